This is an optimization exercise on Yosys and OpenROAD, whose aim is small area, a short achievable clock period and few clock cycles per item, not a production implementation.
At most, simulation tests tie the RTL to the original design; equivalence was not proved.
Order is by start time. A run may have started before the one above it ended, and the first run may already hold edits.
Some runs may be left out. An edit can pass the tests and still lose a function that they never use.
Function not checked in runs 9 to 12, 14, 27, 28, 30, 31 and 36: the RTL went through the layout flow alone.

--- flow/config.mk ---
export PLATFORM = sky130hd
export DESIGN_NAME = source_line_tokenizer_core
export DESIGN_NICKNAME = source_line_tokenizer_core
export VERILOG_FILES = /design/flow/design.v
export SDC_FILE = /design/flow/constraint.sdc
export NUM_CORES = 4
export LEC_CHECK = 0
export CAP_MARGIN = 20
export CORE_MARGIN = 2
export CORE_UTILIZATION = 40
export PLACE_DENSITY = 0.6
export SLEW_MARGIN = 20
--- flow/constraint.sdc ---
create_clock -name core_clock -period 7.5 [get_ports {i_clk}]
set_input_delay 1.5000 -clock core_clock [delete_from_list [all_inputs] [get_ports {i_clk}]]
set_output_delay 1.5000 -clock core_clock [all_outputs]
set_load 0.01 [all_outputs]
--- flow/design.v ---
`timescale 1ns / 1ps
module source_line_tokenizer_core (
    input  logic        i_clk,
    input  logic        i_rst_n,
    input  logic        i_in_valid,
    output logic        o_in_ready,
    input  logic [8:0]  i_in_data,
    output logic        o_out_valid,
    input  logic        i_out_ready,
    output logic [44:0] o_out_data
);
    localparam int LINE_WIDTH = 16;
    localparam int COL_WIDTH  = 12;
    localparam int MAX_RES    = 3;
    localparam int FIFO_AW    = 2;
    localparam int FIFO_DEPTH = 1 << FIFO_AW;
    localparam int BEAT_W     = 45;
    localparam int BUNDLE_W   = MAX_RES * BEAT_W + 2;
    localparam logic [7:0] CH_QUOTE  = 8'd34;
    localparam logic [7:0] CH_HASH   = 8'd35;
    localparam logic [7:0] CH_LBRACE = 8'h7B;
    localparam logic [7:0] CH_RBRACE = 8'h7D;
    localparam logic [7:0] CH_LPAREN = 8'h28;
    localparam logic [7:0] CH_RPAREN = 8'h29;
    localparam logic [7:0] CH_SEMI   = 8'h3B;
    localparam logic [7:0] CH_BANG   = 8'h21;
    localparam logic [7:0] CH_EQ     = 8'h3D;
    localparam logic [7:0] CH_DOT    = 8'h2E;
    localparam logic [7:0] CH_MINUS  = 8'h2D;
    localparam logic [7:0] CH_PLUS   = 8'h2B;
    localparam logic [7:0] CH_STAR   = 8'h2A;
    localparam logic [7:0] CH_SLASH  = 8'h2F;
    localparam logic [7:0] CH_BSLASH = 8'h5C;
    localparam logic [7:0] CH_UNDER  = 8'h5F;
    localparam logic [7:0] CH_ZERO   = 8'h30;
    localparam logic [7:0] CH_LOW_T  = 8'h74;
    localparam logic [7:0] CH_LOW_R  = 8'h72;
    localparam logic [7:0] CH_LOW_N  = 8'h6E;
    localparam logic [7:0] CH_TAB    = 8'd9;
    localparam logic [7:0] CH_LF     = 8'd10;
    localparam logic [7:0] CH_CR     = 8'd13;
    localparam logic [7:0] CH_NUL    = 8'd0;
    localparam logic [1:0] K_LEXEME = 2'd0;
    localparam logic [1:0] K_DONE   = 2'd1;
    localparam logic [1:0] K_ERROR  = 2'd2;
    localparam logic [3:0] TT_IDENT  = 4'd0;
    localparam logic [3:0] TT_INT    = 4'd1;
    localparam logic [3:0] TT_FLOAT  = 4'd2;
    localparam logic [3:0] TT_STRING = 4'd3;
    localparam logic [3:0] TT_OP     = 4'd4;
    localparam logic [3:0] TT_LBRACE = 4'd5;
    localparam logic [3:0] TT_RBRACE = 4'd6;
    localparam logic [3:0] TT_LPAREN = 4'd7;
    localparam logic [3:0] TT_RPAREN = 4'd8;
    localparam logic [3:0] TT_SEMI   = 4'd9;
    localparam logic [1:0] E_BAD_NUMBER = 2'd0;
    localparam logic [1:0] E_BAD_ESCAPE = 2'd1;
    localparam logic [1:0] E_UNCLOSED   = 2'd2;
    localparam logic [1:0] E_UNEXPECTED = 2'd3;
    localparam logic [3:0] M_IDLE    = 4'd0;
    localparam logic [3:0] M_IDENT   = 4'd1;
    localparam logic [3:0] M_NUMBER  = 4'd2;
    localparam logic [3:0] M_NEG     = 4'd3;
    localparam logic [3:0] M_DBL     = 4'd4;
    localparam logic [3:0] M_STRING  = 4'd5;
    localparam logic [3:0] M_ESCAPE  = 4'd6;
    localparam logic [3:0] M_COMMENT = 4'd7;
    localparam logic [3:0] M_ERROR   = 4'd8;
    function automatic logic is_space(input logic [7:0] c);
        is_space = ((c == 8'd32) || (c == CH_TAB) || (c == 8'd12) || (c == 8'd11) || (c == CH_CR));
    endfunction
    function automatic logic is_letter(input logic [7:0] c);
        is_letter = ((c >= 8'h61 && c <= 8'h7A) || (c >= 8'h41 && c <= 8'h5A) || (c == CH_UNDER));
    endfunction
    function automatic logic is_digit(input logic [7:0] c);
        is_digit = ((c >= 8'h30) && (c <= 8'h39));
    endfunction
    function automatic logic [BEAT_W-1:0] mk(input logic [1:0] k, input logic [3:0] ty,
                                             input logic [7:0] b,
                                             input logic [LINE_WIDTH-1:0] ln,
                                             input logic [COL_WIDTH-1:0] col,
                                             input logic [1:0] e);
        mk = {k, ty, b, ln, col, e, 1'b0};
    endfunction
    logic [3:0]            r_mode, n_mode;
    logic [LINE_WIDTH-1:0] r_line, n_line;
    logic [COL_WIDTH-1:0]  r_col, n_col;
    logic [COL_WIDTH-1:0]  r_tstart, n_tstart;
    logic [1:0]            r_dots, n_dots;
    logic                  r_lastdot, n_lastdot;
    logic [BUNDLE_W-1:0]   r_fifo [0:FIFO_DEPTH-1];
    logic [FIFO_AW-1:0]    r_wptr, r_rptr;
    logic [FIFO_AW:0]      r_count;
    logic [1:0]            r_sub;
    logic [BEAT_W-1:0]     res [0:MAX_RES-1];
    logic [1:0]            cnt;
    logic                  fin;
    logic                  fin_ok;
    logic                  in_acc;
    logic                  out_acc;
    logic                  push;
    logic                  pop;
    logic [7:0]            c;
    logic                  act;
    logic [BUNDLE_W-1:0]   head;
    logic [1:0]            head_n;
    assign o_in_ready  = (r_count != (FIFO_AW+1)'(FIFO_DEPTH));
    assign in_acc      = i_in_valid && o_in_ready;
    assign c           = i_in_data[7:0];
    assign act         = i_in_data[8];
    assign head        = r_fifo[r_rptr];
    assign head_n      = head[1:0];
    assign o_out_valid = (r_count != '0);
    assign o_out_data  = head[2 + BEAT_W * r_sub +: BEAT_W];
    assign out_acc     = o_out_valid && i_out_ready;
    assign pop         = out_acc && (r_sub == head_n - 2'd1);
    assign push        = in_acc && (cnt != 2'd0);
    always_comb begin
        n_mode    = r_mode;
        n_line    = r_line;
        n_col     = r_col;
        n_tstart  = r_tstart;
        n_dots    = r_dots;
        n_lastdot = r_lastdot;
        for (int i = 0; i < MAX_RES; i++) begin
            res[i] = '0;
        end
        cnt       = 2'd0;
        fin       = 1'b0;
        fin_ok    = 1'b1;
        if (in_acc && r_mode != M_ERROR) begin
            if (act) begin
                fin = 1'b1;
            end else begin
                if (r_col != '1) begin
                    n_col = r_col + COL_WIDTH'(1);
                end
                case (r_mode)
                    M_IDENT: begin
                        if (is_letter(c) || is_digit(c)) begin
                            res[cnt] = mk(K_LEXEME, TT_IDENT, c, r_line, r_col, E_BAD_NUMBER);
                            cnt = cnt + 2'd1;
                        end else begin
                            fin = 1'b1;
                        end
                    end
                    M_NUMBER: begin
                        if (is_digit(c)) begin
                            res[cnt] = mk(K_LEXEME, TT_INT, c, r_line, r_col, E_BAD_NUMBER);
                            cnt = cnt + 2'd1;
                            n_lastdot = 1'b0;
                        end else if (c == CH_DOT) begin
                            res[cnt] = mk(K_LEXEME, TT_INT, c, r_line, r_col, E_BAD_NUMBER);
                            cnt = cnt + 2'd1;
                            if (r_dots != 2'd2) begin
                                n_dots = r_dots + 2'd1;
                            end
                            n_lastdot = 1'b1;
                        end else begin
                            fin = 1'b1;
                        end
                    end
                    M_NEG: begin
                        if (is_digit(c)) begin
                            res[cnt] = mk(K_LEXEME, TT_INT, c, r_line, r_col, E_BAD_NUMBER);
                            cnt = cnt + 2'd1;
                            n_mode    = M_NUMBER;
                            n_dots    = 2'd0;
                            n_lastdot = 1'b0;
                        end else begin
                            fin = 1'b1;
                        end
                    end
                    M_DBL: begin
                        if (c == CH_EQ) begin
                            res[cnt] = mk(K_LEXEME, TT_OP, c, r_line, r_col, E_BAD_NUMBER);
                            cnt = cnt + 2'd1;
                            res[cnt] = mk(K_DONE, TT_OP, CH_NUL, r_line, r_tstart, E_BAD_NUMBER);
                            cnt = cnt + 2'd1;
                            n_mode = M_IDLE;
                        end else begin
                            fin = 1'b1;
                        end
                    end
                    M_STRING: begin
                        if (c == CH_QUOTE) begin
                            res[cnt] = mk(K_DONE, TT_STRING, CH_NUL, r_line, r_tstart,
                                          E_BAD_NUMBER);
                            cnt = cnt + 2'd1;
                            n_mode = M_IDLE;
                        end else if (c == CH_BSLASH) begin
                            n_mode = M_ESCAPE;
                        end else begin
                            res[cnt] = mk(K_LEXEME, TT_STRING, c, r_line, r_col, E_BAD_NUMBER);
                            cnt = cnt + 2'd1;
                        end
                    end
                    M_ESCAPE: begin
                        n_mode = M_STRING;
                        if (c == CH_LOW_T) begin
                            res[cnt] = mk(K_LEXEME, TT_STRING, CH_TAB, r_line, r_col,
                                          E_BAD_NUMBER);
                            cnt = cnt + 2'd1;
                        end else if (c == CH_LOW_R) begin
                            res[cnt] = mk(K_LEXEME, TT_STRING, CH_CR, r_line, r_col,
                                          E_BAD_NUMBER);
                            cnt = cnt + 2'd1;
                        end else if (c == CH_LOW_N) begin
                            res[cnt] = mk(K_LEXEME, TT_STRING, CH_LF, r_line, r_col,
                                          E_BAD_NUMBER);
                            cnt = cnt + 2'd1;
                        end else if (c == CH_QUOTE) begin
                            res[cnt] = mk(K_LEXEME, TT_STRING, CH_QUOTE, r_line, r_col,
                                          E_BAD_NUMBER);
                            cnt = cnt + 2'd1;
                        end else if (c == CH_ZERO) begin
                            res[cnt] = mk(K_LEXEME, TT_STRING, CH_NUL, r_line, r_col,
                                          E_BAD_NUMBER);
                            cnt = cnt + 2'd1;
                        end else begin
                            res[cnt] = mk(K_ERROR, TT_IDENT, CH_NUL, r_line, r_col,
                                          E_BAD_ESCAPE);
                            cnt = cnt + 2'd1;
                            n_mode = M_ERROR;
                        end
                    end
                    M_COMMENT: begin
                    end
                    default: begin
                        fin = 1'b1;
                    end
                endcase
            end
            if (fin) begin
                case (r_mode)
                    M_IDENT: begin
                        res[cnt] = mk(K_DONE, TT_IDENT, CH_NUL, r_line, r_tstart, E_BAD_NUMBER);
                        cnt = cnt + 2'd1;
                    end
                    M_NUMBER: begin
                        if (r_lastdot || r_dots == 2'd2) begin
                            res[cnt] = mk(K_ERROR, TT_IDENT, CH_NUL, r_line, r_tstart,
                                          E_BAD_NUMBER);
                            cnt = cnt + 2'd1;
                            fin_ok = 1'b0;
                        end else begin
                            res[cnt] = mk(K_DONE, (r_dots == 2'd1) ? TT_FLOAT : TT_INT,
                                          CH_NUL, r_line, r_tstart, E_BAD_NUMBER);
                            cnt = cnt + 2'd1;
                        end
                    end
                    M_NEG, M_DBL: begin
                        res[cnt] = mk(K_DONE, TT_OP, CH_NUL, r_line, r_tstart, E_BAD_NUMBER);
                        cnt = cnt + 2'd1;
                    end
                    M_STRING, M_ESCAPE: begin
                        res[cnt] = mk(K_ERROR, TT_IDENT, CH_NUL, r_line, r_tstart, E_UNCLOSED);
                        cnt = cnt + 2'd1;
                        fin_ok = 1'b0;
                    end
                    default: begin
                    end
                endcase
                n_mode = fin_ok ? M_IDLE : M_ERROR;
            end
            if (fin && fin_ok) begin
                if (act) begin
                    if (r_line != '1) begin
                        n_line = r_line + LINE_WIDTH'(1);
                    end
                    n_col = COL_WIDTH'(1);
                end else begin
                    n_tstart = r_col;
                    if (is_space(c)) begin
                    end else if (c == CH_HASH) begin
                        n_mode = M_COMMENT;
                    end else if (c == CH_LBRACE) begin
                        res[cnt] = mk(K_DONE, TT_LBRACE, CH_NUL, r_line, r_col, E_BAD_NUMBER);
                        cnt = cnt + 2'd1;
                    end else if (c == CH_RBRACE) begin
                        res[cnt] = mk(K_DONE, TT_RBRACE, CH_NUL, r_line, r_col, E_BAD_NUMBER);
                        cnt = cnt + 2'd1;
                    end else if (c == CH_LPAREN) begin
                        res[cnt] = mk(K_DONE, TT_LPAREN, CH_NUL, r_line, r_col, E_BAD_NUMBER);
                        cnt = cnt + 2'd1;
                    end else if (c == CH_RPAREN) begin
                        res[cnt] = mk(K_DONE, TT_RPAREN, CH_NUL, r_line, r_col, E_BAD_NUMBER);
                        cnt = cnt + 2'd1;
                    end else if (c == CH_SEMI) begin
                        res[cnt] = mk(K_DONE, TT_SEMI, CH_NUL, r_line, r_col, E_BAD_NUMBER);
                        cnt = cnt + 2'd1;
                    end else if (is_letter(c)) begin
                        res[cnt] = mk(K_LEXEME, TT_IDENT, c, r_line, r_col, E_BAD_NUMBER);
                        cnt = cnt + 2'd1;
                        n_mode = M_IDENT;
                    end else if (is_digit(c)) begin
                        res[cnt] = mk(K_LEXEME, TT_INT, c, r_line, r_col, E_BAD_NUMBER);
                        cnt = cnt + 2'd1;
                        n_mode    = M_NUMBER;
                        n_dots    = 2'd0;
                        n_lastdot = 1'b0;
                    end else if (c == CH_MINUS) begin
                        res[cnt] = mk(K_LEXEME, TT_OP, c, r_line, r_col, E_BAD_NUMBER);
                        cnt = cnt + 2'd1;
                        n_mode = M_NEG;
                    end else if (c == CH_QUOTE) begin
                        n_mode = M_STRING;
                    end else if (c == CH_EQ || c == CH_BANG) begin
                        res[cnt] = mk(K_LEXEME, TT_OP, c, r_line, r_col, E_BAD_NUMBER);
                        cnt = cnt + 2'd1;
                        n_mode = M_DBL;
                    end else if (c == CH_PLUS || c == CH_STAR || c == CH_SLASH) begin
                        res[cnt] = mk(K_LEXEME, TT_OP, c, r_line, r_col, E_BAD_NUMBER);
                        cnt = cnt + 2'd1;
                        res[cnt] = mk(K_DONE, TT_OP, CH_NUL, r_line, r_col, E_BAD_NUMBER);
                        cnt = cnt + 2'd1;
                    end else begin
                        res[cnt] = mk(K_ERROR, TT_IDENT, CH_NUL, r_line, r_col,
                                      E_UNEXPECTED);
                        cnt = cnt + 2'd1;
                        n_mode = M_ERROR;
                    end
                end
            end
        end
        for (int i = 0; i < MAX_RES; i++) begin
            res[i][0] = (cnt != 2'd0) && (2'(i) == cnt - 2'd1);
            if (2'(i) >= cnt) begin
                res[i] = '0;
            end
        end
    end
    always_ff @(posedge i_clk) begin
        if (!i_rst_n) begin
            r_mode    <= M_IDLE;
            r_line    <= LINE_WIDTH'(1);
            r_col     <= COL_WIDTH'(1);
            r_tstart  <= COL_WIDTH'(1);
            r_dots    <= 2'd0;
            r_lastdot <= 1'b0;
            r_wptr    <= '0;
            r_rptr    <= '0;
            r_count   <= '0;
            r_sub     <= 2'd0;
        end else begin
            r_mode    <= n_mode;
            r_line    <= n_line;
            r_col     <= n_col;
            r_tstart  <= n_tstart;
            r_dots    <= n_dots;
            r_lastdot <= n_lastdot;
            if (push) begin
                r_wptr <= r_wptr + FIFO_AW'(1);
            end
            if (pop) begin
                r_rptr <= r_rptr + FIFO_AW'(1);
                r_sub  <= 2'd0;
            end else if (out_acc) begin
                r_sub <= r_sub + 2'd1;
            end
            r_count <= r_count + (FIFO_AW+1)'(push) - (FIFO_AW+1)'(pop);
        end
    end
    always_ff @(posedge i_clk) begin
        if (push) begin
            r_fifo[r_wptr] <= {res[2], res[1], res[0], cnt};
        end
    end
endmodule
--- flow/run.sh ---
#!/bin/bash
# synth_recipe.tcl (not shown) runs the flow's synth.tcl, then flattens the netlist and writes it again
# the make line also repeats each setting of config.mk as NAME=value (left out here)
make -C /OpenROAD-flow-scripts/flow DESIGN_CONFIG=/design/flow/config.mk WORK_HOME=/design/flow/orfs CLKGATE_MAP_FILE= SYNTH_SCRIPT=/design/flow/synth_recipe.tcl finish
==> results of run 1 <==
==> cells by family after synthesis <==
group,after synthesis
AO/OA/AOI/OAI,270
XOR/XNOR,22
adder cells (fa/ha/maj),21
buffers and inverters,142
flip-flops,606
multiplexers,199
other,1
AND/OR/NAND/NOR,513
==> per-layer routing <==
layer  share of wire  wire, um  up-vias
met5         0.00012         8        -
li1                -         -     7078
met3           0.048      3200      115
met4           0.025      1660        2
met2            0.48     31600      456
met1            0.45     29600     8213
==> state kept, by name, indices dropped and copies added, names as in the netlist, named ones only <==
register / flops
r_fifo: 548
r_line: 16
r_col: 12
r_tstart: 12
r_mode: 4
r_count: 3
r_dots: 2
r_rptr: 2
r_sub: 2
r_wptr: 2
r_lastdot: 1
==> cell type report <==
type / count / area, um^2
fillers: 5757 / 36000
flip-flops and latches: 606 / 17600
multi-input cells: 1033 / 8780
clock buffers: 80 / 1730
repair buffers: 114 / 1220
well taps: 873 / 1090
clock inverters: 33 / 347
inverters: 28 / 106
==> placed cells by master (no fill, tap or decap), types with 55 or more instances in the layout <==
cell type and n:
o21ai_0 85, and2_1 74, mux4_2 137, nand2_1 129
dfxtp_1 55, clkdlybuf4s50_1 59, nor2_1 97, edfxtp_1 548
mux2i_1 62, clkbuf_16 63
==> tightest hold or removal path, cell delays in order (launching register included) <==
cell	delay (ps)
dfxtp_1	330
nand2_1	60
o22ai_1	70
==> Yosys cell counts (7+ instances only) <==
master and n:
buf_6 7, or2_2 8, dfxtp_1 58, clkbuf_1 60, nand3_1 45, a21boi_0 7, xor2_1 7, mux2i_1 62
nand2b_1 12, ha_1 19, edfxtp_1 548, nand4_1 14, a22oi_1 25, mux4_2 137, buf_1 22, and2_1 78
o21ai_0 85, nand2_1 129, nor3_1 29, a211oi_1 11, nor2_1 97, and3_1 13, nor2b_1 18, a21oi_1 52
buf_2 24, nor3_2 8, or3_1 21, inv_1 27, xnor2_1 15, a31oi_1 11
==> stage by stage <==
stage                      util  setup WS (ps)
after floorplan               -            291
final                     0.462           1200
after global placement    0.430            662
after CTS                 0.461           1230
after global routing      0.462            779
after detailed placement  0.430            591
==> worst max path at each step <==
stage	end	depth (start not counted)	startpoint
3_3_place_gp	r_count[2]	24	i_in_data[3]
3_5_place_dp	r_fifo[3][7]	18	i_in_data[3]
5_1_grt	r_fifo[0][7]	18	i_in_data[3]
6_report	r_fifo[0][7]	18	i_in_data[3]
4_1_cts	r_fifo[0][7]	18	i_in_data[3]
2_1_floorplan	r_fifo[0][0]	17	i_in_data[0]
==> results_dict.tcl, run 1 <==
set metrics [dict create \
    status "complete, no violations" \
    start_kind "primary input" \
    synth_xor_area_frac 0.00715 \
    critPathRequiredTime_ps 7880 \
    clkTransAtPathRegs_ps 60 \
    nNetsFinal 1876 \
    hold_violations 0 \
    h-tree-depth 2 \
    wl_per_cell_um 23.9 \
    dr.pass1.iters 5 \
    routed_wirelength_mm 66.0 \
    syn_area_um2 27000 \
    cp.arrival_ps 6680 \
    cp-end-kind "flip-flop" \
    slew_headroom 0.323 \
    post_cts_buffers 0 \
    detail_route.drc_violations 0 \
    hold-path-endpoint "r_dots[0]" \
    synthArstFlopShare 0 \
    syn-mean-instance-area_um2 15.2 \
    rows 95 \
    cts_sinks 606 \
    vias 15900 \
    muxShareOfSynthArea 0.137 \
    path_delay_family "compound AO/OA/AOI/OAI gates" \
    cp_num_buf_inv 3 \
    yosysSeqAreaShare 0.653 \
    port_buffers 59 \
    skew_ps 24.2 \
    setup_viol 0 \
    period_minus_slack_ps 6300 \
    drive_gt1_frac 0.184 \
    whs_ps 503 \
    design.core.area_um2 66900 \
    die_h_um 264 \
    reg2reg_slack_ps 2110 \
    ys_top_cells_by_area "edfxtp_1 (61%), mux4_2 (11%), dfxtp_1 (4.3%)" \
    fmax_mhz 159 \
    dp_cells 2652 \
    whs_path_depth 2 \
    slew_violations 0 \
    start_util 0.403 \
    synth_simple_gate_area_frac 0.100 \
    hold_path_startpoint "r_dots[0]" \
    grt_pass1_vias 16400 \
    pin_count 60 \
    cts_max_path_buffers 3 \
    finalNonFillerCells 2767 \
    hold_path.class "flip-flop to flip-flop" \
    rsz0062_at_grt "false" \
    syn_inst 1774 \
    netlist-cell-type-count 92 \
    dr.first_iter.drc_count 1638 \
    synthAdderAreaFrac 0.00993 \
    gr-total-overflow 0 \
    synth-edff-count 548 \
    ys.flop_type "edfxtp_1" \
    synth_compound_gate_area_share 0.0690 \
    numCtsBuffers 60 \
    holdBufCountCts 0 \
    cpPeakStageDelay_ps 700 \
    critical_path_class "primary input to flip-flop" \
    postRouteAntennaNets 0 \
    clock_latency_ps 620 \
    die_area_um2 69500 \
    detailed_place.area_um2 28800 \
    path_max_fanout 17 \
    n_antenna_cell 0 \
    fin_crit_sh 0.840 \
    rr_startpoint "r_mode[0]" \
    clockRootBuffer "clkbuf_16" \
    area_growth_pct 14.6 \
    grt_start_max_net_pins 82 \
    die_w_um 264 \
    tightest_slew_ps 1010 \
    yosys_warnings 2 \
    grt.busiest_layer "met2" \
    worst_r2r_endpoint "r_fifo[0][7]" \
    synth_comb_area_leader "multiplexers" \
    dp_hpwl_mm 41.7 \
    grt_pass1_wl_mm 102 \
    synth_top_area_frac 0.610 \
    use_met2 0.312 \
    place_congestion 0.943 \
    antenna_found_initial 1 \
    layout.cell_area.non_filler_um2 30900 \
    met1_usage 0.271 \
    post_cts_resize_count 0 \
    crit_chain "clkdlybuf4s50_1, or4_4, o221ai_4, a31oi_4, o41ai_1, buf_4, ha_1, a21oi_2, nand2b_1, ha_1, nor2_1, nor2_2, o21a_1, nand3_1, o21ai_0, buf_4, nand2_1, a31oi_1" \
    grtUsageTotal 0.192 \
    ys_ff_latch 606 \
    critPathSlowestCell "clkdlybuf4s50_1" \
    vias_per_cell 5.73 \
    grt_use_met3 0.0253 \
    r2r_cells 16 \
    yosys.area.top_type "edfxtp_1" \
    tritoncts "built" \
    fin_tns_setup_ps 0 \
    max_cap_violations 0 \
]
Testbench counts, summed over its fixed seeds: cycles 33,528, items 32,063.
Power of run 1 is not shown: the default activity estimate is doubtful for this run.
==> run 2, diff against run 1 <==
==> flow/design.v (replaced) <==
`timescale 1ns / 1ps
module source_line_tokenizer_core (
    input  logic        i_clk,
    input  logic        i_rst_n,
    input  logic        i_in_valid,
    output logic        o_in_ready,
    input  logic [8:0]  i_in_data,
    output logic        o_out_valid,
    input  logic        i_out_ready,
    output logic [44:0] o_out_data
);
    localparam logic [1:0] K_LEXEME = 2'd0;
    localparam logic [1:0] K_DONE   = 2'd1;
    localparam logic [1:0] K_ERROR  = 2'd2;
    localparam logic [3:0] TT_IDENT  = 4'd0;
    localparam logic [3:0] TT_INT    = 4'd1;
    localparam logic [3:0] TT_FLOAT  = 4'd2;
    localparam logic [3:0] TT_STRING = 4'd3;
    localparam logic [3:0] TT_OP     = 4'd4;
    localparam logic [3:0] TT_LBRACE = 4'd5;
    localparam logic [3:0] TT_RBRACE = 4'd6;
    localparam logic [3:0] TT_LPAREN = 4'd7;
    localparam logic [3:0] TT_RPAREN = 4'd8;
    localparam logic [3:0] TT_SEMI   = 4'd9;
    localparam logic [1:0] E_BAD_NUMBER = 2'd0;
    localparam logic [1:0] E_BAD_ESCAPE = 2'd1;
    localparam logic [1:0] E_UNCLOSED   = 2'd2;
    localparam logic [1:0] E_UNEXPECTED = 2'd3;
    localparam logic [3:0] M_IDLE    = 4'd0;
    localparam logic [3:0] M_IDENT   = 4'd1;
    localparam logic [3:0] M_NUMBER  = 4'd2;
    localparam logic [3:0] M_NEG     = 4'd3;
    localparam logic [3:0] M_DBL     = 4'd4;
    localparam logic [3:0] M_STRING  = 4'd5;
    localparam logic [3:0] M_ESCAPE  = 4'd6;
    localparam logic [3:0] M_COMMENT = 4'd7;
    localparam logic [3:0] M_ERROR   = 4'd8;
    localparam logic [3:0] M_CLOSEOP = 4'd9;    
    localparam logic [1:0] P_NONE = 2'd0;
    localparam logic [1:0] P_COL  = 2'd1;
    localparam logic [1:0] P_LINE = 2'd2;
    logic [8:0]  r_h, r_s;
    logic        r_hv, r_sv;
    logic [3:0]  r_mode, n_mode;
    logic [15:0] r_line;
    logic [11:0] r_col, r_tstart;
    logic [1:0]  r_pend;
    logic        r_tsdefer;    
    logic [1:0]  r_dots, n_dots;
    logic        r_lastdot, n_lastdot;
    logic        r_ov;
    logic [1:0]  r_kind;
    logic [3:0]  r_type;
    logic [7:0]  r_byte;
    logic [1:0]  r_err;
    logic        r_last;
    logic        r_csel;
    logic [7:0]  c;
    logic        act;
    logic        is_space, is_letter, is_digit, close_consume;
    logic        go, take, consume, rv, csel, ts_load, ts_defer, nl;
    logic [1:0]  kind, err;
    logic [3:0]  ty;
    logic [7:0]  byt;
    logic [15:0] cur_line;
    logic [11:0] cur_col;
    assign c   = r_h[7:0];
    assign act = r_h[8];
    assign is_space  = (c == 8'd32) || (c == 8'd9) || (c == 8'd12) || (c == 8'd11) || (c == 8'd13);
    assign is_letter = (c >= 8'h61 && c <= 8'h7A) || (c >= 8'h41 && c <= 8'h5A) || (c == 8'h5F);
    assign is_digit  = (c >= 8'h30) && (c <= 8'h39);
    assign close_consume = is_space || (c == 8'h23) || (c == 8'h22);
    assign o_in_ready  = !r_sv;
    assign take        = i_in_valid && !r_sv;
    assign o_out_valid = r_ov;
    assign o_out_data  = {r_kind, r_type, r_byte, r_line, r_csel ? r_tstart : r_col, r_err, r_last};
    assign go = r_hv && ((r_mode == M_ERROR) || !r_ov || i_out_ready);
    always_comb begin
        cur_line = r_line;
        cur_col  = r_col;
        if (r_pend == P_LINE) begin
            if (r_line != 16'hFFFF) cur_line = r_line + 16'd1;
            cur_col = 12'd1;
        end else if (r_pend == P_COL) begin
            if (r_col != 12'hFFF) cur_col = r_col + 12'd1;
        end
    end
    always_comb begin
        n_mode    = r_mode;
        n_dots    = r_dots;
        n_lastdot = r_lastdot;
        rv        = 1'b0;
        kind      = K_LEXEME;
        ty        = TT_IDENT;
        byt       = 8'd0;
        err       = 2'd0;
        csel      = 1'b0;
        consume   = 1'b1;
        ts_load   = 1'b0;
        ts_defer  = 1'b0;
        nl        = 1'b0;
        if (act) begin
            nl = 1'b1;
            n_mode = M_IDLE;
            csel = 1'b1;
            case (r_mode)
                M_IDENT: begin
                    rv = 1'b1; kind = K_DONE; ty = TT_IDENT;
                end
                M_NUMBER: begin
                    rv = 1'b1;
                    if (r_lastdot || r_dots == 2'd2) begin
                        kind = K_ERROR; err = E_BAD_NUMBER; n_mode = M_ERROR; nl = 1'b0;
                    end else begin
                        kind = K_DONE; ty = (r_dots == 2'd1) ? TT_FLOAT : TT_INT;
                    end
                end
                M_NEG, M_DBL, M_CLOSEOP: begin
                    rv = 1'b1; kind = K_DONE; ty = TT_OP;
                end
                M_STRING, M_ESCAPE: begin
                    rv = 1'b1; kind = K_ERROR; err = E_UNCLOSED; n_mode = M_ERROR; nl = 1'b0;
                end
                M_ERROR: begin
                    n_mode = M_ERROR; nl = 1'b0;
                end
                default: begin
                end
            endcase
        end else begin
            case (r_mode)
                M_IDENT, M_NUMBER, M_NEG, M_DBL: begin
                    if (r_mode == M_IDENT && (is_letter || is_digit)) begin
                        rv = 1'b1; ty = TT_IDENT; byt = c;
                    end else if ((r_mode == M_NUMBER || r_mode == M_NEG) && is_digit) begin
                        rv = 1'b1; ty = TT_INT; byt = c;
                        n_mode = M_NUMBER;
                        n_lastdot = 1'b0;
                        if (r_mode == M_NEG) n_dots = 2'd0;
                    end else if (r_mode == M_NUMBER && c == 8'h2E) begin
                        rv = 1'b1; ty = TT_INT; byt = c;
                        if (r_dots != 2'd2) n_dots = r_dots + 2'd1;
                        n_lastdot = 1'b1;
                    end else if (r_mode == M_DBL && c == 8'h3D) begin
                        rv = 1'b1; ty = TT_OP; byt = c;
                        n_mode = M_CLOSEOP; consume = 1'b0;
                    end else begin
                        rv = 1'b1; csel = 1'b1; kind = K_DONE;
                        n_mode = (c == 8'h23) ? M_COMMENT : (c == 8'h22) ? M_STRING : M_IDLE;
                        ts_defer = (c == 8'h22);
                        consume = close_consume;
                        if (r_mode == M_IDENT) begin
                            ty = TT_IDENT;
                        end else if (r_mode == M_NUMBER) begin
                            if (r_lastdot || r_dots == 2'd2) begin
                                kind = K_ERROR; err = E_BAD_NUMBER; n_mode = M_ERROR;
                                consume = 1'b1;
                            end else begin
                                ty = (r_dots == 2'd1) ? TT_FLOAT : TT_INT;
                            end
                        end else begin
                            ty = TT_OP;
                        end
                    end
                end
                M_CLOSEOP: begin
                    rv = 1'b1; csel = 1'b1; kind = K_DONE; ty = TT_OP; n_mode = M_IDLE;
                end
                M_STRING: begin
                    if (c == 8'h22) begin
                        rv = 1'b1; csel = 1'b1; kind = K_DONE; ty = TT_STRING; n_mode = M_IDLE;
                    end else if (c == 8'h5C) begin
                        n_mode = M_ESCAPE;
                    end else begin
                        rv = 1'b1; ty = TT_STRING; byt = c;
                    end
                end
                M_ESCAPE: begin
                    rv = 1'b1; ty = TT_STRING; n_mode = M_STRING;
                    case (c)
                        8'h74:   byt = 8'd9;
                        8'h72:   byt = 8'd13;
                        8'h6E:   byt = 8'd10;
                        8'h22:   byt = 8'h22;
                        8'h30:   byt = 8'h00;
                        default: begin
                            kind = K_ERROR; ty = TT_IDENT; err = E_BAD_ESCAPE; n_mode = M_ERROR;
                        end
                    endcase
                end
                M_COMMENT, M_ERROR: begin
                end
                default: begin
                    ts_load = 1'b1;
                    byt = c;
                    if (is_space) begin
                    end else if (c == 8'h23) begin
                        n_mode = M_COMMENT;
                    end else if (c == 8'h7B) begin
                        rv = 1'b1; kind = K_DONE; ty = TT_LBRACE; byt = 8'd0;
                    end else if (c == 8'h7D) begin
                        rv = 1'b1; kind = K_DONE; ty = TT_RBRACE; byt = 8'd0;
                    end else if (c == 8'h28) begin
                        rv = 1'b1; kind = K_DONE; ty = TT_LPAREN; byt = 8'd0;
                    end else if (c == 8'h29) begin
                        rv = 1'b1; kind = K_DONE; ty = TT_RPAREN; byt = 8'd0;
                    end else if (c == 8'h3B) begin
                        rv = 1'b1; kind = K_DONE; ty = TT_SEMI; byt = 8'd0;
                    end else if (is_letter) begin
                        rv = 1'b1; ty = TT_IDENT; n_mode = M_IDENT;
                    end else if (is_digit) begin
                        rv = 1'b1; ty = TT_INT; n_mode = M_NUMBER;
                        n_dots = 2'd0; n_lastdot = 1'b0;
                    end else if (c == 8'h2D) begin
                        rv = 1'b1; ty = TT_OP; n_mode = M_NEG;
                    end else if (c == 8'h22) begin
                        n_mode = M_STRING;
                    end else if (c == 8'h3D || c == 8'h21) begin
                        rv = 1'b1; ty = TT_OP; n_mode = M_DBL;
                    end else if (c == 8'h2B || c == 8'h2A || c == 8'h2F) begin
                        rv = 1'b1; ty = TT_OP; n_mode = M_CLOSEOP; consume = 1'b0;
                    end else begin
                        rv = 1'b1; kind = K_ERROR; err = E_UNEXPECTED; byt = 8'd0;
                        n_mode = M_ERROR;
                    end
                end
            endcase
        end
    end
    always_ff @(posedge i_clk) begin
        if (!i_rst_n) begin
            r_hv      <= 1'b0;
            r_sv      <= 1'b0;
            r_mode    <= M_IDLE;
            r_line    <= 16'd1;
            r_col     <= 12'd1;
            r_tstart  <= 12'd1;
            r_pend    <= P_NONE;
            r_tsdefer <= 1'b0;
            r_dots    <= 2'd0;
            r_lastdot <= 1'b0;
            r_ov      <= 1'b0;
        end else begin
            if (go && consume) begin
                if (r_sv) begin
                    r_h  <= r_s;
                    r_hv <= 1'b1;
                    r_sv <= take;
                    if (take) r_s <= i_in_data;
                end else begin
                    r_hv <= take;
                    if (take) r_h <= i_in_data;
                end
            end else if (take) begin
                if (r_hv) begin
                    r_s  <= i_in_data;
                    r_sv <= 1'b1;
                end else begin
                    r_h  <= i_in_data;
                    r_hv <= 1'b1;
                end
            end
            if (go && r_mode != M_ERROR) begin
                r_mode    <= n_mode;
                r_dots    <= n_dots;
                r_lastdot <= n_lastdot;
                r_line    <= cur_line;
                r_col     <= cur_col;
                if (ts_load) r_tstart <= cur_col;
                else if (r_tsdefer) r_tstart <= r_col;
                r_tsdefer <= ts_defer;
                r_pend    <= !consume ? P_NONE : (act ? (nl ? P_LINE : P_NONE) : P_COL);
            end
            if (go && r_mode != M_ERROR && rv) begin
                r_ov <= 1'b1;
            end else if (i_out_ready) begin
                r_ov <= 1'b0;
            end
        end
    end
    always_ff @(posedge i_clk) begin
        if (go && r_mode != M_ERROR && rv) begin
            r_kind <= kind;
            r_type <= ty;
            r_byte <= byt;
            r_err  <= err;
            r_last <= consume;
            r_csel <= csel;
        end
    end
endmodule
==> results_dict.tcl, run 2 <==
set metrics [dict create \
    pin_count 60 \
    grt_start_max_net_pins 36 \
    die_area_um2 15000 \
    start_kind "primary input" \
    status "complete, no violations" \
    synth-edff-count 36 \
    synth_comb_area_leader "simple AND/OR/NAND/NOR gates" \
    vias 5390 \
    grt_pass1_vias 4921 \
    port_buffers 59 \
    slew_headroom 0.305 \
    ys_ff_latch 89 \
    rsz0062_at_grt "false" \
    holdBufCountCts 0 \
    final_cell_mix "nand2_1 (61), a21oi_1 (59), clkdlybuf4s50_1 (59)" \
    slew_violations 0 \
    yosysSeqAreaShare 0.382 \
    postRouteAntennaNets 0 \
    syn_area_um2 5600 \
    clockRootBuffer "clkbuf_16" \
    grtUsageTotal 0.212 \
    tightest_slew_ps 1040 \
    design.core.area_um2 13800 \
    yosys_warnings 1 \
    n_antenna_cell 0 \
    dr.first_iter.drc_count 516 \
    max_cap_violations 0 \
    drive_gt1_frac 0.0870 \
    grt_pass1_wl_mm 25.1 \
    cts_max_path_buffers 2 \
    synth_top_cells_by_count "nand2_1 (61), a21oi_1 (60), nor2_1 (54)" \
    tritoncts "built" \
    synth_simple_gate_area_frac 0.264 \
    wl_per_cell_um 17.7 \
    clkTransAtPathRegs_ps 70 \
    start_util 0.407 \
    fin_tns_setup_ps 0 \
    ys_top_cells_by_area "edfxtp_1 (19%), dfxtp_1 (19%), a21oi_1 (5.4%)" \
    r2r_cells 6 \
    gr-total-overflow 0 \
    yosys.area.top_type "edfxtp_1" \
    skew_ps 10.5 \
    post_cts_buffers 0 \
    synth_compound_gate_area_share 0.225 \
    whs_path_depth 2 \
    hold_path.class "flip-flop to flip-flop" \
    rows 43 \
    synthAdderAreaFrac 0.00893 \
    netlist-cell-type-count 71 \
    clock_latency_ps 350 \
    dp_hpwl_mm 11.1 \
    place_congestion 0.970 \
    yosysMostFrequentCell "nand2_1" \
    largest_reg_flops 16 \
    setup_viol 0 \
    period_minus_slack_ps 3960 \
    antenna_found_initial 0 \
    hold_violations 0 \
    routed_wirelength_mm 15.6 \
    syn_inst 670 \
    detail_route.drc_violations 0 \
    cp.arrival_ps 4190 \
    syn-mean-instance-area_um2 8.36 \
    fmax_mhz 253 \
    cp-end-kind "flip-flop" \
    critPathRequiredTime_ps 7730 \
    die_h_um 122 \
    reg_top3 "r_line (16), r_col (12), r_tstart (12)" \
    critical_path_class "primary input to flip-flop" \
    path_max_fanout 24 \
    synth_top_area_frac 0.193 \
    cts_sinks 89 \
    synth_xor_area_frac 0.0297 \
    vias_per_cell 6.12 \
    synthArstFlopShare 0 \
    final_common_cell "nand2_1" \
    die_w_um 122 \
    nNetsFinal 713 \
    dr.pass1.iters 6 \
    fin_crit_sh 0.528 \
    numCtsBuffers 9 \
    h-tree-depth 3 \
    top_register "r_line" \
    muxShareOfSynthArea 0.0456 \
    area_growth_pct 17.6 \
    post_cts_resize_count 0 \
    ys.flop_type "dfxtp_1" \
]
-- run 2: metal layers --
layer | global-route usage | vias up | wire, um
li1 | - | 2568 | -
met1 | 0.307 | 2560 | 7220
met2 | 0.309 | 229 | 6810
met3 | 0.0404 | 33 | 1200
met4 | 0.0848 | 0 | 347
met5 | 0 | - | 0
-- run 2: logic make-up after synthesis --
group,Yosys count
AND/OR/NAND/NOR,274
AO/OA/AOI/OAI,196
flip-flops,89
buffers and inverters,65
multiplexers,23
XOR/XNOR,19
adder cells (fa/ha/maj),4
-- run 2: stage by stage --
stage | worst slack, ps | instance area (um^2) | hold slack [ps] | instances | utilization
final | 3540 | 6590 | 460 | 881 | 0.478
after global routing | 3260 | 6590 | 503 | 881 | 0.478
after CTS | 3500 | 6570 | 460 | 881 | 0.477
after detailed placement | 3140 | 6270 | 451 | 865 | 0.455
after global placement | 3200 | 6270 | 441 | 864 | 0.455
after floorplan | 4130 | 5600 | 428 | 670 | -
-- run 2: cell type report --
class | instances | area (um^2)
tap | 180 | 225
sequential | 89 | 2140
multi-input combinational | 516 | 3230
timing repair buffer | 65 | 633
fill | 1343 | 7190
inverter | 15 | 56.3
clock inverter | 3 | 20.0
clock buffer | 13 | 282
-- run 2: final timing paths --
| check | start | endpoint | slack [ps] |
|---|---|---|---|
| setup / recovery | i_out_ready | r_line[15] | 3540 |
| hold / removal | r_tstart[8] | r_tstart[8] | 460 |
| hold reg to reg | r_tstart[8] | r_tstart[8] | 460 |
| setup reg to reg | r_mode[2] | r_s[1] | 3730 |
-- run 2: critical path, cell delays in order --
cell and delay [ps]:
clkdlybuf4s50_1 470, nand2b_1 110, nand3_1 710, nor4_1 950, nand4_1 210, xor2_1 170
nor2_1 50
Testbench counts for the RTL of run 2, summed over its fixed seeds: cycles 36,513, items 32,063.
Power of run 2 is not shown: the default activity estimate is doubtful for this run.
==> run 3, diff against run 2 <==
--- a/flow/config.mk
+++ b/flow/config.mk
@@ -6,7 +6,9 @@
 export NUM_CORES = 4
 export LEC_CHECK = 0
+export ABC_AREA = 1
 export CAP_MARGIN = 20
 export CORE_MARGIN = 2
 export CORE_UTILIZATION = 40
 export PLACE_DENSITY = 0.6
+export SETUP_SLACK_MARGIN = 4
 export SLEW_MARGIN = 20
==> results_dict.tcl, run 3 <==
set metrics [dict create \
    port_buffers 59 \
    design.core.area_um2 13700 \
    worst_r2r_endpoint "r_s[3]" \
    fin_crit_sh 0.445 \
    routed_wirelength_mm 15.3 \
    synth-edff-count 36 \
    antenna_found_initial 0 \
    dp_hpwl_mm 11.4 \
    vias 5424 \
    vias_per_cell 5.21 \
    grt_start_max_net_pins 43 \
    syn_area_um2 5570 \
    status "complete, no violations" \
    synth_top_cells_by_count "nand2_1 (202), nor2_1 (104), inv_1 (90)" \
    ys_ff_latch 89 \
    grt_pass1_vias 4908 \
    n_antenna_cell 0 \
    cpPeakStageDelay_ps 600 \
    syn-mean-instance-area_um2 6.91 \
    yosysSeqAreaShare 0.385 \
    finalNonFillerCells 1042 \
    reg2reg_slack_ps 4650 \
    r2r_cells 9 \
    cts_max_path_buffers 2 \
    final_cell_mix "nand2_1 (202), nor2_1 (104), inv_1 (88)" \
    reg_top3 "r_line (16), r_col (12), r_tstart (12)" \
    whs_path_depth 2 \
    clockRootBuffer "clkbuf_16" \
    ys_top_cells_by_area "edfxtp_1 (19%), dfxtp_1 (19%), nand2_1 (14%)" \
    ys.flop_type "dfxtp_1" \
    tritoncts "built" \
    die_h_um 122 \
    skew_ps 7.06 \
    yosys_warnings 1 \
    drive_gt1_frac 0.0870 \
    die_w_um 122 \
    rsz0062_at_grt "false" \
    fmax_mhz 300 \
    detail_route.drc_violations 0 \
    rr_startpoint "r_h[1]" \
    grtUsageTotal 0.214 \
    place_congestion 0.964 \
    dr.first_iter.drc_count 517 \
    setup_viol 0 \
    critPathSlowestCell "clkdlybuf4s50_1" \
    gr-total-overflow 0 \
    fin_tns_setup_ps 0 \
    hold-path-endpoint "r_lastdot" \
    pin_count 60 \
    synth_xor_area_frac 0.00629 \
    holdBufCountCts 0 \
    cp-end-kind "primary output" \
    nNetsFinal 874 \
    netlist-cell-type-count 46 \
    path_max_fanout 12 \
    top_register "r_line" \
    crit_chain "buf_12, o21ai_0, clkdlybuf4s50_1" \
    grt_pass1_wl_mm 24.8 \
    tightest_slew_ps 606 \
    cp.arrival_ps 1830 \
    critical_path_class "flip-flop to primary output" \
    synth_top_area_frac 0.194 \
    hold_violations 0 \
    synth_comb_area_leader "simple AND/OR/NAND/NOR gates" \
    slew_violations 0 \
    wl_per_cell_um 14.7 \
    nFillCells 1421 \
    synthAdderAreaFrac 0.00899 \
    synth_simple_gate_area_frac 0.353 \
    die_area_um2 14900 \
    period_minus_slack_ps 3330 \
    muxShareOfSynthArea 0.00202 \
    slew_headroom 0.596 \
    syn_inst 806 \
    area_growth_pct 18.7 \
    postRouteAntennaNets 0 \
    hold_path.class "flip-flop to flip-flop" \
    max_cap_violations 0 \
    h-tree-depth 3 \
    final_common_cell "nand2_1" \
    dp_cells 1023 \
    yosysMostFrequentCell "nand2_1" \
    clkTransAtPathRegs_ps 60 \
    dr.pass1.iters 5 \
    yosys.area.top_type "edfxtp_1" \
    path_delay_family "buffers and inverters" \
    largest_reg_flops 16 \
    rows 43 \
    critPathRequiredTime_ps 6000 \
    clock_latency_ps 350 \
    synth_compound_gate_area_share 0.150 \
    cp_num_buf_inv 2 \
    start_kind "flip-flop" \
    hold_path_startpoint "r_lastdot" \
    synthArstFlopShare 0 \
    cts_sinks 89 \
    start_util 0.406 \
    numCtsBuffers 9 \
]
## run 3: cell types whose count changed after synthesis, moves of 10 or more
cell and change:
clkbuf_1 -34, nand2b_1 -15, nor2b_1 -10, and3_1 -11, mux2_2 -19, nor4_1 -10
nand3_1 +37, o21ai_0 +25, inv_1 +76, nand2_1 +141, nor2_1 +50, a21oi_1 -11
a211oi_1 -10
## run 3: area by class of cell
| cell class | instances | area [um^2] | share of cell area |
|---|---|---|---|
| sequential | 89 | 2140 | 0.324 |
| timing repair buffer | 63 | 633 | 0.0958 |
| clock buffer | 13 | 293 | 0.0443 |
| multi-input combinational | 595 | 2900 | 0.439 |
| tap | 180 | 225 | 0.0341 |
| clock inverter | 3 | 26.3 | 0.00398 |
| timing repair inverter | 1 | 5.00 | 0.000757 |
| inverter | 98 | 380 | 0.0576 |
## run 3: repair_timing
action	4_1_cts	5_1_grt
resized for setup	2	1
cloned	1	0
setup buffers	1	1
setup endpoints to repair	20	17
## run 3: cell families after synthesis
logic type,after synthesis
compound gates,150
buf+inv,122
xor+xnor,4
fa+ha+maj,4
flops,89
mux,1
simple gates,436
## run 3: metal layers
metal,wire length [um],GRT usage
met3,918,0.0379
met2,6600,0.311
met4,354,0.0848
met1,7470,0.313
met5,0,0
## run 3: metrics by stage
stage / hold WS [ps] / worst slack [ps] / area [um^2] / utilization
6_report: 462 / 4170 / 6610 / 0.482
5_1_grt: 502 / 4030 / 6610 / 0.482
4_1_cts: 467 / 4010 / 6590 / 0.480
3_5_place_dp: 457 / 3340 / 6250 / 0.455
3_3_place_gp: 448 / 3440 / 6250 / 0.455
2_1_floorplan: 436 / 4660 / 5570 / -
## run 3: worst max path at each step
| stage | depth (start not counted) | slack, ps | endpoint | startpoint |
|---|---|---|---|---|
| floorplan | 6 | 4660 | r_s[0] | i_out_ready |
| global route | 7 | 4030 | r_err[0] | i_out_ready |
| CTS | 3 | 4010 | o_out_data[8] | r_csel |
| detailed placement | 7 | 3340 | r_byte[7] | i_out_ready |
| finish | 3 | 4170 | o_out_data[14] | r_csel |
| global placement | 7 | 3440 | r_byte[7] | i_out_ready |
## run 3: worst register-to-register path, delay by kind of cell, from the launching register on
kind | cells | cell delay (ps)
AND/OR/NAND/NOR | 8 | 1410
flip-flops | 1 | 570
AO/OA/AOI/OAI | 1 | 510
Power of run 3 is not shown: the default activity estimate is doubtful for this run.
==> run 4, diff against run 3 <==
--- a/flow/config.mk
+++ b/flow/config.mk
@@ -6,5 +6,5 @@
 export NUM_CORES = 4
 export LEC_CHECK = 0
-export ABC_AREA = 1
+export ABC_CLOCK_PERIOD_IN_PS = 3000
 export CAP_MARGIN = 20
 export CORE_MARGIN = 2
==> results_dict.tcl, run 4 <==
set metrics [dict create \
    synth_top_cells_by_count "nand2_1 (61), a21oi_1 (60), nor2_1 (54)" \
    n_antenna_cell 0 \
    period_minus_slack_ps 3370 \
    fmax_mhz 296 \
    cp-end-kind "flip-flop" \
    nFillCells 1332 \
    postRouteAntennaNets 0 \
    syn_inst 670 \
    grt_start_max_net_pins 36 \
    start_util 0.407 \
    dp_slack_ps 3140 \
    vias 5363 \
    cp.arrival_ps 3660 \
    max_cap_violations 0 \
    pin_count 60 \
    vias_per_cell 6.08 \
    synth_top_area_frac 0.193 \
    tritoncts "built" \
    grt_pass1_vias 4947 \
    slew_headroom 0.343 \
    die_area_um2 15000 \
    hold_path.class "flip-flop to flip-flop" \
    syn_area_um2 5600 \
    die_h_um 122 \
    top_register "r_line" \
    yosysSeqAreaShare 0.382 \
    hold_violations 0 \
    detail_route.drc_violations 0 \
    ys_top_cells_by_area "edfxtp_1 (19%), dfxtp_1 (19%), a21oi_1 (5.4%)" \
    path_max_fanout 24 \
    dr.pass1.iters 6 \
    multi_input_comb_area_um2 3290 \
    yosysMostFrequentCell "nand2_1" \
    clkTransAtPathRegs_ps 70 \
    grt_pass1_wl_mm 25.3 \
    start_kind "primary input" \
    h-tree-depth 3 \
    fin_crit_sh 0.450 \
    cts_sinks 89 \
    regArea_um2 2140 \
    area_growth_pct 19.1 \
    design.core.area_um2 13800 \
    worst_slack_ps 4130 \
    routed_wirelength_mm 15.7 \
    critPathRequiredTime_ps 7790 \
    synthArstFlopShare 0 \
    port_buffers 59 \
    synth-edff-count 36 \
    final_common_cell "nand2_1" \
    wl_met1_mm 7.22 \
    antenna_found_initial 0 \
    highest_layer "met4" \
    dp_hpwl_mm 11.1 \
    largest_reg_flops 16 \
    clock_latency_ps 350 \
    tightest_slew_ps 986 \
    syn-mean-instance-area_um2 8.36 \
    ys.flop_type "dfxtp_1" \
    nNetsFinal 714 \
    final_cell_mix "nand2_1 (61), a21oi_1 (59), clkdlybuf4s50_1 (59)" \
    reg_top3 "r_line (16), r_col (12), r_tstart (12)" \
    cts_max_path_buffers 2 \
    numCtsBuffers 9 \
    status "complete, no violations" \
    wl_per_cell_um 17.8 \
    place_congestion 0.970 \
    die_w_um 122 \
    grtUsageTotal 0.214 \
    critical_path_class "primary input to flip-flop" \
    setup_viol 0 \
    met2_length_mm 6.87 \
    yosys_warnings 1 \
    skew_ps 10.1 \
    ys_ff_latch 89 \
    rsz0062_at_grt "false" \
    yosys.area.top_type "edfxtp_1" \
    netlist-cell-type-count 71 \
    gr-total-overflow 0 \
    dr.first_iter.drc_count 536 \
    route.met3.wl_mm 1.25 \
    fin_tns_setup_ps 0 \
    clockRootBuffer "clkbuf_16" \
    slew_violations 0 \
    drive_gt1_frac 0.0997 \
    rows 43 \
]
-- run 4: final timing paths --
kind | startpoint | to | slack (ps) | cells past startpoint
worst max-delay path | i_out_ready | r_mode[0] | 4130 | 7
worst max register to register | r_h[2] | r_kind[1] | 4170 | 6
worst min-delay path | r_tstart[8] | r_tstart[8] | 460 | 2
worst min register to register | r_tstart[8] | r_tstart[8] | 460 | 2
-- run 4: routing by layer --
| metal | vias up | global-route usage |
|---|---|---|
| li1 | 2570 | - |
| met1 | 2527 | 0.309 |
| met2 | 231 | 0.311 |
| met3 | 35 | 0.0423 |
| met4 | 0 | 0.0855 |
| met5 | - | 0 |
-- run 4: final cells by class --
cell class                      count  area share
Multi-Input combinational cell    516       0.494
Sequential cell                    89       0.321
Timing Repair Buffer               66      0.0979
Clock buffer                       13      0.0422
Tap cell                          180      0.0338
Inverter                           15     0.00844
Clock inverter                      3     0.00300
-- run 4: repair_timing --
| item | CTS | global route |
|---|---|---|
| setup endpoints to repair | 63 | 26 |
| hold buffers | 0 | 0 |
| setup buffers | 1 | 0 |
| pin swaps | 0 | 0 |
| gates resized for setup | 9 | 6 |
-- run 4: cells by family after synthesis --
family	synth area share
and+or+nand+nor	0.264
AOI/OAI and AO/OA	0.225
DFF	0.382
buffers and inverters	0.0447
muxes	0.0456
xor gates and xnor gates	0.0297
adders and majority gates	0.00893
-- run 4: critical path: stages --
cell	delay, ps
clkdlybuf4s50_1	470
nand2b_1	170
nand3_4	290
a2111o_1	420
a211o_1	330
a211oi_1	310
o21a_1	170
-- run 4: stage by stage --
stage	area, um^2	hold WS, ps	instances	util
2_1_floorplan	5600	428	670	-
3_3_place_gp	6270	441	864	0.455
3_5_place_dp	6270	451	865	0.455
4_1_cts	6650	460	882	0.483
5_1_grt	6670	503	882	0.484
6_report	6670	458	882	0.484
Power of run 4 is not shown: the default activity estimate is doubtful for this run.
==> run 5, diff against run 4 <==
--- a/flow/config.mk
+++ b/flow/config.mk
@@ -6,9 +6,9 @@
 export NUM_CORES = 4
 export LEC_CHECK = 0
-export ABC_CLOCK_PERIOD_IN_PS = 3000
+export ABC_AREA = 1
 export CAP_MARGIN = 20
 export CORE_MARGIN = 2
 export CORE_UTILIZATION = 40
 export PLACE_DENSITY = 0.6
-export SETUP_SLACK_MARGIN = 4
+export SETUP_SLACK_MARGIN = 5
 export SLEW_MARGIN = 20
==> results_dict.tcl, run 5 <==
set metrics [dict create \
    detailed_place.area_um2 6290 \
    syn_inst 806 \
    hold_violations 0 \
    netlist-cell-type-count 46 \
    n_antenna_cell 0 \
    synth-edff-count 36 \
    tightest_slew_ps 470 \
    crit_top_cell "buf_6" \
    wl_per_cell_um 15.5 \
    setup_viol 0 \
    dr.pass1.iters 7 \
    final_common_cell "nand2_1" \
    antenna_found_initial 0 \
    status "complete, no violations" \
    pin_count 60 \
    tritoncts "built" \
    max_cap_violations 0 \
    dr.first_iter.drc_count 460 \
    fmax_mhz 341 \
    grt_start_max_net_pins 22 \
    path_max_fanout 6 \
    start_kind "flip-flop" \
    cts_sinks 89 \
    path_delay_family "flip-flops" \
    ys_ff_latch 89 \
    rows 43 \
    final_cell_mix "nand2_1 (188), nor2_1 (99), inv_1 (81)" \
    place_congestion 0.971 \
    clockRootBuffer "clkbuf_16" \
    grt_pass1_vias 5213 \
    grtUsageTotal 0.234 \
    design.core.area_um2 13700 \
    syn_area_um2 5570 \
    fin_tns_setup_ps 0 \
    vias 5737 \
    fin_crit_sh 0.391 \
    drive_gt1_frac 0.215 \
    routed_wirelength_mm 16.9 \
    crit_chain "buf_6, buf_12, mux2_2, buf_6" \
    ys.flop_type "dfxtp_1" \
    die_w_um 122 \
    synthArstFlopShare 0 \
    largest_reg_flops 16 \
    hold_path_startpoint "r_lastdot" \
    port_buffers 59 \
    hold-path-endpoint "r_lastdot" \
    critical_path_class "flip-flop to primary output" \
    die_h_um 122 \
    hold_path.class "flip-flop to flip-flop" \
    reg2reg_slack_ps 5120 \
    slew_headroom 0.687 \
    yosysMostFrequentCell "nand2_1" \
    postRouteAntennaNets 0 \
    area_growth_pct 29.6 \
    cts_max_path_buffers 2 \
    yosys_warnings 1 \
    clkTransAtPathRegs_ps 60 \
    h-tree-depth 3 \
    vias_per_cell 5.27 \
    nNetsFinal 921 \
    top_register "r_line" \
    layout.cell_area.non_filler_um2 7220 \
    dp_hpwl_mm 11.5 \
    whs_path_depth 2 \
    die_area_um2 14900 \
    cp.arrival_ps 1440 \
    slew_violations 0 \
    cpPeakStageDelay_ps 430 \
    yosysSeqAreaShare 0.385 \
    synth_top_cells_by_count "nand2_1 (202), nor2_1 (104), inv_1 (90)" \
    cp-end-kind "primary output" \
    period_minus_slack_ps 2940 \
    ys_top_cells_by_area "edfxtp_1 (19%), dfxtp_1 (19%), nand2_1 (14%)" \
    clock_latency_ps 350 \
    start_util 0.406 \
    skew_ps 15.6 \
    syn-mean-instance-area_um2 6.91 \
    holdBufCountCts 0 \
    reg_top3 "r_line (16), r_col (12), r_tstart (12)" \
    rr_startpoint "r_mode[1]" \
    rsz0062_at_grt "true" \
    grt_pass1_wl_mm 27.0 \
    numCtsBuffers 9 \
    r2r_cells 10 \
    yosys.area.top_type "edfxtp_1" \
    critPathRequiredTime_ps 6000 \
    cp_num_buf_inv 3 \
    synth_top_area_frac 0.194 \
    worst_r2r_endpoint "r_type[0]" \
    critPathSlowestCell "edfxtp_1" \
    gr-total-overflow 0 \
    detail_route.drc_violations 0 \
]
run 5: per-stage QoR:
step                 util  hold WS (ps)  instances  setup slack (ps)
floorplan               -           436        806              4880
global placement    0.458           452       1023              3550
detailed placement  0.458           456       1023              3460
CTS                 0.509           460       1071              4560
global route        0.526           477       1089              4530
finish              0.526           455       1089              4560
run 5: timing repair:
item                       CTS  global route
cloned                       5             0
setup buffers               27            18
pin swaps                    9            10
setup endpoints to repair  145           103
resized for setup          150            64
run 5: how the worst max path moves through the flow:
stage | cells after the start | to | slack (ps) | start
CTS | 4 | o_out_data[12] | 4560 | r_csel
floorplan | 12 | r_line[14] | 4880 | i_out_ready
global route | 4 | o_out_data[12] | 4530 | r_csel
detailed placement | 7 | r_byte[6] | 3460 | i_out_ready
global placement | 7 | r_byte[7] | 3550 | i_out_ready
finish | 4 | o_out_data[12] | 4560 | r_csel
run 5: kinds of logic after synthesis:
logic type	after synthesis	share of synthesized area
and+or+nand+nor	436	0.353
AOI/OAI and AO/OA	150	0.150
buffers and inverters	122	0.0946
DFF	89	0.385
xor gates and xnor gates	4	0.00629
adders and majority gates	4	0.00899
muxes	1	0.00202
run 5: area by class of cell:
type | instances | area (um^2)
Clock buffer | 13 | 262
Sequential cell | 89 | 2160
Clock inverter | 3 | 22.5
Tap cell | 180 | 225
Fill cell | 1375 | 6500
Multi-Input combinational cell | 595 | 3090
Inverter | 98 | 399
Timing Repair Buffer | 109 | 1040
Timing Repair inverter | 2 | 15.0
run 5: tightest hold or removal path, cell delays in order, from the launching register on:
cell,delay (ps)
dfxtp_1,300
nand2_1,60
a21oi_1,50
run 5: layer usage:
layer | vias up | GRT usage | share of wire
met5 | - | 0 | 0
met4 | 0 | 0.0647 | 0.014
met3 | 22 | 0.0365 | 0.068
met2 | 213 | 0.352 | 0.44
met1 | 2637 | 0.346 | 0.47
li1 | 2865 | - | -
Power of run 5 is not shown: the default activity estimate is doubtful for this run.
==> run 6, diff against run 5 <==
--- a/flow/config.mk
+++ b/flow/config.mk
@@ -6,5 +6,5 @@
 export NUM_CORES = 4
 export LEC_CHECK = 0
-export ABC_AREA = 1
+export ABC_CLOCK_PERIOD_IN_PS = 2500
 export CAP_MARGIN = 20
 export CORE_MARGIN = 2
==> results_dict.tcl, run 6 <==
set metrics [dict create \
    grtUsageTotal 0.241 \
    die_area_um2 15000 \
    slew_violations 0 \
    path_max_fanout 7 \
    critical_path_class "flip-flop to primary output" \
    fin_crit_sh 0.393 \
    numCtsBuffers 9 \
    die_h_um 122 \
    place_congestion 0.975 \
    critPathRequiredTime_ps 6000 \
    final_cell_mix "buf_4 (59), nand2_1 (57), a21oi_1 (56)" \
    wl_per_cell_um 19.4 \
    vias 5826 \
    area_growth_pct 40.3 \
    start_util 0.407 \
    design.core.area_um2 13800 \
    gr-total-overflow 0 \
    grt_start_max_net_pins 36 \
    max_cap_violations 0 \
    ys_ff_latch 89 \
    yosys.area.top_type "edfxtp_1" \
    cts_sinks 89 \
    start_kind "flip-flop" \
    dr.pass1.iters 5 \
    postRouteAntennaNets 0 \
    route.met3.wl_mm 1.47 \
    yosysSeqAreaShare 0.382 \
    clockRootBuffer "clkbuf_16" \
    syn_area_um2 5600 \
    reg2reg_slack_ps 4760 \
    highest_layer "met4" \
    cp-end-kind "primary output" \
    detail_route.drc_violations 0 \
    pin_count 60 \
    netlist-cell-type-count 71 \
    ys.flop_type "dfxtp_1" \
    setup_viol 0 \
    rows 43 \
    syn-mean-instance-area_um2 8.36 \
    hold_path.class "flip-flop to flip-flop" \
    synth_top_cells_by_count "nand2_1 (61), a21oi_1 (60), nor2_1 (54)" \
    syn_inst 670 \
    nNetsFinal 787 \
    clkTransAtPathRegs_ps 60 \
    ys_top_cells_by_area "edfxtp_1 (19%), dfxtp_1 (19%), a21oi_1 (5.4%)" \
    rsz0062_at_grt "true" \
    synth-edff-count 36 \
    yosys_warnings 1 \
    yosysMostFrequentCell "nand2_1" \
    slew_headroom 0.572 \
    grt_pass1_vias 5256 \
    tritoncts "built" \
    dp_hpwl_mm 11.4 \
    final_common_cell "buf_4" \
    hold_violations 0 \
    tightest_slew_ps 633 \
    fmax_mhz 339 \
    h-tree-depth 3 \
    clock_latency_ps 350 \
    synthArstFlopShare 0 \
    antenna_found_initial 0 \
    nFillCells 1264 \
    reg_top3 "r_line (16), r_col (12), r_tstart (12)" \
    n_antenna_cell 0 \
    skew_ps 7.93 \
    cts_max_path_buffers 2 \
    die_w_um 122 \
    wl_met1_mm 8.29 \
    routed_wirelength_mm 18.5 \
    dr.first_iter.drc_count 602 \
    period_minus_slack_ps 2950 \
    largest_reg_flops 16 \
    status "complete, no violations" \
    top_register "r_line" \
    drive_gt1_frac 0.325 \
    fin_tns_setup_ps 0 \
    vias_per_cell 6.10 \
    cp.arrival_ps 1450 \
    synth_top_area_frac 0.193 \
    port_buffers 59 \
    met2_length_mm 8.31 \
    grt_pass1_wl_mm 28.1 \
]
-- run 6: area by class of cell --
cell class	instances	area, um^2	area share
sequential	89	2180	0.277
tap	180	225	0.0286
inverter	15	56.3	0.00716
multi-input combinational	518	3850	0.489
timing repair buffer	137	1260	0.160
clock inverter	3	20.0	0.00255
clock buffer	13	272	0.0345
-- run 6: layer usage --
layer | up-vias | GRT usage
met4 | 0 | 0.107
met5 | - | 0
met2 | 292 | 0.359
li1 | 2722 | -
met3 | 47 | 0.0390
met1 | 2765 | 0.344
-- run 6: timing repair --
action,in CTS,in global routing
gates resized for setup,218,68
hold buffers,0,0
setup endpoints to repair,162,93
gates cloned,3,1
pin swaps,24,30
setup buffers,48,22
-- run 6: metrics by stage --
step           setup WS, ps  utilization  hold WS [ps]  cell area (um^2)  instances
5_1_grt                4510        0.571           483              7860        955
2_1_floorplan          4720            -           428              5790        670
3_5_place_dp           3790        0.466           447              6420        865
6_report               4550        0.571           459              7860        955
3_3_place_gp           3890        0.466           443              6420        865
4_1_cts                4540        0.543           456              7480        932
-- run 6: logic make-up (layout without fill, tap and decap cells) --
logic type	Yosys count	in the layout	share of synthesized area
AO/OA/AOI/OAI	196	196	0.225
XOR/XNOR	19	19	0.0297
adder cells (fa/ha/maj)	4	4	0.00893
buffers and inverters	65	168	0.0447
flip-flops	89	89	0.382
multiplexers	23	23	0.0456
AND/OR/NAND/NOR	274	276	0.264
-- run 6: final timing paths --
| kind | from | end | cells after the start |
|---|---|---|---|
| hold / removal | r_tstart[8] | r_tstart[8] | 2 |
| setup / recovery | r_csel | o_out_data[9] | 4 |
| hold reg to reg | r_tstart[8] | r_tstart[8] | 2 |
| setup reg to reg | r_h[4] | r_mode[3] | 8 |
-- run 6: critical path: stages, from the launching register on --
cell	delay, ps
edfxtp_1	410
buf_6	150
buf_16	130
mux2_2	270
buf_6	120
Power of run 6 is not shown: the default activity estimate is doubtful for this run.
==> run 7, diff against run 6 <==
--- a/flow/design.v
+++ b/flow/design.v
@@ -46,5 +46,4 @@
     logic [11:0] r_col, r_tstart;
     logic [1:0]  r_pend;
-    logic        r_tsdefer;    
     logic [1:0]  r_dots, n_dots;
     logic        r_lastdot, n_lastdot;
@@ -55,9 +54,9 @@
     logic [1:0]  r_err;
     logic        r_last;
-    logic        r_csel;
+    logic [11:0] r_ocol;
     logic [7:0]  c;
     logic        act;
     logic        is_space, is_letter, is_digit, close_consume;
-    logic        go, take, consume, rv, csel, ts_load, ts_defer, nl;
+    logic        go, take, consume, rv, csel, ts_load, nl;
     logic [1:0]  kind, err;
     logic [3:0]  ty;
@@ -74,14 +73,18 @@
     assign take        = i_in_valid && !r_sv;
     assign o_out_valid = r_ov;
-    assign o_out_data  = {r_kind, r_type, r_byte, r_line, r_csel ? r_tstart : r_col, r_err, r_last};
+    assign o_out_data  = {r_kind, r_type, r_byte, r_line, r_ocol, r_err, r_last};
     assign go = r_hv && ((r_mode == M_ERROR) || !r_ov || i_out_ready);
+    logic [16:0] line_inc;
+    logic [12:0] col_inc;
+    assign line_inc = {1'b0, r_line} + 17'd1;
+    assign col_inc  = {1'b0, r_col} + 13'd1;
     always_comb begin
         cur_line = r_line;
         cur_col  = r_col;
         if (r_pend == P_LINE) begin
-            if (r_line != 16'hFFFF) cur_line = r_line + 16'd1;
-            cur_col = 12'd1;
+            cur_line = line_inc[15:0] | {16{line_inc[16]}};
+            cur_col  = 12'd1;
         end else if (r_pend == P_COL) begin
-            if (r_col != 12'hFFF) cur_col = r_col + 12'd1;
+            cur_col  = col_inc[11:0] | {12{col_inc[12]}};
         end
     end
@@ -98,5 +101,4 @@
         consume   = 1'b1;
         ts_load   = 1'b0;
-        ts_defer  = 1'b0;
         nl        = 1'b0;
         if (act) begin
@@ -148,5 +150,5 @@
                         rv = 1'b1; csel = 1'b1; kind = K_DONE;
                         n_mode = (c == 8'h23) ? M_COMMENT : (c == 8'h22) ? M_STRING : M_IDLE;
-                        ts_defer = (c == 8'h22);
+                        ts_load = (c == 8'h22);
                         consume = close_consume;
                         if (r_mode == M_IDENT) begin
@@ -235,9 +237,5 @@
             r_line    <= 16'd1;
             r_col     <= 12'd1;
-            r_tstart  <= 12'd1;
             r_pend    <= P_NONE;
-            r_tsdefer <= 1'b0;
-            r_dots    <= 2'd0;
-            r_lastdot <= 1'b0;
             r_ov      <= 1'b0;
         end else begin
@@ -263,11 +261,6 @@
             if (go && r_mode != M_ERROR) begin
                 r_mode    <= n_mode;
-                r_dots    <= n_dots;
-                r_lastdot <= n_lastdot;
                 r_line    <= cur_line;
                 r_col     <= cur_col;
-                if (ts_load) r_tstart <= cur_col;
-                else if (r_tsdefer) r_tstart <= r_col;
-                r_tsdefer <= ts_defer;
                 r_pend    <= !consume ? P_NONE : (act ? (nl ? P_LINE : P_NONE) : P_COL);
             end
@@ -280,4 +273,11 @@
     end
     always_ff @(posedge i_clk) begin
+        if (go && r_mode != M_ERROR) begin
+            r_dots    <= n_dots;
+            r_lastdot <= n_lastdot;
+            if (ts_load) r_tstart <= cur_col;
+        end
+    end
+    always_ff @(posedge i_clk) begin
         if (go && r_mode != M_ERROR && rv) begin
             r_kind <= kind;
@@ -286,5 +286,5 @@
             r_err  <= err;
             r_last <= consume;
-            r_csel <= csel;
+            r_ocol <= csel ? r_tstart : cur_col;
         end
     end
--- a/flow/config.mk
+++ b/flow/config.mk
@@ -6,5 +6,5 @@
 export NUM_CORES = 4
 export LEC_CHECK = 0
-export ABC_CLOCK_PERIOD_IN_PS = 2500
+export ABC_AREA = 1
 export CAP_MARGIN = 20
 export CORE_MARGIN = 2
==> results_dict.tcl, run 7 <==
set metrics [dict create \
    status "complete, no violations" \
    highest_layer "met4" \
    synth_top_area_frac 0.321 \
    detailed_place.area_um2 6570 \
    largest_reg_flops 16 \
    layout.cell_area.non_filler_um2 7520 \
    vias_per_cell 5.23 \
    clock_latency_ps 350 \
    route.met3.wl_mm 1.11 \
    nFillCells 1290 \
    netlist-cell-type-count 46 \
    fmax_mhz 404 \
    top_register "r_line" \
    synthArstFlopShare 0 \
    path_max_fanout 4 \
    yosysMostFrequentCell "nand2_1" \
    dr.first_iter.drc_count 412 \
    gr-total-overflow 0 \
    antenna_found_initial 0 \
    hold_path.class "flip-flop to flip-flop" \
    port_buffers 59 \
    drive_gt1_frac 0.227 \
    period_minus_slack_ps 2470 \
    wl_met1_mm 7.45 \
    yosysSeqAreaShare 0.449 \
    routed_wirelength_mm 15.8 \
    place_congestion 0.978 \
    yosys_warnings 1 \
    grt_pass1_vias 5046 \
    hold_violations 0 \
    syn-mean-instance-area_um2 7.60 \
    start_kind "flip-flop" \
    n_antenna_cell 0 \
    max_cap_violations 0 \
    finalNonFillerCells 1045 \
    path_delay_family "flip-flops" \
    setup_viol 0 \
    reg2reg_slack_ps 5100 \
    die_area_um2 15500 \
    slew_violations 0 \
    syn_area_um2 5800 \
    slew_headroom 0.464 \
    ys_top_cells_by_area "edfxtp_1 (32%), dfxtp_1 (13%), nand2_1 (12%)" \
    nNetsFinal 877 \
    rsz0062_at_grt "true" \
    cpPeakStageDelay_ps 380 \
    fin_crit_sh 0.330 \
    cts_sinks 99 \
    critical_path_class "flip-flop to primary output" \
    rows 43 \
    grt_pass1_wl_mm 25.6 \
    die_w_um 124 \
    critPathRequiredTime_ps 6000 \
    postRouteAntennaNets 0 \
    met2_length_mm 6.74 \
    area_growth_pct 29.7 \
    final_util 0.536 \
    dp_hpwl_mm 11.2 \
    h-tree-depth 3 \
    numCtsBuffers 9 \
    synth-edff-count 62 \
    yosys.area.top_type "edfxtp_1" \
    ys.flop_type "edfxtp_1" \
    tightest_slew_ps 798 \
    synth_top_cells_by_count "nand2_1 (188), inv_1 (87), nor2_1 (87)" \
    skew_ps 8.77 \
    cp.arrival_ps 970 \
    start_util 0.413 \
    pin_count 60 \
    tritoncts "built" \
    critPathSlowestCell "dfxtp_4" \
    design.core.area_um2 14000 \
    syn_inst 763 \
    dp_cells 985 \
    wl_per_cell_um 15.1 \
    vias 5463 \
    dr.pass1.iters 7 \
    fin_tns_setup_ps 0 \
    holdBufCountCts 0 \
    clkTransAtPathRegs_ps 70 \
    grt_start_max_net_pins 28 \
    cp_num_buf_inv 1 \
    cp-end-kind "primary output" \
    clockRootBuffer "clkbuf_16" \
    cts_max_path_buffers 2 \
    grtUsageTotal 0.204 \
    final_common_cell "nand2_1" \
    die_h_um 124 \
    final_cell_mix "nand2_1 (172), inv_1 (80), nor2_1 (76)" \
    crit_chain "clkdlybuf4s15_2" \
    ys_ff_latch 99 \
    detail_route.drc_violations 0 \
]
run 7: changes by cell type in the layout (fill, tap and decap cells not counted), moves of 24 or more:
cell      delta
nor2_1      +26
nand2_1    +115
inv_1       +66
nand3_1     +26
edfxtp_1    +26
buf_4       -24
run 7: metrics by stage:
| step | hold WS [ps] | setup slack (ps) |
|---|---|---|
| 6_report | 487 | 5030 |
| 5_1_grt | 512 | 4960 |
| 4_1_cts | 486 | 4970 |
| 3_5_place_dp | 475 | 3820 |
| 3_3_place_gp | 478 | 3850 |
| 2_1_floorplan | 457 | 4740 |
run 7: what timing repair did:
action                                 in CTS  in global routing
setup buffers                              22                 18
setup endpoints to repair                 168                119
pin swaps                                  11                 16
gates resized for setup                   157                 62
cloned                                      3                  1
endpoints found under the hold margin       0                  0
run 7: worst paths after layout:
path | start | to | cells past startpoint
worst max-delay path | r_line[8] | o_out_data[23] | 1
worst min-delay path | r_pend[0] | r_pend[0] | 2
worst max register to register | r_h[1] | r_h[2] | 14
worst min register to register | r_pend[0] | r_pend[0] | 2
run 7: cells by family after synthesis:
family | synth area share
xor gates and xnor gates | 0.0242
and+or+nand+nor | 0.312
DFF | 0.449
adders and majority gates | 0.00864
buffers and inverters | 0.0842
AOI/OAI and AO/OA | 0.122
run 7: layout make-up:
| type | instances | area (um^2) | share of cell area |
|---|---|---|---|
| well taps | 180 | 225 | 0.0300 |
| clock inverters | 4 | 58.8 | 0.00782 |
| repair buffers | 101 | 932 | 0.124 |
| inverters | 100 | 427 | 0.0567 |
| flip-flops and latches | 99 | 2640 | 0.351 |
| clock buffers | 12 | 246 | 0.0328 |
| repair inverters | 2 | 15.0 | 0.00200 |
| multi-input cells | 547 | 2980 | 0.396 |
run 7: per-layer routing:
metal,GRT usage,vias up
li1,-,2732
met1,0.300,2485
met2,0.290,205
met3,0.0378,41
met4,0.0905,0
met5,0,-
Testbench counts for the RTL of run 7, summed over its fixed seeds: cycles 36,513, items 32,063.
Power of run 7 is not shown: the default activity estimate is doubtful for this run.
==> run 8, diff against run 7 <==
--- a/flow/config.mk
+++ b/flow/config.mk
@@ -9,6 +9,6 @@
 export CAP_MARGIN = 20
 export CORE_MARGIN = 2
-export CORE_UTILIZATION = 40
-export PLACE_DENSITY = 0.6
+export CORE_UTILIZATION = 65
+export PLACE_DENSITY = 0.75
 export SETUP_SLACK_MARGIN = 5
 export SLEW_MARGIN = 20
==> results_dict.tcl, run 8 <==
set metrics [dict create \
    routed_wirelength_mm 17.1 \
    synth_xor_area_frac 0.0242 \
    rsz0062_at_grt "true" \
    ys_top_cells_by_area "edfxtp_1 (32%), dfxtp_1 (13%), nand2_1 (12%)" \
    fin_tns_setup_ps 0 \
    yosysMostFrequentCell "nand2_1" \
    die_area_um2 9690 \
    cts_sinks 99 \
    drive_gt1_frac 0.255 \
    crit_top_cell "nand2_1" \
    yosysSeqAreaShare 0.449 \
    yosys.area.top_type "edfxtp_1" \
    final_cell_mix "nand2_1 (176), inv_1 (81), nor2_1 (74)" \
    holdBufCountCts 0 \
    cp-end-kind "flip-flop" \
    crit_chain "buf_8, inv_12, nand2_4, o21a_4, nand2_8, inv_6, o211ai_1, nor2_4, nand2_1, nand2_1, nor2_1" \
    synth_simple_gate_area_frac 0.312 \
    wl_per_cell_um 17.7 \
    slew_headroom 0.527 \
    area_growth_pct 22.7 \
    n_antenna_cell 0 \
    muxShareOfSynthArea 0 \
    syn-mean-instance-area_um2 7.60 \
    critPathSlowestCell "nor2_4" \
    port_buffers 59 \
    max_cap_violations 0 \
    dr.first_iter.drc_count 685 \
    place_congestion 1.01 \
    synth_compound_gate_area_share 0.122 \
    grt_pass1_wl_mm 26.1 \
    largest_reg_flops 16 \
    clock_latency_ps 380 \
    rows 34 \
    die_w_um 98.4 \
    final_common_cell "nand2_1" \
    cp.arrival_ps 2770 \
    hold_violations 0 \
    tritoncts "built" \
    antenna_found_initial 0 \
    die_h_um 98.4 \
    netlist-cell-type-count 46 \
    nFillCells 531 \
    postRouteAntennaNets 0 \
    clkTransAtPathRegs_ps 110 \
    status "complete, no violations" \
    dp_hpwl_mm 11.3 \
    ys.flop_type "edfxtp_1" \
    critPathRequiredTime_ps 7780 \
    detail_route.drc_violations 0 \
    clockRootBuffer "clkbuf_8" \
    design.core.area_um2 8680 \
    numCtsBuffers 9 \
    multi_input_comb_area_um2 2950 \
    vias 5922 \
    start_util 0.668 \
    synth_top_area_frac 0.321 \
    skew_ps 18.0 \
    gr-total-overflow 0 \
    top_register "r_line" \
    setup_viol 0 \
    path_max_fanout 27 \
    grtUsageTotal 0.334 \
    grt_pass1_vias 5398 \
    cpPeakStageDelay_ps 210 \
    grt_start_max_net_pins 28 \
    synthArstFlopShare 0 \
    synth_top_cells_by_count "nand2_1 (188), inv_1 (87), nor2_1 (87)" \
    tightest_slew_ps 703 \
    regArea_um2 2650 \
    nNetsFinal 872 \
    worst_slack_ps 5000 \
    h-tree-depth 3 \
    synth-edff-count 62 \
    syn_area_um2 5800 \
    cts_max_path_buffers 2 \
    critical_path_class "primary input to flip-flop" \
    fmax_mhz 401 \
    pin_count 60 \
    dr.pass1.iters 11 \
    slew_violations 0 \
    synth_comb_area_leader "simple AND/OR/NAND/NOR gates" \
    fin_crit_sh 0.333 \
    syn_inst 763 \
    dp_slack_ps 3600 \
    yosys_warnings 1 \
    start_kind "primary input" \
    period_minus_slack_ps 2500 \
    vias_per_cell 6.12 \
    ys_ff_latch 99 \
    synthAdderAreaFrac 0.00864 \
    hold_path.class "flip-flop to flip-flop" \
]
run 8: cell counts after synthesis:
No cell type changed its count.
run 8: worst max-delay path, delay by kind of cell:
kind,cells,cell delay (ps)
simple gates,6,640
compound gates,2,340
buf+inv,3,290
run 8: final timing paths:
| path | startpoint | to | slack (ps) | cells past startpoint |
|---|---|---|---|---|
| worst max register to register | r_mode[3] | r_h[8] | 5060 | 13 |
| worst min register to register | r_pend[0] | r_pend[0] | 500 | 2 |
| worst max-delay path | i_out_ready | r_mode[2] | 5000 | 11 |
| worst min-delay path | r_pend[0] | r_pend[0] | 500 | 2 |
run 8: per-layer routing:
layer / GRT usage / vias to the layer above / wire length [um]
li1: - / 2717 / -
met1: 0.462 / 2647 / 6560
met2: 0.542 / 478 / 8040
met3: 0.0631 / 80 / 1910
met4: 0.0991 / 0 / 609
met5: 0 / - / 0
run 8: repair_timing:
| item | CTS | global route |
|---|---|---|
| setup buffers | 19 | 18 |
| cloned | 2 | 0 |
| pin swaps | 9 | 14 |
| resized for setup | 181 | 72 |
| setup endpoints to repair | 168 | 124 |
run 8: final cells by class:
cell class              instances  area share
flip-flops and latches         99       0.372
multi-input cells             547       0.415
repair buffers                 97       0.105
inverters                     100      0.0582
repair inverters                1     0.00106
clock buffers                   9      0.0174
clock inverters                 7      0.0121
well taps                     108      0.0190
run 8: kinds of logic (layout without fill, tap and decap cells):
kind of cell | Yosys count | after routing
flip-flops | 99 | 99
AND/OR/NAND/NOR | 400 | 401
buffers and inverters | 118 | 214
AO/OA/AOI/OAI | 126 | 126
XOR/XNOR | 16 | 16
adder cells (fa/ha/maj) | 4 | 4
run 8: through the flow:
stage                util  cell area [um^2]  cells  hold slack (ps)
finish              0.820              7110    968              495
global route        0.820              7110    968              516
CTS                 0.810              7030    950              495
detailed placement  0.746              6480    913              479
global placement    0.746              6480    913              478
floorplan               -              5860    763              457
Power of run 8 is not shown: the default activity estimate is doubtful for this run.
==> run 9, diff against run 8 <==
--- a/flow/design.v
+++ b/flow/design.v
@@ -37,7 +37,4 @@
     localparam logic [3:0] M_ERROR   = 4'd8;
     localparam logic [3:0] M_CLOSEOP = 4'd9;    
-    localparam logic [1:0] P_NONE = 2'd0;
-    localparam logic [1:0] P_COL  = 2'd1;
-    localparam logic [1:0] P_LINE = 2'd2;
     logic [8:0]  r_h, r_s;
     logic        r_hv, r_sv;
@@ -45,5 +42,5 @@
     logic [15:0] r_line;
     logic [11:0] r_col, r_tstart;
-    logic [1:0]  r_pend;
+    logic        r_pline;      
     logic [1:0]  r_dots, n_dots;
     logic        r_lastdot, n_lastdot;
@@ -62,6 +59,4 @@
     logic [3:0]  ty;
     logic [7:0]  byt;
-    logic [15:0] cur_line;
-    logic [11:0] cur_col;
     assign c   = r_h[7:0];
     assign act = r_h[8];
@@ -75,18 +70,4 @@
     assign o_out_data  = {r_kind, r_type, r_byte, r_line, r_ocol, r_err, r_last};
     assign go = r_hv && ((r_mode == M_ERROR) || !r_ov || i_out_ready);
-    logic [16:0] line_inc;
-    logic [12:0] col_inc;
-    assign line_inc = {1'b0, r_line} + 17'd1;
-    assign col_inc  = {1'b0, r_col} + 13'd1;
-    always_comb begin
-        cur_line = r_line;
-        cur_col  = r_col;
-        if (r_pend == P_LINE) begin
-            cur_line = line_inc[15:0] | {16{line_inc[16]}};
-            cur_col  = 12'd1;
-        end else if (r_pend == P_COL) begin
-            cur_col  = col_inc[11:0] | {12{col_inc[12]}};
-        end
-    end
     always_comb begin
         n_mode    = r_mode;
@@ -237,5 +218,5 @@
             r_line    <= 16'd1;
             r_col     <= 12'd1;
-            r_pend    <= P_NONE;
+            r_pline   <= 1'b0;
             r_ov      <= 1'b0;
         end else begin
@@ -260,8 +241,11 @@
             end
             if (go && r_mode != M_ERROR) begin
-                r_mode    <= n_mode;
-                r_line    <= cur_line;
-                r_col     <= cur_col;
-                r_pend    <= !consume ? P_NONE : (act ? (nl ? P_LINE : P_NONE) : P_COL);
+                r_mode  <= n_mode;
+                r_pline <= consume && act && nl;
+                if (r_pline && r_line != 16'hFFFF) r_line <= r_line + 16'd1;
+                if (consume) begin
+                    if (act) r_col <= 12'd1;
+                    else if (r_col != 12'hFFF) r_col <= r_col + 12'd1;
+                end
             end
             if (go && r_mode != M_ERROR && rv) begin
@@ -276,5 +260,5 @@
             r_dots    <= n_dots;
             r_lastdot <= n_lastdot;
-            if (ts_load) r_tstart <= cur_col;
+            if (ts_load) r_tstart <= r_col;
         end
     end
@@ -286,5 +270,5 @@
             r_err  <= err;
             r_last <= consume;
-            r_ocol <= csel ? r_tstart : cur_col;
+            r_ocol <= csel ? r_tstart : r_col;
         end
     end
--- a/flow/config.mk
+++ b/flow/config.mk
@@ -6,5 +6,4 @@
 export NUM_CORES = 4
 export LEC_CHECK = 0
-export ABC_AREA = 1
 export CAP_MARGIN = 20
 export CORE_MARGIN = 2
==> results_dict.tcl, run 9 <==
set metrics [dict create \
    grt_start_max_net_pins 23 \
    cts_sinks 98 \
    yosys_warnings 1 \
    synth_top_cells_by_count "edfxtp_1 (62), nand2_1 (50), nor2_1 (45)" \
    synth_top_area_frac 0.343 \
    ys.flop_type "edfxtp_1" \
    yosysMostFrequentCell "edfxtp_1" \
    start_util 0.667 \
    pin_count 60 \
    ys_top_cells_by_area "edfxtp_1 (34%), dfxtp_1 (13%), mux2_2 (4.6%)" \
    status "aborted with a tool error" \
    worstEpCategory "sequential cell input" \
    die_w_um 95.3 \
    ys_ff_latch 98 \
    dp_hpwl_mm 10.6 \
    numCtsBuffers 9 \
    place_congestion 0.995 \
    h-tree-depth 3 \
    syn_area_um2 5420 \
    clockRootBuffer "clkbuf_8" \
    port_buffers 59 \
    die_h_um 95.3 \
    cts_max_path_buffers 2 \
    synth-edff-count 62 \
    yosysSeqAreaShare 0.476 \
    repair-timing-grt-worst-ep "r_byte[2]$_SDFFCE_PP0P_/D" \
    synthArstFlopShare 0 \
    netlist-cell-type-count 72 \
    syn-mean-instance-area_um2 9.65 \
    error "[ERROR DPL-0038] Utilization greater than 100%, impossible to legalize" \
    yosys.area.top_type "edfxtp_1" \
    syn_inst 562 \
    holdBufCountCts 0 \
    rows 33 \
    failed_stage "5_1_grt" \
]
[run 9: cell count changes after synthesis, moves of 8 or more]
cell	before	now
a21oi_1	54	36
nand3_1	49	19
mux2_2	0	22
and3_1	1	14
inv_2	12	0
clkbuf_1	6	24
nand2_1	188	50
nor2b_1	0	11
nor3_1	24	16
o21ai_2	11	1
nor2_1	87	45
inv_1	87	16
o21ai_0	45	27
or3_1	0	17
[run 9: repair_timing]
action	in CTS
gates resized for setup	220
gates cloned	5
endpoints found under the setup margin	184
setup buffers	78
pin swaps	27
[run 9: cells by family after synthesis]
logic type	after synthesis	share of synthesized area
simple gates	234	0.233
compound gates	130	0.159
flops	98	0.476
buf+inv	52	0.0399
mux	27	0.0549
xor+xnor	17	0.0275
fa+ha+maj	4	0.00923
[run 9: worst max-delay path by stage]
stage,depth (start not counted),slack (ps),start,end
after global placement,3,3950,i_rst_n,r_h[0]
after detailed placement,3,3800,i_rst_n,r_h[7]
after floorplan,7,4390,r_h[4],r_byte[0]
after CTS,7,4700,r_h[3],r_byte[2]
[run 9: per-stage QoR]
stage          std cells  setup WS, ps  area, um^2
2_1_floorplan        562          4390        5670
3_5_place_dp         695          3800        6220
4_1_cts              794          4700        7520
3_3_place_gp         695          3950        6220
==> run 10, diff against run 9 <==
--- a/flow/config.mk
+++ b/flow/config.mk
@@ -6,7 +6,10 @@
 export NUM_CORES = 4
 export LEC_CHECK = 0
+export ABC_CLOCK_PERIOD_IN_PS = 2500
 export CAP_MARGIN = 20
 export CORE_MARGIN = 2
 export CORE_UTILIZATION = 65
+export CTS_CLUSTER_DIAMETER = 100
+export CTS_CLUSTER_SIZE = 40
 export PLACE_DENSITY = 0.75
 export SETUP_SLACK_MARGIN = 5
==> results_dict.tcl, run 10 <==
set metrics [dict create \
    status "aborted with a tool error" \
    failed_stage "5_1_grt" \
    error "[ERROR DPL-0038] Utilization greater than 100%, impossible to legalize" \
    die_h_um 95.3 \
    syn_area_um2 5420 \
    syn-mean-instance-area_um2 9.65 \
    dp_hpwl_mm 10.6 \
    die_w_um 95.3 \
    h-tree-depth 3 \
    synth-edff-count 62 \
    ys_ff_latch 98 \
    synth_top_cells_by_count "edfxtp_1 (62), nand2_1 (50), nor2_1 (45)" \
    rows 33 \
    yosys.area.top_type "edfxtp_1" \
    yosysSeqAreaShare 0.476 \
    yosysMostFrequentCell "edfxtp_1" \
    port_buffers 59 \
    clockRootBuffer "clkbuf_8" \
    place_congestion 0.995 \
    netlist-cell-type-count 72 \
    grt_start_max_net_pins 23 \
    cts_sinks 98 \
    pin_count 60 \
    start_util 0.667 \
    cts_max_path_buffers 2 \
    dp_cells 695 \
    holdBufCountCts 0 \
    worstEpCategory "sequential cell input" \
    repair-timing-grt-worst-ep "r_byte[2]$_SDFFCE_PP0P_/D" \
    numCtsBuffers 9 \
    ys_top_cells_by_area "edfxtp_1 (34%), dfxtp_1 (13%), mux2_2 (4.6%)" \
    synthArstFlopShare 0 \
    yosys_warnings 1 \
    ys.flop_type "edfxtp_1" \
    synth_top_area_frac 0.343 \
    syn_inst 562 \
]
[run 10: cell counts after synthesis]
No cell type changed its count.
[run 10: worst max-delay path by stage]
stage,startpoint,to,cells after the start
after global placement,i_rst_n,r_h[0],3
after floorplan,r_h[4],r_byte[0],7
after detailed placement,i_rst_n,r_h[7],3
after CTS,r_h[3],r_byte[2],7
[run 10: what timing repair did]
action	4_1_cts
setup buffers	78
gates resized for setup	220
pin swaps	27
endpoints found under the setup margin	184
cloned	5
[run 10: stage by stage]
step / cell area (um^2) / util / setup slack, ps
after floorplan: 5670 / - / 4390
after global placement: 6220 / 0.765 / 3950
after detailed placement: 6220 / 0.765 / 3800
after CTS: 7520 / 0.925 / 4700
[run 10: kinds of logic after synthesis]
kind of cell,after synthesis,synth area share
AOI/OAI and AO/OA,130,0.159
xor gates and xnor gates,17,0.0275
adders and majority gates,4,0.00923
buffers and inverters,52,0.0399
DFF,98,0.476
muxes,27,0.0549
and+or+nand+nor,234,0.233
==> run 11, diff against run 10 <==
--- a/flow/design.v
+++ b/flow/design.v
@@ -222,21 +222,9 @@
         end else begin
             if (go && consume) begin
-                if (r_sv) begin
-                    r_h  <= r_s;
-                    r_hv <= 1'b1;
-                    r_sv <= take;
-                    if (take) r_s <= i_in_data;
-                end else begin
-                    r_hv <= take;
-                    if (take) r_h <= i_in_data;
-                end
+                r_hv <= r_sv || take;
+                r_sv <= r_sv && take;
             end else if (take) begin
-                if (r_hv) begin
-                    r_s  <= i_in_data;
-                    r_sv <= 1'b1;
-                end else begin
-                    r_h  <= i_in_data;
-                    r_hv <= 1'b1;
-                end
+                r_hv <= 1'b1;
+                r_sv <= r_hv;
             end
             if (go && r_mode != M_ERROR) begin
@@ -249,9 +237,22 @@
                 end
             end
-            if (go && r_mode != M_ERROR && rv) begin
-                r_ov <= 1'b1;
+            if (go && r_mode != M_ERROR) begin
+                r_ov <= rv;
             end else if (i_out_ready) begin
                 r_ov <= 1'b0;
             end
+        end
+    end
+    always_ff @(posedge i_clk) begin
+        if (go && consume) begin
+            if (r_sv) begin
+                r_h <= r_s;
+                if (take) r_s <= i_in_data;
+            end else if (take) begin
+                r_h <= i_in_data;
+            end
+        end else if (take) begin
+            if (r_hv) r_s <= i_in_data;
+            else      r_h <= i_in_data;
         end
     end
@@ -264,5 +265,5 @@
     end
     always_ff @(posedge i_clk) begin
-        if (go && r_mode != M_ERROR && rv) begin
+        if (!r_ov || i_out_ready) begin
             r_kind <= kind;
             r_type <= ty;
==> flow/flow/run.sh (new file) <==
#!/bin/bash
set -euo pipefail
bash standard.sh SETUP_SLACK_MARGIN=5.25 finish > standard.log 2>&1
==> flow/standard.sh (new file) <==
#!/bin/bash
# synth_recipe.tcl (not shown) runs the flow's synth.tcl, then flattens the netlist and writes it again
# the make line also repeats each setting of config.mk as NAME=value (left out here)
make -C /OpenROAD-flow-scripts/flow DESIGN_CONFIG=/design/flow/config.mk WORK_HOME=/design/flow/orfs CLKGATE_MAP_FILE= SYNTH_SCRIPT=/design/flow/synth_recipe.tcl "${@:-finish}"
==> flow/config.mk (replaced) <==
export PLATFORM = sky130hd
export DESIGN_NAME = source_line_tokenizer_core
export DESIGN_NICKNAME = source_line_tokenizer_core
export VERILOG_FILES = /design/flow/design.v
export SDC_FILE = /design/flow/constraint.sdc
export NUM_CORES = 4
export LEC_CHECK = 0
export CAP_MARGIN = 20
export CORE_MARGIN = 2
export CORE_UTILIZATION = 50
export PLACE_DENSITY = 0.7
export SETUP_SLACK_MARGIN = 5
export SLEW_MARGIN = 20
removed: flow/run.sh
==> results_dict.tcl, run 11 <==
set metrics [dict create \
    grt_pass1_wl_mm 25.9 \
    synth_top_area_frac 0.347 \
    cp.arrival_ps 2830 \
    n_antenna_cell 0 \
    yosysSeqAreaShare 0.481 \
    drive_gt1_frac 0.507 \
    tritoncts "built" \
    design.core.area_um2 10400 \
    regArea_um2 2630 \
    fin_tns_setup_ps 0 \
    gr-total-overflow 0 \
    clock_latency_ps 380 \
    clockRootBuffer "clkbuf_8" \
    hold_path.class "flip-flop to flip-flop" \
    postRouteAntennaNets 0 \
    hold_violations 0 \
    path_max_fanout 5 \
    rows 37 \
    pin_count 60 \
    cp-end-kind "flip-flop" \
    critPathSlowestCell "or4b_4" \
    status "complete, no violations" \
    dr.pass1.iters 8 \
    cts_max_path_buffers 2 \
    slew_violations 0 \
    nNetsFinal 728 \
    ys_ff_latch 98 \
    syn_area_um2 5360 \
    final_common_cell "buf_4" \
    detail_route.drc_violations 0 \
    cpPeakStageDelay_ps 640 \
    cts_sinks 98 \
    final_cell_mix "buf_4 (100), edfxtp_1 (62), nor2_1 (50)" \
    synth_top_cells_by_count "edfxtp_1 (62), nor2_1 (59), dfxtp_1 (36)" \
    fmax_mhz 366 \
    whs_path_depth 0 \
    skew_ps 15.3 \
    syn-mean-instance-area_um2 9.88 \
    syn_inst 543 \
    h-tree-depth 3 \
    critPathRequiredTime_ps 7590 \
    ys.flop_type "edfxtp_1" \
    grtUsageTotal 0.288 \
    vias 5367 \
    critical_path_class "flip-flop to flip-flop" \
    die_area_um2 11600 \
    place_congestion 0.968 \
    start_kind "flip-flop" \
    r2r_cells 9 \
    dr.first_iter.drc_count 799 \
    die_h_um 108 \
    port_buffers 59 \
    crit_top_cell "buf_6" \
    ys_top_cells_by_area "edfxtp_1 (35%), dfxtp_1 (13%), nor2_1 (4.1%)" \
    yosys_warnings 1 \
    setup_viol 0 \
    grt_start_max_net_pins 33 \
    crit_chain "or4b_4, buf_6, buf_6, nor3_4, and3b_2, buf_4, nor2_4, o21ai_2, and3_4" \
    period_minus_slack_ps 2730 \
    start_util 0.517 \
    routed_wirelength_mm 17.6 \
    fin_crit_sh 0.365 \
    yosysMostFrequentCell "edfxtp_1" \
    top_register "r_line" \
    synthArstFlopShare 0 \
    numCtsBuffers 9 \
    die_w_um 108 \
    wl_per_cell_um 20.7 \
    largest_reg_flops 16 \
    synth-edff-count 62 \
    area_growth_pct 50.7 \
    antenna_found_initial 1 \
    tightest_slew_ps 690 \
    dp_hpwl_mm 8.83 \
    grt_pass1_vias 4966 \
    slew_headroom 0.540 \
    max_cap_violations 0 \
    rsz0062_at_grt "true" \
    vias_per_cell 6.30 \
    netlist-cell-type-count 77 \
    multi_input_comb_area_um2 3450 \
    clkTransAtPathRegs_ps 110 \
    nFillCells 623 \
    yosys.area.top_type "edfxtp_1" \
]
run 11: cell count changes after synthesis, moves of 10 or more:
cell	change
nor2_1	+14
nand2_1	-16
a21oi_1	-18
nand3_1	+14
or3_1	-13
xnor2_1	+11
nor3_1	+11
mux2_2	-10
run 11: kinds of logic (layout without fill, tap and decap cells):
family,Yosys count,after routing,synth area share
AND/OR/NAND/NOR,247,250,0.253
buffers and inverters,52,221,0.0418
adder cells (fa/ha/maj),4,4,0.00933
AO/OA/AOI/OAI,93,94,0.119
multiplexers,22,22,0.0523
flip-flops,98,98,0.481
XOR/XNOR,27,27,0.0441
run 11: layout make-up:
class,count,area share
multi-input combinational,397,0.427
sequential,98,0.326
timing repair buffer,189,0.193
tap,136,0.0211
clock buffer,9,0.0153
clock inverter,7,0.00975
inverter,15,0.00743
timing repair inverter,1,0.000929
run 11: path summary, 6_finish.rpt:
kind             from           to  slack, ps
max            r_h[4]       r_s[7]       4770
min          r_col[7]  r_tstart[7]        540
max reg2reg    r_h[4]       r_s[7]       4770
min reg2reg  r_col[7]  r_tstart[7]        540
run 11: per-stage QoR:
| stage | area (um^2) | setup WS (ps) | std cells | hold slack [ps] | utilization |
|---|---|---|---|---|---|
| after global placement | 6120 | 3580 | 702 | 496 | 0.590 |
| final | 8080 | 4770 | 852 | 541 | 0.779 |
| after floorplan | 5560 | 4570 | 543 | 464 | - |
| after CTS | 7700 | 4870 | 836 | 533 | 0.742 |
| after global routing | 8080 | 4760 | 852 | 544 | 0.779 |
| after detailed placement | 6120 | 3450 | 702 | 498 | 0.590 |
run 11: worst max-delay path: cells and delay by family, from the launching register on:
kind	cells	cell delay (ps)
flip-flops	1	460
buffers and inverters	3	400
AND/OR/NAND/NOR	5	1490
AO/OA/AOI/OAI	1	100
run 11: repair_timing:
| item | in CTS | in global routing |
|---|---|---|
| hold buffers | 0 | 0 |
| cloned | 7 | 0 |
| resized for setup | 371 | 51 |
| pin swaps | 46 | 47 |
| setup endpoints to repair | 182 | 150 |
| setup buffers | 111 | 16 |
run 11: per-layer routing:
layer  vias up  part of all wire  GRT usage  wire [um]
met1      2501              0.38      0.391       6780
met4         0             0.042      0.110        740
met5         -                 0          0          0
met3        92              0.12     0.0690       2150
met2       394              0.45      0.449       7970
li1       2380                 -          -          -
Power of run 11 is not shown: the default activity estimate is doubtful for this run.
==> run 12, diff against run 11 <==
==> flow/run.sh (new file) <==
#!/bin/bash
# synth_recipe.tcl (not shown) runs the flow's synth.tcl, then flattens the netlist and writes it again
# the make line also repeats each setting of config.mk as NAME=value (left out here)
make -C /OpenROAD-flow-scripts/flow DESIGN_CONFIG=/design/flow/config.mk WORK_HOME=/design/flow/orfs CLKGATE_MAP_FILE= SYNTH_SCRIPT=/design/flow/synth_recipe.tcl finish
removed: flow/flow/run.sh
removed: flow/standard.sh
==> results_dict.tcl, run 12 <==
set metrics [dict create \
    clock_latency_ps 380 \
    yosysMostFrequentCell "edfxtp_1" \
    tightest_slew_ps 588 \
    dp_cells 703 \
    die_w_um 108 \
    numCtsBuffers 9 \
    antenna_found_initial 0 \
    dr.first_iter.drc_count 653 \
    design.core.area_um2 10400 \
    drive_gt1_frac 0.441 \
    synth_top_area_frac 0.347 \
    die_area_um2 11600 \
    netlist-cell-type-count 77 \
    syn_inst 543 \
    rows 37 \
    ys.flop_type "edfxtp_1" \
    pin_count 60 \
    synth-edff-count 62 \
    port_buffers 59 \
    routed_wirelength_mm 16.0 \
    largest_reg_flops 16 \
    finalNonFillerCells 814 \
    grt_pass1_vias 4700 \
    postRouteAntennaNets 0 \
    grt_start_max_net_pins 33 \
    ys_top_cells_by_area "edfxtp_1 (35%), dfxtp_1 (13%), nor2_1 (4.1%)" \
    fin_tns_setup_ps 0 \
    synth_top_cells_by_count "edfxtp_1 (62), nor2_1 (59), dfxtp_1 (36)" \
    cp.arrival_ps 2810 \
    rsz0062_at_grt "true" \
    final_common_cell "buf_4" \
    place_congestion 0.951 \
    h-tree-depth 3 \
    cp-end-kind "flip-flop" \
    max_cap_violations 0 \
    syn_area_um2 5360 \
    yosys_warnings 1 \
    critical_path_class "flip-flop to flip-flop" \
    fmax_mhz 372 \
    die_h_um 108 \
    slew_headroom 0.605 \
    cts_sinks 98 \
    slew_violations 0 \
    setup_viol 0 \
    hold_violations 0 \
    n_antenna_cell 0 \
    tritoncts "built" \
    yosys.area.top_type "edfxtp_1" \
    skew_ps 22.7 \
    clkTransAtPathRegs_ps 110 \
    start_kind "flip-flop" \
    period_minus_slack_ps 2690 \
    dp_hpwl_mm 8.98 \
    grt_pass1_wl_mm 24.1 \
    area_growth_pct 40.5 \
    clockRootBuffer "clkbuf_8" \
    vias_per_cell 6.26 \
    cts_max_path_buffers 2 \
    fin_crit_sh 0.358 \
    nNetsFinal 690 \
    critPathRequiredTime_ps 7630 \
    dr.pass1.iters 6 \
    hold_path.class "flip-flop to flip-flop" \
    status "complete, no violations" \
    nFillCells 765 \
    synthArstFlopShare 0 \
    grtUsageTotal 0.270 \
    syn-mean-instance-area_um2 9.88 \
    path_max_fanout 5 \
    vias 5097 \
    gr-total-overflow 0 \
    ys_ff_latch 98 \
    start_util 0.517 \
    final_cell_mix "buf_4 (74), edfxtp_1 (62), nor2_1 (53)" \
    detail_route.drc_violations 0 \
    top_register "r_line" \
    wl_per_cell_um 19.7 \
    yosysSeqAreaShare 0.481 \
]
run 12: area by class of cell:
cell class                 count  area [um^2]  share of cell area
multi-input combinational    398         3250               0.432
sequential                    98         2640               0.350
timing repair buffer         150         1190               0.158
tap                          136          170              0.0226
clock buffer                   9          124              0.0164
clock inverter                 7         95.1              0.0126
inverter                      15         61.3             0.00814
timing repair inverter         1         5.00            0.000664
run 12: cells by family (layout without fill, tap and decap cells):
| family | Yosys count | after routing | synth area share |
|---|---|---|---|
| DFF | 98 | 98 | 0.481 |
| and+or+nand+nor | 247 | 251 | 0.253 |
| xor gates and xnor gates | 27 | 27 | 0.0441 |
| buffers and inverters | 52 | 182 | 0.0418 |
| muxes | 22 | 22 | 0.0523 |
| AOI/OAI and AO/OA | 93 | 94 | 0.119 |
| adders and majority gates | 4 | 4 | 0.00933 |
run 12: stage by stage:
step	area [um^2]	utilization	worst slack, ps	hold WS (ps)
CTS	7280	0.702	4860	532
global route	7530	0.727	4730	546
global placement	6100	0.588	3590	496
floorplan	5510	-	4570	464
finish	7530	0.727	4810	521
detailed placement	6100	0.588	3430	508
run 12: final timing paths:
path,slack [ps],from,to,cells after the start
max,4810,r_h[1],r_h[1],8
min,520,r_line[1],r_line[1],2
max reg2reg,4810,r_h[1],r_h[1],8
min reg2reg,520,r_line[1],r_line[1],2
run 12: routing by layer:
metal | up-vias | part of all wire | global-route usage | wire (um)
met1 | 2412 | 0.40 | 0.366 | 6490
met2 | 322 | 0.47 | 0.423 | 7500
met5 | - | 0 | 0 | 0
met4 | 0 | 0.034 | 0.103 | 539
met3 | 66 | 0.095 | 0.0623 | 1520
li1 | 2297 | - | - | -
run 12: critical path: stages, from the launching register on:
cell	delay (ps)
edfxtp_1	430
buf_6	140
or4_4	540
o21ai_4	170
o221ai_4	170
nor3_4	350
nor3_4	100
and3_4	230
mux2_4	300
run 12: timing repair:
item | 4_1_cts | 5_1_grt
setup endpoints to repair | 153 | 118
cloned | 6 | 1
hold buffers | 0 | 0
hold endpoints to repair | 0 | 0
pin swaps | 35 | 31
setup buffers | 62 | 26
gates resized for setup | 238 | 83
Power of run 12 is not shown: the default activity estimate is doubtful for this run.
==> run 13, diff against run 12 <==
==> flow/design.v: back to that of run 7 <==
--- a/flow/config.mk
+++ b/flow/config.mk
@@ -6,4 +6,5 @@
 export NUM_CORES = 4
 export LEC_CHECK = 0
+export ABC_AREA = 1
 export CAP_MARGIN = 20
 export CORE_MARGIN = 2
==> results_dict.tcl, run 13 <==
set metrics [dict create \
    critical_path_class "primary input to flip-flop" \
    synth_top_area_frac 0.321 \
    max_cap_violations 0 \
    period_minus_slack_ps 2530 \
    rsz0062_at_grt "true" \
    grtUsageTotal 0.261 \
    setup_viol 0 \
    hold_path.class "flip-flop to flip-flop" \
    vias 5651 \
    netlist-cell-type-count 46 \
    hold_path_startpoint "r_line[13]" \
    syn-mean-instance-area_um2 7.60 \
    tritoncts "built" \
    cts_max_path_buffers 2 \
    status "complete, no violations" \
    highest_layer "met4" \
    ys_top_cells_by_area "edfxtp_1 (32%), dfxtp_1 (13%), nand2_1 (12%)" \
    design.core.area_um2 11400 \
    nNetsFinal 877 \
    fin_crit_sh 0.337 \
    wl_met1_mm 7.39 \
    yosys_warnings 1 \
    drive_gt1_frac 0.247 \
    routed_wirelength_mm 16.5 \
    path_max_fanout 7 \
    detail_route.drc_violations 0 \
    ys_ff_latch 99 \
    cts_sinks 99 \
    rows 39 \
    cp.arrival_ps 2610 \
    clock_latency_ps 360 \
    dr.pass1.iters 6 \
    holdBufCountCts 0 \
    slew_violations 0 \
    top_register "r_line" \
    tightest_slew_ps 750 \
    synth-edff-count 62 \
    dp_hpwl_mm 11.1 \
    die_w_um 112 \
    final_util 0.660 \
    rr_startpoint "r_h[6]" \
    n_antenna_cell 0 \
    die_area_um2 12500 \
    finalNonFillerCells 1008 \
    cp-end-kind "flip-flop" \
    critPathLaunch "i_out_ready" \
    largest_reg_flops 16 \
    yosysMostFrequentCell "nand2_1" \
    synth_top_cells_by_count "nand2_1 (188), inv_1 (87), nor2_1 (87)" \
    numCtsBuffers 9 \
    dp_cells 949 \
    fin_tns_setup_ps 0 \
    gr-total-overflow 0 \
    clkTransAtPathRegs_ps 80 \
    start_util 0.510 \
    hold_violations 0 \
    yosysSeqAreaShare 0.449 \
    syn_area_um2 5800 \
    place_congestion 0.994 \
    fmax_mhz 395 \
    postRouteAntennaNets 0 \
    antenna_found_initial 0 \
    route.met3.wl_mm 1.34 \
    area_growth_pct 29.4 \
    synthArstFlopShare 0 \
    grt_pass1_wl_mm 25.9 \
    yosys.area.top_type "edfxtp_1" \
    h-tree-depth 3 \
    skew_ps 10.2 \
    met2_length_mm 7.48 \
    final_cell_mix "nand2_1 (171), inv_1 (80), nor2_1 (72)" \
    wl_per_cell_um 16.4 \
    critPathRequiredTime_ps 7580 \
    start_kind "primary input" \
    die_h_um 112 \
    syn_inst 763 \
    ys.flop_type "edfxtp_1" \
    grt_start_max_net_pins 28 \
    slew_headroom 0.496 \
    vias_per_cell 5.61 \
    grt_pass1_vias 5148 \
    dr.first_iter.drc_count 506 \
    pin_count 60 \
    final_common_cell "nand2_1" \
    clockRootBuffer "clkbuf_16" \
    port_buffers 59 \
]
==> run 13: critical path, stage by stage <==
cell,delay (ps)
buf_8,90
inv_12,30
nand2_4,50
o21a_4,170
nand2_8,90
buf_6,130
a21oi_4,130
nand2_4,100
clkinvlp_4,140
clkbuf_16,170
==> run 13: cells by family (layout without fill, tap and decap cells) <==
group / count (synthesis) / count (layout) / share of synthesized area
simple gates: 400 / 401 / 0.312
compound gates: 126 / 126 / 0.122
buf+inv: 118 / 219 / 0.0842
flops: 99 / 99 / 0.449
xor+xnor: 16 / 16 / 0.0242
fa+ha+maj: 4 / 4 / 0.00864
==> run 13: final timing paths <==
path,to,slack (ps),cells past startpoint
hold reg to reg,r_line[13],500,2
setup reg to reg,r_ocol[8],4980,11
hold / removal,r_line[13],500,2
setup / recovery,r_ocol[8],4970,10
==> run 13: layer usage <==
| layer | vias to the layer above | GRT usage |
|---|---|---|
| li1 | 2729 | - |
| met1 | 2628 | 0.373 |
| met2 | 264 | 0.393 |
| met3 | 30 | 0.0566 |
| met4 | 0 | 0.0922 |
| met5 | - | 0 |
==> run 13: timing repair <==
action	in CTS	in global routing
gates resized for setup	154	85
gates cloned	3	2
pin swaps	8	15
setup buffers	20	18
endpoints found under the setup margin	169	129
==> run 13: area by class of cell <==
| cell class | count | area, um^2 |
|---|---|---|
| clock buffers | 9 | 225 |
| repair inverters | 2 | 15.0 |
| repair buffers | 101 | 917 |
| well taps | 143 | 179 |
| clock inverters | 7 | 77.6 |
| flip-flops and latches | 99 | 2640 |
| inverters | 100 | 422 |
| multi-input cells | 547 | 3030 |
| fillers | 1018 | 3870 |
==> run 13: stage by stage <==
step	worst slack [ps]	cell area (um^2)	hold slack (ps)
floorplan	4740	5860	457
global placement	3800	6530	488
detailed placement	3800	6530	494
CTS	4900	7220	499
global route	4870	7500	513
finish	4970	7500	496
Testbench counts for the RTL of run 13, summed over its fixed seeds: cycles 36,513, items 32,063.
Power of run 13 is not shown: the default activity estimate is doubtful for this run.
==> run 14, diff against run 13 <==
--- a/flow/design.v
+++ b/flow/design.v
@@ -37,7 +37,4 @@
     localparam logic [3:0] M_ERROR   = 4'd8;
     localparam logic [3:0] M_CLOSEOP = 4'd9;    
-    localparam logic [1:0] P_NONE = 2'd0;
-    localparam logic [1:0] P_COL  = 2'd1;
-    localparam logic [1:0] P_LINE = 2'd2;
     logic [8:0]  r_h, r_s;
     logic        r_hv, r_sv;
@@ -45,5 +42,5 @@
     logic [15:0] r_line;
     logic [11:0] r_col, r_tstart;
-    logic [1:0]  r_pend;
+    logic        r_pline;      
     logic [1:0]  r_dots, n_dots;
     logic        r_lastdot, n_lastdot;
@@ -62,6 +59,4 @@
     logic [3:0]  ty;
     logic [7:0]  byt;
-    logic [15:0] cur_line;
-    logic [11:0] cur_col;
     assign c   = r_h[7:0];
     assign act = r_h[8];
@@ -75,18 +70,4 @@
     assign o_out_data  = {r_kind, r_type, r_byte, r_line, r_ocol, r_err, r_last};
     assign go = r_hv && ((r_mode == M_ERROR) || !r_ov || i_out_ready);
-    logic [16:0] line_inc;
-    logic [12:0] col_inc;
-    assign line_inc = {1'b0, r_line} + 17'd1;
-    assign col_inc  = {1'b0, r_col} + 13'd1;
-    always_comb begin
-        cur_line = r_line;
-        cur_col  = r_col;
-        if (r_pend == P_LINE) begin
-            cur_line = line_inc[15:0] | {16{line_inc[16]}};
-            cur_col  = 12'd1;
-        end else if (r_pend == P_COL) begin
-            cur_col  = col_inc[11:0] | {12{col_inc[12]}};
-        end
-    end
     always_comb begin
         n_mode    = r_mode;
@@ -237,34 +218,25 @@
             r_line    <= 16'd1;
             r_col     <= 12'd1;
-            r_pend    <= P_NONE;
+            r_pline   <= 1'b0;
             r_ov      <= 1'b0;
         end else begin
             if (go && consume) begin
-                if (r_sv) begin
-                    r_h  <= r_s;
-                    r_hv <= 1'b1;
-                    r_sv <= take;
-                    if (take) r_s <= i_in_data;
-                end else begin
-                    r_hv <= take;
-                    if (take) r_h <= i_in_data;
-                end
+                r_hv <= r_sv || take;
+                r_sv <= r_sv && take;
             end else if (take) begin
-                if (r_hv) begin
-                    r_s  <= i_in_data;
-                    r_sv <= 1'b1;
-                end else begin
-                    r_h  <= i_in_data;
-                    r_hv <= 1'b1;
-                end
+                r_hv <= 1'b1;
+                r_sv <= r_hv;
             end
             if (go && r_mode != M_ERROR) begin
-                r_mode    <= n_mode;
-                r_line    <= cur_line;
-                r_col     <= cur_col;
-                r_pend    <= !consume ? P_NONE : (act ? (nl ? P_LINE : P_NONE) : P_COL);
+                r_mode  <= n_mode;
+                r_pline <= consume && act && nl;
+                if (r_pline && r_line != 16'hFFFF) r_line <= r_line + 16'd1;
+                if (consume) begin
+                    if (act) r_col <= 12'd1;
+                    else if (r_col != 12'hFFF) r_col <= r_col + 12'd1;
+                end
             end
-            if (go && r_mode != M_ERROR && rv) begin
-                r_ov <= 1'b1;
+            if (go && r_mode != M_ERROR) begin
+                r_ov <= rv;
             end else if (i_out_ready) begin
                 r_ov <= 1'b0;
@@ -273,12 +245,16 @@
     end
     always_ff @(posedge i_clk) begin
+        if (!r_sv) r_s <= i_in_data;
+        if (!r_hv || (go && consume)) r_h <= r_sv ? r_s : i_in_data;
+    end
+    always_ff @(posedge i_clk) begin
         if (go && r_mode != M_ERROR) begin
             r_dots    <= n_dots;
             r_lastdot <= n_lastdot;
-            if (ts_load) r_tstart <= cur_col;
-        end
-    end
-    always_ff @(posedge i_clk) begin
-        if (go && r_mode != M_ERROR && rv) begin
+            if (ts_load) r_tstart <= r_col;
+        end
+    end
+    always_ff @(posedge i_clk) begin
+        if (!r_ov || i_out_ready) begin
             r_kind <= kind;
             r_type <= ty;
@@ -286,5 +262,5 @@
             r_err  <= err;
             r_last <= consume;
-            r_ocol <= csel ? r_tstart : cur_col;
+            r_ocol <= csel ? r_tstart : r_col;
         end
     end
--- a/flow/config.mk
+++ b/flow/config.mk
@@ -6,5 +6,4 @@
 export NUM_CORES = 4
 export LEC_CHECK = 0
-export ABC_AREA = 1
 export CAP_MARGIN = 20
 export CORE_MARGIN = 2
==> results_dict.tcl, run 14 <==
set metrics [dict create \
    cp.arrival_ps 3010 \
    h-tree-depth 3 \
    synth_simple_gate_area_frac 0.251 \
    wl_per_cell_um 19.2 \
    yosysSeqAreaShare 0.457 \
    die_area_um2 11800 \
    cts_sinks 98 \
    nNetsFinal 726 \
    tritoncts "built" \
    cp-end-kind "flip-flop" \
    clockRootBuffer "clkbuf_8" \
    postRouteAntennaNets 0 \
    fin_crit_sh 0.360 \
    critPathRequiredTime_ps 7800 \
    synth-edff-count 53 \
    clock_latency_ps 390 \
    dr.pass1.iters 5 \
    path_max_fanout 5 \
    synthAdderAreaFrac 0.00918 \
    tightest_slew_ps 968 \
    ys_ff_latch 98 \
    start_kind "primary input" \
    dp_hpwl_mm 9.42 \
    final_common_cell "buf_4" \
    fin_tns_setup_ps 0 \
    vias 5345 \
    routed_wirelength_mm 16.4 \
    gr-total-overflow 0 \
    holdBufCountCts 0 \
    start_util 0.508 \
    synth_top_cells_by_count "edfxtp_1 (53), nand2_1 (51), dfxtp_1 (45), nor2_1 (45), a21oi_1 (38)" \
    syn-mean-instance-area_um2 9.47 \
    ys.flop_type "edfxtp_1" \
    fmax_mhz 370 \
    muxShareOfSynthArea 0.0507 \
    synth_xor_area_frac 0.0209 \
    yosys_warnings 1 \
    die_w_um 108 \
    drive_gt1_frac 0.412 \
    hold_violations 0 \
    synth_top_area_frac 0.292 \
    grt_pass1_wl_mm 24.8 \
    final_cell_mix "buf_4 (82), edfxtp_1 (53), nand2_1 (47)" \
    syn_area_um2 5450 \
    syn_inst 576 \
    ys_top_cells_by_area "edfxtp_1 (29%), dfxtp_1 (17%), mux2_2 (4.3%)" \
    grtUsageTotal 0.272 \
    synth_comb_area_leader "simple AND/OR/NAND/NOR gates" \
    slew_violations 0 \
    port_buffers 59 \
    place_congestion 1.01 \
    clkTransAtPathRegs_ps 100 \
    numCtsBuffers 9 \
    cts_max_path_buffers 2 \
    n_antenna_cell 0 \
    status "complete, no violations" \
    largest_reg_flops 16 \
    nFillCells 816 \
    setup_viol 0 \
    rsz0062_at_grt "true" \
    skew_ps 15.4 \
    rows 38 \
    vias_per_cell 6.26 \
    top_register "r_line" \
    max_cap_violations 0 \
    netlist-cell-type-count 77 \
    slew_headroom 0.348 \
    antenna_found_initial 0 \
    synth_compound_gate_area_share 0.168 \
    die_h_um 108 \
    area_growth_pct 37.1 \
    design.core.area_um2 10700 \
    pin_count 60 \
    detail_route.drc_violations 0 \
    yosysMostFrequentCell "edfxtp_1" \
    critical_path_class "primary input to flip-flop" \
    hold_path.class "flip-flop to flip-flop" \
    period_minus_slack_ps 2700 \
    synthArstFlopShare 0 \
    yosys.area.top_type "edfxtp_1" \
    dr.first_iter.drc_count 678 \
    grt_start_max_net_pins 38 \
    grt_pass1_vias 4717 \
]
-- run 14: kinds of logic (layout without fill, tap and decap cells) --
| group | after synthesis | in the layout |
|---|---|---|
| xor gates and xnor gates | 13 | 13 |
| AOI/OAI and AO/OA | 139 | 139 |
| adders and majority gates | 4 | 4 |
| muxes | 25 | 25 |
| and+or+nand+nor | 245 | 247 |
| buffers and inverters | 52 | 188 |
| DFF | 98 | 98 |
-- run 14: critical path, cell delays in order --
cell and delay [ps]:
buf_8 70, nand2b_4 150, nand3_4 100, a31o_4 260, buf_12 130, nor3_4 150, or4b_4 480, a21oi_1 170
-- run 14: path summary, 6_finish.rpt --
path	slack (ps)	depth (start not counted)	end	startpoint
setup / recovery	4800	8	r_col[11]	i_out_ready
hold / removal	480	1	r_s[3]	r_s[3]
setup reg to reg	4870	9	r_ocol[1]	r_h[0]
hold reg to reg	480	1	r_s[3]	r_s[3]
-- run 14: routing by layer --
metal / global-route usage / vias to the layer above / wire [um] / share of wire
met4: 0.0998 / 0 / 592 / 0.036
met1: 0.394 / 2489 / 6700 / 0.41
met2: 0.400 / 374 / 7200 / 0.44
met3: 0.0585 / 71 / 1860 / 0.11
met5: 0 / - / 0 / 0
li1: - / 2411 / - / -
-- run 14: cell type report --
type / count / area (um^2) / share of cell area
Tap cell: 140 / 175 / 0.0234
Timing Repair inverter: 1 / 5.00 / 0.000669
Clock inverter: 5 / 42.5 / 0.00569
Sequential cell: 98 / 2540 / 0.340
Multi-Input combinational cell: 428 / 3280 / 0.439
Timing Repair Buffer: 155 / 1230 / 0.164
Inverter: 16 / 65.1 / 0.00870
Clock buffer: 11 / 141 / 0.0189
-- run 14: stage by stage --
step | instances | instance area [um^2] | util | setup WS [ps] | hold slack, ps
5_1_grt | 854 | 7480 | 0.696 | 4790 | 498
3_5_place_dp | 740 | 6180 | 0.575 | 3570 | 462
2_1_floorplan | 576 | 5600 | - | 4360 | 446
3_3_place_gp | 740 | 6180 | 0.575 | 3630 | 452
4_1_cts | 819 | 7190 | 0.669 | 4830 | 485
6_report | 854 | 7480 | 0.696 | 4800 | 480
-- run 14: what timing repair did --
action,4_1_cts,5_1_grt
setup buffers,59,35
gates resized for setup,211,80
cloned,4,0
endpoints found under the hold margin,0,0
pin swaps,21,29
setup endpoints to repair,136,107
Power of run 14 is not shown: the default activity estimate is doubtful for this run.
==> run 15, diff against run 14 <==
==> flow/design.v: back to that of run 7 <==
==> flow/flow/run.sh (new file) <==
#!/bin/bash
# Standard layout with plain buffers on the ports. Each step's full log
# stays in orfs/logs/; make's output goes to standard.log.
set -euo pipefail
bash standard.sh "BUFFER_PORTS_ARGS=-buffer_cell sky130_fd_sc_hd__buf_2" finish > standard.log 2>&1
==> flow/standard.sh (new file) <==
#!/bin/bash
# synth_recipe.tcl (not shown) runs the flow's synth.tcl, then flattens the netlist and writes it again
# the make line also repeats each setting of config.mk as NAME=value (left out here)
make -C /OpenROAD-flow-scripts/flow DESIGN_CONFIG=/design/flow/config.mk WORK_HOME=/design/flow/orfs CLKGATE_MAP_FILE= SYNTH_SCRIPT=/design/flow/synth_recipe.tcl "${@:-finish}"
--- a/flow/config.mk
+++ b/flow/config.mk
@@ -6,8 +6,9 @@
 export NUM_CORES = 4
 export LEC_CHECK = 0
+export ABC_AREA = 1
 export CAP_MARGIN = 20
 export CORE_MARGIN = 2
-export CORE_UTILIZATION = 50
-export PLACE_DENSITY = 0.7
+export CORE_UTILIZATION = 65
+export PLACE_DENSITY = 0.75
 export SETUP_SLACK_MARGIN = 5
 export SLEW_MARGIN = 20
removed: flow/run.sh
==> results_dict.tcl, run 15 <==
set metrics [dict create \
    area_growth_pct 19.2 \
    critPathRequiredTime_ps 7610 \
    worst_r2r_endpoint "r_byte[7]" \
    slew_headroom 0.583 \
    slew_violations 0 \
    dr.first_iter.drc_count 618 \
    ys_ff_latch 99 \
    rr_startpoint "r_h[2]" \
    dp_hpwl_mm 10.6 \
    whs_path_depth 2 \
    nNetsFinal 868 \
    detail_route.drc_violations 0 \
    hold_path.class "flip-flop to flip-flop" \
    final_cell_mix "nand2_1 (175), inv_1 (82), nor2_1 (76)" \
    grt_pass1_wl_mm 24.0 \
    n_antenna_cell 0 \
    fin_tns_setup_ps 0 \
    r2r_cells 10 \
    place_congestion 0.956 \
    ys_top_cells_by_area "edfxtp_1 (32%), dfxtp_1 (13%), nand2_1 (12%)" \
    holdBufCountCts 0 \
    cts_sinks 99 \
    pin_count 60 \
    grt_start_max_net_pins 28 \
    die_area_um2 9690 \
    fmax_mhz 396 \
    rsz0062_at_grt "true" \
    period_minus_slack_ps 2520 \
    syn_area_um2 5800 \
    grtUsageTotal 0.306 \
    cp-end-kind "flip-flop" \
    syn-mean-instance-area_um2 7.60 \
    clock_latency_ps 380 \
    synth-edff-count 62 \
    grt_pass1_vias 5057 \
    critical_path_class "primary input to flip-flop" \
    netlist-cell-type-count 46 \
    start_util 0.668 \
    antenna_found_initial 0 \
    path_max_fanout 6 \
    port_buffers 59 \
    routed_wirelength_mm 15.5 \
    h-tree-depth 3 \
    fin_crit_sh 0.337 \
    drive_gt1_frac 0.249 \
    wl_per_cell_um 16.1 \
    dr.pass1.iters 7 \
    final_common_cell "nand2_1" \
    die_h_um 98.4 \
    design.core.area_um2 8680 \
    hold_path_startpoint "r_pend[0]" \
    setup_viol 0 \
    status "complete, no violations" \
    top_register "r_line" \
    yosysSeqAreaShare 0.449 \
    postRouteAntennaNets 0 \
    synth_top_area_frac 0.321 \
    tightest_slew_ps 619 \
    max_cap_violations 0 \
    gr-total-overflow 0 \
    yosys.area.top_type "edfxtp_1" \
    vias_per_cell 5.98 \
    hold-path-endpoint "r_pend[0]" \
    skew_ps 15.4 \
    hold_violations 0 \
    cts_max_path_buffers 2 \
    vias 5761 \
    syn_inst 763 \
    start_kind "primary input" \
    clkTransAtPathRegs_ps 110 \
    yosysMostFrequentCell "nand2_1" \
    synthArstFlopShare 0 \
    die_w_um 98.4 \
    rows 34 \
    ys.flop_type "edfxtp_1" \
    numCtsBuffers 9 \
    synth_top_cells_by_count "nand2_1 (188), inv_1 (87), nor2_1 (87)" \
    tritoncts "built" \
    yosys_warnings 1 \
    cp.arrival_ps 2640 \
    reg2reg_slack_ps 5020 \
    largest_reg_flops 16 \
    clockRootBuffer "clkbuf_8" \
]
==> run 15: cell types whose count changed after synthesis, sizes merged, moves of 13 or more <==
cell,delta
nor2,+49
mux2,-21
nor2b,-13
o21ai,+22
and3,-13
nand3,+24
nand2,+146
a21oi,+17
nor3,+14
inv,+84
==> run 15: cells by family (layout without fill, tap and decap cells) <==
group,after synthesis,after routing,share of synthesized area
AOI/OAI and AO/OA,126,126,0.122
xor gates and xnor gates,16,16,0.0242
adders and majority gates,4,4,0.00864
buffers and inverters,118,210,0.0842
DFF,99,99,0.449
and+or+nand+nor,400,401,0.312
==> run 15: critical path: stages <==
cell and delay [ps]:
buf_8 90, inv_12 30, nand2_4 60, o21a_4 190, nand2_8 100, nor2_4 140
nand4_1 160, buf_4 180, buf_4 120, inv_1 60
==> run 15: worst max-delay path by stage <==
stage	from	to	slack, ps	cells past startpoint
2_1_floorplan	i_out_ready	r_byte[0]	4740	7
3_3_place_gp	i_out_ready	r_kind[0]	4320	8
3_5_place_dp	i_rst_n	r_s[7]	4220	5
4_1_cts	r_h[1]	r_ocol[7]	5000	12
5_1_grt	r_h[2]	r_byte[7]	4920	10
6_report	i_out_ready	r_lastdot	4980	10
==> run 15: timing repair <==
item	in CTS	in global routing
pin swaps	4	11
gates resized for setup	30	44
gates cloned	2	1
setup buffers	15	17
endpoints found under the setup margin	95	97
==> run 15: routing by layer <==
metal	GRT usage	up-vias	share of wire
met2	0.477	396	0.45
met4	0.103	0	0.035
met1	0.433	2593	0.41
met3	0.0603	69	0.10
li1	-	2703	-
met5	0	-	0
==> run 15: per-stage QoR <==
stage,cells,worst slack [ps],cell area [um^2],utilization,hold WS [ps]
3_5_place_dp,913,4220,6180,0.712,476
2_1_floorplan,763,4740,5860,-,457
5_1_grt,964,4920,6910,0.796,530
3_3_place_gp,913,4320,6180,0.712,478
4_1_cts,946,5000,6630,0.764,492
6_report,964,4980,6910,0.796,496
==> run 15: layout make-up <==
class / count / area [um^2]
clock buffers: 9 / 124
clock inverters: 7 / 80.1
fillers: 617 / 1770
inverters: 100 / 417
multi-input cells: 547 / 2950
flip-flops and latches: 99 / 2610
well taps: 108 / 135
repair buffers: 92 / 581
repair inverters: 2 / 15.0
Testbench counts for the RTL of run 15, summed over its fixed seeds: cycles 36,513, items 32,063.
Power of run 15 is not shown: the default activity estimate is doubtful for this run.
==> run 16, diff against run 15 <==
==> flow/flow/run.sh (replaced) <==
#!/bin/bash
# Standard layout with plain buffers on the ports and sizing free to change
# cell footprints. Each step's full log stays in orfs/logs/; make's output
# goes to standard.log.
set -euo pipefail
bash standard.sh "BUFFER_PORTS_ARGS=-buffer_cell sky130_fd_sc_hd__buf_2" MATCH_CELL_FOOTPRINT=0 finish > standard.log 2>&1
==> results_dict.tcl, run 16 <==
set metrics [dict create \
    status "complete, no violations" \
    detail_route.drc_violations 0 \
    h-tree-depth 3 \
    rows 34 \
    cts_max_path_buffers 2 \
    hold_violations 0 \
    n_antenna_cell 0 \
    hold-path-endpoint "r_pend[0]" \
    critPathRequiredTime_ps 7580 \
    numCtsBuffers 9 \
    synth_top_cells_by_count "nand2_1 (188), inv_1 (87), nor2_1 (87)" \
    yosysSeqAreaShare 0.449 \
    netlist-cell-type-count 46 \
    cp-end-kind "flip-flop" \
    grtUsageTotal 0.319 \
    dr.first_iter.drc_count 770 \
    yosys.area.top_type "edfxtp_1" \
    clkTransAtPathRegs_ps 100 \
    yosysMostFrequentCell "nand2_1" \
    dp_hpwl_mm 10.9 \
    grt_pass1_wl_mm 24.9 \
    clockRootBuffer "clkbuf_8" \
    grt_start_max_net_pins 28 \
    tightest_slew_ps 813 \
    final_cell_mix "nand2_1 (174), inv_1 (80), nor2_1 (75)" \
    nNetsFinal 880 \
    ys.flop_type "edfxtp_1" \
    period_minus_slack_ps 2600 \
    cts_sinks 99 \
    area_growth_pct 21.9 \
    die_h_um 98.4 \
    dr.pass1.iters 9 \
    postRouteAntennaNets 0 \
    fin_crit_sh 0.346 \
    wl_per_cell_um 17.1 \
    final_util 0.814 \
    ys_ff_latch 99 \
    reg2reg_slack_ps 4900 \
    top_register "r_line" \
    port_buffers 59 \
    setup_viol 0 \
    start_util 0.668 \
    slew_violations 0 \
    path_max_fanout 6 \
    fmax_mhz 385 \
    r2r_cells 11 \
    grt_pass1_vias 5210 \
    routed_wirelength_mm 16.7 \
    rr_startpoint "r_mode[1]" \
    design.core.area_um2 8680 \
    syn_area_um2 5800 \
    antenna_found_initial 0 \
    fin_tns_setup_ps 0 \
    die_area_um2 9690 \
    max_cap_violations 0 \
    die_w_um 98.4 \
    tritoncts "built" \
    drive_gt1_frac 0.270 \
    whs_path_depth 2 \
    pin_count 60 \
    syn_inst 763 \
    start_kind "flip-flop" \
    hold_path.class "flip-flop to flip-flop" \
    final_common_cell "nand2_1" \
    synth_top_area_frac 0.321 \
    rsz0062_at_grt "true" \
    clock_latency_ps 380 \
    critical_path_class "flip-flop to flip-flop" \
    slew_headroom 0.454 \
    synth-edff-count 62 \
    ys_top_cells_by_area "edfxtp_1 (32%), dfxtp_1 (13%), nand2_1 (12%)" \
    cp.arrival_ps 2680 \
    yosys_warnings 1 \
    vias 5823 \
    syn-mean-instance-area_um2 7.60 \
    worst_r2r_endpoint "r_h[2]" \
    holdBufCountCts 0 \
    largest_reg_flops 16 \
    synthArstFlopShare 0 \
    vias_per_cell 5.97 \
    hold_path_startpoint "r_pend[0]" \
    skew_ps 9.27 \
    gr-total-overflow 0 \
    place_congestion 0.999 \
]
-- run 16: how the worst max path moves through the flow --
stage | slack [ps] | from | endpoint | cells after the start
3_3_place_gp | 4350 | i_out_ready | r_byte[2] | 8
6_report | 4900 | r_mode[1] | r_h[2] | 11
3_5_place_dp | 4280 | i_out_ready | r_byte[2] | 8
5_1_grt | 4820 | r_h[1] | r_h[3] | 13
4_1_cts | 4970 | i_out_ready | r_mode[3] | 10
2_1_floorplan | 4750 | i_out_ready | r_byte[0] | 7
-- run 16: logic make-up (layout without fill, tap and decap cells) --
family                     count (synthesis)  in the layout  share of synthesized area
and+or+nand+nor                          400            401                      0.312
AOI/OAI and AO/OA                        126            126                      0.122
buffers and inverters                    118            222                     0.0842
DFF                                       99             99                      0.449
xor gates and xnor gates                  16             16                     0.0242
adders and majority gates                  4              4                    0.00864
-- run 16: worst max-delay path: stages (launching register included) --
cell and delay (ps):
dfxtp_2 370, inv_1 140, nand2_1 130, nor2_1 510
nand2_1 240, nand3_1 170, nand2_1 80, nand2_2 120
nand2_1 120, nand2_2 110, nand2_2 100, nor2_4 210
-- run 16: routing by layer --
metal  vias to the layer above  share of wire  global-route usage
met5                         -              0                   0
met4                         0          0.032               0.110
met3                        56           0.12              0.0837
met2                       412           0.46               0.497
met1                      2622           0.38               0.439
li1                       2733              -                   -
-- run 16: timing repair --
action | in CTS | in global routing
setup buffers | 22 | 21
endpoints found under the setup margin | 94 | 108
pin swaps | 7 | 18
gates cloned | 2 | 2
gates resized for setup | 26 | 58
-- run 16: per-stage QoR --
step | instances | worst slack (ps) | area [um^2] | hold slack (ps)
after floorplan | 763 | 4750 | 5860 | 457
after global placement | 913 | 4350 | 6190 | 481
after detailed placement | 913 | 4280 | 6190 | 477
after CTS | 953 | 4970 | 6720 | 493
after global routing | 976 | 4820 | 7070 | 533
final | 976 | 4900 | 7070 | 508
-- run 16: area by class of cell --
class	count	area, um^2
repair inverters	3	21.3
repair buffers	103	673
inverters	100	418
well taps	108	135
fillers	558	1610
clock inverters	7	96.3
clock buffers	9	124
multi-input cells	547	2990
flip-flops and latches	99	2610
Power of run 16 is not shown: the default activity estimate is doubtful for this run.
==> run 17, diff against run 16 <==
==> flow/flow/run.sh (replaced) <==
#!/bin/bash
# Standard layout with plain buffers on the ports. Each step's full log
# stays in orfs/logs/; make's output goes to standard.log.
set -euo pipefail
bash standard.sh SETUP_SLACK_MARGIN=5.4 "BUFFER_PORTS_ARGS=-buffer_cell sky130_fd_sc_hd__buf_2" finish > standard.log 2>&1
==> results_dict.tcl, run 17 <==
set metrics [dict create \
    synthArstFlopShare 0 \
    repair-timing-grt-worst-ep "r_mode[2]$_SDFFE_PN0P_/D" \
    synth-edff-count 62 \
    dp_hpwl_mm 10.7 \
    worstEpCategory "sequential cell input" \
    syn-mean-instance-area_um2 7.60 \
    yosysMostFrequentCell "nand2_1" \
    place_congestion 0.984 \
    holdBufCountCts 0 \
    cts_sinks 99 \
    numCtsBuffers 9 \
    syn_inst 763 \
    synth_top_area_frac 0.321 \
    clockRootBuffer "clkbuf_8" \
    cts_max_path_buffers 2 \
    die_h_um 98.4 \
    yosys_warnings 1 \
    die_w_um 98.4 \
    pin_count 60 \
    syn_area_um2 5800 \
    ys_ff_latch 99 \
    rows 34 \
    netlist-cell-type-count 46 \
    start_util 0.668 \
    status "aborted with a tool error" \
    failed_stage "5_1_grt" \
    ys.flop_type "edfxtp_1" \
    yosysSeqAreaShare 0.449 \
    yosys.area.top_type "edfxtp_1" \
    ys_top_cells_by_area "edfxtp_1 (32%), dfxtp_1 (13%), nand2_1 (12%)" \
    grt_start_max_net_pins 22 \
    port_buffers 59 \
    error "[ERROR DPL-0038] Utilization greater than 100%, impossible to legalize" \
    h-tree-depth 3 \
    synth_top_cells_by_count "nand2_1 (188), inv_1 (87), nor2_1 (87)" \
]
==> run 17: cell counts after synthesis <==
Identical to the previous run, type by type.
==> run 17: kinds of logic after synthesis <==
logic type / share of synthesized area
AO/OA/AOI/OAI: 0.122
flip-flops: 0.449
adder cells (fa/ha/maj): 0.00864
AND/OR/NAND/NOR: 0.312
buffers and inverters: 0.0842
XOR/XNOR: 0.0242
==> run 17: how the worst min path moves through the flow <==
stage	startpoint	to	slack (ps)	cells past startpoint
2_1_floorplan	r_pend[0]	r_pend[0]	460	2
3_3_place_gp	r_pend[0]	r_pend[0]	480	2
3_5_place_dp	r_pend[0]	r_pend[0]	480	2
4_1_cts	r_pend[0]	r_pend[0]	490	2
==> run 17: stage by stage <==
stage | std cells | area, um^2 | worst slack [ps] | hold slack (ps) | utilization
2_1_floorplan | 763 | 5890 | 4740 | 457 | -
3_3_place_gp | 913 | 6190 | 4340 | 477 | 0.713
3_5_place_dp | 913 | 6190 | 4300 | 478 | 0.713
4_1_cts | 1014 | 7880 | 5030 | 494 | 0.908
==> run 17: timing repair <==
action,CTS
setup buffers,74
pin swaps,58
gates resized for setup,232
cloned,11
hold endpoints to repair,0
setup endpoints to repair,180
==> run 18, diff against run 17 <==
--- a/flow/design.v
+++ b/flow/design.v
@@ -58,5 +58,5 @@
     logic        act;
     logic        is_space, is_letter, is_digit, close_consume;
-    logic        go, take, consume, rv, csel, ts_load, nl;
+    logic        go, triv, take, consume, rv, csel, ts_load, nl;
     logic [1:0]  kind, err;
     logic [3:0]  ty;
@@ -74,5 +74,9 @@
     assign o_out_valid = r_ov;
     assign o_out_data  = {r_kind, r_type, r_byte, r_line, r_ocol, r_err, r_last};
-    assign go = r_hv && ((r_mode == M_ERROR) || !r_ov || i_out_ready);
+    assign triv = !act && r_pend != P_LINE &&
+                  ((r_mode == M_COMMENT) ||
+                   (r_mode == M_IDLE && (is_space || c == 8'h23 || c == 8'h22)) ||
+                   (r_mode == M_STRING && c == 8'h5C));
+    assign go = r_hv && ((r_mode == M_ERROR) || !r_ov || i_out_ready || triv);
     logic [16:0] line_inc;
     logic [12:0] col_inc;
==> flow/flow/run.sh (replaced) <==
#!/bin/bash
# Standard layout with plain buffers on the ports. Each step's full log
# stays in orfs/logs/; make's output goes to standard.log.
set -euo pipefail
bash standard.sh "BUFFER_PORTS_ARGS=-buffer_cell sky130_fd_sc_hd__buf_2" finish > standard.log 2>&1
==> results_dict.tcl, run 18 <==
set metrics [dict create \
    critPathSlowestCell "nor2_1" \
    ys_ff_latch 99 \
    dr.first_iter.drc_count 627 \
    hold_violations 0 \
    critical_path_class "primary input to flip-flop" \
    ys.flop_type "edfxtp_1" \
    postRouteAntennaNets 0 \
    cts_sinks 99 \
    synth-edff-count 62 \
    design.core.area_um2 8760 \
    status "complete, no violations" \
    fmax_mhz 400 \
    hold_path.class "flip-flop to flip-flop" \
    critPathRequiredTime_ps 7610 \
    netlist-cell-type-count 43 \
    holdBufCountCts 0 \
    clkTransAtPathRegs_ps 100 \
    ys_top_cells_by_area "edfxtp_1 (32%), nand2_1 (16%), dfxtp_1 (13%)" \
    dp_hpwl_mm 10.7 \
    yosys_warnings 1 \
    synthArstFlopShare 0 \
    start_kind "primary input" \
    h-tree-depth 3 \
    crit_chain "buf_2, nor2_4, inv_1, nor2_1, a21oi_4, nand2_1, nand2_1, nand2_2, nand2_2, clkinvlp_4" \
    yosys.area.top_type "edfxtp_1" \
    port_buffers 59 \
    dr.pass1.iters 6 \
    cts_max_path_buffers 2 \
    die_w_um 99.2 \
    max_cap_violations 0 \
    gr-total-overflow 0 \
    final_common_cell "nand2_1" \
    syn-mean-instance-area_um2 7.33 \
    path_max_fanout 4 \
    period_minus_slack_ps 2500 \
    grt_pass1_vias 5179 \
    vias 5987 \
    vias_per_cell 5.95 \
    largest_reg_flops 16 \
    clock_latency_ps 390 \
    detail_route.drc_violations 0 \
    cp.arrival_ps 2610 \
    n_antenna_cell 0 \
    syn_area_um2 5890 \
    final_cell_mix "nand2_1 (247), inv_1 (77), nand3_1 (66)" \
    slew_headroom 0.480 \
    wl_per_cell_um 15.7 \
    fin_tns_setup_ps 0 \
    slew_violations 0 \
    setup_viol 0 \
    yosysMostFrequentCell "nand2_1" \
    die_area_um2 9840 \
    pin_count 60 \
    syn_inst 804 \
    place_congestion 0.994 \
    top_register "r_line" \
    skew_ps 12.3 \
    fin_crit_sh 0.334 \
    drive_gt1_frac 0.243 \
    rsz0062_at_grt "true" \
    grtUsageTotal 0.305 \
    yosysSeqAreaShare 0.442 \
    start_util 0.672 \
    clockRootBuffer "clkbuf_8" \
    cp-end-kind "flip-flop" \
    cpPeakStageDelay_ps 180 \
    antenna_found_initial 0 \
    rows 34 \
    synth_top_cells_by_count "nand2_1 (255), inv_1 (82), nor2_1 (75)" \
    die_h_um 99.2 \
    grt_pass1_wl_mm 24.1 \
    area_growth_pct 18.6 \
    nNetsFinal 910 \
    tritoncts "built" \
    grt_start_max_net_pins 21 \
    tightest_slew_ps 780 \
    numCtsBuffers 9 \
    nFillCells 637 \
    synth_top_area_frac 0.316 \
    routed_wirelength_mm 15.8 \
]
==> run 18: final timing paths <==
path | start | end | slack [ps] | depth (start not counted)
min | r_col[11] | r_col[11] | 490 | 2
max reg2reg | r_h[2] | r_s[3] | 5040 | 12
min reg2reg | r_col[11] | r_col[11] | 490 | 2
max | i_out_ready | r_s[3] | 5000 | 10
==> run 18: final cells by class <==
class / instances / area [um^2] / share of cell area
inverter: 94 / 383 / 0.0548
clock buffer: 9 / 124 / 0.0177
timing repair inverter: 3 / 20.0 / 0.00287
multi-input combinational: 592 / 3020 / 0.433
timing repair buffer: 94 / 608 / 0.0870
sequential: 99 / 2620 / 0.375
clock inverter: 7 / 75.1 / 0.0107
tap: 108 / 135 / 0.0193
==> run 18: stage by stage <==
stage	setup WS (ps)	instances	utilization	hold slack [ps]	instance area, um^2
final	5000	1006	0.797	492	6990
after global placement	4260	950	0.712	458	6240
after global routing	4900	1006	0.797	518	6990
after CTS	4980	984	0.761	492	6670
after floorplan	4830	804	-	444	5950
after detailed placement	4190	950	0.712	477	6240
==> run 18: kinds of logic after synthesis <==
| logic type | after synthesis | share of synthesized area |
|---|---|---|
| AO/OA/AOI/OAI | 105 | 0.0945 |
| XOR/XNOR | 3 | 0.00446 |
| adder cells (fa/ha/maj) | 4 | 0.00850 |
| buffers and inverters | 115 | 0.0845 |
| flip-flops | 99 | 0.442 |
| AND/OR/NAND/NOR | 478 | 0.366 |
==> run 18: timing repair <==
item / CTS / global route
resized for setup: 15 / 47
cloned: 3 / 2
pin swaps: 2 / 9
setup buffers: 15 / 20
endpoints found under the setup margin: 86 / 117
==> run 18: critical path: cells and delay by family <==
kind | cells | cell delay [ps]
AO/OA/AOI/OAI | 1 | 90
buffers and inverters | 3 | 330
AND/OR/NAND/NOR | 6 | 700
==> run 18: metal layers <==
layer  vias to the layer above  global-route usage  share of wire
li1                       2834                   -              -
met1                      2710               0.412           0.40
met2                       402               0.485           0.47
met3                        41              0.0703           0.11
met4                         0               0.109          0.020
met5                         -                   0              0
Testbench counts for the RTL of run 18, summed over its fixed seeds: cycles 36,164, items 32,063.
Power of run 18 is not shown: the default activity estimate is doubtful for this run.
==> run 19, diff against run 18 <==
--- a/flow/config.mk
+++ b/flow/config.mk
@@ -9,6 +9,6 @@
 export CAP_MARGIN = 20
 export CORE_MARGIN = 2
-export CORE_UTILIZATION = 65
-export PLACE_DENSITY = 0.75
+export CORE_UTILIZATION = 55
+export PLACE_DENSITY = 0.7
 export SETUP_SLACK_MARGIN = 5
 export SLEW_MARGIN = 20
==> results_dict.tcl, run 19 <==
set metrics [dict create \
    status "complete, no violations" \
    crit_chain "buf_2" \
    n_antenna_cell 0 \
    pin_count 60 \
    drive_gt1_frac 0.257 \
    clock_latency_ps 380 \
    hold_violations 0 \
    die_area_um2 11600 \
    period_minus_slack_ps 2470 \
    setup_viol 0 \
    ys.flop_type "edfxtp_1" \
    antenna_found_initial 0 \
    rows 37 \
    postRouteAntennaNets 0 \
    detailed_place.area_um2 6280 \
    gr-total-overflow 0 \
    yosys_warnings 1 \
    path_delay_family "flip-flops" \
    top_register "r_line" \
    port_buffers 59 \
    synth_top_area_frac 0.316 \
    final_common_cell "nand2_1" \
    layout.cell_area.non_filler_um2 7230 \
    start_util 0.568 \
    start_kind "flip-flop" \
    syn_inst 804 \
    detail_route.drc_violations 0 \
    critPathSlowestCell "dfxtp_1" \
    yosysSeqAreaShare 0.442 \
    vias 5816 \
    vias_per_cell 5.52 \
    fin_crit_sh 0.329 \
    ys_ff_latch 99 \
    grtUsageTotal 0.269 \
    largest_reg_flops 16 \
    clockRootBuffer "clkbuf_8" \
    numCtsBuffers 9 \
    dr.pass1.iters 6 \
    rsz0062_at_grt "true" \
    wl_per_cell_um 14.8 \
    slew_violations 0 \
    fin_tns_setup_ps 0 \
    skew_ps 10.3 \
    dr.first_iter.drc_count 554 \
    h-tree-depth 3 \
    critical_path_class "flip-flop to primary output" \
    syn_area_um2 5890 \
    design.core.area_um2 10400 \
    holdBufCountCts 0 \
    syn-mean-instance-area_um2 7.33 \
    cts_sinks 99 \
    routed_wirelength_mm 15.6 \
    synth-edff-count 62 \
    slew_headroom 0.566 \
    dp_hpwl_mm 10.9 \
    final_cell_mix "nand2_1 (245), inv_1 (78), nand3_1 (66)" \
    netlist-cell-type-count 43 \
    path_max_fanout 5 \
    place_congestion 0.915 \
    cts_max_path_buffers 2 \
    nNetsFinal 929 \
    clkTransAtPathRegs_ps 110 \
    ys_top_cells_by_area "edfxtp_1 (32%), nand2_1 (16%), dfxtp_1 (13%)" \
    cp_num_buf_inv 1 \
    synth_top_cells_by_count "nand2_1 (255), inv_1 (82), nor2_1 (75)" \
    cpPeakStageDelay_ps 420 \
    tightest_slew_ps 651 \
    yosys.area.top_type "edfxtp_1" \
    whs_ps 499 \
    die_w_um 107 \
    cp-end-kind "primary output" \
    grt_pass1_wl_mm 24.6 \
    synthArstFlopShare 0 \
    hold_path.class "flip-flop to flip-flop" \
    yosysMostFrequentCell "nand2_1" \
    cp.arrival_ps 970 \
    fmax_mhz 405 \
    grt_pass1_vias 5096 \
    critPathRequiredTime_ps 6000 \
    die_h_um 107 \
    max_cap_violations 0 \
    area_growth_pct 22.7 \
    tritoncts "built" \
    grt_start_max_net_pins 21 \
]
[run 19: timing repair]
action,CTS,global route
cloned,4,1
endpoints found under the setup margin,76,111
resized for setup,16,57
pin swaps,2,17
setup buffers,12,41
[run 19: worst paths after layout]
check / from / to / slack, ps / depth (start not counted)
worst max-delay path: r_line[14] / o_out_data[29] / 5030 / 1
worst min-delay path: r_col[4] / r_col[4] / 500 / 2
worst max register to register: r_h[6] / r_ocol[1] / 5070 / 12
worst min register to register: r_col[4] / r_col[4] / 500 / 2
[run 19: cells by family after synthesis]
| kind of cell | after synthesis | synth area share |
|---|---|---|
| xor gates and xnor gates | 3 | 0.00446 |
| AOI/OAI and AO/OA | 105 | 0.0945 |
| and+or+nand+nor | 478 | 0.366 |
| buffers and inverters | 115 | 0.0845 |
| adders and majority gates | 4 | 0.00850 |
| DFF | 99 | 0.442 |
[run 19: cell type report]
class	count	area (um^2)
repair inverters	3	20.0
repair buffers	113	762
multi-input cells	592	3060
fillers	890	3140
clock buffers	9	124
flip-flops and latches	99	2620
inverters	94	392
clock inverters	7	80.1
well taps	136	170
[run 19: worst min-delay path, stage by stage (launching register included)]
cell and delay, ps:
dfxtp_1 340, inv_1 70, a21oi_1 60
[run 19: stage by stage]
| stage | setup WS [ps] | std cells | util |
|---|---|---|---|
| finish | 5030 | 1053 | 0.697 |
| global route | 4910 | 1053 | 0.697 |
| CTS | 4980 | 1011 | 0.646 |
| detailed placement | 4140 | 979 | 0.606 |
| global placement | 4210 | 979 | 0.606 |
| floorplan | 4830 | 804 | - |
[run 19: routing by layer]
layer,share of wire,global-route usage
met5,0,0
met4,0.012,0.0696
met3,0.082,0.0563
met2,0.46,0.415
met1,0.45,0.387
Power of run 19 is not shown: the default activity estimate is doubtful for this run.
==> run 20, diff against run 19 <==
==> flow/flow/run.sh (replaced) <==
#!/bin/bash
# Standard layout with plain buffers on the ports. Each step's full log
# stays in orfs/logs/; make's output goes to standard.log.
set -euo pipefail
bash standard.sh SETUP_SLACK_MARGIN=5.2 "BUFFER_PORTS_ARGS=-buffer_cell sky130_fd_sc_hd__buf_2" finish > standard.log 2>&1
==> results_dict.tcl, run 20 <==
set metrics [dict create \
    place_congestion 0.948 \
    critPathSlowestCell "edfxtp_1" \
    netlist-cell-type-count 43 \
    synth-edff-count 62 \
    syn_inst 804 \
    cpPeakStageDelay_ps 440 \
    grt_start_max_net_pins 22 \
    rsz0062_at_grt "true" \
    largest_reg_flops 16 \
    ys_ff_latch 99 \
    h-tree-depth 3 \
    routed_wirelength_mm 17.8 \
    rows 37 \
    antenna_found_initial 0 \
    holdBufCountCts 0 \
    wl_per_cell_um 16.2 \
    dp_cells 979 \
    yosys_warnings 1 \
    synthArstFlopShare 0 \
    cp_num_buf_inv 1 \
    cts_max_path_buffers 2 \
    whs_ps 504 \
    fmax_mhz 402 \
    ys_top_cells_by_area "edfxtp_1 (32%), nand2_1 (16%), dfxtp_1 (13%)" \
    fin_tns_setup_ps 0 \
    dr.pass1.iters 7 \
    period_minus_slack_ps 2480 \
    reg2reg_slack_ps 5120 \
    area_growth_pct 37.9 \
    port_buffers 59 \
    cp.arrival_ps 980 \
    hold_path_startpoint "r_col[11]" \
    slew_violations 0 \
    fin_crit_sh 0.331 \
    crit_end "o_out_data[0]" \
    detail_route.drc_violations 0 \
    nNetsFinal 971 \
    pin_count 60 \
    grtUsageTotal 0.281 \
    vias_per_cell 5.69 \
    clockRootBuffer "clkbuf_8" \
    start_util 0.568 \
    die_h_um 107 \
    grt_pass1_vias 5433 \
    path_max_fanout 1 \
    final_cell_mix "nand2_1 (221), buf_4 (73), inv_1 (70)" \
    crit_chain "buf_2" \
    clkTransAtPathRegs_ps 120 \
    hold_path.class "flip-flop to flip-flop" \
    synth_top_area_frac 0.316 \
    yosys.area.top_type "edfxtp_1" \
    skew_ps 14.1 \
    vias 6236 \
    yosysMostFrequentCell "nand2_1" \
    top_register "r_line" \
    start_kind "flip-flop" \
    max_cap_violations 0 \
    die_w_um 107 \
    critPathRequiredTime_ps 6000 \
    syn_area_um2 5890 \
    syn-mean-instance-area_um2 7.33 \
    tightest_slew_ps 807 \
    drive_gt1_frac 0.356 \
    slew_headroom 0.461 \
    critical_path_class "flip-flop to primary output" \
    yosysSeqAreaShare 0.442 \
    grt_pass1_wl_mm 25.8 \
    design.core.area_um2 10400 \
    setup_viol 0 \
    final_common_cell "nand2_1" \
    synth_top_cells_by_count "nand2_1 (255), inv_1 (82), nor2_1 (75)" \
    gr-total-overflow 0 \
    critPathLaunch "r_last" \
    status "complete, no violations" \
    postRouteAntennaNets 0 \
    n_antenna_cell 0 \
    numCtsBuffers 9 \
    dr.first_iter.drc_count 608 \
    finalNonFillerCells 1095 \
    tritoncts "built" \
    clock_latency_ps 380 \
    dp_hpwl_mm 10.6 \
    die_area_um2 11600 \
    rr_startpoint "r_h[3]" \
    cp_num_cells 1 \
    path_delay_family "flip-flops" \
    hold_violations 0 \
    cts_sinks 99 \
    ys.flop_type "edfxtp_1" \
    worst_r2r_endpoint "r_h[6]" \
    cp-end-kind "primary output" \
    r2r_cells 13 \
]
-- run 20: cell counts after synthesis --
No cell type changed its count.
-- run 20: stage by stage --
step | worst slack, ps | cell area, um^2 | utilization
finish | 5020 | 8120 | 0.783
global route | 5000 | 8120 | 0.783
CTS | 5030 | 7270 | 0.701
detailed placement | 4140 | 6290 | 0.607
global placement | 4200 | 6290 | 0.607
floorplan | 4830 | 5960 | -
-- run 20: repair_timing --
action,4_1_cts,5_1_grt
setup buffers,46,45
setup endpoints to repair,170,174
endpoints found under the hold margin,0,0
gates resized for setup,91,123
cloned,6,3
pin swaps,13,36
-- run 20: worst min-delay path by stage --
stage | endpoint | slack (ps) | cells past startpoint
3_3_place_gp | r_pend[1] | 460 | 2
6_report | r_col[11] | 500 | 2
5_1_grt | r_line[3] | 530 | 2
2_1_floorplan | r_col[11] | 440 | 2
4_1_cts | r_col[11] | 490 | 2
3_5_place_dp | r_col[11] | 470 | 2
-- run 20: logic make-up after synthesis --
| logic type | share of synthesized area |
|---|---|
| AND/OR/NAND/NOR | 0.366 |
| XOR/XNOR | 0.00446 |
| buffers and inverters | 0.0845 |
| adder cells (fa/ha/maj) | 0.00850 |
| flip-flops | 0.442 |
| AO/OA/AOI/OAI | 0.0945 |
-- run 20: final cells by class --
type | instances | area (um^2)
clock buffer | 9 | 124
fill | 708 | 2250
tap | 136 | 170
multi-input combinational | 593 | 3400
clock inverter | 7 | 86.3
timing repair inverter | 5 | 32.5
timing repair buffer | 152 | 1260
inverter | 94 | 394
sequential | 99 | 2650
-- run 20: layer usage --
layer  vias up  share of wire  GRT usage
li1       2948              -          -
met1      2874           0.41      0.389
met2       364           0.48      0.444
met3        50          0.087     0.0545
met4         0          0.023     0.0916
met5         -              0          0
Power of run 20 is not shown: the default activity estimate is doubtful for this run.
==> run 21, diff against run 20 <==
==> flow/flow/run.sh (replaced) <==
#!/bin/bash
# Standard layout with plain buffers on the ports. Each step's full log
# stays in orfs/logs/; make's output goes to standard.log.
set -euo pipefail
bash standard.sh "BUFFER_PORTS_ARGS=-buffer_cell sky130_fd_sc_hd__buf_2" finish > standard.log 2>&1
--- a/flow/config.mk
+++ b/flow/config.mk
@@ -7,8 +7,8 @@
 export LEC_CHECK = 0
 export ABC_AREA = 1
-export CAP_MARGIN = 20
+export CAP_MARGIN = 0
 export CORE_MARGIN = 2
-export CORE_UTILIZATION = 55
-export PLACE_DENSITY = 0.7
+export CORE_UTILIZATION = 60
+export PLACE_DENSITY = 0.72
 export SETUP_SLACK_MARGIN = 5
-export SLEW_MARGIN = 20
+export SLEW_MARGIN = 0
==> results_dict.tcl, run 21 <==
set metrics [dict create \
    tightest_slew_ps 739 \
    use_met2 0.453 \
    drive_gt1_frac 0.247 \
    holdBufCountCts 0 \
    die_area_um2 10600 \
    n_antenna_cell 0 \
    final_common_cell "nand2_1" \
    routed_wirelength_mm 15.6 \
    critical_path_class "flip-flop to flip-flop" \
    pin_count 60 \
    hold_path.class "flip-flop to flip-flop" \
    rsz0062_at_grt "true" \
    top_register "r_line" \
    path_delay_family "simple AND/OR/NAND/NOR gates" \
    wl_per_cell_um 15.0 \
    slew_headroom 0.507 \
    whs_ps 494 \
    dp_hpwl_mm 10.9 \
    grtUsageTotal 0.289 \
    multi_input_comb_area_um2 3040 \
    period_minus_slack_ps 2510 \
    crit_top_cell "nand2_4" \
    crit_chain "buf_6, nor2_4, nand2_4, nor2_4, nand2_4, nand3_2, nand2_1, nand2_1, nand2_2, nand2_4, nand3_4, clkinv_4, nand2_8, clkinvlp_4, clkbuf_16" \
    rows 36 \
    port_buffers 59 \
    synth-edff-count 62 \
    yosys_warnings 1 \
    yosysSeqAreaShare 0.442 \
    synth_top_area_frac 0.316 \
    vias_per_cell 5.59 \
    die_h_um 103 \
    dp_cells 976 \
    syn_inst 804 \
    netlist-cell-type-count 43 \
    dr.first_iter.drc_count 605 \
    slew_violations 0 \
    start_util 0.611 \
    cts_sinks 99 \
    fmax_mhz 398 \
    ys_top_cells_by_area "edfxtp_1 (32%), nand2_1 (16%), dfxtp_1 (13%)" \
    grt_pass1_wl_mm 23.9 \
    area_growth_pct 20.8 \
    cp-end-kind "flip-flop" \
    yosys.area.top_type "edfxtp_1" \
    fin_tns_setup_ps 0 \
    path_max_fanout 7 \
    final_cell_mix "nand2_1 (246), inv_1 (79), nand3_1 (68)" \
    grt_use_met3 0.0488 \
    h-tree-depth 3 \
    synth_top_cells_by_count "nand2_1 (255), inv_1 (82), nor2_1 (75)" \
    tritoncts "built" \
    synthArstFlopShare 0 \
    design.core.area_um2 9640 \
    cpPeakStageDelay_ps 490 \
    critPathSlowestCell "edfxtp_1" \
    syn_area_um2 5890 \
    ys.flop_type "edfxtp_1" \
    vias 5794 \
    clkTransAtPathRegs_ps 110 \
    finalNonFillerCells 1037 \
    cts_max_path_buffers 2 \
    numCtsBuffers 9 \
    detail_route.drc_violations 0 \
    status "complete, no violations" \
    syn-mean-instance-area_um2 7.33 \
    nNetsFinal 916 \
    regArea_um2 2620 \
    max_cap_violations 0 \
    die_w_um 103 \
    nFillCells 764 \
    setup_viol 0 \
    fin_crit_sh 0.335 \
    cp.arrival_ps 2640 \
    met1_usage 0.408 \
    yosysMostFrequentCell "nand2_1" \
    gr-total-overflow 0 \
    dr.pass1.iters 5 \
    ys_ff_latch 99 \
    start_kind "flip-flop" \
    grt.busiest_layer "met2" \
    postRouteAntennaNets 0 \
    place_congestion 0.957 \
    cp_num_buf_inv 4 \
    clock_latency_ps 390 \
    skew_ps 16.7 \
    hold_violations 0 \
    largest_reg_flops 16 \
    critPathRequiredTime_ps 7620 \
    antenna_found_initial 0 \
    clockRootBuffer "clkbuf_8" \
    grt_start_max_net_pins 22 \
    grt_pass1_vias 4994 \
]
run 21: cell counts after synthesis:
No cell type changed its count.
run 21: cells by family after synthesis:
kind of cell,after synthesis,share of synthesized area
flops,99,0.442
fa+ha+maj,4,0.00850
compound gates,105,0.0945
simple gates,478,0.366
xor+xnor,3,0.00446
buf+inv,115,0.0845
run 21: tightest hold or removal path, cell delays in order, from the launching register on:
cell	delay, ps
dfxtp_1	340
inv_1	70
a21oi_1	50
run 21: area by class of cell:
type,count,share of cell area
Multi-Input combinational cell,592,0.426
Sequential cell,99,0.368
Timing Repair Buffer,100,0.0947
Inverter,94,0.0548
Tap cell,133,0.0234
Clock buffer,9,0.0174
Clock inverter,7,0.0121
Timing Repair inverter,3,0.00281
run 21: per-layer routing:
metal  wire length, um  vias up
met4               323        0
met2              7230      249
met5                 0        -
met3              1120       34
li1                  -     2837
met1              6920     2674
run 21: path summary, 6_finish.rpt:
path | cells past startpoint | slack, ps | endpoint | start
worst max-delay path | 15 | 4990 | r_ocol[2] | r_h[4]
worst max register to register | 15 | 4990 | r_ocol[2] | r_h[4]
worst min-delay path | 2 | 490 | r_col[11] | r_col[11]
worst min register to register | 2 | 490 | r_col[11] | r_col[11]
run 21: timing repair:
| item | CTS | global route |
|---|---|---|
| resized for setup | 19 | 48 |
| setup buffers | 20 | 19 |
| hold endpoints to repair | 0 | 0 |
| setup endpoints to repair | 88 | 100 |
| cloned | 4 | 2 |
| pin swaps | 3 | 12 |
run 21: metrics by stage:
| stage | utilization | cell area (um^2) | setup slack [ps] |
|---|---|---|---|
| after floorplan | - | 5950 | 4830 |
| after global placement | 0.651 | 6280 | 4230 |
| after detailed placement | 0.651 | 6280 | 4190 |
| after CTS | 0.703 | 6780 | 4990 |
| after global routing | 0.738 | 7120 | 4870 |
| final | 0.738 | 7120 | 4990 |
Power of run 21 is not shown: the default activity estimate is doubtful for this run.
==> run 22, diff against run 21 <==
--- a/flow/config.mk
+++ b/flow/config.mk
@@ -7,8 +7,9 @@
 export LEC_CHECK = 0
 export ABC_AREA = 1
-export CAP_MARGIN = 0
+export CAP_MARGIN = 20
 export CORE_MARGIN = 2
 export CORE_UTILIZATION = 60
 export PLACE_DENSITY = 0.72
 export SETUP_SLACK_MARGIN = 5
-export SLEW_MARGIN = 0
+export SLEW_MARGIN = 20
+export TNS_END_PERCENT = 20
==> results_dict.tcl, run 22 <==
set metrics [dict create \
    drive_gt1_frac 0.217 \
    die_h_um 103 \
    worst_r2r_endpoint "r_dots[0]" \
    netlist-cell-type-count 43 \
    yosys_warnings 1 \
    cp_num_cells 1 \
    period_minus_slack_ps 2510 \
    slew_headroom 0.562 \
    top_register "r_line" \
    reg2reg_slack_ps 5100 \
    synth_comb_area_leader "simple AND/OR/NAND/NOR gates" \
    largest_reg_flops 16 \
    syn-mean-instance-area_um2 7.33 \
    fin_crit_sh 0.335 \
    die_w_um 103 \
    yosys.area.top_type "edfxtp_1" \
    path_max_fanout 6 \
    grtUsageTotal 0.281 \
    yosysSeqAreaShare 0.442 \
    cp-end-kind "primary output" \
    final_common_cell "nand2_1" \
    tritoncts "built" \
    synth_simple_gate_area_frac 0.366 \
    place_congestion 0.939 \
    fin_tns_setup_ps 0 \
    status "complete, no violations" \
    synth_xor_area_frac 0.00446 \
    cp.arrival_ps 1010 \
    setup_viol 0 \
    hold_violations 0 \
    multi_input_comb_area_um2 2940 \
    detail_route.drc_violations 0 \
    vias 5751 \
    pin_count 60 \
    syn_inst 804 \
    h-tree-depth 3 \
    dr.first_iter.drc_count 556 \
    gr-total-overflow 0 \
    cp_num_buf_inv 1 \
    numCtsBuffers 9 \
    rsz0062_at_grt "true" \
    max_cap_violations 0 \
    tightest_slew_ps 657 \
    dp_hpwl_mm 10.5 \
    ys.flop_type "edfxtp_1" \
    cts_max_path_buffers 2 \
    regArea_um2 2610 \
    critPathSlowestCell "dfxtp_1" \
    postRouteAntennaNets 0 \
    n_antenna_cell 0 \
    clkTransAtPathRegs_ps 110 \
    critical_path_class "flip-flop to primary output" \
    critPathRequiredTime_ps 6000 \
    port_buffers 59 \
    grt_pass1_vias 4904 \
    syn_area_um2 5890 \
    ys_top_cells_by_area "edfxtp_1 (32%), nand2_1 (16%), dfxtp_1 (13%)" \
    nNetsFinal 909 \
    synth_top_area_frac 0.316 \
    path_delay_family "flip-flops" \
    finalNonFillerCells 1030 \
    slew_violations 0 \
    yosysMostFrequentCell "nand2_1" \
    dr.pass1.iters 7 \
    wl_per_cell_um 14.5 \
    fmax_mhz 398 \
    rr_startpoint "r_h[2]" \
    start_kind "flip-flop" \
    die_area_um2 10600 \
    synth-edff-count 62 \
    r2r_cells 11 \
    synthArstFlopShare 0 \
    design.core.area_um2 9640 \
    critPathLaunch "r_line[2]" \
    antenna_found_initial 0 \
    cpPeakStageDelay_ps 450 \
    whs_ps 499 \
    start_util 0.611 \
    cts_sinks 99 \
    crit_end "o_out_data[17]" \
    synth_top_cells_by_count "nand2_1 (255), inv_1 (82), nor2_1 (75)" \
    nFillCells 835 \
    synth_compound_gate_area_share 0.0945 \
    final_cell_mix "nand2_1 (251), inv_1 (77), nand3_1 (70)" \
    muxShareOfSynthArea 0 \
    routed_wirelength_mm 15.0 \
    rows 36 \
    vias_per_cell 5.58 \
    area_growth_pct 17.1 \
    grt_start_max_net_pins 22 \
    synthAdderAreaFrac 0.00850 \
    clock_latency_ps 390 \
    ys_ff_latch 99 \
    hold_path.class "flip-flop to flip-flop" \
    clockRootBuffer "clkbuf_8" \
    grt_pass1_wl_mm 23.1 \
    skew_ps 10.2 \
    dp_cells 975 \
    crit_chain "buf_2" \
]
==> run 22: cell types whose count changed in the layout (fill, tap and decap cells not counted), moves of 3 or more <==
| cell | previous run | this run |
|---|---|---|
| dfxtp_1 | 22 | 35 |
| dfxtp_2 | 15 | 2 |
| nand2_1 | 246 | 251 |
| a31oi_1 | 7 | 10 |
| a31oi_2 | 3 | 0 |
| buf_4 | 35 | 32 |
| inv_2 | 6 | 9 |
| nand2_2 | 13 | 10 |
==> run 22: timing repair <==
| item | in CTS | in global routing |
|---|---|---|
| hold buffers | 0 | 0 |
| endpoints found under the setup margin | 88 | 110 |
| resized for setup | 6 | 29 |
| gates cloned | 2 | 2 |
| pin swaps | 2 | 9 |
| setup buffers | 13 | 22 |
==> run 22: cells by family after synthesis <==
group,after synthesis
buffers and inverters,115
xor gates and xnor gates,3
AOI/OAI and AO/OA,105
DFF,99
and+or+nand+nor,478
adders and majority gates,4
==> run 22: how the worst min path moves through the flow <==
| stage | from | endpoint | slack [ps] | depth (start not counted) |
|---|---|---|---|---|
| finish | r_col[4] | r_col[4] | 500 | 2 |
| CTS | r_col[4] | r_col[4] | 500 | 2 |
| detailed placement | r_pend[1] | r_pend[1] | 470 | 2 |
| global route | r_col[11] | r_col[11] | 530 | 2 |
| global placement | r_pend[1] | r_pend[1] | 460 | 2 |
| floorplan | r_col[11] | r_col[11] | 440 | 2 |
==> run 22: cell type report <==
| class | count | area share |
|---|---|---|
| Clock inverter | 7 | 0.0125 |
| Multi-Input combinational cell | 592 | 0.427 |
| Inverter | 94 | 0.0542 |
| Timing Repair inverter | 2 | 0.00181 |
| Tap cell | 133 | 0.0241 |
| Clock buffer | 9 | 0.0180 |
| Timing Repair Buffer | 94 | 0.0851 |
| Sequential cell | 99 | 0.378 |
==> run 22: metal layers <==
metal / share of wire / global-route usage / up-vias / routed length (um)
met5: 0 / 0 / - / 0
li1: - / - / 2822 / -
met2: 0.46 / 0.440 / 269 / 6860
met1: 0.44 / 0.395 / 2632 / 6660
met3: 0.081 / 0.0475 / 28 / 1210
met4: 0.016 / 0.0982 / 0 / 244
==> run 22: metrics by stage <==
stage,setup WS (ps),utilization,instance area (um^2)
floorplan,4830,-,5940
global placement,4230,0.649,6260
detailed placement,4190,0.649,6260
CTS,4920,0.687,6630
global route,4920,0.715,6900
finish,4990,0.715,6900
Power of run 22 is not shown: the default activity estimate is doubtful for this run.
==> run 23, diff against run 22 <==
--- a/flow/config.mk
+++ b/flow/config.mk
@@ -9,6 +9,6 @@
 export CAP_MARGIN = 20
 export CORE_MARGIN = 2
-export CORE_UTILIZATION = 60
-export PLACE_DENSITY = 0.72
+export CORE_UTILIZATION = 65
+export PLACE_DENSITY = 0.75
 export SETUP_SLACK_MARGIN = 5
 export SLEW_MARGIN = 20
==> results_dict.tcl, run 23 <==
set metrics [dict create \
    fin_crit_sh 0.335 \
    fin_tns_setup_ps 0 \
    n_antenna_cell 0 \
    met2_length_mm 7.12 \
    grt_pass1_vias 5047 \
    antenna_found_initial 0 \
    dr.first_iter.drc_count 486 \
    vias_per_cell 5.84 \
    place_congestion 1.01 \
    h-tree-depth 3 \
    crit_chain "buf_2" \
    die_w_um 99.2 \
    syn_area_um2 5890 \
    cp-end-kind "primary output" \
    path_delay_family "flip-flops" \
    syn-mean-instance-area_um2 7.33 \
    ys_ff_latch 99 \
    reg2reg_slack_ps 5080 \
    vias 5836 \
    grtUsageTotal 0.297 \
    clockRootBuffer "clkbuf_8" \
    path_max_fanout 6 \
    gr-total-overflow 0 \
    critPathRequiredTime_ps 6000 \
    postRouteAntennaNets 0 \
    dp_slack_ps 4190 \
    routed_wirelength_mm 15.3 \
    wl_per_cell_um 15.3 \
    final_common_cell "nand2_1" \
    rows 34 \
    cp.arrival_ps 1010 \
    synthArstFlopShare 0 \
    dp_hpwl_mm 10.5 \
    clock_latency_ps 380 \
    final_util 0.785 \
    synth-edff-count 62 \
    nFillCells 631 \
    cp_num_buf_inv 1 \
    setup_viol 0 \
    hold_path.class "flip-flop to flip-flop" \
    hold-path-endpoint "r_col[11]" \
    tightest_slew_ps 650 \
    top_register "r_line" \
    syn_inst 804 \
    clkTransAtPathRegs_ps 100 \
    synth_top_cells_by_count "nand2_1 (255), inv_1 (82), nor2_1 (75)" \
    worst_slack_ps 4990 \
    numCtsBuffers 9 \
    fmax_mhz 398 \
    drive_gt1_frac 0.221 \
    nNetsFinal 903 \
    skew_ps 11.7 \
    synth_top_area_frac 0.316 \
    dr.pass1.iters 5 \
    route.met3.wl_mm 1.50 \
    highest_layer "met4" \
    largest_reg_flops 16 \
    whs_path_depth 2 \
    finalNonFillerCells 999 \
    pin_count 60 \
    start_util 0.672 \
    dp_cells 951 \
    yosys.area.top_type "edfxtp_1" \
    detail_route.drc_violations 0 \
    tritoncts "built" \
    period_minus_slack_ps 2510 \
    cts_sinks 99 \
    yosys_warnings 1 \
    critPathSlowestCell "dfxtp_1" \
    rr_startpoint "r_h[1]" \
    grt_pass1_wl_mm 23.5 \
    worst_r2r_endpoint "r_ocol[0]" \
    status "complete, no violations" \
    cpPeakStageDelay_ps 460 \
    ys_top_cells_by_area "edfxtp_1 (32%), nand2_1 (16%), dfxtp_1 (13%)" \
    netlist-cell-type-count 43 \
    design.core.area_um2 8760 \
    slew_headroom 0.566 \
    yosysSeqAreaShare 0.442 \
    die_area_um2 9840 \
    slew_violations 0 \
    final_cell_mix "nand2_1 (249), inv_1 (77), nand3_1 (67)" \
    max_cap_violations 0 \
    wl_met1_mm 6.28 \
    start_kind "flip-flop" \
    yosysMostFrequentCell "nand2_1" \
    grt_start_max_net_pins 30 \
    cts_max_path_buffers 2 \
    hold_path_startpoint "r_col[11]" \
    ys.flop_type "edfxtp_1" \
    die_h_um 99.2 \
    hold_violations 0 \
    rsz0062_at_grt "true" \
    r2r_cells 13 \
    port_buffers 59 \
    critical_path_class "flip-flop to primary output" \
    area_growth_pct 16.8 \
]
run 23: cell counts after synthesis:
No cell type changed its count.
run 23: cells by family after synthesis:
kind of cell	after synthesis	synth area share
buffers and inverters	115	0.0845
AOI/OAI and AO/OA	105	0.0945
xor gates and xnor gates	3	0.00446
adders and majority gates	4	0.00850
DFF	99	0.442
and+or+nand+nor	478	0.366
run 23: cell type report:
cell class | count | area [um^2] | share of cell area
Clock buffer | 9 | 124 | 0.0180
Timing Repair Buffer | 87 | 534 | 0.0776
Multi-Input combinational cell | 593 | 3010 | 0.437
Timing Repair inverter | 2 | 12.5 | 0.00182
Sequential cell | 99 | 2610 | 0.379
Inverter | 94 | 382 | 0.0554
Clock inverter | 7 | 76.3 | 0.0111
Tap cell | 108 | 135 | 0.0196
run 23: metal layers:
| layer | vias to the layer above | GRT usage |
|---|---|---|
| li1 | 2818 | - |
| met1 | 2613 | 0.407 |
| met2 | 353 | 0.465 |
| met3 | 52 | 0.0583 |
| met4 | 0 | 0.123 |
| met5 | - | 0 |
run 23: worst max path at each step:
stage / end / cells past startpoint / start
5_1_grt: o_in_ready / 2 / r_sv
3_3_place_gp: r_kind[1] / 7 / i_out_ready
6_report: o_out_data[17] / 1 / r_line[2]
4_1_cts: r_last / 14 / r_h[6]
3_5_place_dp: r_kind[1] / 7 / i_out_ready
2_1_floorplan: r_byte[0] / 6 / i_out_ready
run 23: metrics by stage:
stage	hold slack (ps)	instance area, um^2
2_1_floorplan	444	5940
4_1_cts	479	6590
3_3_place_gp	458	6240
5_1_grt	529	6880
6_report	483	6880
3_5_place_dp	463	6240
run 23: what timing repair did:
item	4_1_cts	5_1_grt
cloned	2	3
hold buffers	0	0
setup buffers	11	16
endpoints found under the setup margin	64	103
gates resized for setup	9	42
pin swaps	3	7
Power of run 23 is not shown: the default activity estimate is doubtful for this run.
==> run 24, diff against run 23 <==
--- a/flow/config.mk
+++ b/flow/config.mk
@@ -9,7 +9,7 @@
 export CAP_MARGIN = 20
 export CORE_MARGIN = 2
-export CORE_UTILIZATION = 65
-export PLACE_DENSITY = 0.75
+export CORE_UTILIZATION = 60
+export PLACE_DENSITY = 0.72
 export SETUP_SLACK_MARGIN = 5
 export SLEW_MARGIN = 20
-export TNS_END_PERCENT = 20
+export TNS_END_PERCENT = 5
==> results_dict.tcl, run 24 <==
set metrics [dict create \
    clkTransAtPathRegs_ps 110 \
    netlist-cell-type-count 43 \
    die_h_um 103 \
    tightest_slew_ps 664 \
    hold_violations 0 \
    grtUsageTotal 0.281 \
    synthAdderAreaFrac 0.00850 \
    vias_per_cell 5.60 \
    ys_top_cells_by_area "edfxtp_1 (32%), nand2_1 (16%), dfxtp_1 (13%)" \
    cpPeakStageDelay_ps 460 \
    grt_pass1_wl_mm 23.1 \
    wl_per_cell_um 14.6 \
    postRouteAntennaNets 0 \
    grt_pass1_vias 4904 \
    die_w_um 103 \
    design.core.area_um2 9640 \
    synthArstFlopShare 0 \
    largest_reg_flops 16 \
    nFillCells 843 \
    n_antenna_cell 0 \
    start_kind "flip-flop" \
    clockRootBuffer "clkbuf_8" \
    dp_hpwl_mm 10.5 \
    die_area_um2 10600 \
    synth_simple_gate_area_frac 0.366 \
    slew_headroom 0.554 \
    synth_top_cells_by_count "nand2_1 (255), inv_1 (82), nor2_1 (75)" \
    yosys_warnings 1 \
    routed_wirelength_mm 14.9 \
    rows 36 \
    grt_start_max_net_pins 22 \
    antenna_found_initial 0 \
    port_buffers 59 \
    critPathSlowestCell "dfxtp_1" \
    numCtsBuffers 9 \
    synth_compound_gate_area_share 0.0945 \
    drive_gt1_frac 0.213 \
    fmax_mhz 398 \
    period_minus_slack_ps 2510 \
    yosysSeqAreaShare 0.442 \
    hold_path.class "flip-flop to flip-flop" \
    start_util 0.611 \
    crit_chain "buf_2" \
    regArea_um2 2610 \
    dr.first_iter.drc_count 407 \
    synth_top_area_frac 0.316 \
    cp-end-kind "primary output" \
    place_congestion 0.939 \
    synth-edff-count 62 \
    multi_input_comb_area_um2 2940 \
    synth_comb_area_leader "simple AND/OR/NAND/NOR gates" \
    syn_inst 804 \
    muxShareOfSynthArea 0 \
    skew_ps 9.50 \
    setup_viol 0 \
    gr-total-overflow 0 \
    cts_max_path_buffers 2 \
    synth_xor_area_frac 0.00446 \
    critical_path_class "flip-flop to primary output" \
    rsz0062_at_grt "true" \
    detail_route.drc_violations 0 \
    critPathRequiredTime_ps 6000 \
    area_growth_pct 16.3 \
    dr.pass1.iters 5 \
    vias 5735 \
    tritoncts "built" \
    yosys.area.top_type "edfxtp_1" \
    slew_violations 0 \
    fin_tns_setup_ps 0 \
    syn_area_um2 5890 \
    pin_count 60 \
    yosysMostFrequentCell "nand2_1" \
    top_register "r_line" \
    path_max_fanout 6 \
    max_cap_violations 0 \
    h-tree-depth 3 \
    final_cell_mix "nand2_1 (251), inv_1 (77), nand3_1 (70)" \
    nNetsFinal 904 \
    path_delay_family "flip-flops" \
    cp.arrival_ps 1010 \
    ys.flop_type "edfxtp_1" \
    cp_num_buf_inv 1 \
    final_common_cell "nand2_1" \
    clock_latency_ps 390 \
    syn-mean-instance-area_um2 7.33 \
    fin_crit_sh 0.335 \
    ys_ff_latch 99 \
    cts_sinks 99 \
    status "complete, no violations" \
]
-- run 24: cell counts after synthesis --
Identical to the previous run, type by type.
-- run 24: metal layers --
metal / track usage / share of wire / up-vias
met5: 0 / 0 / -
li1: - / - / 2810
met4: 0.0982 / 0.017 / 0
met1: 0.395 / 0.44 / 2629
met2: 0.440 / 0.46 / 264
met3: 0.0475 / 0.082 / 32
-- run 24: path summary, 6_finish.rpt --
check	from	end	slack [ps]	cells after the start
max	r_line[2]	o_out_data[17]	4990	1
min	r_col[1]	r_col[1]	500	2
max reg2reg	r_h[2]	r_err[1]	5070	14
min reg2reg	r_col[1]	r_col[1]	500	2
-- run 24: timing repair --
action,in CTS,in global routing
resized for setup,6,27
setup buffers,13,17
pin swaps,2,7
hold buffers,0,0
setup endpoints to repair,88,110
cloned,2,2
-- run 24: logic make-up after synthesis --
| kind of cell | Yosys count |
|---|---|
| flip-flops | 99 |
| AO/OA/AOI/OAI | 105 |
| buffers and inverters | 115 |
| AND/OR/NAND/NOR | 478 |
| XOR/XNOR | 3 |
| adder cells (fa/ha/maj) | 4 |
-- run 24: final cells by class --
cell class	count	share of cell area
multi-input combinational	592	0.429
timing repair buffer	89	0.0796
clock buffer	9	0.0181
sequential	99	0.380
timing repair inverter	2	0.00183
inverter	94	0.0546
clock inverter	7	0.0126
tap	133	0.0243
-- run 24: worst min-delay path, cell delays in order, from the launching register on --
cell     delay, ps
dfxtp_1        340
inv_1           70
a21oi_1         50
-- run 24: stage by stage --
stage | utilization | cell area, um^2 | setup WS [ps] | hold WS (ps) | instances
floorplan | - | 5940 | 4830 | 444 | 804
global placement | 0.649 | 6260 | 4230 | 460 | 975
detailed placement | 0.649 | 6260 | 4190 | 470 | 975
CTS | 0.687 | 6630 | 4920 | 495 | 1006
global route | 0.711 | 6850 | 4920 | 525 | 1025
finish | 0.711 | 6850 | 4990 | 502 | 1025
Power of run 24 is not shown: the default activity estimate is doubtful for this run.
==> run 25, diff against run 24 <==
--- a/flow/config.mk
+++ b/flow/config.mk
@@ -6,5 +6,4 @@
 export NUM_CORES = 4
 export LEC_CHECK = 0
-export ABC_AREA = 1
 export CAP_MARGIN = 20
 export CORE_MARGIN = 2
==> results_dict.tcl, run 25 <==
set metrics [dict create \
    grt_pass1_vias 5218 \
    hold-path-endpoint "r_col[11]" \
    final_cell_mix "buf_4 (73), nand2_1 (69), edfxtp_1 (62)" \
    detail_route.drc_violations 0 \
    wl_per_cell_um 20.6 \
    ys_top_cells_by_area "edfxtp_1 (31%), dfxtp_1 (12%), nand2_1 (4.3%)" \
    synth_comb_area_leader "simple AND/OR/NAND/NOR gates" \
    syn_area_um2 5960 \
    fmax_mhz 355 \
    grt_pass1_wl_mm 27.1 \
    cp-end-kind "flip-flop" \
    slew_violations 0 \
    fin_crit_sh 0.375 \
    start_kind "flip-flop" \
    path_max_fanout 12 \
    largest_reg_flops 16 \
    postRouteAntennaNets 0 \
    max_cap_violations 0 \
    netlist-cell-type-count 76 \
    antenna_found_initial 0 \
    pin_count 60 \
    grtUsageTotal 0.315 \
    ys_ff_latch 99 \
    yosys.area.top_type "edfxtp_1" \
    h-tree-depth 3 \
    yosysMostFrequentCell "nand2_1" \
    die_area_um2 10700 \
    syn-mean-instance-area_um2 9.34 \
    hold_path_startpoint "r_col[11]" \
    clkTransAtPathRegs_ps 120 \
    whs_path_depth 2 \
    clockRootBuffer "clkbuf_8" \
    dp_hpwl_mm 11.0 \
    top_register "r_line" \
    clock_latency_ps 390 \
    rr_startpoint "r_h[3]" \
    syn_inst 638 \
    dp_cells 787 \
    r2r_cells 9 \
    synth_compound_gate_area_share 0.213 \
    port_buffers 59 \
    setup_viol 0 \
    ys.flop_type "edfxtp_1" \
    skew_ps 15.4 \
    synth_top_area_frac 0.312 \
    period_minus_slack_ps 2820 \
    worst_r2r_endpoint "r_ocol[11]" \
    slew_headroom 0.335 \
    status "complete, no violations" \
    n_antenna_cell 0 \
    tightest_slew_ps 984 \
    hold_path.class "flip-flop to flip-flop" \
    yosys_warnings 1 \
    fin_tns_setup_ps 0 \
    start_util 0.613 \
    vias_per_cell 6.65 \
    die_w_um 104 \
    hold_violations 0 \
    final_util 0.799 \
    final_common_cell "buf_4" \
    drive_gt1_frac 0.343 \
    critical_path_class "flip-flop to flip-flop" \
    synth_top_cells_by_count "nand2_1 (69), edfxtp_1 (62), a21oi_1 (49)" \
    synth_xor_area_frac 0.0176 \
    tritoncts "built" \
    dr.first_iter.drc_count 726 \
    gr-total-overflow 0 \
    cts_max_path_buffers 2 \
    place_congestion 0.986 \
    numCtsBuffers 9 \
    grt_start_max_net_pins 29 \
    yosysSeqAreaShare 0.437 \
    synth-edff-count 62 \
    cts_sinks 99 \
    synth_simple_gate_area_frac 0.228 \
    design.core.area_um2 9730 \
    synthArstFlopShare 0 \
    rsz0062_at_grt "true" \
    synthAdderAreaFrac 0.00840 \
    muxShareOfSynthArea 0.0533 \
    reg2reg_slack_ps 4680 \
    dr.pass1.iters 6 \
    nNetsFinal 769 \
    rows 36 \
    finalNonFillerCells 890 \
    nFillCells 637 \
    die_h_um 104 \
    vias 5918 \
    cp.arrival_ps 2970 \
    routed_wirelength_mm 18.3 \
    area_growth_pct 30.4 \
    critPathRequiredTime_ps 7650 \
]
[run 25: cell count changes in the layout (fill, tap and decap cells not counted), moves of 14 or more]
| cell | before | now |
|---|---|---|
| nand3_1 | 70 | 22 |
| nand2_1 | 251 | 69 |
| mux2_4 | 0 | 14 |
| inv_1 | 77 | 16 |
| buf_4 | 28 | 73 |
| nor2_1 | 64 | 25 |
[run 25: worst max-delay path, stage by stage, from the launching register on]
cell       delay, ps
edfxtp_1         430
buf_4            160
buf_6            140
nor4b_4          340
nand3_1          190
mux2_2           290
or3_4            340
o311ai_4         130
clkbuf_16        240
mux2_4           310
[run 25: per-stage QoR]
| stage | hold slack (ps) | instance area [um^2] | setup WS, ps |
|---|---|---|---|
| 6_report | 505 | 7770 | 4680 |
| 5_1_grt | 537 | 7770 | 4660 |
| 4_1_cts | 507 | 7220 | 4730 |
| 3_5_place_dp | 491 | 6330 | 3790 |
| 3_3_place_gp | 485 | 6330 | 3920 |
| 2_1_floorplan | 466 | 6070 | 4190 |
[run 25: what timing repair did]
item / CTS / global route
gates resized for setup: 46 / 64
pin swaps: 15 / 24
setup buffers: 52 / 31
hold buffers: 0 / 0
setup endpoints to repair: 138 / 140
cloned: 3 / 1
[run 25: worst max-delay path by stage]
stage           startpoint    endpoint  slack [ps]  cells after the start
2_1_floorplan  i_out_ready   r_byte[0]        4190                      8
3_3_place_gp     r_mode[3]      r_h[1]        3920                      6
3_5_place_dp     r_mode[3]      r_h[6]        3790                      6
4_1_cts        i_out_ready      r_s[6]        4730                      7
5_1_grt             r_h[3]   r_type[0]        4660                      8
6_report            r_h[3]  r_ocol[11]        4680                      9
[run 25: final cells by class]
class | count | area (um^2) | area share
inverter | 17 | 63.8 | 0.00821
clock inverter | 7 | 93.8 | 0.0121
clock buffer | 9 | 124 | 0.0159
tap | 133 | 166 | 0.0214
sequential | 99 | 2620 | 0.337
multi-input combinational | 477 | 3660 | 0.471
timing repair buffer | 148 | 1040 | 0.134
[run 25: metal layers]
layer  track usage  part of all wire  vias up  wire (um)
li1              -                 -     2689          -
met2         0.492              0.46      410       8370
met3        0.0812              0.10       77       1880
met5             0                 0        -          0
met1         0.437              0.41     2742       7480
met4        0.0898             0.030        0        557
Power of run 25 is not shown: the default activity estimate is doubtful for this run.
==> run 26, diff against run 25 <==
--- a/flow/config.mk
+++ b/flow/config.mk
@@ -6,4 +6,5 @@
 export NUM_CORES = 4
 export LEC_CHECK = 0
+export ABC_AREA = 1
 export CAP_MARGIN = 20
 export CORE_MARGIN = 2
@@ -12,3 +13,3 @@
 export SETUP_SLACK_MARGIN = 5
 export SLEW_MARGIN = 20
-export TNS_END_PERCENT = 5
+export TNS_END_PERCENT = 0
==> results_dict.tcl, run 26 <==
set metrics [dict create \
    status "complete, no violations" \
    tightest_slew_ps 732 \
    hold_path_startpoint "r_col[11]" \
    netlist-cell-type-count 43 \
    fmax_mhz 399 \
    reg2reg_slack_ps 4990 \
    grtUsageTotal 0.279 \
    syn_inst 804 \
    ys_ff_latch 99 \
    tritoncts "built" \
    cp.arrival_ps 2600 \
    fin_crit_sh 0.334 \
    fin_tns_setup_ps 0 \
    syn-mean-instance-area_um2 7.33 \
    use_met2 0.425 \
    design.core.area_um2 9640 \
    nNetsFinal 904 \
    clkTransAtPathRegs_ps 100 \
    yosys.area.top_type "edfxtp_1" \
    start_util 0.611 \
    die_h_um 103 \
    synth_top_area_frac 0.316 \
    rsz0062_at_grt "true" \
    largest_reg_flops 16 \
    h-tree-depth 3 \
    place_congestion 0.972 \
    whs_path_depth 2 \
    cpPeakStageDelay_ps 540 \
    yosysSeqAreaShare 0.442 \
    critPathSlowestCell "edfxtp_1" \
    grt_use_met3 0.0515 \
    grt_pass1_vias 4825 \
    antenna_found_initial 0 \
    detail_route.drc_violations 0 \
    cts_max_path_buffers 2 \
    hold-path-endpoint "r_col[11]" \
    met1_usage 0.407 \
    muxShareOfSynthArea 0 \
    n_antenna_cell 0 \
    cts_sinks 99 \
    worst_r2r_endpoint "r_s[1]" \
    die_area_um2 10600 \
    max_cap_violations 0 \
    synth_compound_gate_area_share 0.0945 \
    top_register "r_line" \
    critical_path_class "flip-flop to flip-flop" \
    r2r_cells 12 \
    wl_per_cell_um 14.9 \
    rows 36 \
    critPathRequiredTime_ps 7600 \
    ys.flop_type "edfxtp_1" \
    ys_top_cells_by_area "edfxtp_1 (32%), nand2_1 (16%), dfxtp_1 (13%)" \
    yosys_warnings 1 \
    synth_simple_gate_area_frac 0.366 \
    crit_chain "buf_4, nor2_4, nand2_2, a21oi_1, nand2_1, nand2_1, nand2_2, nand2_1, nand2_1, nand2_2, nand2_4, clkinvlp_4" \
    path_max_fanout 6 \
    synthAdderAreaFrac 0.00850 \
    period_minus_slack_ps 2510 \
    slew_headroom 0.508 \
    grt_pass1_wl_mm 23.2 \
    synth_top_cells_by_count "nand2_1 (255), inv_1 (82), nor2_1 (75)" \
    crit_top_cell "nand2_1" \
    path_delay_family "simple AND/OR/NAND/NOR gates" \
    cp-end-kind "flip-flop" \
    start_kind "flip-flop" \
    pin_count 60 \
    synth_xor_area_frac 0.00446 \
    clock_latency_ps 380 \
    holdBufCountCts 0 \
    yosysMostFrequentCell "nand2_1" \
    final_util 0.717 \
    vias_per_cell 5.64 \
    cp_num_buf_inv 2 \
    gr-total-overflow 0 \
    area_growth_pct 17.3 \
    grt.busiest_layer "met2" \
    numCtsBuffers 9 \
    cp_num_cells 12 \
    skew_ps 11.2 \
    slew_violations 0 \
    clockRootBuffer "clkbuf_8" \
    port_buffers 59 \
    syn_area_um2 5890 \
    final_common_cell "nand2_1" \
    routed_wirelength_mm 15.3 \
    synthArstFlopShare 0 \
    dp_hpwl_mm 10.4 \
    dr.pass1.iters 6 \
    nFillCells 800 \
    hold_violations 0 \
    die_w_um 103 \
    drive_gt1_frac 0.221 \
    rr_startpoint "r_h[2]" \
    synth-edff-count 62 \
    grt_start_max_net_pins 22 \
    final_cell_mix "nand2_1 (248), inv_1 (78), nand3_1 (67)" \
    dr.first_iter.drc_count 585 \
    vias 5782 \
    setup_viol 0 \
    postRouteAntennaNets 0 \
    synth_comb_area_leader "simple AND/OR/NAND/NOR gates" \
    hold_path.class "flip-flop to flip-flop" \
]
==> run 26: area by class of cell <==
class	instances	area [um^2]	area share
well taps	133	166	0.0241
repair buffers	88	551	0.0797
inverters	94	377	0.0545
clock buffers	9	124	0.0179
flip-flops and latches	99	2610	0.378
multi-input cells	592	2970	0.430
repair inverters	3	20.0	0.00290
clock inverters	7	92.6	0.0134
==> run 26: worst max path at each step <==
stage,slack (ps),from,end
finish,4990,r_h[2],r_s[1]
global placement,4230,i_out_ready,r_byte[3]
global route,4900,r_h[2],r_s[3]
CTS,4890,r_h[2],r_ocol[9]
detailed placement,4190,i_out_ready,r_ocol[3]
floorplan,4830,i_out_ready,r_byte[0]
==> run 26: timing repair <==
| item | CTS | global route |
|---|---|---|
| cloned | 2 | 3 |
| pin swaps | 1 | 7 |
| hold endpoints to repair | 0 | 0 |
| setup buffers | 8 | 21 |
| endpoints found under the setup margin | 84 | 119 |
| gates resized for setup | 6 | 38 |
==> run 26: kinds of logic after synthesis <==
family                   Yosys count
AO/OA/AOI/OAI                    105
adder cells (fa/ha/maj)            4
flip-flops                        99
buffers and inverters            115
XOR/XNOR                           3
AND/OR/NAND/NOR                  478
==> run 26: tightest hold or removal path: stages, from the launching register on <==
cell and delay (ps):
dfxtp_1 320, inv_1 70, a21oi_1 70
==> run 26: metal layers <==
metal | vias to the layer above | share of wire
li1 | 2814 | -
met1 | 2626 | 0.44
met2 | 306 | 0.45
met3 | 36 | 0.090
met4 | 0 | 0.019
met5 | - | 0
==> run 26: through the flow <==
step           std cells  hold WS (ps)  worst slack [ps]  area, um^2
5_1_grt             1025           514              4900        6910
2_1_floorplan        804           444              4830        5940
6_report            1025           505              4990        6910
3_3_place_gp         975           459              4230        6260
3_5_place_dp         975           481              4190        6260
4_1_cts             1001           496              4890        6580
Power of run 26 is not shown: the default activity estimate is doubtful for this run.
==> run 27, diff against run 26 <==
--- a/flow/design.v
+++ b/flow/design.v
@@ -37,7 +37,4 @@
     localparam logic [3:0] M_ERROR   = 4'd8;
     localparam logic [3:0] M_CLOSEOP = 4'd9;    
-    localparam logic [1:0] P_NONE = 2'd0;
-    localparam logic [1:0] P_COL  = 2'd1;
-    localparam logic [1:0] P_LINE = 2'd2;
     logic [8:0]  r_h, r_s;
     logic        r_hv, r_sv;
@@ -45,5 +42,5 @@
     logic [15:0] r_line;
     logic [11:0] r_col, r_tstart;
-    logic [1:0]  r_pend;
+    logic        r_pline;      
     logic [1:0]  r_dots, n_dots;
     logic        r_lastdot, n_lastdot;
@@ -62,6 +59,4 @@
     logic [3:0]  ty;
     logic [7:0]  byt;
-    logic [15:0] cur_line;
-    logic [11:0] cur_col;
     assign c   = r_h[7:0];
     assign act = r_h[8];
@@ -74,23 +69,9 @@
     assign o_out_valid = r_ov;
     assign o_out_data  = {r_kind, r_type, r_byte, r_line, r_ocol, r_err, r_last};
-    assign triv = !act && r_pend != P_LINE &&
+    assign triv = !act && !r_pline &&
                   ((r_mode == M_COMMENT) ||
                    (r_mode == M_IDLE && (is_space || c == 8'h23 || c == 8'h22)) ||
                    (r_mode == M_STRING && c == 8'h5C));
     assign go = r_hv && ((r_mode == M_ERROR) || !r_ov || i_out_ready || triv);
-    logic [16:0] line_inc;
-    logic [12:0] col_inc;
-    assign line_inc = {1'b0, r_line} + 17'd1;
-    assign col_inc  = {1'b0, r_col} + 13'd1;
-    always_comb begin
-        cur_line = r_line;
-        cur_col  = r_col;
-        if (r_pend == P_LINE) begin
-            cur_line = line_inc[15:0] | {16{line_inc[16]}};
-            cur_col  = 12'd1;
-        end else if (r_pend == P_COL) begin
-            cur_col  = col_inc[11:0] | {12{col_inc[12]}};
-        end
-    end
     always_comb begin
         n_mode    = r_mode;
@@ -241,5 +222,5 @@
             r_line    <= 16'd1;
             r_col     <= 12'd1;
-            r_pend    <= P_NONE;
+            r_pline   <= 1'b0;
             r_ov      <= 1'b0;
         end else begin
@@ -264,8 +245,11 @@
             end
             if (go && r_mode != M_ERROR) begin
-                r_mode    <= n_mode;
-                r_line    <= cur_line;
-                r_col     <= cur_col;
-                r_pend    <= !consume ? P_NONE : (act ? (nl ? P_LINE : P_NONE) : P_COL);
+                r_mode  <= n_mode;
+                r_pline <= consume && act && nl;
+                if (r_pline && r_line != 16'hFFFF) r_line <= r_line + 16'd1;
+                if (consume) begin
+                    if (act) r_col <= 12'd1;
+                    else if (r_col != 12'hFFF) r_col <= r_col + 12'd1;
+                end
             end
             if (go && r_mode != M_ERROR && rv) begin
@@ -280,5 +264,5 @@
             r_dots    <= n_dots;
             r_lastdot <= n_lastdot;
-            if (ts_load) r_tstart <= cur_col;
+            if (ts_load) r_tstart <= r_col;
         end
     end
@@ -290,5 +274,5 @@
             r_err  <= err;
             r_last <= consume;
-            r_ocol <= csel ? r_tstart : cur_col;
+            r_ocol <= csel ? r_tstart : r_col;
         end
     end
--- a/flow/config.mk
+++ b/flow/config.mk
@@ -13,3 +13,3 @@
 export SETUP_SLACK_MARGIN = 5
 export SLEW_MARGIN = 20
-export TNS_END_PERCENT = 0
+export TNS_END_PERCENT = 20
==> results_dict.tcl, run 27 <==
set metrics [dict create \
    port_buffers 59 \
    top_register "r_line" \
    detail_route.drc_violations 0 \
    hold_path.class "flip-flop to flip-flop" \
    r2r_cells 13 \
    tritoncts "built" \
    vias 5422 \
    slew_headroom 0.459 \
    drive_gt1_frac 0.222 \
    status "complete, no violations" \
    vias_per_cell 5.75 \
    die_h_um 101 \
    pin_count 60 \
    skew_ps 16.3 \
    clock_latency_ps 380 \
    clockRootBuffer "clkbuf_8" \
    h-tree-depth 3 \
    critPathRequiredTime_ps 7590 \
    numCtsBuffers 9 \
    dp_slack_ps 3880 \
    period_minus_slack_ps 2570 \
    whs_path_depth 2 \
    antenna_found_initial 0 \
    yosysSeqAreaShare 0.460 \
    dr.pass1.iters 9 \
    final_common_cell "nand2_1" \
    netlist-cell-type-count 44 \
    die_w_um 101 \
    cp.arrival_ps 2660 \
    nNetsFinal 844 \
    start_util 0.614 \
    clkTransAtPathRegs_ps 100 \
    hold-path-endpoint "r_pline" \
    cts_max_path_buffers 2 \
    hold_path_startpoint "r_pline" \
    holdBufCountCts 0 \
    fin_crit_sh 0.343 \
    synth_top_cells_by_count "nand2_1 (208), nor2_1 (76), inv_1 (73), nand3_1 (73), edfxtp_1 (62)" \
    critical_path_class "primary input to flip-flop" \
    hold_violations 0 \
    slew_violations 0 \
    design.core.area_um2 9150 \
    start_kind "primary input" \
    dr.first_iter.drc_count 674 \
    grtUsageTotal 0.284 \
    syn_inst 742 \
    rsz0062_at_grt "true" \
    fmax_mhz 389 \
    syn_area_um2 5620 \
    nFillCells 689 \
    yosysMostFrequentCell "nand2_1" \
    whs_ps 495 \
    max_cap_violations 0 \
    ys_top_cells_by_area "edfxtp_1 (33%), nand2_1 (14%), dfxtp_1 (13%)" \
    yosys.area.top_type "edfxtp_1" \
    tightest_slew_ps 811 \
    yosys_warnings 1 \
    cp-end-kind "flip-flop" \
    worst_slack_ps 4930 \
    wl_per_cell_um 15.3 \
    worst_r2r_endpoint "r_dots[1]" \
    syn-mean-instance-area_um2 7.57 \
    die_area_um2 10100 \
    place_congestion 0.972 \
    setup_viol 0 \
    synth-edff-count 62 \
    largest_reg_flops 16 \
    grt_pass1_wl_mm 22.9 \
    routed_wirelength_mm 14.5 \
    n_antenna_cell 0 \
    path_max_fanout 5 \
    multi_input_comb_area_um2 2740 \
    ys.flop_type "edfxtp_1" \
    rows 35 \
    final_util 0.727 \
    grt_start_max_net_pins 32 \
    final_cell_mix "nand2_1 (204), nand3_1 (70), nor2_1 (69)" \
    cts_sinks 98 \
    ys_ff_latch 98 \
    fin_tns_setup_ps 0 \
    gr-total-overflow 0 \
    regArea_um2 2580 \
    grt_pass1_vias 4811 \
    synth_top_area_frac 0.332 \
    reg2reg_slack_ps 4980 \
    dp_hpwl_mm 9.66 \
    synthArstFlopShare 0 \
    rr_startpoint "r_h[3]" \
    postRouteAntennaNets 0 \
    area_growth_pct 18.5 \
]
run 27: changes by cell type after synthesis, moves of 9 or more:
cell     previous run  this run
xor2_1              2        19
o21ai_0            34        16
inv_1              82        73
nand2_1           255       208
nor3_1             18        27
run 27: logic make-up after synthesis:
kind of cell	Yosys count	synth area share
xor+xnor	21	0.0328
buf+inv	108	0.0793
simple gates	427	0.334
flops	98	0.460
compound gates	84	0.0847
fa+ha+maj	4	0.00891
run 27: how the worst max path moves through the flow:
stage          depth (start not counted)         to   startpoint
6_report                               9  r_dots[1]  i_out_ready
2_1_floorplan                          8  r_byte[0]  i_out_ready
3_3_place_gp                           9  r_byte[4]  i_out_ready
4_1_cts                               11  r_byte[2]  i_out_ready
3_5_place_dp                           9  r_byte[2]  i_out_ready
5_1_grt                               13  r_dots[1]       r_h[1]
run 27: cell type report:
class                   count  area share
clock buffers               9      0.0186
repair buffers             94      0.0901
well taps                 111      0.0209
multi-input cells         537       0.412
flip-flops and latches     98       0.388
clock inverters             7      0.0143
repair inverters            3     0.00263
inverters                  84      0.0534
run 27: through the flow:
step | instances | cell area (um^2)
after floorplan | 742 | 5650
after global placement | 890 | 5970
after detailed placement | 890 | 5970
after CTS | 922 | 6410
after global routing | 943 | 6660
final | 943 | 6660
run 27: repair_timing:
action / 4_1_cts / 5_1_grt
setup buffers: 13 / 20
setup endpoints to repair: 88 / 135
cloned: 3 / 1
pin swaps: 4 / 4
gates resized for setup: 20 / 26
run 27: worst max-delay path: stages:
cell,delay (ps)
buf_2,160
inv_12,30
nand2_4,50
nor2_2,30
nand2_2,80
nand3_4,140
buf_6,180
or2_2,320
nor2_2,160
run 27: layer usage:
metal	GRT usage	wire length [um]	share of wire	vias up
met5	0	0	0	-
met4	0.114	343	0.024	0
met3	0.0506	1330	0.092	50
met2	0.442	6670	0.46	327
met1	0.395	6110	0.42	2433
li1	-	-	-	2612
Power of run 27 is not shown: the default activity estimate is doubtful for this run.
==> run 28, diff against run 27 <==
--- a/flow/config.mk
+++ b/flow/config.mk
@@ -13,3 +13,3 @@
 export SETUP_SLACK_MARGIN = 5
 export SLEW_MARGIN = 20
-export TNS_END_PERCENT = 20
+export TNS_END_PERCENT = 5
==> results_dict.tcl, run 28 <==
set metrics [dict create \
    vias 5371 \
    met1_usage 0.391 \
    antenna_found_initial 0 \
    max_cap_violations 0 \
    rsz0062_at_grt "true" \
    numCtsBuffers 9 \
    grt.busiest_layer "met2" \
    slew_headroom 0.438 \
    use_met2 0.439 \
    tritoncts "built" \
    grt_use_met3 0.0465 \
    clockRootBuffer "clkbuf_8" \
    critical_path_class "primary input to flip-flop" \
    vias_per_cell 5.71 \
    ys_ff_latch 98 \
    wl_per_cell_um 15.3 \
    path_max_fanout 5 \
    n_antenna_cell 0 \
    syn_inst 742 \
    pin_count 60 \
    final_cell_mix "nand2_1 (204), nand3_1 (70), nor2_1 (69)" \
    yosysMostFrequentCell "nand2_1" \
    design.core.area_um2 9150 \
    fin_crit_sh 0.343 \
    ys_top_cells_by_area "edfxtp_1 (33%), nand2_1 (14%), dfxtp_1 (13%)" \
    start_util 0.614 \
    start_kind "primary input" \
    top_register "r_line" \
    yosys.area.top_type "edfxtp_1" \
    gr-total-overflow 0 \
    tightest_slew_ps 842 \
    holdBufCountCts 0 \
    netlist-cell-type-count 44 \
    critPathRequiredTime_ps 7590 \
    status "complete, no violations" \
    fmax_mhz 389 \
    nNetsFinal 842 \
    dp_hpwl_mm 9.66 \
    nFillCells 692 \
    area_growth_pct 18.2 \
    clkTransAtPathRegs_ps 110 \
    die_area_um2 10100 \
    cp.arrival_ps 2660 \
    dp_slack_ps 3880 \
    cts_sinks 98 \
    yosysSeqAreaShare 0.460 \
    worst_slack_ps 4930 \
    clock_latency_ps 380 \
    hold_path.class "flip-flop to flip-flop" \
    synthArstFlopShare 0 \
    grtUsageTotal 0.280 \
    synth_top_cells_by_count "nand2_1 (208), nor2_1 (76), inv_1 (73), nand3_1 (73), edfxtp_1 (62)" \
    skew_ps 16.1 \
    place_congestion 0.972 \
    drive_gt1_frac 0.220 \
    slew_violations 0 \
    rows 35 \
    yosys_warnings 1 \
    dr.pass1.iters 8 \
    hold_violations 0 \
    routed_wirelength_mm 14.4 \
    grt_pass1_vias 4763 \
    cp-end-kind "flip-flop" \
    die_h_um 101 \
    ys.flop_type "edfxtp_1" \
    dr.first_iter.drc_count 714 \
    port_buffers 59 \
    postRouteAntennaNets 0 \
    detail_route.drc_violations 0 \
    grt_start_max_net_pins 32 \
    die_w_um 101 \
    setup_viol 0 \
    fin_tns_setup_ps 0 \
    syn_area_um2 5620 \
    h-tree-depth 3 \
    largest_reg_flops 16 \
    final_common_cell "nand2_1" \
    synth-edff-count 62 \
    cts_max_path_buffers 2 \
    synth_top_area_frac 0.332 \
    grt_pass1_wl_mm 22.6 \
    period_minus_slack_ps 2570 \
    syn-mean-instance-area_um2 7.57 \
]
-- run 28: cell counts after synthesis --
No cell type changed its count.
-- run 28: final timing paths --
path,startpoint,end,slack [ps],cells past startpoint
setup reg to reg,r_h[6],r_dots[1],4980,13
hold reg to reg,r_pline,r_pline,500,2
setup / recovery,i_out_ready,r_dots[1],4930,9
hold / removal,r_pline,r_pline,500,2
-- run 28: area by class of cell --
| type | instances | area [um^2] | share of cell area |
|---|---|---|---|
| Multi-Input combinational cell | 537 | 2740 | 0.413 |
| Sequential cell | 98 | 2580 | 0.389 |
| Timing Repair Buffer | 92 | 584 | 0.0880 |
| Inverter | 84 | 355 | 0.0535 |
| Tap cell | 111 | 139 | 0.0209 |
| Clock buffer | 9 | 124 | 0.0187 |
| Clock inverter | 7 | 95.1 | 0.0143 |
| Timing Repair inverter | 3 | 17.5 | 0.00264 |
-- run 28: logic make-up (layout without fill, tap and decap cells) --
group / count (synthesis) / count (layout) / synth area share
AOI/OAI and AO/OA: 84 / 85 / 0.0847
xor gates and xnor gates: 21 / 21 / 0.0328
adders and majority gates: 4 / 4 / 0.00891
buffers and inverters: 108 / 195 / 0.0793
DFF: 98 / 98 / 0.460
and+or+nand+nor: 427 / 427 / 0.334
-- run 28: per-stage QoR --
step / util / hold WS (ps) / instances / cell area (um^2)
3_5_place_dp: 0.652 / 474 / 890 / 5970
5_1_grt: 0.725 / 527 / 941 / 6640
3_3_place_gp: 0.652 / 472 / 890 / 5970
6_report: 0.725 / 495 / 941 / 6640
2_1_floorplan: - / 445 / 742 / 5650
4_1_cts: 0.700 / 495 / 921 / 6400
-- run 28: worst max-delay path, stage by stage --
cell and delay (ps):
buf_2 160, inv_12 30, nand2_4 50, nor2_2 30, nand2_2 80, nand3_4 140
buf_6 180, or2_2 320, nor2_2 160
-- run 28: metal layers --
metal,up-vias,part of all wire
met5,-,0
met4,0,0.026
met3,60,0.099
met2,328,0.45
met1,2384,0.42
li1,2599,-
-- run 28: repair_timing --
action / in CTS / in global routing
setup endpoints to repair: 88 / 135
hold endpoints to repair: 0 / 0
pin swaps: 4 / 4
setup buffers: 13 / 18
cloned: 2 / 2
gates resized for setup: 19 / 27
Power of run 28 is not shown: the default activity estimate is doubtful for this run.
==> run 29, diff against run 28 <==
--- a/flow/design.v
+++ b/flow/design.v
@@ -226,21 +226,9 @@
         end else begin
             if (go && consume) begin
-                if (r_sv) begin
-                    r_h  <= r_s;
-                    r_hv <= 1'b1;
-                    r_sv <= take;
-                    if (take) r_s <= i_in_data;
-                end else begin
-                    r_hv <= take;
-                    if (take) r_h <= i_in_data;
-                end
+                r_hv <= r_sv || take;
+                r_sv <= 1'b0;
             end else if (take) begin
-                if (r_hv) begin
-                    r_s  <= i_in_data;
-                    r_sv <= 1'b1;
-                end else begin
-                    r_h  <= i_in_data;
-                    r_hv <= 1'b1;
-                end
+                r_hv <= 1'b1;
+                r_sv <= r_hv;
             end
             if (go && r_mode != M_ERROR) begin
@@ -261,4 +249,8 @@
     end
     always_ff @(posedge i_clk) begin
+        if (!r_sv) r_s <= i_in_data;
+        if (!r_hv || (go && consume)) r_h <= r_sv ? r_s : i_in_data;
+    end
+    always_ff @(posedge i_clk) begin
         if (go && r_mode != M_ERROR) begin
             r_dots    <= n_dots;
==> results_dict.tcl, run 29 <==
set metrics [dict create \
    gr-total-overflow 0 \
    path_max_fanout 1 \
    cpPeakStageDelay_ps 480 \
    numCtsBuffers 9 \
    finalNonFillerCells 927 \
    die_area_um2 9960 \
    synth_comb_area_leader "simple AND/OR/NAND/NOR gates" \
    fin_crit_sh 0.338 \
    tightest_slew_ps 852 \
    clock_latency_ps 370 \
    final_util 0.725 \
    synth_top_cells_by_count "nand2_1 (184), nor2_1 (103), inv_1 (78)" \
    netlist-cell-type-count 40 \
    rows 34 \
    place_congestion 1.04 \
    largest_reg_flops 16 \
    fin_tns_setup_ps 0 \
    synth_top_area_frac 0.289 \
    clockRootBuffer "clkbuf_8" \
    wl_per_cell_um 15.9 \
    die_h_um 99.8 \
    nNetsFinal 831 \
    final_common_cell "nand2_1" \
    period_minus_slack_ps 2530 \
    ys.flop_type "edfxtp_1" \
    synth_xor_area_frac 0.0286 \
    syn_inst 740 \
    synth_compound_gate_area_share 0.104 \
    path_delay_family "flip-flops" \
    syn-mean-instance-area_um2 7.44 \
    grtUsageTotal 0.295 \
    dr.first_iter.drc_count 599 \
    die_w_um 99.8 \
    reg2reg_slack_ps 4970 \
    skew_ps 13.5 \
    clkTransAtPathRegs_ps 100 \
    synthAdderAreaFrac 0.00909 \
    fmax_mhz 395 \
    yosys.area.top_type "edfxtp_1" \
    start_kind "flip-flop" \
    slew_violations 0 \
    grt_start_max_net_pins 33 \
    hold_path.class "flip-flop to flip-flop" \
    critPathSlowestCell "edfxtp_1" \
    vias 5383 \
    tritoncts "built" \
    dp_cells 885 \
    ys_top_cells_by_area "edfxtp_1 (29%), dfxtp_1 (16%), nand2_1 (13%)" \
    crit_chain "buf_2" \
    cts_sinks 98 \
    vias_per_cell 5.81 \
    critical_path_class "flip-flop to primary output" \
    start_util 0.625 \
    synth_simple_gate_area_frac 0.325 \
    synthArstFlopShare 0 \
    rsz0062_at_grt "true" \
    n_antenna_cell 0 \
    yosysSeqAreaShare 0.453 \
    syn_area_um2 5510 \
    routed_wirelength_mm 14.7 \
    synth-edff-count 53 \
    setup_viol 0 \
    slew_headroom 0.432 \
    drive_gt1_frac 0.181 \
    cp-end-kind "primary output" \
    layout.cell_area.non_filler_um2 6390 \
    max_cap_violations 0 \
    cp_num_buf_inv 1 \
    pin_count 60 \
    status "complete, no violations" \
    critPathRequiredTime_ps 6000 \
    grt_pass1_wl_mm 23.2 \
    ys_ff_latch 98 \
    holdBufCountCts 0 \
    hold_violations 0 \
    dp_hpwl_mm 10.3 \
    top_register "r_line" \
    cp.arrival_ps 1030 \
    area_growth_pct 16.0 \
    grt_pass1_vias 4886 \
    postRouteAntennaNets 0 \
    dr.pass1.iters 9 \
    cts_max_path_buffers 2 \
    yosysMostFrequentCell "nand2_1" \
    h-tree-depth 3 \
    antenna_found_initial 0 \
    port_buffers 59 \
    detail_route.drc_violations 0 \
    design.core.area_um2 8810 \
    yosys_warnings 1 \
    final_cell_mix "nand2_1 (180), nor2_1 (101), inv_1 (75)" \
    muxShareOfSynthArea 0 \
    detailed_place.area_um2 5850 \
]
-- run 29: area by class of cell --
class,count,area [um^2]
Clock inverter,7,95.1
Tap cell,108,135
Clock buffer,9,124
Timing Repair Buffer,83,492
Sequential cell,98,2500
Multi-Input combinational cell,536,2710
Fill cell,702,2420
Inverter,86,333
-- run 29: through the flow --
stage | worst slack (ps) | hold WS, ps
finish | 4970 | 459
detailed placement | 4130 | 440
floorplan | 4750 | 418
global route | 4860 | 474
global placement | 4200 | 431
CTS | 4880 | 467
-- run 29: cells by family after synthesis --
| kind of cell | count (synthesis) |
|---|---|
| buf+inv | 109 |
| fa+ha+maj | 4 |
| compound gates | 100 |
| flops | 98 |
| simple gates | 411 |
| xor+xnor | 18 |
-- run 29: routing by layer --
metal,global-route usage,vias to the layer above,part of all wire
met5,0,-,0
met4,0.0980,0,0.023
met3,0.0745,41,0.10
met2,0.449,306,0.44
met1,0.415,2445,0.43
li1,-,2591,-
-- run 29: repair_timing --
item                                    CTS  global route
pin swaps                                 5             1
setup buffers                            14             9
resized for setup                        10            17
endpoints found under the setup margin   86           117
gates cloned                              2             1
-- run 29: final timing paths --
check | from | endpoint | depth (start not counted)
worst max-delay path | r_last | o_out_data[0] | 1
worst min-delay path | r_s[1] | r_s[1] | 2
worst min register to register | r_s[1] | r_s[1] | 2
worst max register to register | r_h[3] | r_err[0] | 11
Testbench counts for the RTL of run 29, summed over its fixed seeds: cycles 36,164, items 32,063.
Power of run 29 is not shown: the default activity estimate is doubtful for this run.
==> run 30, diff against run 29 <==
--- a/flow/design.v
+++ b/flow/design.v
@@ -38,5 +38,5 @@
     localparam logic [3:0] M_CLOSEOP = 4'd9;    
     logic [8:0]  r_h, r_s;
-    logic        r_hv, r_sv;
+    logic        r_hv, r_se;      
     logic [3:0]  r_mode, n_mode;
     logic [15:0] r_line;
@@ -65,6 +65,6 @@
     assign is_digit  = (c >= 8'h30) && (c <= 8'h39);
     assign close_consume = is_space || (c == 8'h23) || (c == 8'h22);
-    assign o_in_ready  = !r_sv;
-    assign take        = i_in_valid && !r_sv;
+    assign o_in_ready  = r_se;
+    assign take        = i_in_valid && r_se;
     assign o_out_valid = r_ov;
     assign o_out_data  = {r_kind, r_type, r_byte, r_line, r_ocol, r_err, r_last};
@@ -218,5 +218,5 @@
         if (!i_rst_n) begin
             r_hv      <= 1'b0;
-            r_sv      <= 1'b0;
+            r_se      <= 1'b1;
             r_mode    <= M_IDLE;
             r_line    <= 16'd1;
@@ -226,9 +226,9 @@
         end else begin
             if (go && consume) begin
-                r_hv <= r_sv || take;
-                r_sv <= 1'b0;
+                r_hv <= !r_se || take;
+                r_se <= 1'b1;
             end else if (take) begin
                 r_hv <= 1'b1;
-                r_sv <= r_hv;
+                r_se <= !r_hv;
             end
             if (go && r_mode != M_ERROR) begin
@@ -249,6 +249,6 @@
     end
     always_ff @(posedge i_clk) begin
-        if (!r_sv) r_s <= i_in_data;
-        if (!r_hv || (go && consume)) r_h <= r_sv ? r_s : i_in_data;
+        if (r_se) r_s <= i_in_data;
+        if (!r_hv || (go && consume)) r_h <= r_se ? i_in_data : r_s;
     end
     always_ff @(posedge i_clk) begin
@@ -260,5 +260,5 @@
     end
     always_ff @(posedge i_clk) begin
-        if (go && r_mode != M_ERROR && rv) begin
+        if (!r_ov || i_out_ready) begin
             r_kind <= kind;
             r_type <= ty;
==> results_dict.tcl, run 30 <==
set metrics [dict create \
    h-tree-depth 3 \
    gr-total-overflow 0 \
    design.core.area_um2 8760 \
    cp_num_buf_inv 2 \
    clock_latency_ps 380 \
    largest_reg_flops 16 \
    status "complete, no violations" \
    vias_per_cell 5.70 \
    drive_gt1_frac 0.205 \
    fmax_mhz 390 \
    slew_violations 0 \
    antenna_found_initial 0 \
    nNetsFinal 806 \
    syn_area_um2 5420 \
    dr.first_iter.drc_count 519 \
    fin_crit_sh 0.342 \
    critPathSlowestCell "clkinvlp_2" \
    fin_tns_setup_ps 0 \
    grt_start_max_net_pins 38 \
    hold_path_startpoint "r_s[5]" \
    max_cap_violations 0 \
    top_register "r_line" \
    hold_path.class "flip-flop to flip-flop" \
    tightest_slew_ps 700 \
    yosysMostFrequentCell "nand2_1" \
    cp-end-kind "flip-flop" \
    yosys_warnings 1 \
    pin_count 60 \
    yosys.area.top_type "edfxtp_1" \
    skew_ps 13.2 \
    final_common_cell "nand2_1" \
    numCtsBuffers 9 \
    synth-edff-count 53 \
    area_growth_pct 16.0 \
    ys_top_cells_by_area "edfxtp_1 (29%), dfxtp_1 (17%), nand2_1 (12%)" \
    multi_input_comb_area_um2 2650 \
    ys_ff_latch 98 \
    regArea_um2 2490 \
    grt_pass1_vias 4536 \
    synthArstFlopShare 0 \
    start_kind "primary input" \
    path_max_fanout 15 \
    dp_hpwl_mm 9.40 \
    critical_path_class "primary input to flip-flop" \
    netlist-cell-type-count 44 \
    crit_chain "buf_2, nor2_4, clkinvlp_2" \
    rsz0062_at_grt "true" \
    syn_inst 713 \
    grtUsageTotal 0.271 \
    met2_length_mm 6.12 \
    highest_layer "met4" \
    period_minus_slack_ps 2560 \
    postRouteAntennaNets 0 \
    die_h_um 99.1 \
    final_util 0.718 \
    synth_top_area_frac 0.293 \
    syn-mean-instance-area_um2 7.61 \
    synth_top_cells_by_count "nand2_1 (172), nor2_1 (89), inv_1 (72)" \
    cts_sinks 98 \
    clkTransAtPathRegs_ps 100 \
    rows 34 \
    hold_violations 0 \
    nFillCells 705 \
    routed_wirelength_mm 13.6 \
    clockRootBuffer "clkbuf_8" \
    setup_viol 0 \
    dr.pass1.iters 7 \
    route.met3.wl_mm 1.23 \
    critPathLaunch "i_out_ready" \
    rr_startpoint "r_h[0]" \
    detail_route.drc_violations 0 \
    yosysSeqAreaShare 0.460 \
    start_util 0.619 \
    port_buffers 59 \
    cp.arrival_ps 2480 \
    final_cell_mix "nand2_1 (171), nor2_1 (84), inv_1 (69)" \
    whs_ps 459 \
    vias 5144 \
    wl_met1_mm 5.95 \
    tritoncts "built" \
    cpPeakStageDelay_ps 640 \
    ys.flop_type "edfxtp_1" \
    critPathRequiredTime_ps 7410 \
    grt_pass1_wl_mm 21.6 \
    n_antenna_cell 0 \
    place_congestion 1.03 \
    die_w_um 99.1 \
    die_area_um2 9820 \
    wl_per_cell_um 15.0 \
    slew_headroom 0.531 \
    cts_max_path_buffers 2 \
    path_delay_family "buffers and inverters" \
]
==> run 30: metrics by stage <==
step / worst slack, ps / cells / area [um^2]
final: 4940 / 902 / 6290
after floorplan: 4680 / 713 / 5460
after detailed placement: 4280 / 860 / 5780
after global placement: 4330 / 860 / 5780
after global routing: 4830 / 902 / 6290
after CTS: 4850 / 879 / 6030
==> run 30: worst min-delay path: stages, from the launching register on <==
cell     delay [ps]
dfxtp_1         320
nand2_1          40
nand2_1          70
==> run 30: kinds of logic (layout without fill, tap and decap cells) <==
group,count (synthesis),count (layout),synth area share
simple gates,369,371,0.301
fa+ha+maj,4,4,0.00923
flops,98,98,0.460
buf+inv,101,180,0.0764
compound gates,120,120,0.120
xor+xnor,21,21,0.0339
==> run 30: metal layers <==
layer,vias up,GRT usage
met5,-,0
met4,0,0.0759
met3,33,0.0447
met2,261,0.420
met1,2341,0.394
li1,2509,-
==> run 30: cell type report <==
class	instances	area share
sequential	98	0.396
clock buffer	9	0.0197
multi-input combinational	516	0.420
clock inverter	7	0.0129
timing repair inverter	1	0.000795
inverter	79	0.0495
tap	108	0.0215
timing repair buffer	84	0.0787
==> run 30: final timing paths <==
check	end	slack, ps	cells after the start
setup / recovery	r_byte[2]	4940	3
hold / removal	r_s[5]	460	2
setup reg to reg	r_tstart[6]	5060	14
hold reg to reg	r_s[5]	460	2
==> run 30: what timing repair did <==
action | 4_1_cts | 5_1_grt
pin swaps | 1 | 7
setup endpoints to repair | 56 | 99
gates cloned | 1 | 2
gates resized for setup | 3 | 23
setup buffers | 2 | 21
hold buffers | 0 | 0
Power of run 30 is not shown: the default activity estimate is doubtful for this run.
==> run 31, diff against run 30 <==
==> flow/flow/run.sh (replaced) <==
#!/bin/bash
# Standard layout with plain buffers on the ports. Each step's full log
# stays in orfs/logs/; make's output goes to standard.log.
set -euo pipefail
bash standard.sh "BUFFER_PORTS_ARGS=-buffer_cell sky130_fd_sc_hd__buf_1" finish > standard.log 2>&1
==> results_dict.tcl, run 31 <==
set metrics [dict create \
    status "complete, no violations" \
    gr-total-overflow 0 \
    ys_top_cells_by_area "edfxtp_1 (29%), dfxtp_1 (17%), nand2_1 (12%)" \
    synth-edff-count 53 \
    grt_pass1_vias 4547 \
    synthArstFlopShare 0 \
    syn-mean-instance-area_um2 7.61 \
    ys_ff_latch 98 \
    yosysMostFrequentCell "nand2_1" \
    yosys.area.top_type "edfxtp_1" \
    dr.pass1.iters 5 \
    routed_wirelength_mm 14.4 \
    final_cell_mix "nand2_1 (167), nor2_1 (81), inv_1 (66)" \
    top_register "r_line" \
    hold_violations 0 \
    die_area_um2 9820 \
    dr.first_iter.drc_count 546 \
    critical_path_class "primary input to flip-flop" \
    final_common_cell "nand2_1" \
    die_h_um 99.1 \
    drive_gt1_frac 0.162 \
    vias_per_cell 5.81 \
    grt_pass1_wl_mm 21.9 \
    cp-end-kind "flip-flop" \
    tightest_slew_ps 487 \
    clockRootBuffer "clkbuf_8" \
    cpPeakStageDelay_ps 240 \
    start_kind "primary input" \
    setup_viol 0 \
    pin_count 60 \
    h-tree-depth 3 \
    largest_reg_flops 16 \
    ys.flop_type "edfxtp_1" \
    synth_top_area_frac 0.293 \
    crit_end "r_mode[1]" \
    clock_latency_ps 380 \
    design.core.area_um2 8760 \
    period_minus_slack_ps 2550 \
    fin_tns_setup_ps 0 \
    crit_chain "buf_1, nor2_4, nand2_2, nand3_4, buf_6, buf_12, clkinv_16, nand2_2, nand2_1, nand2_1, nor2_1" \
    numCtsBuffers 9 \
    critPathRequiredTime_ps 7760 \
    reg2reg_slack_ps 4990 \
    fin_crit_sh 0.340 \
    wl_per_cell_um 15.7 \
    cts_sinks 98 \
    syn_area_um2 5420 \
    grt_start_max_net_pins 38 \
    rows 34 \
    clkTransAtPathRegs_ps 100 \
    critPathLaunch "i_out_ready" \
    synth_top_cells_by_count "nand2_1 (172), nor2_1 (89), inv_1 (72)" \
    max_cap_violations 0 \
    start_util 0.619 \
    port_buffers 59 \
    n_antenna_cell 0 \
    die_w_um 99.1 \
    hold_path.class "flip-flop to flip-flop" \
    skew_ps 24.8 \
    antenna_found_initial 0 \
    netlist-cell-type-count 44 \
    slew_violations 0 \
    yosysSeqAreaShare 0.460 \
    postRouteAntennaNets 0 \
    path_max_fanout 17 \
    worst_r2r_endpoint "r_tstart[8]" \
    rsz0062_at_grt "true" \
    syn_inst 713 \
    hold_path_startpoint "r_s[6]" \
    detail_route.drc_violations 0 \
    place_congestion 1.02 \
    rr_startpoint "r_h[2]" \
    yosys_warnings 1 \
    vias 5329 \
    critPathSlowestCell "nor2_4" \
    area_growth_pct 19.5 \
    dp_hpwl_mm 9.69 \
    tritoncts "built" \
    cts_max_path_buffers 2 \
    r2r_cells 13 \
    slew_headroom 0.673 \
    holdBufCountCts 0 \
    fmax_mhz 392 \
    nNetsFinal 821 \
    grtUsageTotal 0.277 \
    cp.arrival_ps 2810 \
]
[run 31: cell counts after synthesis]
Identical to the previous run, type by type.
[run 31: routing by layer]
layer | track usage | up-vias | part of all wire | wire length (um)
li1 | - | 2524 | - | -
met1 | 0.409 | 2445 | 0.42 | 6000
met2 | 0.424 | 320 | 0.47 | 6760
met3 | 0.0433 | 40 | 0.096 | 1390
met4 | 0.0790 | 0 | 0.020 | 289
met5 | 0 | - | 0 | 0
[run 31: worst min path at each step]
stage	endpoint	slack (ps)	depth (start not counted)
6_report	r_s[6]	450	2
5_1_grt	r_s[7]	480	2
4_1_cts	r_s[5]	460	2
3_5_place_dp	r_s[8]	430	2
3_3_place_gp	r_s[2]	430	2
2_1_floorplan	r_s[0]	410	2
[run 31: layout make-up]
class | count | area, um^2
Clock buffer | 9 | 124
Fill cell | 692 | 2280
Clock inverter | 7 | 95.1
Multi-Input combinational cell | 516 | 2700
Sequential cell | 98 | 2490
Inverter | 79 | 330
Timing Repair inverter | 1 | 7.51
Timing Repair Buffer | 99 | 589
Tap cell | 108 | 135
[run 31: kinds of logic (layout without fill, tap and decap cells)]
group,after synthesis,count (layout),synth area share
AND/OR/NAND/NOR,369,371,0.301
XOR/XNOR,21,21,0.0339
AO/OA/AOI/OAI,120,120,0.120
flip-flops,98,98,0.460
buffers and inverters,101,195,0.0764
adder cells (fa/ha/maj),4,4,0.00923
[run 31: worst max-delay path: cells and delay by family]
kind,cells,cell delay (ps)
buf+inv,4,420
simple gates,7,890
[run 31: through the flow]
step	utilization	hold slack (ps)	std cells	setup WS (ps)	area, um^2
final	0.739	452	917	4950	6480
after CTS	0.683	456	880	4840	5980
after floorplan	-	412	713	4680	5460
after global routing	0.739	476	917	4880	6480
after global placement	0.651	425	860	4340	5710
after detailed placement	0.651	430	860	4260	5710
[run 31: repair_timing]
action                     CTS  global route
gates cloned                 1             3
setup buffers                3            34
setup endpoints to repair   58           101
resized for setup            4            52
pin swaps                    1            12
Power of run 31 is not shown: the default activity estimate is doubtful for this run.
==> run 32, diff against run 31 <==
--- a/flow/design.v
+++ b/flow/design.v
@@ -38,5 +38,5 @@
     localparam logic [3:0] M_CLOSEOP = 4'd9;    
     logic [8:0]  r_h, r_s;
-    logic        r_hv, r_se;      
+    logic        r_hv, r_sv;
     logic [3:0]  r_mode, n_mode;
     logic [15:0] r_line;
@@ -65,6 +65,6 @@
     assign is_digit  = (c >= 8'h30) && (c <= 8'h39);
     assign close_consume = is_space || (c == 8'h23) || (c == 8'h22);
-    assign o_in_ready  = r_se;
-    assign take        = i_in_valid && r_se;
+    assign o_in_ready  = !r_sv;
+    assign take        = i_in_valid && !r_sv;
     assign o_out_valid = r_ov;
     assign o_out_data  = {r_kind, r_type, r_byte, r_line, r_ocol, r_err, r_last};
@@ -218,5 +218,5 @@
         if (!i_rst_n) begin
             r_hv      <= 1'b0;
-            r_se      <= 1'b1;
+            r_sv      <= 1'b0;
             r_mode    <= M_IDLE;
             r_line    <= 16'd1;
@@ -226,9 +226,9 @@
         end else begin
             if (go && consume) begin
-                r_hv <= !r_se || take;
-                r_se <= 1'b1;
+                r_hv <= r_sv || take;
+                r_sv <= 1'b0;
             end else if (take) begin
                 r_hv <= 1'b1;
-                r_se <= !r_hv;
+                r_sv <= r_hv;
             end
             if (go && r_mode != M_ERROR) begin
@@ -249,6 +249,6 @@
     end
     always_ff @(posedge i_clk) begin
-        if (r_se) r_s <= i_in_data;
-        if (!r_hv || (go && consume)) r_h <= r_se ? i_in_data : r_s;
+        if (!r_sv) r_s <= i_in_data;
+        if (!r_hv || (go && consume)) r_h <= r_sv ? r_s : i_in_data;
     end
     always_ff @(posedge i_clk) begin
==> flow/flow/run.sh (replaced) <==
#!/bin/bash
# Standard layout with plain buffers on the ports. Each step's full log
# stays in orfs/logs/; make's output goes to standard.log.
set -euo pipefail
bash standard.sh "BUFFER_PORTS_ARGS=-buffer_cell sky130_fd_sc_hd__buf_2" finish > standard.log 2>&1
==> results_dict.tcl, run 32 <==
set metrics [dict create \
    status "complete, no violations" \
    area_growth_pct 14.9 \
    period_minus_slack_ps 2560 \
    antenna_found_initial 0 \
    die_w_um 99.5 \
    cp-end-kind "primary output" \
    pin_count 60 \
    dp_slack_ps 4300 \
    critPathSlowestCell "dfxtp_4" \
    syn-mean-instance-area_um2 7.50 \
    clockRootBuffer "clkbuf_8" \
    ys_top_cells_by_area "edfxtp_1 (29%), dfxtp_1 (16%), nand2_1 (14%)" \
    critPathRequiredTime_ps 6000 \
    synth_top_area_frac 0.291 \
    detail_route.drc_violations 0 \
    critical_path_class "flip-flop to primary output" \
    final_util 0.717 \
    regArea_um2 2500 \
    path_delay_family "flip-flops" \
    ys.flop_type "edfxtp_1" \
    fmax_mhz 390 \
    yosysMostFrequentCell "nand2_1" \
    wl_per_cell_um 15.1 \
    design.core.area_um2 8760 \
    cts_sinks 98 \
    top_register "r_line" \
    final_cell_mix "nand2_1 (206), nor2_1 (81), inv_1 (64)" \
    tightest_slew_ps 649 \
    drive_gt1_frac 0.186 \
    synthArstFlopShare 0 \
    holdBufCountCts 0 \
    numCtsBuffers 9 \
    hold_path.class "flip-flop to flip-flop" \
    ys_ff_latch 98 \
    dr.pass1.iters 13 \
    grt_start_max_net_pins 39 \
    port_buffers 59 \
    max_cap_violations 0 \
    syn_inst 729 \
    vias_per_cell 5.71 \
    postRouteAntennaNets 0 \
    syn_area_um2 5470 \
    die_area_um2 9900 \
    cp.arrival_ps 1060 \
    grt_pass1_vias 4601 \
    fin_crit_sh 0.342 \
    yosysSeqAreaShare 0.456 \
    dp_hpwl_mm 9.61 \
    dr.first_iter.drc_count 475 \
    n_antenna_cell 0 \
    vias 5220 \
    largest_reg_flops 16 \
    grt_pass1_wl_mm 22.0 \
    nNetsFinal 818 \
    path_max_fanout 12 \
    cts_max_path_buffers 2 \
    rows 34 \
    worst_slack_ps 4940 \
    cpPeakStageDelay_ps 440 \
    fin_tns_setup_ps 0 \
    yosys.area.top_type "edfxtp_1" \
    cp_num_buf_inv 2 \
    yosys_warnings 1 \
    setup_viol 0 \
    netlist-cell-type-count 43 \
    final_common_cell "nand2_1" \
    die_h_um 99.5 \
    hold_violations 0 \
    crit_chain "clkinvlp_4, buf_2" \
    start_kind "flip-flop" \
    nFillCells 730 \
    start_util 0.624 \
    synth-edff-count 53 \
    skew_ps 9.03 \
    clock_latency_ps 370 \
    clkTransAtPathRegs_ps 100 \
    routed_wirelength_mm 13.8 \
    grtUsageTotal 0.276 \
    gr-total-overflow 0 \
    tritoncts "built" \
    slew_violations 0 \
    multi_input_comb_area_um2 2680 \
    h-tree-depth 3 \
    synth_top_cells_by_count "nand2_1 (210), nor2_1 (84), inv_1 (68)" \
    slew_headroom 0.564 \
    place_congestion 0.966 \
    rsz0062_at_grt "true" \
]
-- run 32: changes by cell type after synthesis, moves of 2 or more --
cell / before / now
nand2_1: 172 / 210
o21ai_0: 41 / 30
a21oi_1: 54 / 45
nand3_1: 49 / 57
nor2_2: 12 / 4
nor2_1: 89 / 84
nor3_1: 14 / 19
a31oi_1: 3 / 7
inv_1: 72 / 68
xnor2_1: 8 / 5
xor2_1: 13 / 16
a21oi_2: 0 / 2
o21ai_1: 4 / 2
o22ai_1: 3 / 1
-- run 32: what timing repair did --
action | 4_1_cts | 5_1_grt
endpoints found under the setup margin | 45 | 87
pin swaps | 1 | 4
gates resized for setup | 6 | 15
setup buffers | 4 | 14
cloned | 1 | 3
-- run 32: cell type report --
type | instances | area share
multi-input combinational | 537 | 0.426
sequential | 98 | 0.397
timing repair buffer | 78 | 0.0737
inverter | 76 | 0.0492
tap | 108 | 0.0215
clock buffer | 9 | 0.0197
clock inverter | 7 | 0.0114
timing repair inverter | 1 | 0.00119
-- run 32: through the flow --
step,area (um^2),hold WS [ps],std cells
after CTS,6090,464,897
after floorplan,5500,418,729
after detailed placement,5820,440,876
after global routing,6280,479,914
after global placement,5820,435,876
final,6280,463,914
-- run 32: path summary, 6_finish.rpt --
path,cells after the start,slack (ps),endpoint,startpoint
max,2,4940,o_in_ready,r_sv
min,2,460,r_s[6],r_s[6]
max reg2reg,11,5010,r_tstart[7],r_mode[3]
min reg2reg,2,460,r_s[6],r_s[6]
-- run 32: worst reg2reg max path: cells and delay by family, from the launching register on --
kind	cells	cell delay (ps)
compound gates	1	230
buf+inv	4	520
flops	1	420
simple gates	6	1060
-- run 32: routing by layer --
| layer | GRT usage | up-vias | wire, um |
|---|---|---|---|
| met4 | 0.0854 | 0 | 283 |
| met2 | 0.431 | 250 | 6090 |
| met5 | 0 | - | 0 |
| li1 | - | 2549 | - |
| met3 | 0.0527 | 32 | 1220 |
| met1 | 0.392 | 2389 | 6200 |
-- run 32: kinds of logic after synthesis --
group,Yosys count,synth area share
and+or+nand+nor,411,0.329
DFF,98,0.456
xor gates and xnor gates,21,0.0336
buffers and inverters,97,0.0734
AOI/OAI and AO/OA,98,0.0993
adders and majority gates,4,0.00915
Testbench counts for the RTL of run 32, summed over its fixed seeds: cycles 36,164, items 32,063.
Power of run 32 is not shown: the default activity estimate is doubtful for this run.
==> run 33, diff against run 32 <==
--- a/flow/design.v
+++ b/flow/design.v
@@ -38,5 +38,5 @@
     localparam logic [3:0] M_CLOSEOP = 4'd9;    
     logic [8:0]  r_h, r_s;
-    logic        r_hv, r_sv;
+    logic        r_hv, r_se;      
     logic [3:0]  r_mode, n_mode;
     logic [15:0] r_line;
@@ -55,5 +55,5 @@
     logic        act;
     logic        is_space, is_letter, is_digit, close_consume;
-    logic        go, triv, take, consume, rv, csel, ts_load, nl;
+    logic        go, free, triv, take, consume, rv, csel, ts_load, nl;
     logic [1:0]  kind, err;
     logic [3:0]  ty;
@@ -65,13 +65,14 @@
     assign is_digit  = (c >= 8'h30) && (c <= 8'h39);
     assign close_consume = is_space || (c == 8'h23) || (c == 8'h22);
-    assign o_in_ready  = !r_sv;
-    assign take        = i_in_valid && !r_sv;
+    assign o_in_ready  = r_se;
+    assign take        = i_in_valid && r_se;
     assign o_out_valid = r_ov;
     assign o_out_data  = {r_kind, r_type, r_byte, r_line, r_ocol, r_err, r_last};
-    assign triv = !act && !r_pline &&
-                  ((r_mode == M_COMMENT) ||
-                   (r_mode == M_IDLE && (is_space || c == 8'h23 || c == 8'h22)) ||
-                   (r_mode == M_STRING && c == 8'h5C));
-    assign go = r_hv && ((r_mode == M_ERROR) || !r_ov || i_out_ready || triv);
+    assign free = !r_ov || i_out_ready;
+    assign triv = (act && !r_pline && (r_mode == M_IDLE || r_mode == M_COMMENT)) ||
+                  (!act && ((r_mode == M_COMMENT) ||
+                            (r_mode == M_IDLE && (is_space || c == 8'h23 || c == 8'h22)) ||
+                            (r_mode == M_STRING && c == 8'h5C)));
+    assign go = r_hv && ((r_mode == M_ERROR) || free || triv);
     always_comb begin
         n_mode    = r_mode;
@@ -218,5 +219,5 @@
         if (!i_rst_n) begin
             r_hv      <= 1'b0;
-            r_sv      <= 1'b0;
+            r_se      <= 1'b1;
             r_mode    <= M_IDLE;
             r_line    <= 16'd1;
@@ -226,14 +227,15 @@
         end else begin
             if (go && consume) begin
-                r_hv <= r_sv || take;
-                r_sv <= 1'b0;
+                r_hv <= !r_se || take;
+                r_se <= 1'b1;
             end else if (take) begin
                 r_hv <= 1'b1;
-                r_sv <= r_hv;
+                r_se <= !r_hv;
             end
             if (go && r_mode != M_ERROR) begin
                 r_mode  <= n_mode;
-                r_pline <= consume && act && nl;
-                if (r_pline && r_line != 16'hFFFF) r_line <= r_line + 16'd1;
+                if (consume && act && nl) r_pline <= 1'b1;
+                else if (free) r_pline <= 1'b0;
+                if (free && r_pline && r_line != 16'hFFFF) r_line <= r_line + 16'd1;
                 if (consume) begin
                     if (act) r_col <= 12'd1;
@@ -249,6 +251,6 @@
     end
     always_ff @(posedge i_clk) begin
-        if (!r_sv) r_s <= i_in_data;
-        if (!r_hv || (go && consume)) r_h <= r_sv ? r_s : i_in_data;
+        if (r_se) r_s <= i_in_data;
+        if (!r_hv || (go && consume)) r_h <= r_se ? i_in_data : r_s;
     end
     always_ff @(posedge i_clk) begin
==> results_dict.tcl, run 33 <==
set metrics [dict create \
    start_kind "flip-flop" \
    start_util 0.618 \
    cp_num_cells 1 \
    holdBufCountCts 0 \
    rsz0062_at_grt "true" \
    skew_ps 14.5 \
    tritoncts "built" \
    slew_violations 0 \
    die_w_um 98.8 \
    worst_r2r_endpoint "r_tstart[11]" \
    dp_hpwl_mm 9.73 \
    syn_area_um2 5390 \
    synth_top_area_frac 0.295 \
    detailed_place.area_um2 5770 \
    crit_chain "buf_2" \
    die_h_um 98.8 \
    max_cap_violations 0 \
    nNetsFinal 809 \
    vias_per_cell 5.66 \
    cp-end-kind "primary output" \
    fin_crit_sh 0.336 \
    yosysMostFrequentCell "nand2_1" \
    grt_start_max_net_pins 35 \
    pin_count 60 \
    crit_end "o_in_ready" \
    hold_path.class "flip-flop to flip-flop" \
    detail_route.drc_violations 0 \
    clock_latency_ps 380 \
    syn-mean-instance-area_um2 7.63 \
    rows 34 \
    critPathSlowestCell "dfxtp_2" \
    largest_reg_flops 16 \
    cpPeakStageDelay_ps 480 \
    n_antenna_cell 0 \
    wl_per_cell_um 15.3 \
    grtUsageTotal 0.277 \
    routed_wirelength_mm 13.8 \
    port_buffers 59 \
    layout.cell_area.non_filler_um2 6310 \
    final_cell_mix "nand2_1 (175), nor2_1 (85), inv_1 (71)" \
    h-tree-depth 3 \
    cp_num_buf_inv 1 \
    drive_gt1_frac 0.222 \
    yosysSeqAreaShare 0.463 \
    setup_viol 0 \
    dr.first_iter.drc_count 446 \
    gr-total-overflow 0 \
    rr_startpoint "r_h[2]" \
    synth-edff-count 53 \
    ys.flop_type "edfxtp_1" \
    cts_max_path_buffers 2 \
    slew_headroom 0.628 \
    area_growth_pct 17.1 \
    postRouteAntennaNets 0 \
    grt_pass1_vias 4409 \
    nFillCells 717 \
    fmax_mhz 396 \
    vias 5122 \
    hold_violations 0 \
    yosys.area.top_type "edfxtp_1" \
    netlist-cell-type-count 45 \
    dr.pass1.iters 5 \
    synth_top_cells_by_count "nand2_1 (179), nor2_1 (91), inv_1 (74)" \
    tightest_slew_ps 555 \
    design.core.area_um2 8720 \
    clkTransAtPathRegs_ps 110 \
    syn_inst 706 \
    clockRootBuffer "clkbuf_8" \
    fin_tns_setup_ps 0 \
    r2r_cells 13 \
    ys_top_cells_by_area "edfxtp_1 (30%), dfxtp_1 (17%), nand2_1 (12%)" \
    ys_ff_latch 98 \
    path_delay_family "flip-flops" \
    period_minus_slack_ps 2520 \
    final_common_cell "nand2_1" \
    die_area_um2 9750 \
    synthArstFlopShare 0 \
    antenna_found_initial 0 \
    cts_sinks 98 \
    place_congestion 0.995 \
    critPathLaunch "r_se" \
    top_register "r_line" \
    status "complete, no violations" \
    critPathRequiredTime_ps 6000 \
    cp.arrival_ps 1020 \
    yosys_warnings 1 \
    grt_pass1_wl_mm 21.8 \
    critical_path_class "flip-flop to primary output" \
    path_max_fanout 13 \
    reg2reg_slack_ps 5040 \
    numCtsBuffers 9 \
]
run 33: layer usage:
metal  wire length, um  share of wire  track usage  vias to the layer above
met5                 0              0            0                        -
met4               242          0.017       0.0780                        0
met3              1270          0.092       0.0440                       23
met2              6050           0.44        0.401                      257
met1              6260           0.45        0.433                     2319
li1                  -              -            -                     2523
run 33: through the flow:
step / hold WS, ps / setup WS (ps) / cells / utilization
floorplan: 412 / 4630 / 706 / -
global placement: 425 / 4020 / 855 / 0.662
detailed placement: 432 / 3870 / 855 / 0.662
CTS: 457 / 4810 / 880 / 0.695
global route: 471 / 4870 / 905 / 0.723
finish: 457 / 4980 / 905 / 0.723
run 33: worst min-delay path by stage:
stage / cells after the start / startpoint / endpoint
2_1_floorplan: 2 / r_s[0] / r_s[0]
3_3_place_gp: 2 / r_s[6] / r_s[6]
3_5_place_dp: 2 / r_s[4] / r_s[4]
4_1_cts: 2 / r_s[4] / r_s[4]
5_1_grt: 2 / r_s[4] / r_s[4]
6_report: 2 / r_s[4] / r_s[4]
run 33: area by class of cell:
type / instances / area, um^2 / area share
Inverter: 85 / 327 / 0.0518
Clock buffer: 9 / 124 / 0.0196
Tap cell: 108 / 135 / 0.0214
Timing Repair inverter: 1 / 7.51 / 0.00119
Clock inverter: 7 / 81.3 / 0.0129
Sequential cell: 98 / 2490 / 0.395
Multi-Input combinational cell: 505 / 2580 / 0.410
Timing Repair Buffer: 92 / 556 / 0.0881
run 33: repair_timing:
item / 4_1_cts / 5_1_grt
endpoints found under the setup margin: 71 / 88
gates resized for setup: 2 / 17
setup buffers: 8 / 23
gates cloned: 1 / 2
pin swaps: 2 / 3
run 33: cell families after synthesis:
| family | Yosys count | share of synthesized area |
|---|---|---|
| and+or+nand+nor | 393 | 0.325 |
| buffers and inverters | 105 | 0.0799 |
| DFF | 98 | 0.463 |
| AOI/OAI and AO/OA | 92 | 0.0959 |
| xor gates and xnor gates | 10 | 0.0163 |
| muxes | 4 | 0.0111 |
| adders and majority gates | 4 | 0.00929 |
Testbench counts for the RTL of run 33, summed over its fixed seeds: cycles 36,118, items 32,063.
Power of run 33 is not shown: the default activity estimate is doubtful for this run.
==> run 34, diff against run 33 <==
--- a/flow/config.mk
+++ b/flow/config.mk
@@ -9,6 +9,6 @@
 export CAP_MARGIN = 20
 export CORE_MARGIN = 2
-export CORE_UTILIZATION = 60
-export PLACE_DENSITY = 0.72
+export CORE_UTILIZATION = 70
+export PLACE_DENSITY = 0.8
 export SETUP_SLACK_MARGIN = 5
 export SLEW_MARGIN = 20
==> results_dict.tcl, run 34 <==
set metrics [dict create \
    final_cell_mix "nand2_1 (172), nor2_1 (84), inv_1 (70)" \
    drive_gt1_frac 0.238 \
    cts_max_path_buffers 2 \
    syn_inst 706 \
    hold_violations 0 \
    grt_start_max_net_pins 35 \
    dr.pass1.iters 6 \
    die_area_um2 8410 \
    netlist-cell-type-count 45 \
    place_congestion 1.04 \
    max_cap_violations 0 \
    synth_top_area_frac 0.295 \
    yosysSeqAreaShare 0.463 \
    port_buffers 59 \
    fmax_mhz 389 \
    tightest_slew_ps 555 \
    numCtsBuffers 9 \
    cp-end-kind "flip-flop" \
    postRouteAntennaNets 0 \
    grt_pass1_wl_mm 22.6 \
    grtUsageTotal 0.335 \
    critPathRequiredTime_ps 7640 \
    status "complete, no violations" \
    multi_input_comb_area_um2 2590 \
    rows 31 \
    start_util 0.731 \
    cts_sinks 98 \
    detail_route.drc_violations 0 \
    gr-total-overflow 0 \
    wl_per_cell_um 16.6 \
    syn_area_um2 5390 \
    path_max_fanout 20 \
    yosysMostFrequentCell "nand2_1" \
    syn-mean-instance-area_um2 7.63 \
    slew_headroom 0.627 \
    top_register "r_line" \
    ys.flop_type "edfxtp_1" \
    n_antenna_cell 0 \
    synthArstFlopShare 0 \
    setup_viol 0 \
    area_growth_pct 18.8 \
    holdBufCountCts 0 \
    vias_per_cell 6.12 \
    clockRootBuffer "clkbuf_8" \
    hold_path.class "flip-flop to flip-flop" \
    tritoncts "built" \
    nNetsFinal 815 \
    largest_reg_flops 16 \
    yosys_warnings 1 \
    design.core.area_um2 7370 \
    routed_wirelength_mm 15.0 \
    dr.first_iter.drc_count 853 \
    antenna_found_initial 0 \
    synth-edff-count 53 \
    grt_pass1_vias 4673 \
    die_w_um 91.7 \
    h-tree-depth 3 \
    ys_ff_latch 98 \
    slew_violations 0 \
    rsz0062_at_grt "true" \
    regArea_um2 2490 \
    ys_top_cells_by_area "edfxtp_1 (30%), dfxtp_1 (17%), nand2_1 (12%)" \
    dp_hpwl_mm 9.84 \
    period_minus_slack_ps 2570 \
    synth_top_cells_by_count "nand2_1 (179), nor2_1 (91), inv_1 (74)" \
    cp.arrival_ps 2710 \
    yosys.area.top_type "edfxtp_1" \
    final_common_cell "nand2_1" \
    clkTransAtPathRegs_ps 110 \
    nFillCells 419 \
    vias 5516 \
    critical_path_class "flip-flop to flip-flop" \
    start_kind "flip-flop" \
    fin_crit_sh 0.343 \
    fin_tns_setup_ps 0 \
    clock_latency_ps 370 \
    die_h_um 91.7 \
    skew_ps 12.7 \
    pin_count 60 \
]
run 34: repair_timing:
action,4_1_cts,5_1_grt
endpoints found under the setup margin,69,84
pin swaps,1,5
resized for setup,2,28
cloned,1,1
setup buffers,5,33
run 34: final timing paths:
| kind | startpoint | end | slack [ps] | cells after the start |
|---|---|---|---|---|
| hold reg to reg | r_s[4] | r_s[4] | 450 | 2 |
| setup reg to reg | r_h[5] | r_ocol[9] | 4930 | 13 |
| hold / removal | r_s[4] | r_s[4] | 450 | 2 |
| setup / recovery | r_h[5] | r_ocol[9] | 4930 | 13 |
run 34: area by class of cell:
type | count | share of cell area
Tap cell | 99 | 0.0193
Clock inverter | 7 | 0.0147
Multi-Input combinational cell | 503 | 0.405
Timing Repair inverter | 1 | 0.00117
Timing Repair Buffer | 100 | 0.0995
Sequential cell | 98 | 0.390
Clock buffer | 9 | 0.0193
Inverter | 85 | 0.0510
run 34: critical path: stages (launching register included):
cell,delay (ps)
edfxtp_1,470
buf_4,180
nand2_1,160
nor2_4,90
nand2_2,100
inv_2,80
nand2_2,110
nand2_2,100
nor2_1,220
nand2_2,100
inv_2,110
nand2_2,90
nand3_4,200
mux2_4,330
run 34: through the flow:
stage	util	std cells	hold slack [ps]	cell area [um^2]	setup WS, ps
3_3_place_gp	0.781	846	423	5760	4010
6_report	0.869	902	452	6400	4930
5_1_grt	0.869	902	478	6400	4810
3_5_place_dp	0.781	846	431	5760	3920
4_1_cts	0.819	868	456	6040	4710
2_1_floorplan	-	706	412	5450	4630
run 34: cells by family (layout without fill, tap and decap cells):
logic type / after synthesis / after routing / share of synthesized area
DFF: 98 / 98 / 0.463
buffers and inverters: 105 / 202 / 0.0799
xor gates and xnor gates: 10 / 10 / 0.0163
adders and majority gates: 4 / 4 / 0.00929
and+or+nand+nor: 393 / 393 / 0.325
AOI/OAI and AO/OA: 92 / 92 / 0.0959
muxes: 4 / 4 / 0.0111
run 34: layer usage:
| metal | up-vias | track usage | share of wire | routed length (um) |
|---|---|---|---|---|
| li1 | 2518 | - | - | - |
| met5 | - | 0 | 0 | 0 |
| met2 | 436 | 0.532 | 0.45 | 6730 |
| met3 | 76 | 0.0649 | 0.12 | 1790 |
| met1 | 2486 | 0.466 | 0.40 | 5930 |
| met4 | 0 | 0.109 | 0.034 | 510 |
Power of run 34 is not shown: the default activity estimate is doubtful for this run.
==> run 35, diff against run 34 <==
--- a/flow/config.mk
+++ b/flow/config.mk
@@ -9,6 +9,6 @@
 export CAP_MARGIN = 20
 export CORE_MARGIN = 2
-export CORE_UTILIZATION = 70
-export PLACE_DENSITY = 0.8
+export CORE_UTILIZATION = 55
+export PLACE_DENSITY = 0.7
 export SETUP_SLACK_MARGIN = 5
 export SLEW_MARGIN = 20
==> results_dict.tcl, run 35 <==
set metrics [dict create \
    syn-mean-instance-area_um2 7.63 \
    muxShareOfSynthArea 0.0111 \
    start_util 0.559 \
    cp-end-kind "flip-flop" \
    clock_latency_ps 380 \
    rows 36 \
    yosys.area.top_type "edfxtp_1" \
    n_antenna_cell 0 \
    synth_simple_gate_area_frac 0.325 \
    vias 5012 \
    h-tree-depth 3 \
    grt_pass1_vias 4392 \
    numCtsBuffers 9 \
    synth_comb_area_leader "simple AND/OR/NAND/NOR gates" \
    area_growth_pct 16.6 \
    dr.pass1.iters 5 \
    design.core.area_um2 9640 \
    nNetsFinal 801 \
    clkTransAtPathRegs_ps 100 \
    yosys_warnings 1 \
    cp.arrival_ps 2650 \
    setup_viol 0 \
    grtUsageTotal 0.266 \
    drive_gt1_frac 0.213 \
    critPathRequiredTime_ps 7630 \
    synth_compound_gate_area_share 0.0959 \
    pin_count 60 \
    synth_top_area_frac 0.295 \
    die_area_um2 10600 \
    netlist-cell-type-count 45 \
    yosysMostFrequentCell "nand2_1" \
    synthArstFlopShare 0 \
    dp_hpwl_mm 9.62 \
    detail_route.drc_violations 0 \
    hold_path.class "flip-flop to flip-flop" \
    multi_input_comb_area_um2 2570 \
    synth_xor_area_frac 0.0163 \
    final_cell_mix "nand2_1 (176), nor2_1 (85), inv_1 (70)" \
    cts_max_path_buffers 2 \
    ys_top_cells_by_area "edfxtp_1 (30%), dfxtp_1 (17%), nand2_1 (12%)" \
    largest_reg_flops 16 \
    fin_tns_setup_ps 0 \
    antenna_found_initial 0 \
    synthAdderAreaFrac 0.00929 \
    ys_ff_latch 98 \
    clockRootBuffer "clkbuf_8" \
    synth-edff-count 53 \
    status "complete, no violations" \
    wl_per_cell_um 14.9 \
    fmax_mhz 397 \
    gr-total-overflow 0 \
    ys.flop_type "edfxtp_1" \
    tightest_slew_ps 553 \
    period_minus_slack_ps 2520 \
    grt_pass1_wl_mm 21.8 \
    die_h_um 103 \
    syn_inst 706 \
    place_congestion 1.02 \
    vias_per_cell 5.44 \
    dr.first_iter.drc_count 447 \
    tritoncts "built" \
    rsz0062_at_grt "true" \
    holdBufCountCts 0 \
    regArea_um2 2490 \
    start_kind "flip-flop" \
    skew_ps 15.4 \
    yosysSeqAreaShare 0.463 \
    syn_area_um2 5390 \
    top_register "r_line" \
    fin_crit_sh 0.336 \
    port_buffers 59 \
    die_w_um 103 \
    path_max_fanout 10 \
    cts_sinks 98 \
    synth_top_cells_by_count "nand2_1 (179), nor2_1 (91), inv_1 (74)" \
    final_common_cell "nand2_1" \
    nFillCells 907 \
    slew_headroom 0.629 \
    max_cap_violations 0 \
    grt_start_max_net_pins 35 \
    critical_path_class "flip-flop to flip-flop" \
    postRouteAntennaNets 0 \
    routed_wirelength_mm 13.7 \
    slew_violations 0 \
    hold_violations 0 \
]
-- run 35: cell counts after synthesis --
No cell type changed its count.
-- run 35: layout make-up --
| class | count | area share |
|---|---|---|
| clock buffers | 9 | 0.0197 |
| inverters | 85 | 0.0520 |
| flip-flops and latches | 98 | 0.397 |
| repair inverters | 1 | 0.00119 |
| clock inverters | 7 | 0.0147 |
| multi-input cells | 504 | 0.409 |
| well taps | 133 | 0.0265 |
| repair buffers | 85 | 0.0801 |
-- run 35: kinds of logic after synthesis --
group	count (synthesis)
and+or+nand+nor	393
xor gates and xnor gates	10
buffers and inverters	105
DFF	98
adders and majority gates	4
muxes	4
AOI/OAI and AO/OA	92
-- run 35: critical path, stage by stage, from the launching register on --
cell	delay [ps]
edfxtp_1	540
nor2_4	220
nand3_1	150
nor2_2	350
inv_1	170
o21ai_0	180
inv_1	150
nand3_4	190
mux2_4	310
-- run 35: worst paths after layout --
path / startpoint / to / slack [ps] / cells after the start
min reg2reg: r_s[7] / r_s[7] / 460 / 2
min: r_s[7] / r_s[7] / 460 / 2
max reg2reg: r_h[3] / r_ocol[11] / 4980 / 8
max: r_h[3] / r_ocol[11] / 4980 / 8
-- run 35: routing by layer --
| layer | GRT usage | up-vias | share of wire |
|---|---|---|---|
| met3 | 0.0434 | 17 | 0.088 |
| met5 | 0 | - | 0 |
| li1 | - | 2507 | - |
| met4 | 0.0749 | 0 | 0.017 |
| met2 | 0.383 | 224 | 0.43 |
| met1 | 0.411 | 2264 | 0.47 |
-- run 35: stage by stage --
step	setup WS [ps]	area [um^2]	std cells	hold slack (ps)	util
floorplan	4630	5450	706	412	-
global placement	3960	5800	880	423	0.602
detailed placement	3850	5800	880	432	0.602
CTS	4840	6120	906	458	0.634
global route	4870	6280	922	480	0.652
finish	4980	6280	922	457	0.652
-- run 35: timing repair --
item                                    in CTS  in global routing
pin swaps                                    2                  5
resized for setup                            4                 13
cloned                                       1                  1
setup buffers                                9                 15
endpoints found under the setup margin      75                 82
Power of run 35 is not shown: the default activity estimate is doubtful for this run.
==> run 36, diff against run 35 <==
--- a/flow/design.v
+++ b/flow/design.v
@@ -42,4 +42,6 @@
     logic [15:0] r_line;
     logic [11:0] r_col, r_tstart;
+    logic        r_sw;
+    logic [1:0]  r_cp;
     logic        r_pline;      
     logic [1:0]  r_dots, n_dots;
@@ -51,8 +53,9 @@
     logic [1:0]  r_err;
     logic        r_last;
-    logic [11:0] r_ocol;
     logic [7:0]  c;
     logic        act;
     logic        is_space, is_letter, is_digit, close_consume;
+    logic [11:0] last_col, cur_col;
+    logic [12:0] col_inc;
     logic        go, free, triv, take, consume, rv, csel, ts_load, nl;
     logic [1:0]  kind, err;
@@ -68,11 +71,23 @@
     assign take        = i_in_valid && r_se;
     assign o_out_valid = r_ov;
-    assign o_out_data  = {r_kind, r_type, r_byte, r_line, r_ocol, r_err, r_last};
+    assign o_out_data  = {r_kind, r_type, r_byte, r_line, r_col, r_err, r_last};
     assign free = !r_ov || i_out_ready;
-    assign triv = (act && !r_pline && (r_mode == M_IDLE || r_mode == M_COMMENT)) ||
-                  (!act && ((r_mode == M_COMMENT) ||
-                            (r_mode == M_IDLE && (is_space || c == 8'h23 || c == 8'h22)) ||
-                            (r_mode == M_STRING && c == 8'h5C)));
+    assign triv = r_sw &&
+                  ((act && !r_pline && (r_mode == M_IDLE || r_mode == M_COMMENT)) ||
+                   (!act && ((r_mode == M_COMMENT) ||
+                             (r_mode == M_IDLE && (is_space || c == 8'h23 || c == 8'h22)))));
     assign go = r_hv && ((r_mode == M_ERROR) || free || triv);
+    localparam logic [1:0] CP_SAME = 2'd0;
+    localparam logic [1:0] CP_INC  = 2'd1;
+    localparam logic [1:0] CP_ONE  = 2'd2;
+    assign last_col = r_sw ? r_tstart : r_col;
+    assign col_inc  = {1'b0, last_col} + 13'd1;
+    always_comb begin
+        case (r_cp)
+            CP_INC:  cur_col = col_inc[11:0] | {12{col_inc[12]}};
+            CP_ONE:  cur_col = 12'd1;
+            default: cur_col = last_col;
+        endcase
+    end
     always_comb begin
         n_mode    = r_mode;
@@ -223,4 +238,6 @@
             r_line    <= 16'd1;
             r_col     <= 12'd1;
+            r_sw      <= 1'b0;
+            r_cp      <= CP_SAME;
             r_pline   <= 1'b0;
             r_ov      <= 1'b0;
@@ -238,7 +255,13 @@
                 else if (free) r_pline <= 1'b0;
                 if (free && r_pline && r_line != 16'hFFFF) r_line <= r_line + 16'd1;
-                if (consume) begin
-                    if (act) r_col <= 12'd1;
-                    else if (r_col != 12'hFFF) r_col <= r_col + 12'd1;
+                r_cp <= !consume ? CP_SAME : (act ? CP_ONE : CP_INC);
+                if (free) begin
+                    if (rv && csel) begin
+                        r_col <= r_tstart;
+                        r_sw  <= 1'b1;
+                    end else begin
+                        r_col <= cur_col;
+                        r_sw  <= 1'b0;
+                    end
                 end
             end
@@ -258,5 +281,5 @@
             r_dots    <= n_dots;
             r_lastdot <= n_lastdot;
-            if (ts_load) r_tstart <= r_col;
+            if (ts_load || (rv && csel) || !free) r_tstart <= cur_col;
         end
     end
@@ -268,5 +291,4 @@
             r_err  <= err;
             r_last <= consume;
-            r_ocol <= csel ? r_tstart : r_col;
         end
     end
--- a/flow/config.mk
+++ b/flow/config.mk
@@ -9,6 +9,6 @@
 export CAP_MARGIN = 20
 export CORE_MARGIN = 2
-export CORE_UTILIZATION = 55
-export PLACE_DENSITY = 0.7
+export CORE_UTILIZATION = 60
+export PLACE_DENSITY = 0.72
 export SETUP_SLACK_MARGIN = 5
 export SLEW_MARGIN = 20
==> results_dict.tcl, run 36 <==
set metrics [dict create \
    yosys_warnings 1 \
    ys_top_cells_by_area "edfxtp_1 (22%), dfxtp_1 (17%), nand2_1 (16%)" \
    synthArstFlopShare 0 \
    drive_gt1_frac 0.186 \
    synth_top_cells_by_count "nand2_1 (237), inv_1 (109), nand3_1 (87)" \
    fin_tns_setup_ps 0 \
    syn-mean-instance-area_um2 6.82 \
    whs_path_depth 2 \
    port_buffers 59 \
    status "complete, no violations" \
    holdBufCountCts 0 \
    start_util 0.616 \
    clock_latency_ps 360 \
    grt_pass1_vias 5191 \
    yosysMostFrequentCell "nand2_1" \
    whs_ps 448 \
    tritoncts "built" \
    critical_path_class "primary input to flip-flop" \
    syn_inst 830 \
    rsz0062_at_grt "true" \
    final_common_cell "nand2_1" \
    tightest_slew_ps 716 \
    layout.cell_area.non_filler_um2 6500 \
    ys_ff_latch 89 \
    design.core.area_um2 9200 \
    clkTransAtPathRegs_ps 100 \
    cp.arrival_ps 2550 \
    fin_crit_sh 0.334 \
    critPathRequiredTime_ps 7550 \
    largest_reg_flops 16 \
    reg_top3 "r_line (16), r_col (12), r_tstart (12)" \
    ys.flop_type "dfxtp_1" \
    path_max_fanout 21 \
    slew_headroom 0.522 \
    grt_start_max_net_pins 28 \
    dr.pass1.iters 5 \
    dp_hpwl_mm 11.2 \
    cts_sinks 89 \
    synth-edff-count 41 \
    final_cell_mix "nand2_1 (236), inv_1 (106), nand3_1 (86)" \
    top_register "r_line" \
    n_antenna_cell 0 \
    grtUsageTotal 0.303 \
    routed_wirelength_mm 15.8 \
    detail_route.drc_violations 0 \
    place_congestion 0.981 \
    start_kind "primary input" \
    wl_per_cell_um 15.4 \
    yosys.area.top_type "edfxtp_1" \
    antenna_found_initial 0 \
    area_growth_pct 14.8 \
    hold_path.class "flip-flop to flip-flop" \
    synth_top_area_frac 0.217 \
    die_h_um 101 \
    slew_violations 0 \
    cp-end-kind "flip-flop" \
    hold_violations 0 \
    numCtsBuffers 9 \
    netlist-cell-type-count 40 \
    postRouteAntennaNets 0 \
    gr-total-overflow 0 \
    vias 5916 \
    grt_pass1_wl_mm 24.7 \
    fmax_mhz 399 \
    clockRootBuffer "clkbuf_8" \
    h-tree-depth 3 \
    detailed_place.area_um2 6010 \
    pin_count 60 \
    dr.first_iter.drc_count 541 \
    period_minus_slack_ps 2510 \
    yosysSeqAreaShare 0.387 \
    die_w_um 101 \
    skew_ps 21.0 \
    max_cap_violations 0 \
    nNetsFinal 925 \
    reg2reg_slack_ps 5040 \
    syn_area_um2 5660 \
    die_area_um2 10200 \
    vias_per_cell 5.79 \
    setup_viol 0 \
    r2r_cells 14 \
    cts_max_path_buffers 2 \
    rows 35 \
]
==> run 36: cell types whose count changed after synthesis, sizes merged, moves of 6 or more <==
cell,previous run,this run
edfxtp,53,41
o21ai,35,50
inv,83,116
nand2,189,247
nand3,50,93
buf,9,17
xor2,8,2
nand4,20,6
o211ai,1,7
==> run 36: metal layers <==
layer | vias up | wire length [um] | track usage | share of wire
met5 | - | 0 | 0 | 0
met4 | 0 | 243 | 0.0821 | 0.015
met3 | 37 | 1510 | 0.0414 | 0.096
met2 | 332 | 6960 | 0.465 | 0.44
met1 | 2694 | 7060 | 0.452 | 0.45
li1 | 2853 | - | - | -
==> run 36: area by class of cell <==
| type | instances | area (um^2) |
|---|---|---|
| clock buffers | 9 | 124 |
| clock inverters | 7 | 72.6 |
| fillers | 769 | 2700 |
| inverters | 118 | 468 |
| multi-input cells | 598 | 2950 |
| flip-flops and latches | 89 | 2200 |
| well taps | 111 | 139 |
| repair buffers | 90 | 544 |
==> run 36: path summary, 6_finish.rpt <==
kind,from,to
max,i_out_ready,r_dots[1]
min,r_s[0],r_s[0]
max reg2reg,r_h[3],r_dots[1]
min reg2reg,r_s[0],r_s[0]
==> run 36: kinds of logic (layout without fill, tap and decap cells) <==
family,count (synthesis),in the layout,share of synthesized area
buffers and inverters,143,224,0.105
XOR/XNOR,6,6,0.00928
AO/OA/AOI/OAI,114,114,0.114
flip-flops,89,89,0.387
adder cells (fa/ha/maj),6,6,0.0133
AND/OR/NAND/NOR,472,472,0.371
==> run 36: through the flow <==
step	utilization	worst slack, ps	instances
detailed placement	0.653	4100	976
floorplan	-	4910	830
CTS	0.686	4870	1001
global placement	0.653	4190	976
finish	0.707	4990	1022
global route	0.707	4890	1022
==> run 36: critical path, stage by stage <==
cell     delay [ps]
buf_2           100
nor2_4           50
inv_8           140
nor2_1           60
nand2_1         130
nand3_4         160
nor2_4          180
inv_1            80
nor3_2          160
==> run 36: what timing repair did <==
item                                    4_1_cts  5_1_grt
endpoints found under the setup margin       68       67
setup buffers                                 9       21
pin swaps                                     2        4
gates cloned                                  0        0
resized for setup                             9        8
Power of run 36 is not shown: the default activity estimate is doubtful for this run.
==> run 37, diff against run 36 <==
==> flow/design.v: back to that of run 33 <==
==> flow/flow/run.sh (replaced) <==
#!/bin/bash
# Standard layout with plain buffers on the ports. Each step's full log
# stays in orfs/logs/; make's output goes to standard.log.
set -euo pipefail
bash standard.sh SETUP_SLACK_MARGIN=5.15 "BUFFER_PORTS_ARGS=-buffer_cell sky130_fd_sc_hd__buf_2" finish > standard.log 2>&1
==> results_dict.tcl, run 37 <==
set metrics [dict create \
    status "complete, no violations" \
    fin_crit_sh 0.325 \
    place_congestion 0.995 \
    max_cap_violations 0 \
    crit_chain "buf_8, nor2_4, nand2_2, nor2_4, a21oi_4, nand2_2, nor4_4, buf_4, clkbuf_16" \
    start_util 0.618 \
    final_cell_mix "nand2_1 (166), nor2_1 (80), inv_1 (69)" \
    die_h_um 98.8 \
    grt_pass1_vias 4432 \
    synth_top_cells_by_count "nand2_1 (179), nor2_1 (91), inv_1 (74)" \
    nNetsFinal 828 \
    yosysSeqAreaShare 0.463 \
    period_minus_slack_ps 2440 \
    reg2reg_slack_ps 5110 \
    cp-end-kind "flip-flop" \
    rsz0062_at_grt "true" \
    start_kind "primary input" \
    r2r_cells 13 \
    synth-edff-count 53 \
    rows 34 \
    vias 5282 \
    postRouteAntennaNets 0 \
    fin_tns_setup_ps 0 \
    vias_per_cell 5.72 \
    slew_headroom 0.712 \
    clkTransAtPathRegs_ps 110 \
    clockRootBuffer "clkbuf_8" \
    die_w_um 98.8 \
    cp.arrival_ps 2550 \
    area_growth_pct 24.1 \
    ys.flop_type "edfxtp_1" \
    clock_latency_ps 370 \
    grt_pass1_wl_mm 21.9 \
    critPathSlowestCell "a21oi_4" \
    holdBufCountCts 0 \
    syn_inst 706 \
    fmax_mhz 410 \
    netlist-cell-type-count 45 \
    dp_hpwl_mm 9.73 \
    dr.first_iter.drc_count 539 \
    antenna_found_initial 0 \
    critical_path_class "primary input to flip-flop" \
    hold_violations 0 \
    n_antenna_cell 0 \
    hold_path.class "flip-flop to flip-flop" \
    pin_count 60 \
    grt_start_max_net_pins 35 \
    gr-total-overflow 0 \
    ys_ff_latch 98 \
    die_area_um2 9750 \
    critPathRequiredTime_ps 7610 \
    synth_top_area_frac 0.295 \
    detail_route.drc_violations 0 \
    whs_path_depth 2 \
    cpPeakStageDelay_ps 230 \
    yosys_warnings 1 \
    setup_viol 0 \
    tightest_slew_ps 429 \
    grtUsageTotal 0.280 \
    cts_sinks 98 \
    port_buffers 59 \
    tritoncts "built" \
    syn-mean-instance-area_um2 7.63 \
    final_util 0.766 \
    syn_area_um2 5390 \
    design.core.area_um2 8720 \
    skew_ps 15.9 \
    h-tree-depth 3 \
    path_max_fanout 5 \
    slew_violations 0 \
    yosysMostFrequentCell "nand2_1" \
    yosys.area.top_type "edfxtp_1" \
    routed_wirelength_mm 14.8 \
    cts_max_path_buffers 2 \
    synthArstFlopShare 0 \
    largest_reg_flops 16 \
    wl_per_cell_um 16.0 \
    top_register "r_line" \
    ys_top_cells_by_area "edfxtp_1 (30%), dfxtp_1 (17%), nand2_1 (12%)" \
    final_common_cell "nand2_1" \
    drive_gt1_frac 0.288 \
    dr.pass1.iters 5 \
    numCtsBuffers 9 \
]
## run 37: metal layers
layer  part of all wire  up-vias  GRT usage  wire length, um
li1                   -     2562          -                -
met1               0.45     2414      0.439             6570
met2               0.45      269      0.409             6690
met3              0.079       37     0.0390             1170
met4              0.022        0     0.0748              319
met5                  0        -          0                0
## run 37: critical path, delay by kind of cell
kind	cells	cell delay, ps
AOI/OAI and AO/OA	1	230
buffers and inverters	3	400
and+or+nand+nor	5	410
## run 37: cell type report
| type | instances | area (um^2) |
|---|---|---|
| clock buffer | 9 | 124 |
| timing repair buffer | 110 | 737 |
| clock inverter | 7 | 81.3 |
| fill | 656 | 2040 |
| multi-input combinational | 506 | 2760 |
| sequential | 98 | 2510 |
| tap | 108 | 135 |
| inverter | 85 | 328 |
| timing repair inverter | 1 | 7.51 |
## run 37: repair_timing
action / 4_1_cts / 5_1_grt
setup endpoints to repair: 157 / 132
hold endpoints to repair: 0 / 0
resized for setup: 8 / 80
pin swaps: 3 / 17
gates cloned: 1 / 4
setup buffers: 16 / 32
## run 37: per-stage QoR
| stage | cells | hold WS (ps) | instance area (um^2) | setup slack [ps] |
|---|---|---|---|---|
| 2_1_floorplan | 706 | 412 | 5450 | 4630 |
| 3_3_place_gp | 855 | 425 | 5770 | 4020 |
| 3_5_place_dp | 855 | 432 | 5770 | 3870 |
| 4_1_cts | 888 | 457 | 6140 | 4970 |
| 5_1_grt | 924 | 471 | 6680 | 4960 |
| 6_report | 924 | 458 | 6680 | 5060 |
## run 37: cell families (layout without fill, tap and decap cells)
family / count (synthesis) / after routing / synth area share
AND/OR/NAND/NOR: 393 / 396 / 0.325
XOR/XNOR: 10 / 10 / 0.0163
adder cells (fa/ha/maj): 4 / 4 / 0.00929
multiplexers: 4 / 4 / 0.0111
AO/OA/AOI/OAI: 92 / 92 / 0.0959
buffers and inverters: 105 / 212 / 0.0799
flip-flops: 98 / 98 / 0.463
## run 37: final timing paths
check / to / from
worst max-delay path: r_tstart[5] / i_out_ready
worst min-delay path: r_s[4] / r_s[4]
worst max register to register: r_tstart[5] / r_h[3]
worst min register to register: r_s[4] / r_s[4]
Testbench counts for the RTL of run 37, summed over its fixed seeds: cycles 36,118, items 32,063.
Power of run 37 is not shown: the default activity estimate is doubtful for this run.
==> run 38, diff against run 37 <==
==> flow/flow/run.sh (replaced) <==
#!/bin/bash
# Standard layout with plain buffers on the ports. Each step's full log
# stays in orfs/logs/; make's output goes to standard.log.
set -euo pipefail
bash standard.sh "BUFFER_PORTS_ARGS=-buffer_cell sky130_fd_sc_hd__buf_2" finish > standard.log 2>&1
--- a/flow/config.mk
+++ b/flow/config.mk
@@ -13,3 +13,3 @@
 export SETUP_SLACK_MARGIN = 5
 export SLEW_MARGIN = 20
-export TNS_END_PERCENT = 5
+export TNS_END_PERCENT = 10
==> results_dict.tcl, run 38 <==
set metrics [dict create \
    syn_inst 706 \
    synth_top_area_frac 0.295 \
    setup_viol 0 \
    detail_route.drc_violations 0 \
    cts_max_path_buffers 2 \
    gr-total-overflow 0 \
    ys_top_cells_by_area "edfxtp_1 (30%), dfxtp_1 (17%), nand2_1 (12%)" \
    numCtsBuffers 9 \
    path_delay_family "flip-flops" \
    largest_reg_flops 16 \
    die_area_um2 9750 \
    antenna_found_initial 0 \
    rsz0062_at_grt "true" \
    port_buffers 59 \
    cp-end-kind "primary output" \
    hold_path.class "flip-flop to flip-flop" \
    ys_ff_latch 98 \
    period_minus_slack_ps 2520 \
    dp_hpwl_mm 9.73 \
    vias_per_cell 5.63 \
    place_congestion 0.995 \
    finalNonFillerCells 906 \
    path_max_fanout 13 \
    routed_wirelength_mm 13.9 \
    grt_pass1_wl_mm 21.8 \
    worst_slack_ps 4980 \
    yosysSeqAreaShare 0.463 \
    h-tree-depth 3 \
    syn-mean-instance-area_um2 7.63 \
    rows 34 \
    synthArstFlopShare 0 \
    nFillCells 718 \
    pin_count 60 \
    postRouteAntennaNets 0 \
    final_common_cell "nand2_1" \
    cp.arrival_ps 1020 \
    netlist-cell-type-count 45 \
    syn_area_um2 5390 \
    critPathSlowestCell "dfxtp_2" \
    wl_met1_mm 6.35 \
    grt_pass1_vias 4409 \
    dp_slack_ps 3870 \
    grtUsageTotal 0.277 \
    final_cell_mix "nand2_1 (175), nor2_1 (85), inv_1 (71)" \
    skew_ps 14.3 \
    wl_per_cell_um 15.3 \
    dr.first_iter.drc_count 501 \
    cpPeakStageDelay_ps 480 \
    fin_crit_sh 0.336 \
    grt_start_max_net_pins 35 \
    top_register "r_line" \
    tightest_slew_ps 558 \
    cp_num_buf_inv 1 \
    ys.flop_type "edfxtp_1" \
    synth-edff-count 53 \
    dr.pass1.iters 7 \
    max_cap_violations 0 \
    die_w_um 98.8 \
    tritoncts "built" \
    synth_top_cells_by_count "nand2_1 (179), nor2_1 (91), inv_1 (74)" \
    die_h_um 98.8 \
    status "complete, no violations" \
    n_antenna_cell 0 \
    fin_tns_setup_ps 0 \
    start_kind "flip-flop" \
    dp_cells 855 \
    yosys_warnings 1 \
    clkTransAtPathRegs_ps 100 \
    critical_path_class "flip-flop to primary output" \
    slew_headroom 0.626 \
    yosysMostFrequentCell "nand2_1" \
    area_growth_pct 17.4 \
    design.core.area_um2 8720 \
    clockRootBuffer "clkbuf_8" \
    slew_violations 0 \
    start_util 0.618 \
    vias 5103 \
    nNetsFinal 810 \
    cts_sinks 98 \
    hold_violations 0 \
    met2_length_mm 6.04 \
    yosys.area.top_type "edfxtp_1" \
    crit_chain "buf_2" \
    clock_latency_ps 370 \
    highest_layer "met4" \
    fmax_mhz 397 \
    drive_gt1_frac 0.223 \
    route.met3.wl_mm 1.24 \
    critPathRequiredTime_ps 6000 \
]
[run 38: cell count changes in the layout (fill, tap and decap cells not counted), moves of 4 or more]
cell     before  now
dfxtp_1      31   43
o21ai_0      25   30
nand2_1     166  175
o21ai_2       5    1
nand2_2      17   12
dfxtp_2      13    2
nor2_4       12    6
nand2_4       6    2
nor2_1       80   85
buf_6         5    0
buf_4        44   33
[run 38: cells by family (layout without fill, tap and decap cells)]
group	count (synthesis)	after routing	share of synthesized area
compound gates	92	92	0.0959
xor+xnor	10	10	0.0163
fa+ha+maj	4	4	0.00929
buf+inv	105	195	0.0799
flops	98	98	0.463
mux	4	4	0.0111
simple gates	393	395	0.325
[run 38: routing by layer]
metal / up-vias / global-route usage
met4: 0 / 0.0780
met5: - / 0
met1: 2295 / 0.433
li1: 2524 / -
met2: 262 / 0.401
met3: 22 / 0.0440
[run 38: worst min-delay path, delay by kind of cell (launching register included)]
| family | cells | cell delay (ps) |
|---|---|---|
| AND/OR/NAND/NOR | 2 | 120 |
| flip-flops | 1 | 320 |
[run 38: stage by stage]
| stage | hold slack, ps | area [um^2] | util |
|---|---|---|---|
| CTS | 457 | 6060 | 0.695 |
| global route | 471 | 6330 | 0.725 |
| global placement | 425 | 5770 | 0.662 |
| detailed placement | 432 | 5770 | 0.662 |
| floorplan | 412 | 5450 | - |
| finish | 460 | 6330 | 0.725 |
[run 38: path summary, 6_finish.rpt]
path	startpoint	endpoint	slack, ps	cells past startpoint
hold reg to reg	r_s[3]	r_s[3]	460	2
setup / recovery	r_se	o_in_ready	4980	1
hold / removal	r_s[3]	r_s[3]	460	2
setup reg to reg	r_h[2]	r_tstart[11]	5030	13
[run 38: repair_timing]
| item | 4_1_cts | 5_1_grt |
|---|---|---|
| hold buffers | 0 | 0 |
| setup buffers | 8 | 24 |
| endpoints found under the hold margin | 0 | 0 |
| cloned | 1 | 2 |
| gates resized for setup | 2 | 19 |
| endpoints found under the setup margin | 71 | 88 |
| pin swaps | 2 | 3 |
[run 38: final cells by class]
class,count,area (um^2),share of cell area
inverters,85,327,0.0516
repair inverters,1,7.51,0.00119
clock buffers,9,124,0.0196
well taps,108,135,0.0214
clock inverters,7,81.3,0.0129
repair buffers,93,563,0.0890
multi-input cells,505,2590,0.410
flip-flops and latches,98,2490,0.394
Power of run 38 is not shown: the default activity estimate is doubtful for this run.
==> run 39, diff against run 38 <==
--- a/flow/config.mk
+++ b/flow/config.mk
@@ -10,6 +10,8 @@
 export CORE_MARGIN = 2
 export CORE_UTILIZATION = 60
+export GPL_ROUTABILITY_DRIVEN = 0
+export GPL_TIMING_DRIVEN = 0
 export PLACE_DENSITY = 0.72
 export SETUP_SLACK_MARGIN = 5
 export SLEW_MARGIN = 20
-export TNS_END_PERCENT = 10
+export TNS_END_PERCENT = 5
==> results_dict.tcl, run 39 <==
set metrics [dict create \
    status "complete, no violations" \
    rsz0062_at_grt "true" \
    syn-mean-instance-area_um2 7.63 \
    cts_sinks 98 \
    detailed_place.area_um2 5880 \
    top_register "r_line" \
    r2r_cells 12 \
    die_w_um 98.8 \
    synth_top_cells_by_count "nand2_1 (179), nor2_1 (91), inv_1 (74)" \
    fin_tns_setup_ps 0 \
    h-tree-depth 3 \
    start_kind "flip-flop" \
    dp_hpwl_mm 9.55 \
    routed_wirelength_mm 13.3 \
    final_util 0.725 \
    die_area_um2 9750 \
    rows 34 \
    worst_r2r_endpoint "r_ocol[11]" \
    clockRootBuffer "clkbuf_8" \
    final_cell_mix "nand2_1 (175), nor2_1 (84), inv_1 (72)" \
    layout.cell_area.non_filler_um2 6320 \
    gr-total-overflow 0 \
    critPathLaunch "r_last" \
    clkTransAtPathRegs_ps 100 \
    synth-edff-count 53 \
    multi_input_comb_area_um2 2560 \
    max_cap_violations 0 \
    grt_start_max_net_pins 19 \
    syn_inst 706 \
    path_max_fanout 1 \
    antenna_found_initial 0 \
    cts_max_path_buffers 2 \
    n_antenna_cell 0 \
    ys.flop_type "edfxtp_1" \
    holdBufCountCts 0 \
    start_util 0.618 \
    port_buffers 58 \
    setup_viol 0 \
    vias 5175 \
    postRouteAntennaNets 0 \
    nFillCells 691 \
    clock_latency_ps 360 \
    numCtsBuffers 9 \
    hold_path_startpoint "r_s[0]" \
    vias_per_cell 5.69 \
    dr.first_iter.drc_count 673 \
    ys_top_cells_by_area "edfxtp_1 (30%), dfxtp_1 (17%), nand2_1 (12%)" \
    die_h_um 98.8 \
    yosys.area.top_type "edfxtp_1" \
    hold_violations 0 \
    nNetsFinal 813 \
    final_common_cell "nand2_1" \
    slew_headroom 0.566 \
    grt_pass1_wl_mm 21.3 \
    fmax_mhz 404 \
    drive_gt1_frac 0.216 \
    synthArstFlopShare 0 \
    whs_path_depth 2 \
    syn_area_um2 5390 \
    dr.pass1.iters 5 \
    yosysSeqAreaShare 0.463 \
    synth_top_area_frac 0.295 \
    hold-path-endpoint "r_s[0]" \
    netlist-cell-type-count 45 \
    yosys_warnings 1 \
    critical_path_class "flip-flop to primary output" \
    rr_startpoint "r_h[3]" \
    wl_per_cell_um 14.6 \
    detail_route.drc_violations 0 \
    pin_count 60 \
    design.core.area_um2 8720 \
    tritoncts "built" \
    cp-end-kind "primary output" \
    grt_pass1_vias 4508 \
    grtUsageTotal 0.269 \
    slew_violations 0 \
    regArea_um2 2490 \
    critPathRequiredTime_ps 6000 \
    ys_ff_latch 98 \
    reg2reg_slack_ps 5060 \
    tightest_slew_ps 652 \
    area_growth_pct 17.3 \
    period_minus_slack_ps 2480 \
    yosysMostFrequentCell "nand2_1" \
    fin_crit_sh 0.330 \
    skew_ps 15.5 \
    hold_path.class "flip-flop to flip-flop" \
    cp.arrival_ps 980 \
    largest_reg_flops 16 \
]
==> run 39: kinds of logic (layout without fill, tap and decap cells) <==
kind of cell	count (synthesis)	after routing	share of synthesized area
fa+ha+maj	4	4	0.00929
flops	98	98	0.463
mux	4	4	0.0111
xor+xnor	10	10	0.0163
compound gates	92	92	0.0959
buf+inv	105	200	0.0799
simple gates	393	393	0.325
==> run 39: cell type report <==
class,count,share of cell area
Sequential cell,98,0.395
Timing Repair inverter,1,0.00119
Inverter,85,0.0517
Clock inverter,7,0.0139
Tap cell,108,0.0214
Clock buffer,9,0.0196
Buffer,20,0.0206
Timing Repair Buffer,78,0.0717
Multi-Input combinational cell,503,0.405
==> run 39: per-layer routing <==
layer | up-vias | part of all wire | GRT usage
met4 | 0 | 0.025 | 0.0832
met2 | 274 | 0.44 | 0.401
met3 | 47 | 0.095 | 0.0475
met1 | 2343 | 0.44 | 0.403
met5 | - | 0 | 0
li1 | 2511 | - | -
==> run 39: worst max path at each step <==
| stage | endpoint |
|---|---|
| 3_5_place_dp | r_line[14] |
| 4_1_cts | r_ocol[10] |
| 2_1_floorplan | r_line[14] |
| 5_1_grt | r_ocol[11] |
| 3_3_place_gp | r_line[14] |
| 6_report | o_out_data[0] |
==> run 39: critical path, cell delays in order, from the launching register on <==
cell and delay, ps:
edfxtp_1 370, buf_4 130, buf_2 130
==> run 39: through the flow <==
stage / std cells / setup WS (ps) / hold slack [ps]
6_report: 909 / 5020 / 454
3_5_place_dp: 872 / 4130 / 433
3_3_place_gp: 872 / 4220 / 425
4_1_cts: 891 / 4870 / 456
5_1_grt: 909 / 4890 / 484
2_1_floorplan: 706 / 4630 / 412
==> run 39: timing repair <==
action / 4_1_cts / 5_1_grt
pin swaps: 1 / 5
endpoints found under the setup margin: 38 / 79
gates resized for setup: 0 / 22
setup buffers: 2 / 18
cloned: 1 / 0
Power of run 39 is not shown: the default activity estimate is doubtful for this run.
==> run 40, diff against run 39 <==
--- a/flow/config.mk
+++ b/flow/config.mk
@@ -9,8 +9,7 @@
 export CAP_MARGIN = 20
 export CORE_MARGIN = 2
-export CORE_UTILIZATION = 60
-export GPL_ROUTABILITY_DRIVEN = 0
+export CORE_UTILIZATION = 65
 export GPL_TIMING_DRIVEN = 0
-export PLACE_DENSITY = 0.72
+export PLACE_DENSITY = 0.75
 export SETUP_SLACK_MARGIN = 5
 export SLEW_MARGIN = 20
==> results_dict.tcl, run 40 <==
set metrics [dict create \
    ys.flop_type "edfxtp_1" \
    wl_per_cell_um 17.0 \
    status "complete, no violations" \
    detail_route.drc_violations 0 \
    port_buffers 58 \
    n_antenna_cell 0 \
    vias 5436 \
    die_h_um 95.0 \
    h-tree-depth 3 \
    tightest_slew_ps 614 \
    synthAdderAreaFrac 0.00929 \
    routed_wirelength_mm 15.4 \
    vias_per_cell 6.01 \
    numCtsBuffers 9 \
    dp_cells 869 \
    r2r_cells 12 \
    synth_compound_gate_area_share 0.0959 \
    synth_comb_area_leader "simple AND/OR/NAND/NOR gates" \
    start_kind "flip-flop" \
    nFillCells 530 \
    hold-path-endpoint "r_s[0]" \
    slew_violations 0 \
    grt_use_met3 0.0656 \
    dr.pass1.iters 19 \
    muxShareOfSynthArea 0.0111 \
    synth_simple_gate_area_frac 0.325 \
    netlist-cell-type-count 45 \
    cp.arrival_ps 1010 \
    grt_pass1_wl_mm 23.7 \
    rows 33 \
    hold_path_startpoint "r_s[0]" \
    design.core.area_um2 8130 \
    yosys_warnings 1 \
    met1_usage 0.471 \
    path_max_fanout 1 \
    grt.busiest_layer "met2" \
    grt_start_max_net_pins 19 \
    syn_inst 706 \
    hold_violations 0 \
    whs_path_depth 2 \
    top_register "r_line" \
    area_growth_pct 17.2 \
    cts_max_path_buffers 2 \
    use_met2 0.541 \
    hold_path.class "flip-flop to flip-flop" \
    die_w_um 95.0 \
    critPathRequiredTime_ps 6000 \
    max_cap_violations 0 \
    worst_r2r_endpoint "r_ocol[11]" \
    critical_path_class "flip-flop to primary output" \
    die_area_um2 9030 \
    period_minus_slack_ps 2510 \
    fin_crit_sh 0.334 \
    postRouteAntennaNets 0 \
    finalNonFillerCells 905 \
    start_util 0.662 \
    nNetsFinal 812 \
    largest_reg_flops 16 \
    skew_ps 10.4 \
    dp_hpwl_mm 11.1 \
    dr.first_iter.drc_count 627 \
    clkTransAtPathRegs_ps 90 \
    yosys.area.top_type "edfxtp_1" \
    cp-end-kind "primary output" \
    final_common_cell "nand2_1" \
    ys_ff_latch 98 \
    ys_top_cells_by_area "edfxtp_1 (30%), dfxtp_1 (17%), nand2_1 (12%)" \
    yosysMostFrequentCell "nand2_1" \
    syn_area_um2 5390 \
    reg2reg_slack_ps 5040 \
    grtUsageTotal 0.344 \
    antenna_found_initial 0 \
    fmax_mhz 399 \
    rsz0062_at_grt "true" \
    synth_top_area_frac 0.295 \
    synth-edff-count 53 \
    syn-mean-instance-area_um2 7.63 \
    fin_tns_setup_ps 0 \
    rr_startpoint "r_h[3]" \
    place_congestion 0.983 \
    yosysSeqAreaShare 0.463 \
    slew_headroom 0.590 \
    tritoncts "built" \
    clockRootBuffer "clkbuf_8" \
    setup_viol 0 \
    gr-total-overflow 0 \
    synth_xor_area_frac 0.0163 \
    pin_count 60 \
    final_cell_mix "nand2_1 (172), nor2_1 (81), inv_1 (71)" \
    synthArstFlopShare 0 \
    synth_top_cells_by_count "nand2_1 (179), nor2_1 (91), inv_1 (74)" \
    cts_sinks 98 \
    drive_gt1_frac 0.225 \
    clock_latency_ps 370 \
    grt_pass1_vias 4897 \
]
run 40: cell count changes in the layout (fill, tap and decap cells not counted), moves of 2 or more:
cell      before  now
buf_6          4    6
clkinv_4       1    4
nand2_1      175  172
nand2_2       14   17
nand3_1       44   42
nand3_2        5    7
nor2_1        84   81
nor2_4         5    8
run 40: critical path, cell delays in order, from the launching register on:
cell      delay (ps)
edfxtp_1         390
buf_4            150
buf_6            110
run 40: logic make-up after synthesis:
group                      Yosys count
adders and majority gates            4
xor gates and xnor gates            10
muxes                                4
and+or+nand+nor                    393
buffers and inverters              105
DFF                                 98
AOI/OAI and AO/OA                   92
run 40: how the worst max path moves through the flow:
stage                start  slack, ps       endpoint
3_5_place_dp   i_out_ready       4100     r_line[15]
3_3_place_gp   i_out_ready       4250     r_line[14]
5_1_grt             r_h[5]       4950      r_ocol[0]
4_1_cts             r_h[2]       4870   r_tstart[10]
6_report            r_last       4990  o_out_data[0]
2_1_floorplan  i_out_ready       4630     r_line[14]
run 40: routing by layer:
metal,vias up,routed length (um)
met5,-,0
met4,0,425
met3,55,1710
met2,391,7030
met1,2461,6240
li1,2529,-
run 40: repair_timing:
item                                    4_1_cts  5_1_grt
hold buffers                                  0        0
pin swaps                                     1        4
resized for setup                             0       38
endpoints found under the setup margin       54       86
cloned                                        1        0
setup buffers                                 3       16
hold endpoints to repair                      0        0
run 40: area by class of cell:
| type | count | area, um^2 | share of cell area |
|---|---|---|---|
| Inverter | 85 | 327 | 0.0517 |
| Sequential cell | 98 | 2490 | 0.395 |
| Timing Repair Buffer | 77 | 443 | 0.0702 |
| Multi-Input combinational cell | 503 | 2590 | 0.411 |
| Clock buffer | 9 | 124 | 0.0196 |
| Clock inverter | 7 | 61.3 | 0.00971 |
| Timing Repair inverter | 1 | 7.51 | 0.00119 |
| Tap cell | 105 | 131 | 0.0208 |
| Buffer | 20 | 131 | 0.0208 |
run 40: stage by stage:
stage	cell area [um^2]	util	setup WS [ps]	hold WS, ps
detailed placement	5870	0.722	4100	430
global placement	5870	0.722	4250	422
CTS	6090	0.748	4870	453
global route	6310	0.776	4950	485
floorplan	5450	-	4630	412
finish	6310	0.776	4990	452
Power of run 40 is not shown: the default activity estimate is doubtful for this run.
==> run 41, diff against run 40 <==
--- a/flow/config.mk
+++ b/flow/config.mk
@@ -9,7 +9,7 @@
 export CAP_MARGIN = 20
 export CORE_MARGIN = 2
-export CORE_UTILIZATION = 65
+export CORE_UTILIZATION = 60
 export GPL_TIMING_DRIVEN = 0
-export PLACE_DENSITY = 0.75
+export PLACE_DENSITY = 0.72
 export SETUP_SLACK_MARGIN = 5
 export SLEW_MARGIN = 20
==> results_dict.tcl, run 41 <==
set metrics [dict create \
    status "complete, no violations" \
    grtUsageTotal 0.294 \
    pin_count 60 \
    routed_wirelength_mm 14.2 \
    syn-mean-instance-area_um2 7.63 \
    detail_route.drc_violations 0 \
    grt_pass1_wl_mm 23.0 \
    ys_top_cells_by_area "edfxtp_1 (30%), dfxtp_1 (17%), nand2_1 (12%)" \
    slew_headroom 0.529 \
    synth_comb_area_leader "simple AND/OR/NAND/NOR gates" \
    vias_per_cell 5.72 \
    hold_path.class "flip-flop to flip-flop" \
    synthAdderAreaFrac 0.00929 \
    place_congestion 0.997 \
    final_cell_mix "nand2_1 (171), nor2_1 (83), inv_1 (72)" \
    synth_xor_area_frac 0.0163 \
    tritoncts "built" \
    path_max_fanout 1 \
    n_antenna_cell 0 \
    die_area_um2 9750 \
    synth_top_area_frac 0.295 \
    h-tree-depth 3 \
    skew_ps 15.5 \
    dr.pass1.iters 6 \
    clkTransAtPathRegs_ps 100 \
    dr.first_iter.drc_count 498 \
    nNetsFinal 802 \
    tightest_slew_ps 706 \
    max_cap_violations 0 \
    yosysSeqAreaShare 0.463 \
    fmax_mhz 403 \
    rows 34 \
    fin_crit_sh 0.331 \
    synthArstFlopShare 0 \
    hold_violations 0 \
    yosys.area.top_type "edfxtp_1" \
    design.core.area_um2 8720 \
    netlist-cell-type-count 45 \
    largest_reg_flops 16 \
    cts_sinks 98 \
    cp-end-kind "primary output" \
    wl_per_cell_um 15.8 \
    top_register "r_line" \
    final_common_cell "nand2_1" \
    numCtsBuffers 9 \
    critPathRequiredTime_ps 6000 \
    fin_tns_setup_ps 0 \
    die_w_um 98.8 \
    vias 5138 \
    ys_ff_latch 98 \
    clockRootBuffer "clkbuf_8" \
    port_buffers 58 \
    start_kind "flip-flop" \
    cts_max_path_buffers 2 \
    synth_simple_gate_area_frac 0.325 \
    critical_path_class "flip-flop to primary output" \
    area_growth_pct 15.6 \
    muxShareOfSynthArea 0.0111 \
    antenna_found_initial 0 \
    setup_viol 0 \
    holdBufCountCts 0 \
    synth_top_cells_by_count "nand2_1 (179), nor2_1 (91), inv_1 (74)" \
    slew_violations 0 \
    period_minus_slack_ps 2480 \
    yosysMostFrequentCell "nand2_1" \
    die_h_um 98.8 \
    postRouteAntennaNets 0 \
    yosys_warnings 1 \
    grt_start_max_net_pins 19 \
    cp.arrival_ps 980 \
    synth-edff-count 53 \
    syn_inst 706 \
    ys.flop_type "edfxtp_1" \
    drive_gt1_frac 0.209 \
    start_util 0.618 \
    gr-total-overflow 0 \
    dp_hpwl_mm 10.7 \
    synth_compound_gate_area_share 0.0959 \
    clock_latency_ps 360 \
    syn_area_um2 5390 \
    rsz0062_at_grt "true" \
    grt_pass1_vias 4649 \
]
run 41: path summary, 6_finish.rpt:
kind | start | to | slack, ps | cells after the start
worst min-delay path | r_s[4] | r_s[4] | 450 | 2
worst max-delay path | r_last | o_out_data[0] | 5020 | 2
worst min register to register | r_s[4] | r_s[4] | 450 | 2
worst max register to register | r_mode[0] | r_byte[6] | 5050 | 12
run 41: cell type report:
cell class,instances,area (um^2)
inverters,85,323
repair inverters,1,7.51
plain buffers,20,129
well taps,108,135
repair buffers,67,370
clock buffers,10,128
fillers,680,2490
flip-flops and latches,98,2490
clock inverters,6,47.5
multi-input cells,503,2590
run 41: cell families after synthesis:
logic type	count (synthesis)
buffers and inverters	105
AOI/OAI and AO/OA	92
muxes	4
xor gates and xnor gates	10
and+or+nand+nor	393
adders and majority gates	4
DFF	98
run 41: timing repair:
action,in CTS,in global routing
setup buffers,2,7
pin swaps,1,5
gates resized for setup,0,28
setup endpoints to repair,48,85
gates cloned,1,0
run 41: metrics by stage:
step	utilization	setup slack, ps	std cells	instance area [um^2]	hold WS, ps
floorplan	-	4630	706	5450	412
global placement	0.674	4230	872	5880	423
detailed placement	0.674	4160	872	5880	428
CTS	0.698	4840	891	6090	452
global route	0.714	4930	898	6230	465
finish	0.714	5020	898	6230	452
run 41: layer usage:
metal  global-route usage  up-vias  routed length, um
met4               0.0864        0                277
met2                0.443      253               6180
met3               0.0482       25               1230
met1                0.440     2354               6520
met5                    0        -                  0
li1                     -     2506                  -
run 41: worst max-delay path, cell delays in order (launching register included):
cell	delay, ps
edfxtp_1	370
buf_4	130
buf_2	130
Power of run 41 is not shown: the default activity estimate is doubtful for this run.
==> run 42, diff against run 41 <==
--- a/flow/config.mk
+++ b/flow/config.mk
@@ -10,4 +10,6 @@
 export CORE_MARGIN = 2
 export CORE_UTILIZATION = 60
+export CTS_CLUSTER_DIAMETER = 60
+export CTS_CLUSTER_SIZE = 25
 export GPL_TIMING_DRIVEN = 0
 export PLACE_DENSITY = 0.72
==> results_dict.tcl, run 42 <==
set metrics [dict create \
    syn_area_um2 5390 \
    path_max_fanout 1 \
    tightest_slew_ps 706 \
    top_register "r_line" \
    yosysMostFrequentCell "nand2_1" \
    setup_viol 0 \
    dr.pass1.iters 6 \
    n_antenna_cell 0 \
    dp_hpwl_mm 10.7 \
    synthArstFlopShare 0 \
    reg2reg_slack_ps 5050 \
    start_util 0.618 \
    syn_inst 706 \
    wl_per_cell_um 15.8 \
    status "complete, no violations" \
    postRouteAntennaNets 0 \
    fin_crit_sh 0.331 \
    max_cap_violations 0 \
    grtUsageTotal 0.294 \
    vias 5138 \
    netlist-cell-type-count 45 \
    clock_latency_ps 360 \
    rows 34 \
    ys.flop_type "edfxtp_1" \
    synth_compound_gate_area_share 0.0959 \
    rsz0062_at_grt "true" \
    cpPeakStageDelay_ps 370 \
    slew_violations 0 \
    die_area_um2 9750 \
    period_minus_slack_ps 2480 \
    cts_sinks 98 \
    clkTransAtPathRegs_ps 100 \
    synth-edff-count 53 \
    hold_violations 0 \
    hold_path.class "flip-flop to flip-flop" \
    drive_gt1_frac 0.209 \
    detail_route.drc_violations 0 \
    synthAdderAreaFrac 0.00929 \
    yosysSeqAreaShare 0.463 \
    numCtsBuffers 9 \
    critPathRequiredTime_ps 6000 \
    start_kind "flip-flop" \
    cp.arrival_ps 980 \
    cp-end-kind "primary output" \
    r2r_cells 12 \
    final_common_cell "nand2_1" \
    fmax_mhz 403 \
    crit_chain "buf_4, buf_2" \
    clockRootBuffer "clkbuf_8" \
    worst_r2r_endpoint "r_byte[6]" \
    area_growth_pct 15.6 \
    vias_per_cell 5.72 \
    synth_comb_area_leader "simple AND/OR/NAND/NOR gates" \
    final_cell_mix "nand2_1 (171), nor2_1 (83), inv_1 (72)" \
    synth_top_area_frac 0.295 \
    fin_tns_setup_ps 0 \
    die_h_um 98.8 \
    grt_pass1_wl_mm 23.0 \
    synth_simple_gate_area_frac 0.325 \
    synth_xor_area_frac 0.0163 \
    largest_reg_flops 16 \
    pin_count 60 \
    antenna_found_initial 0 \
    routed_wirelength_mm 14.2 \
    critical_path_class "flip-flop to primary output" \
    nNetsFinal 802 \
    rr_startpoint "r_mode[0]" \
    ys_ff_latch 98 \
    place_congestion 0.997 \
    critPathSlowestCell "edfxtp_1" \
    grt_pass1_vias 4649 \
    slew_headroom 0.529 \
    die_w_um 98.8 \
    yosys_warnings 1 \
    port_buffers 58 \
    ys_top_cells_by_area "edfxtp_1 (30%), dfxtp_1 (17%), nand2_1 (12%)" \
    cts_max_path_buffers 2 \
    muxShareOfSynthArea 0.0111 \
    h-tree-depth 3 \
    skew_ps 15.5 \
    syn-mean-instance-area_um2 7.63 \
    tritoncts "built" \
    design.core.area_um2 8720 \
    yosys.area.top_type "edfxtp_1" \
    crit_end "o_out_data[0]" \
    grt_start_max_net_pins 19 \
    dr.first_iter.drc_count 498 \
    gr-total-overflow 0 \
    synth_top_cells_by_count "nand2_1 (179), nor2_1 (91), inv_1 (74)" \
    critPathLaunch "r_last" \
]
-- run 42: cell families (layout without fill, tap and decap cells) --
family | after synthesis | after routing
muxes | 4 | 4
adders and majority gates | 4 | 4
and+or+nand+nor | 393 | 393
AOI/OAI and AO/OA | 92 | 92
xor gates and xnor gates | 10 | 10
DFF | 98 | 98
buffers and inverters | 105 | 189
-- run 42: how the worst min path moves through the flow --
stage,from,endpoint,slack [ps],cells past startpoint
6_report,r_s[4],r_s[4],450,2
5_1_grt,r_s[8],r_s[8],460,2
4_1_cts,r_s[4],r_s[4],450,2
3_5_place_dp,r_s[7],r_s[7],430,2
3_3_place_gp,r_s[6],r_s[6],420,2
2_1_floorplan,r_s[0],r_s[0],410,2
-- run 42: final cells by class --
class                   count  area [um^2]
plain buffers              20          129
clock buffers              10          128
clock inverters             6         47.5
fillers                   680         2490
inverters                  85          323
multi-input cells         503         2590
flip-flops and latches     98         2490
well taps                 108          135
repair buffers             67          370
repair inverters            1         7.51
-- run 42: per-stage QoR --
stage                     setup slack [ps]   util  instances  hold WS (ps)  area [um^2]
after CTS                             4840  0.698        891           452         6090
after floorplan                       4630      -        706           412         5450
after global routing                  4930  0.714        898           465         6230
final                                 5020  0.714        898           452         6230
after detailed placement              4160  0.674        872           428         5880
after global placement                4230  0.674        872           423         5880
-- run 42: timing repair --
item                       in CTS  in global routing
pin swaps                       1                  5
cloned                          1                  0
setup endpoints to repair      48                 85
hold endpoints to repair        0                  0
hold buffers                    0                  0
resized for setup               0                 28
setup buffers                   2                  7
-- run 42: worst max-delay path, delay by kind of cell (launching register included) --
| kind | cells | cell delay (ps) |
|---|---|---|
| DFF | 1 | 370 |
| buffers and inverters | 2 | 260 |
-- run 42: routing by layer --
layer,share of wire,global-route usage,vias up
li1,-,-,2506
met3,0.086,0.0482,25
met4,0.019,0.0864,0
met2,0.44,0.443,253
met1,0.46,0.440,2354
met5,0,0,-
Power of run 42 is not shown: the default activity estimate is doubtful for this run.
==> run 43, diff against run 42 <==
==> flow/run.sh (new file) <==
#!/bin/bash
# synth_recipe.tcl (not shown) runs the flow's synth.tcl, then flattens the netlist and writes it again
# the make line also repeats each setting of config.mk as NAME=value (left out here)
make -C /OpenROAD-flow-scripts/flow DESIGN_CONFIG=/design/flow/config.mk WORK_HOME=/design/flow/orfs CLKGATE_MAP_FILE= SYNTH_SCRIPT=/design/flow/synth_recipe.tcl finish
--- a/flow/config.mk
+++ b/flow/config.mk
@@ -10,6 +10,4 @@
 export CORE_MARGIN = 2
 export CORE_UTILIZATION = 60
-export CTS_CLUSTER_DIAMETER = 60
-export CTS_CLUSTER_SIZE = 25
 export GPL_TIMING_DRIVEN = 0
 export PLACE_DENSITY = 0.72
removed: flow/flow/run.sh
removed: flow/standard.sh
==> results_dict.tcl, run 43 <==
set metrics [dict create \
    gr-total-overflow 0 \
    place_congestion 0.980 \
    path_delay_family "flip-flops" \
    cts_sinks 98 \
    n_antenna_cell 0 \
    final_common_cell "nand2_1" \
    antenna_found_initial 0 \
    path_max_fanout 3 \
    setup_viol 0 \
    drive_gt1_frac 0.156 \
    grt_pass1_vias 4868 \
    critPathSlowestCell "dfxtp_1" \
    largest_reg_flops 16 \
    netlist-cell-type-count 45 \
    syn_area_um2 5390 \
    final_cell_mix "nand2_1 (176), nor2_1 (85), inv_1 (72)" \
    yosys.area.top_type "edfxtp_1" \
    h-tree-depth 3 \
    slew_headroom 0.565 \
    grt_start_max_net_pins 19 \
    slew_violations 0 \
    hold_violations 0 \
    postRouteAntennaNets 0 \
    yosysMostFrequentCell "nand2_1" \
    die_h_um 98.8 \
    worst_slack_ps 4950 \
    wl_per_cell_um 17.0 \
    area_growth_pct 22.7 \
    max_cap_violations 0 \
    vias 5371 \
    rsz0062_at_grt "true" \
    vias_per_cell 5.92 \
    syn_inst 706 \
    dr.pass1.iters 5 \
    tightest_slew_ps 652 \
    cp_num_buf_inv 1 \
    tritoncts "built" \
    cts_max_path_buffers 2 \
    skew_ps 12.1 \
    start_util 0.618 \
    critPathRequiredTime_ps 6000 \
    rows 34 \
    dp_hpwl_mm 11.1 \
    fmax_mhz 392 \
    yosys_warnings 1 \
    routed_wirelength_mm 15.4 \
    nNetsFinal 811 \
    crit_chain "dlygate4sd2_1" \
    detail_route.drc_violations 0 \
    cp.arrival_ps 1050 \
    syn-mean-instance-area_um2 7.63 \
    ys_top_cells_by_area "edfxtp_1 (30%), dfxtp_1 (17%), nand2_1 (12%)" \
    cp-end-kind "primary output" \
    grt_pass1_wl_mm 24.2 \
    critical_path_class "flip-flop to primary output" \
    ys.flop_type "edfxtp_1" \
    synth_top_area_frac 0.295 \
    grtUsageTotal 0.311 \
    synth-edff-count 53 \
    fin_crit_sh 0.340 \
    hold_path.class "flip-flop to flip-flop" \
    synthArstFlopShare 0 \
    port_buffers 58 \
    yosysSeqAreaShare 0.463 \
    dp_slack_ps 3740 \
    die_area_um2 9750 \
    ys_ff_latch 98 \
    pin_count 60 \
    synth_top_cells_by_count "nand2_1 (179), nor2_1 (91), inv_1 (74)" \
    top_register "r_line" \
    numCtsBuffers 9 \
    die_w_um 98.8 \
    design.core.area_um2 8720 \
    clock_latency_ps 380 \
    status "complete, no violations" \
    period_minus_slack_ps 2550 \
    clockRootBuffer "clkbuf_8" \
    dr.first_iter.drc_count 598 \
    cpPeakStageDelay_ps 380 \
    fin_tns_setup_ps 0 \
    clkTransAtPathRegs_ps 100 \
    start_kind "flip-flop" \
]
==> run 43: cell families after synthesis <==
logic type / Yosys count / share of synthesized area
simple gates: 393 / 0.325
compound gates: 92 / 0.0959
xor+xnor: 10 / 0.0163
fa+ha+maj: 4 / 0.00929
mux: 4 / 0.0111
flops: 98 / 0.463
buf+inv: 105 / 0.0799
==> run 43: what timing repair did <==
item | in CTS | in global routing
setup endpoints to repair | 139 | 120
hold buffers | 0 | 0
gates resized for setup | 74 | 38
pin swaps | 4 | 6
gates cloned | 2 | 0
setup buffers | 7 | 10
==> run 43: path summary, 6_finish.rpt <==
kind	slack [ps]	depth (start not counted)	endpoint	startpoint
worst max register to register	5040	12	r_tstart[11]	r_h[4]
worst min-delay path	460	2	r_s[2]	r_s[2]
worst min register to register	460	2	r_s[2]	r_s[2]
worst max-delay path	4950	1	o_out_data[29]	r_line[14]
==> run 43: worst reg2reg max path, stage by stage, from the launching register on <==
cell      delay [ps]
edfxtp_1         520
nor2_2           180
nand2_2          140
nor2_4           140
nand2_1          130
nand3_1          140
nand2_1           70
nand2_1           70
nand2_2           70
a21oi_4          200
nand2_2          120
nor4_4           230
buf_4            180
==> run 43: final cells by class <==
cell class                 instances  area (um^2)
multi-input combinational        503         2600
sequential                        98         2510
fill                             661         2110
timing repair buffer              76          681
inverter                          85          327
tap                              108          135
buffer                            20          133
clock buffer                       9          124
clock inverter                     7         86.3
timing repair inverter             1         7.51
==> run 43: through the flow <==
stage | instances | utilization | hold WS [ps] | cell area (um^2)
after global routing | 907 | 0.758 | 481 | 6610
after global placement | 872 | 0.707 | 423 | 6170
after CTS | 897 | 0.737 | 456 | 6430
final | 907 | 0.758 | 456 | 6610
after detailed placement | 872 | 0.707 | 432 | 6170
after floorplan | 706 | - | 412 | 5450
==> run 43: per-layer routing <==
layer,wire length [um],track usage,vias to the layer above
met2,6870,0.478,313
met1,6710,0.444,2505
met4,412,0.110,0
li1,-,-,2512
met3,1400,0.0589,41
met5,0,0,-
Power of run 43 is not shown: the default activity estimate is doubtful for this run.
==> run 44, diff against run 43 <==
==> flow/flow/run.sh (new file) <==
#!/bin/bash
# Standard layout with plain buffers on the ports. Each step's full log
# stays in orfs/logs/; make's output goes to standard.log.
set -euo pipefail
bash standard.sh "BUFFER_PORTS_ARGS=-buffer_cell sky130_fd_sc_hd__buf_2" finish > standard.log 2>&1
==> flow/standard.sh (new file) <==
#!/bin/bash
# synth_recipe.tcl (not shown) runs the flow's synth.tcl, then flattens the netlist and writes it again
# the make line also repeats each setting of config.mk as NAME=value (left out here)
make -C /OpenROAD-flow-scripts/flow DESIGN_CONFIG=/design/flow/config.mk WORK_HOME=/design/flow/orfs CLKGATE_MAP_FILE= SYNTH_SCRIPT=/design/flow/synth_recipe.tcl "${@:-finish}"
--- a/flow/config.mk
+++ b/flow/config.mk
@@ -11,5 +11,5 @@
 export CORE_UTILIZATION = 60
 export GPL_TIMING_DRIVEN = 0
-export PLACE_DENSITY = 0.72
+export PLACE_DENSITY = 0.65
 export SETUP_SLACK_MARGIN = 5
 export SLEW_MARGIN = 20
removed: flow/run.sh
==> results_dict.tcl, run 44 <==
set metrics [dict create \
    path_max_fanout 1 \
    ys_ff_latch 98 \
    slew_headroom 0.592 \
    setup_viol 0 \
    fin_crit_sh 0.337 \
    reg2reg_slack_ps 5030 \
    met2_length_mm 6.44 \
    gr-total-overflow 0 \
    die_area_um2 9750 \
    cpPeakStageDelay_ps 420 \
    place_congestion 0.959 \
    dp_hpwl_mm 10.9 \
    synth_top_area_frac 0.295 \
    detailed_place.area_um2 5880 \
    start_util 0.618 \
    ys_top_cells_by_area "edfxtp_1 (30%), dfxtp_1 (17%), nand2_1 (12%)" \
    synth-edff-count 53 \
    cts_max_path_buffers 2 \
    status "complete, no violations" \
    fin_tns_setup_ps 0 \
    final_util 0.720 \
    postRouteAntennaNets 0 \
    critPathSlowestCell "edfxtp_1" \
    vias_per_cell 5.69 \
    cp_num_buf_inv 2 \
    nNetsFinal 809 \
    die_h_um 98.8 \
    area_growth_pct 16.6 \
    rows 34 \
    cts_sinks 98 \
    numCtsBuffers 9 \
    clockRootBuffer "clkbuf_8" \
    netlist-cell-type-count 45 \
    tritoncts "built" \
    synthArstFlopShare 0 \
    ys.flop_type "edfxtp_1" \
    dr.pass1.iters 5 \
    syn_inst 706 \
    start_kind "flip-flop" \
    grtUsageTotal 0.301 \
    yosys_warnings 1 \
    yosysSeqAreaShare 0.463 \
    holdBufCountCts 0 \
    period_minus_slack_ps 2530 \
    clock_latency_ps 370 \
    wl_met1_mm 6.64 \
    pin_count 60 \
    clkTransAtPathRegs_ps 100 \
    wl_per_cell_um 16.0 \
    slew_violations 0 \
    port_buffers 58 \
    routed_wirelength_mm 14.5 \
    skew_ps 15.5 \
    yosys.area.top_type "edfxtp_1" \
    detail_route.drc_violations 0 \
    vias 5150 \
    syn_area_um2 5390 \
    yosysMostFrequentCell "nand2_1" \
    die_w_um 98.8 \
    design.core.area_um2 8720 \
    critical_path_class "flip-flop to primary output" \
    final_common_cell "nand2_1" \
    tightest_slew_ps 611 \
    highest_layer "met4" \
    grt_pass1_wl_mm 23.2 \
    max_cap_violations 0 \
    rsz0062_at_grt "true" \
    crit_top_cell "buf_6" \
    drive_gt1_frac 0.210 \
    fmax_mhz 396 \
    grt_start_max_net_pins 19 \
    nFillCells 696 \
    final_cell_mix "nand2_1 (175), nor2_1 (83), inv_1 (72)" \
    cp-end-kind "primary output" \
    largest_reg_flops 16 \
    whs_ps 455 \
    h-tree-depth 3 \
    critPathRequiredTime_ps 6000 \
    dr.first_iter.drc_count 469 \
    synth_top_cells_by_count "nand2_1 (179), nor2_1 (91), inv_1 (74)" \
    path_delay_family "flip-flops" \
    hold_path.class "flip-flop to flip-flop" \
    antenna_found_initial 0 \
    cp.arrival_ps 1030 \
    route.met3.wl_mm 1.16 \
    top_register "r_line" \
    hold_violations 0 \
    crit_chain "buf_6, buf_6" \
    syn-mean-instance-area_um2 7.63 \
    n_antenna_cell 0 \
    grt_pass1_vias 4646 \
    layout.cell_area.non_filler_um2 6280 \
]
==> run 44: per-layer routing <==
metal | track usage | up-vias
li1 | - | 2517
met1 | 0.445 | 2375
met2 | 0.461 | 234
met3 | 0.0553 | 24
met4 | 0.0769 | 0
met5 | 0 | -
==> run 44: worst reg2reg max path, stage by stage, from the launching register on <==
cell and delay [ps]:
edfxtp_1 400, buf_4 170, nor2_4 160, inv_1 90, nor2_4 130, nand2_1 120, nand3_1 170, nand2_1 70
nand2_1 70, nand2_2 70, a21oi_4 250, nand2_2 120, nor4_4 200, buf_12 180
==> run 44: timing repair <==
action | in CTS | in global routing
resized for setup | 0 | 26
pin swaps | 1 | 4
endpoints found under the setup margin | 54 | 85
cloned | 1 | 0
setup buffers | 2 | 14
==> run 44: stage by stage <==
| step | cells | setup WS, ps |
|---|---|---|
| 2_1_floorplan | 706 | 4630 |
| 3_3_place_gp | 872 | 4250 |
| 3_5_place_dp | 872 | 4190 |
| 4_1_cts | 891 | 4840 |
| 5_1_grt | 905 | 4920 |
| 6_report | 905 | 4970 |
==> run 44: cell families (layout without fill, tap and decap cells) <==
kind of cell | Yosys count | count (layout) | share of synthesized area
flip-flops | 98 | 98 | 0.463
multiplexers | 4 | 4 | 0.0111
AND/OR/NAND/NOR | 393 | 393 | 0.325
AO/OA/AOI/OAI | 92 | 92 | 0.0959
adder cells (fa/ha/maj) | 4 | 4 | 0.00929
XOR/XNOR | 10 | 10 | 0.0163
buffers and inverters | 105 | 196 | 0.0799
==> run 44: final cells by class <==
cell class / instances / area (um^2) / share of cell area
clock inverter: 7 / 61.3 / 0.00976
timing repair buffer: 74 / 429 / 0.0683
tap: 108 / 135 / 0.0215
inverter: 85 / 327 / 0.0520
multi-input combinational: 503 / 2570 / 0.409
buffer: 20 / 134 / 0.0213
timing repair inverter: 1 / 7.51 / 0.00120
clock buffer: 9 / 124 / 0.0197
sequential: 98 / 2490 / 0.397
==> run 44: final timing paths <==
kind	to	from	cells after the start
max reg2reg	r_tstart[4]	r_h[3]	13
min	r_s[3]	r_s[3]	2
min reg2reg	r_s[3]	r_s[3]	2
max	o_out_data[0]	r_last	2
Power of run 44 is not shown: the default activity estimate is doubtful for this run.
==> run 45, diff against run 44 <==
--- a/flow/config.mk
+++ b/flow/config.mk
@@ -11,5 +11,5 @@
 export CORE_UTILIZATION = 60
 export GPL_TIMING_DRIVEN = 0
-export PLACE_DENSITY = 0.65
+export PLACE_DENSITY = 0.8
 export SETUP_SLACK_MARGIN = 5
 export SLEW_MARGIN = 20
==> results_dict.tcl, run 45 <==
set metrics [dict create \
    vias_per_cell 5.74 \
    drive_gt1_frac 0.206 \
    largest_reg_flops 16 \
    synth_top_area_frac 0.295 \
    h-tree-depth 3 \
    clockRootBuffer "clkbuf_8" \
    hold_path.class "flip-flop to flip-flop" \
    synthArstFlopShare 0 \
    slew_violations 0 \
    rsz0062_at_grt "true" \
    max_cap_violations 0 \
    top_register "r_line" \
    cts_sinks 98 \
    worst_slack_ps 4970 \
    netlist-cell-type-count 45 \
    critical_path_class "flip-flop to primary output" \
    cp.arrival_ps 1030 \
    syn-mean-instance-area_um2 7.63 \
    fin_tns_setup_ps 0 \
    syn_inst 706 \
    vias 5202 \
    rows 34 \
    detailed_place.area_um2 5880 \
    gr-total-overflow 0 \
    fmax_mhz 395 \
    design.core.area_um2 8720 \
    setup_viol 0 \
    antenna_found_initial 0 \
    dp_slack_ps 4090 \
    nFillCells 703 \
    dr.pass1.iters 5 \
    grt_pass1_vias 4570 \
    yosysSeqAreaShare 0.463 \
    critPathSlowestCell "edfxtp_1" \
    multi_input_comb_area_um2 2570 \
    period_minus_slack_ps 2530 \
    grtUsageTotal 0.293 \
    die_h_um 98.8 \
    regArea_um2 2490 \
    area_growth_pct 16.4 \
    routed_wirelength_mm 14.3 \
    place_congestion 1.07 \
    postRouteAntennaNets 0 \
    syn_area_um2 5390 \
    layout.cell_area.non_filler_um2 6270 \
    n_antenna_cell 0 \
    grt_start_max_net_pins 19 \
    pin_count 60 \
    synth-edff-count 53 \
    ys.flop_type "edfxtp_1" \
    cp-end-kind "primary output" \
    wl_per_cell_um 15.7 \
    cts_max_path_buffers 2 \
    tightest_slew_ps 606 \
    detail_route.drc_violations 0 \
    path_delay_family "flip-flops" \
    tritoncts "built" \
    ys_top_cells_by_area "edfxtp_1 (30%), dfxtp_1 (17%), nand2_1 (12%)" \
    die_w_um 98.8 \
    crit_chain "buf_4, buf_2" \
    cpPeakStageDelay_ps 390 \
    port_buffers 58 \
    yosys.area.top_type "edfxtp_1" \
    grt_pass1_wl_mm 22.8 \
    slew_headroom 0.596 \
    clkTransAtPathRegs_ps 100 \
    nNetsFinal 810 \
    ys_ff_latch 98 \
    met1_usage 0.445 \
    skew_ps 13.0 \
    use_met2 0.431 \
    start_util 0.618 \
    grt.busiest_layer "met1" \
    hold_violations 0 \
    yosys_warnings 1 \
    critPathRequiredTime_ps 6000 \
    fin_crit_sh 0.337 \
    yosysMostFrequentCell "nand2_1" \
    final_common_cell "nand2_1" \
    dr.first_iter.drc_count 626 \
    clock_latency_ps 380 \
    holdBufCountCts 0 \
    die_area_um2 9750 \
    path_max_fanout 1 \
    dp_hpwl_mm 10.5 \
    start_kind "flip-flop" \
    status "complete, no violations" \
    numCtsBuffers 9 \
    synth_top_cells_by_count "nand2_1 (179), nor2_1 (91), inv_1 (74)" \
    whs_ps 453 \
    cp_num_buf_inv 2 \
    final_cell_mix "nand2_1 (175), nor2_1 (84), inv_1 (72)" \
    grt_use_met3 0.0560 \
]
==> run 45: cell counts after synthesis <==
No cell type changed its count.
==> run 45: stage by stage <==
| step | cells | util |
|---|---|---|
| floorplan | 706 | - |
| global placement | 872 | 0.674 |
| detailed placement | 872 | 0.674 |
| CTS | 891 | 0.699 |
| global route | 906 | 0.719 |
| finish | 906 | 0.719 |
==> run 45: final timing paths <==
path,depth (start not counted),startpoint,slack (ps),endpoint
hold reg to reg,2,r_s[0],450,r_s[0]
hold / removal,2,r_s[0],450,r_s[0]
setup / recovery,2,r_last,4970,o_out_data[0]
setup reg to reg,13,r_mode[0],5040,r_byte[6]
==> run 45: cell families (layout without fill, tap and decap cells) <==
group	after synthesis	count (layout)	synth area share
AOI/OAI and AO/OA	92	92	0.0959
xor gates and xnor gates	10	10	0.0163
adders and majority gates	4	4	0.00929
buffers and inverters	105	197	0.0799
DFF	98	98	0.463
muxes	4	4	0.0111
and+or+nand+nor	393	393	0.325
==> run 45: tightest hold or removal path: stages (launching register included) <==
cell	delay, ps
dfxtp_1	320
nand2_1	50
nand2_1	60
==> run 45: repair_timing <==
action / 4_1_cts / 5_1_grt
pin swaps: 1 / 4
setup buffers: 2 / 15
cloned: 1 / 0
endpoints found under the setup margin: 42 / 84
resized for setup: 0 / 19
==> run 45: final cells by class <==
type	instances	share of cell area
Multi-Input combinational cell	503	0.409
Sequential cell	98	0.398
Timing Repair Buffer	75	0.0686
Inverter	85	0.0515
Tap cell	108	0.0215
Buffer	20	0.0208
Clock buffer	9	0.0198
Clock inverter	7	0.00978
Timing Repair inverter	1	0.00120
==> run 45: layer usage <==
layer,vias up,share of wire
met5,-,0
met4,0,0.018
met3,31,0.092
met2,286,0.43
met1,2373,0.46
li1,2512,-
Power of run 45 is not shown: the default activity estimate is doubtful for this run.
==> run 46, diff against run 45 <==
==> flow/flow/run.sh (replaced) <==
#!/bin/bash
# Standard layout with plain buffers on the ports. Each step's full log
# stays in orfs/logs/; make's output goes to standard.log.
set -euo pipefail
bash standard.sh "BUFFER_PORTS_ARGS=-buffer_cell sky130_fd_sc_hd__buf_4" finish > standard.log 2>&1
--- a/flow/config.mk
+++ b/flow/config.mk
@@ -11,5 +11,5 @@
 export CORE_UTILIZATION = 60
 export GPL_TIMING_DRIVEN = 0
-export PLACE_DENSITY = 0.8
+export PLACE_DENSITY = 0.72
 export SETUP_SLACK_MARGIN = 5
 export SLEW_MARGIN = 20
==> results_dict.tcl, run 46 <==
set metrics [dict create \
    status "complete, no violations" \
    synthArstFlopShare 0 \
    ys_top_cells_by_area "edfxtp_1 (30%), dfxtp_1 (17%), nand2_1 (12%)" \
    start_kind "flip-flop" \
    cp-end-kind "flip-flop" \
    tritoncts "built" \
    die_area_um2 9750 \
    antenna_found_initial 0 \
    cts_sinks 98 \
    syn_area_um2 5390 \
    gr-total-overflow 0 \
    clock_latency_ps 370 \
    final_cell_mix "nand2_1 (176), nor2_1 (87), buf_4 (79)" \
    yosysSeqAreaShare 0.463 \
    grt_start_max_net_pins 19 \
    ys_ff_latch 98 \
    cts_max_path_buffers 2 \
    detail_route.drc_violations 0 \
    area_growth_pct 19.7 \
    port_buffers 58 \
    slew_violations 0 \
    reg2reg_slack_ps 4950 \
    wl_per_cell_um 16.5 \
    detailed_place.area_um2 6020 \
    die_w_um 98.8 \
    dr.pass1.iters 5 \
    dp_hpwl_mm 11.0 \
    setup_viol 0 \
    fin_tns_setup_ps 0 \
    rows 34 \
    synth_top_cells_by_count "nand2_1 (179), nor2_1 (91), inv_1 (74)" \
    tightest_slew_ps 646 \
    final_common_cell "nand2_1" \
    pin_count 60 \
    nNetsFinal 813 \
    netlist-cell-type-count 45 \
    vias_per_cell 5.83 \
    r2r_cells 14 \
    die_h_um 98.8 \
    numCtsBuffers 9 \
    rsz0062_at_grt "true" \
    start_util 0.618 \
    skew_ps 11.7 \
    period_minus_slack_ps 2550 \
    synth-edff-count 53 \
    fin_crit_sh 0.340 \
    path_max_fanout 4 \
    cp.arrival_ps 2690 \
    slew_headroom 0.570 \
    vias 5298 \
    drive_gt1_frac 0.205 \
    syn-mean-instance-area_um2 7.63 \
    largest_reg_flops 16 \
    design.core.area_um2 8720 \
    synth_top_area_frac 0.295 \
    postRouteAntennaNets 0 \
    grt_pass1_wl_mm 23.6 \
    hold_violations 0 \
    hold_path.class "flip-flop to flip-flop" \
    place_congestion 0.957 \
    n_antenna_cell 0 \
    yosysMostFrequentCell "nand2_1" \
    grtUsageTotal 0.306 \
    top_register "r_line" \
    grt_pass1_vias 4814 \
    routed_wirelength_mm 15.0 \
    clkTransAtPathRegs_ps 100 \
    whs_path_depth 2 \
    yosys.area.top_type "edfxtp_1" \
    max_cap_violations 0 \
    clockRootBuffer "clkbuf_8" \
    fmax_mhz 392 \
    critical_path_class "flip-flop to flip-flop" \
    layout.cell_area.non_filler_um2 6450 \
    ys.flop_type "edfxtp_1" \
    h-tree-depth 3 \
    syn_inst 706 \
    yosys_warnings 1 \
    critPathRequiredTime_ps 7650 \
    dr.first_iter.drc_count 539 \
]
[run 46: worst paths after layout]
path / endpoint / from
max: r_byte[6] / r_h[5]
min: r_s[7] / r_s[7]
max reg2reg: r_byte[6] / r_h[5]
min reg2reg: r_s[7] / r_s[7]
[run 46: timing repair]
action / 4_1_cts / 5_1_grt
cloned: 1 / 1
hold buffers: 0 / 0
setup buffers: 3 / 16
endpoints found under the setup margin: 51 / 81
resized for setup: 0 / 11
pin swaps: 1 / 4
[run 46: metrics by stage]
stage,std cells,utilization,setup WS [ps],hold WS (ps)
6_report,909,0.740,4950,458
5_1_grt,909,0.740,4810,494
4_1_cts,892,0.721,4810,462
3_5_place_dp,872,0.691,4100,438
3_3_place_gp,872,0.691,4220,424
2_1_floorplan,706,-,4630,412
[run 46: routing by layer]
metal,part of all wire,global-route usage,vias to the layer above
li1,-,-,2521
met1,0.43,0.436,2445
met2,0.45,0.468,305
met3,0.094,0.0504,27
met4,0.022,0.123,0
met5,0,0,-
[run 46: final cells by class]
type | count | area, um^2
buffer | 20 | 128
clock buffer | 9 | 124
clock inverter | 7 | 110
fill | 662 | 2270
inverter | 85 | 323
multi-input combinational | 503 | 2540
sequential | 98 | 2490
tap | 108 | 135
timing repair buffer | 78 | 587
timing repair inverter | 1 | 7.51
[run 46: critical path: stages, from the launching register on]
cell and delay, ps:
edfxtp_1 460, buf_4 180, nand2_1 160, nor2_4 80
nand2_2 90, inv_2 80, nand2_2 90, nand2_2 90
nor2_1 190, nand2_2 90, nor2_1 170, inv_1 80
o21ai_0 360, or2_1 160, inv_1 30
[run 46: logic make-up (layout without fill, tap and decap cells)]
group	after synthesis	in the layout	synth area share
compound gates	92	92	0.0959
fa+ha+maj	4	4	0.00929
simple gates	393	393	0.325
buf+inv	105	200	0.0799
xor+xnor	10	10	0.0163
mux	4	4	0.0111
flops	98	98	0.463
Power of run 46 is not shown: the default activity estimate is doubtful for this run.
==> run 47, diff against run 46 <==
==> flow/flow/run.sh (replaced) <==
#!/bin/bash
# Standard layout with plain buffers on the ports. Each step's full log
# stays in orfs/logs/; make's output goes to standard.log.
set -euo pipefail
bash standard.sh "BUFFER_PORTS_ARGS=-buffer_cell sky130_fd_sc_hd__buf_2" finish > standard.log 2>&1
--- a/flow/config.mk
+++ b/flow/config.mk
@@ -7,5 +7,5 @@
 export LEC_CHECK = 0
 export ABC_AREA = 1
-export CAP_MARGIN = 20
+export CAP_MARGIN = 10
 export CORE_MARGIN = 2
 export CORE_UTILIZATION = 60
@@ -13,4 +13,4 @@
 export PLACE_DENSITY = 0.72
 export SETUP_SLACK_MARGIN = 5
-export SLEW_MARGIN = 20
+export SLEW_MARGIN = 10
 export TNS_END_PERCENT = 5
==> results_dict.tcl, run 47 <==
set metrics [dict create \
    design.core.area_um2 8720 \
    hold_path.class "flip-flop to flip-flop" \
    clock_latency_ps 360 \
    critical_path_class "flip-flop to primary output" \
    max_cap_violations 0 \
    synth-edff-count 53 \
    holdBufCountCts 0 \
    grtUsageTotal 0.294 \
    clockRootBuffer "clkbuf_8" \
    regArea_um2 2490 \
    grt_start_max_net_pins 19 \
    area_growth_pct 15.6 \
    synth_simple_gate_area_frac 0.325 \
    fin_crit_sh 0.331 \
    h-tree-depth 3 \
    syn_area_um2 5390 \
    largest_reg_flops 16 \
    synthAdderAreaFrac 0.00929 \
    netlist-cell-type-count 45 \
    synth_top_cells_by_count "nand2_1 (179), nor2_1 (91), inv_1 (74)" \
    crit_chain "buf_4, buf_2" \
    clkTransAtPathRegs_ps 100 \
    multi_input_comb_area_um2 2590 \
    fmax_mhz 403 \
    rows 34 \
    period_minus_slack_ps 2480 \
    dr.first_iter.drc_count 498 \
    path_max_fanout 1 \
    n_antenna_cell 0 \
    cp-end-kind "primary output" \
    synth_top_area_frac 0.295 \
    synth_comb_area_leader "simple AND/OR/NAND/NOR gates" \
    final_cell_mix "nand2_1 (171), nor2_1 (83), inv_1 (72)" \
    routed_wirelength_mm 14.2 \
    cts_sinks 98 \
    dp_hpwl_mm 10.7 \
    dp_slack_ps 4160 \
    dr.pass1.iters 6 \
    nNetsFinal 802 \
    worst_slack_ps 5020 \
    start_util 0.618 \
    status "complete, no violations" \
    cpPeakStageDelay_ps 370 \
    syn-mean-instance-area_um2 7.63 \
    synth_compound_gate_area_share 0.0959 \
    cts_max_path_buffers 2 \
    postRouteAntennaNets 0 \
    critPathRequiredTime_ps 6000 \
    tritoncts "built" \
    yosys_warnings 1 \
    fin_tns_setup_ps 0 \
    wl_per_cell_um 15.8 \
    syn_inst 706 \
    muxShareOfSynthArea 0.0111 \
    ys.flop_type "edfxtp_1" \
    rsz0062_at_grt "true" \
    grt_pass1_vias 4649 \
    ys_ff_latch 98 \
    gr-total-overflow 0 \
    whs_ps 452 \
    top_register "r_line" \
    slew_violations 0 \
    detailed_place.area_um2 5880 \
    place_congestion 0.997 \
    hold_violations 0 \
    cp.arrival_ps 980 \
    setup_viol 0 \
    vias_per_cell 5.72 \
    synthArstFlopShare 0 \
    start_kind "flip-flop" \
    drive_gt1_frac 0.209 \
    yosysMostFrequentCell "nand2_1" \
    pin_count 60 \
    detail_route.drc_violations 0 \
    ys_top_cells_by_area "edfxtp_1 (30%), dfxtp_1 (17%), nand2_1 (12%)" \
    critPathSlowestCell "edfxtp_1" \
    grt_pass1_wl_mm 23.0 \
    layout.cell_area.non_filler_um2 6230 \
    synth_xor_area_frac 0.0163 \
    yosys.area.top_type "edfxtp_1" \
    skew_ps 15.5 \
    tightest_slew_ps 706 \
    slew_headroom 0.529 \
    port_buffers 58 \
    vias 5138 \
    die_w_um 98.8 \
    die_area_um2 9750 \
    die_h_um 98.8 \
    yosysSeqAreaShare 0.463 \
    nFillCells 680 \
    final_common_cell "nand2_1" \
    numCtsBuffers 9 \
    antenna_found_initial 0 \
]
## run 47: logic make-up after synthesis
kind of cell             Yosys count
AO/OA/AOI/OAI                     92
XOR/XNOR                          10
adder cells (fa/ha/maj)            4
buffers and inverters            105
flip-flops                        98
multiplexers                       4
AND/OR/NAND/NOR                  393
## run 47: metrics by stage
stage | instances | utilization
2_1_floorplan | 706 | -
3_3_place_gp | 872 | 0.674
3_5_place_dp | 872 | 0.674
4_1_cts | 891 | 0.698
5_1_grt | 898 | 0.714
6_report | 898 | 0.714
## run 47: layer usage
metal  vias to the layer above  GRT usage  share of wire
met2                       253      0.443           0.44
met3                        25     0.0482          0.086
met4                         0     0.0864          0.019
met5                         -          0              0
li1                       2506          -              -
met1                      2354      0.440           0.46
## run 47: cell type report
class	count	area share
Clock inverter	6	0.00763
Timing Repair inverter	1	0.00121
Sequential cell	98	0.400
Clock buffer	10	0.0205
Tap cell	108	0.0217
Inverter	85	0.0518
Timing Repair Buffer	67	0.0595
Multi-Input combinational cell	503	0.417
Buffer	20	0.0207
## run 47: worst paths after layout
kind                                start       endpoint  slack [ps]  cells after the start
worst max-delay path               r_last  o_out_data[0]        5020                      2
worst max register to register  r_mode[0]      r_byte[6]        5050                     12
worst min register to register     r_s[4]         r_s[4]         450                      2
worst min-delay path               r_s[4]         r_s[4]         450                      2
## run 47: critical path, delay by kind of cell (launching register included)
kind	cells	cell delay, ps
buffers and inverters	2	260
flip-flops	1	370
## run 47: what timing repair did
action | 4_1_cts | 5_1_grt
resized for setup | 0 | 28
setup endpoints to repair | 48 | 85
pin swaps | 1 | 5
gates cloned | 1 | 0
setup buffers | 2 | 7
Power of run 47 is not shown: the default activity estimate is doubtful for this run.
==> run 48, diff against run 47 <==
--- a/flow/config.mk
+++ b/flow/config.mk
@@ -7,10 +7,10 @@
 export LEC_CHECK = 0
 export ABC_AREA = 1
-export CAP_MARGIN = 10
+export CAP_MARGIN = 20
 export CORE_MARGIN = 2
 export CORE_UTILIZATION = 60
 export GPL_TIMING_DRIVEN = 0
 export PLACE_DENSITY = 0.72
-export SETUP_SLACK_MARGIN = 5
-export SLEW_MARGIN = 10
+export SETUP_SLACK_MARGIN = 4.9
+export SLEW_MARGIN = 20
 export TNS_END_PERCENT = 5
==> results_dict.tcl, run 48 <==
set metrics [dict create \
    crit_chain "buf_2, nor2_4, nand2_1, nor2_1, a21oi_4, buf_4, nand3_2, buf_4, nand2_1, a21oi_1" \
    period_minus_slack_ps 2570 \
    die_h_um 98.8 \
    yosysMostFrequentCell "nand2_1" \
    antenna_found_initial 0 \
    yosys.area.top_type "edfxtp_1" \
    cp-end-kind "flip-flop" \
    dr.first_iter.drc_count 449 \
    nNetsFinal 802 \
    fin_crit_sh 0.343 \
    path_max_fanout 10 \
    dp_hpwl_mm 10.6 \
    pin_count 60 \
    netlist-cell-type-count 45 \
    final_cell_mix "nand2_1 (176), nor2_1 (87), inv_1 (72)" \
    slew_violations 0 \
    vias_per_cell 5.72 \
    grt_pass1_wl_mm 23.2 \
    clock_latency_ps 380 \
    yosysSeqAreaShare 0.463 \
    ys_top_cells_by_area "edfxtp_1 (30%), dfxtp_1 (17%), nand2_1 (12%)" \
    numCtsBuffers 9 \
    final_common_cell "nand2_1" \
    ys.flop_type "edfxtp_1" \
    start_util 0.618 \
    h-tree-depth 3 \
    max_cap_violations 0 \
    synth-edff-count 53 \
    clkTransAtPathRegs_ps 110 \
    wl_per_cell_um 15.9 \
    cpPeakStageDelay_ps 240 \
    hold_path.class "flip-flop to flip-flop" \
    holdBufCountCts 0 \
    cts_max_path_buffers 2 \
    die_w_um 98.8 \
    postRouteAntennaNets 0 \
    yosys_warnings 1 \
    detail_route.drc_violations 0 \
    vias 5138 \
    grt_start_max_net_pins 20 \
    rsz0062_at_grt "true" \
    critical_path_class "primary input to flip-flop" \
    nFillCells 699 \
    syn_area_um2 5390 \
    die_area_um2 9750 \
    tritoncts "built" \
    port_buffers 58 \
    top_register "r_line" \
    hold_violations 0 \
    design.core.area_um2 8720 \
    ys_ff_latch 98 \
    grtUsageTotal 0.298 \
    cp.arrival_ps 2890 \
    n_antenna_cell 0 \
    routed_wirelength_mm 14.2 \
    critPathRequiredTime_ps 7810 \
    clockRootBuffer "clkbuf_8" \
    grt_pass1_vias 4766 \
    cts_sinks 98 \
    place_congestion 1.01 \
    largest_reg_flops 16 \
    setup_viol 0 \
    critPathSlowestCell "nor2_1" \
    synth_top_area_frac 0.295 \
    synthArstFlopShare 0 \
    fin_tns_setup_ps 0 \
    area_growth_pct 15.1 \
    status "complete, no violations" \
    skew_ps 9.60 \
    synth_top_cells_by_count "nand2_1 (179), nor2_1 (91), inv_1 (74)" \
    tightest_slew_ps 680 \
    drive_gt1_frac 0.191 \
    gr-total-overflow 0 \
    dr.pass1.iters 5 \
    cp_num_buf_inv 3 \
    syn_inst 706 \
    start_kind "primary input" \
    syn-mean-instance-area_um2 7.63 \
    rows 34 \
    path_delay_family "simple AND/OR/NAND/NOR gates" \
    slew_headroom 0.547 \
    fmax_mhz 388 \
]
[run 48: cells by family after synthesis]
| group | Yosys count | synth area share |
|---|---|---|
| AND/OR/NAND/NOR | 393 | 0.325 |
| multiplexers | 4 | 0.0111 |
| flip-flops | 98 | 0.463 |
| AO/OA/AOI/OAI | 92 | 0.0959 |
| buffers and inverters | 105 | 0.0799 |
| XOR/XNOR | 10 | 0.0163 |
| adder cells (fa/ha/maj) | 4 | 0.00929 |
[run 48: per-layer routing]
layer	share of wire	vias up	track usage
li1	-	2502	-
met1	0.46	2358	0.431
met2	0.44	254	0.452
met3	0.086	24	0.0539
met4	0.018	0	0.105
met5	0	-	0
[run 48: final timing paths]
check / start / to / slack, ps / cells past startpoint
max: i_out_ready / r_col[8] / 4930 / 10
min: r_s[7] / r_s[7] / 460 / 2
max reg2reg: r_h[3] / r_ocol[0] / 4930 / 11
min reg2reg: r_s[7] / r_s[7] / 460 / 2
[run 48: worst register-to-register path, delay by kind of cell (launching register included)]
family        cells  cell delay, ps
flops             1             570
mux               1             300
simple gates      8            1210
buf+inv           2             230
[run 48: layout make-up]
type / count / area, um^2 / area share
clock buffer: 9 / 124 / 0.0200
inverter: 85 / 323 / 0.0520
multi-input combinational: 503 / 2530 / 0.408
timing repair buffer: 67 / 370 / 0.0597
clock inverter: 7 / 93.8 / 0.0151
buffer: 20 / 128 / 0.0206
tap: 108 / 135 / 0.0218
timing repair inverter: 1 / 7.51 / 0.00121
sequential: 98 / 2490 / 0.402
[run 48: what timing repair did]
action | in CTS | in global routing
cloned | 1 | 0
endpoints found under the setup margin | 38 | 68
pin swaps | 1 | 2
resized for setup | 0 | 8
setup buffers | 2 | 7
[run 48: metrics by stage]
step | cells | setup WS, ps | util | hold WS, ps | area [um^2]
finish | 898 | 4930 | 0.711 | 458 | 6200
global route | 898 | 4810 | 0.711 | 482 | 6200
CTS | 891 | 4840 | 0.702 | 461 | 6130
detailed placement | 872 | 4160 | 0.674 | 436 | 5880
global placement | 872 | 4220 | 0.674 | 424 | 5880
floorplan | 706 | 4630 | - | 412 | 5450
Power of run 48 is not shown: the default activity estimate is doubtful for this run.
==> run 49, diff against run 48 <==
--- a/flow/config.mk
+++ b/flow/config.mk
@@ -10,7 +10,8 @@
 export CORE_MARGIN = 2
 export CORE_UTILIZATION = 60
+export CTS_BUF_LIST = sky130_fd_sc_hd__clkbuf_16
 export GPL_TIMING_DRIVEN = 0
 export PLACE_DENSITY = 0.72
-export SETUP_SLACK_MARGIN = 4.9
+export SETUP_SLACK_MARGIN = 5
 export SLEW_MARGIN = 20
 export TNS_END_PERCENT = 5
==> results_dict.tcl, run 49 <==
set metrics [dict create \
    grt_start_max_net_pins 19 \
    syn_area_um2 5390 \
    die_w_um 98.8 \
    drive_gt1_frac 0.223 \
    numCtsBuffers 9 \
    synthArstFlopShare 0 \
    holdBufCountCts 0 \
    antenna_found_initial 0 \
    clockRootBuffer "clkbuf_16" \
    synth_top_cells_by_count "nand2_1 (179), nor2_1 (91), inv_1 (74)" \
    yosys.area.top_type "edfxtp_1" \
    critical_path_class "primary input to flip-flop" \
    top_register "r_line" \
    skew_ps 7.49 \
    grtUsageTotal 0.302 \
    setup_viol 0 \
    period_minus_slack_ps 2510 \
    slew_violations 0 \
    cts_max_path_buffers 2 \
    dp_hpwl_mm 10.7 \
    ys_ff_latch 98 \
    start_util 0.618 \
    critPathRequiredTime_ps 7570 \
    clock_latency_ps 350 \
    hold_violations 0 \
    syn_inst 706 \
    routed_wirelength_mm 14.9 \
    synth_top_area_frac 0.295 \
    rows 34 \
    place_congestion 0.997 \
    max_cap_violations 0 \
    yosysSeqAreaShare 0.463 \
    vias_per_cell 5.84 \
    hold_path.class "flip-flop to flip-flop" \
    rsz0062_at_grt "true" \
    ys_top_cells_by_area "edfxtp_1 (30%), dfxtp_1 (17%), nand2_1 (12%)" \
    path_max_fanout 6 \
    start_kind "primary input" \
    design.core.area_um2 8720 \
    wl_per_cell_um 16.5 \
    postRouteAntennaNets 0 \
    final_common_cell "nand2_1" \
    gr-total-overflow 0 \
    pin_count 60 \
    die_area_um2 9750 \
    area_growth_pct 19.3 \
    tightest_slew_ps 717 \
    cp-end-kind "flip-flop" \
    grt_pass1_wl_mm 23.3 \
    cts_sinks 98 \
    n_antenna_cell 0 \
    h-tree-depth 3 \
    final_cell_mix "nand2_1 (170), nor2_1 (83), inv_1 (70)" \
    fin_tns_setup_ps 0 \
    yosysMostFrequentCell "nand2_1" \
    status "complete, no violations" \
    nNetsFinal 810 \
    grt_pass1_vias 4705 \
    cp.arrival_ps 2580 \
    fmax_mhz 399 \
    ys.flop_type "edfxtp_1" \
    tritoncts "built" \
    fin_crit_sh 0.334 \
    synth-edff-count 53 \
    syn-mean-instance-area_um2 7.63 \
    vias 5287 \
    largest_reg_flops 16 \
    port_buffers 58 \
    clkTransAtPathRegs_ps 70 \
    die_h_um 98.8 \
    dr.first_iter.drc_count 567 \
    slew_headroom 0.522 \
    yosys_warnings 1 \
    detail_route.drc_violations 0 \
    netlist-cell-type-count 45 \
    dr.pass1.iters 5 \
]
[run 49: critical path, stage by stage]
cell	delay, ps
buf_2	100
nor2_4	50
nand2_2	80
nor2_4	60
a21oi_4	200
nand2_2	120
nor4_4	140
buf_4	180
clkbuf_16	150
[run 49: path summary, 6_finish.rpt]
check | startpoint | end | slack [ps] | cells after the start
hold reg to reg | r_s[4] | r_s[4] | 450 | 2
setup reg to reg | r_h[3] | r_hv | 5000 | 12
setup / recovery | i_out_ready | r_tstart[6] | 4990 | 9
hold / removal | r_s[4] | r_s[4] | 450 | 2
[run 49: cell families (layout without fill, tap and decap cells)]
family | after synthesis | after routing | synth area share
AO/OA/AOI/OAI | 92 | 92 | 0.0959
buffers and inverters | 105 | 197 | 0.0799
AND/OR/NAND/NOR | 393 | 393 | 0.325
adder cells (fa/ha/maj) | 4 | 4 | 0.00929
flip-flops | 98 | 98 | 0.463
XOR/XNOR | 10 | 10 | 0.0163
multiplexers | 4 | 4 | 0.0111
[run 49: through the flow]
step	cell area, um^2	hold WS, ps	util	setup slack (ps)	instances
after floorplan	5450	412	-	4630	706
after global routing	6430	462	0.737	4880	906
after global placement	5880	423	0.674	4230	872
after detailed placement	5880	428	0.674	4160	872
final	6430	447	0.737	4990	906
after CTS	6190	445	0.709	4840	891
[run 49: repair_timing]
action / CTS / global route
resized for setup: 0 / 40
setup buffers: 2 / 14
pin swaps: 1 / 6
hold endpoints to repair: 0 / 0
cloned: 1 / 1
endpoints found under the setup margin: 51 / 84
[run 49: cell type report]
cell class	count	area [um^2]
multi-input combinational	503	2610
buffer	20	131
sequential	98	2490
clock buffer	9	225
clock inverter	7	51.3
tap	108	135
timing repair inverter	1	7.51
fill	653	2290
timing repair buffer	75	448
inverter	85	323
[run 49: layer usage]
| layer | part of all wire | track usage | vias up |
|---|---|---|---|
| met5 | 0 | 0 | - |
| met4 | 0.022 | 0.113 | 0 |
| met3 | 0.081 | 0.0404 | 36 |
| met2 | 0.44 | 0.453 | 299 |
| met1 | 0.45 | 0.448 | 2436 |
| li1 | - | - | 2516 |
Power of run 49 is not shown: the default activity estimate is doubtful for this run.

## separate check: timing with driven ports
How much do the figures lean on ideal ports? The routed layouts below were timed once more, with nothing changed but the port constraints. Step 1: set_driving_cell puts a clkbuf_16 on i_clk and a buf_2 on each other input, an assumption about the parent block. Step 2, shift: input delay + t, output delay - t, t = (earliest + latest rising clock arrival at the registers) / 2. This alone moves slack from input paths to output paths. Slacks: ideal ports / drivers / drivers and shift; pairs: ideal ports / drivers.
run	shift t [ns]	setup slack, ns	worst setup path at the end	worst register clock-pin slew, ns	cell pins on the clock port's net
run 1	0.663	1.197 / 1.234 / 0.571	input to register	0.06 / 0.06	1
run 2	0.384	3.541 / 3.547 / 3.163	input to register	0.07 / 0.07	1
run 3	0.392	4.166 / 4.122 / 3.795	input to register	0.07 / 0.07	1
run 4	0.383	4.126 / 4.132 / 3.749	input to register	0.07 / 0.07	1
run 5	0.380	4.565 / 4.526 / 4.644	input to register	0.07 / 0.07	1
run 6	0.395	4.552 / 4.506 / 4.475	input to register	0.07 / 0.07	1
run 7	0.391	5.026 / 4.986 / 4.665	input to register	0.07 / 0.07	1
run 8	0.409	5.004 / 4.983 / 4.580	input to register	0.12 / 0.12	1
run 11	0.410	4.765 / 4.765 / 4.487	input to register	0.11 / 0.11	1
run 12	0.406	4.815 / 4.815 / 4.475	input to register	0.11 / 0.11	1
run 13	0.393	4.969 / 4.958 / 4.566	input to register	0.08 / 0.08	1
run 14	0.409	4.798 / 4.773 / 4.363	input to register	0.11 / 0.11	1
run 15	0.409	4.976 / 4.961 / 4.552	input to register	0.12 / 0.12	1
run 16	0.406	4.903 / 4.903 / 4.554	input to register	0.11 / 0.11	1
run 18	0.416	4.998 / 4.972 / 4.595	input to register	0.11 / 0.11	1
run 19	0.415	5.033 / 4.996 / 4.686	input to register	0.11 / 0.11	1
run 20	0.407	5.015 / 4.979 / 4.780	input to register	0.12 / 0.12	1
run 21	0.416	4.988 / 4.988 / 4.663	input to register	0.12 / 0.12	1
run 22	0.422	4.989 / 4.954 / 4.653	input to register	0.11 / 0.11	1
run 23	0.406	4.987 / 4.957 / 4.678	input to register	0.11 / 0.11	1
run 24	0.412	4.987 / 4.955 / 4.663	input to register	0.11 / 0.11	1
run 25	0.413	4.685 / 4.685 / 4.331	input to register	0.12 / 0.12	1
run 26	0.408	4.994 / 4.977 / 4.634	input to register	0.11 / 0.11	1
run 27	0.407	4.930 / 4.943 / 4.536	input to register	0.11 / 0.11	1
run 28	0.407	4.926 / 4.940 / 4.533	input to register	0.11 / 0.11	1
run 29	0.399	4.969 / 4.933 / 4.646	input to register	0.11 / 0.11	1
run 30	0.405	4.939 / 4.942 / 4.546	input to register	0.11 / 0.11	1
run 31	0.397	4.951 / 4.963 / 4.566	input to register	0.12 / 0.12	1
run 32	0.402	4.935 / 4.900 / 4.665	input to register	0.11 / 0.11	1
run 33	0.403	4.976 / 4.941 / 4.635	input to register	0.11 / 0.11	1
run 34	0.400	4.927 / 4.927 / 4.543	input to register	0.11 / 0.11	1
run 35	0.409	4.980 / 4.946 / 4.649	input to register	0.11 / 0.11	1
run 36	0.388	4.994 / 4.972 / 4.620	input to register	0.11 / 0.11	1
run 37	0.400	5.063 / 5.046 / 4.646	input to register	0.11 / 0.11	1
run 38	0.401	4.982 / 4.947 / 4.638	input to register	0.11 / 0.11	1
run 39	0.392	5.024 / 4.989 / 4.702	input to register	0.11 / 0.11	1
run 40	0.399	4.993 / 4.958 / 4.649	input to register	0.11 / 0.11	1
run 41	0.390	5.016 / 4.981 / 4.659	input to register	0.11 / 0.11	1
run 42	0.390	5.016 / 4.981 / 4.659	input to register	0.11 / 0.11	1
run 43	0.412	4.950 / 4.914 / 4.569	input to register	0.11 / 0.11	1
run 44	0.401	4.974 / 4.936 / 4.673	input to register	0.11 / 0.11	1
run 45	0.405	4.971 / 4.938 / 4.692	input to register	0.11 / 0.11	1
run 46	0.404	4.951 / 4.942 / 4.596	input to register	0.11 / 0.11	1
run 47	0.390	5.016 / 4.981 / 4.659	input to register	0.11 / 0.11	1
run 48	0.407	4.925 / 4.934 / 4.531	input to register	0.11 / 0.11	1
run 49	0.385	4.992 / 4.991 / 4.628	input to register	0.07 / 0.07	1
After both steps every run listed still meets setup and hold. For run 1, which loses most, drivers alone change the setup slack by +0.037 ns; drivers and shift together by -0.626 ns.
